What follows belongs to an exercise in optimizing a design on an open flow for small area, a short achievable clock period and few clock cycles; a production flow would make more cautious choices. At most, simulation tests tie the RTL to the original design; equivalence was not proved. The runs stand in the order in which they began. Some may have run side by side, so a run need not build on the results above it, and the first need not be the original design. Not every run is shown, and edits may drop behaviour that the tests do not exercise. Function not checked in runs 2 to 4, 7, 11 to 15 and 19 to 22: the RTL went through the layout flow alone. No activity file was given, so power comes from the tool's default toggle rates.

===== run.sh =====
#!/bin/bash
# synth_recipe.tcl (not shown) runs the flow's synth.tcl, then flattens the netlist and writes it again
# the make line also repeats each setting of config.mk as NAME=value (left out here)
make -C /OpenROAD-flow-scripts/flow DESIGN_CONFIG=/design/flow/config.mk WORK_HOME=/design/flow/orfs CLKGATE_MAP_FILE= SYNTH_SCRIPT=/design/flow/synth_recipe.tcl finish

===== config.mk =====
export PLATFORM = sky130hd
export DESIGN_NAME = grid_cell_shape_membership_core
export DESIGN_NICKNAME = grid_cell_shape_membership_core
export VERILOG_FILES = /design/flow/design.v
export SDC_FILE = /design/flow/constraint.sdc
export NUM_CORES = 4
export LEC_CHECK = 0
export CAP_MARGIN = 20
export CORE_MARGIN = 2
export CORE_UTILIZATION = 40
export SLEW_MARGIN = 20

===== constraint.sdc =====
create_clock -name core_clock -period 7.0 [get_ports {clk}]
set_input_delay 1.4000 -clock core_clock [delete_from_list [all_inputs] [get_ports {clk}]]
set_output_delay 1.4000 -clock core_clock [all_outputs]
set_load 0.01 [all_outputs]

===== design.v =====
package gcsm_pkg;
  localparam int GRID_SIDE = 64;
  localparam int VALUE_BITS = 32;
  localparam int COORD_W = $clog2(GRID_SIDE);
  localparam int VALUE_W = VALUE_BITS;
  localparam int CFG_IDX_W = 3;
  localparam int KIND_W = 4;
  localparam int MARK_W = 2;
  localparam int SQ_W = 2 * COORD_W;
  localparam int PROD_W = 2 * SQ_W;
  localparam logic [KIND_W-1:0] KIND_CIRCLE   = 4'd0;
  localparam logic [KIND_W-1:0] KIND_HALF_N   = 4'd1;
  localparam logic [KIND_W-1:0] KIND_HALF_S   = 4'd2;
  localparam logic [KIND_W-1:0] KIND_HALF_E   = 4'd3;
  localparam logic [KIND_W-1:0] KIND_HALF_W   = 4'd4;
  localparam logic [KIND_W-1:0] KIND_RECT     = 4'd5;
  localparam logic [KIND_W-1:0] KIND_TRIANGLE = 4'd6;
  localparam logic [KIND_W-1:0] KIND_ELLIPSE  = 4'd7;
  localparam logic [KIND_W-1:0] KIND_INACCESS = 4'd8;
  localparam logic [CFG_IDX_W-1:0] REG_SHAPE_KIND = 3'd0;
  localparam logic [CFG_IDX_W-1:0] REG_CX_X1      = 3'd1;
  localparam logic [CFG_IDX_W-1:0] REG_CY_X2      = 3'd2;
  localparam logic [CFG_IDX_W-1:0] REG_R_Y1       = 3'd3;
  localparam logic [CFG_IDX_W-1:0] REG_EXTRA_Y2   = 3'd4;
  localparam logic [CFG_IDX_W-1:0] REG_GRID_X     = 3'd5;
  localparam logic [CFG_IDX_W-1:0] REG_GRID_Y     = 3'd6;
  localparam logic [CFG_IDX_W-1:0] REG_FILL       = 3'd7;
  localparam logic [MARK_W-1:0] MARK_NONE         = 2'd0;
  localparam logic [MARK_W-1:0] MARK_BOUNDARY     = 2'd1;
  localparam logic [MARK_W-1:0] MARK_INACCESSIBLE = 2'd2;
  localparam logic [COORD_W-1:0] GRID_LAST_RESET = COORD_W'(50);
  typedef struct packed {
    logic [COORD_W-1:0] cx;
    logic [COORD_W-1:0] cy;
    logic [KIND_W-1:0]  kind;
    logic               fits;
    logic               half_ok;
    logic               span_in;
    logic               tri_degen;
    logic               ell_degen;
    logic [COORD_W-1:0] dx_abs;
    logic [COORD_W-1:0] dy_abs;
    logic [COORD_W-1:0] tri_w;
    logic [COORD_W-1:0] tri_t;
    logic [COORD_W-1:0] tri_h;
    logic [COORD_W-1:0] tri_d;
  } s1_t;
  typedef struct packed {
    logic [COORD_W-1:0] cx;
    logic [COORD_W-1:0] cy;
    logic [KIND_W-1:0]  kind;
    logic               fits;
    logic               half_ok;
    logic               span_in;
    logic               tri_degen;
    logic               ell_degen;
    logic [SQ_W-1:0]    dx2;
    logic [SQ_W-1:0]    dy2;
    logic [SQ_W-1:0]    r2;
    logic [SQ_W-1:0]    ry2;
    logic [SQ_W-1:0]    tri_lhs;
    logic [SQ_W-1:0]    tri_rhs;
  } s2_t;
  typedef struct packed {
    logic [COORD_W-1:0] cx;
    logic [COORD_W-1:0] cy;
    logic [KIND_W-1:0]  kind;
    logic               fits;
    logic               half_ok;
    logic               span_in;
    logic               tri_degen;
    logic               ell_degen;
    logic               cir_in;
    logic               tri_in;
    logic [PROD_W-1:0]  ell_x;
    logic [PROD_W-1:0]  ell_y;
    logic [PROD_W-1:0]  ell_r;
  } s3_t;
endpackage
import gcsm_pkg::*;
module grid_cell_shape_membership_core
(
  input  logic                 clk,
  input  logic                 rst,
  input  logic                 cfg_valid,
  output logic                 cfg_ready,
  input  logic [gcsm_pkg::CFG_IDX_W-1:0] cfg_index,
  input  logic [gcsm_pkg::VALUE_W-1:0]   cfg_data,
  input  logic                 in_valid,
  output logic                 in_ready,
  input  logic [gcsm_pkg::COORD_W-1:0]   cell_x,
  input  logic [gcsm_pkg::COORD_W-1:0]   cell_y,
  output logic                 out_valid,
  input  logic                 out_ready,
  output logic [gcsm_pkg::COORD_W-1:0]   out_x,
  output logic [gcsm_pkg::COORD_W-1:0]   out_y,
  output logic [gcsm_pkg::MARK_W-1:0]    mark,
  output logic signed [gcsm_pkg::VALUE_W-1:0] write_value,
  output logic                 shape_fits
);
  logic [KIND_W-1:0]         shape_kind;
  logic [COORD_W-1:0]        reg_a;
  logic [COORD_W-1:0]        reg_b;
  logic [COORD_W-1:0]        reg_c;
  logic [COORD_W-1:0]        reg_d;
  logic [COORD_W-1:0]        grid_x_last;
  logic [COORD_W-1:0]        grid_y_last;
  logic signed [VALUE_W-1:0] fill_value;
  assign cfg_ready = 1'b1;
  always_ff @(posedge clk) begin
    if (rst) begin
      shape_kind  <= KIND_CIRCLE;
      reg_a       <= '0;
      reg_b       <= '0;
      reg_c       <= '0;
      reg_d       <= '0;
      grid_x_last <= GRID_LAST_RESET;
      grid_y_last <= GRID_LAST_RESET;
      fill_value  <= '0;
    end else if (cfg_valid && cfg_ready) begin
      unique case (cfg_index)
        REG_SHAPE_KIND: shape_kind  <= cfg_data[KIND_W-1:0];
        REG_CX_X1:      reg_a       <= cfg_data[COORD_W-1:0];
        REG_CY_X2:      reg_b       <= cfg_data[COORD_W-1:0];
        REG_R_Y1:       reg_c       <= cfg_data[COORD_W-1:0];
        REG_EXTRA_Y2:   reg_d       <= cfg_data[COORD_W-1:0];
        REG_GRID_X:     grid_x_last <= cfg_data[COORD_W-1:0];
        REG_GRID_Y:     grid_y_last <= cfg_data[COORD_W-1:0];
        REG_FILL:       fill_value  <= cfg_data;
      endcase
    end
  end
  logic v1, v2, v3;
  logic rdy1, rdy2, rdy3, rdy4;
  assign rdy4     = !out_valid || out_ready;
  assign rdy3     = !v3 || rdy4;
  assign rdy2     = !v2 || rdy3;
  assign rdy1     = !v1 || rdy2;
  assign in_ready = rdy1;
  always_ff @(posedge clk) begin
    if (rst) begin
      v1        <= 1'b0;
      v2        <= 1'b0;
      v3        <= 1'b0;
      out_valid <= 1'b0;
    end else begin
      if (rdy1) v1 <= in_valid;
      if (rdy2) v2 <= v1;
      if (rdy3) v3 <= v2;
      if (rdy4) out_valid <= v3;
    end
  end
  function automatic logic [COORD_W-1:0] abs_diff(input logic [COORD_W-1:0] p,
                                                  input logic [COORD_W-1:0] q);
    abs_diff = (p >= q) ? p - q : q - p;
  endfunction
  gcsm_pkg::s1_t s1;
  gcsm_pkg::s1_t s1_next;
  logic [COORD_W:0]   a_plus_c, b_plus_c, b_plus_d, a_plus_b;
  logic [COORD_W-1:0] x_lo, x_hi, y_lo, y_hi, tri_xc;
  logic               dx_neg, dx_zero, dy_neg, dy_zero;
  always_comb begin
    a_plus_c = {1'b0, reg_a} + {1'b0, reg_c};
    b_plus_c = {1'b0, reg_b} + {1'b0, reg_c};
    b_plus_d = {1'b0, reg_b} + {1'b0, reg_d};
    a_plus_b = {1'b0, reg_a} + {1'b0, reg_b};
    x_lo     = (reg_a < reg_b) ? reg_a : reg_b;
    x_hi     = (reg_a < reg_b) ? reg_b : reg_a;
    y_lo     = (reg_c < reg_d) ? reg_c : reg_d;
    y_hi     = (reg_c < reg_d) ? reg_d : reg_c;
    tri_xc   = a_plus_b[COORD_W:1];
    dx_neg   = cell_x < reg_a;
    dx_zero  = cell_x == reg_a;
    dy_neg   = cell_y < reg_b;
    dy_zero  = cell_y == reg_b;
    s1_next.cx        = cell_x;
    s1_next.cy        = cell_y;
    s1_next.kind      = shape_kind;
    s1_next.dx_abs    = abs_diff(cell_x, reg_a);
    s1_next.dy_abs    = abs_diff(cell_y, reg_b);
    s1_next.span_in   = (cell_x >= x_lo) && (cell_x <= x_hi) &&
                        (cell_y >= y_lo) && (cell_y <= y_hi);
    s1_next.tri_w     = abs_diff(reg_a, reg_b);
    s1_next.tri_h     = abs_diff(reg_c, reg_d);
    s1_next.tri_d     = abs_diff(cell_x, tri_xc);
    s1_next.tri_t     = (reg_d > reg_c) ? reg_d - cell_y : cell_y - reg_d;
    s1_next.tri_degen = (reg_a == reg_b) || (reg_c == reg_d);
    s1_next.ell_degen = (reg_c == '0) || (reg_d == '0);
    unique case (shape_kind)
      KIND_HALF_N: s1_next.half_ok = !dy_neg;
      KIND_HALF_S: s1_next.half_ok = dy_neg || dy_zero;
      KIND_HALF_E: s1_next.half_ok = !dx_neg;
      KIND_HALF_W: s1_next.half_ok = dx_neg || dx_zero;
      default:     s1_next.half_ok = 1'b1;
    endcase
    unique case (shape_kind)
      KIND_CIRCLE, KIND_HALF_N, KIND_HALF_S, KIND_HALF_E, KIND_HALF_W,
      KIND_INACCESS: begin
        s1_next.fits =
          (shape_kind == KIND_HALF_E || reg_a >= reg_c) &&
          ((shape_kind == KIND_HALF_W) ? (reg_a <= grid_x_last)
                                       : (a_plus_c <= {1'b0, grid_x_last})) &&
          (shape_kind == KIND_HALF_N || reg_b >= reg_c) &&
          ((shape_kind == KIND_HALF_S) ? (reg_b <= grid_y_last)
                                       : (b_plus_c <= {1'b0, grid_y_last}));
      end
      KIND_RECT, KIND_TRIANGLE: begin
        s1_next.fits = (reg_a <= grid_x_last) && (reg_b <= grid_x_last) &&
                       (reg_c <= grid_y_last) && (reg_d <= grid_y_last);
      end
      KIND_ELLIPSE: begin
        s1_next.fits = (reg_a >= reg_c) && (reg_b >= reg_d) &&
                       (a_plus_c <= {1'b0, grid_x_last}) &&
                       (b_plus_d <= {1'b0, grid_y_last});
      end
      default: s1_next.fits = 1'b1;
    endcase
  end
  always_ff @(posedge clk) begin
    if (rdy1 && in_valid) s1 <= s1_next;
  end
  gcsm_pkg::s2_t s2_next;
  gcsm_pkg::s2_t s2;
  always_comb begin
    s2_next.cx        = s1.cx;
    s2_next.cy        = s1.cy;
    s2_next.kind      = s1.kind;
    s2_next.fits      = s1.fits;
    s2_next.half_ok   = s1.half_ok;
    s2_next.span_in   = s1.span_in;
    s2_next.tri_degen = s1.tri_degen;
    s2_next.ell_degen = s1.ell_degen;
    s2_next.dx2       = SQ_W'(s1.dx_abs) * SQ_W'(s1.dx_abs);
    s2_next.dy2       = SQ_W'(s1.dy_abs) * SQ_W'(s1.dy_abs);
    s2_next.r2        = SQ_W'(reg_c) * SQ_W'(reg_c);
    s2_next.ry2       = SQ_W'(reg_d) * SQ_W'(reg_d);
    s2_next.tri_lhs   = SQ_W'(s1.tri_w) * SQ_W'(s1.tri_t);
    s2_next.tri_rhs   = SQ_W'(s1.tri_h) * SQ_W'(s1.tri_d);
  end
  always_ff @(posedge clk) begin
    if (rdy2 && v1) s2 <= s2_next;
  end
  gcsm_pkg::s3_t s3_next;
  gcsm_pkg::s3_t s3;
  always_comb begin
    s3_next.cx        = s2.cx;
    s3_next.cy        = s2.cy;
    s3_next.kind      = s2.kind;
    s3_next.fits      = s2.fits;
    s3_next.half_ok   = s2.half_ok;
    s3_next.span_in   = s2.span_in;
    s3_next.tri_degen = s2.tri_degen;
    s3_next.ell_degen = s2.ell_degen;
    s3_next.cir_in    = ({1'b0, s2.dx2} + {1'b0, s2.dy2}) < {1'b0, s2.r2};
    s3_next.tri_in    = {1'b0, s2.tri_lhs} >= {s2.tri_rhs, 1'b0};
    s3_next.ell_x     = PROD_W'(s2.dx2) * PROD_W'(s2.ry2);
    s3_next.ell_y     = PROD_W'(s2.dy2) * PROD_W'(s2.r2);
    s3_next.ell_r     = PROD_W'(s2.r2) * PROD_W'(s2.ry2);
  end
  always_ff @(posedge clk) begin
    if (rdy3 && v2) s3 <= s3_next;
  end
  logic              ell_in;
  logic [MARK_W-1:0] mark_next;
  always_comb begin
    ell_in = ({1'b0, s3.ell_x} + {1'b0, s3.ell_y}) <= {1'b0, s3.ell_r};
    unique case (s3.kind)
      KIND_CIRCLE, KIND_HALF_N, KIND_HALF_S, KIND_HALF_E, KIND_HALF_W: begin
        mark_next = (s3.fits && s3.cir_in && s3.half_ok) ? MARK_BOUNDARY : MARK_NONE;
      end
      KIND_INACCESS: begin
        mark_next = (s3.fits && s3.cir_in) ? MARK_INACCESSIBLE : MARK_NONE;
      end
      KIND_RECT: begin
        mark_next = (s3.fits && s3.span_in) ? MARK_BOUNDARY : MARK_NONE;
      end
      KIND_TRIANGLE: begin
        mark_next = (s3.fits && s3.span_in && !s3.tri_degen && s3.tri_in)
                    ? MARK_BOUNDARY : MARK_NONE;
      end
      KIND_ELLIPSE: begin
        mark_next = (s3.fits && !s3.ell_degen && ell_in) ? MARK_BOUNDARY : MARK_NONE;
      end
      default: mark_next = MARK_NONE;
    endcase
  end
  always_ff @(posedge clk) begin
    if (rdy4 && v3) begin
      out_x       <= s3.cx;
      out_y       <= s3.cy;
      mark        <= mark_next;
      write_value <= (mark_next != MARK_NONE) ? fill_value : '0;
      shape_fits  <= s3.fits;
    end
  end
endmodule

==> impl_results.md, run 1 <==
- Seq/Total Area, Yosys: 27.1%
- R2r worst-path depth: 17
- Final setup violating endpoints: 0
- Clock share of power: 18.9%
- Final wirelength: roughly 90 mm
- CTS Buf Count: 45
- Clock tree buffer depth: 3
- Top FF cell, synth: edfxtp_1
- H-tree depth: 2
- Worst Setup SP: s2[39]$_DFFE_PP_
- Fin worst setup slack: between 0.9 and 1 ns
- Tot GR Track Use: approximately a fifth
- Post-route ant nets: 0
- CTS Hold Buffers Added: 0
- Final core utilization: 44.7%
- Psw: between 5 and 6 mW
- Core area: 91900 um2
- Slew margin rel.: a little under a fifth
- HP Start: s2[85]$_DFFE_PP_
- Yosys top cell area share: a little under a quarter
- Maxcap violations: 0
- Post-CTS Setup Bufs: 0
- Syn Area/Cell: 9.90 um2
- Pwr dens: 314 nW/um2
- Root Buffer: clkbuf_16
- Vias in the first global route: 26100
- Ports: between 100 and 150
- Final Hold Viols: 0
- Final Net Count: roughly 4800
- Antenna Cells: 0
- Fillers: 8955
- Crit share post-route: 86.4%
- Setup slack on the worst flop-to-flop path: roughly 0.95 ns
- Crit start category: register
- Critical Path End: s3[46]$_DFFE_PP_
- Area Growth Syn to Fin: 10.6%
- Critical Path RT: 7.35 ns
- Avg WL per Cell: 17.6 um
- Buffers on Ports: 100
- FP Rows: 111
- Largest fanout on the critical path: 23
- Mapped cell area: 37200 um2
- FFs w/ async S/R, synth: 0%
- Clock latency at the later pin of the worst-skew pair: 0.62 ns
- Crit end category: register
- Number of synthesized flops with an enable pin: approximately 290
- Worst-margin pin slew: 1.21 ns
- Drc violations: 0
- Final min period: between 6 and 7 ns
- Top cells by area, synth: edfxtp_1 (23%), ha_1 (19%), fa_1 (18%)
- Setup TNS: 0 ns
- Sequential cell area: 10100 um2
- LEAKAGE: 19.2 nW
- Initial Util: 40.4%
- Pre-CTS WS: 0.928 ns
- Largest net degree at the start of global routing: 80
- Unrepaired setup endpoints after global routing: false
- Reg-to-Reg End: s3[46]$_DFFE_PP_
- Seq cells post-synth: 361
- Die X: 309 um
- GPL Wtd Cong: 0.866
- Dominant cell type by area after synthesis: edfxtp_1
- Drt pass-1 iters: 5
- # clock sinks: ~360
- Reg2reg start: s2[39]$_DFFE_PP_
- Multi-input logic area: around 25000 um2
- Internal: about 7.4 mW
- Clock Skew: 0.0538 ns
- DP HPWL: just under 70 mm
- Net Sw Frac: about 43%
- Type of the worst setup path: reg2reg
- Post-synthesis cell count: 3755
- CTS tree: built
- Max VDD drop: between 0.0005 and 0.0006 V
- Via Count: 25700
- Status: timing/DRC/antenna clean
- Initial antenna violation count: 0
- Post-CTS sizing: 0
- GRT overflow: 0
- Max-slew violations: 0
- Die area: 95400 um2
- Critical path arrival: 6.39 ns
- Avg Vias per Cell: 5.03
- Die Span Y: roughly 310 um
- Seq pwr share: about a quarter
- Yosys warning count: 1
- Gate power share: about 57%
- F_max: 165 MHz
- Hold Crit Class: reg2reg
- Share of layout cells above drive strength 1: 3.73%
- First-pass GRT wire length: 144 mm
- Initial DRC count: 1464
- Worst-path clk slew: 0.07 ns
- Netlist cell types: 89
-- worst max-delay path, stage by stage, from the launching register on --
cell      delay [ns]
edfxtp_1        0.95
nand2_1         0.18
fa_1            0.54
fa_1            0.52
inv_1           0.06
fa_1            0.54
inv_1           0.05
fa_1            0.47
inv_1           0.05
fa_1            0.43
ha_1            0.35
a21o_1          0.21
a211oi_2        0.21
nor2_1          0.12
or4_1           0.43
o211a_1         0.24
a31oi_1         0.25
o21ai_0         0.17
-- Yosys cell counts, drive strengths merged (18+ instances only) --
| library cell | count |
|---|---|
| o21ai | 99 |
| ha | 569 |
| xnor2 | 116 |
| nand2 | 387 |
| inv | 577 |
| edfxtp | 285 |
| mux2i | 77 |
| nor3 | 23 |
| nand2b | 30 |
| a211oi | 18 |
| a21oi | 191 |
| nor2 | 172 |
| and2 | 265 |
| xor2 | 46 |
| clkbuf | 106 |
| a21o | 57 |
| dfxtp | 76 |
| nor2b | 46 |
| fa | 334 |
| nand3 | 24 |
| o21a | 29 |
| o21bai | 36 |
| nand4 | 19 |
-- worst min path at each step --
stage                               endpoint  slack, ns  cells past startpoint
after CTS                   s3[91]$_DFFE_PP_       0.42                      0
after detailed placement  out_x[0]$_DFFE_PP_       0.40                      0
after global routing        s2[84]$_DFFE_PP_       0.42                      0
after global placement      s3[80]$_DFFE_PP_       0.40                      0
final                       s3[87]$_DFFE_PP_       0.41                      0
after floorplan           out_x[0]$_DFFE_PP_       0.40                      0
-- through the flow --
step,hold slack [ns],instance area (um2),power [mW],instances
4_1_cts,0.417,41100,13.0,5106
2_1_floorplan,0.400,37200,8.52,3772
3_3_place_gp,0.401,39600,10.4,5024
3_5_place_dp,0.405,39600,10.5,5024
5_1_grt,0.423,41100,14.2,5106
6_report,0.414,41100,12.9,5106
-- logic make-up after synthesis --
kind of cell / count (synthesis) / synth area share [%]
buffers and inverters: 692 / 7.02
multiplexers: 87 / 2.38
XOR/XNOR: 162 / 3.82
AND/OR/NAND/NOR: 1013 / 13.3
adder cells (fa/ha/maj): 903 / 37.1
other: 2 / 0.0202
flip-flops: 361 / 27.1
AO/OA/AOI/OAI: 535 / 9.17
-- routing by layer --
metal  track usage [%]  part of all wire, %
met5                 0                    0
met4              6.41                  3.5
met3              2.32                  4.0
met2              32.4                   47
met1              25.7                   45
-- cell usage in the layout, fill, tap and decap left out, types with 30 or more instances in the layout --
| master | netlist | routed |
|---|---|---|
| inv_1 | 577 | 577 |
| ha_1 | 569 | 569 |
| nand2_1 | 386 | 386 |
| fa_1 | 334 | 334 |
| edfxtp_1 | 285 | 285 |
| and2_1 | 265 | 265 |
| a21oi_1 | 190 | 189 |
| nor2_1 | 170 | 169 |
| xnor2_1 | 116 | 116 |
| clkdlybuf4s50_1 | 0 | 99 |
| o21ai_0 | 96 | 96 |
| mux2i_1 | 77 | 77 |
| dfxtp_1 | 76 | 76 |
| a21o_1 | 57 | 57 |
| xor2_1 | 46 | 46 |
| clkbuf_16 | 0 | 45 |
| nor2b_1 | 46 | 44 |
| o21bai_1 | 35 | 35 |
| nand2b_1 | 30 | 30 |
-- state kept, by name (all words and copies together) (netlist names) --
register / cells
s3: 92
s2: 89
s1: 57
fill_value: 32
write_value: 32
grid_x_last: 6
grid_y_last: 6
out_x: 6
out_y: 6
reg_a: 6
reg_b: 6
reg_c: 6
reg_d: 6
shape_kind: 4
mark: 2
out_valid: 1
shape_fits: 1
v1: 1
v2: 1
v3: 1
-- power groups by stage --
stage,clock network (mW),logic [mW],registers (mW)
finish,2.44,7.33,3.17
detailed placement,0,7.28,3.22
CTS,2.51,7.36,3.17
global route,2.59,8.39,3.19
floorplan,0,5.54,2.98
global placement,0,7.21,3.21
-- cell type report --
type / instances / area share (%)
clock buffer: 52 / 2.85
clock inverter: 30 / 0.906
inverter: 577 / 5.27
multi-input combinational: 2719 / 59.8
sequential: 361 / 24.5
tap: 1243 / 3.78
timing repair buffer: 124 / 2.89
Testbench counts, summed over its fixed seeds: cycles 14,784.
==> inputs of run 2 (changes only) <==
==> design.v (replaced) <==
package gcsm_pkg;
  localparam int COORD_W = 6;
  localparam int VALUE_W = 32;
  localparam int CFG_IDX_W = 3;
  localparam int KIND_W = 4;
  localparam int MARK_W = 2;
  localparam logic [KIND_W-1:0] KIND_CIRCLE   = 4'd0;
  localparam logic [KIND_W-1:0] KIND_HALF_N   = 4'd1;
  localparam logic [KIND_W-1:0] KIND_HALF_S   = 4'd2;
  localparam logic [KIND_W-1:0] KIND_HALF_E   = 4'd3;
  localparam logic [KIND_W-1:0] KIND_HALF_W   = 4'd4;
  localparam logic [KIND_W-1:0] KIND_RECT     = 4'd5;
  localparam logic [KIND_W-1:0] KIND_TRIANGLE = 4'd6;
  localparam logic [KIND_W-1:0] KIND_ELLIPSE  = 4'd7;
  localparam logic [KIND_W-1:0] KIND_INACCESS = 4'd8;
  localparam logic [COORD_W-1:0] GRID_LAST_RESET = 6'd50;
endpackage
import gcsm_pkg::*;
module grid_cell_shape_membership_core
(
  input  logic                 clk,
  input  logic                 rst,
  input  logic                 cfg_valid,
  output logic                 cfg_ready,
  input  logic [gcsm_pkg::CFG_IDX_W-1:0] cfg_index,
  input  logic [gcsm_pkg::VALUE_W-1:0]   cfg_data,
  input  logic                 in_valid,
  output logic                 in_ready,
  input  logic [gcsm_pkg::COORD_W-1:0]   cell_x,
  input  logic [gcsm_pkg::COORD_W-1:0]   cell_y,
  output logic                 out_valid,
  input  logic                 out_ready,
  output logic [gcsm_pkg::COORD_W-1:0]   out_x,
  output logic [gcsm_pkg::COORD_W-1:0]   out_y,
  output logic [gcsm_pkg::MARK_W-1:0]    mark,
  output logic signed [gcsm_pkg::VALUE_W-1:0] write_value,
  output logic                 shape_fits
);
  logic [KIND_W-1:0]         shape_kind;
  logic [COORD_W-1:0]        reg_a, reg_b, reg_c, reg_d;
  logic [COORD_W-1:0]        grid_x_last, grid_y_last;
  logic [VALUE_W-1:0]        fill_value;
  assign cfg_ready = 1'b1;
  always_ff @(posedge clk) begin
    if (rst) begin
      shape_kind  <= KIND_CIRCLE;
      reg_a       <= '0;
      reg_b       <= '0;
      reg_c       <= '0;
      reg_d       <= '0;
      grid_x_last <= GRID_LAST_RESET;
      grid_y_last <= GRID_LAST_RESET;
      fill_value  <= '0;
    end else if (cfg_valid) begin
      case (cfg_index)
        3'd0: shape_kind  <= cfg_data[KIND_W-1:0];
        3'd1: reg_a       <= cfg_data[COORD_W-1:0];
        3'd2: reg_b       <= cfg_data[COORD_W-1:0];
        3'd3: reg_c       <= cfg_data[COORD_W-1:0];
        3'd4: reg_d       <= cfg_data[COORD_W-1:0];
        3'd5: grid_x_last <= cfg_data[COORD_W-1:0];
        3'd6: grid_y_last <= cfg_data[COORD_W-1:0];
        default: fill_value <= cfg_data;
      endcase
    end
  end
  logic is_circ, is_n, is_s, is_e, is_w, is_rect, is_tri, is_ell, is_inacc, is_rt;
  logic fits;
  logic [COORD_W:0]   a_plus_c, b_plus_c, b_plus_d, a_plus_b;
  logic [COORD_W-1:0] cx, cy, k1, k2, tri_w, tri_h;
  logic [COORD_W-1:0] hw_lo, hw_hi1;
  logic               d_gt_c;
  always_comb begin
    is_n     = shape_kind == KIND_HALF_N;
    is_s     = shape_kind == KIND_HALF_S;
    is_e     = shape_kind == KIND_HALF_E;
    is_w     = shape_kind == KIND_HALF_W;
    is_inacc = shape_kind == KIND_INACCESS;
    is_circ  = (shape_kind <= KIND_HALF_W) || is_inacc;
    is_rect  = shape_kind == KIND_RECT;
    is_tri   = shape_kind == KIND_TRIANGLE;
    is_ell   = shape_kind == KIND_ELLIPSE;
    is_rt    = is_rect || is_tri;
    a_plus_c = {1'b0, reg_a} + {1'b0, reg_c};
    b_plus_c = {1'b0, reg_b} + {1'b0, reg_c};
    b_plus_d = {1'b0, reg_b} + {1'b0, reg_d};
    a_plus_b = {1'b0, reg_a} + {1'b0, reg_b};
    if (is_circ)
      fits = (is_e || reg_a >= reg_c) &&
             (is_w ? (reg_a <= grid_x_last) : (a_plus_c <= {1'b0, grid_x_last})) &&
             (is_n || reg_b >= reg_c) &&
             (is_s ? (reg_b <= grid_y_last) : (b_plus_c <= {1'b0, grid_y_last}));
    else if (is_rt)
      fits = (reg_a <= grid_x_last) && (reg_b <= grid_x_last) &&
             (reg_c <= grid_y_last) && (reg_d <= grid_y_last);
    else if (is_ell)
      fits = (reg_a >= reg_c) && (reg_b >= reg_d) &&
             (a_plus_c <= {1'b0, grid_x_last}) && (b_plus_d <= {1'b0, grid_y_last});
    else
      fits = 1'b1;
    tri_w  = (reg_a >= reg_b) ? reg_a - reg_b : reg_b - reg_a;
    tri_h  = (reg_c >= reg_d) ? reg_c - reg_d : reg_d - reg_c;
    d_gt_c = reg_d > reg_c;
    hw_lo  = {1'b0, tri_w[COORD_W-1:1]};
    hw_hi1 = {1'b0, tri_w[COORD_W-1:1]} + {5'd0, tri_w[0]} + 6'd1;
    cx = is_rt ? a_plus_b[COORD_W:1] : reg_a;
    cy = is_rt ? reg_d : reg_b;
    k1 = is_ell ? reg_d : is_tri ? tri_h : 6'd1;
    k2 = is_ell ? reg_c : is_tri ? tri_w : 6'd1;
  end
  logic fits_q;
  always_ff @(posedge clk) fits_q <= fits;
  logic adv, v1, v2;
  assign adv      = !out_valid || out_ready;
  assign in_ready = adv;
  always_ff @(posedge clk) begin
    if (rst) begin
      v1        <= 1'b0;
      v2        <= 1'b0;
      out_valid <= 1'b0;
    end else if (adv) begin
      v1        <= in_valid;
      v2        <= v1;
      out_valid <= v2;
    end
  end
  logic [COORD_W-1:0] x1, y1;
  always_ff @(posedge clk) begin
    if (adv) begin
      x1 <= cell_x;
      y1 <= cell_y;
    end
  end
  logic [COORD_W:0]   dxs, dys;
  logic [COORD_W-1:0] uxc, uyc, uxm, uym;
  logic               sx, sy, zx, zy, sxm, sym, half_ok, span_x, span_y, gate;
  logic [11:0]        m1, m2;
  always_comb begin
    dxs = {1'b0, x1} - {1'b0, cx};
    dys = {1'b0, y1} - {1'b0, cy};
    sx  = dxs[COORD_W];
    sy  = dys[COORD_W];
    uxc = dxs[COORD_W-1:0] ^ {COORD_W{sx}};
    uyc = dys[COORD_W-1:0] ^ {COORD_W{sy}};
    zx  = dxs == '0;
    zy  = dys == '0;
    half_ok = !((is_n && sy) || (is_s && !sy && !zy) ||
                (is_e && sx) || (is_w && !sx && !zx));
    span_x  = uxc < (sx ? hw_lo : hw_hi1);
    span_y  = d_gt_c ? (sy ? (uyc < tri_h) : zy) : (!sy && uyc <= tri_h);
    if (is_circ)      gate = half_ok;
    else if (is_ell)  gate = (reg_c != '0) && (reg_d != '0);
    else if (is_rect) gate = span_x && span_y;
    else if (is_tri)  gate = span_x && span_y && (tri_w != '0) && (tri_h != '0);
    else              gate = 1'b0;
    uxm = v1 ? uxc : reg_c;
    sxm = v1 && sx;
    uym = v1 ? uyc : '0;
    sym = v1 && sy;
  end
  gcsm_mulk u_m1 (.k(k1), .u(uxm), .s(sxm), .p(m1));
  gcsm_mulk u_m2 (.k(k2), .u(uym), .s(sym), .p(m2));
  logic [COORD_W-1:0] x2, y2;
  logic [11:0]        m1q, m2q;
  logic               gate2, thr2;
  always_ff @(posedge clk) begin
    if (adv) begin
      x2    <= x1;
      y2    <= y1;
      m1q   <= m1;
      m2q   <= m2;
      gate2 <= gate;
      thr2  <= !v1;
    end
  end
  logic [19:0] thr, thr_n;
  logic        sub_e;
  logic [21:0] sdiff;
  logic [12:0] tdiff;
  logic        sq_in, tri_in, hit;
  assign thr_n = thr2 ? 20'hfffff : ~thr;
  assign sub_e = thr2 || !is_ell;
  gcsm_sqsum u_sq (.a(m1q[9:0]), .b(m2q[9:0]), .tn(thr_n), .cin(sub_e), .d(sdiff));
  always_comb begin
    sq_in  = sdiff[21] && (m1q[11:10] == 2'd0) && (m2q[11:10] == 2'd0);
    tdiff  = {1'b0, m2q} - {m1q, 1'b0};
    tri_in = !tdiff[12];
    if (is_circ || is_ell) hit = fits_q && gate2 && sq_in;
    else if (is_tri)       hit = fits_q && gate2 && tri_in;
    else                   hit = fits_q && gate2;
  end
  always_ff @(posedge clk) begin
    if (adv && thr2) thr <= sdiff[19:0];
  end
  logic hit_q;
  always_ff @(posedge clk) begin
    if (adv) begin
      out_x <= x2;
      out_y <= y2;
      hit_q <= hit;
    end
  end
  assign mark        = {hit_q && is_inacc, hit_q && !is_inacc};
  assign write_value = hit_q ? fill_value : '0;
  assign shape_fits  = fits_q;
endmodule
module gcsm_mulk (input logic [5:0] k, input logic [5:0] u, input logic s,
                  output logic [11:0] p);
  wire mk_t1 = (k[0] & u[5]) ^ (k[1] & u[4]);
  wire mk_t2 = (k[0] & u[5]) & (k[1] & u[4]);
  wire mk_t3 = (k[0] & u[3]) ^ (k[1] & u[2]);
  wire mk_t4 = (k[0] & u[3]) & (k[1] & u[2]);
  wire mk_t5 = (k[0] & u[4]) ^ (k[1] & u[3]) ^ (k[2] & u[2]);
  wire mk_t6 = ((k[0] & u[4]) & (k[1] & u[3])) | ((k[2] & u[2]) & ((k[0] & u[4]) ^ (k[1] & u[3])));
  wire mk_t7 = (k[3] & u[1]) ^ (k[4] & u[0]);
  wire mk_t8 = (k[3] & u[1]) & (k[4] & u[0]);
  wire mk_t9 = (k[2] & u[3]) ^ (k[3] & u[2]) ^ (k[4] & u[1]);
  wire mk_t10 = ((k[2] & u[3]) & (k[3] & u[2])) | ((k[4] & u[1]) & ((k[2] & u[3]) ^ (k[3] & u[2])));
  wire mk_t11 = (k[5] & u[0]) ^ (k[5] & s) ^ mk_t1;
  wire mk_t12 = ((k[5] & u[0]) & (k[5] & s)) | (mk_t1 & ((k[5] & u[0]) ^ (k[5] & s)));
  wire mk_t13 = (k[1] & u[5]) ^ (k[2] & u[4]) ^ (k[3] & u[3]);
  wire mk_t14 = ((k[1] & u[5]) & (k[2] & u[4])) | ((k[3] & u[3]) & ((k[1] & u[5]) ^ (k[2] & u[4])));
  wire mk_t15 = (k[4] & u[2]) ^ (k[5] & u[1]) ^ mk_t2;
  wire mk_t16 = ((k[4] & u[2]) & (k[5] & u[1])) | (mk_t2 & ((k[4] & u[2]) ^ (k[5] & u[1])));
  wire mk_t17 = (k[2] & u[5]) ^ (k[3] & u[4]) ^ (k[4] & u[3]);
  wire mk_t18 = ((k[2] & u[5]) & (k[3] & u[4])) | ((k[4] & u[3]) & ((k[2] & u[5]) ^ (k[3] & u[4])));
  wire mk_t19 = (k[0] & u[2]) ^ (k[1] & u[1]);
  wire mk_t20 = (k[0] & u[2]) & (k[1] & u[1]);
  wire mk_t21 = (k[2] & u[1]) ^ (k[3] & u[0]) ^ (k[3] & s);
  wire mk_t22 = ((k[2] & u[1]) & (k[3] & u[0])) | ((k[3] & s) & ((k[2] & u[1]) ^ (k[3] & u[0])));
  wire mk_t23 = (k[4] & s) ^ mk_t4 ^ mk_t5;
  wire mk_t24 = ((k[4] & s) & mk_t4) | (mk_t5 & ((k[4] & s) ^ mk_t4));
  wire mk_t25 = mk_t6 ^ mk_t8 ^ mk_t9;
  wire mk_t26 = (mk_t6 & mk_t8) | (mk_t9 & (mk_t6 ^ mk_t8));
  wire mk_t27 = mk_t10 ^ mk_t12 ^ mk_t13;
  wire mk_t28 = (mk_t10 & mk_t12) | (mk_t13 & (mk_t10 ^ mk_t12));
  wire mk_t29 = (k[5] & u[2]) ^ mk_t14 ^ mk_t16;
  wire mk_t30 = ((k[5] & u[2]) & mk_t14) | (mk_t16 & ((k[5] & u[2]) ^ mk_t14));
  wire mk_t31 = (k[3] & u[5]) ^ (k[4] & u[4]) ^ (k[5] & u[3]);
  wire mk_t32 = ((k[3] & u[5]) & (k[4] & u[4])) | ((k[5] & u[3]) & ((k[3] & u[5]) ^ (k[4] & u[4])));
  wire mk_t33 = (k[0] & u[1]) ^ (k[1] & u[0]);
  wire mk_t34 = (k[0] & u[1]) & (k[1] & u[0]);
  wire mk_t35 = (k[2] & u[0]) ^ (k[2] & s) ^ mk_t19;
  wire mk_t36 = ((k[2] & u[0]) & (k[2] & s)) | (mk_t19 & ((k[2] & u[0]) ^ (k[2] & s)));
  wire mk_t37 = mk_t3 ^ mk_t20 ^ mk_t21;
  wire mk_t38 = (mk_t3 & mk_t20) | (mk_t21 & (mk_t3 ^ mk_t20));
  wire mk_t39 = mk_t7 ^ mk_t22 ^ mk_t23;
  wire mk_t40 = (mk_t7 & mk_t22) | (mk_t23 & (mk_t7 ^ mk_t22));
  wire mk_t41 = mk_t11 ^ mk_t24 ^ mk_t25;
  wire mk_t42 = (mk_t11 & mk_t24) | (mk_t25 & (mk_t11 ^ mk_t24));
  wire mk_t43 = mk_t15 ^ mk_t26 ^ mk_t27;
  wire mk_t44 = (mk_t15 & mk_t26) | (mk_t27 & (mk_t15 ^ mk_t26));
  wire mk_t45 = mk_t17 ^ mk_t28 ^ mk_t29;
  wire mk_t46 = (mk_t17 & mk_t28) | (mk_t29 & (mk_t17 ^ mk_t28));
  wire mk_t47 = mk_t18 ^ mk_t30 ^ mk_t31;
  wire mk_t48 = (mk_t18 & mk_t30) | (mk_t31 & (mk_t18 ^ mk_t30));
  wire mk_t49 = (k[4] & u[5]) ^ (k[5] & u[4]) ^ mk_t32;
  wire mk_t50 = ((k[4] & u[5]) & (k[5] & u[4])) | (mk_t32 & ((k[4] & u[5]) ^ (k[5] & u[4])));
  assign p = {1'b0, (k[5] & u[5]), mk_t48, mk_t46, mk_t44, mk_t42, mk_t40, mk_t38, mk_t36, mk_t34, (k[1] & s), (k[0] & u[0])} + {1'b0, mk_t50, mk_t49, mk_t47, mk_t45, mk_t43, mk_t41, mk_t39, mk_t37, mk_t35, mk_t33, (k[0] & s)};
endmodule
module gcsm_sqsum (input logic [9:0] a, input logic [9:0] b,
                   input logic [19:0] tn, input logic cin,
                   output logic [21:0] d);
  wire sq_t1 = (a[0] & a[7]) ^ (a[1] & a[6]) ^ (a[2] & a[5]);
  wire sq_t2 = ((a[0] & a[7]) & (a[1] & a[6])) | ((a[2] & a[5]) & ((a[0] & a[7]) ^ (a[1] & a[6])));
  wire sq_t3 = (a[0] & a[8]) ^ (a[1] & a[7]);
  wire sq_t4 = (a[0] & a[8]) & (a[1] & a[7]);
  wire sq_t5 = (a[0] & a[9]) ^ (a[1] & a[8]) ^ (a[2] & a[7]);
  wire sq_t6 = ((a[0] & a[9]) & (a[1] & a[8])) | ((a[2] & a[7]) & ((a[0] & a[9]) ^ (a[1] & a[8])));
  wire sq_t7 = (a[3] & a[6]) ^ (a[4] & a[5]) ^ a[5];
  wire sq_t8 = ((a[3] & a[6]) & (a[4] & a[5])) | (a[5] & ((a[3] & a[6]) ^ (a[4] & a[5])));
  wire sq_t9 = (b[0] & b[9]) ^ (b[1] & b[8]);
  wire sq_t10 = (b[0] & b[9]) & (b[1] & b[8]);
  wire sq_t11 = (a[1] & a[9]) ^ (a[2] & a[8]) ^ (a[3] & a[7]);
  wire sq_t12 = ((a[1] & a[9]) & (a[2] & a[8])) | ((a[3] & a[7]) & ((a[1] & a[9]) ^ (a[2] & a[8])));
  wire sq_t13 = (a[4] & a[6]) ^ (b[1] & b[9]);
  wire sq_t14 = (a[4] & a[6]) & (b[1] & b[9]);
  wire sq_t15 = (a[2] & a[9]) ^ (a[3] & a[8]) ^ (a[4] & a[7]);
  wire sq_t16 = ((a[2] & a[9]) & (a[3] & a[8])) | ((a[4] & a[7]) & ((a[2] & a[9]) ^ (a[3] & a[8])));
  wire sq_t17 = (a[5] & a[6]) ^ a[6] ^ (b[2] & b[9]);
  wire sq_t18 = ((a[5] & a[6]) & a[6]) | ((b[2] & b[9]) & ((a[5] & a[6]) ^ a[6]));
  wire sq_t19 = (a[0] & a[3]) ^ (a[1] & a[2]);
  wire sq_t20 = (a[0] & a[3]) & (a[1] & a[2]);
  wire sq_t21 = (a[0] & a[5]) ^ (a[1] & a[4]) ^ (a[2] & a[3]);
  wire sq_t22 = ((a[0] & a[5]) & (a[1] & a[4])) | ((a[2] & a[3]) & ((a[0] & a[5]) ^ (a[1] & a[4])));
  wire sq_t23 = a[3] ^ (b[0] & b[5]);
  wire sq_t24 = a[3] & (b[0] & b[5]);
  wire sq_t25 = (a[0] & a[6]) ^ (a[1] & a[5]) ^ (a[2] & a[4]);
  wire sq_t26 = ((a[0] & a[6]) & (a[1] & a[5])) | ((a[2] & a[4]) & ((a[0] & a[6]) ^ (a[1] & a[5])));
  wire sq_t27 = (b[0] & b[6]) ^ (b[1] & b[5]);
  wire sq_t28 = (b[0] & b[6]) & (b[1] & b[5]);
  wire sq_t29 = (a[3] & a[4]) ^ a[4] ^ (b[0] & b[7]);
  wire sq_t30 = ((a[3] & a[4]) & a[4]) | ((b[0] & b[7]) & ((a[3] & a[4]) ^ a[4]));
  wire sq_t31 = (b[1] & b[6]) ^ (b[2] & b[5]) ^ (b[3] & b[4]);
  wire sq_t32 = ((b[1] & b[6]) & (b[2] & b[5])) | ((b[3] & b[4]) & ((b[1] & b[6]) ^ (b[2] & b[5])));
  wire sq_t33 = b[4] ^ tn[8];
  wire sq_t34 = b[4] & tn[8];
  wire sq_t35 = (a[2] & a[6]) ^ (a[3] & a[5]) ^ (b[0] & b[8]);
  wire sq_t36 = ((a[2] & a[6]) & (a[3] & a[5])) | ((b[0] & b[8]) & ((a[2] & a[6]) ^ (a[3] & a[5])));
  wire sq_t37 = (b[1] & b[7]) ^ (b[2] & b[6]) ^ (b[3] & b[5]);
  wire sq_t38 = ((b[1] & b[7]) & (b[2] & b[6])) | ((b[3] & b[5]) & ((b[1] & b[7]) ^ (b[2] & b[6])));
  wire sq_t39 = tn[9] ^ sq_t2 ^ sq_t3;
  wire sq_t40 = (tn[9] & sq_t2) | (sq_t3 & (tn[9] ^ sq_t2));
  wire sq_t41 = (b[2] & b[7]) ^ (b[3] & b[6]) ^ (b[4] & b[5]);
  wire sq_t42 = ((b[2] & b[7]) & (b[3] & b[6])) | ((b[4] & b[5]) & ((b[2] & b[7]) ^ (b[3] & b[6])));
  wire sq_t43 = b[5] ^ tn[10] ^ sq_t4;
  wire sq_t44 = (b[5] & tn[10]) | (sq_t4 & (b[5] ^ tn[10]));
  wire sq_t45 = sq_t5 ^ sq_t7 ^ sq_t9;
  wire sq_t46 = (sq_t5 & sq_t7) | (sq_t9 & (sq_t5 ^ sq_t7));
  wire sq_t47 = (b[2] & b[8]) ^ (b[3] & b[7]) ^ (b[4] & b[6]);
  wire sq_t48 = ((b[2] & b[8]) & (b[3] & b[7])) | ((b[4] & b[6]) & ((b[2] & b[8]) ^ (b[3] & b[7])));
  wire sq_t49 = tn[11] ^ sq_t6 ^ sq_t8;
  wire sq_t50 = (tn[11] & sq_t6) | (sq_t8 & (tn[11] ^ sq_t6));
  wire sq_t51 = sq_t10 ^ sq_t11 ^ sq_t13;
  wire sq_t52 = (sq_t10 & sq_t11) | (sq_t13 & (sq_t10 ^ sq_t11));
  wire sq_t53 = (b[3] & b[8]) ^ (b[4] & b[7]) ^ (b[5] & b[6]);
  wire sq_t54 = ((b[3] & b[8]) & (b[4] & b[7])) | ((b[5] & b[6]) & ((b[3] & b[8]) ^ (b[4] & b[7])));
  wire sq_t55 = b[6] ^ tn[12] ^ sq_t12;
  wire sq_t56 = (b[6] & tn[12]) | (sq_t12 & (b[6] ^ tn[12]));
  wire sq_t57 = sq_t14 ^ sq_t15 ^ sq_t17;
  wire sq_t58 = (sq_t14 & sq_t15) | (sq_t17 & (sq_t14 ^ sq_t15));
  wire sq_t59 = (a[3] & a[9]) ^ (a[4] & a[8]) ^ (a[5] & a[7]);
  wire sq_t60 = ((a[3] & a[9]) & (a[4] & a[8])) | ((a[5] & a[7]) & ((a[3] & a[9]) ^ (a[4] & a[8])));
  wire sq_t61 = (b[3] & b[9]) ^ (b[4] & b[8]) ^ (b[5] & b[7]);
  wire sq_t62 = ((b[3] & b[9]) & (b[4] & b[8])) | ((b[5] & b[7]) & ((b[3] & b[9]) ^ (b[4] & b[8])));
  wire sq_t63 = tn[13] ^ sq_t16 ^ sq_t18;
  wire sq_t64 = (tn[13] & sq_t16) | (sq_t18 & (tn[13] ^ sq_t16));
  wire sq_t65 = (a[4] & a[9]) ^ (a[5] & a[8]) ^ (a[6] & a[7]);
  wire sq_t66 = ((a[4] & a[9]) & (a[5] & a[8])) | ((a[6] & a[7]) & ((a[4] & a[9]) ^ (a[5] & a[8])));
  wire sq_t67 = a[7] ^ (b[4] & b[9]) ^ (b[5] & b[8]);
  wire sq_t68 = (a[7] & (b[4] & b[9])) | ((b[5] & b[8]) & (a[7] ^ (b[4] & b[9])));
  wire sq_t69 = (b[6] & b[7]) ^ b[7] ^ tn[14];
  wire sq_t70 = ((b[6] & b[7]) & b[7]) | (tn[14] & ((b[6] & b[7]) ^ b[7]));
  wire sq_t71 = (a[5] & a[9]) ^ (a[6] & a[8]) ^ (b[5] & b[9]);
  wire sq_t72 = ((a[5] & a[9]) & (a[6] & a[8])) | ((b[5] & b[9]) & ((a[5] & a[9]) ^ (a[6] & a[8])));
  wire sq_t73 = (a[6] & a[9]) ^ (a[7] & a[8]) ^ a[8];
  wire sq_t74 = ((a[6] & a[9]) & (a[7] & a[8])) | (a[8] & ((a[6] & a[9]) ^ (a[7] & a[8])));
  wire sq_t75 = (a[0] & a[1]) ^ a[1];
  wire sq_t76 = (a[0] & a[1]) & a[1];
  wire sq_t77 = a[2] ^ (b[0] & b[3]) ^ (b[1] & b[2]);
  wire sq_t78 = (a[2] & (b[0] & b[3])) | ((b[1] & b[2]) & (a[2] ^ (b[0] & b[3])));
  wire sq_t79 = (a[0] & a[4]) ^ (a[1] & a[3]) ^ (b[0] & b[4]);
  wire sq_t80 = ((a[0] & a[4]) & (a[1] & a[3])) | ((b[0] & b[4]) & ((a[0] & a[4]) ^ (a[1] & a[3])));
  wire sq_t81 = (b[1] & b[3]) ^ tn[5];
  wire sq_t82 = (b[1] & b[3]) & tn[5];
  wire sq_t83 = (b[1] & b[4]) ^ (b[2] & b[3]) ^ b[3];
  wire sq_t84 = ((b[1] & b[4]) & (b[2] & b[3])) | (b[3] & ((b[1] & b[4]) ^ (b[2] & b[3])));
  wire sq_t85 = tn[6] ^ sq_t21 ^ sq_t23;
  wire sq_t86 = (tn[6] & sq_t21) | (sq_t23 & (tn[6] ^ sq_t21));
  wire sq_t87 = (b[2] & b[4]) ^ tn[7] ^ sq_t22;
  wire sq_t88 = ((b[2] & b[4]) & tn[7]) | (sq_t22 & ((b[2] & b[4]) ^ tn[7]));
  wire sq_t89 = sq_t24 ^ sq_t25 ^ sq_t27;
  wire sq_t90 = (sq_t24 & sq_t25) | (sq_t27 & (sq_t24 ^ sq_t25));
  wire sq_t91 = sq_t1 ^ sq_t26 ^ sq_t28;
  wire sq_t92 = (sq_t1 & sq_t26) | (sq_t28 & (sq_t1 ^ sq_t26));
  wire sq_t93 = sq_t29 ^ sq_t31 ^ sq_t33;
  wire sq_t94 = (sq_t29 & sq_t31) | (sq_t33 & (sq_t29 ^ sq_t31));
  wire sq_t95 = sq_t30 ^ sq_t32 ^ sq_t34;
  wire sq_t96 = (sq_t30 & sq_t32) | (sq_t34 & (sq_t30 ^ sq_t32));
  wire sq_t97 = sq_t35 ^ sq_t37 ^ sq_t39;
  wire sq_t98 = (sq_t35 & sq_t37) | (sq_t39 & (sq_t35 ^ sq_t37));
  wire sq_t99 = sq_t36 ^ sq_t38 ^ sq_t40;
  wire sq_t100 = (sq_t36 & sq_t38) | (sq_t40 & (sq_t36 ^ sq_t38));
  wire sq_t101 = sq_t41 ^ sq_t43 ^ sq_t45;
  wire sq_t102 = (sq_t41 & sq_t43) | (sq_t45 & (sq_t41 ^ sq_t43));
  wire sq_t103 = sq_t42 ^ sq_t44 ^ sq_t46;
  wire sq_t104 = (sq_t42 & sq_t44) | (sq_t46 & (sq_t42 ^ sq_t44));
  wire sq_t105 = sq_t47 ^ sq_t49 ^ sq_t51;
  wire sq_t106 = (sq_t47 & sq_t49) | (sq_t51 & (sq_t47 ^ sq_t49));
  wire sq_t107 = sq_t48 ^ sq_t50 ^ sq_t52;
  wire sq_t108 = (sq_t48 & sq_t50) | (sq_t52 & (sq_t48 ^ sq_t50));
  wire sq_t109 = sq_t53 ^ sq_t55 ^ sq_t57;
  wire sq_t110 = (sq_t53 & sq_t55) | (sq_t57 & (sq_t53 ^ sq_t55));
  wire sq_t111 = sq_t54 ^ sq_t56 ^ sq_t58;
  wire sq_t112 = (sq_t54 & sq_t56) | (sq_t58 & (sq_t54 ^ sq_t56));
  wire sq_t113 = sq_t59 ^ sq_t61 ^ sq_t63;
  wire sq_t114 = (sq_t59 & sq_t61) | (sq_t63 & (sq_t59 ^ sq_t61));
  wire sq_t115 = sq_t60 ^ sq_t62 ^ sq_t64;
  wire sq_t116 = (sq_t60 & sq_t62) | (sq_t64 & (sq_t60 ^ sq_t62));
  wire sq_t117 = sq_t65 ^ sq_t67 ^ sq_t69;
  wire sq_t118 = (sq_t65 & sq_t67) | (sq_t69 & (sq_t65 ^ sq_t67));
  wire sq_t119 = (b[6] & b[8]) ^ tn[15] ^ sq_t66;
  wire sq_t120 = ((b[6] & b[8]) & tn[15]) | (sq_t66 & ((b[6] & b[8]) ^ tn[15]));
  wire sq_t121 = sq_t68 ^ sq_t70 ^ sq_t71;
  wire sq_t122 = (sq_t68 & sq_t70) | (sq_t71 & (sq_t68 ^ sq_t70));
  wire sq_t123 = (b[6] & b[9]) ^ (b[7] & b[8]) ^ b[8];
  wire sq_t124 = ((b[6] & b[9]) & (b[7] & b[8])) | (b[8] & ((b[6] & b[9]) ^ (b[7] & b[8])));
  wire sq_t125 = tn[16] ^ sq_t72 ^ sq_t73;
  wire sq_t126 = (tn[16] & sq_t72) | (sq_t73 & (tn[16] ^ sq_t72));
  wire sq_t127 = (a[7] & a[9]) ^ (b[7] & b[9]) ^ tn[17];
  wire sq_t128 = ((a[7] & a[9]) & (b[7] & b[9])) | (tn[17] & ((a[7] & a[9]) ^ (b[7] & b[9])));
  wire sq_t129 = (a[8] & a[9]) ^ a[9] ^ (b[8] & b[9]);
  wire sq_t130 = ((a[8] & a[9]) & a[9]) | ((b[8] & b[9]) & ((a[8] & a[9]) ^ a[9]));
  wire sq_t131 = a[0] ^ b[0];
  wire sq_t132 = a[0] & b[0];
  wire sq_t133 = (b[0] & b[1]) ^ b[1];
  wire sq_t134 = (b[0] & b[1]) & b[1];
  wire sq_t135 = (a[0] & a[2]) ^ (b[0] & b[2]) ^ tn[3];
  wire sq_t136 = ((a[0] & a[2]) & (b[0] & b[2])) | (tn[3] & ((a[0] & a[2]) ^ (b[0] & b[2])));
  wire sq_t137 = b[2] ^ tn[4] ^ sq_t19;
  wire sq_t138 = (b[2] & tn[4]) | (sq_t19 & (b[2] ^ tn[4]));
  wire sq_t139 = sq_t20 ^ sq_t78 ^ sq_t79;
  wire sq_t140 = (sq_t20 & sq_t78) | (sq_t79 & (sq_t20 ^ sq_t78));
  wire sq_t141 = sq_t80 ^ sq_t82 ^ sq_t83;
  wire sq_t142 = (sq_t80 & sq_t82) | (sq_t83 & (sq_t80 ^ sq_t82));
  wire sq_t143 = sq_t84 ^ sq_t86 ^ sq_t87;
  wire sq_t144 = (sq_t84 & sq_t86) | (sq_t87 & (sq_t84 ^ sq_t86));
  wire sq_t145 = sq_t88 ^ sq_t90 ^ sq_t91;
  wire sq_t146 = (sq_t88 & sq_t90) | (sq_t91 & (sq_t88 ^ sq_t90));
  wire sq_t147 = sq_t92 ^ sq_t94 ^ sq_t95;
  wire sq_t148 = (sq_t92 & sq_t94) | (sq_t95 & (sq_t92 ^ sq_t94));
  wire sq_t149 = sq_t96 ^ sq_t98 ^ sq_t99;
  wire sq_t150 = (sq_t96 & sq_t98) | (sq_t99 & (sq_t96 ^ sq_t98));
  wire sq_t151 = sq_t100 ^ sq_t102 ^ sq_t103;
  wire sq_t152 = (sq_t100 & sq_t102) | (sq_t103 & (sq_t100 ^ sq_t102));
  wire sq_t153 = sq_t104 ^ sq_t106 ^ sq_t107;
  wire sq_t154 = (sq_t104 & sq_t106) | (sq_t107 & (sq_t104 ^ sq_t106));
  wire sq_t155 = sq_t108 ^ sq_t110 ^ sq_t111;
  wire sq_t156 = (sq_t108 & sq_t110) | (sq_t111 & (sq_t108 ^ sq_t110));
  wire sq_t157 = sq_t112 ^ sq_t114 ^ sq_t115;
  wire sq_t158 = (sq_t112 & sq_t114) | (sq_t115 & (sq_t112 ^ sq_t114));
  wire sq_t159 = sq_t116 ^ sq_t118 ^ sq_t119;
  wire sq_t160 = (sq_t116 & sq_t118) | (sq_t119 & (sq_t116 ^ sq_t118));
  wire sq_t161 = sq_t120 ^ sq_t122 ^ sq_t123;
  wire sq_t162 = (sq_t120 & sq_t122) | (sq_t123 & (sq_t120 ^ sq_t122));
  wire sq_t163 = sq_t74 ^ sq_t124 ^ sq_t126;
  wire sq_t164 = (sq_t74 & sq_t124) | (sq_t126 & (sq_t74 ^ sq_t124));
  wire sq_t165 = b[9] ^ tn[18] ^ sq_t128;
  wire sq_t166 = (b[9] & tn[18]) | (sq_t128 & (b[9] ^ tn[18]));
  wire sq_t167 = tn[0] ^ cin;
  wire sq_t168 = tn[0] & cin;
  wire sq_t169 = tn[1] ^ sq_t132;
  wire sq_t170 = tn[1] & sq_t132;
  wire sq_t171 = tn[2] ^ sq_t75 ^ sq_t133;
  wire sq_t172 = (tn[2] & sq_t75) | (sq_t133 & (tn[2] ^ sq_t75));
  wire sq_t173 = sq_t76 ^ sq_t134 ^ sq_t135;
  wire sq_t174 = (sq_t76 & sq_t134) | (sq_t135 & (sq_t76 ^ sq_t134));
  wire sq_t175 = sq_t77 ^ sq_t136 ^ sq_t137;
  wire sq_t176 = (sq_t77 & sq_t136) | (sq_t137 & (sq_t77 ^ sq_t136));
  wire sq_t177 = sq_t81 ^ sq_t138 ^ sq_t139;
  wire sq_t178 = (sq_t81 & sq_t138) | (sq_t139 & (sq_t81 ^ sq_t138));
  wire sq_t179 = sq_t85 ^ sq_t140 ^ sq_t141;
  wire sq_t180 = (sq_t85 & sq_t140) | (sq_t141 & (sq_t85 ^ sq_t140));
  wire sq_t181 = sq_t89 ^ sq_t142 ^ sq_t143;
  wire sq_t182 = (sq_t89 & sq_t142) | (sq_t143 & (sq_t89 ^ sq_t142));
  wire sq_t183 = sq_t93 ^ sq_t144 ^ sq_t145;
  wire sq_t184 = (sq_t93 & sq_t144) | (sq_t145 & (sq_t93 ^ sq_t144));
  wire sq_t185 = sq_t97 ^ sq_t146 ^ sq_t147;
  wire sq_t186 = (sq_t97 & sq_t146) | (sq_t147 & (sq_t97 ^ sq_t146));
  wire sq_t187 = sq_t101 ^ sq_t148 ^ sq_t149;
  wire sq_t188 = (sq_t101 & sq_t148) | (sq_t149 & (sq_t101 ^ sq_t148));
  wire sq_t189 = sq_t105 ^ sq_t150 ^ sq_t151;
  wire sq_t190 = (sq_t105 & sq_t150) | (sq_t151 & (sq_t105 ^ sq_t150));
  wire sq_t191 = sq_t109 ^ sq_t152 ^ sq_t153;
  wire sq_t192 = (sq_t109 & sq_t152) | (sq_t153 & (sq_t109 ^ sq_t152));
  wire sq_t193 = sq_t113 ^ sq_t154 ^ sq_t155;
  wire sq_t194 = (sq_t113 & sq_t154) | (sq_t155 & (sq_t113 ^ sq_t154));
  wire sq_t195 = sq_t117 ^ sq_t156 ^ sq_t157;
  wire sq_t196 = (sq_t117 & sq_t156) | (sq_t157 & (sq_t117 ^ sq_t156));
  wire sq_t197 = sq_t121 ^ sq_t158 ^ sq_t159;
  wire sq_t198 = (sq_t121 & sq_t158) | (sq_t159 & (sq_t121 ^ sq_t158));
  wire sq_t199 = sq_t125 ^ sq_t160 ^ sq_t161;
  wire sq_t200 = (sq_t125 & sq_t160) | (sq_t161 & (sq_t125 ^ sq_t160));
  wire sq_t201 = sq_t127 ^ sq_t162 ^ sq_t163;
  wire sq_t202 = (sq_t127 & sq_t162) | (sq_t163 & (sq_t127 ^ sq_t162));
  wire sq_t203 = sq_t129 ^ sq_t164 ^ sq_t165;
  wire sq_t204 = (sq_t129 & sq_t164) | (sq_t165 & (sq_t129 ^ sq_t164));
  wire sq_t205 = tn[19] ^ sq_t130 ^ sq_t166;
  wire sq_t206 = (tn[19] & sq_t130) | (sq_t166 & (tn[19] ^ sq_t130));
  assign d = {1'b1, 1'b1, sq_t204, sq_t202, sq_t200, sq_t198, sq_t196, sq_t194, sq_t192, sq_t190, sq_t188, sq_t186, sq_t184, sq_t182, sq_t180, sq_t178, sq_t176, sq_t174, sq_t172, sq_t170, sq_t168, sq_t131} + {1'b0, sq_t206, sq_t205, sq_t203, sq_t201, sq_t199, sq_t197, sq_t195, sq_t193, sq_t191, sq_t189, sq_t187, sq_t185, sq_t183, sq_t181, sq_t179, sq_t177, sq_t175, sq_t173, sq_t171, sq_t169, sq_t167};
endmodule
==> run 2 against run 1 <==
  * Critical path depth grew 8
  * Largest power group is now registers
  * Still clean
  * Synthesized area is 55% lower
  * Worst setup slack worse by 0.61 ns
  * Fmax shrank 9.1%
  * Total power decreased by 74%
  * Clock skew shrank 0.037 ns
  * Sequential power shrank 62%
  * Largest cell class unchanged
  * Critical path type unchanged
==> impl_results.md, run 2 <==
- Status: timing/DRC/antenna clean
- DP HPWL: 34.4 mm
- Yosys warning count: 1
- Critical Path End: m2q[10]$_DFFE_PN_
- Met2 Track Usage GR: between 30% and 40%
- Drc violations: 0
- Share of layout cells above drive strength 1: 6.00%
- Final Net Count: approximately 2300
- Busiest layer in global routing: met2
- Via Count: 12900
- Crit start category: register
- Internal: 2.19 mW
- Yosys top cell area share: 16.7%
- Grt met3 use: 3.79%
- Reg with most FFs: fill_value
- Die area: 43300 um2
- Number of synthesized flops with an enable pin: 83
- GPL Wtd Cong: between 0.9 and 1
- Dominant cell type by area after synthesis: fa_1
- Critical path's slowest cell: fa_1
- Type of the worst setup path: reg2reg
- FFs w/ async S/R, synth: 0%
- Largest net degree at the start of global routing: 76
- R2r worst-path depth: 25
- Clock share of power: 28.2%
- Design area: 18900 um2
- Met1 Use GR: 26.2%
- Highest-count cells in the layout ignoring fill and taps: inv_1 (234), ha_1 (214), nand2_1 (185)
- # clock sinks: 159
- Post-CTS Setup Bufs: 0
- LEAKAGE: 8.30 nW
- Critical path arrival: 6.86 ns
- Net Sw Frac: 35.3%
- FP Rows: 74
- Root Buffer: clkbuf_16
- Clock Skew: 0.0163 ns
- Clock latency at the later pin of the worst-skew pair: 0.46 ns
- Ports: between 100 and 150
- CP dominant cell by count: a21oi_1
- Vias in the first global route: 13500
- Slew margin rel.: 33.5%
- Top FF cell, synth: edfxtp_1
- CTS Buf Count: 17
- Largest fanout on the critical path: 22
- Tot GR Track Use: 20.7%
- Critical Path RT: 7.21 ns
- CTS Hold Buffers Added: 0
- Crit end category: register
- Post-synth top cells: inv_1 (234), ha_1 (215), nand2_1 (185)
- Slowest cell delay on critical path: 0.50 ns
- Netlist cell types: 83
- Largest registers: fill_value: 32 flops, thr: 20 flops
- Seq pwr share: 36.1%
- Antenna Cells: 0
- Syn Area/Cell: ~9 um2
- Post-CTS sizing: 0
- H-tree depth: 4
- Non-filler instance count after layout: ~2500
- Final min period: 6.65 ns
- Avg Vias per Cell: 5.23
- Seq/Total Area, Yosys: 24.1%
- Final wirelength: about 44 mm
- Buffers on Ports: 100
- Setup slack on the worst flop-to-flop path: 0.35 ns
- Gate power share: 35.7%
- Reg2reg start: shape_kind[0]$_SDFFE_PP0P_
- Mapped cell area: 16700 um2
- Max FFs per register: 32
- Avg WL per Cell: 17.8 um
- Setup TNS: 0 ns
- Maxcap violations: 0
- Hold Crit Depth: 0
- Die X: 208 um
- Max VDD drop: 0.000159 V
- Max-slew violations: 0
- First-pass GRT wire length: 70.9 mm
- Initial DRC count: roughly 730
- Core area: between 40000 and 50000 um2
- Top cells by area, synth: fa_1 (17%), ha_1 (16%), edfxtp_1 (15%)
- Drt pass-1 iters: 5
- GRT overflow: 0
- Psw: 1.19 mW
- Post-synthesis cell count: 1826
- Initial antenna violation count: 0
- Clock tree buffer depth: 2
- Final setup violating endpoints: 0
- Area Growth Syn to Fin: 13.5%
- Unrepaired setup endpoints after global routing: false
- Seq cells post-synth: 159
- Final Hold Viols: 0
- Worst-path clk slew: 0.08 ns
- Worst Setup SP: shape_kind[0]$_SDFFE_PP0P_
- Pwr dens: 179 nW/um2
- Crit share post-route: 95.1%
- CTS tree: built
- Initial Util: 40.7%
- Hold Crit Class: reg2reg
- Die Span Y: 208 um
- Placed cell count: 2432
- Most frequent cell after synthesis: inv_1
- Reg-to-Reg End: m2q[10]$_DFFE_PN_
- Most common cell after layout, fill and taps aside: inv_1
- F_max: approximately 150 MHz
- Dpl cell area: about 18000 um2
- Worst-margin pin slew: 0.990 ns
- Post-route ant nets: 0
-- run 2: cell families (layout without fill, tap and decap cells) --
logic type / Yosys count / in the layout / synth area share, %
simple gates: 566 / 566 / 16.1
other cells: 1 / 1 / 0.0225
compound gates: 315 / 315 / 12.3
mux: 54 / 54 / 3.27
buf+inv: 296 / 402 / 7.04
flops: 159 / 159 / 24.1
fa+ha+maj: 354 / 354 / 32.9
xor+xnor: 81 / 81 / 4.30
-- run 2: how the worst min path moves through the flow --
stage | startpoint | to
floorplan | x2[0]$_DFFE_PN_ | out_x[0]$_DFFE_PN_
global placement | x2[2]$_DFFE_PN_ | out_x[2]$_DFFE_PN_
detailed placement | x2[3]$_DFFE_PN_ | out_x[3]$_DFFE_PN_
CTS | y2[4]$_DFFE_PN_ | out_y[4]$_DFFE_PN_
global route | y2[4]$_DFFE_PN_ | out_y[4]$_DFFE_PN_
finish | y2[4]$_DFFE_PN_ | out_y[4]$_DFFE_PN_
-- run 2: worst max-delay path, delay by kind of cell, from the launching register on --
| kind | cells | cell delay (ns) |
|---|---|---|
| AO/OA/AOI/OAI | 10 | 1.71 |
| adder cells (fa/ha/maj) | 6 | 2.41 |
| buffers and inverters | 3 | 0.39 |
| flip-flops | 1 | 0.44 |
| XOR/XNOR | 2 | 0.43 |
| AND/OR/NAND/NOR | 4 | 1.02 |
-- run 2: stage by stage --
stage               hold slack, ns  power [mW]  worst slack, ns  util (%)
floorplan                    0.400        2.10            0.494         -
finish                       0.409        3.38            0.345      46.2
detailed placement           0.405        2.45            0.425      44.7
global route                 0.413        3.62           0.0107      46.2
CTS                          0.411        3.43            0.392      46.2
global placement             0.402        2.41            0.609      44.7
-- run 2: per-layer routing --
layer  vias to the layer above  part of all wire [%]
li1                       6261                     -
met1                      6287                    45
met2                       280                    49
met3                        51                   4.1
met4                         0                   2.3
met5                         -                     0
-- run 2: power by group through the flow --
stage                     Combinational, mW  Sequential [mW]  Clock, mW
after floorplan                       0.919             1.18          0
after global placement                 1.16             1.24          0
after detailed placement               1.20             1.24          0
after CTS                              1.21             1.23      0.991
after global routing                   1.36             1.24       1.02
final                                  1.21             1.22      0.953
-- run 2: area by class of cell --
cell class / instances / area, um2
fillers: 3984 / 22000
multi-input cells: 1371 / 11500
flip-flops and latches: 159 / 4010
repair buffers: 135 / 1260
inverters: 235 / 882
well taps: 532 / 666
clock buffers: 21 / 503
clock inverters: 11 / 90.1
==> inputs of run 3 (changes only) <==
--- a/design.v
+++ b/design.v
@@ -38,2 +38,26 @@
 );
+  function automatic logic le6(input logic [5:0] a, input logic [5:0] b);
+    logic r;
+    r = 1'b1;
+    for (int i = 0; i < 6; i++) r = (!a[i] && b[i]) || ((!a[i] || b[i]) && r);
+    le6 = r;
+  endfunction
+  function automatic logic lt6(input logic [5:0] a, input logic [5:0] b);
+    logic r;
+    r = 1'b0;
+    for (int i = 0; i < 6; i++) r = (!a[i] && b[i]) || ((!a[i] || b[i]) && r);
+    lt6 = r;
+  endfunction
+  function automatic logic le7(input logic [6:0] a, input logic [6:0] b);
+    logic r;
+    r = 1'b1;
+    for (int i = 0; i < 7; i++) r = (!a[i] && b[i]) || ((!a[i] || b[i]) && r);
+    le7 = r;
+  endfunction
+  function automatic logic le13(input logic [12:0] a, input logic [12:0] b);
+    logic r;
+    r = 1'b1;
+    for (int i = 0; i < 13; i++) r = (!a[i] && b[i]) || ((!a[i] || b[i]) && r);
+    le13 = r;
+  endfunction
   logic [KIND_W-1:0]         shape_kind;
@@ -42,32 +66,27 @@
   logic [VALUE_W-1:0]        fill_value;
+  logic [VALUE_W-1:0]        wdata;
+  logic [COORD_W-1:0]        wgrid;
+  logic [7:0]                wen;
   assign cfg_ready = 1'b1;
+  always_comb begin
+    wdata = rst ? '0 : cfg_data;
+    wgrid = rst ? GRID_LAST_RESET : cfg_data[COORD_W-1:0];
+    for (int i = 0; i < 8; i++) wen[i] = rst || (cfg_valid && cfg_index == 3'(i));
+  end
   always_ff @(posedge clk) begin
-    if (rst) begin
-      shape_kind  <= KIND_CIRCLE;
-      reg_a       <= '0;
-      reg_b       <= '0;
-      reg_c       <= '0;
-      reg_d       <= '0;
-      grid_x_last <= GRID_LAST_RESET;
-      grid_y_last <= GRID_LAST_RESET;
-      fill_value  <= '0;
-    end else if (cfg_valid) begin
-      case (cfg_index)
-        3'd0: shape_kind  <= cfg_data[KIND_W-1:0];
-        3'd1: reg_a       <= cfg_data[COORD_W-1:0];
-        3'd2: reg_b       <= cfg_data[COORD_W-1:0];
-        3'd3: reg_c       <= cfg_data[COORD_W-1:0];
-        3'd4: reg_d       <= cfg_data[COORD_W-1:0];
-        3'd5: grid_x_last <= cfg_data[COORD_W-1:0];
-        3'd6: grid_y_last <= cfg_data[COORD_W-1:0];
-        default: fill_value <= cfg_data;
-      endcase
-    end
+    if (wen[0]) shape_kind  <= wdata[KIND_W-1:0];
+    if (wen[1]) reg_a       <= wdata[COORD_W-1:0];
+    if (wen[2]) reg_b       <= wdata[COORD_W-1:0];
+    if (wen[3]) reg_c       <= wdata[COORD_W-1:0];
+    if (wen[4]) reg_d       <= wdata[COORD_W-1:0];
+    if (wen[5]) grid_x_last <= wgrid;
+    if (wen[6]) grid_y_last <= wgrid;
+    if (wen[7]) fill_value  <= wdata;
   end
   logic is_circ, is_n, is_s, is_e, is_w, is_rect, is_tri, is_ell, is_inacc, is_rt;
-  logic fits;
-  logic [COORD_W:0]   a_plus_c, b_plus_c, b_plus_d, a_plus_b;
-  logic [COORD_W-1:0] cx, cy, k1, k2, tri_w, tri_h;
-  logic [COORD_W-1:0] hw_lo, hw_hi1;
-  logic               d_gt_c;
+  logic fits, shape_ok;
+  logic [COORD_W:0]   a_plus_cx, b_plus_ry, a_plus_b;
+  logic [COORD_W-1:0] ry, cx, cy, k1n, k2n, tri_w, tri_h;
+  logic [COORD_W-1:0] hw_lo, hw_hi1, px, py;
+  logic               d_gt_c, a_ge_b;
   always_comb begin
@@ -78,3 +97,3 @@
     is_inacc = shape_kind == KIND_INACCESS;
-    is_circ  = (shape_kind <= KIND_HALF_W) || is_inacc;
+    is_circ  = (shape_kind[3] == 1'b0 && shape_kind[2:0] <= 3'd4) || is_inacc;
     is_rect  = shape_kind == KIND_RECT;
@@ -83,35 +102,43 @@
     is_rt    = is_rect || is_tri;
-    a_plus_c = {1'b0, reg_a} + {1'b0, reg_c};
-    b_plus_c = {1'b0, reg_b} + {1'b0, reg_c};
-    b_plus_d = {1'b0, reg_b} + {1'b0, reg_d};
-    a_plus_b = {1'b0, reg_a} + {1'b0, reg_b};
-    if (is_circ)
-      fits = (is_e || reg_a >= reg_c) &&
-             (is_w ? (reg_a <= grid_x_last) : (a_plus_c <= {1'b0, grid_x_last})) &&
-             (is_n || reg_b >= reg_c) &&
-             (is_s ? (reg_b <= grid_y_last) : (b_plus_c <= {1'b0, grid_y_last}));
+    ry        = is_ell ? reg_d : reg_c;
+    a_plus_cx = {1'b0, reg_a} + {1'b0, (is_w ? 6'd0 : reg_c)};
+    b_plus_ry = {1'b0, reg_b} + {1'b0, (is_s ? 6'd0 : ry)};
+    if (is_circ || is_ell)
+      fits = (is_e || le6(reg_c, reg_a)) && le7(a_plus_cx, {1'b0, grid_x_last}) &&
+             (is_n || le6(ry, reg_b)) && le7(b_plus_ry, {1'b0, grid_y_last});
     else if (is_rt)
-      fits = (reg_a <= grid_x_last) && (reg_b <= grid_x_last) &&
-             (reg_c <= grid_y_last) && (reg_d <= grid_y_last);
-    else if (is_ell)
-      fits = (reg_a >= reg_c) && (reg_b >= reg_d) &&
-             (a_plus_c <= {1'b0, grid_x_last}) && (b_plus_d <= {1'b0, grid_y_last});
+      fits = le6(reg_a, grid_x_last) && le6(reg_b, grid_x_last) &&
+             le6(reg_c, grid_y_last) && le6(reg_d, grid_y_last);
     else
       fits = 1'b1;
-    tri_w  = (reg_a >= reg_b) ? reg_a - reg_b : reg_b - reg_a;
-    tri_h  = (reg_c >= reg_d) ? reg_c - reg_d : reg_d - reg_c;
-    d_gt_c = reg_d > reg_c;
+    a_ge_b = le6(reg_b, reg_a);
+    d_gt_c = lt6(reg_c, reg_d);
+    tri_w  = a_ge_b ? reg_a - reg_b : reg_b - reg_a;
+    tri_h  = d_gt_c ? reg_d - reg_c : reg_c - reg_d;
     hw_lo  = {1'b0, tri_w[COORD_W-1:1]};
     hw_hi1 = {1'b0, tri_w[COORD_W-1:1]} + {5'd0, tri_w[0]} + 6'd1;
-    cx = is_rt ? a_plus_b[COORD_W:1] : reg_a;
-    cy = is_rt ? reg_d : reg_b;
-    k1 = is_ell ? reg_d : is_tri ? tri_h : 6'd1;
-    k2 = is_ell ? reg_c : is_tri ? tri_w : 6'd1;
-  end
-  logic fits_q;
-  always_ff @(posedge clk) fits_q <= fits;
-  logic adv, v1, v2;
+    a_plus_b = {1'b0, reg_a} + {1'b0, reg_b};
+    cx  = is_rt ? a_plus_b[COORD_W:1] : reg_a;
+    cy  = is_rt ? reg_d : reg_b;
+    k1n = is_ell ? reg_d : is_tri ? tri_h : 6'd1;
+    k2n = is_ell ? reg_c : is_tri ? tri_w : 6'd1;
+    px  = is_w ? reg_a : a_plus_cx[COORD_W-1:0];
+    py  = is_w ? b_plus_ry[COORD_W-1:0] : reg_b;
+    if (is_ell)      shape_ok = (reg_c != '0) && (reg_d != '0);
+    else if (is_tri) shape_ok = (tri_w != '0) && (tri_h != '0);
+    else             shape_ok = is_circ || is_rect;
+  end
+  logic       fits_q;
+  logic [5:0] k1, k2;
+  always_ff @(posedge clk) begin
+    fits_q <= fits;
+    k1     <= k1n;
+    k2     <= k2n;
+  end
+  logic adv, fire, geo_q, v1, v2;
   assign adv      = !out_valid || out_ready;
-  assign in_ready = adv;
+  assign in_ready = adv && !geo_q;
+  assign fire     = in_valid && in_ready;
   always_ff @(posedge clk) begin
+    geo_q <= rst || (cfg_valid && cfg_index != 3'd7);
     if (rst) begin
@@ -121,3 +148,3 @@
     end else if (adv) begin
-      v1        <= in_valid;
+      v1        <= fire;
       v2        <= v1;
@@ -129,4 +156,4 @@
     if (adv) begin
-      x1 <= cell_x;
-      y1 <= cell_y;
+      x1 <= fire ? cell_x : px;
+      y1 <= fire ? cell_y : py;
     end
@@ -134,4 +161,4 @@
   logic [COORD_W:0]   dxs, dys;
-  logic [COORD_W-1:0] uxc, uyc, uxm, uym;
-  logic               sx, sy, zx, zy, sxm, sym, half_ok, span_x, span_y, gate;
+  logic [COORD_W-1:0] uxc, uyc;
+  logic               sx, sy, zx, zy, half_ok, span_x, span_y, gate;
   logic [11:0]        m1, m2;
@@ -148,16 +175,8 @@
                 (is_e && sx) || (is_w && !sx && !zx));
-    span_x  = uxc < (sx ? hw_lo : hw_hi1);
-    span_y  = d_gt_c ? (sy ? (uyc < tri_h) : zy) : (!sy && uyc <= tri_h);
-    if (is_circ)      gate = half_ok;
-    else if (is_ell)  gate = (reg_c != '0) && (reg_d != '0);
-    else if (is_rect) gate = span_x && span_y;
-    else if (is_tri)  gate = span_x && span_y && (tri_w != '0) && (tri_h != '0);
-    else              gate = 1'b0;
-    uxm = v1 ? uxc : reg_c;
-    sxm = v1 && sx;
-    uym = v1 ? uyc : '0;
-    sym = v1 && sy;
+    span_x  = lt6(uxc, (sx ? hw_lo : hw_hi1));
+    span_y  = d_gt_c ? (sy ? lt6(uyc, tri_h) : zy) : (!sy && le6(uyc, tri_h));
+    gate = shape_ok && (is_circ ? half_ok : (is_rt ? (span_x && span_y) : 1'b1));
   end
-  gcsm_mulk u_m1 (.k(k1), .u(uxm), .s(sxm), .p(m1));
-  gcsm_mulk u_m2 (.k(k2), .u(uym), .s(sym), .p(m2));
+  gcsm_mulk u_m1 (.k(k1), .u(uxc), .s(sx), .p(m1));
+  gcsm_mulk u_m2 (.k(k2), .u(uyc), .s(sy), .p(m2));
   logic [COORD_W-1:0] x2, y2;
@@ -178,3 +197,2 @@
   logic [21:0] sdiff;
-  logic [12:0] tdiff;
   logic        sq_in, tri_in, hit;
@@ -185,4 +203,3 @@
     sq_in  = sdiff[21] && (m1q[11:10] == 2'd0) && (m2q[11:10] == 2'd0);
-    tdiff  = {1'b0, m2q} - {m1q, 1'b0};
-    tri_in = !tdiff[12];
+    tri_in = le13({m1q, 1'b0}, {1'b0, m2q});
     if (is_circ || is_ell) hit = fits_q && gate2 && sq_in;
==> run 3 against run 2 <==
  * Die area decreased by 3.9%
  * Register-to-register slack about the same
  * Via count decreased by 7.6%
  * Worst hold slack improved by 0.011 ns
  * Global-route usage decreased by 0.14 points
  * Critical path depth unchanged
  * Clock-buffer cell count decreased by 4
  * Still clean on timing, DRC and antenna
  * Design area decreased by 3.2%
==> impl_results.md, run 3 <==
- Fin worst setup slack: between 0.3 and 0.4 ns
- Crit share post-route: 95.1%
- Die area: approximately 42000 um2
- Status: timing/DRC/antenna clean
- # clock sinks: 172
- Clock latency at the later pin of the worst-skew pair: 0.46 ns
- Reg with most FFs: fill_value
- Sequential cell area: 4990 um2
- Crit start category: register
- DP HPWL: approximately 32 mm
- Slew margin rel.: 30.8%
- Top FF cell, synth: edfxtp_1
- Max FFs per register: 32
- Post-synthesis cell count: roughly 1600
- Metal2 WL: 19.0 mm
- Avg WL per Cell: 18.0 um
- Die Span Y: 204 um
- Area Growth Syn to Fin: 14.5%
- Number of synthesized flops with an enable pin: about 160
- Max-slew violations: 0
- Antenna Cells: 0
- Worst-path clk slew: 0.08 ns
- Final Hold Viols: 0
- Most common cell after layout, fill and taps aside: inv_1
- Post-synth top cells: inv_1 (216), edfxtp_1 (155), nand2_1 (136)
- Pre-CTS WS: approximately 0.028 ns
- Buffers on Ports: 100
- Mapped cell area: 16000 um2
- GRT overflow: 0
- Yosys top cell area share: 29.1%
- Seq/Total Area, Yosys: a little under a third
- Drc violations: 0
- WL met3: 2.20 mm
- Metal-1 WL: about 19 mm
- Die X: just over 200 um
- Netlist cell types: 80
- Syn Area/Cell: 9.82 um2
- Critical path arrival: 6.85 ns
- Root Buffer: clkbuf_16
- Largest fanout on the critical path: 8
- Largest net degree at the start of global routing: between 60 and 70
- Avg Vias per Cell: around 5.3
- Core area: 39500 um2
- Largest registers: fill_value: 32 flops, thr: 20 flops
- Top cells by area, synth: edfxtp_1 (29%), fa_1 (17%), ha_1 (9.9%)
- GPL Wtd Cong: 0.923
- Final wirelength: 40.6 mm
- Via Count: 11900
- Clock Skew: 0.0116 ns
- Hold Crit Class: reg2reg
- Final min period: roughly 6.7 ns
- Final setup violating endpoints: 0
- Most frequent cell after synthesis: inv_1
- Final Net Count: 2033
- Seq cells post-synth: around 170
- FP Rows: 73
- Clock tree buffer depth: 2
- Tot GR Track Use: 20.6%
- First-pass GRT wire length: between 60 and 70 mm
- Initial antenna violation count: 0
- Top sig layer: met4
- Yosys warning count: 1
- CTS Buf Count: 17
- FFs w/ async S/R, synth: 0%
- Worst-margin pin slew: between 1 and 1.5 ns
- H-tree depth: 4
- Critical Path RT: 7.19 ns
- Ports: 102
- Setup slack on the worst flop-to-flop path: 0.34 ns
- CTS Hold Buffers Added: 0
- CTS tree: built
- Share of layout cells above drive strength 1: between 5 and 6%
- Maxcap violations: 0
- Fillers: 3746
- Vias in the first global route: 12300
- Multi-input logic area: about 10000 um2
- Crit end category: register
- Post-route ant nets: 0
- F_max: between 150 and 200 MHz
- Drt pass-1 iters: 6
- Initial Util: 40.4%
- Type of the worst setup path: reg2reg
- Dominant cell type by area after synthesis: edfxtp_1
- Initial DRC count: 836
- Highest-count cells in the layout ignoring fill and taps: inv_1 (215), edfxtp_1 (155), nand2_1 (136)
run 3: changes by cell type after synthesis, moves of 18 or more:
cell      before  now
ha_1         215  127
edfxtp_1      83  155
nor2_1       168  106
dfxtp_1       76   17
nand2_1      185  136
and2_1        55  101
a21oi_1      124   80
nor2b_1       30   72
mux2i_1       51   11
maj3_1         0   26
inv_1        234  216
run 3: metal layers:
metal  global-route usage (%)  vias up
met5                        0        -
li1                         -     5678
met4                     4.58        0
met1                     28.0     5896
met3                     3.76       30
met2                     34.1      292
run 3: area by class of cell:
type	count	share of cell area, %
multi-input combinational	1186	54.9
tap	525	3.59
inverter	216	4.43
clock buffer	17	2.32
clock inverter	15	0.841
sequential	172	27.3
timing repair buffer	127	6.58
run 3: final timing paths:
path | startpoint | to | cells past startpoint
worst min-delay path | y2[0]$_DFFE_PN_ | out_y[0]$_DFFE_PN_ | 0
worst max register to register | reg_a[0]$_DFFE_PP_ | m1q[11]$_DFFE_PN_ | 25
worst max-delay path | reg_a[0]$_DFFE_PP_ | m1q[11]$_DFFE_PN_ | 25
worst min register to register | y2[0]$_DFFE_PN_ | out_y[0]$_DFFE_PN_ | 0
run 3: worst max-delay path, stage by stage, from the launching register on:
cell       delay [ns]
edfxtp_1         0.36
ha_1             0.19
inv_1            0.07
fa_1             0.42
xnor2_1          0.15
o21ai_0          0.39
inv_1            0.09
ha_1             0.27
nor2b_1          0.13
o21a_1           0.18
o21ai_1          0.19
a21oi_1          0.12
a2111oi_2        0.54
xnor2_2          0.21
and2_1           0.21
ha_1             0.30
ha_1             0.19
a31oi_1          0.20
fa_1             0.47
fa_1             0.49
inv_1            0.04
ha_1             0.33
o2111ai_1        0.12
nand3_1          0.12
o41ai_1          0.44
o21ai_0          0.18
run 3: cell families after synthesis:
logic type | synth area share [%]
XOR/XNOR | 4.31
AND/OR/NAND/NOR | 16.9
AO/OA/AOI/OAI | 11.9
multiplexers | 0.759
other | 0.0235
adder cells (fa/ha/maj) | 28.5
flip-flops | 31.2
buffers and inverters | 6.38
run 3: through the flow:
stage          utilization (%)  hold slack, ns  cells  setup TNS (ns)  area (um2)
3_3_place_gp              44.6           0.401   2226               0       17600
6_report                  46.3           0.421   2258               0       18300
2_1_floorplan                -           0.400   1628               0       16000
3_5_place_dp              44.6           0.405   2226               0       17700
5_1_grt                   46.3           0.425   2258         -0.0693       18300
4_1_cts                   46.1           0.421   2258               0       18200
run 3: repair_timing:
| action | CTS | global route |
|---|---|---|
| endpoints found under the hold margin | 0 | 0 |
| setup buffers | 0 | 0 |
| setup endpoints to repair | 0 | 4 |
| gates resized for setup | 0 | 10 |
Power of run 3 is not shown: the default activity estimate is doubtful for this run.
==> inputs of run 4 (changes only) <==
--- a/design.v
+++ b/design.v
@@ -88,4 +88,4 @@
   logic [COORD_W:0]   a_plus_cx, b_plus_ry, a_plus_b;
-  logic [COORD_W-1:0] ry, cx, cy, k1n, k2n, tri_w, tri_h;
-  logic [COORD_W-1:0] hw_lo, hw_hi1, px, py;
+  logic [COORD_W-1:0] ry, cxn, cyn, k1n, k2n, tri_w, tri_h;
+  logic [COORD_W-1:0] hw_lo, hw_hi;
   logic               d_gt_c, a_ge_b;
@@ -118,10 +118,8 @@
     hw_lo  = {1'b0, tri_w[COORD_W-1:1]};
-    hw_hi1 = {1'b0, tri_w[COORD_W-1:1]} + {5'd0, tri_w[0]} + 6'd1;
+    hw_hi  = {1'b0, tri_w[COORD_W-1:1]} + {5'd0, tri_w[0]};
     a_plus_b = {1'b0, reg_a} + {1'b0, reg_b};
-    cx  = is_rt ? a_plus_b[COORD_W:1] : reg_a;
-    cy  = is_rt ? reg_d : reg_b;
+    cxn = is_rt ? a_plus_b[COORD_W:1] : reg_a;
+    cyn = is_rt ? reg_d : reg_b;
     k1n = is_ell ? reg_d : is_tri ? tri_h : 6'd1;
     k2n = is_ell ? reg_c : is_tri ? tri_w : 6'd1;
-    px  = is_w ? reg_a : a_plus_cx[COORD_W-1:0];
-    py  = is_w ? b_plus_ry[COORD_W-1:0] : reg_b;
     if (is_ell)      shape_ok = (reg_c != '0) && (reg_d != '0);
@@ -131,3 +129,3 @@
   logic       fits_q;
-  logic [5:0] k1, k2;
+  logic [5:0] k1, k2, cx, cy;
   always_ff @(posedge clk) begin
@@ -136,2 +134,4 @@
     k2     <= k2n;
+    cx     <= cxn;
+    cy     <= cyn;
   end
@@ -153,30 +153,35 @@
   end
-  logic [COORD_W-1:0] x1, y1;
+  logic [COORD_W:0]   dxs, dys;
+  logic [COORD_W-1:0] dxm, dym;
+  always_comb begin
+    dxs = {1'b0, cell_x} - {1'b0, cx};
+    dys = {1'b0, cell_y} - {1'b0, cy};
+    dxm = dxs[COORD_W] ? -dxs[COORD_W-1:0] : dxs[COORD_W-1:0];
+    dym = dys[COORD_W] ? -dys[COORD_W-1:0] : dys[COORD_W-1:0];
+  end
+  logic [COORD_W-1:0] x1, y1, ux, uy;
+  logic               sx, sy, zx, zy;
   always_ff @(posedge clk) begin
     if (adv) begin
-      x1 <= fire ? cell_x : px;
-      y1 <= fire ? cell_y : py;
+      x1 <= cell_x;
+      y1 <= cell_y;
+      ux <= fire ? dxm : reg_c;
+      uy <= fire ? dym : '0;
+      sx <= fire && dxs[COORD_W];
+      sy <= fire && dys[COORD_W];
+      zx <= fire && dxs == '0;
+      zy <= fire && dys == '0;
     end
   end
-  logic [COORD_W:0]   dxs, dys;
-  logic [COORD_W-1:0] uxc, uyc;
-  logic               sx, sy, zx, zy, half_ok, span_x, span_y, gate;
-  logic [11:0]        m1, m2;
+  logic half_ok, span_x, span_y, gate;
+  logic [11:0] m1, m2;
   always_comb begin
-    dxs = {1'b0, x1} - {1'b0, cx};
-    dys = {1'b0, y1} - {1'b0, cy};
-    sx  = dxs[COORD_W];
-    sy  = dys[COORD_W];
-    uxc = dxs[COORD_W-1:0] ^ {COORD_W{sx}};
-    uyc = dys[COORD_W-1:0] ^ {COORD_W{sy}};
-    zx  = dxs == '0;
-    zy  = dys == '0;
     half_ok = !((is_n && sy) || (is_s && !sy && !zy) ||
                 (is_e && sx) || (is_w && !sx && !zx));
-    span_x  = lt6(uxc, (sx ? hw_lo : hw_hi1));
-    span_y  = d_gt_c ? (sy ? lt6(uyc, tri_h) : zy) : (!sy && le6(uyc, tri_h));
+    span_x  = le6(ux, (sx ? hw_lo : hw_hi));
+    span_y  = le6(uy, tri_h) && (d_gt_c ? (sy || zy) : !sy);
     gate = shape_ok && (is_circ ? half_ok : (is_rt ? (span_x && span_y) : 1'b1));
   end
-  gcsm_mulk u_m1 (.k(k1), .u(uxc), .s(sx), .p(m1));
-  gcsm_mulk u_m2 (.k(k2), .u(uyc), .s(sy), .p(m2));
+  gcsm_mulk u_m1 (.k(k1), .u(ux), .p(m1));
+  gcsm_mulk u_m2 (.k(k2), .u(uy), .p(m2));
   logic [COORD_W-1:0] x2, y2;
@@ -223,55 +228,45 @@
 endmodule
-module gcsm_mulk (input logic [5:0] k, input logic [5:0] u, input logic s,
+module gcsm_mulk (input logic [5:0] k, input logic [5:0] u,
                   output logic [11:0] p);
-  wire mk_t1 = (k[0] & u[5]) ^ (k[1] & u[4]);
-  wire mk_t2 = (k[0] & u[5]) & (k[1] & u[4]);
-  wire mk_t3 = (k[0] & u[3]) ^ (k[1] & u[2]);
-  wire mk_t4 = (k[0] & u[3]) & (k[1] & u[2]);
-  wire mk_t5 = (k[0] & u[4]) ^ (k[1] & u[3]) ^ (k[2] & u[2]);
-  wire mk_t6 = ((k[0] & u[4]) & (k[1] & u[3])) | ((k[2] & u[2]) & ((k[0] & u[4]) ^ (k[1] & u[3])));
-  wire mk_t7 = (k[3] & u[1]) ^ (k[4] & u[0]);
-  wire mk_t8 = (k[3] & u[1]) & (k[4] & u[0]);
-  wire mk_t9 = (k[2] & u[3]) ^ (k[3] & u[2]) ^ (k[4] & u[1]);
-  wire mk_t10 = ((k[2] & u[3]) & (k[3] & u[2])) | ((k[4] & u[1]) & ((k[2] & u[3]) ^ (k[3] & u[2])));
-  wire mk_t11 = (k[5] & u[0]) ^ (k[5] & s) ^ mk_t1;
-  wire mk_t12 = ((k[5] & u[0]) & (k[5] & s)) | (mk_t1 & ((k[5] & u[0]) ^ (k[5] & s)));
-  wire mk_t13 = (k[1] & u[5]) ^ (k[2] & u[4]) ^ (k[3] & u[3]);
-  wire mk_t14 = ((k[1] & u[5]) & (k[2] & u[4])) | ((k[3] & u[3]) & ((k[1] & u[5]) ^ (k[2] & u[4])));
-  wire mk_t15 = (k[4] & u[2]) ^ (k[5] & u[1]) ^ mk_t2;
-  wire mk_t16 = ((k[4] & u[2]) & (k[5] & u[1])) | (mk_t2 & ((k[4] & u[2]) ^ (k[5] & u[1])));
-  wire mk_t17 = (k[2] & u[5]) ^ (k[3] & u[4]) ^ (k[4] & u[3]);
-  wire mk_t18 = ((k[2] & u[5]) & (k[3] & u[4])) | ((k[4] & u[3]) & ((k[2] & u[5]) ^ (k[3] & u[4])));
-  wire mk_t19 = (k[0] & u[2]) ^ (k[1] & u[1]);
-  wire mk_t20 = (k[0] & u[2]) & (k[1] & u[1]);
-  wire mk_t21 = (k[2] & u[1]) ^ (k[3] & u[0]) ^ (k[3] & s);
-  wire mk_t22 = ((k[2] & u[1]) & (k[3] & u[0])) | ((k[3] & s) & ((k[2] & u[1]) ^ (k[3] & u[0])));
-  wire mk_t23 = (k[4] & s) ^ mk_t4 ^ mk_t5;
-  wire mk_t24 = ((k[4] & s) & mk_t4) | (mk_t5 & ((k[4] & s) ^ mk_t4));
-  wire mk_t25 = mk_t6 ^ mk_t8 ^ mk_t9;
-  wire mk_t26 = (mk_t6 & mk_t8) | (mk_t9 & (mk_t6 ^ mk_t8));
-  wire mk_t27 = mk_t10 ^ mk_t12 ^ mk_t13;
-  wire mk_t28 = (mk_t10 & mk_t12) | (mk_t13 & (mk_t10 ^ mk_t12));
-  wire mk_t29 = (k[5] & u[2]) ^ mk_t14 ^ mk_t16;
-  wire mk_t30 = ((k[5] & u[2]) & mk_t14) | (mk_t16 & ((k[5] & u[2]) ^ mk_t14));
-  wire mk_t31 = (k[3] & u[5]) ^ (k[4] & u[4]) ^ (k[5] & u[3]);
-  wire mk_t32 = ((k[3] & u[5]) & (k[4] & u[4])) | ((k[5] & u[3]) & ((k[3] & u[5]) ^ (k[4] & u[4])));
-  wire mk_t33 = (k[0] & u[1]) ^ (k[1] & u[0]);
-  wire mk_t34 = (k[0] & u[1]) & (k[1] & u[0]);
-  wire mk_t35 = (k[2] & u[0]) ^ (k[2] & s) ^ mk_t19;
-  wire mk_t36 = ((k[2] & u[0]) & (k[2] & s)) | (mk_t19 & ((k[2] & u[0]) ^ (k[2] & s)));
-  wire mk_t37 = mk_t3 ^ mk_t20 ^ mk_t21;
-  wire mk_t38 = (mk_t3 & mk_t20) | (mk_t21 & (mk_t3 ^ mk_t20));
-  wire mk_t39 = mk_t7 ^ mk_t22 ^ mk_t23;
-  wire mk_t40 = (mk_t7 & mk_t22) | (mk_t23 & (mk_t7 ^ mk_t22));
-  wire mk_t41 = mk_t11 ^ mk_t24 ^ mk_t25;
-  wire mk_t42 = (mk_t11 & mk_t24) | (mk_t25 & (mk_t11 ^ mk_t24));
-  wire mk_t43 = mk_t15 ^ mk_t26 ^ mk_t27;
-  wire mk_t44 = (mk_t15 & mk_t26) | (mk_t27 & (mk_t15 ^ mk_t26));
-  wire mk_t45 = mk_t17 ^ mk_t28 ^ mk_t29;
-  wire mk_t46 = (mk_t17 & mk_t28) | (mk_t29 & (mk_t17 ^ mk_t28));
-  wire mk_t47 = mk_t18 ^ mk_t30 ^ mk_t31;
-  wire mk_t48 = (mk_t18 & mk_t30) | (mk_t31 & (mk_t18 ^ mk_t30));
-  wire mk_t49 = (k[4] & u[5]) ^ (k[5] & u[4]) ^ mk_t32;
-  wire mk_t50 = ((k[4] & u[5]) & (k[5] & u[4])) | (mk_t32 & ((k[4] & u[5]) ^ (k[5] & u[4])));
-  assign p = {1'b0, (k[5] & u[5]), mk_t48, mk_t46, mk_t44, mk_t42, mk_t40, mk_t38, mk_t36, mk_t34, (k[1] & s), (k[0] & u[0])} + {1'b0, mk_t50, mk_t49, mk_t47, mk_t45, mk_t43, mk_t41, mk_t39, mk_t37, mk_t35, mk_t33, (k[0] & s)};
+  wire mk_t1 = (k[0] & u[4]) ^ (k[1] & u[3]);
+  wire mk_t2 = (k[0] & u[4]) & (k[1] & u[3]);
+  wire mk_t3 = (k[0] & u[5]) ^ (k[1] & u[4]) ^ (k[2] & u[3]);
+  wire mk_t4 = ((k[0] & u[5]) & (k[1] & u[4])) | ((k[2] & u[3]) & ((k[0] & u[5]) ^ (k[1] & u[4])));
+  wire mk_t5 = (k[3] & u[2]) ^ (k[4] & u[1]);
+  wire mk_t6 = (k[3] & u[2]) & (k[4] & u[1]);
+  wire mk_t7 = (k[1] & u[5]) ^ (k[2] & u[4]) ^ (k[3] & u[3]);
+  wire mk_t8 = ((k[1] & u[5]) & (k[2] & u[4])) | ((k[3] & u[3]) & ((k[1] & u[5]) ^ (k[2] & u[4])));
+  wire mk_t9 = (k[4] & u[2]) ^ (k[5] & u[1]);
+  wire mk_t10 = (k[4] & u[2]) & (k[5] & u[1]);
+  wire mk_t11 = (k[2] & u[5]) ^ (k[3] & u[4]) ^ (k[4] & u[3]);
+  wire mk_t12 = ((k[2] & u[5]) & (k[3] & u[4])) | ((k[4] & u[3]) & ((k[2] & u[5]) ^ (k[3] & u[4])));
+  wire mk_t13 = (k[0] & u[3]) ^ (k[1] & u[2]);
+  wire mk_t14 = (k[0] & u[3]) & (k[1] & u[2]);
+  wire mk_t15 = (k[2] & u[2]) ^ (k[3] & u[1]) ^ (k[4] & u[0]);
+  wire mk_t16 = ((k[2] & u[2]) & (k[3] & u[1])) | ((k[4] & u[0]) & ((k[2] & u[2]) ^ (k[3] & u[1])));
+  wire mk_t17 = (k[5] & u[0]) ^ mk_t2 ^ mk_t3;
+  wire mk_t18 = ((k[5] & u[0]) & mk_t2) | (mk_t3 & ((k[5] & u[0]) ^ mk_t2));
+  wire mk_t19 = mk_t4 ^ mk_t6 ^ mk_t7;
+  wire mk_t20 = (mk_t4 & mk_t6) | (mk_t7 & (mk_t4 ^ mk_t6));
+  wire mk_t21 = (k[5] & u[2]) ^ mk_t8 ^ mk_t10;
+  wire mk_t22 = ((k[5] & u[2]) & mk_t8) | (mk_t10 & ((k[5] & u[2]) ^ mk_t8));
+  wire mk_t23 = (k[3] & u[5]) ^ (k[4] & u[4]) ^ (k[5] & u[3]);
+  wire mk_t24 = ((k[3] & u[5]) & (k[4] & u[4])) | ((k[5] & u[3]) & ((k[3] & u[5]) ^ (k[4] & u[4])));
+  wire mk_t25 = (k[0] & u[2]) ^ (k[1] & u[1]);
+  wire mk_t26 = (k[0] & u[2]) & (k[1] & u[1]);
+  wire mk_t27 = (k[2] & u[1]) ^ (k[3] & u[0]) ^ mk_t13;
+  wire mk_t28 = ((k[2] & u[1]) & (k[3] & u[0])) | (mk_t13 & ((k[2] & u[1]) ^ (k[3] & u[0])));
+  wire mk_t29 = mk_t1 ^ mk_t14 ^ mk_t15;
+  wire mk_t30 = (mk_t1 & mk_t14) | (mk_t15 & (mk_t1 ^ mk_t14));
+  wire mk_t31 = mk_t5 ^ mk_t16 ^ mk_t17;
+  wire mk_t32 = (mk_t5 & mk_t16) | (mk_t17 & (mk_t5 ^ mk_t16));
+  wire mk_t33 = mk_t9 ^ mk_t18 ^ mk_t19;
+  wire mk_t34 = (mk_t9 & mk_t18) | (mk_t19 & (mk_t9 ^ mk_t18));
+  wire mk_t35 = mk_t11 ^ mk_t20 ^ mk_t21;
+  wire mk_t36 = (mk_t11 & mk_t20) | (mk_t21 & (mk_t11 ^ mk_t20));
+  wire mk_t37 = mk_t12 ^ mk_t22 ^ mk_t23;
+  wire mk_t38 = (mk_t12 & mk_t22) | (mk_t23 & (mk_t12 ^ mk_t22));
+  wire mk_t39 = (k[4] & u[5]) ^ (k[5] & u[4]) ^ mk_t24;
+  wire mk_t40 = ((k[4] & u[5]) & (k[5] & u[4])) | (mk_t24 & ((k[4] & u[5]) ^ (k[5] & u[4])));
+  assign p = {1'b0, (k[5] & u[5]), mk_t38, mk_t36, mk_t34, mk_t32, mk_t30, mk_t28, mk_t26, (k[2] & u[0]), (k[0] & u[1]), (k[0] & u[0])} + {1'b0, mk_t40, mk_t39, mk_t37, mk_t35, mk_t33, mk_t31, mk_t29, mk_t27, mk_t25, (k[1] & u[0]), 1'b0};
 endmodule
==> run 4 against run 3 <==
  * Critical endpoint is now hit_q$_DFFE_PN_
  * Clock-buffer cell count is 1 higher
  * Synthesized area grew 0.53%
  * Clock skew is 0.0049 ns higher
  * Critical path depth fell by 11
  * Largest cell class unchanged
  * Global-route usage fell by 1.8 points
  * First-iteration DRC count decreased by 33%
  * Synthesized cell count shrank 4.1%
  * Sequential cell count grew 28
  * Fmax rose by 16%
  * Design area shrank 0.70%
==> impl_results.md, run 4 <==
- Syn Area/Cell: 10.3 um2
- Seq/Total Area, Yosys: 35.6%
- Seq cells post-synth: 200
- Area Growth Syn to Fin: 13.1%
- Design area: 18200 um2
- Critical Path RT: 7.27 ns
- Final core utilization: 45.7%
- F_max: 174 MHz
- Hold Crit Class: reg2reg
- Root Buffer: clkbuf_16
- Post-CTS sizing: 0
- Ports: 102
- Max VDD drop: 0.000413 V
- Multi-input logic area: roughly 9400 um2
- Maxcap violations: 0
- Pwr dens: between 300 and 400 nW/um2
- Unrepaired setup endpoints after global routing: false
- # clock sinks: 200
- Clock Skew: approximately 0.017 ns
- Slew margin rel.: between 30% and 40%
- Status: timing/DRC/antenna clean
- Final Power: 6.28 mW
- Setup TNS: 0 ns
- Mapped cell area: 16100 um2
- Antenna Cells: 0
- Yosys top cell area share: a little under a third
- Avg WL per Cell: 16.9 um
- Largest net degree at the start of global routing: 80
- Die Span Y: 204 um
- Crit end category: register
- Placed cell count: around 2100
- Post-synthesis cell count: 1561
- Die area: 41800 um2
- First-pass GRT wire length: 60.5 mm
- Share of layout cells above drive strength 1: 4.90%
- Non-filler instance count after layout: around 2200
- Tot GR Track Use: a little under a fifth
- Fillers: 3780
- Hold Path Sink: out_y[4]$_DFFE_PN_
- Clock tree buffer depth: 2
- Number of synthesized flops with an enable pin: roughly 170
- Setup slack on the worst flop-to-flop path: 1.27 ns
- Vias in the first global route: around 11000
- Reg-to-Reg End: hit_q$_DFFE_PN_
- Fin worst setup slack: 1.27 ns
- CTS tree: built
- Dominant cell type by area after synthesis: edfxtp_1
- Type of the worst setup path: reg2reg
- GRT overflow: 0
- Dpl cell area: 17600 um2
- CTS Hold Buffers Added: 0
- Critical path arrival: 6.00 ns
- LEAKAGE: 7.71 nW
- Top FF cell, synth: edfxtp_1
- Top cells by area, synth: edfxtp_1 (32%), fa_1 (16%), ha_1 (9.7%)
- Initial antenna violation count: 0
- Post-route ant nets: 0
- Worst Setup SP: m1q[2]$_DFFE_PN_
- Clock latency at the later pin of the worst-skew pair: 0.46 ns
- Reg2reg start: m1q[2]$_DFFE_PN_
- Via Count: about 11000
- H-tree depth: 4
- DP HPWL: 28.8 mm
- Buffers on Ports: 100
- Worst-margin pin slew: 1.04 ns
- GPL Wtd Cong: between 0.9 and 1
- Initial DRC count: 559
- Core area: 39700 um2
- Final Hold Viols: 0
- Sequential cell area: 5720 um2
- FP Rows: 73
- CTS Buf Count: 17
- FFs w/ async S/R, synth: 0%
- Reg with most FFs: fill_value
- Final setup violating endpoints: 0
- Crit share post-route: 81.9%
- Crit start category: register
- Avg Vias per Cell: 5.05
- Most frequent cell after synthesis: inv_1
- Max-slew violations: 0
- Hold Crit Depth: 0
- Yosys warning count: 1
- Final min period: 5.73 ns
- Initial Util: 40.5%
- Final wirelength: between 30 and 40 mm
- Final Net Count: 1946
- Final hold slack: roughly 0.42 ns
- Pre-CTS WS: 1.35 ns
- Max FFs per register: 32
- Highest-count cells in the layout ignoring fill and taps: inv_1 (212), edfxtp_1 (171), nand2_1 (134)
- HP Start: y2[4]$_DFFE_PN_
- Largest registers: fill_value: 32 flops, thr: 20 flops
- Largest fanout on the critical path: 12
- Drc violations: 0
- R2r worst-path depth: 14
- Post-synth top cells: inv_1 (213), edfxtp_1 (171), nand2_1 (134)
- Drt pass-1 iters: 7
- Most common cell after layout, fill and taps aside: inv_1
- Post-CTS Setup Bufs: 0
- Netlist cell types: 75
- Die X: 204 um
- Worst-path clk slew: 0.08 ns
==> run 4: cell types whose count changed after synthesis, moves of 7 or more <==
cell	delta
maj3_2	+19
clkbuf_1	-12
o21bai_1	+10
dfxtp_1	+12
maj3_1	-7
edfxtp_1	+16
nor3_1	-9
o22ai_1	-10
nor2_1	-16
==> run 4: logic make-up after synthesis <==
family                     share of synthesized area (%)
muxes                                               1.00
adders and majority gates                           28.3
other                                             0.0233
AOI/OAI and AO/OA                                   9.40
and+or+nand+nor                                     15.7
DFF                                                 35.6
buffers and inverters                               6.18
xor gates and xnor gates                            3.80
==> run 4: how the worst max path moves through the flow <==
stage / slack (ns) / cells past startpoint / to
final: 1.27 / 14 / hit_q$_DFFE_PN_
after global routing: 0.89 / 17 / hit_q$_DFFE_PN_
after CTS: 1.35 / 14 / hit_q$_DFFE_PN_
after detailed placement: 1.35 / 14 / hit_q$_DFFE_PN_
after global placement: 1.47 / 14 / hit_q$_DFFE_PN_
after floorplan: 2.01 / 18 / hit_q$_DFFE_PN_
==> run 4: power breakdown <==
part / internal (mW) / switching [mW]
combinational: 1.54 / 1.89
sequential: 1.64 / 0.215
clock: 0.479 / 0.509
==> run 4: area by class of cell <==
cell class | instances | area share (%)
Multi-Input combinational cell | 1102 | 51.6
Sequential cell | 200 | 31.4
Timing Repair Buffer | 105 | 5.71
Inverter | 215 | 4.45
Tap cell | 525 | 3.61
Clock buffer | 18 | 2.36
Clock inverter | 14 | 0.819
==> run 4: worst max-delay path: stages, from the launching register on <==
cell	delay (ns)
edfxtp_1	0.59
and2_1	0.27
fa_1	0.54
fa_1	0.44
fa_1	0.40
fa_1	0.53
fa_1	0.41
ha_1	0.37
a21oi_1	0.31
o22ai_1	0.15
o41ai_1	0.70
a21oi_1	0.23
o211ai_1	0.24
a31oi_1	0.11
a311oi_1	0.26
==> run 4: routing by layer <==
| metal | routed length, um | share of wire, % | global-route usage (%) | vias to the layer above |
|---|---|---|---|---|
| met4 | 704 | 1.9 | 5.75 | 0 |
| met1 | 16800 | 46 | 25.0 | 5375 |
| met3 | 1860 | 5.0 | 3.59 | 39 |
| met2 | 17400 | 47 | 30.8 | 247 |
| li1 | - | - | - | 5346 |
| met5 | 0 | 0 | 0 | - |
==> inputs of run 5 (changes only) <==
--- a/design.v
+++ b/design.v
@@ -62,2 +62,12 @@
   endfunction
+  function automatic logic [6:0] radd6(input logic [5:0] a, input logic [5:0] b,
+                                       input logic ci);
+    logic c;
+    c = ci;
+    for (int i = 0; i < 6; i++) begin
+      radd6[i] = a[i] ^ b[i] ^ c;
+      c = (a[i] & b[i]) | (a[i] & c) | (b[i] & c);
+    end
+    radd6[6] = c;
+  endfunction
   logic [KIND_W-1:0]         shape_kind;
@@ -91,2 +101,3 @@
   logic               d_gt_c, a_ge_b;
+  logic [COORD_W:0]   tri_w_s, tri_h_s, hw_hi_s;
   always_comb begin
@@ -103,4 +114,4 @@
     ry        = is_ell ? reg_d : reg_c;
-    a_plus_cx = {1'b0, reg_a} + {1'b0, (is_w ? 6'd0 : reg_c)};
-    b_plus_ry = {1'b0, reg_b} + {1'b0, (is_s ? 6'd0 : ry)};
+    a_plus_cx = radd6(reg_a, (is_w ? 6'd0 : reg_c), 1'b0);
+    b_plus_ry = radd6(reg_b, (is_s ? 6'd0 : ry), 1'b0);
     if (is_circ || is_ell)
@@ -115,7 +126,10 @@
     d_gt_c = lt6(reg_c, reg_d);
-    tri_w  = a_ge_b ? reg_a - reg_b : reg_b - reg_a;
-    tri_h  = d_gt_c ? reg_d - reg_c : reg_c - reg_d;
-    hw_lo  = {1'b0, tri_w[COORD_W-1:1]};
-    hw_hi  = {1'b0, tri_w[COORD_W-1:1]} + {5'd0, tri_w[0]};
-    a_plus_b = {1'b0, reg_a} + {1'b0, reg_b};
+    tri_w_s = radd6(reg_a ^ {6{!a_ge_b}}, ~reg_b ^ {6{!a_ge_b}}, 1'b1);
+    tri_h_s = radd6(reg_d ^ {6{!d_gt_c}}, ~reg_c ^ {6{!d_gt_c}}, 1'b1);
+    tri_w   = tri_w_s[COORD_W-1:0];
+    tri_h   = tri_h_s[COORD_W-1:0];
+    hw_lo   = {1'b0, tri_w[COORD_W-1:1]};
+    hw_hi_s = radd6({1'b0, tri_w[COORD_W-1:1]}, 6'd0, tri_w[0]);
+    hw_hi   = hw_hi_s[COORD_W-1:0];
+    a_plus_b = radd6(reg_a, reg_b, 1'b0);
     cxn = is_rt ? a_plus_b[COORD_W:1] : reg_a;
--- a/config.mk
+++ b/config.mk
@@ -7,2 +7,3 @@
 export LEC_CHECK = 0
+export ABC_CLOCK_PERIOD_IN_PS = 4000
 export CAP_MARGIN = 20
@@ -10,2 +11,3 @@
 export CORE_UTILIZATION = 40
+export SETUP_SLACK_MARGIN = 2.5
 export SLEW_MARGIN = 20
==> run 5 against run 4 <==
  * Wire length is 1.9% higher
  * First-iteration DRC count is 0.36% higher
  * Clock-buffer cell count fell by 1
  * Core utilization increased by 1.6 points
  * Final cell count decreased by 1.3%
  * Design area is 0.74% higher
  * Synthesized cell count shrank 3.7%
  * Sequential cell count stayed put
==> impl_results.md, run 5 <==
- Status: timing/DRC/antenna clean
- Reg with most FFs: fill_value
- Dominant cell type by area after synthesis: edfxtp_1
- GPL Wtd Cong: 0.872
- Core area: 38600 um2
- Avg Vias per Cell: 5.12
- Die Span Y: 202 um
- Hold Crit Class: reg2reg
- Yosys top cell area share: 32.7%
- Initial DRC count: 561
- Max VDD drop: a little over 0.0005 V
- Area Growth Syn to Fin: 16.6%
- Crit end category: register
- Dpl cell area: 17200 um2
- Max-slew violations: 0
- Netlist cell types: 73
- Number of synthesized flops with an enable pin: 171
- CP top delay family: adder cells
- CTS tree: built
- Top cells by area, synth: edfxtp_1 (33%), fa_1 (17%), ha_1 (8.8%)
- Via Count: 11000
- Maxcap violations: 0
- Post-synth top cells: inv_1 (194), edfxtp_1 (171), nand2_1 (162)
- Final wirelength: 37.5 mm
- Avg WL per Cell: 17.4 um
- Buffers on Ports: 100
- Unrepaired setup endpoints after global routing: true
- Largest net degree at the start of global routing: 55
- Most frequent cell after synthesis: inv_1
- # clock sinks: 200
- Largest registers: fill_value: 32 flops, thr: 20 flops
- Critical path arrival: 5.24 ns
- Tot GR Track Use: about a fifth
- Initial Util: 40.6%
- Final min period: 4.93 ns
- Seq cells post-synth: 200
- Sequential cell area: between 5000 and 6000 um2
- Pwr dens: 383 nW/um2
- Vias in the first global route: 11400
- Top FF cell, synth: edfxtp_1
- LEAKAGE: 7.74 nW
- Max FFs per register: 32
- CP bufs+invs: 3
- CTS Hold Buffers Added: 0
- Fin worst setup slack: between 2 and 2.5 ns
- Final Power: approximately 7 mW
- Slowest cell delay on critical path: 0.54 ns
- Drc violations: 0
- Final Hold Viols: 0
- CTS Buf Count: 17
- Share of layout cells above drive strength 1: 9.19%
- Root Buffer: clkbuf_16
- Worst-path clk slew: ~0.09 ns
- Worst-margin pin slew: 0.923 ns
- Highest-count cells in the layout ignoring fill and taps: inv_1 (188), edfxtp_1 (171), nand2_1 (160)
- First-pass GRT wire length: 61.0 mm
- H-tree depth: 4
- Syn Area/Cell: 10.4 um2
- Seq/Total Area, Yosys: 36.4%
- FFs w/ async S/R, synth: 0%
- Crit share post-route: 70.4%
- CP dominant cell by count: fa_1
- Final Net Count: 1917
- Clock Skew: ~0.021 ns
- Critical-path cell list: nand2_2 > fa_1 > inv_1 > fa_2 > inv_2 > fa_1 > inv_1 > fa_1 > fa_1 > ha_4 > or4_4 > o41a_1 > and2_4 > a21oi_4 > nor4b_4 > o311ai_1 > a31oi_1
- DP HPWL: 28.1 mm
- Final setup violating endpoints: 0
- Die X: 202 um
- Post-synthesis cell count: 1504
- Fillers: 3537
- FP Rows: 72
- GRT overflow: 0
- Pre-CTS WS: 1.80 ns
- Critical path's slowest cell: fa_1
- Type of the worst setup path: reg2reg
- Antenna Cells: 0
- Slew margin rel.: about two fifths
- Clock tree buffer depth: 2
- Post-route ant nets: 0
- Design area: 18300 um2
- Largest fanout on the critical path: 4
- Yosys warning count: 1
- Clock latency at the later pin of the worst-skew pair: between 0.4 and 0.5 ns
- Setup TNS: 0 ns
- Die area: 40800 um2
- F_max: 203 MHz
- Drt pass-1 iters: 6
- Multi-input logic area: 9220 um2
- Critical Path RT: 7.32 ns
- Initial antenna violation count: 0
- Most common cell after layout, fill and taps aside: inv_1
- Mapped cell area: 15700 um2
- Ports: 102
- Crit start category: register
-- run 5: changes by cell type after synthesis, sizes merged, moves of 11 or more --
cell	delta
ha	-15
maj3	-13
inv	-21
o22ai	+11
a21oi	-13
nand2	+28
nor2	-25
-- run 5: cell type report --
type                            instances  share of cell area (%)
Clock buffer                           17                    2.32
Clock inverter                         15                    1.20
Inverter                              194                    3.98
Multi-Input combinational cell       1060                    50.4
Sequential cell                       200                    31.2
Tap cell                              518                    3.54
Timing Repair Buffer                  146                    7.35
-- run 5: what timing repair did --
item                       in CTS  in global routing
pin swaps                       8                  3
gates resized for setup        19                  7
setup endpoints to repair      12                 11
setup buffers                  28                 15
gates cloned                    0                  0
-- run 5: path summary, 6_finish.rpt --
| kind | from | to | slack [ns] | cells past startpoint |
|---|---|---|---|---|
| hold / removal | y2[1]$_DFFE_PN_ | out_y[1]$_DFFE_PN_ | 0.42 | 0 |
| setup / recovery | m1q[8]$_DFFE_PN_ | hit_q$_DFFE_PN_ | 2.07 | 17 |
| hold reg to reg | y2[1]$_DFFE_PN_ | out_y[1]$_DFFE_PN_ | 0.42 | 0 |
| setup reg to reg | m1q[8]$_DFFE_PN_ | hit_q$_DFFE_PN_ | 2.07 | 17 |
-- run 5: cells by family after synthesis --
logic type / Yosys count / synth area share (%)
mux: 17 / 1.09
simple gates: 485 / 15.8
compound gates: 225 / 9.50
flops: 200 / 36.4
fa+ha+maj: 273 / 28.0
buf+inv: 244 / 5.93
xor+xnor: 59 / 3.29
other cells: 1 / 0.0239
-- run 5: through the flow --
stage / utilization [%] / hold WS [ns] / std cells
2_1_floorplan: - / 0.400 / 1504
3_3_place_gp: 44.6 / 0.401 / 2075
3_5_place_dp: 44.6 / 0.405 / 2075
4_1_cts: 47.0 / 0.425 / 2135
5_1_grt: 47.4 / 0.432 / 2150
6_report: 47.4 / 0.423 / 2150
-- run 5: where the power goes --
part	switching, mW	internal [mW]	total (mW)
Combinational	2.20	1.93	4.12
Sequential	0.177	1.64	1.82
Clock	0.546	0.528	1.07
-- run 5: metal layers --
layer / vias up / part of all wire, % / GRT usage (%)
li1: 5255 / - / -
met1: 5428 / 46 / 26.4
met3: 38 / 5.6 / 3.68
met5: - / 0 / 0
met2: 289 / 47 / 31.0
met4: 0 / 1.6 / 5.38
Testbench counts for the RTL of run 5, summed over its fixed seeds: cycles 14,672.
==> inputs of run 6 (changes only) <==
--- a/config.mk
+++ b/config.mk
@@ -7,3 +7,2 @@
 export LEC_CHECK = 0
-export ABC_CLOCK_PERIOD_IN_PS = 4000
 export CAP_MARGIN = 20
==> run 6 against run 5 <==
  * Final cell count is the same
  * Combinational power about the same
  * Sequential cell count unchanged
  * Fmax is the same
  * Clock power is essentially flat
  * Die area did not move
  * Design area unchanged
  * Total power unchanged
  * Critical path depth stayed put
  * Sequential share of layout area stayed put
  * Global-route usage unchanged
  * Largest cell class unchanged
  * Highest routed layer unchanged
==> impl_results.md, run 6 <==
- Dominant cell type by area after synthesis: edfxtp_1
- Maxcap violations: 0
- Post-route ant nets: 0
- Max FFs per register: 32
- Avg Vias per Cell: between 5 and 6
- F_max: 203 MHz
- Drc violations: 0
- Type of the worst setup path: reg2reg
- Pre-CTS WS: around 1.8 ns
- FP Rows: 72
- Yosys warning count: 1
- CTS tree: built
- Unrepaired setup endpoints after global routing: true
- Design area: ~18000 um2
- Crit share post-route: 70.4%
- Initial antenna violation count: 0
- Drt pass-1 iters: 6
- Hold Crit Class: reg2reg
- FFs w/ async S/R, synth: 0%
- Slew margin rel.: 38.4%
- Syn Area/Cell: 10.4 um2
- GPL Wtd Cong: between 0.8 and 0.9
- Top cells by area, synth: edfxtp_1 (33%), fa_1 (17%), ha_1 (8.8%)
- Yosys top cell area share: 32.7%
- H-tree depth: 4
- Largest registers: fill_value: 32 flops, thr: 20 flops
- Die X: between 200 and 250 um
- Antenna Cells: 0
- Vias in the first global route: about 11000
- Seq/Total Area, Yosys: 36.4%
- First-pass GRT wire length: a little over 60 mm
- Largest fanout on the critical path: 4
- Non-filler instance count after layout: about 2200
- Final core utilization: 47.4%
- Critical path arrival: between 5 and 6 ns
- Crit start category: register
- Most common cell after layout, fill and taps aside: inv_1
- GRT overflow: 0
- Final wirelength: 37.5 mm
- DP HPWL: 28.1 mm
- Final setup violating endpoints: 0
- Initial DRC count: 561
- Tot GR Track Use: 19.2%
- Top FF cell, synth: edfxtp_1
- Netlist cell types: 73
- Via Count: 11000
- R2r worst-path depth: 17
- Avg WL per Cell: 17.4 um
- Clock latency at the later pin of the worst-skew pair: between 0.4 and 0.5 ns
- Share of layout cells above drive strength 1: 9.19%
- Final Net Count: 1917
- Final Hold Viols: 0
- Die Span Y: roughly 200 um
- Critical-path cell list: nand2_2 > fa_1 > inv_1 > fa_2 > inv_2 > fa_1 > inv_1 > fa_1 > fa_1 > ha_4 > or4_4 > o41a_1 > and2_4 > a21oi_4 > nor4b_4 > o311ai_1 > a31oi_1
- Largest net degree at the start of global routing: 55
- CTS Buf Count: 17
- Crit end category: register
- LEAKAGE: just under 8 nW
- Ports: 102
- Root Buffer: clkbuf_16
- CTS Hold Buffers Added: 0
- Area Growth Syn to Fin: 16.6%
- Hold Crit Depth: 0
- Worst-margin pin slew: 0.923 ns
- Setup TNS: 0 ns
- Critical path's slowest cell: fa_1
- Clock tree buffer depth: 2
- Max-slew violations: 0
- Core area: 38600 um2
- Reg with most FFs: fill_value
- Worst-path clk slew: 0.09 ns
- CP dominant cell by count: fa_1
- Critical Path RT: 7.32 ns
- Dpl cell area: roughly 17000 um2
- Highest-count cells in the layout ignoring fill and taps: inv_1 (188), edfxtp_1 (171), nand2_1 (160)
- Slowest cell delay on critical path: 0.54 ns
- Initial Util: 40.6%
- Status: timing/DRC/antenna clean
- Die area: roughly 41000 um2
- Placed cell count: about 2100
- Buffers on Ports: 100
- Max VDD drop: 0.000513 V
- Final min period: 4.93 ns
- Post-synth top cells: inv_1 (194), edfxtp_1 (171), nand2_1 (162)
- Most frequent cell after synthesis: inv_1
- Post-synthesis cell count: between 1500 and 2000
- Number of synthesized flops with an enable pin: ~170
- Clock Skew: 0.0213 ns
- Fin worst setup slack: 2.07 ns
- Mapped cell area: between 15000 and 20000 um2
- Seq cells post-synth: 200
- Pwr dens: roughly 380 nW/um2
- # clock sinks: 200
[run 6: cell counts in the layout (fill, tap and decap cells not counted)]
Identical to the previous run, type by type.
[run 6: logic make-up after synthesis]
logic type	after synthesis	share of synthesized area (%)
compound gates	225	9.50
mux	17	1.09
buf+inv	244	5.93
other cells	1	0.0239
simple gates	485	15.8
flops	200	36.4
fa+ha+maj	273	28.0
xor+xnor	59	3.29
[run 6: report_power, final]
group          total [mW]  switching [mW]  internal [mW]
registers            1.82           0.177           1.64
clock network        1.07           0.546          0.528
logic                4.12            2.20           1.93
total                7.02            2.92           4.10
[run 6: timing repair]
item	4_1_cts	5_1_grt
setup endpoints to repair	12	11
pin swaps	8	3
setup buffers	28	15
gates cloned	0	0
resized for setup	19	7
[run 6: critical path, delay by kind of cell, from the launching register on]
kind                       cells  cell delay, ns
adders and majority gates      6            2.40
and+or+nand+nor                4            0.98
AOI/OAI and AO/OA              4            0.74
DFF                            1            0.46
buffers and inverters          3            0.19
[run 6: cell type report]
cell class	instances	area [um2]
Tap cell	518	648
Clock buffer	17	425
Multi-Input combinational cell	1060	9220
Clock inverter	15	220
Inverter	194	729
Timing Repair Buffer	146	1350
Fill cell	3537	20300
Sequential cell	200	5720
[run 6: worst paths after layout]
path | start | to | slack, ns
worst max-delay path | m1q[8]$_DFFE_PN_ | hit_q$_DFFE_PN_ | 2.07
worst min-delay path | y2[1]$_DFFE_PN_ | out_y[1]$_DFFE_PN_ | 0.42
worst max register to register | m1q[8]$_DFFE_PN_ | hit_q$_DFFE_PN_ | 2.07
worst min register to register | y2[1]$_DFFE_PN_ | out_y[1]$_DFFE_PN_ | 0.42
[run 6: stage by stage]
stage          power, mW  hold slack (ns)
2_1_floorplan       4.60            0.400
3_3_place_gp        5.47            0.401
3_5_place_dp        5.53            0.405
4_1_cts             6.93            0.425
5_1_grt             7.61            0.432
6_report            7.02            0.423
[run 6: per-layer routing]
| layer | track usage, % | routed length (um) |
|---|---|---|
| met1 | 26.4 | 17300 |
| met2 | 31.0 | 17500 |
| met3 | 3.68 | 2080 |
| met4 | 5.38 | 615 |
| met5 | 0 | 0 |
==> inputs of run 7 (changes only) <==
==> design.v (replaced) <==
package gcsm_pkg;
  localparam int COORD_W = 6;
  localparam int VALUE_W = 32;
  localparam int CFG_IDX_W = 3;
  localparam int KIND_W = 4;
  localparam int MARK_W = 2;
  localparam logic [KIND_W-1:0] KIND_CIRCLE   = 4'd0;
  localparam logic [KIND_W-1:0] KIND_HALF_N   = 4'd1;
  localparam logic [KIND_W-1:0] KIND_HALF_S   = 4'd2;
  localparam logic [KIND_W-1:0] KIND_HALF_E   = 4'd3;
  localparam logic [KIND_W-1:0] KIND_HALF_W   = 4'd4;
  localparam logic [KIND_W-1:0] KIND_RECT     = 4'd5;
  localparam logic [KIND_W-1:0] KIND_TRIANGLE = 4'd6;
  localparam logic [KIND_W-1:0] KIND_ELLIPSE  = 4'd7;
  localparam logic [KIND_W-1:0] KIND_INACCESS = 4'd8;
  localparam logic [COORD_W-1:0] GRID_LAST_RESET = 6'd50;
endpackage
import gcsm_pkg::*;
module grid_cell_shape_membership_core
(
  input  logic                 clk,
  input  logic                 rst,
  input  logic                 cfg_valid,
  output logic                 cfg_ready,
  input  logic [gcsm_pkg::CFG_IDX_W-1:0] cfg_index,
  input  logic [gcsm_pkg::VALUE_W-1:0]   cfg_data,
  input  logic                 in_valid,
  output logic                 in_ready,
  input  logic [gcsm_pkg::COORD_W-1:0]   cell_x,
  input  logic [gcsm_pkg::COORD_W-1:0]   cell_y,
  output logic                 out_valid,
  input  logic                 out_ready,
  output logic [gcsm_pkg::COORD_W-1:0]   out_x,
  output logic [gcsm_pkg::COORD_W-1:0]   out_y,
  output logic [gcsm_pkg::MARK_W-1:0]    mark,
  output logic signed [gcsm_pkg::VALUE_W-1:0] write_value,
  output logic                 shape_fits
);
  function automatic logic le6(input logic [5:0] a, input logic [5:0] b);
    logic r;
    r = 1'b1;
    for (int i = 0; i < 6; i++) r = (!a[i] && b[i]) || ((!a[i] || b[i]) && r);
    le6 = r;
  endfunction
  function automatic logic lt6(input logic [5:0] a, input logic [5:0] b);
    logic r;
    r = 1'b0;
    for (int i = 0; i < 6; i++) r = (!a[i] && b[i]) || ((!a[i] || b[i]) && r);
    lt6 = r;
  endfunction
  function automatic logic le7(input logic [6:0] a, input logic [6:0] b);
    logic r;
    r = 1'b1;
    for (int i = 0; i < 7; i++) r = (!a[i] && b[i]) || ((!a[i] || b[i]) && r);
    le7 = r;
  endfunction
  function automatic logic le13(input logic [12:0] a, input logic [12:0] b);
    logic r;
    r = 1'b1;
    for (int i = 0; i < 13; i++) r = (!a[i] && b[i]) || ((!a[i] || b[i]) && r);
    le13 = r;
  endfunction
  function automatic logic [6:0] radd6(input logic [5:0] a, input logic [5:0] b,
                                       input logic ci);
    logic c;
    c = ci;
    for (int i = 0; i < 6; i++) begin
      radd6[i] = a[i] ^ b[i] ^ c;
      c = (a[i] & b[i]) | (a[i] & c) | (b[i] & c);
    end
    radd6[6] = c;
  endfunction
  logic [KIND_W-1:0]         shape_kind;
  logic [COORD_W-1:0]        reg_a, reg_b, reg_c, reg_d;
  logic [COORD_W-1:0]        grid_x_last, grid_y_last;
  logic [VALUE_W-1:0]        fill_value;
  logic [VALUE_W-1:0]        wdata;
  logic [COORD_W-1:0]        wgrid;
  logic [7:0]                wen;
  assign cfg_ready = 1'b1;
  always_comb begin
    wdata = rst ? '0 : cfg_data;
    wgrid = rst ? GRID_LAST_RESET : cfg_data[COORD_W-1:0];
    for (int i = 0; i < 8; i++) wen[i] = rst || (cfg_valid && cfg_index == 3'(i));
  end
  always_ff @(posedge clk) begin
    if (wen[0]) shape_kind  <= wdata[KIND_W-1:0];
    if (wen[1]) reg_a       <= wdata[COORD_W-1:0];
    if (wen[2]) reg_b       <= wdata[COORD_W-1:0];
    if (wen[3]) reg_c       <= wdata[COORD_W-1:0];
    if (wen[4]) reg_d       <= wdata[COORD_W-1:0];
    if (wen[5]) grid_x_last <= wgrid;
    if (wen[6]) grid_y_last <= wgrid;
    if (wen[7]) fill_value  <= wdata;
  end
  logic is_circ, is_n, is_s, is_e, is_w, is_rect, is_tri, is_ell, is_inacc, is_rt;
  logic fits, shape_ok;
  logic [COORD_W:0]   a_plus_cx, b_plus_ry, a_plus_b;
  logic [COORD_W-1:0] ry, cxn, cyn, k1n, k2n, tri_w, tri_h;
  logic [COORD_W-1:0] hw_lo, hw_hi;
  logic               d_gt_c, a_ge_b;
  logic [COORD_W:0]   tri_w_s, tri_h_s, hw_hi_s;
  always_comb begin
    is_n     = shape_kind == KIND_HALF_N;
    is_s     = shape_kind == KIND_HALF_S;
    is_e     = shape_kind == KIND_HALF_E;
    is_w     = shape_kind == KIND_HALF_W;
    is_inacc = shape_kind == KIND_INACCESS;
    is_circ  = (shape_kind[3] == 1'b0 && shape_kind[2:0] <= 3'd4) || is_inacc;
    is_rect  = shape_kind == KIND_RECT;
    is_tri   = shape_kind == KIND_TRIANGLE;
    is_ell   = shape_kind == KIND_ELLIPSE;
    is_rt    = is_rect || is_tri;
    ry        = is_ell ? reg_d : reg_c;
    a_plus_cx = radd6(reg_a, (is_w ? 6'd0 : reg_c), 1'b0);
    b_plus_ry = radd6(reg_b, (is_s ? 6'd0 : ry), 1'b0);
    if (is_circ || is_ell)
      fits = (is_e || le6(reg_c, reg_a)) && le7(a_plus_cx, {1'b0, grid_x_last}) &&
             (is_n || le6(ry, reg_b)) && le7(b_plus_ry, {1'b0, grid_y_last});
    else if (is_rt)
      fits = le6(reg_a, grid_x_last) && le6(reg_b, grid_x_last) &&
             le6(reg_c, grid_y_last) && le6(reg_d, grid_y_last);
    else
      fits = 1'b1;
    a_ge_b = le6(reg_b, reg_a);
    d_gt_c = lt6(reg_c, reg_d);
    tri_w_s = radd6(reg_a ^ {6{!a_ge_b}}, ~reg_b ^ {6{!a_ge_b}}, 1'b1);
    tri_h_s = radd6(reg_d ^ {6{!d_gt_c}}, ~reg_c ^ {6{!d_gt_c}}, 1'b1);
    tri_w   = tri_w_s[COORD_W-1:0];
    tri_h   = tri_h_s[COORD_W-1:0];
    hw_lo   = {1'b0, tri_w[COORD_W-1:1]};
    hw_hi_s = radd6({1'b0, tri_w[COORD_W-1:1]}, 6'd0, tri_w[0]);
    hw_hi   = hw_hi_s[COORD_W-1:0];
    a_plus_b = radd6(reg_a, reg_b, 1'b0);
    cxn = is_rt ? a_plus_b[COORD_W:1] : reg_a;
    cyn = is_rt ? reg_d : reg_b;
    k1n = is_ell ? reg_d : is_tri ? tri_h : 6'd1;
    k2n = is_ell ? reg_c : is_tri ? tri_w : 6'd1;
    if (is_ell)      shape_ok = (reg_c != '0) && (reg_d != '0);
    else if (is_tri) shape_ok = (tri_w != '0) && (tri_h != '0);
    else             shape_ok = is_circ || is_rect;
  end
  logic       fits_q;
  logic [5:0] k1, k2, cx, cy;
  always_ff @(posedge clk) begin
    fits_q <= fits;
    k1     <= k1n;
    k2     <= k2n;
    cx     <= cxn;
    cy     <= cyn;
  end
  logic adv, fire, geo_q, v1, v2, v3;
  assign adv      = !out_valid || out_ready;
  assign in_ready = adv && !geo_q;
  assign fire     = in_valid && in_ready;
  always_ff @(posedge clk) begin
    geo_q <= rst || (cfg_valid && cfg_index != 3'd7);
    if (rst) begin
      v1        <= 1'b0;
      v2        <= 1'b0;
      v3        <= 1'b0;
      out_valid <= 1'b0;
    end else if (adv) begin
      v1        <= fire;
      v2        <= v1;
      v3        <= v2;
      out_valid <= v3;
    end
  end
  logic [COORD_W:0]   dxs, dys;
  logic [COORD_W-1:0] dxm, dym;
  always_comb begin
    dxs = {1'b0, cell_x} - {1'b0, cx};
    dys = {1'b0, cell_y} - {1'b0, cy};
    dxm = dxs[COORD_W] ? -dxs[COORD_W-1:0] : dxs[COORD_W-1:0];
    dym = dys[COORD_W] ? -dys[COORD_W-1:0] : dys[COORD_W-1:0];
  end
  logic [COORD_W-1:0] x1, y1, ux, uy;
  logic               sx, sy, zx, zy;
  always_ff @(posedge clk) begin
    if (adv) begin
      x1 <= cell_x;
      y1 <= cell_y;
      ux <= fire ? dxm : reg_c;
      uy <= fire ? dym : '0;
      sx <= fire && dxs[COORD_W];
      sy <= fire && dys[COORD_W];
      zx <= fire && dxs == '0;
      zy <= fire && dys == '0;
    end
  end
  logic half_ok, span_x, span_y, gate;
  logic [11:0] m1, m2;
  always_comb begin
    half_ok = !((is_n && sy) || (is_s && !sy && !zy) ||
                (is_e && sx) || (is_w && !sx && !zx));
    span_x  = le6(ux, (sx ? hw_lo : hw_hi));
    span_y  = le6(uy, tri_h) && (d_gt_c ? (sy || zy) : !sy);
    gate = shape_ok && (is_circ ? half_ok : (is_rt ? (span_x && span_y) : 1'b1));
  end
  gcsm_mulk u_m1 (.k(k1), .u(ux), .p(m1));
  gcsm_mulk u_m2 (.k(k2), .u(uy), .p(m2));
  logic [COORD_W-1:0] x2, y2;
  logic [11:0]        m1q, m2q;
  logic               gate2, thr2;
  always_ff @(posedge clk) begin
    if (adv) begin
      x2    <= x1;
      y2    <= y1;
      m1q   <= m1;
      m2q   <= m2;
      gate2 <= gate;
      thr2  <= !v1;
    end
  end
  logic [20:0] rowa, rowb;
  logic        is_ce, pass;
  gcsm_sqrows u_sq (.a(m1q[9:0]), .b(m2q[9:0]), .r0(rowa), .r1(rowb));
  always_comb begin
    is_ce = is_circ || is_ell;
    pass  = fits_q && gate2 &&
            (is_tri ? le13({m1q, 1'b0}, {1'b0, m2q}) : 1'b1) &&
            !(is_ce && (m1q[11:10] != 2'd0 || m2q[11:10] != 2'd0));
  end
  logic [COORD_W-1:0] x3, y3;
  logic [20:0]        rowa_q, rowb_q;
  logic               pass3, thr3;
  always_ff @(posedge clk) begin
    if (adv) begin
      x3     <= x2;
      y3     <= y2;
      rowa_q <= rowa;
      rowb_q <= rowb;
      pass3  <= pass;
      thr3   <= thr2;
    end
  end
  logic [19:0] thr;
  logic [21:0] csa_s, csa_c, sdiff, thr_n;
  logic        sub_e, hit;
  always_comb begin
    thr_n = thr3 ? 22'h3fffff : {2'b11, ~thr};
    sub_e = thr3 || !is_ell;
    for (int i = 0; i < 22; i++) begin
      logic p, q;
      p = (i < 21) ? rowa_q[i] : 1'b0;
      q = (i < 21) ? rowb_q[i] : 1'b0;
      csa_s[i] = p ^ q ^ thr_n[i];
      csa_c[i] = (p & q) | (p & thr_n[i]) | (q & thr_n[i]);
    end
    sdiff = csa_s + {csa_c[20:0], sub_e};
    hit   = pass3 && (!is_ce || sdiff[21]);
  end
  always_ff @(posedge clk) begin
    if (adv && thr3) thr <= sdiff[19:0];
  end
  logic hit_q;
  always_ff @(posedge clk) begin
    if (adv) begin
      out_x <= x3;
      out_y <= y3;
      hit_q <= hit;
    end
  end
  assign mark        = {hit_q && is_inacc, hit_q && !is_inacc};
  assign write_value = hit_q ? fill_value : '0;
  assign shape_fits  = fits_q;
endmodule
module gcsm_mulk (input logic [5:0] k, input logic [5:0] u,
                  output logic [11:0] p);
  wire mk_t1 = (k[0] & u[4]) ^ (k[1] & u[3]);
  wire mk_t2 = (k[0] & u[4]) & (k[1] & u[3]);
  wire mk_t3 = (k[0] & u[5]) ^ (k[1] & u[4]) ^ (k[2] & u[3]);
  wire mk_t4 = ((k[0] & u[5]) & (k[1] & u[4])) | ((k[2] & u[3]) & ((k[0] & u[5]) ^ (k[1] & u[4])));
  wire mk_t5 = (k[3] & u[2]) ^ (k[4] & u[1]);
  wire mk_t6 = (k[3] & u[2]) & (k[4] & u[1]);
  wire mk_t7 = (k[1] & u[5]) ^ (k[2] & u[4]) ^ (k[3] & u[3]);
  wire mk_t8 = ((k[1] & u[5]) & (k[2] & u[4])) | ((k[3] & u[3]) & ((k[1] & u[5]) ^ (k[2] & u[4])));
  wire mk_t9 = (k[4] & u[2]) ^ (k[5] & u[1]);
  wire mk_t10 = (k[4] & u[2]) & (k[5] & u[1]);
  wire mk_t11 = (k[2] & u[5]) ^ (k[3] & u[4]) ^ (k[4] & u[3]);
  wire mk_t12 = ((k[2] & u[5]) & (k[3] & u[4])) | ((k[4] & u[3]) & ((k[2] & u[5]) ^ (k[3] & u[4])));
  wire mk_t13 = (k[0] & u[3]) ^ (k[1] & u[2]);
  wire mk_t14 = (k[0] & u[3]) & (k[1] & u[2]);
  wire mk_t15 = (k[2] & u[2]) ^ (k[3] & u[1]) ^ (k[4] & u[0]);
  wire mk_t16 = ((k[2] & u[2]) & (k[3] & u[1])) | ((k[4] & u[0]) & ((k[2] & u[2]) ^ (k[3] & u[1])));
  wire mk_t17 = (k[5] & u[0]) ^ mk_t2 ^ mk_t3;
  wire mk_t18 = ((k[5] & u[0]) & mk_t2) | (mk_t3 & ((k[5] & u[0]) ^ mk_t2));
  wire mk_t19 = mk_t4 ^ mk_t6 ^ mk_t7;
  wire mk_t20 = (mk_t4 & mk_t6) | (mk_t7 & (mk_t4 ^ mk_t6));
  wire mk_t21 = (k[5] & u[2]) ^ mk_t8 ^ mk_t10;
  wire mk_t22 = ((k[5] & u[2]) & mk_t8) | (mk_t10 & ((k[5] & u[2]) ^ mk_t8));
  wire mk_t23 = (k[3] & u[5]) ^ (k[4] & u[4]) ^ (k[5] & u[3]);
  wire mk_t24 = ((k[3] & u[5]) & (k[4] & u[4])) | ((k[5] & u[3]) & ((k[3] & u[5]) ^ (k[4] & u[4])));
  wire mk_t25 = (k[0] & u[2]) ^ (k[1] & u[1]);
  wire mk_t26 = (k[0] & u[2]) & (k[1] & u[1]);
  wire mk_t27 = (k[2] & u[1]) ^ (k[3] & u[0]) ^ mk_t13;
  wire mk_t28 = ((k[2] & u[1]) & (k[3] & u[0])) | (mk_t13 & ((k[2] & u[1]) ^ (k[3] & u[0])));
  wire mk_t29 = mk_t1 ^ mk_t14 ^ mk_t15;
  wire mk_t30 = (mk_t1 & mk_t14) | (mk_t15 & (mk_t1 ^ mk_t14));
  wire mk_t31 = mk_t5 ^ mk_t16 ^ mk_t17;
  wire mk_t32 = (mk_t5 & mk_t16) | (mk_t17 & (mk_t5 ^ mk_t16));
  wire mk_t33 = mk_t9 ^ mk_t18 ^ mk_t19;
  wire mk_t34 = (mk_t9 & mk_t18) | (mk_t19 & (mk_t9 ^ mk_t18));
  wire mk_t35 = mk_t11 ^ mk_t20 ^ mk_t21;
  wire mk_t36 = (mk_t11 & mk_t20) | (mk_t21 & (mk_t11 ^ mk_t20));
  wire mk_t37 = mk_t12 ^ mk_t22 ^ mk_t23;
  wire mk_t38 = (mk_t12 & mk_t22) | (mk_t23 & (mk_t12 ^ mk_t22));
  wire mk_t39 = (k[4] & u[5]) ^ (k[5] & u[4]) ^ mk_t24;
  wire mk_t40 = ((k[4] & u[5]) & (k[5] & u[4])) | (mk_t24 & ((k[4] & u[5]) ^ (k[5] & u[4])));
  assign p = {1'b0, (k[5] & u[5]), mk_t38, mk_t36, mk_t34, mk_t32, mk_t30, mk_t28, mk_t26, (k[2] & u[0]), (k[0] & u[1]), (k[0] & u[0])} + {1'b0, mk_t40, mk_t39, mk_t37, mk_t35, mk_t33, mk_t31, mk_t29, mk_t27, mk_t25, (k[1] & u[0]), 1'b0};
endmodule
module gcsm_sqrows (input logic [9:0] a, input logic [9:0] b,
                    output logic [20:0] r0, output logic [20:0] r1);
  wire sq_t1 = (a[0] & a[8]) ^ (a[1] & a[7]);
  wire sq_t2 = (a[0] & a[8]) & (a[1] & a[7]);
  wire sq_t3 = (a[0] & a[9]) ^ (a[1] & a[8]) ^ (a[2] & a[7]);
  wire sq_t4 = ((a[0] & a[9]) & (a[1] & a[8])) | ((a[2] & a[7]) & ((a[0] & a[9]) ^ (a[1] & a[8])));
  wire sq_t5 = (a[1] & a[9]) ^ (a[2] & a[8]) ^ (a[3] & a[7]);
  wire sq_t6 = ((a[1] & a[9]) & (a[2] & a[8])) | ((a[3] & a[7]) & ((a[1] & a[9]) ^ (a[2] & a[8])));
  wire sq_t7 = (a[0] & a[6]) ^ (a[1] & a[5]) ^ (a[2] & a[4]);
  wire sq_t8 = ((a[0] & a[6]) & (a[1] & a[5])) | ((a[2] & a[4]) & ((a[0] & a[6]) ^ (a[1] & a[5])));
  wire sq_t9 = (a[0] & a[7]) ^ (a[1] & a[6]) ^ (a[2] & a[5]);
  wire sq_t10 = ((a[0] & a[7]) & (a[1] & a[6])) | ((a[2] & a[5]) & ((a[0] & a[7]) ^ (a[1] & a[6])));
  wire sq_t11 = (a[4] & ~a[3]) ^ (b[0] & b[7]);
  wire sq_t12 = (a[4] & ~a[3]) & (b[0] & b[7]);
  wire sq_t13 = (a[2] & a[6]) ^ (a[3] & a[5]) ^ (a[3] & a[4]);
  wire sq_t14 = ((a[2] & a[6]) & (a[3] & a[5])) | ((a[3] & a[4]) & ((a[2] & a[6]) ^ (a[3] & a[5])));
  wire sq_t15 = (b[0] & b[8]) ^ (b[1] & b[7]) ^ (b[2] & b[6]);
  wire sq_t16 = ((b[0] & b[8]) & (b[1] & b[7])) | ((b[2] & b[6]) & ((b[0] & b[8]) ^ (b[1] & b[7])));
  wire sq_t17 = (b[3] & b[5]) ^ (b[3] & b[4]);
  wire sq_t18 = (b[3] & b[5]) & (b[3] & b[4]);
  wire sq_t19 = (a[3] & a[6]) ^ (a[5] & ~a[4]) ^ (b[0] & b[9]);
  wire sq_t20 = ((a[3] & a[6]) & (a[5] & ~a[4])) | ((b[0] & b[9]) & ((a[3] & a[6]) ^ (a[5] & ~a[4])));
  wire sq_t21 = (b[1] & b[8]) ^ (b[2] & b[7]) ^ (b[3] & b[6]);
  wire sq_t22 = ((b[1] & b[8]) & (b[2] & b[7])) | ((b[3] & b[6]) & ((b[1] & b[8]) ^ (b[2] & b[7])));
  wire sq_t23 = (b[5] & ~b[4]) ^ sq_t2 ^ sq_t3;
  wire sq_t24 = ((b[5] & ~b[4]) & sq_t2) | (sq_t3 & ((b[5] & ~b[4]) ^ sq_t2));
  wire sq_t25 = (a[4] & a[6]) ^ (a[4] & a[5]) ^ (b[1] & b[9]);
  wire sq_t26 = ((a[4] & a[6]) & (a[4] & a[5])) | ((b[1] & b[9]) & ((a[4] & a[6]) ^ (a[4] & a[5])));
  wire sq_t27 = (b[2] & b[8]) ^ (b[3] & b[7]) ^ (b[4] & b[6]);
  wire sq_t28 = ((b[2] & b[8]) & (b[3] & b[7])) | ((b[4] & b[6]) & ((b[2] & b[8]) ^ (b[3] & b[7])));
  wire sq_t29 = (b[4] & b[5]) ^ sq_t4 ^ sq_t5;
  wire sq_t30 = ((b[4] & b[5]) & sq_t4) | (sq_t5 & ((b[4] & b[5]) ^ sq_t4));
  wire sq_t31 = (a[2] & a[9]) ^ (a[3] & a[8]) ^ (a[4] & a[7]);
  wire sq_t32 = ((a[2] & a[9]) & (a[3] & a[8])) | ((a[4] & a[7]) & ((a[2] & a[9]) ^ (a[3] & a[8])));
  wire sq_t33 = (a[6] & ~a[5]) ^ (b[2] & b[9]) ^ (b[3] & b[8]);
  wire sq_t34 = ((a[6] & ~a[5]) & (b[2] & b[9])) | ((b[3] & b[8]) & ((a[6] & ~a[5]) ^ (b[2] & b[9])));
  wire sq_t35 = (b[4] & b[7]) ^ (b[6] & ~b[5]) ^ sq_t6;
  wire sq_t36 = ((b[4] & b[7]) & (b[6] & ~b[5])) | (sq_t6 & ((b[4] & b[7]) ^ (b[6] & ~b[5])));
  wire sq_t37 = (a[3] & a[9]) ^ (a[4] & a[8]) ^ (a[5] & a[7]);
  wire sq_t38 = ((a[3] & a[9]) & (a[4] & a[8])) | ((a[5] & a[7]) & ((a[3] & a[9]) ^ (a[4] & a[8])));
  wire sq_t39 = (a[5] & a[6]) ^ (b[3] & b[9]) ^ (b[4] & b[8]);
  wire sq_t40 = ((a[5] & a[6]) & (b[3] & b[9])) | ((b[4] & b[8]) & ((a[5] & a[6]) ^ (b[3] & b[9])));
  wire sq_t41 = (b[5] & b[7]) ^ (b[5] & b[6]);
  wire sq_t42 = (b[5] & b[7]) & (b[5] & b[6]);
  wire sq_t43 = (a[4] & a[9]) ^ (a[5] & a[8]) ^ (a[7] & ~a[6]);
  wire sq_t44 = ((a[4] & a[9]) & (a[5] & a[8])) | ((a[7] & ~a[6]) & ((a[4] & a[9]) ^ (a[5] & a[8])));
  wire sq_t45 = (b[4] & b[9]) ^ (b[5] & b[8]);
  wire sq_t46 = (b[4] & b[9]) & (b[5] & b[8]);
  wire sq_t47 = (a[5] & a[9]) ^ (a[6] & a[8]) ^ (a[6] & a[7]);
  wire sq_t48 = ((a[5] & a[9]) & (a[6] & a[8])) | ((a[6] & a[7]) & ((a[5] & a[9]) ^ (a[6] & a[8])));
  wire sq_t49 = (a[0] & a[4]) ^ (a[1] & a[3]) ^ (a[1] & a[2]);
  wire sq_t50 = ((a[0] & a[4]) & (a[1] & a[3])) | ((a[1] & a[2]) & ((a[0] & a[4]) ^ (a[1] & a[3])));
  wire sq_t51 = (a[0] & a[5]) ^ (a[1] & a[4]) ^ (a[3] & ~a[2]);
  wire sq_t52 = ((a[0] & a[5]) & (a[1] & a[4])) | ((a[3] & ~a[2]) & ((a[0] & a[5]) ^ (a[1] & a[4])));
  wire sq_t53 = (b[0] & b[5]) ^ (b[1] & b[4]);
  wire sq_t54 = (b[0] & b[5]) & (b[1] & b[4]);
  wire sq_t55 = (a[2] & a[3]) ^ (b[0] & b[6]) ^ (b[1] & b[5]);
  wire sq_t56 = ((a[2] & a[3]) & (b[0] & b[6])) | ((b[1] & b[5]) & ((a[2] & a[3]) ^ (b[0] & b[6])));
  wire sq_t57 = (b[2] & b[4]) ^ (b[2] & b[3]) ^ sq_t7;
  wire sq_t58 = ((b[2] & b[4]) & (b[2] & b[3])) | (sq_t7 & ((b[2] & b[4]) ^ (b[2] & b[3])));
  wire sq_t59 = (b[1] & b[6]) ^ (b[2] & b[5]) ^ (b[4] & ~b[3]);
  wire sq_t60 = ((b[1] & b[6]) & (b[2] & b[5])) | ((b[4] & ~b[3]) & ((b[1] & b[6]) ^ (b[2] & b[5])));
  wire sq_t61 = sq_t8 ^ sq_t9 ^ sq_t11;
  wire sq_t62 = (sq_t8 & sq_t9) | (sq_t11 & (sq_t8 ^ sq_t9));
  wire sq_t63 = sq_t1 ^ sq_t10 ^ sq_t12;
  wire sq_t64 = (sq_t1 & sq_t10) | (sq_t12 & (sq_t1 ^ sq_t10));
  wire sq_t65 = sq_t13 ^ sq_t15 ^ sq_t17;
  wire sq_t66 = (sq_t13 & sq_t15) | (sq_t17 & (sq_t13 ^ sq_t15));
  wire sq_t67 = sq_t14 ^ sq_t16 ^ sq_t18;
  wire sq_t68 = (sq_t14 & sq_t16) | (sq_t18 & (sq_t14 ^ sq_t16));
  wire sq_t69 = sq_t19 ^ sq_t21 ^ sq_t23;
  wire sq_t70 = (sq_t19 & sq_t21) | (sq_t23 & (sq_t19 ^ sq_t21));
  wire sq_t71 = sq_t20 ^ sq_t22 ^ sq_t24;
  wire sq_t72 = (sq_t20 & sq_t22) | (sq_t24 & (sq_t20 ^ sq_t22));
  wire sq_t73 = sq_t25 ^ sq_t27 ^ sq_t29;
  wire sq_t74 = (sq_t25 & sq_t27) | (sq_t29 & (sq_t25 ^ sq_t27));
  wire sq_t75 = sq_t26 ^ sq_t28 ^ sq_t30;
  wire sq_t76 = (sq_t26 & sq_t28) | (sq_t30 & (sq_t26 ^ sq_t28));
  wire sq_t77 = sq_t31 ^ sq_t33 ^ sq_t35;
  wire sq_t78 = (sq_t31 & sq_t33) | (sq_t35 & (sq_t31 ^ sq_t33));
  wire sq_t79 = sq_t32 ^ sq_t34 ^ sq_t36;
  wire sq_t80 = (sq_t32 & sq_t34) | (sq_t36 & (sq_t32 ^ sq_t34));
  wire sq_t81 = sq_t37 ^ sq_t39 ^ sq_t41;
  wire sq_t82 = (sq_t37 & sq_t39) | (sq_t41 & (sq_t37 ^ sq_t39));
  wire sq_t83 = (b[7] & ~b[6]) ^ sq_t38 ^ sq_t40;
  wire sq_t84 = ((b[7] & ~b[6]) & sq_t38) | (sq_t40 & ((b[7] & ~b[6]) ^ sq_t38));
  wire sq_t85 = sq_t42 ^ sq_t43 ^ sq_t45;
  wire sq_t86 = (sq_t42 & sq_t43) | (sq_t45 & (sq_t42 ^ sq_t43));
  wire sq_t87 = (b[5] & b[9]) ^ (b[6] & b[8]) ^ (b[6] & b[7]);
  wire sq_t88 = ((b[5] & b[9]) & (b[6] & b[8])) | ((b[6] & b[7]) & ((b[5] & b[9]) ^ (b[6] & b[8])));
  wire sq_t89 = sq_t44 ^ sq_t46 ^ sq_t47;
  wire sq_t90 = (sq_t44 & sq_t46) | (sq_t47 & (sq_t44 ^ sq_t46));
  wire sq_t91 = (a[6] & a[9]) ^ (a[8] & ~a[7]) ^ (b[6] & b[9]);
  wire sq_t92 = ((a[6] & a[9]) & (a[8] & ~a[7])) | ((b[6] & b[9]) & ((a[6] & a[9]) ^ (a[8] & ~a[7])));
  wire sq_t93 = (b[8] & ~b[7]) ^ sq_t48;
  wire sq_t94 = (b[8] & ~b[7]) & sq_t48;
  wire sq_t95 = (a[7] & a[9]) ^ (a[7] & a[8]) ^ (b[7] & b[9]);
  wire sq_t96 = ((a[7] & a[9]) & (a[7] & a[8])) | ((b[7] & b[9]) & ((a[7] & a[9]) ^ (a[7] & a[8])));
  wire sq_t97 = (a[0] & a[2]) ^ (a[0] & a[1]);
  wire sq_t98 = (a[0] & a[2]) & (a[0] & a[1]);
  wire sq_t99 = (a[0] & a[3]) ^ (a[2] & ~a[1]) ^ (b[0] & b[3]);
  wire sq_t100 = ((a[0] & a[3]) & (a[2] & ~a[1])) | ((b[0] & b[3]) & ((a[0] & a[3]) ^ (a[2] & ~a[1])));
  wire sq_t101 = (b[0] & b[4]) ^ (b[1] & b[3]) ^ (b[1] & b[2]);
  wire sq_t102 = ((b[0] & b[4]) & (b[1] & b[3])) | ((b[1] & b[2]) & ((b[0] & b[4]) ^ (b[1] & b[3])));
  wire sq_t103 = (b[3] & ~b[2]) ^ sq_t50 ^ sq_t51;
  wire sq_t104 = ((b[3] & ~b[2]) & sq_t50) | (sq_t51 & ((b[3] & ~b[2]) ^ sq_t50));
  wire sq_t105 = sq_t52 ^ sq_t54 ^ sq_t55;
  wire sq_t106 = (sq_t52 & sq_t54) | (sq_t55 & (sq_t52 ^ sq_t54));
  wire sq_t107 = sq_t56 ^ sq_t58 ^ sq_t59;
  wire sq_t108 = (sq_t56 & sq_t58) | (sq_t59 & (sq_t56 ^ sq_t58));
  wire sq_t109 = sq_t60 ^ sq_t62 ^ sq_t63;
  wire sq_t110 = (sq_t60 & sq_t62) | (sq_t63 & (sq_t60 ^ sq_t62));
  wire sq_t111 = sq_t64 ^ sq_t66 ^ sq_t67;
  wire sq_t112 = (sq_t64 & sq_t66) | (sq_t67 & (sq_t64 ^ sq_t66));
  wire sq_t113 = sq_t68 ^ sq_t70 ^ sq_t71;
  wire sq_t114 = (sq_t68 & sq_t70) | (sq_t71 & (sq_t68 ^ sq_t70));
  wire sq_t115 = sq_t72 ^ sq_t74 ^ sq_t75;
  wire sq_t116 = (sq_t72 & sq_t74) | (sq_t75 & (sq_t72 ^ sq_t74));
  wire sq_t117 = sq_t76 ^ sq_t78 ^ sq_t79;
  wire sq_t118 = (sq_t76 & sq_t78) | (sq_t79 & (sq_t76 ^ sq_t78));
  wire sq_t119 = sq_t80 ^ sq_t82 ^ sq_t83;
  wire sq_t120 = (sq_t80 & sq_t82) | (sq_t83 & (sq_t80 ^ sq_t82));
  wire sq_t121 = sq_t84 ^ sq_t86 ^ sq_t87;
  wire sq_t122 = (sq_t84 & sq_t86) | (sq_t87 & (sq_t84 ^ sq_t86));
  wire sq_t123 = sq_t88 ^ sq_t90 ^ sq_t91;
  wire sq_t124 = (sq_t88 & sq_t90) | (sq_t91 & (sq_t88 ^ sq_t90));
  wire sq_t125 = (b[7] & b[8]) ^ sq_t92 ^ sq_t94;
  wire sq_t126 = ((b[7] & b[8]) & sq_t92) | (sq_t94 & ((b[7] & b[8]) ^ sq_t92));
  wire sq_t127 = (a[9] & ~a[8]) ^ (b[9] & ~b[8]);
  wire sq_t128 = (a[9] & ~a[8]) & (b[9] & ~b[8]);
  wire sq_t129 = (b[0] & b[2]) ^ (b[0] & b[1]);
  wire sq_t130 = (b[0] & b[2]) & (b[0] & b[1]);
  wire sq_t131 = (b[2] & ~b[1]) ^ sq_t98 ^ sq_t99;
  wire sq_t132 = ((b[2] & ~b[1]) & sq_t98) | (sq_t99 & ((b[2] & ~b[1]) ^ sq_t98));
  wire sq_t133 = sq_t49 ^ sq_t100 ^ sq_t101;
  wire sq_t134 = (sq_t49 & sq_t100) | (sq_t101 & (sq_t49 ^ sq_t100));
  wire sq_t135 = sq_t53 ^ sq_t102 ^ sq_t103;
  wire sq_t136 = (sq_t53 & sq_t102) | (sq_t103 & (sq_t53 ^ sq_t102));
  wire sq_t137 = sq_t57 ^ sq_t104 ^ sq_t105;
  wire sq_t138 = (sq_t57 & sq_t104) | (sq_t105 & (sq_t57 ^ sq_t104));
  wire sq_t139 = sq_t61 ^ sq_t106 ^ sq_t107;
  wire sq_t140 = (sq_t61 & sq_t106) | (sq_t107 & (sq_t61 ^ sq_t106));
  wire sq_t141 = sq_t65 ^ sq_t108 ^ sq_t109;
  wire sq_t142 = (sq_t65 & sq_t108) | (sq_t109 & (sq_t65 ^ sq_t108));
  wire sq_t143 = sq_t69 ^ sq_t110 ^ sq_t111;
  wire sq_t144 = (sq_t69 & sq_t110) | (sq_t111 & (sq_t69 ^ sq_t110));
  wire sq_t145 = sq_t73 ^ sq_t112 ^ sq_t113;
  wire sq_t146 = (sq_t73 & sq_t112) | (sq_t113 & (sq_t73 ^ sq_t112));
  wire sq_t147 = sq_t77 ^ sq_t114 ^ sq_t115;
  wire sq_t148 = (sq_t77 & sq_t114) | (sq_t115 & (sq_t77 ^ sq_t114));
  wire sq_t149 = sq_t81 ^ sq_t116 ^ sq_t117;
  wire sq_t150 = (sq_t81 & sq_t116) | (sq_t117 & (sq_t81 ^ sq_t116));
  wire sq_t151 = sq_t85 ^ sq_t118 ^ sq_t119;
  wire sq_t152 = (sq_t85 & sq_t118) | (sq_t119 & (sq_t85 ^ sq_t118));
  wire sq_t153 = sq_t89 ^ sq_t120 ^ sq_t121;
  wire sq_t154 = (sq_t89 & sq_t120) | (sq_t121 & (sq_t89 ^ sq_t120));
  wire sq_t155 = sq_t93 ^ sq_t122 ^ sq_t123;
  wire sq_t156 = (sq_t93 & sq_t122) | (sq_t123 & (sq_t93 ^ sq_t122));
  wire sq_t157 = sq_t95 ^ sq_t124 ^ sq_t125;
  wire sq_t158 = (sq_t95 & sq_t124) | (sq_t125 & (sq_t95 ^ sq_t124));
  wire sq_t159 = sq_t96 ^ sq_t126 ^ sq_t127;
  wire sq_t160 = (sq_t96 & sq_t126) | (sq_t127 & (sq_t96 ^ sq_t126));
  wire sq_t161 = (a[8] & a[9]) ^ (b[8] & b[9]) ^ sq_t128;
  wire sq_t162 = ((a[8] & a[9]) & (b[8] & b[9])) | (sq_t128 & ((a[8] & a[9]) ^ (b[8] & b[9])));
  assign r0 = {sq_t162, sq_t160, sq_t158, sq_t156, sq_t154, sq_t152, sq_t150, sq_t148, sq_t146, sq_t144, sq_t142, sq_t140, sq_t138, sq_t136, sq_t134, sq_t132, sq_t130, sq_t97, (a[1] & ~a[0]), 1'b0, a[0]};
  assign r1 = {1'b0, sq_t161, sq_t159, sq_t157, sq_t155, sq_t153, sq_t151, sq_t149, sq_t147, sq_t145, sq_t143, sq_t141, sq_t139, sq_t137, sq_t135, sq_t133, sq_t131, sq_t129, (b[1] & ~b[0]), 1'b0, b[0]};
endmodule
--- a/config.mk
+++ b/config.mk
@@ -10,3 +10,3 @@
 export CORE_UTILIZATION = 40
-export SETUP_SLACK_MARGIN = 2.5
+export SETUP_SLACK_MARGIN = 3.5
 export SLEW_MARGIN = 20
==> run 7 against run 6 <==
  * Still clean on timing, DRC and antenna
  * Register-to-register slack gained 1.1 ns
  * Clock power grew 38%
  * Worst setup slack gained 1.1 ns
  * Sequential cell count grew 54
  * Combinational power shrank 32%
  * Worst hold slack lost 0.0062 ns
  * First-iteration DRC count grew 5.9%
  * Sequential share of layout area grew 2.2 points
  * Critical path type unchanged
  * Critical endpoint is now gate2$_DFFE_PN_
  * Largest cell class unchanged
==> impl_results.md, run 7 <==
- Final Hold Viols: 0
- CP bufs+invs: 2
- H-tree depth: 1
- Seq/Total Area, Yosys: 40.8%
- Post-synthesis cell count: 1654
- Internal: 4.22 mW
- Reg with most FFs: fill_value
- Placed cell count: 2308
- CP top delay family: adder cells
- Post-route ant nets: 0
- Post-synthesis xor/xnor area fraction: 2.68%
- CTS Hold Buffers Added: 0
- Slew margin rel.: 31.9%
- FFs w/ async S/R, synth: 0%
- Pwr dens: 294 nW/um2
- Critical-path cell list: buf_6 > nor2b_2 > maj3_2 > maj3_1 > mux2i_4 > a21oi_2 > or2_4 > xor2_4 > inv_2 > ha_4 > ha_4 > nand2_1 > a221oi_2 > o311a_1 > o2111ai_2 > o21ai_1
- Via Count: 12200
- Yosys top cell area share: 37.5%
- Avg WL per Cell: ~17 um
- Max VDD drop: about 0.00027 V
- Clock tree buffer depth: 3
- Critical path arrival: 4.24 ns
- Initial Util: 40.6%
- Avg Vias per Cell: 4.98
- Top FF cell, synth: edfxtp_1
- CTS Buf Count: 29
- CP dominant cell by count: ha_4
- Worst-margin pin slew: between 1 and 1.5 ns
- Non-filler instance count after layout: 2457
- Post-synthesis simple-gate area fraction: 15.4%
- Most common cell after layout, fill and taps aside: inv_1
- Drc violations: 0
- Number of synthesized flops with an enable pin: 224
- Clock latency at the later pin of the worst-skew pair: 0.57 ns
- Hold Crit Class: reg2reg
- Psw: 2.22 mW
- CTS tree: built
- Type of the worst setup path: reg2reg
- Largest family of logic cells by synthesized area: adder cells
- FP Rows: 77
- Tot GR Track Use: 17.8%
- Post-synth top cells: inv_1 (260), edfxtp_1 (224), and2_1 (153)
- Drt pass-1 iters: 5
- Max FFs per register: 32
- Max-slew violations: 0
- Gate power share: 43.6%
- # clock sinks: 254
- Seq pwr share: 33.5%
- Slowest cell delay on critical path: approximately 0.50 ns
- Antenna Cells: 0
- Buffers on Ports: 100
- Worst-path clk slew: approximately 0.060 ns
- Final Net Count: between 2000 and 2500
- Clock Skew: 0.0139 ns
- Seq cells post-synth: 254
- Syn Area/Cell: 10.8 um2
- Clock share of power: 22.9%
- Highest-count cells in the layout ignoring fill and taps: inv_1 (248), edfxtp_1 (224), and2_1 (153)
- Largest net degree at the start of global routing: 86
- Final min period: 3.81 ns
- Fillers: 3920
- Yosys warning count: 1
- Final setup violating endpoints: 0
- Design area: around 22000 um2
- Crit start category: register
- Initial DRC count: 594
- Net Sw Frac: 34.5%
- Final wirelength: 41.4 mm
- Die X: around 220 um
- LEAKAGE: 9.29 nW
- Top cells by area, synth: edfxtp_1 (37%), fa_1 (16%), ha_1 (7.3%)
- Ports: about 100
- Critical Path RT: 7.42 ns
- Largest registers: fill_value: 32 flops, rowa_q: 20 flops, thr: 20 flops
- Vias in the first global route: 12500
- Adder-cell share of the synthesized area: 25.2%
- First-pass GRT wire length: 66.6 mm
- Die area: 46600 um2
- Crit share post-route: a little over half
- Core area: 44200 um2
- DP HPWL: 29.6 mm
- Compound-Gate Fraction of Synth Area: 8.59%
- Share of layout cells above drive strength 1: 16.6%
- Area Growth Syn to Fin: 22.2%
- Largest fanout on the critical path: 5
- Critical path's slowest cell: edfxtp_1
- GPL Wtd Cong: 0.893
- Netlist cell types: 76
- Dpl cell area: just under 20000 um2
- Initial antenna violation count: 1
- Status: timing/DRC/antenna clean
- Mapped cell area: 17900 um2
- F_max: 262 MHz
- Maxcap violations: 0
- Root Buffer: clkbuf_16
- Setup TNS: 0 ns
- Mux cell area share after synthesis: 0.809%
- GRT overflow: 0
- Unrepaired setup endpoints after global routing: true
- Die Span Y: 216 um
- Most frequent cell after synthesis: inv_1
- Crit end category: register
- Dominant cell type by area after synthesis: edfxtp_1
[run 7: cell count changes after synthesis, sizes merged, moves of 10 or more]
| cell | before | now |
|---|---|---|
| and2 | 98 | 153 |
| edfxtp | 171 | 224 |
| inv | 194 | 261 |
| maj3 | 27 | 37 |
| nand2 | 162 | 99 |
| nor2 | 66 | 94 |
| nor2b | 67 | 83 |
[run 7: final cells by class]
type                    count  area (um2)  area share, %
clock inverters            14         161          0.736
inverters                 262         988           4.51
well taps                 592         741           3.38
clock buffers              37         756           3.45
repair buffers            202        1880           8.59
flip-flops and latches    254        7340           33.5
multi-input cells        1096       10100           45.9
[run 7: what timing repair did]
action | 4_1_cts | 5_1_grt
endpoints found under the setup margin | 58 | 29
pin swaps | 27 | 46
setup buffers | 62 | 36
gates resized for setup | 63 | 75
[run 7: worst paths after layout]
path | slack [ns] | depth (start not counted) | start | endpoint
max | 3.19 | 16 | reg_a[0]$_DFFE_PP_ | gate2$_DFFE_PN_
min | 0.42 | 0 | y3[2]$_DFFE_PN_ | out_y[2]$_DFFE_PN_
max reg2reg | 3.19 | 16 | reg_a[0]$_DFFE_PP_ | gate2$_DFFE_PN_
min reg2reg | 0.42 | 0 | y3[2]$_DFFE_PN_ | out_y[2]$_DFFE_PN_
[run 7: power by group through the flow]
stage / clock [mW] / sequential (mW) / combinational [mW]
CTS: 1.51 / 2.17 / 2.51
global route: 1.58 / 2.19 / 3.13
floorplan: 0 / 2.10 / 1.80
global placement: 0 / 2.25 / 2.21
detailed placement: 0 / 2.25 / 2.25
finish: 1.48 / 2.16 / 2.80
[run 7: cell families after synthesis]
kind of cell | count (synthesis)
other | 1
xor gates and xnor gates | 54
buffers and inverters | 304
DFF | 254
AOI/OAI and AO/OA | 225
muxes | 13
and+or+nand+nor | 521
adders and majority gates | 282
[run 7: per-layer routing]
layer,track usage (%),vias up,wire (um)
li1,-,5871,-
met1,23.8,6022,18400
met2,29.6,277,19700
met3,3.44,57,2430
met4,5.33,0,861
met5,0,-,0
[run 7: per-stage QoR]
stage,power [mW],setup WS [ns],hold slack [ns],util (%)
after floorplan,3.91,2.99,0.400,-
final,6.44,3.19,0.417,49.6
after global routing,6.89,3.05,0.423,49.6
after CTS,6.19,3.24,0.418,48.2
after global placement,4.45,2.70,0.401,44.5
after detailed placement,4.50,2.70,0.405,44.5
==> inputs of run 8 (changes only) <==
--- a/design.v
+++ b/design.v
@@ -96,8 +96,6 @@
   logic is_circ, is_n, is_s, is_e, is_w, is_rect, is_tri, is_ell, is_inacc, is_rt;
-  logic fits, shape_ok;
+  logic shape_ok, fx1, fx2, fy1, fy2, frt;
   logic [COORD_W:0]   a_plus_cx, b_plus_ry, a_plus_b;
-  logic [COORD_W-1:0] ry, cxn, cyn, k1n, k2n, tri_w, tri_h;
-  logic [COORD_W-1:0] hw_lo, hw_hi;
-  logic               d_gt_c, a_ge_b;
-  logic [COORD_W:0]   tri_w_s, tri_h_s, hw_hi_s;
+  logic [COORD_W-1:0] ry, cxn, cyn, k1n, k2n, xlo, xhi, ylo, yhi;
+  logic               a_lt_b, c_lt_d;
   always_comb begin
@@ -116,19 +114,14 @@
     b_plus_ry = radd6(reg_b, (is_s ? 6'd0 : ry), 1'b0);
-    if (is_circ || is_ell)
-      fits = (is_e || le6(reg_c, reg_a)) && le7(a_plus_cx, {1'b0, grid_x_last}) &&
-             (is_n || le6(ry, reg_b)) && le7(b_plus_ry, {1'b0, grid_y_last});
-    else if (is_rt)
-      fits = le6(reg_a, grid_x_last) && le6(reg_b, grid_x_last) &&
-             le6(reg_c, grid_y_last) && le6(reg_d, grid_y_last);
-    else
-      fits = 1'b1;
-    a_ge_b = le6(reg_b, reg_a);
-    d_gt_c = lt6(reg_c, reg_d);
-    tri_w_s = radd6(reg_a ^ {6{!a_ge_b}}, ~reg_b ^ {6{!a_ge_b}}, 1'b1);
-    tri_h_s = radd6(reg_d ^ {6{!d_gt_c}}, ~reg_c ^ {6{!d_gt_c}}, 1'b1);
-    tri_w   = tri_w_s[COORD_W-1:0];
-    tri_h   = tri_h_s[COORD_W-1:0];
-    hw_lo   = {1'b0, tri_w[COORD_W-1:1]};
-    hw_hi_s = radd6({1'b0, tri_w[COORD_W-1:1]}, 6'd0, tri_w[0]);
-    hw_hi   = hw_hi_s[COORD_W-1:0];
+    fx1 = is_e || le6(reg_c, reg_a);
+    fx2 = le7(a_plus_cx, {1'b0, grid_x_last});
+    fy1 = is_n || le6(ry, reg_b);
+    fy2 = le7(b_plus_ry, {1'b0, grid_y_last});
+    frt = le6(reg_a, grid_x_last) && le6(reg_b, grid_x_last) &&
+          le6(reg_c, grid_y_last) && le6(reg_d, grid_y_last);
+    a_lt_b = lt6(reg_a, reg_b);
+    c_lt_d = lt6(reg_c, reg_d);
+    xlo    = a_lt_b ? reg_a : reg_b;
+    xhi    = a_lt_b ? reg_b : reg_a;
+    ylo    = c_lt_d ? reg_c : reg_d;
+    yhi    = c_lt_d ? reg_d : reg_c;
     a_plus_b = radd6(reg_a, reg_b, 1'b0);
@@ -136,12 +129,18 @@
     cyn = is_rt ? reg_d : reg_b;
-    k1n = is_ell ? reg_d : is_tri ? tri_h : 6'd1;
-    k2n = is_ell ? reg_c : is_tri ? tri_w : 6'd1;
+    k1n = is_ell ? reg_d : is_tri ? yhi - ylo : 6'd1;
+    k2n = is_ell ? reg_c : is_tri ? xhi - xlo : 6'd1;
     if (is_ell)      shape_ok = (reg_c != '0) && (reg_d != '0);
-    else if (is_tri) shape_ok = (tri_w != '0) && (tri_h != '0);
+    else if (is_tri) shape_ok = (reg_a != reg_b) && (reg_c != reg_d);
     else             shape_ok = is_circ || is_rect;
   end
-  logic       fits_q;
+  logic       fx1_q, fx2_q, fy1_q, fy2_q, frt_q, fits_q;
   logic [5:0] k1, k2, cx, cy;
   always_ff @(posedge clk) begin
-    fits_q <= fits;
+    fx1_q  <= fx1;
+    fx2_q  <= fx2;
+    fy1_q  <= fy1;
+    fy2_q  <= fy2;
+    frt_q  <= frt;
+    fits_q <= (is_circ || is_ell) ? (fx1_q && fx2_q && fy1_q && fy2_q) :
+              is_rt ? frt_q : 1'b1;
     k1     <= k1n;
@@ -196,4 +195,4 @@
                 (is_e && sx) || (is_w && !sx && !zx));
-    span_x  = le6(ux, (sx ? hw_lo : hw_hi));
-    span_y  = le6(uy, tri_h) && (d_gt_c ? (sy || zy) : !sy);
+    span_x  = le6(xlo, x1) && le6(x1, xhi);
+    span_y  = le6(ylo, y1) && le6(y1, yhi);
     gate = shape_ok && (is_circ ? half_ok : (is_rt ? (span_x && span_y) : 1'b1));
--- a/config.mk
+++ b/config.mk
@@ -10,3 +10,5 @@
 export CORE_UTILIZATION = 40
-export SETUP_SLACK_MARGIN = 3.5
+export CTS_BUF_LIST = sky130_fd_sc_hd__clkbuf_4 sky130_fd_sc_hd__clkbuf_8
+export CTS_CLUSTER_SIZE = 30
+export SETUP_SLACK_MARGIN = 3.7
 export SLEW_MARGIN = 20
==> run 8 against run 7 <==
  * Still clean
  * Via count grew 3.5%
  * Total power grew 6.9%
  * Fmax grew 11%
  * Design area grew 2.8%
  * Clock-buffer cell count grew 27
  * Final cell count grew 3.3%
  * Critical path type unchanged
  * Largest cell class unchanged
  * Highest routed layer unchanged
==> impl_results.md, run 8 <==
- Status: timing/DRC/antenna clean
- Post-synth top cells: inv_1 (261), edfxtp_1 (224), and2_1 (150)
- Sequential cell area: 7440 um2
- Non-filler instance count after layout: 2537
- Initial Util: around 41%
- Most common cell after layout, fill and taps aside: inv_1
- Worst-path clk slew: ~0.06 ns
- Tot GR Track Use: 18.9%
- Die X: 216 um
- Die area: around 47000 um2
- Most frequent cell after synthesis: inv_1
- Pwr dens: 305 nW/um2
- Initial DRC count: between 700 and 800
- LEAKAGE: 9.94 nW
- Yosys top cell area share: 37.4%
- GPL Wtd Cong: between 0.9 and 1
- Syn Area/Cell: 10.8 um2
- Setup slack on the worst flop-to-flop path: 3.55 ns
- Maxcap violations: 0
- Final hold slack: ~0.41 ns
- Mapped cell area: 18000 um2
- Final setup violating endpoints: 0
- Share of layout cells above drive strength 1: 21.1%
- Reg-to-Reg End: thr[4]$_DFFE_PP_
- Top cells by area, synth: edfxtp_1 (37%), fa_1 (16%), ha_1 (7.3%)
- FP Rows: 77
- Via Count: 12600
- Final Net Count: 2200
- Ports: 102
- Slew margin rel.: 33.8%
- Avg WL per Cell: 17.3 um
- Worst-margin pin slew: about 0.99 ns
- Crit end category: register
- CTS Buf Count: 49
- Dominant cell type by area after synthesis: edfxtp_1
- DP HPWL: around 30 mm
- Largest fanout on the critical path: 6
- Reg2reg start: thr3$_DFFE_PN_
- Unrepaired setup endpoints after global routing: true
- Crit share post-route: between 40 and 50%
- Critical path arrival: approximately 3.8 ns
- CTS tree: built
- Netlist cell types: 67
- HP Start: y2[4]$_DFFE_PN_
- Clock latency at the later pin of the worst-skew pair: 0.64 ns
- Initial antenna violation count: 2
- Die Span Y: 216 um
- Number of synthesized flops with an enable pin: around 220
- Post-route ant nets: 0
- Final Power: between 6 and 7 mW
- Type of the worst setup path: reg2reg
- Hold Crit Class: reg2reg
- Area Growth Syn to Fin: 25.4%
- Reg with most FFs: fill_value
- Max FFs per register: 32
- Core area: 44300 um2
- FFs w/ async S/R, synth: 0%
- Drt pass-1 iters: 5
- Clock tree buffer depth: 3
- Multi-input logic area: 10100 um2
- Final wirelength: 44.0 mm
- Worst Setup SP: thr3$_DFFE_PN_
- Placed cell count: 2315
- Post-synthesis cell count: 1660
- F_max: 290 MHz
- Critical Path End: thr[4]$_DFFE_PP_
- Yosys warning count: 1
- Buffers on Ports: 100
- Highest-count cells in the layout ignoring fill and taps: inv_1 (238), edfxtp_1 (224), and2_1 (147)
- GRT overflow: 0
- Seq/Total Area, Yosys: just over 40%
- Max VDD drop: between 0.0002 and 0.0003 V
- Largest net degree at the start of global routing: ~100
- R2r worst-path depth: 22
- # clock sinks: 259
- Crit start category: register
- Max-slew violations: 0
- Final min period: 3.45 ns
- Critical Path RT: 7.35 ns
- Vias in the first global route: 13200
- H-tree depth: 2
- Seq cells post-synth: 259
- First-pass GRT wire length: roughly 70 mm
- Drc violations: 0
- Setup TNS: 0 ns
- Final core utilization: between 50 and 60%
- Root Buffer: clkbuf_8
- Final Hold Viols: 0
- Top FF cell, synth: edfxtp_1
- Largest registers: fill_value: 32 flops, rowa_q: 20 flops, thr: 20 flops
- Fillers: 3976
- Avg Vias per Cell: 4.99
- Clock Skew: 0.0338 ns
-- run 8: worst min path at each step --
stage                     cells after the start  slack, ns                 end
after detailed placement                      0       0.41     x3[4]$_DFFE_PN_
after floorplan                               0       0.40  out_x[0]$_DFFE_PN_
after global placement                        0       0.40     x3[1]$_DFFE_PN_
final                                         0       0.41     y3[4]$_DFFE_PN_
after CTS                                     0       0.41     y3[4]$_DFFE_PN_
after global routing                          0       0.42     x3[1]$_DFFE_PN_
-- run 8: critical path, stage by stage, from the launching register on --
cell	delay, ns
edfxtp_1	0.41
buf_12	0.16
buf_6	0.12
nor2b_4	0.09
fa_1	0.41
inv_1	0.08
ha_2	0.19
inv_2	0.04
fa_2	0.36
nor3b_4	0.23
buf_4	0.16
buf_6	0.08
buf_6	0.08
buf_6	0.08
buf_6	0.08
buf_6	0.08
buf_6	0.08
buf_6	0.08
buf_6	0.08
buf_6	0.08
buf_6	0.08
nor2_2	0.03
xnor2_1	0.11
-- run 8: routing by layer --
metal | up-vias | wire [um] | track usage [%]
li1 | 6010 | - | -
met1 | 6202 | 18400 | 23.2
met2 | 348 | 21500 | 32.7
met3 | 89 | 2540 | 4.19
met4 | 0 | 1470 | 6.46
met5 | - | 0 | 0
-- run 8: cell type report --
cell class	instances	area share, %
antenna	1	0.0111
clock buffer	64	3.69
clock inverter	28	1.24
inverter	264	4.46
multi-input combinational	1095	44.7
sequential	259	33.0
tap	592	3.29
timing repair buffer	234	9.61
-- run 8: kinds of logic after synthesis --
| kind of cell | share of synthesized area (%) |
|---|---|
| adders and majority gates | 24.9 |
| and+or+nand+nor | 14.7 |
| muxes | 1.12 |
| AOI/OAI and AO/OA | 8.79 |
| buffers and inverters | 6.46 |
| xor gates and xnor gates | 2.63 |
| other | 0.0209 |
| DFF | 41.3 |
-- run 8: repair_timing --
action / 4_1_cts / 5_1_grt
gates resized for setup: 128 / 146
setup buffers: 80 / 48
setup endpoints to repair: 71 / 58
hold endpoints to repair: 0 / 0
pin swaps: 32 / 50
gates cloned: 0 / 1
hold buffers: 0 / 0
-- run 8: per-stage QoR --
stage,worst slack [ns],area [um2]
CTS,3.57,21700
global placement,2.71,19600
global route,3.40,22500
detailed placement,2.57,19600
finish,3.55,22500
floorplan,2.99,18000
-- run 8: power by group --
part	total [mW]	internal [mW]	leakage, nW	switching (mW)
Sequential	2.20	2.03	2.69	0.170
Combinational	3.01	1.44	6.66	1.57
Clock	1.67	0.971	0.586	0.700
Total	6.88	4.45	9.94	2.44
Testbench counts for the RTL of run 8, summed over its fixed seeds: cycles 14,784.
==> inputs of run 9 (changes only) <==
--- a/config.mk
+++ b/config.mk
@@ -7,8 +7,7 @@
 export LEC_CHECK = 0
-export CAP_MARGIN = 20
+export CAP_MARGIN = 0
 export CORE_MARGIN = 2
 export CORE_UTILIZATION = 40
-export CTS_BUF_LIST = sky130_fd_sc_hd__clkbuf_4 sky130_fd_sc_hd__clkbuf_8
-export CTS_CLUSTER_SIZE = 30
 export SETUP_SLACK_MARGIN = 3.7
-export SLEW_MARGIN = 20
+export SLEW_MARGIN = 0
+export TNS_END_PERCENT = 5
==> run 9 against run 8 <==
  * Still clean on timing, DRC and antenna
  * Worst hold slack improved by 0.0040 ns
  * Fmax fell by 2.9%
  * Clock-buffer cell count fell by 24
  * Critical path type unchanged
  * Largest cell class unchanged
  * Largest power group unchanged
==> impl_results.md, run 9 <==
- Status: timing/DRC/antenna clean
- Crit share post-route: 50.8%
- Drt pass-1 iters: 6
- Final min period: approximately 3.6 ns
- Worst-path clk slew: 0.06 ns
- CTS Hold Buffers Added: 0
- Max FFs per register: 32
- Largest net degree at the start of global routing: 84
- Die Span Y: 216 um
- Clock Skew: 0.0178 ns
- Final setup violating endpoints: 0
- Final hold slack: between 0.4 and 0.5 ns
- Core area: 44300 um2
- Yosys top cell area share: between 30% and 40%
- CTS Buf Count: 30
- Initial DRC count: 711
- Most common cell after layout, fill and taps aside: inv_1
- Clock tree buffer depth: 3
- Top cells by area, synth: edfxtp_1 (37%), fa_1 (16%), ha_1 (7.3%)
- Vias in the first global route: 12900
- Sequential cell area: 7430 um2
- Type of the worst setup path: reg2reg
- First-pass GRT wire length: a little under 70 mm
- Post-synth top cells: inv_1 (261), edfxtp_1 (224), and2_1 (150)
- Post-route ant nets: 0
- Highest-count cells in the layout ignoring fill and taps: inv_1 (251), edfxtp_1 (224), and2_1 (150)
- Pwr dens: 300 nW/um2
- Initial antenna violation count: 3
- Yosys warning count: 1
- Mapped cell area: 18000 um2
- Buffers on Ports: 100
- Area Growth Syn to Fin: 20.4%
- Hold Crit Depth: 0
- Slew margin rel.: 40.0%
- Max-slew violations: 0
- Largest fanout on the critical path: 19
- Number of synthesized flops with an enable pin: 224
- Drc violations: 0
- F_max: 281 MHz
- Multi-input logic area: about 9800 um2
- Die X: between 200 and 250 um
- Root Buffer: clkbuf_16
- H-tree depth: 1
- Seq cells post-synth: approximately 260
- Top FF cell, synth: edfxtp_1
- Crit end category: register
- Share of layout cells above drive strength 1: 12.9%
- Syn Area/Cell: 10.8 um2
- Die area: 46600 um2
- # clock sinks: approximately 260
- Initial Util: 40.6%
- Post-synthesis cell count: 1660
- FFs w/ async S/R, synth: 0%
- Worst-margin pin slew: 0.898 ns
- Final Hold Viols: 0
- Dominant cell type by area after synthesis: edfxtp_1
- LEAKAGE: 9.22 nW
- Setup TNS: 0 ns
- Critical path arrival: 3.88 ns
- FP Rows: 77
- Reg with most FFs: fill_value
- Clock latency at the later pin of the worst-skew pair: 0.57 ns
- GPL Wtd Cong: roughly 0.9
- Final Net Count: 2125
- Avg WL per Cell: 17.2 um
- Final wirelength: 42.0 mm
- Max VDD drop: ~0.00025 V
- DP HPWL: 30.4 mm
- Netlist cell types: 67
- Avg Vias per Cell: 5.02
- Crit start category: register
- Ports: just over 100
- Most frequent cell after synthesis: inv_1
- Tot GR Track Use: 18.4%
- Hold Crit Class: reg2reg
- GRT overflow: 0
- Maxcap violations: 0
- CTS tree: built
- Critical Path RT: approximately 7.3 ns
- Via Count: 12300
- R2r worst-path depth: 12
- Seq/Total Area, Yosys: roughly two fifths
- Fillers: 4077
- Unrepaired setup endpoints after global routing: true
- Largest registers: fill_value: 32 flops, rowa_q: 20 flops, thr: 20 flops
- Antenna Cells: 0
## run 9: changes by cell type in the layout (fill, tap and decap cells not counted), sizes merged
cell | before | now
buf | 139 | 81
bufinv | 5 | 4
clkbuf | 71 | 40
clkdlybuf4s50 | 63 | 96
clkinv | 19 | 12
clkinvlp | 4 | 1
diode | 1 | 0
dlygate4sd2 | 13 | 1
dlymetal6s2s | 12 | 0
inv | 264 | 263
## run 9: cell type report
cell class | count | area share (%)
clock inverters | 16 | 0.856
inverters | 264 | 4.60
flip-flops and latches | 259 | 34.4
well taps | 592 | 3.42
multi-input cells | 1095 | 45.3
clock buffers | 40 | 3.79
repair buffers | 178 | 7.63
## run 9: critical path, cell delays in order (launching register included)
cell and delay, ns:
edfxtp_1 0.49, buf_4 0.24, ha_1 0.20, nand2b_1 0.15, a221oi_2 0.33, o41ai_4 0.09, buf_6 0.18, mux2i_1 0.27
a221oi_1 0.14, or3_1 0.49, a221oi_2 0.26, a211oi_1 0.09, o31ai_1 0.38
## run 9: metrics by stage
step	cells	worst slack [ns]	util (%)	cell area, um2	power, mW
3_3_place_gp	2318	2.53	44.3	19600	4.41
6_report	2444	3.45	48.8	21600	6.49
2_1_floorplan	1660	2.99	-	18000	3.85
4_1_cts	2426	3.51	48.2	21400	6.47
3_5_place_dp	2318	2.52	44.3	19600	4.48
5_1_grt	2444	3.39	48.8	21600	6.94
## run 9: worst paths after layout
path                           start                 end  slack [ns]
setup / recovery  reg_c[1]$_DFFE_PP_     gate2$_DFFE_PN_        3.45
hold / removal       x3[3]$_DFFE_PN_  out_x[3]$_DFFE_PN_        0.42
setup reg to reg  reg_c[1]$_DFFE_PP_     gate2$_DFFE_PN_        3.45
hold reg to reg      x3[3]$_DFFE_PN_  out_x[3]$_DFFE_PN_        0.42
## run 9: report_power, final
part	internal, mW	switching [mW]
clock	0.966	0.632
combinational	1.26	1.41
sequential	2.03	0.184
total	4.26	2.23
## run 9: layer usage
layer	routed length (um)	vias up	global-route usage, %
met5	13	-	0
met2	19400	323	30.5
met4	1270	2	5.71
met3	2540	79	3.83
met1	18800	6026	24.3
li1	-	5844	-
## run 9: kinds of logic after synthesis
logic type,after synthesis,share of synthesized area [%]
and+or+nand+nor,497,14.7
buffers and inverters,306,6.46
adders and majority gates,281,24.9
DFF,259,41.3
AOI/OAI and AO/OA,242,8.79
xor gates and xnor gates,54,2.63
muxes,20,1.12
other,1,0.0209
## run 9: repair_timing
action | in CTS | in global routing
hold endpoints to repair | 0 | 0
gates cloned | 1 | 0
gates resized for setup | 100 | 32
setup buffers | 51 | 18
pin swaps | 24 | 18
setup endpoints to repair | 159 | 76
==> inputs of run 10 (changes only) <==
--- a/config.mk
+++ b/config.mk
@@ -7,3 +7,3 @@
 export LEC_CHECK = 0
-export CAP_MARGIN = 0
+export CAP_MARGIN = 20
 export CORE_MARGIN = 2
@@ -11,3 +11,2 @@
 export SETUP_SLACK_MARGIN = 3.7
-export SLEW_MARGIN = 0
-export TNS_END_PERCENT = 5
+export SLEW_MARGIN = 20
==> run 10 against run 9 <==
  * Combinational power rose by 11%
  * Clock skew rose by 0.012 ns
  * Wire length rose by 4.6%
  * Core utilization rose by 2.3 points
  * Clock-buffer cell count fell by 1
  * Sequential share of layout area fell by 1.5 points
  * Critical path depth rose by 2
  * Design area rose by 4.7%
  * Critical endpoint is now m2q[11]$_DFFE_PN_
  * Largest cell class unchanged
==> impl_results.md, run 10 <==
- LEAKAGE: between 10 and 15 nW
- FFs w/ async S/R, synth: 0%
- Share of layout cells above drive strength 1: between 15 and 20%
- Top cells by area, synth: edfxtp_1 (37%), fa_1 (16%), ha_1 (7.3%)
- Fillers: 3972
- CTS Hold Buffers Added: 0
- Via Count: 12700
- HP Start: x2[1]$_DFFE_PN_
- Antenna Cells: 0
- Max VDD drop: 0.000296 V
- Adder-cell share of the synthesized area: 24.9%
- Die Span Y: 216 um
- CTS Buf Count: 31
- Final Hold Viols: 0
- Highest-count cells in the layout ignoring fill and taps: inv_1 (239), edfxtp_1 (224), and2_1 (146)
- Tot GR Track Use: 18.5%
- First-pass GRT wire length: 69.3 mm
- Post-synthesis xor/xnor area fraction: 2.63%
- F_max: 296 MHz
- Avg WL per Cell: roughly 17 um
- Post-route ant nets: 0
- Slew margin rel.: between 30% and 40%
- Largest registers: fill_value: 32 flops, rowa_q: 20 flops, thr: 20 flops
- Most frequent cell after synthesis: inv_1
- GRT overflow: 0
- Worst Setup SP: uy[4]$_SDFFCE_PN0N_
- Crit start category: register
- Dominant cell type by area after synthesis: edfxtp_1
- Type of the worst setup path: reg2reg
- Post-synthesis simple-gate area fraction: 14.7%
- Die area: roughly 47000 um2
- Clock tree buffer depth: 3
- Hold Crit Class: reg2reg
- Drt pass-1 iters: 6
- Mapped cell area: 18000 um2
- Compound-Gate Fraction of Synth Area: approximately 8.8%
- Post-synth top cells: inv_1 (261), edfxtp_1 (224), and2_1 (150)
- Worst-margin pin slew: approximately 0.97 ns
- Max-slew violations: 0
- CTS tree: built
- Reg2reg start: uy[4]$_SDFFCE_PN0N_
- Pwr dens: 301 nW/um2
- Slowest cell delay on critical path: 0.57 ns
- GPL Wtd Cong: 0.916
- Worst-path clk slew: around 0.07 ns
- Final Net Count: approximately 2200
- Most common cell after layout, fill and taps aside: inv_1
- Fin worst setup slack: 3.62 ns
- Yosys warning count: 1
- Crit share post-route: 48.3%
- Final wirelength: 44.0 mm
- Final min period: 3.38 ns
- Ports: roughly 100
- Seq cells post-synth: around 260
- # clock sinks: 259
- Netlist cell types: 67
- Core area: ~44000 um2
- Reg with most FFs: fill_value
- CP bufs+invs: 2
- H-tree depth: 1
- Critical path's slowest cell: fa_2
- Syn Area/Cell: between 10 and 15 um2
- Yosys top cell area share: 37.4%
- Crit end category: register
- Initial DRC count: slightly above 700
- Post-synthesis cell count: roughly 1700
- Mux cell area share after synthesis: 1.12%
- FP Rows: just under 80
- Root Buffer: clkbuf_16
- Top FF cell, synth: edfxtp_1
- Max FFs per register: 32
- Clock latency at the later pin of the worst-skew pair: 0.59 ns
- Maxcap violations: 0
- Final core utilization: 51.1%
- Largest net degree at the start of global routing: 101
- Buffers on Ports: 100
- Crit. path cell count: 14
- Largest fanout on the critical path: 3
- Number of synthesized flops with an enable pin: approximately 220
- R2r worst-path depth: 14
- Seq/Total Area, Yosys: ~41%
- Initial Util: 40.6%
- Drc violations: 0
- Final setup violating endpoints: 0
- DP HPWL: between 30 and 40 mm
- Area Growth Syn to Fin: 26.0%
- Status: timing/DRC/antenna clean
- Unrepaired setup endpoints after global routing: true
- Pre-CTS WS: 2.57 ns
- Critical-path cell list: nand2_2 > fa_1 > inv_2 > fa_1 > fa_2 > ha_4 > inv_2 > o21bai_4 > a21oi_2 > o21bai_1 > a21oi_2 > nor2b_1 > o21ai_1 > nand2b_1
- Critical Path RT: 7.34 ns
- Setup TNS: 0 ns
- CP top delay family: adder cells
- Die X: 216 um
- Largest family of logic cells by synthesized area: adder cells
- Clock Skew: 0.0300 ns
- Vias in the first global route: 13200
- Final Power: 6.82 mW
- Critical path arrival: 3.72 ns
- Final hold slack: 0.417 ns
- Initial antenna violation count: 1
- Hold Crit Depth: 0
- Avg Vias per Cell: ~5.0
[run 10: changes by cell type in the layout (fill, tap and decap cells not counted), moves of 6 or more]
cell | previous run | this run
a21oi_1 | 47 | 38
buf_4 | 68 | 123
buf_6 | 6 | 15
clkdlybuf4s50_1 | 96 | 62
dlymetal6s2s_1 | 0 | 30
fa_1 | 135 | 126
fa_2 | 5 | 14
inv_1 | 251 | 239
inv_2 | 12 | 20
nand2_1 | 106 | 100
nand2_2 | 0 | 6
nor2b_2 | 11 | 5
o21ai_1 | 4 | 11
[run 10: where the power goes]
part / leakage, nW / switching [mW] / internal [mW]
Clock: 0.520 / 0.682 / 0.984
Combinational: 6.97 / 1.54 / 1.42
Sequential: 2.69 / 0.162 / 2.03
[run 10: what timing repair did]
action / in CTS / in global routing
pin swaps: 42 / 62
cloned: 0 / 2
setup buffers: 81 / 57
gates resized for setup: 129 / 131
endpoints found under the setup margin: 75 / 66
[run 10: area by class of cell]
type	count	area (um2)	share of cell area, %
multi-input cells	1095	10100	44.6
clock buffers	39	857	3.78
flip-flops and latches	259	7450	32.9
clock inverters	19	199	0.878
well taps	592	741	3.27
repair buffers	245	2310	10.2
inverters	264	1010	4.45
[run 10: path summary, 6_finish.rpt]
check	end	slack, ns
max	m2q[11]$_DFFE_PN_	3.62
min reg2reg	x3[1]$_DFFE_PN_	0.42
min	x3[1]$_DFFE_PN_	0.42
max reg2reg	m2q[11]$_DFFE_PN_	3.62
[run 10: cell families after synthesis]
group | count (synthesis)
xor gates and xnor gates | 54
adders and majority gates | 281
muxes | 20
AOI/OAI and AO/OA | 242
buffers and inverters | 306
and+or+nand+nor | 497
other | 1
DFF | 259
[run 10: worst reg2reg max path, delay by kind of cell, from the launching register on]
kind / cells / cell delay, ns
AO/OA/AOI/OAI: 5 / 0.59
adder cells (fa/ha/maj): 4 / 1.80
buffers and inverters: 2 / 0.11
flip-flops: 1 / 0.39
AND/OR/NAND/NOR: 3 / 0.23
[run 10: per-layer routing]
metal	GRT usage, %	part of all wire, %	up-vias
met5	0	0	-
met4	5.94	3.0	0
met3	3.82	5.4	76
met2	32.4	50	304
met1	22.9	42	6317
li1	-	-	5979
[run 10: through the flow]
stage	std cells	area, um2
after floorplan	1660	18000
after global placement	2315	19600
after detailed placement	2315	19600
after CTS	2454	21700
after global routing	2513	22700
final	2513	22700
==> inputs of run 11 (changes only) <==
--- a/design.v
+++ b/design.v
@@ -170,2 +170,10 @@
   logic [COORD_W-1:0] dxm, dym;
+  function automatic logic [5:0] mag6(input logic [6:0] d);
+    logic any;
+    any = 1'b0;
+    for (int i = 0; i < 6; i++) begin
+      mag6[i] = d[i] ^ (d[6] & any);
+      any = any | d[i];
+    end
+  endfunction
   always_comb begin
@@ -173,4 +181,4 @@
     dys = {1'b0, cell_y} - {1'b0, cy};
-    dxm = dxs[COORD_W] ? -dxs[COORD_W-1:0] : dxs[COORD_W-1:0];
-    dym = dys[COORD_W] ? -dys[COORD_W-1:0] : dys[COORD_W-1:0];
+    dxm = mag6(dxs);
+    dym = mag6(dys);
   end
@@ -249,5 +257,5 @@
     end
-    sdiff = csa_s + {csa_c[20:0], sub_e};
-    hit   = pass3 && (!is_ce || sdiff[21]);
   end
+  gcsm_add22 u_add (.a(csa_s), .b({csa_c[20:0], 1'b0}), .ci(sub_e), .s(sdiff));
+  assign hit = pass3 && (!is_ce || sdiff[21]);
   always_ff @(posedge clk) begin
@@ -478 +486,81 @@
 endmodule
+module gcsm_add22 (input logic [21:0] a, input logic [21:0] b, input logic ci,
+                output logic [21:0] s);
+  logic [21:0] p, g;
+  assign p = a ^ b;
+  assign g = a & b;
+  wire bg1 = g[0] | (p[0] & ci);
+  wire bg2 = g[1] | (p[1] & bg1);
+  wire bg3 = g[3] | (p[3] & g[2]);
+  wire bp3 = p[3] & p[2];
+  wire bg4 = g[5] | (p[5] & g[4]);
+  wire bp4 = p[5] & p[4];
+  wire bg5 = g[7] | (p[7] & g[6]);
+  wire bp5 = p[7] & p[6];
+  wire bg6 = g[9] | (p[9] & g[8]);
+  wire bp6 = p[9] & p[8];
+  wire bg7 = g[11] | (p[11] & g[10]);
+  wire bp7 = p[11] & p[10];
+  wire bg8 = g[13] | (p[13] & g[12]);
+  wire bp8 = p[13] & p[12];
+  wire bg9 = g[15] | (p[15] & g[14]);
+  wire bp9 = p[15] & p[14];
+  wire bg10 = g[17] | (p[17] & g[16]);
+  wire bp10 = p[17] & p[16];
+  wire bg11 = g[19] | (p[19] & g[18]);
+  wire bp11 = p[19] & p[18];
+  wire bg12 = g[21] | (p[21] & g[20]);
+  wire bp12 = p[21] & p[20];
+  wire bg13 = bg3 | (bp3 & bg2);
+  wire bg14 = bg5 | (bp5 & bg4);
+  wire bp14 = bp5 & bp4;
+  wire bg15 = bg7 | (bp7 & bg6);
+  wire bp15 = bp7 & bp6;
+  wire bg16 = bg9 | (bp9 & bg8);
+  wire bp16 = bp9 & bp8;
+  wire bg17 = bg11 | (bp11 & bg10);
+  wire bp17 = bp11 & bp10;
+  wire bg18 = bg14 | (bp14 & bg13);
+  wire bg19 = bg16 | (bp16 & bg15);
+  wire bp19 = bp16 & bp15;
+  wire bg20 = bg19 | (bp19 & bg18);
+  wire bg21 = bg15 | (bp15 & bg18);
+  wire bg22 = bg17 | (bp17 & bg20);
+  wire bg23 = bg4 | (bp4 & bg13);
+  wire bg24 = bg6 | (bp6 & bg18);
+  wire bg25 = bg8 | (bp8 & bg21);
+  wire bg26 = bg10 | (bp10 & bg20);
+  wire bg27 = bg12 | (bp12 & bg22);
+  wire bg28 = g[2] | (p[2] & bg2);
+  wire bg29 = g[4] | (p[4] & bg13);
+  wire bg30 = g[6] | (p[6] & bg23);
+  wire bg31 = g[8] | (p[8] & bg18);
+  wire bg32 = g[10] | (p[10] & bg24);
+  wire bg33 = g[12] | (p[12] & bg21);
+  wire bg34 = g[14] | (p[14] & bg25);
+  wire bg35 = g[16] | (p[16] & bg20);
+  wire bg36 = g[18] | (p[18] & bg26);
+  wire bg37 = g[20] | (p[20] & bg22);
+  assign s[0] = p[0] ^ ci;
+  assign s[1] = p[1] ^ bg1;
+  assign s[2] = p[2] ^ bg2;
+  assign s[3] = p[3] ^ bg28;
+  assign s[4] = p[4] ^ bg13;
+  assign s[5] = p[5] ^ bg29;
+  assign s[6] = p[6] ^ bg23;
+  assign s[7] = p[7] ^ bg30;
+  assign s[8] = p[8] ^ bg18;
+  assign s[9] = p[9] ^ bg31;
+  assign s[10] = p[10] ^ bg24;
+  assign s[11] = p[11] ^ bg32;
+  assign s[12] = p[12] ^ bg21;
+  assign s[13] = p[13] ^ bg33;
+  assign s[14] = p[14] ^ bg25;
+  assign s[15] = p[15] ^ bg34;
+  assign s[16] = p[16] ^ bg20;
+  assign s[17] = p[17] ^ bg35;
+  assign s[18] = p[18] ^ bg26;
+  assign s[19] = p[19] ^ bg36;
+  assign s[20] = p[20] ^ bg22;
+  assign s[21] = p[21] ^ bg37;
+endmodule
--- a/config.mk
+++ b/config.mk
@@ -7,6 +7,7 @@
 export LEC_CHECK = 0
-export CAP_MARGIN = 20
+export CAP_MARGIN = 0
 export CORE_MARGIN = 2
 export CORE_UTILIZATION = 40
-export SETUP_SLACK_MARGIN = 3.7
-export SLEW_MARGIN = 20
+export SETUP_SLACK_MARGIN = 3.5
+export SLEW_MARGIN = 0
+export TNS_END_PERCENT = 5
==> run 11 against run 10 <==
  * Non-clock buffer count shrank 119
  * Synthesized cell count shrank 2.8%
  * Combinational power shrank 28%
  * Sequential share of layout area grew 3.0 points
  * Global-route usage shrank 0.30 points
  * Clock skew grew 0.0023 ns
  * Total power shrank 14%
  * First-iteration DRC count shrank 13%
  * Fmax shrank 17%
  * Critical endpoint is now fy2_q$_DFF_P_
  * Largest cell class unchanged
  * Largest power group is now registers
==> impl_results.md, run 11 <==
- H-tree depth: 1
- CTS Hold Buffers Added: 0
- Worst-path clk slew: 0.06 ns
- Largest fanout on the critical path: 10
- Buffers on Ports: 100
- # clock sinks: ~260
- Netlist cell types: 72
- DP HPWL: 31.0 mm
- Max-slew violations: 0
- Unrepaired setup endpoints after global routing: true
- Post-synth top cells: inv_1 (261), edfxtp_1 (224), and2_1 (148), fa_1 (148), ha_1 (103)
- Drt pass-1 iters: 5
- Initial antenna violation count: 0
- FFs w/ async S/R, synth: 0%
- Final core utilization: 46.9%
- Max VDD drop: between 0.00015 and 0.0002 V
- Reg-to-Reg End: fy2_q$_DFF_P_
- Drc violations: 0
- Hold Crit Class: reg2reg
- Tot GR Track Use: 18.2%
- GPL Wtd Cong: 0.882
- Core area: 44200 um2
- Largest registers: fill_value: 32 flops, rowa_q: 20 flops, thr: 20 flops
- Design area: about 21000 um2
- Final wirelength: 41.0 mm
- Seq/Total Area, Yosys: about two fifths
- Top FF cell, synth: edfxtp_1
- CTS Buf Count: 31
- FP Rows: 77
- Worst-margin pin slew: 1.29 ns
- Die X: roughly 220 um
- Dominant cell type by area after synthesis: edfxtp_1
- Seq cells post-synth: between 200 and 300
- Share of layout cells above drive strength 1: 6.88%
- Worst Setup SP: shape_kind[3]$_DFFE_PP_
- Crit share post-route: 58.3%
- Clock latency at the later pin of the worst-skew pair: 0.58 ns
- Final Power: 5.90 mW
- R2r worst-path depth: 13
- Critical path arrival: 4.54 ns
- Status: timing/DRC/antenna clean
- Post-synthesis cell count: 1614
- Critical Path End: fy2_q$_DFF_P_
- Avg WL per Cell: 17.5 um
- Final Net Count: 2037
- Non-filler instance count after layout: 2350
- Die Span Y: roughly 220 um
- Via Count: roughly 12000
- Pwr dens: ~280 nW/um2
- Slew margin rel.: around 14%
- Final min period: approximately 4 ns
- First-pass GRT wire length: 67.2 mm
- Reg2reg start: shape_kind[3]$_DFFE_PP_
- Most frequent cell after synthesis: inv_1
- Crit end category: register
- Max FFs per register: 32
- Vias in the first global route: around 12000
- Ports: 102
- Antenna Cells: 0
- F_max: 245 MHz
- Die area: 46400 um2
- Top cells by area, synth: edfxtp_1 (38%), fa_1 (17%), ha_1 (7.2%)
- Setup slack on the worst flop-to-flop path: 2.92 ns
- Syn Area/Cell: 11.1 um2
- Placed cell count: 2276
- Final setup violating endpoints: 0
- Clock tree buffer depth: 3
- Initial DRC count: 623
- Area Growth Syn to Fin: 15.9%
- Maxcap violations: 0
- Critical Path RT: between 7 and 8 ns
- Mapped cell area: 17900 um2
- Dpl cell area: 19500 um2
- Setup TNS: 0 ns
- LEAKAGE: 8.80 nW
- Number of synthesized flops with an enable pin: between 200 and 250
- Yosys top cell area share: 37.6%
- GRT overflow: 0
- Post-route ant nets: 0
- Highest-count cells in the layout ignoring fill and taps: inv_1 (257), edfxtp_1 (224), and2_1 (148)
- Type of the worst setup path: reg2reg
- Crit start category: register
- Final Hold Viols: 0
- Initial Util: 40.5%
- Avg Vias per Cell: 4.98
- Reg with most FFs: fill_value
- Most common cell after layout, fill and taps aside: inv_1
- CTS tree: built
- Largest net degree at the start of global routing: between 40 and 50
- Root Buffer: clkbuf_16
- Clock Skew: 0.0322 ns
- Yosys warning count: 1
run 11: kinds of logic (layout without fill, tap and decap cells):
logic type / Yosys count / after routing / share of synthesized area [%]
DFF: 259 / 259 / 41.5
and+or+nand+nor: 473 / 473 / 14.3
muxes: 17 / 17 / 1.00
AOI/OAI and AO/OA: 221 / 221 / 8.22
adders and majority gates: 291 / 291 / 26.0
xor gates and xnor gates: 50 / 50 / 2.45
buffers and inverters: 302 / 446 / 6.48
other: 1 / 1 / 0.0210
run 11: through the flow:
step	hold slack, ns	setup slack [ns]
after detailed placement	0.405	2.55
after global placement	0.401	2.60
after floorplan	0.400	2.99
final	0.406	2.92
after global routing	0.414	2.80
after CTS	0.408	2.83
run 11: what timing repair did:
action	in CTS	in global routing
pin swaps	5	7
resized for setup	20	8
cloned	0	0
setup endpoints to repair	60	39
setup buffers	12	5
run 11: critical path, cell delays in order (launching register included):
cell	delay, ns
edfxtp_1	0.50
and4b_4	0.46
buf_4	0.23
mux2i_2	0.28
nor2_1	0.07
ha_1	0.21
fa_1	0.48
inv_1	0.04
maj3_1	0.34
maj3_1	0.36
maj3_1	0.36
maj3_1	0.37
o21ai_0	0.14
a21boi_0	0.10
run 11: area by class of cell:
| class | instances | area, um2 |
|---|---|---|
| Fill cell | 4095 | 23500 |
| Tap cell | 592 | 741 |
| Clock buffer | 40 | 810 |
| Timing Repair Buffer | 126 | 1230 |
| Sequential cell | 259 | 7430 |
| Inverter | 263 | 991 |
| Clock inverter | 17 | 144 |
| Multi-Input combinational cell | 1053 | 9390 |
run 11: how the worst min path moves through the flow:
stage	endpoint	start	cells past startpoint
2_1_floorplan	out_x[0]$_DFFE_PN_	x3[0]$_DFFE_PN_	0
3_3_place_gp	x3[2]$_DFFE_PN_	x2[2]$_DFFE_PN_	0
3_5_place_dp	y3[1]$_DFFE_PN_	y2[1]$_DFFE_PN_	0
4_1_cts	y3[1]$_DFFE_PN_	y2[1]$_DFFE_PN_	0
5_1_grt	out_y[0]$_DFFE_PN_	y3[0]$_DFFE_PN_	0
6_report	y3[1]$_DFFE_PN_	y2[1]$_DFFE_PN_	0
run 11: power by group:
group          leakage [nW]  internal, mW  switching, mW
Sequential             2.69          2.04          0.214
Combinational          5.65         0.998           1.12
Clock                 0.459         0.886          0.637
run 11: routing by layer:
| layer | global-route usage, % | share of wire, % | wire (um) | vias up |
|---|---|---|---|---|
| met2 | 31.5 | 49 | 20000 | 274 |
| li1 | - | - | - | 5608 |
| met1 | 23.7 | 44 | 17900 | 5753 |
| met3 | 2.96 | 5.1 | 2100 | 60 |
| met4 | 5.06 | 2.4 | 1000 | 0 |
| met5 | 0 | 0 | 0 | - |
==> inputs of run 12 (changes only) <==
--- a/design.v
+++ b/design.v
@@ -38,25 +38,24 @@
 );
+  function automatic logic gt16(input logic [15:0] a, input logic [15:0] b);
+    logic [15:0] g, e;
+    g = a & ~b;
+    e = ~(a ^ b);
+    for (int s = 1; s < 16; s = s * 2)
+      for (int i = 0; i + s < 16; i = i + 2 * s) begin
+        g[i] = g[i + s] | (e[i + s] & g[i]);
+        e[i] = e[i + s] & e[i];
+      end
+    gt16 = g[0];
+  endfunction
   function automatic logic le6(input logic [5:0] a, input logic [5:0] b);
-    logic r;
-    r = 1'b1;
-    for (int i = 0; i < 6; i++) r = (!a[i] && b[i]) || ((!a[i] || b[i]) && r);
-    le6 = r;
+    le6 = !gt16({10'd0, a}, {10'd0, b});
   endfunction
   function automatic logic lt6(input logic [5:0] a, input logic [5:0] b);
-    logic r;
-    r = 1'b0;
-    for (int i = 0; i < 6; i++) r = (!a[i] && b[i]) || ((!a[i] || b[i]) && r);
-    lt6 = r;
+    lt6 = gt16({10'd0, b}, {10'd0, a});
   endfunction
   function automatic logic le7(input logic [6:0] a, input logic [6:0] b);
-    logic r;
-    r = 1'b1;
-    for (int i = 0; i < 7; i++) r = (!a[i] && b[i]) || ((!a[i] || b[i]) && r);
-    le7 = r;
+    le7 = !gt16({9'd0, a}, {9'd0, b});
   endfunction
   function automatic logic le13(input logic [12:0] a, input logic [12:0] b);
-    logic r;
-    r = 1'b1;
-    for (int i = 0; i < 13; i++) r = (!a[i] && b[i]) || ((!a[i] || b[i]) && r);
-    le13 = r;
+    le13 = !gt16({3'd0, a}, {3'd0, b});
   endfunction
@@ -112,4 +111,4 @@
     ry        = is_ell ? reg_d : reg_c;
-    a_plus_cx = radd6(reg_a, (is_w ? 6'd0 : reg_c), 1'b0);
-    b_plus_ry = radd6(reg_b, (is_s ? 6'd0 : ry), 1'b0);
+    a_plus_cx = {1'b0, reg_a} + {1'b0, (is_w ? 6'd0 : reg_c)};
+    b_plus_ry = {1'b0, reg_b} + {1'b0, (is_s ? 6'd0 : ry)};
     fx1 = is_e || le6(reg_c, reg_a);
@@ -118,4 +117,2 @@
     fy2 = le7(b_plus_ry, {1'b0, grid_y_last});
-    frt = le6(reg_a, grid_x_last) && le6(reg_b, grid_x_last) &&
-          le6(reg_c, grid_y_last) && le6(reg_d, grid_y_last);
     a_lt_b = lt6(reg_a, reg_b);
@@ -126,2 +123,3 @@
     yhi    = c_lt_d ? reg_d : reg_c;
+    frt    = le6(xhi, grid_x_last) && le6(yhi, grid_y_last);
     a_plus_b = radd6(reg_a, reg_b, 1'b0);
--- a/config.mk
+++ b/config.mk
@@ -7,7 +7,6 @@
 export LEC_CHECK = 0
-export CAP_MARGIN = 0
+export CAP_MARGIN = 20
 export CORE_MARGIN = 2
 export CORE_UTILIZATION = 40
-export SETUP_SLACK_MARGIN = 3.5
-export SLEW_MARGIN = 0
-export TNS_END_PERCENT = 5
+export SETUP_SLACK_MARGIN = 3.7
+export SLEW_MARGIN = 20
==> run 12 against run 11 <==
  * Design area rose by 7.6%
  * Clock skew fell by 0.018 ns
  * Core utilization rose by 3.3 points
  * Non-clock buffer count rose by 76
  * Register-to-register slack improved by 0.37 ns
  * Sequential power fell by 2%
  * Worst setup slack improved by 0.37 ns
  * Sequential share of layout area fell by 2.5 points
  * Clock power rose by 14%
  * Clock-buffer cell count fell by 6
  * Synthesized area rose by 1.1%
  * Die area rose by 1.1%
  * Critical path type unchanged
==> impl_results.md, run 12 <==
- Status: timing/DRC/antenna clean
- Highest-count cells in the layout ignoring fill and taps: inv_1 (244), edfxtp_1 (224), ha_1 (142)
- Share of layout cells above drive strength 1: 16.1%
- Reg2reg start: thr3$_DFFE_PN_
- Ports: approximately 100
- CTS Buf Count: 31
- Setup slack on the worst flop-to-flop path: 3.29 ns
- Hold Crit Depth: 0
- Critical Path RT: 7.33 ns
- Hold Crit Class: reg2reg
- First-pass GRT wire length: 69.6 mm
- Area Growth Syn to Fin: 23.2%
- Final core utilization: 50.2%
- R2r worst-path depth: 14
- Drc violations: 0
- LEAKAGE: roughly 10 nW
- DP HPWL: between 30 and 40 mm
- Reg with most FFs: fill_value
- Die Span Y: 217 um
- Pwr dens: 299 nW/um2
- Drt pass-1 iters: 5
- Top cells by area, synth: edfxtp_1 (37%), fa_1 (15%), ha_1 (11%)
- Max-slew violations: 0
- Syn Area/Cell: 10.9 um2
- Final Hold Viols: 0
- Clock tree buffer depth: 3
- Top FF cell, synth: edfxtp_1
- Final wirelength: 43.8 mm
- Number of synthesized flops with an enable pin: 224
- Met1 Use GR: 27.1%
- Dominant cell type by area after synthesis: edfxtp_1
- GPL Wtd Cong: 0.934
- F_max: about 270 MHz
- Yosys warning count: 1
- CTS tree: built
- Worst-margin pin slew: ~0.93 ns
- Core area: ~44000 um2
- FP Rows: 77
- Seq/Total Area, Yosys: 41.1%
- Post-synthesis cell count: 1665
- Post-synth top cells: inv_1 (260), edfxtp_1 (224), ha_1 (161)
- Placed cell count: 2326
- Unrepaired setup endpoints after global routing: true
- Via Count: between 10000 and 15000
- H-tree depth: 1
- Antenna Cells: 0
- Post-route ant nets: 0
- Avg WL per Cell: 17.7 um
- Largest registers: fill_value: 32 flops, rowa_q: 20 flops, thr: 20 flops
- Max FFs per register: 32
- Clock latency at the later pin of the worst-skew pair: about 0.6 ns
- Die X: 217 um
- Largest net degree at the start of global routing: 68
- Die area: 46900 um2
- Worst-path clk slew: around 0.06 ns
- Hold Path Sink: out_y[2]$_DFFE_PN_
- Initial DRC count: 792
- Final Net Count: 2217
- Crit end category: register
- GRT overflow: 0
- Crit share post-route: 53.0%
- Initial antenna violation count: 0
- Grt met3 use: 3.42%
- FFs w/ async S/R, synth: 0%
- Final setup violating endpoints: 0
- Largest fanout on the critical path: 4
- Most common cell after layout, fill and taps aside: inv_1
- Busiest layer in global routing: met2
- Crit start category: register
- # clock sinks: roughly 260
- Clock Skew: approximately 0.014 ns
- Reg-to-Reg End: thr[18]$_DFFE_PP_
- Netlist cell types: 66
- Initial Util: about 41%
- Type of the worst setup path: reg2reg
- Max VDD drop: 0.000252 V
- Buffers on Ports: 100
- Slew margin rel.: 37.7%
- Avg Vias per Cell: 4.99
- Final hold slack: 0.419 ns
- Vias in the first global route: 12700
- Mapped cell area: 18100 um2
- Final min period: around 3.7 ns
- Setup TNS: 0 ns
- Yosys top cell area share: roughly 37%
- Met2 Track Usage GR: ~30%
- Root Buffer: clkbuf_16
- Seq cells post-synth: 259
- Critical path arrival: about 4 ns
- Most frequent cell after synthesis: inv_1
- Non-filler instance count after layout: 2480
- Tot GR Track Use: 19.1%
- Maxcap violations: 0
- HP Start: y3[2]$_DFFE_PN_
## run 12: what timing repair did
action,CTS,global route
gates cloned,2,0
pin swaps,44,46
setup buffers,78,17
gates resized for setup,108,93
setup endpoints to repair,209,125
hold buffers,0,0
endpoints found under the hold margin,0,0
## run 12: routing by layer
layer	vias to the layer above	wire length, um
met1	6020	20500
met2	349	19700
met5	-	0
met3	66	2460
li1	5950	-
met4	0	1080
## run 12: metrics by stage
stage / setup slack [ns] / instance area [um2] / power, mW
finish: 3.29 / 22300 / 6.67
CTS: 3.22 / 21900 / 6.52
detailed placement: 2.39 / 19900 / 4.49
global route: 3.17 / 22300 / 7.12
global placement: 2.46 / 19900 / 4.40
floorplan: 2.99 / 18300 / 3.81
## run 12: area by class of cell
| cell class | instances | area, um2 |
|---|---|---|
| inverter | 267 | 1020 |
| timing repair buffer | 202 | 1840 |
| clock inverter | 23 | 299 |
| clock buffer | 34 | 807 |
| fill | 3959 | 22100 |
| sequential | 259 | 7430 |
| multi-input combinational | 1103 | 10200 |
| tap | 592 | 741 |
## run 12: logic make-up after synthesis
group | count (synthesis) | share of synthesized area (%)
adder cells (fa/ha/maj) | 301 | 26.6
other | 1 | 0.0207
multiplexers | 6 | 0.332
flip-flops | 259 | 41.1
AND/OR/NAND/NOR | 499 | 14.5
buffers and inverters | 304 | 6.40
XOR/XNOR | 58 | 2.81
AO/OA/AOI/OAI | 237 | 8.26
## run 12: worst max-delay path by stage
stage,from,endpoint,depth (start not counted)
floorplan,out_ready,gate2$_DFFE_PN_,3
global placement,out_ready,in_ready,4
detailed placement,out_ready,x1[0]$_DFFE_PN_,4
CTS,thr3$_DFFE_PN_,thr[18]$_DFFE_PP_,15
global route,thr3$_DFFE_PN_,thr[18]$_DFFE_PP_,15
finish,thr3$_DFFE_PN_,thr[18]$_DFFE_PP_,14
## run 12: worst max-delay path, cell delays in order, from the launching register on
cell      delay [ns]
edfxtp_1        0.42
buf_12          0.16
buf_4           0.13
buf_6           0.11
nand2b_4        0.13
fa_1            0.48
ha_4            0.29
nor3b_2         0.18
o21a_1          0.15
o21ai_2         0.07
a211o_1         0.33
a31oi_4         0.27
a31oi_4         0.14
o21ai_2         0.15
fa_2            0.44
## run 12: report_power, final
group	switching, mW	total (mW)	internal (mW)
clock	0.671	1.73	1.06
combinational	1.45	2.74	1.29
sequential	0.160	2.20	2.04
total	2.28	6.67	4.39
==> inputs of run 13 (changes only) <==
--- a/config.mk
+++ b/config.mk
@@ -7,3 +7,3 @@
 export LEC_CHECK = 0
-export CAP_MARGIN = 20
+export CAP_MARGIN = 0
 export CORE_MARGIN = 2
@@ -11,2 +11,3 @@
 export SETUP_SLACK_MARGIN = 3.7
-export SLEW_MARGIN = 20
+export SLEW_MARGIN = 0
+export TNS_END_PERCENT = 5
==> run 13 against run 12 <==
  * Sequential power is essentially flat
  * Worst setup slack lost 0.024 ns
  * Die area is the same
  * Clock skew grew 0.016 ns
  * Worst hold slack lost 0.0022 ns
  * Sequential share of layout area grew 0.92 points
  * Largest cell class unchanged
  * Still clean
  * First-iteration DRC count shrank 4.0%
  * Combinational power shrank 9.1%
  * Synthesized cell count is the same
  * Design area shrank 2.7%
==> impl_results.md, run 13 <==
- Status: timing/DRC/antenna clean
- Largest registers: fill_value: 32 flops, rowa_q: 20 flops, thr: 20 flops
- FP Rows: between 70 and 80
- Critical path arrival: 2.33 ns
- Avg Vias per Cell: between 5 and 6
- Crit share post-route: 53.3%
- Via Count: between 10000 and 15000
- Drt pass-1 iters: 5
- Ports: a little over 100
- Yosys top cell area share: 37.2%
- GPL Wtd Cong: 0.971
- Critical Path RT: 5.60 ns
- Number of synthesized flops with an enable pin: 224
- Yosys warning count: 1
- Share of layout cells above drive strength 1: 11.3%
- Final wirelength: 42.7 mm
- Mapped cell area: 18100 um2
- Type of the worst setup path: in2out
- Final Hold Viols: 0
- Final min period: 3.73 ns
- Crit end category: output pin
- Design area: between 20000 and 25000 um2
- Most common cell after layout, fill and taps aside: inv_1
- Setup TNS: 0 ns
- Tot GR Track Use: 18.7%
- Reg with most FFs: fill_value
- Initial Util: 40.7%
- Max-slew violations: 0
- Largest family of logic cells by synthesized area: adder cells
- HP Start: x2[5]$_DFFE_PN_
- Post-synthesis simple-gate area fraction: 14.5%
- Final Net Count: 2184
- Critical-path cell list: clkdlybuf4s50_1 > nor2b_4 > nor2_2 > clkdlybuf4s15_1
- DP HPWL: 31.8 mm
- LEAKAGE: 9.53 nW
- Post-synthesis xor/xnor area fraction: 2.81%
- F_max: around 270 MHz
- Pwr dens: 291 nW/um2
- Most frequent cell after synthesis: inv_1
- Compound-Gate Fraction of Synth Area: 8.26%
- Largest net degree at the start of global routing: between 60 and 70
- Root Buffer: clkbuf_16
- Seq/Total Area, Yosys: 41.1%
- Dpl cell area: 19700 um2
- Antenna Cells: 0
- Initial DRC count: 760
- Die area: 46900 um2
- CTS tree: built
- Critical path's slowest cell: clkdlybuf4s50_1
- Reg2reg start: thr3$_DFFE_PN_
- Clock tree buffer depth: 3
- Area Growth Syn to Fin: 19.9%
- Worst Setup SP: out_ready
- Max VDD drop: 0.000238 V
- Post-route ant nets: 0
- Mux cell area share after synthesis: 0.332%
- Dominant cell type by area after synthesis: edfxtp_1
- CTS Buf Count: 29
- Hold Crit Class: reg2reg
- Largest fanout on the critical path: 2
- FFs w/ async S/R, synth: 0%
- Worst-margin pin slew: 0.895 ns
- Fin worst setup slack: 3.27 ns
- Drc violations: 0
- Pre-CTS WS: 2.32 ns
- Top FF cell, synth: edfxtp_1
- Post-synthesis cell count: between 1500 and 2000
- Syn Area/Cell: around 11 um2
- Max FFs per register: 32
- Unrepaired setup endpoints after global routing: true
- Core area: 44400 um2
- Final setup violating endpoints: 0
- Die X: 217 um
- Avg WL per Cell: about 17 um
- Adder-cell share of the synthesized area: 26.6%
- Netlist cell types: 66
- Die Span Y: 217 um
- Seq cells post-synth: 259
- Clock latency at the later pin of the worst-skew pair: 0.58 ns
- Clock Skew: 0.0306 ns
- Top cells by area, synth: edfxtp_1 (37%), fa_1 (15%), ha_1 (11%)
- Highest-count cells in the layout ignoring fill and taps: inv_1 (248), edfxtp_1 (224), ha_1 (152)
- Initial antenna violation count: 0
- GRT overflow: 0
- Maxcap violations: 0
- Slew margin rel.: 40.2%
- # clock sinks: about 260
- Crit start category: input port
- First-pass GRT wire length: 68.8 mm
- Vias in the first global route: 12800
- Final Power: 6.31 mW
- CTS Hold Buffers Added: 0
- Buffers on Ports: 100
- Worst-path clk slew: approximately 0.060 ns
- Slowest cell delay on critical path: about 0.5 ns
- H-tree depth: 1
- Post-synth top cells: inv_1 (260), edfxtp_1 (224), ha_1 (161)
## run 13: cell counts after synthesis
No cell type changed its count.
## run 13: final timing paths
| check | to | slack (ns) | cells past startpoint |
|---|---|---|---|
| max | in_ready | 3.27 | 4 |
| min | x3[5]$_DFFE_PN_ | 0.42 | 0 |
| min reg2reg | x3[5]$_DFFE_PN_ | 0.42 | 0 |
| max reg2reg | thr[18]$_DFFE_PP_ | 3.28 | 15 |
## run 13: area by class of cell
| cell class | count | area, um2 |
|---|---|---|
| fill | 4046 | 22700 |
| multi-input combinational | 1102 | 9890 |
| sequential | 259 | 7430 |
| timing repair buffer | 172 | 1620 |
| inverter | 267 | 1010 |
| clock buffer | 32 | 747 |
| tap | 592 | 741 |
| clock inverter | 22 | 248 |
## run 13: timing repair
item,4_1_cts,5_1_grt
setup buffers,44,21
resized for setup,74,46
endpoints found under the setup margin,218,153
pin swaps,16,16
## run 13: report_power, final
part	switching [mW]	internal (mW)	total [mW]	leakage, nW
registers	0.192	2.04	2.23	2.69
logic	1.33	1.16	2.49	6.36
clock network	0.654	0.927	1.58	0.474
## run 13: critical path: cells and delay by family
kind / cells / cell delay (ns)
buffers and inverters: 2 / 0.76
AND/OR/NAND/NOR: 2 / 0.17
## run 13: layer usage
| metal | wire (um) | global-route usage, % | up-vias |
|---|---|---|---|
| met3 | 2640 | 3.68 | 65 |
| li1 | - | - | 5871 |
| met2 | 19300 | 30.0 | 315 |
| met1 | 19600 | 25.8 | 6025 |
| met5 | 0 | 0 | - |
| met4 | 1120 | 5.05 | 0 |
## run 13: kinds of logic (layout without fill, tap and decap cells)
family	Yosys count	after routing
DFF	259	259
other	1	1
buffers and inverters	304	493
xor gates and xnor gates	58	58
muxes	6	6
and+or+nand+nor	499	499
AOI/OAI and AO/OA	237	237
adders and majority gates	301	301
## run 13: stage by stage
| step | cells | hold slack, ns | util (%) |
|---|---|---|---|
| after floorplan | 1665 | 0.400 | - |
| after global placement | 2327 | 0.402 | 44.4 |
| after detailed placement | 2327 | 0.405 | 44.4 |
| after CTS | 2425 | 0.417 | 48.1 |
| after global routing | 2446 | 0.424 | 48.8 |
| final | 2446 | 0.417 | 48.8 |
==> inputs of run 14 (changes only) <==
--- a/design.v
+++ b/design.v
@@ -255,5 +255,5 @@
     end
+    sdiff = csa_s + {csa_c[20:0], sub_e};
+    hit   = pass3 && (!is_ce || sdiff[21]);
   end
-  gcsm_add22 u_add (.a(csa_s), .b({csa_c[20:0], 1'b0}), .ci(sub_e), .s(sdiff));
-  assign hit = pass3 && (!is_ce || sdiff[21]);
   always_ff @(posedge clk) begin
@@ -484,81 +484 @@
 endmodule
-module gcsm_add22 (input logic [21:0] a, input logic [21:0] b, input logic ci,
-                output logic [21:0] s);
-  logic [21:0] p, g;
-  assign p = a ^ b;
-  assign g = a & b;
-  wire bg1 = g[0] | (p[0] & ci);
-  wire bg2 = g[1] | (p[1] & bg1);
-  wire bg3 = g[3] | (p[3] & g[2]);
-  wire bp3 = p[3] & p[2];
-  wire bg4 = g[5] | (p[5] & g[4]);
-  wire bp4 = p[5] & p[4];
-  wire bg5 = g[7] | (p[7] & g[6]);
-  wire bp5 = p[7] & p[6];
-  wire bg6 = g[9] | (p[9] & g[8]);
-  wire bp6 = p[9] & p[8];
-  wire bg7 = g[11] | (p[11] & g[10]);
-  wire bp7 = p[11] & p[10];
-  wire bg8 = g[13] | (p[13] & g[12]);
-  wire bp8 = p[13] & p[12];
-  wire bg9 = g[15] | (p[15] & g[14]);
-  wire bp9 = p[15] & p[14];
-  wire bg10 = g[17] | (p[17] & g[16]);
-  wire bp10 = p[17] & p[16];
-  wire bg11 = g[19] | (p[19] & g[18]);
-  wire bp11 = p[19] & p[18];
-  wire bg12 = g[21] | (p[21] & g[20]);
-  wire bp12 = p[21] & p[20];
-  wire bg13 = bg3 | (bp3 & bg2);
-  wire bg14 = bg5 | (bp5 & bg4);
-  wire bp14 = bp5 & bp4;
-  wire bg15 = bg7 | (bp7 & bg6);
-  wire bp15 = bp7 & bp6;
-  wire bg16 = bg9 | (bp9 & bg8);
-  wire bp16 = bp9 & bp8;
-  wire bg17 = bg11 | (bp11 & bg10);
-  wire bp17 = bp11 & bp10;
-  wire bg18 = bg14 | (bp14 & bg13);
-  wire bg19 = bg16 | (bp16 & bg15);
-  wire bp19 = bp16 & bp15;
-  wire bg20 = bg19 | (bp19 & bg18);
-  wire bg21 = bg15 | (bp15 & bg18);
-  wire bg22 = bg17 | (bp17 & bg20);
-  wire bg23 = bg4 | (bp4 & bg13);
-  wire bg24 = bg6 | (bp6 & bg18);
-  wire bg25 = bg8 | (bp8 & bg21);
-  wire bg26 = bg10 | (bp10 & bg20);
-  wire bg27 = bg12 | (bp12 & bg22);
-  wire bg28 = g[2] | (p[2] & bg2);
-  wire bg29 = g[4] | (p[4] & bg13);
-  wire bg30 = g[6] | (p[6] & bg23);
-  wire bg31 = g[8] | (p[8] & bg18);
-  wire bg32 = g[10] | (p[10] & bg24);
-  wire bg33 = g[12] | (p[12] & bg21);
-  wire bg34 = g[14] | (p[14] & bg25);
-  wire bg35 = g[16] | (p[16] & bg20);
-  wire bg36 = g[18] | (p[18] & bg26);
-  wire bg37 = g[20] | (p[20] & bg22);
-  assign s[0] = p[0] ^ ci;
-  assign s[1] = p[1] ^ bg1;
-  assign s[2] = p[2] ^ bg2;
-  assign s[3] = p[3] ^ bg28;
-  assign s[4] = p[4] ^ bg13;
-  assign s[5] = p[5] ^ bg29;
-  assign s[6] = p[6] ^ bg23;
-  assign s[7] = p[7] ^ bg30;
-  assign s[8] = p[8] ^ bg18;
-  assign s[9] = p[9] ^ bg31;
-  assign s[10] = p[10] ^ bg24;
-  assign s[11] = p[11] ^ bg32;
-  assign s[12] = p[12] ^ bg21;
-  assign s[13] = p[13] ^ bg33;
-  assign s[14] = p[14] ^ bg25;
-  assign s[15] = p[15] ^ bg34;
-  assign s[16] = p[16] ^ bg20;
-  assign s[17] = p[17] ^ bg35;
-  assign s[18] = p[18] ^ bg26;
-  assign s[19] = p[19] ^ bg36;
-  assign s[20] = p[20] ^ bg22;
-  assign s[21] = p[21] ^ bg37;
-endmodule
--- a/config.mk
+++ b/config.mk
@@ -7,3 +7,3 @@
 export LEC_CHECK = 0
-export CAP_MARGIN = 0
+export CAP_MARGIN = 20
 export CORE_MARGIN = 2
@@ -11,3 +11,2 @@
 export SETUP_SLACK_MARGIN = 3.7
-export SLEW_MARGIN = 0
-export TNS_END_PERCENT = 5
+export SLEW_MARGIN = 20
==> run 14 against run 13 <==
  * Largest cell class unchanged
  * Worst setup slack gained 0.23 ns
  * Still clean on timing, DRC and antenna
  * Global-route usage grew 0.69 points
  * Largest power group unchanged
  * First-iteration DRC count grew 16%
  * Total power grew 15%
  * Via count grew 9.4%
  * Sequential share of layout area shrank 2.1 points
  * Wire length grew 8.8%
  * Die area grew 2.6%
  * Core utilization grew 1.9 points
==> impl_results.md, run 14 <==
- Adder-cell share of the synthesized area: roughly a quarter
- Final hold slack: 0.419 ns
- R2r worst-path depth: 21
- Max VDD drop: between 0.0002 and 0.0003 V
- Post-synthesis cell count: around 1700
- Post-synth top cells: inv_1 (284), edfxtp_1 (224), ha_1 (161)
- LEAKAGE: 10.3 nW
- Clock latency at the later pin of the worst-skew pair: just under 0.6 ns
- Crit end category: register
- Final min period: 3.50 ns
- Clock tree buffer depth: 3
- Largest registers: fill_value: 32 flops, rowa_q: 20 flops, thr: 20 flops
- Setup TNS: 0 ns
- Largest net degree at the start of global routing: 74
- Via Count: 13400
- Top cells by area, synth: edfxtp_1 (36%), fa_1 (14%), ha_1 (11%)
- Die X: between 200 and 250 um
- Drc violations: 0
- Root Buffer: clkbuf_16
- Post-route ant nets: 0
- Reg with most FFs: fill_value
- Fin worst setup slack: roughly 3.5 ns
- Mux cell area share after synthesis: 0.815%
- F_max: 286 MHz
- Slew margin rel.: around 35%
- Design area: approximately 23000 um2
- Highest-count cells in the layout ignoring fill and taps: inv_1 (261), edfxtp_1 (224), ha_1 (138)
- Hold Crit Class: reg2reg
- Tot GR Track Use: about a fifth
- Final Net Count: approximately 2300
- Maxcap violations: 0
- Netlist cell types: 86
- Yosys top cell area share: 36.2%
- Die Span Y: approximately 220 um
- Clock Skew: 0.0237 ns
- Number of synthesized flops with an enable pin: 224
- Initial antenna violation count: 2
- Post-synthesis xor/xnor area fraction: 2.53%
- Die area: 48200 um2
- Area Growth Syn to Fin: 24.6%
- Core area: 45600 um2
- Pre-CTS WS: 2.82 ns
- Type of the worst setup path: reg2reg
- Non-filler instance count after layout: 2594
- Share of layout cells above drive strength 1: a little under a fifth
- Top FF cell, synth: edfxtp_1
- CTS tree: built
- Final setup violating endpoints: 0
- CTS Buf Count: 30
- Initial DRC count: 883
- Max FFs per register: 32
- Compound-Gate Fraction of Synth Area: 10.0%
- Largest fanout on the critical path: 4
- First-pass GRT wire length: around 72 mm
- Critical path arrival: 3.83 ns
- Crit share post-route: 50.0%
- Most frequent cell after synthesis: inv_1
- Final Power: 7.22 mW
- Dpl cell area: 20200 um2
- Dominant cell type by area after synthesis: edfxtp_1
- Avg WL per Cell: 17.9 um
- GRT overflow: 0
- Final Hold Viols: 0
- Worst-margin pin slew: just under 1 ns
- Max-slew violations: 0
- Vias in the first global route: 13600
- Syn Area/Cell: 10.6 um2
- Most common cell after layout, fill and taps aside: inv_1
- Ports: about 100
- Largest family of logic cells by synthesized area: adder cells
- # clock sinks: about 260
- Mapped cell area: 18600 um2
- FP Rows: 78
- Critical Path RT: 7.33 ns
- Hold Crit Depth: 0
- Seq/Total Area, Yosys: 40.0%
- Seq cells post-synth: ~260
- FFs w/ async S/R, synth: 0%
- Status: timing/DRC/antenna clean
- Crit start category: register
- Final wirelength: roughly 47 mm
- DP HPWL: 32.8 mm
- Yosys warning count: 1
- Final core utilization: 50.8%
- H-tree depth: 1
- Worst-path clk slew: roughly 0.060 ns
- Pwr dens: 312 nW/um2
- Drt pass-1 iters: 5
- Placed cell count: 2413
- GPL Wtd Cong: 0.935
- Initial Util: 40.7%
- Unrepaired setup endpoints after global routing: true
- Post-synthesis simple-gate area fraction: 14.8%
- Buffers on Ports: 100
- Avg Vias per Cell: ~5.2
- CTS Hold Buffers Added: 0
run 14: cell count changes after synthesis, moves of 6 or more:
cell | before | now
nor3_1 | 6 | 20
xor2_1 | 31 | 21
a21o_1 | 18 | 24
nand2_1 | 126 | 109
o21ai_0 | 70 | 53
a21oi_1 | 59 | 70
fa_1 | 140 | 132
clkbuf_1 | 29 | 37
nor2_1 | 80 | 93
inv_1 | 260 | 284
run 14: final timing paths:
| check | startpoint | endpoint | slack, ns |
|---|---|---|---|
| min reg2reg | x3[3]$_DFFE_PN_ | out_x[3]$_DFFE_PN_ | 0.42 |
| min | x3[3]$_DFFE_PN_ | out_x[3]$_DFFE_PN_ | 0.42 |
| max | thr3$_DFFE_PN_ | thr[4]$_DFFE_PP_ | 3.50 |
| max reg2reg | thr3$_DFFE_PN_ | thr[4]$_DFFE_PP_ | 3.50 |
run 14: repair_timing:
action                     4_1_cts  5_1_grt
gates resized for setup        117      106
setup buffers                   70       49
setup endpoints to repair       72       56
pin swaps                       40       59
gates cloned                     4        1
run 14: cell type report:
cell class,count,area [um2]
multi-input combinational,1157,10600
sequential,259,7430
clock inverter,25,345
antenna,1,2.50
fill,4096,22400
inverter,292,1110
tap,600,751
timing repair buffer,229,2120
clock buffer,31,754
run 14: worst max-delay path: stages, from the launching register on:
cell and delay (ns):
edfxtp_1 0.41, buf_12 0.17, buf_12 0.14, nor2b_4 0.11
fa_1 0.41, inv_1 0.08, ha_2 0.19, inv_2 0.04
fa_2 0.37, nor3b_4 0.24, buf_4 0.15, buf_4 0.09
buf_4 0.09, buf_4 0.09, buf_4 0.09, buf_4 0.09
buf_4 0.09, buf_4 0.09, buf_4 0.09, buf_4 0.08
nor2_1 0.05, xnor2_1 0.11
run 14: layer usage:
metal	GRT usage (%)	vias up	routed length (um)
met5	0	-	13
met4	5.77	2	1320
met3	3.55	87	2830
met2	31.5	392	21600
met1	26.3	6602	20700
li1	-	6344	-
run 14: cell families after synthesis:
logic type | after synthesis
buf+inv | 333
xor+xnor | 52
fa+ha+maj | 293
mux | 14
other cells | 1
compound gates | 277
simple gates | 518
flops | 259
run 14: power breakdown:
group,leakage [nW],switching (mW),internal (mW)
clock,0.519,0.682,1.05
combinational,7.04,1.72,1.58
sequential,2.69,0.159,2.03
total,10.3,2.56,4.66
==> inputs of run 15 (changes only) <==
==> design.v (replaced) <==
package gcsm_pkg;
  localparam int COORD_W = 6;
  localparam int VALUE_W = 32;
  localparam int CFG_IDX_W = 3;
  localparam int KIND_W = 4;
  localparam int MARK_W = 2;
  localparam logic [KIND_W-1:0] KIND_CIRCLE   = 4'd0;
  localparam logic [KIND_W-1:0] KIND_HALF_N   = 4'd1;
  localparam logic [KIND_W-1:0] KIND_HALF_S   = 4'd2;
  localparam logic [KIND_W-1:0] KIND_HALF_E   = 4'd3;
  localparam logic [KIND_W-1:0] KIND_HALF_W   = 4'd4;
  localparam logic [KIND_W-1:0] KIND_RECT     = 4'd5;
  localparam logic [KIND_W-1:0] KIND_TRIANGLE = 4'd6;
  localparam logic [KIND_W-1:0] KIND_ELLIPSE  = 4'd7;
  localparam logic [KIND_W-1:0] KIND_INACCESS = 4'd8;
  localparam logic [COORD_W-1:0] GRID_LAST_RESET = 6'd50;
endpackage
import gcsm_pkg::*;
module grid_cell_shape_membership_core
(
  input  logic                 clk,
  input  logic                 rst,
  input  logic                 cfg_valid,
  output logic                 cfg_ready,
  input  logic [gcsm_pkg::CFG_IDX_W-1:0] cfg_index,
  input  logic [gcsm_pkg::VALUE_W-1:0]   cfg_data,
  input  logic                 in_valid,
  output logic                 in_ready,
  input  logic [gcsm_pkg::COORD_W-1:0]   cell_x,
  input  logic [gcsm_pkg::COORD_W-1:0]   cell_y,
  output logic                 out_valid,
  input  logic                 out_ready,
  output logic [gcsm_pkg::COORD_W-1:0]   out_x,
  output logic [gcsm_pkg::COORD_W-1:0]   out_y,
  output logic [gcsm_pkg::MARK_W-1:0]    mark,
  output logic signed [gcsm_pkg::VALUE_W-1:0] write_value,
  output logic                 shape_fits
);
  function automatic logic gt16(input logic [15:0] a, input logic [15:0] b);
    logic [15:0] g, e;
    g = a & ~b;
    e = ~(a ^ b);
    for (int s = 1; s < 16; s = s * 2)
      for (int i = 0; i + s < 16; i = i + 2 * s) begin
        g[i] = g[i + s] | (e[i + s] & g[i]);
        e[i] = e[i + s] & e[i];
      end
    gt16 = g[0];
  endfunction
  function automatic logic le6(input logic [5:0] a, input logic [5:0] b);
    le6 = !gt16({10'd0, a}, {10'd0, b});
  endfunction
  function automatic logic lt6(input logic [5:0] a, input logic [5:0] b);
    lt6 = gt16({10'd0, b}, {10'd0, a});
  endfunction
  function automatic logic le7(input logic [6:0] a, input logic [6:0] b);
    le7 = !gt16({9'd0, a}, {9'd0, b});
  endfunction
  function automatic logic le13(input logic [12:0] a, input logic [12:0] b);
    le13 = !gt16({3'd0, a}, {3'd0, b});
  endfunction
  function automatic logic [6:0] radd6(input logic [5:0] a, input logic [5:0] b,
                                       input logic ci);
    logic c;
    c = ci;
    for (int i = 0; i < 6; i++) begin
      radd6[i] = a[i] ^ b[i] ^ c;
      c = (a[i] & b[i]) | (a[i] & c) | (b[i] & c);
    end
    radd6[6] = c;
  endfunction
  logic [KIND_W-1:0]         shape_kind;
  logic [COORD_W-1:0]        reg_a, reg_b, reg_c, reg_d;
  logic [COORD_W-1:0]        grid_x_last, grid_y_last;
  logic [VALUE_W-1:0]        fill_value;
  logic [VALUE_W-1:0]        wdata;
  logic [COORD_W-1:0]        wgrid;
  logic [7:0]                wen;
  assign cfg_ready = 1'b1;
  always_comb begin
    wdata = rst ? '0 : cfg_data;
    wgrid = rst ? GRID_LAST_RESET : cfg_data[COORD_W-1:0];
    for (int i = 0; i < 8; i++) wen[i] = rst || (cfg_valid && cfg_index == 3'(i));
  end
  always_ff @(posedge clk) begin
    if (wen[0]) shape_kind  <= wdata[KIND_W-1:0];
    if (wen[1]) reg_a       <= wdata[COORD_W-1:0];
    if (wen[2]) reg_b       <= wdata[COORD_W-1:0];
    if (wen[3]) reg_c       <= wdata[COORD_W-1:0];
    if (wen[4]) reg_d       <= wdata[COORD_W-1:0];
    if (wen[5]) grid_x_last <= wgrid;
    if (wen[6]) grid_y_last <= wgrid;
    if (wen[7]) fill_value  <= wdata;
  end
  logic is_circ, is_n, is_s, is_e, is_w, is_rect, is_tri, is_ell, is_inacc, is_rt;
  logic shape_ok, fx1, fx2, fy1, fy2, frt;
  logic [COORD_W:0]   a_plus_cx, b_plus_ry, a_plus_b;
  logic [COORD_W-1:0] ry, cxn, cyn, k1n, k2n, xlo, xhi, ylo, yhi;
  logic               a_lt_b, c_lt_d;
  always_comb begin
    is_n     = shape_kind == KIND_HALF_N;
    is_s     = shape_kind == KIND_HALF_S;
    is_e     = shape_kind == KIND_HALF_E;
    is_w     = shape_kind == KIND_HALF_W;
    is_inacc = shape_kind == KIND_INACCESS;
    is_circ  = (shape_kind[3] == 1'b0 && shape_kind[2:0] <= 3'd4) || is_inacc;
    is_rect  = shape_kind == KIND_RECT;
    is_tri   = shape_kind == KIND_TRIANGLE;
    is_ell   = shape_kind == KIND_ELLIPSE;
    is_rt    = is_rect || is_tri;
    ry        = is_ell ? reg_d : reg_c;
    a_plus_cx = {1'b0, reg_a} + {1'b0, (is_w ? 6'd0 : reg_c)};
    b_plus_ry = {1'b0, reg_b} + {1'b0, (is_s ? 6'd0 : ry)};
    fx1 = is_e || le6(reg_c, reg_a);
    fx2 = le7(a_plus_cx, {1'b0, grid_x_last});
    fy1 = is_n || le6(ry, reg_b);
    fy2 = le7(b_plus_ry, {1'b0, grid_y_last});
    a_lt_b = lt6(reg_a, reg_b);
    c_lt_d = lt6(reg_c, reg_d);
    xlo    = a_lt_b ? reg_a : reg_b;
    xhi    = a_lt_b ? reg_b : reg_a;
    ylo    = c_lt_d ? reg_c : reg_d;
    yhi    = c_lt_d ? reg_d : reg_c;
    frt    = le6(xhi, grid_x_last) && le6(yhi, grid_y_last);
    a_plus_b = radd6(reg_a, reg_b, 1'b0);
    cxn = is_rt ? a_plus_b[COORD_W:1] : reg_a;
    cyn = is_rt ? reg_d : reg_b;
    k1n = is_ell ? reg_d : is_tri ? yhi - ylo : 6'd1;
    k2n = is_ell ? reg_c : is_tri ? xhi - xlo : 6'd1;
    if (is_ell)      shape_ok = (reg_c != '0) && (reg_d != '0);
    else if (is_tri) shape_ok = (reg_a != reg_b) && (reg_c != reg_d);
    else             shape_ok = is_circ || is_rect;
  end
  logic       fx1_q, fx2_q, fy1_q, fy2_q, frt_q, fits_q;
  logic [5:0] k1, k2, cx, cy;
  always_ff @(posedge clk) begin
    fx1_q  <= fx1;
    fx2_q  <= fx2;
    fy1_q  <= fy1;
    fy2_q  <= fy2;
    frt_q  <= frt;
    fits_q <= (is_circ || is_ell) ? (fx1_q && fx2_q && fy1_q && fy2_q) :
              is_rt ? frt_q : 1'b1;
    k1     <= k1n;
    k2     <= k2n;
    cx     <= cxn;
    cy     <= cyn;
  end
  logic adv, fire, geo_q, thr_q, thr_qq, v1, v2, v3;
  assign adv      = !out_valid || out_ready;
  assign in_ready = adv && !geo_q && !thr_qq;
  assign fire     = in_valid && in_ready;
  always_ff @(posedge clk) begin
    geo_q  <= rst || (cfg_valid && cfg_index != 3'd7);
    thr_q  <= rst || (cfg_valid && (cfg_index == 3'd0 || cfg_index == 3'd3 ||
                                    cfg_index == 3'd4));
    thr_qq <= thr_q;
    if (rst) begin
      v1        <= 1'b0;
      v2        <= 1'b0;
      v3        <= 1'b0;
      out_valid <= 1'b0;
    end else if (adv) begin
      v1        <= fire;
      v2        <= v1;
      v3        <= v2;
      out_valid <= v3;
    end
  end
  logic [COORD_W:0]   dxs, dys;
  logic [COORD_W-1:0] dxm, dym;
  function automatic logic [5:0] mag6(input logic [6:0] d);
    logic any;
    any = 1'b0;
    for (int i = 0; i < 6; i++) begin
      mag6[i] = d[i] ^ (d[6] & any);
      any = any | d[i];
    end
  endfunction
  always_comb begin
    dxs = {1'b0, cell_x} - {1'b0, cx};
    dys = {1'b0, cell_y} - {1'b0, cy};
    dxm = mag6(dxs);
    dym = mag6(dys);
  end
  logic [COORD_W-1:0] x1, y1, ux, uy;
  logic               sx, sy, zx, zy;
  always_ff @(posedge clk) begin
    if (adv) begin
      x1 <= cell_x;
      y1 <= cell_y;
      ux <= fire ? dxm : reg_c;
      uy <= fire ? dym : '0;
      sx <= fire && dxs[COORD_W];
      sy <= fire && dys[COORD_W];
      zx <= fire && dxs == '0;
      zy <= fire && dys == '0;
    end
  end
  logic half_ok, span_x, span_y, gate;
  logic [11:0] m1, m2;
  always_comb begin
    half_ok = !((is_n && sy) || (is_s && !sy && !zy) ||
                (is_e && sx) || (is_w && !sx && !zx));
    span_x  = le6(xlo, x1) && le6(x1, xhi);
    span_y  = le6(ylo, y1) && le6(y1, yhi);
    gate = shape_ok && (is_circ ? half_ok : (is_rt ? (span_x && span_y) : 1'b1));
  end
  gcsm_mulk u_m1 (.k(k1), .u(ux), .p(m1));
  gcsm_mulk u_m2 (.k(k2), .u(uy), .p(m2));
  logic [COORD_W-1:0] x2, y2;
  logic [11:0]        m1q, m2q;
  logic               gate2, thr2;
  always_ff @(posedge clk) begin
    if (adv) begin
      x2    <= x1;
      y2    <= y1;
      m1q   <= m1;
      m2q   <= m2;
      gate2 <= gate;
      thr2  <= !v1;
    end
  end
  logic [19:0] thr, thr_n;
  logic        sub_e;
  logic [21:0] rowa, rowb;
  logic        is_ce, pass;
  assign thr_n = thr2 ? 20'hfffff : ~thr;
  assign sub_e = thr2 || !is_ell;
  gcsm_sqrows u_sq (.a(m1q[9:0]), .b(m2q[9:0]), .tn(thr_n), .ci(sub_e),
                    .r0(rowa), .r1(rowb));
  always_comb begin
    is_ce = is_circ || is_ell;
    pass  = fits_q && gate2 &&
            (is_tri ? le13({m1q, 1'b0}, {1'b0, m2q}) : 1'b1) &&
            !(is_ce && (m1q[11:10] != 2'd0 || m2q[11:10] != 2'd0));
  end
  logic [COORD_W-1:0] x3, y3;
  logic [21:0]        rowa_q, rowb_q;
  logic               pass3, thr3;
  always_ff @(posedge clk) begin
    if (adv) begin
      x3     <= x2;
      y3     <= y2;
      rowa_q <= rowa;
      rowb_q <= rowb;
      pass3  <= pass;
      thr3   <= thr2;
    end
  end
  logic [21:0] sdiff;
  logic        hit;
  gcsm_add22 u_add (.a(rowa_q), .b(rowb_q), .ci(1'b0), .s(sdiff));
  assign hit = pass3 && (!is_ce || sdiff[21]);
  always_ff @(posedge clk) begin
    if (adv && thr3) thr <= sdiff[19:0];
  end
  logic hit_q;
  always_ff @(posedge clk) begin
    if (adv) begin
      out_x <= x3;
      out_y <= y3;
      hit_q <= hit;
    end
  end
  assign mark        = {hit_q && is_inacc, hit_q && !is_inacc};
  assign write_value = hit_q ? fill_value : '0;
  assign shape_fits  = fits_q;
endmodule
module gcsm_mulk (input logic [5:0] k, input logic [5:0] u,
                  output logic [11:0] p);
  wire mk_t1 = (k[0] & u[4]) ^ (k[1] & u[3]);
  wire mk_t2 = (k[0] & u[4]) & (k[1] & u[3]);
  wire mk_t3 = (k[0] & u[5]) ^ (k[1] & u[4]) ^ (k[2] & u[3]);
  wire mk_t4 = ((k[0] & u[5]) & (k[1] & u[4])) | ((k[2] & u[3]) & ((k[0] & u[5]) ^ (k[1] & u[4])));
  wire mk_t5 = (k[3] & u[2]) ^ (k[4] & u[1]);
  wire mk_t6 = (k[3] & u[2]) & (k[4] & u[1]);
  wire mk_t7 = (k[1] & u[5]) ^ (k[2] & u[4]) ^ (k[3] & u[3]);
  wire mk_t8 = ((k[1] & u[5]) & (k[2] & u[4])) | ((k[3] & u[3]) & ((k[1] & u[5]) ^ (k[2] & u[4])));
  wire mk_t9 = (k[4] & u[2]) ^ (k[5] & u[1]);
  wire mk_t10 = (k[4] & u[2]) & (k[5] & u[1]);
  wire mk_t11 = (k[2] & u[5]) ^ (k[3] & u[4]) ^ (k[4] & u[3]);
  wire mk_t12 = ((k[2] & u[5]) & (k[3] & u[4])) | ((k[4] & u[3]) & ((k[2] & u[5]) ^ (k[3] & u[4])));
  wire mk_t13 = (k[0] & u[3]) ^ (k[1] & u[2]);
  wire mk_t14 = (k[0] & u[3]) & (k[1] & u[2]);
  wire mk_t15 = (k[2] & u[2]) ^ (k[3] & u[1]) ^ (k[4] & u[0]);
  wire mk_t16 = ((k[2] & u[2]) & (k[3] & u[1])) | ((k[4] & u[0]) & ((k[2] & u[2]) ^ (k[3] & u[1])));
  wire mk_t17 = (k[5] & u[0]) ^ mk_t2 ^ mk_t3;
  wire mk_t18 = ((k[5] & u[0]) & mk_t2) | (mk_t3 & ((k[5] & u[0]) ^ mk_t2));
  wire mk_t19 = mk_t4 ^ mk_t6 ^ mk_t7;
  wire mk_t20 = (mk_t4 & mk_t6) | (mk_t7 & (mk_t4 ^ mk_t6));
  wire mk_t21 = (k[5] & u[2]) ^ mk_t8 ^ mk_t10;
  wire mk_t22 = ((k[5] & u[2]) & mk_t8) | (mk_t10 & ((k[5] & u[2]) ^ mk_t8));
  wire mk_t23 = (k[3] & u[5]) ^ (k[4] & u[4]) ^ (k[5] & u[3]);
  wire mk_t24 = ((k[3] & u[5]) & (k[4] & u[4])) | ((k[5] & u[3]) & ((k[3] & u[5]) ^ (k[4] & u[4])));
  wire mk_t25 = (k[0] & u[2]) ^ (k[1] & u[1]);
  wire mk_t26 = (k[0] & u[2]) & (k[1] & u[1]);
  wire mk_t27 = (k[2] & u[1]) ^ (k[3] & u[0]) ^ mk_t13;
  wire mk_t28 = ((k[2] & u[1]) & (k[3] & u[0])) | (mk_t13 & ((k[2] & u[1]) ^ (k[3] & u[0])));
  wire mk_t29 = mk_t1 ^ mk_t14 ^ mk_t15;
  wire mk_t30 = (mk_t1 & mk_t14) | (mk_t15 & (mk_t1 ^ mk_t14));
  wire mk_t31 = mk_t5 ^ mk_t16 ^ mk_t17;
  wire mk_t32 = (mk_t5 & mk_t16) | (mk_t17 & (mk_t5 ^ mk_t16));
  wire mk_t33 = mk_t9 ^ mk_t18 ^ mk_t19;
  wire mk_t34 = (mk_t9 & mk_t18) | (mk_t19 & (mk_t9 ^ mk_t18));
  wire mk_t35 = mk_t11 ^ mk_t20 ^ mk_t21;
  wire mk_t36 = (mk_t11 & mk_t20) | (mk_t21 & (mk_t11 ^ mk_t20));
  wire mk_t37 = mk_t12 ^ mk_t22 ^ mk_t23;
  wire mk_t38 = (mk_t12 & mk_t22) | (mk_t23 & (mk_t12 ^ mk_t22));
  wire mk_t39 = (k[4] & u[5]) ^ (k[5] & u[4]) ^ mk_t24;
  wire mk_t40 = ((k[4] & u[5]) & (k[5] & u[4])) | (mk_t24 & ((k[4] & u[5]) ^ (k[5] & u[4])));
  assign p = {1'b0, (k[5] & u[5]), mk_t38, mk_t36, mk_t34, mk_t32, mk_t30, mk_t28, mk_t26, (k[2] & u[0]), (k[0] & u[1]), (k[0] & u[0])} + {1'b0, mk_t40, mk_t39, mk_t37, mk_t35, mk_t33, mk_t31, mk_t29, mk_t27, mk_t25, (k[1] & u[0]), 1'b0};
endmodule
module gcsm_sqrows (input logic [9:0] a, input logic [9:0] b,
                    input logic [19:0] tn, input logic ci,
                    output logic [21:0] r0, output logic [21:0] r1);
  wire sq_t1 = (a[0] & a[8]) ^ (a[1] & a[7]) ^ (a[2] & a[6]);
  wire sq_t2 = ((a[0] & a[8]) & (a[1] & a[7])) | ((a[2] & a[6]) & ((a[0] & a[8]) ^ (a[1] & a[7])));
  wire sq_t3 = (a[0] & a[9]) ^ (a[1] & a[8]) ^ (a[2] & a[7]);
  wire sq_t4 = ((a[0] & a[9]) & (a[1] & a[8])) | ((a[2] & a[7]) & ((a[0] & a[9]) ^ (a[1] & a[8])));
  wire sq_t5 = (a[3] & a[6]) ^ (a[5] & ~a[4]);
  wire sq_t6 = (a[3] & a[6]) & (a[5] & ~a[4]);
  wire sq_t7 = (a[1] & a[9]) ^ (a[2] & a[8]) ^ (a[3] & a[7]);
  wire sq_t8 = ((a[1] & a[9]) & (a[2] & a[8])) | ((a[3] & a[7]) & ((a[1] & a[9]) ^ (a[2] & a[8])));
  wire sq_t9 = (a[4] & a[6]) ^ (a[4] & a[5]) ^ (b[1] & b[9]);
  wire sq_t10 = ((a[4] & a[6]) & (a[4] & a[5])) | ((b[1] & b[9]) & ((a[4] & a[6]) ^ (a[4] & a[5])));
  wire sq_t11 = (a[2] & a[9]) ^ (a[3] & a[8]) ^ (a[4] & a[7]);
  wire sq_t12 = ((a[2] & a[9]) & (a[3] & a[8])) | ((a[4] & a[7]) & ((a[2] & a[9]) ^ (a[3] & a[8])));
  wire sq_t13 = (a[3] & a[9]) ^ (a[4] & a[8]);
  wire sq_t14 = (a[3] & a[9]) & (a[4] & a[8]);
  wire sq_t15 = (a[0] & a[4]) ^ (a[1] & a[3]);
  wire sq_t16 = (a[0] & a[4]) & (a[1] & a[3]);
  wire sq_t17 = (a[0] & a[5]) ^ (a[1] & a[4]) ^ (a[3] & ~a[2]);
  wire sq_t18 = ((a[0] & a[5]) & (a[1] & a[4])) | ((a[3] & ~a[2]) & ((a[0] & a[5]) ^ (a[1] & a[4])));
  wire sq_t19 = (a[0] & a[6]) ^ (a[1] & a[5]) ^ (a[2] & a[4]);
  wire sq_t20 = ((a[0] & a[6]) & (a[1] & a[5])) | ((a[2] & a[4]) & ((a[0] & a[6]) ^ (a[1] & a[5])));
  wire sq_t21 = (a[2] & a[3]) ^ (b[0] & b[6]) ^ (b[1] & b[5]);
  wire sq_t22 = ((a[2] & a[3]) & (b[0] & b[6])) | ((b[1] & b[5]) & ((a[2] & a[3]) ^ (b[0] & b[6])));
  wire sq_t23 = (a[0] & a[7]) ^ (a[1] & a[6]) ^ (a[2] & a[5]);
  wire sq_t24 = ((a[0] & a[7]) & (a[1] & a[6])) | ((a[2] & a[5]) & ((a[0] & a[7]) ^ (a[1] & a[6])));
  wire sq_t25 = (a[4] & ~a[3]) ^ (b[0] & b[7]) ^ (b[1] & b[6]);
  wire sq_t26 = ((a[4] & ~a[3]) & (b[0] & b[7])) | ((b[1] & b[6]) & ((a[4] & ~a[3]) ^ (b[0] & b[7])));
  wire sq_t27 = (b[2] & b[5]) ^ (b[4] & ~b[3]);
  wire sq_t28 = (b[2] & b[5]) & (b[4] & ~b[3]);
  wire sq_t29 = (a[3] & a[5]) ^ (a[3] & a[4]) ^ (b[0] & b[8]);
  wire sq_t30 = ((a[3] & a[5]) & (a[3] & a[4])) | ((b[0] & b[8]) & ((a[3] & a[5]) ^ (a[3] & a[4])));
  wire sq_t31 = (b[1] & b[7]) ^ (b[2] & b[6]) ^ (b[3] & b[5]);
  wire sq_t32 = ((b[1] & b[7]) & (b[2] & b[6])) | ((b[3] & b[5]) & ((b[1] & b[7]) ^ (b[2] & b[6])));
  wire sq_t33 = (b[3] & b[4]) ^ tn[9] ^ sq_t1;
  wire sq_t34 = ((b[3] & b[4]) & tn[9]) | (sq_t1 & ((b[3] & b[4]) ^ tn[9]));
  wire sq_t35 = (b[0] & b[9]) ^ (b[1] & b[8]) ^ (b[2] & b[7]);
  wire sq_t36 = ((b[0] & b[9]) & (b[1] & b[8])) | ((b[2] & b[7]) & ((b[0] & b[9]) ^ (b[1] & b[8])));
  wire sq_t37 = (b[3] & b[6]) ^ (b[5] & ~b[4]) ^ tn[10];
  wire sq_t38 = ((b[3] & b[6]) & (b[5] & ~b[4])) | (tn[10] & ((b[3] & b[6]) ^ (b[5] & ~b[4])));
  wire sq_t39 = sq_t2 ^ sq_t3 ^ sq_t5;
  wire sq_t40 = (sq_t2 & sq_t3) | (sq_t5 & (sq_t2 ^ sq_t3));
  wire sq_t41 = (b[2] & b[8]) ^ (b[3] & b[7]) ^ (b[4] & b[6]);
  wire sq_t42 = ((b[2] & b[8]) & (b[3] & b[7])) | ((b[4] & b[6]) & ((b[2] & b[8]) ^ (b[3] & b[7])));
  wire sq_t43 = (b[4] & b[5]) ^ tn[11] ^ sq_t4;
  wire sq_t44 = ((b[4] & b[5]) & tn[11]) | (sq_t4 & ((b[4] & b[5]) ^ tn[11]));
  wire sq_t45 = sq_t6 ^ sq_t7 ^ sq_t9;
  wire sq_t46 = (sq_t6 & sq_t7) | (sq_t9 & (sq_t6 ^ sq_t7));
  wire sq_t47 = (a[6] & ~a[5]) ^ (b[2] & b[9]) ^ (b[3] & b[8]);
  wire sq_t48 = ((a[6] & ~a[5]) & (b[2] & b[9])) | ((b[3] & b[8]) & ((a[6] & ~a[5]) ^ (b[2] & b[9])));
  wire sq_t49 = (b[4] & b[7]) ^ (b[6] & ~b[5]) ^ tn[12];
  wire sq_t50 = ((b[4] & b[7]) & (b[6] & ~b[5])) | (tn[12] & ((b[4] & b[7]) ^ (b[6] & ~b[5])));
  wire sq_t51 = sq_t8 ^ sq_t10 ^ sq_t11;
  wire sq_t52 = (sq_t8 & sq_t10) | (sq_t11 & (sq_t8 ^ sq_t10));
  wire sq_t53 = (a[5] & a[7]) ^ (a[5] & a[6]) ^ (b[3] & b[9]);
  wire sq_t54 = ((a[5] & a[7]) & (a[5] & a[6])) | ((b[3] & b[9]) & ((a[5] & a[7]) ^ (a[5] & a[6])));
  wire sq_t55 = (b[4] & b[8]) ^ (b[5] & b[7]) ^ (b[5] & b[6]);
  wire sq_t56 = ((b[4] & b[8]) & (b[5] & b[7])) | ((b[5] & b[6]) & ((b[4] & b[8]) ^ (b[5] & b[7])));
  wire sq_t57 = tn[13] ^ sq_t12 ^ sq_t13;
  wire sq_t58 = (tn[13] & sq_t12) | (sq_t13 & (tn[13] ^ sq_t12));
  wire sq_t59 = (a[4] & a[9]) ^ (a[5] & a[8]) ^ (a[7] & ~a[6]);
  wire sq_t60 = ((a[4] & a[9]) & (a[5] & a[8])) | ((a[7] & ~a[6]) & ((a[4] & a[9]) ^ (a[5] & a[8])));
  wire sq_t61 = (b[4] & b[9]) ^ (b[5] & b[8]) ^ (b[7] & ~b[6]);
  wire sq_t62 = ((b[4] & b[9]) & (b[5] & b[8])) | ((b[7] & ~b[6]) & ((b[4] & b[9]) ^ (b[5] & b[8])));
  wire sq_t63 = tn[14] ^ sq_t14;
  wire sq_t64 = tn[14] & sq_t14;
  wire sq_t65 = (a[5] & a[9]) ^ (a[6] & a[8]) ^ (a[6] & a[7]);
  wire sq_t66 = ((a[5] & a[9]) & (a[6] & a[8])) | ((a[6] & a[7]) & ((a[5] & a[9]) ^ (a[6] & a[8])));
  wire sq_t67 = (b[5] & b[9]) ^ (b[6] & b[8]) ^ (b[6] & b[7]);
  wire sq_t68 = ((b[5] & b[9]) & (b[6] & b[8])) | ((b[6] & b[7]) & ((b[5] & b[9]) ^ (b[6] & b[8])));
  wire sq_t69 = (a[6] & a[9]) ^ (a[8] & ~a[7]);
  wire sq_t70 = (a[6] & a[9]) & (a[8] & ~a[7]);
  wire sq_t71 = (a[0] & a[2]) ^ (a[0] & a[1]);
  wire sq_t72 = (a[0] & a[2]) & (a[0] & a[1]);
  wire sq_t73 = (a[0] & a[3]) ^ (a[2] & ~a[1]) ^ (b[0] & b[3]);
  wire sq_t74 = ((a[0] & a[3]) & (a[2] & ~a[1])) | ((b[0] & b[3]) & ((a[0] & a[3]) ^ (a[2] & ~a[1])));
  wire sq_t75 = (a[1] & a[2]) ^ (b[0] & b[4]) ^ (b[1] & b[3]);
  wire sq_t76 = ((a[1] & a[2]) & (b[0] & b[4])) | ((b[1] & b[3]) & ((a[1] & a[2]) ^ (b[0] & b[4])));
  wire sq_t77 = (b[1] & b[2]) ^ tn[5];
  wire sq_t78 = (b[1] & b[2]) & tn[5];
  wire sq_t79 = (b[0] & b[5]) ^ (b[1] & b[4]) ^ (b[3] & ~b[2]);
  wire sq_t80 = ((b[0] & b[5]) & (b[1] & b[4])) | ((b[3] & ~b[2]) & ((b[0] & b[5]) ^ (b[1] & b[4])));
  wire sq_t81 = tn[6] ^ sq_t16 ^ sq_t17;
  wire sq_t82 = (tn[6] & sq_t16) | (sq_t17 & (tn[6] ^ sq_t16));
  wire sq_t83 = (b[2] & b[4]) ^ (b[2] & b[3]) ^ tn[7];
  wire sq_t84 = ((b[2] & b[4]) & (b[2] & b[3])) | (tn[7] & ((b[2] & b[4]) ^ (b[2] & b[3])));
  wire sq_t85 = sq_t18 ^ sq_t19 ^ sq_t21;
  wire sq_t86 = (sq_t18 & sq_t19) | (sq_t21 & (sq_t18 ^ sq_t19));
  wire sq_t87 = tn[8] ^ sq_t20 ^ sq_t22;
  wire sq_t88 = (tn[8] & sq_t20) | (sq_t22 & (tn[8] ^ sq_t20));
  wire sq_t89 = sq_t23 ^ sq_t25 ^ sq_t27;
  wire sq_t90 = (sq_t23 & sq_t25) | (sq_t27 & (sq_t23 ^ sq_t25));
  wire sq_t91 = sq_t24 ^ sq_t26 ^ sq_t28;
  wire sq_t92 = (sq_t24 & sq_t26) | (sq_t28 & (sq_t24 ^ sq_t26));
  wire sq_t93 = sq_t29 ^ sq_t31 ^ sq_t33;
  wire sq_t94 = (sq_t29 & sq_t31) | (sq_t33 & (sq_t29 ^ sq_t31));
  wire sq_t95 = sq_t30 ^ sq_t32 ^ sq_t34;
  wire sq_t96 = (sq_t30 & sq_t32) | (sq_t34 & (sq_t30 ^ sq_t32));
  wire sq_t97 = sq_t35 ^ sq_t37 ^ sq_t39;
  wire sq_t98 = (sq_t35 & sq_t37) | (sq_t39 & (sq_t35 ^ sq_t37));
  wire sq_t99 = sq_t36 ^ sq_t38 ^ sq_t40;
  wire sq_t100 = (sq_t36 & sq_t38) | (sq_t40 & (sq_t36 ^ sq_t38));
  wire sq_t101 = sq_t41 ^ sq_t43 ^ sq_t45;
  wire sq_t102 = (sq_t41 & sq_t43) | (sq_t45 & (sq_t41 ^ sq_t43));
  wire sq_t103 = sq_t42 ^ sq_t44 ^ sq_t46;
  wire sq_t104 = (sq_t42 & sq_t44) | (sq_t46 & (sq_t42 ^ sq_t44));
  wire sq_t105 = sq_t47 ^ sq_t49 ^ sq_t51;
  wire sq_t106 = (sq_t47 & sq_t49) | (sq_t51 & (sq_t47 ^ sq_t49));
  wire sq_t107 = sq_t48 ^ sq_t50 ^ sq_t52;
  wire sq_t108 = (sq_t48 & sq_t50) | (sq_t52 & (sq_t48 ^ sq_t50));
  wire sq_t109 = sq_t53 ^ sq_t55 ^ sq_t57;
  wire sq_t110 = (sq_t53 & sq_t55) | (sq_t57 & (sq_t53 ^ sq_t55));
  wire sq_t111 = sq_t54 ^ sq_t56 ^ sq_t58;
  wire sq_t112 = (sq_t54 & sq_t56) | (sq_t58 & (sq_t54 ^ sq_t56));
  wire sq_t113 = sq_t59 ^ sq_t61 ^ sq_t63;
  wire sq_t114 = (sq_t59 & sq_t61) | (sq_t63 & (sq_t59 ^ sq_t61));
  wire sq_t115 = tn[15] ^ sq_t60 ^ sq_t62;
  wire sq_t116 = (tn[15] & sq_t60) | (sq_t62 & (tn[15] ^ sq_t60));
  wire sq_t117 = sq_t64 ^ sq_t65 ^ sq_t67;
  wire sq_t118 = (sq_t64 & sq_t65) | (sq_t67 & (sq_t64 ^ sq_t65));
  wire sq_t119 = (b[6] & b[9]) ^ (b[8] & ~b[7]) ^ tn[16];
  wire sq_t120 = ((b[6] & b[9]) & (b[8] & ~b[7])) | (tn[16] & ((b[6] & b[9]) ^ (b[8] & ~b[7])));
  wire sq_t121 = sq_t66 ^ sq_t68 ^ sq_t69;
  wire sq_t122 = (sq_t66 & sq_t68) | (sq_t69 & (sq_t66 ^ sq_t68));
  wire sq_t123 = (a[7] & a[9]) ^ (a[7] & a[8]) ^ (b[7] & b[9]);
  wire sq_t124 = ((a[7] & a[9]) & (a[7] & a[8])) | ((b[7] & b[9]) & ((a[7] & a[9]) ^ (a[7] & a[8])));
  wire sq_t125 = (b[7] & b[8]) ^ tn[17] ^ sq_t70;
  wire sq_t126 = ((b[7] & b[8]) & tn[17]) | (sq_t70 & ((b[7] & b[8]) ^ tn[17]));
  wire sq_t127 = (a[9] & ~a[8]) ^ (b[9] & ~b[8]);
  wire sq_t128 = (a[9] & ~a[8]) & (b[9] & ~b[8]);
  wire sq_t129 = a[0] ^ b[0];
  wire sq_t130 = a[0] & b[0];
  wire sq_t131 = (b[0] & b[2]) ^ (b[0] & b[1]);
  wire sq_t132 = (b[0] & b[2]) & (b[0] & b[1]);
  wire sq_t133 = (b[2] & ~b[1]) ^ tn[4] ^ sq_t72;
  wire sq_t134 = ((b[2] & ~b[1]) & tn[4]) | (sq_t72 & ((b[2] & ~b[1]) ^ tn[4]));
  wire sq_t135 = sq_t15 ^ sq_t74 ^ sq_t75;
  wire sq_t136 = (sq_t15 & sq_t74) | (sq_t75 & (sq_t15 ^ sq_t74));
  wire sq_t137 = sq_t76 ^ sq_t78 ^ sq_t79;
  wire sq_t138 = (sq_t76 & sq_t78) | (sq_t79 & (sq_t76 ^ sq_t78));
  wire sq_t139 = sq_t80 ^ sq_t82 ^ sq_t83;
  wire sq_t140 = (sq_t80 & sq_t82) | (sq_t83 & (sq_t80 ^ sq_t82));
  wire sq_t141 = sq_t84 ^ sq_t86 ^ sq_t87;
  wire sq_t142 = (sq_t84 & sq_t86) | (sq_t87 & (sq_t84 ^ sq_t86));
  wire sq_t143 = sq_t88 ^ sq_t90 ^ sq_t91;
  wire sq_t144 = (sq_t88 & sq_t90) | (sq_t91 & (sq_t88 ^ sq_t90));
  wire sq_t145 = sq_t92 ^ sq_t94 ^ sq_t95;
  wire sq_t146 = (sq_t92 & sq_t94) | (sq_t95 & (sq_t92 ^ sq_t94));
  wire sq_t147 = sq_t96 ^ sq_t98 ^ sq_t99;
  wire sq_t148 = (sq_t96 & sq_t98) | (sq_t99 & (sq_t96 ^ sq_t98));
  wire sq_t149 = sq_t100 ^ sq_t102 ^ sq_t103;
  wire sq_t150 = (sq_t100 & sq_t102) | (sq_t103 & (sq_t100 ^ sq_t102));
  wire sq_t151 = sq_t104 ^ sq_t106 ^ sq_t107;
  wire sq_t152 = (sq_t104 & sq_t106) | (sq_t107 & (sq_t104 ^ sq_t106));
  wire sq_t153 = sq_t108 ^ sq_t110 ^ sq_t111;
  wire sq_t154 = (sq_t108 & sq_t110) | (sq_t111 & (sq_t108 ^ sq_t110));
  wire sq_t155 = sq_t112 ^ sq_t114 ^ sq_t115;
  wire sq_t156 = (sq_t112 & sq_t114) | (sq_t115 & (sq_t112 ^ sq_t114));
  wire sq_t157 = sq_t116 ^ sq_t118 ^ sq_t119;
  wire sq_t158 = (sq_t116 & sq_t118) | (sq_t119 & (sq_t116 ^ sq_t118));
  wire sq_t159 = sq_t120 ^ sq_t122 ^ sq_t123;
  wire sq_t160 = (sq_t120 & sq_t122) | (sq_t123 & (sq_t120 ^ sq_t122));
  wire sq_t161 = tn[18] ^ sq_t124 ^ sq_t126;
  wire sq_t162 = (tn[18] & sq_t124) | (sq_t126 & (tn[18] ^ sq_t124));
  wire sq_t163 = (a[8] & a[9]) ^ (b[8] & b[9]) ^ tn[19];
  wire sq_t164 = ((a[8] & a[9]) & (b[8] & b[9])) | (tn[19] & ((a[8] & a[9]) ^ (b[8] & b[9])));
  wire sq_t165 = tn[0] ^ ci;
  wire sq_t166 = tn[0] & ci;
  wire sq_t167 = tn[1] ^ sq_t130;
  wire sq_t168 = tn[1] & sq_t130;
  wire sq_t169 = (a[1] & ~a[0]) ^ (b[1] & ~b[0]) ^ tn[2];
  wire sq_t170 = ((a[1] & ~a[0]) & (b[1] & ~b[0])) | (tn[2] & ((a[1] & ~a[0]) ^ (b[1] & ~b[0])));
  wire sq_t171 = tn[3] ^ sq_t71 ^ sq_t131;
  wire sq_t172 = (tn[3] & sq_t71) | (sq_t131 & (tn[3] ^ sq_t71));
  wire sq_t173 = sq_t73 ^ sq_t132 ^ sq_t133;
  wire sq_t174 = (sq_t73 & sq_t132) | (sq_t133 & (sq_t73 ^ sq_t132));
  wire sq_t175 = sq_t77 ^ sq_t134 ^ sq_t135;
  wire sq_t176 = (sq_t77 & sq_t134) | (sq_t135 & (sq_t77 ^ sq_t134));
  wire sq_t177 = sq_t81 ^ sq_t136 ^ sq_t137;
  wire sq_t178 = (sq_t81 & sq_t136) | (sq_t137 & (sq_t81 ^ sq_t136));
  wire sq_t179 = sq_t85 ^ sq_t138 ^ sq_t139;
  wire sq_t180 = (sq_t85 & sq_t138) | (sq_t139 & (sq_t85 ^ sq_t138));
  wire sq_t181 = sq_t89 ^ sq_t140 ^ sq_t141;
  wire sq_t182 = (sq_t89 & sq_t140) | (sq_t141 & (sq_t89 ^ sq_t140));
  wire sq_t183 = sq_t93 ^ sq_t142 ^ sq_t143;
  wire sq_t184 = (sq_t93 & sq_t142) | (sq_t143 & (sq_t93 ^ sq_t142));
  wire sq_t185 = sq_t97 ^ sq_t144 ^ sq_t145;
  wire sq_t186 = (sq_t97 & sq_t144) | (sq_t145 & (sq_t97 ^ sq_t144));
  wire sq_t187 = sq_t101 ^ sq_t146 ^ sq_t147;
  wire sq_t188 = (sq_t101 & sq_t146) | (sq_t147 & (sq_t101 ^ sq_t146));
  wire sq_t189 = sq_t105 ^ sq_t148 ^ sq_t149;
  wire sq_t190 = (sq_t105 & sq_t148) | (sq_t149 & (sq_t105 ^ sq_t148));
  wire sq_t191 = sq_t109 ^ sq_t150 ^ sq_t151;
  wire sq_t192 = (sq_t109 & sq_t150) | (sq_t151 & (sq_t109 ^ sq_t150));
  wire sq_t193 = sq_t113 ^ sq_t152 ^ sq_t153;
  wire sq_t194 = (sq_t113 & sq_t152) | (sq_t153 & (sq_t113 ^ sq_t152));
  wire sq_t195 = sq_t117 ^ sq_t154 ^ sq_t155;
  wire sq_t196 = (sq_t117 & sq_t154) | (sq_t155 & (sq_t117 ^ sq_t154));
  wire sq_t197 = sq_t121 ^ sq_t156 ^ sq_t157;
  wire sq_t198 = (sq_t121 & sq_t156) | (sq_t157 & (sq_t121 ^ sq_t156));
  wire sq_t199 = sq_t125 ^ sq_t158 ^ sq_t159;
  wire sq_t200 = (sq_t125 & sq_t158) | (sq_t159 & (sq_t125 ^ sq_t158));
  wire sq_t201 = sq_t127 ^ sq_t160 ^ sq_t161;
  wire sq_t202 = (sq_t127 & sq_t160) | (sq_t161 & (sq_t127 ^ sq_t160));
  wire sq_t203 = sq_t128 ^ sq_t162 ^ sq_t163;
  wire sq_t204 = (sq_t128 & sq_t162) | (sq_t163 & (sq_t128 ^ sq_t162));
  wire sq_t205 = 1'b1 ^ sq_t164;
  wire sq_t206 = 1'b1 & sq_t164;
  assign r0 = {1'b1, sq_t204, sq_t202, sq_t200, sq_t198, sq_t196, sq_t194, sq_t192, sq_t190, sq_t188, sq_t186, sq_t184, sq_t182, sq_t180, sq_t178, sq_t176, sq_t174, sq_t172, sq_t170, sq_t168, sq_t166, sq_t129};
  assign r1 = {sq_t206, sq_t205, sq_t203, sq_t201, sq_t199, sq_t197, sq_t195, sq_t193, sq_t191, sq_t189, sq_t187, sq_t185, sq_t183, sq_t181, sq_t179, sq_t177, sq_t175, sq_t173, sq_t171, sq_t169, sq_t167, sq_t165};
endmodule
module gcsm_add22 (input logic [21:0] a, input logic [21:0] b, input logic ci,
                output logic [21:0] s);
  logic [21:0] p, g;
  assign p = a ^ b;
  assign g = a & b;
  wire bg1 = g[0] | (p[0] & ci);
  wire bg2 = g[1] | (p[1] & bg1);
  wire bg3 = g[3] | (p[3] & g[2]);
  wire bp3 = p[3] & p[2];
  wire bg4 = g[5] | (p[5] & g[4]);
  wire bp4 = p[5] & p[4];
  wire bg5 = g[7] | (p[7] & g[6]);
  wire bp5 = p[7] & p[6];
  wire bg6 = g[9] | (p[9] & g[8]);
  wire bp6 = p[9] & p[8];
  wire bg7 = g[11] | (p[11] & g[10]);
  wire bp7 = p[11] & p[10];
  wire bg8 = g[13] | (p[13] & g[12]);
  wire bp8 = p[13] & p[12];
  wire bg9 = g[15] | (p[15] & g[14]);
  wire bp9 = p[15] & p[14];
  wire bg10 = g[17] | (p[17] & g[16]);
  wire bp10 = p[17] & p[16];
  wire bg11 = g[19] | (p[19] & g[18]);
  wire bp11 = p[19] & p[18];
  wire bg12 = g[21] | (p[21] & g[20]);
  wire bp12 = p[21] & p[20];
  wire bg13 = bg3 | (bp3 & bg2);
  wire bg14 = bg5 | (bp5 & bg4);
  wire bp14 = bp5 & bp4;
  wire bg15 = bg7 | (bp7 & bg6);
  wire bp15 = bp7 & bp6;
  wire bg16 = bg9 | (bp9 & bg8);
  wire bp16 = bp9 & bp8;
  wire bg17 = bg11 | (bp11 & bg10);
  wire bp17 = bp11 & bp10;
  wire bg18 = bg14 | (bp14 & bg13);
  wire bg19 = bg16 | (bp16 & bg15);
  wire bp19 = bp16 & bp15;
  wire bg20 = bg19 | (bp19 & bg18);
  wire bg21 = bg15 | (bp15 & bg18);
  wire bg22 = bg17 | (bp17 & bg20);
  wire bg23 = bg4 | (bp4 & bg13);
  wire bg24 = bg6 | (bp6 & bg18);
  wire bg25 = bg8 | (bp8 & bg21);
  wire bg26 = bg10 | (bp10 & bg20);
  wire bg27 = bg12 | (bp12 & bg22);
  wire bg28 = g[2] | (p[2] & bg2);
  wire bg29 = g[4] | (p[4] & bg13);
  wire bg30 = g[6] | (p[6] & bg23);
  wire bg31 = g[8] | (p[8] & bg18);
  wire bg32 = g[10] | (p[10] & bg24);
  wire bg33 = g[12] | (p[12] & bg21);
  wire bg34 = g[14] | (p[14] & bg25);
  wire bg35 = g[16] | (p[16] & bg20);
  wire bg36 = g[18] | (p[18] & bg26);
  wire bg37 = g[20] | (p[20] & bg22);
  assign s[0] = p[0] ^ ci;
  assign s[1] = p[1] ^ bg1;
  assign s[2] = p[2] ^ bg2;
  assign s[3] = p[3] ^ bg28;
  assign s[4] = p[4] ^ bg13;
  assign s[5] = p[5] ^ bg29;
  assign s[6] = p[6] ^ bg23;
  assign s[7] = p[7] ^ bg30;
  assign s[8] = p[8] ^ bg18;
  assign s[9] = p[9] ^ bg31;
  assign s[10] = p[10] ^ bg24;
  assign s[11] = p[11] ^ bg32;
  assign s[12] = p[12] ^ bg21;
  assign s[13] = p[13] ^ bg33;
  assign s[14] = p[14] ^ bg25;
  assign s[15] = p[15] ^ bg34;
  assign s[16] = p[16] ^ bg20;
  assign s[17] = p[17] ^ bg35;
  assign s[18] = p[18] ^ bg26;
  assign s[19] = p[19] ^ bg36;
  assign s[20] = p[20] ^ bg22;
  assign s[21] = p[21] ^ bg37;
endmodule
==> run 15 against run 14 <==
  * Core utilization shrank 0.20 points
  * Design area down 0.61%
  * Worst hold slack got worse by 0.089 ns
  * Highest routed layer unchanged
  * Largest cell class unchanged
  * Still clean
  * Final cell count decreased by 2.2%
  * Clock skew rose by 0.0021 ns
  * Register-to-register slack gained 0.099 ns
  * Global-route usage decreased by 0.052 points
  * Sequential cell count increased by 6
  * Critical endpoint is now in_ready
  * Clock power fell by 3%
==> impl_results.md, run 15 <==
- F_max: about 290 MHz
- Final wirelength: 45.5 mm
- Final setup violating endpoints: 0
- FFs w/ async S/R, synth: 0%
- Initial DRC count: 769
- Initial antenna violation count: 2
- Worst-path clk slew: 0.06 ns
- H-tree depth: 1
- Final hold slack: 0.330 ns
- Most common cell after layout, fill and taps aside: edfxtp_1
- GPL Wtd Cong: 0.901
- # clock sinks: 265
- Crit share post-route: 49.2%
- Slew margin rel.: between 40% and 50%
- Largest registers: fill_value: 32 flops, rowb_q: 22 flops, rowa_q: 21 flops
- Antenna Cells: 0
- Ports: 102
- Post-route ant nets: 0
- Drt pass-1 iters: 5
- Max VDD drop: 0.000283 V
- Clock latency at the later pin of the worst-skew pair: slightly below 0.6 ns
- Yosys warning count: 1
- Maxcap violations: 0
- Yosys top cell area share: 37.0%
- Hold Path Sink: thr_qq$_DFF_P_
- Seq cells post-synth: 265
- Final min period: 3.44 ns
- Netlist cell types: 70
- Non-filler instance count after layout: 2536
- Vias in the first global route: 13600
- Hold Crit Class: reg2reg
- Avg Vias per Cell: between 5 and 6
- Unrepaired setup endpoints after global routing: true
- Pwr dens: 274 nW/um2
- Crit end category: output pin
- FP Rows: roughly 80
- Max-slew violations: 0
- Drc violations: 0
- Die Span Y: 219 um
- Final Power: 6.30 mW
- Core area: 45500 um2
- Post-synthesis cell count: 1677
- Number of synthesized flops with an enable pin: 228
- Post-synth top cells: inv_1 (248), edfxtp_1 (228), ha_1 (164)
- Setup TNS: 0 ns
- Root Buffer: clkbuf_16
- Final Net Count: between 2000 and 2500
- Via Count: 12900
- Dominant cell type by area after synthesis: edfxtp_1
- Seq/Total Area, Yosys: between 40% and 50%
- Top cells by area, synth: edfxtp_1 (37%), fa_1 (15%), ha_1 (11%)
- Die area: 48000 um2
- Most frequent cell after synthesis: inv_1
- Largest fanout on the critical path: 3
- Reg-to-Reg End: m1q[10]$_DFFE_PN_
- CTS Hold Buffers Added: 0
- Critical path arrival: 2.04 ns
- Buffers on Ports: 100
- Syn Area/Cell: about 11 um2
- Max FFs per register: 32
- Share of layout cells above drive strength 1: 19.2%
- Tot GR Track Use: 19.3%
- Hold Crit Depth: 0
- DP HPWL: approximately 33 mm
- CTS tree: built
- R2r worst-path depth: 11
- Initial Util: 40.7%
- Highest-count cells in the layout ignoring fill and taps: edfxtp_1 (228), inv_1 (223), ha_1 (150)
- First-pass GRT wire length: 72.3 mm
- Die X: roughly 220 um
- Type of the worst setup path: in2out
- HP Start: thr_q$_DFF_P_
- Area Growth Syn to Fin: 24.2%
- Clock Skew: roughly 0.026 ns
- Largest net degree at the start of global routing: 56
- Critical Path RT: 5.60 ns
- Clock tree buffer depth: 3
- LEAKAGE: 10.5 nW
- Final Hold Viols: 0
- Crit start category: input port
- Reg with most FFs: fill_value
- Mapped cell area: 18500 um2
- Worst-margin pin slew: 0.844 ns
- Placed cell count: 2346
- CTS Buf Count: 29
- Avg WL per Cell: 17.9 um
- Setup slack on the worst flop-to-flop path: 3.60 ns
- GRT overflow: 0
- Status: timing/DRC/antenna clean
- Reg2reg start: ux[3]$_DFFE_PN_
- Top FF cell, synth: edfxtp_1
## run 15: changes by cell type after synthesis, moves of 6 or more
cell / delta
clkbuf_1: -6
fa_1: +8
inv_1: -36
mux2_2: +7
nor3_1: -7
o21ai_0: -9
## run 15: critical path, cell delays in order
cell           delay (ns)
dlygate4sd2_1        0.24
nor2b_4              0.06
nor3_4               0.17
buf_2                0.17
## run 15: worst max path at each step
stage | start | slack (ns) | end | cells after the start
after floorplan | out_ready | 2.93 | gate2$_DFFE_PN_ | 3
after global placement | out_ready | 2.19 | in_ready | 4
after detailed placement | out_ready | 2.22 | in_ready | 4
after CTS | out_ready | 3.41 | in_ready | 4
after global routing | ux[3]$_DFFE_PN_ | 3.46 | m1q[10]$_DFFE_PN_ | 11
final | out_ready | 3.56 | in_ready | 4
## run 15: what timing repair did
action / CTS / global route
gates resized for setup: 69 / 134
pin swaps: 46 / 61
cloned: 2 / 3
setup endpoints to repair: 180 / 80
setup buffers: 80 / 51
## run 15: where the power goes
group	switching, mW	total, mW	internal [mW]
clock	0.654	1.68	1.03
combinational	1.25	2.37	1.12
sequential	0.150	2.25	2.10
## run 15: kinds of logic (layout without fill, tap and decap cells)
kind of cell             Yosys count  after routing  synth area share [%]
flip-flops                       265            265                  41.0
multiplexers                      25             25                  1.45
other                              1              1                0.0203
AND/OR/NAND/NOR                  504            505                  14.4
adder cells (fa/ha/maj)          304            304                  26.2
buffers and inverters            290            547                  6.06
XOR/XNOR                          47             47                  2.22
AO/OA/AOI/OAI                    241            242                  8.64
## run 15: per-layer routing
| metal | wire length [um] | track usage, % | vias up |
|---|---|---|---|
| met5 | 13 | 0 | - |
| met4 | 1250 | 5.70 | 2 |
| met3 | 2870 | 3.42 | 91 |
| met2 | 21400 | 32.2 | 355 |
| met1 | 19900 | 25.8 | 6320 |
| li1 | - | - | 6131 |
## run 15: metrics by stage
stage	setup slack (ns)	area, um2	util (%)
global route	3.46	23000	50.6
finish	3.56	23000	50.6
detailed placement	2.22	20300	44.6
floorplan	2.93	18700	-
CTS	3.41	22200	48.8
global placement	2.19	20300	44.6
## run 15: cell type report
cell class | instances | area, um2
fill | 4059 | 22500
multi-input combinational | 1124 | 10500
sequential | 265 | 7590
timing repair buffer | 240 | 2160
inverter | 253 | 970
clock buffer | 33 | 781
tap | 600 | 751
clock inverter | 21 | 287
==> inputs of run 16 (changes only) <==
==> design.v: back to that of run 8 <==
--- a/config.mk
+++ b/config.mk
@@ -10,2 +10,5 @@
 export CORE_UTILIZATION = 40
+export CTS_BUF_LIST = sky130_fd_sc_hd__clkbuf_16
+export CTS_CLUSTER_DIAMETER = 150
+export CTS_CLUSTER_SIZE = 30
 export SETUP_SLACK_MARGIN = 3.7
==> run 16 against run 15 <==
  * Die area is 2.8% lower
  * Sequential share of layout area grew 0.95 points
  * Worst hold slack improved by 0.093 ns
  * Synthesized area down 2.9%
  * Total power decreased by 3.3%
  * Design area down 4.7%
  * Final cell count is 2.3% lower
  * Wire length is 5.4% lower
  * Critical path type is now reg2reg
  * Critical endpoint is now thr[4]$_DFFE_PP_
  * Highest routed layer is now met4
==> impl_results.md, run 16 <==
- Status: timing/DRC/antenna clean
- DP HPWL: 30.1 mm
- Max-slew violations: 0
- Slew margin rel.: roughly two fifths
- Compound-Gate Fraction of Synth Area: 8.79%
- Avg Vias per Cell: 5.04
- CTS tree: built
- Largest registers: fill_value: 32 flops, rowa_q: 20 flops, thr: 20 flops
- First-pass GRT wire length: 68.3 mm
- Critical path's slowest cell: edfxtp_1
- Tot GR Track Use: 18.3%
- Top cells by area, synth: edfxtp_1 (37%), fa_1 (16%), ha_1 (7.3%)
- Initial Util: 40.6%
- Setup TNS: 0 ns
- Multi-input logic area: 10100 um2
- Post-synthesis simple-gate area fraction: 14.7%
- Worst-path clk slew: 0.12 ns
- Post-synthesis xor/xnor area fraction: roughly 2.6%
- Largest net degree at the start of global routing: 101
- Most common cell after layout, fill and taps aside: inv_1
- CTS Buf Count: 12
- Core area: about 44000 um2
- Dominant cell type by area after synthesis: edfxtp_1
- FFs w/ async S/R, synth: 0%
- H-tree depth: 1
- Seq/Total Area, Yosys: approximately two fifths
- CP dominant cell by count: buf_4
- Final wirelength: 43.0 mm
- Seq cells post-synth: 259
- Initial DRC count: between 700 and 800
- Dpl cell area: 19600 um2
- GPL Wtd Cong: around 0.92
- Area Growth Syn to Fin: 22.0%
- Maxcap violations: 0
- Clock Skew: about 0.022 ns
- FP Rows: 77
- Pwr dens: between 200 and 300 nW/um2
- Top FF cell, synth: edfxtp_1
- Final Net Count: 2176
- Avg WL per Cell: 17.4 um
- Largest family of logic cells by synthesized area: adder cells
- Mapped cell area: 18000 um2
- Slowest cell delay on critical path: 0.45 ns
- F_max: 278 MHz
- Post-route ant nets: 0
- Root Buffer: clkbuf_16
- Fillers: between 4000 and 5000
- Drt pass-1 iters: 5
- Final hold slack: 0.423 ns
- Worst-margin pin slew: 0.903 ns
- Reg with most FFs: fill_value
- Final min period: 3.59 ns
- Design area: around 22000 um2
- CTS Hold Buffers Added: 0
- Yosys top cell area share: 37.4%
- Post-synth top cells: inv_1 (261), edfxtp_1 (224), and2_1 (150)
- Number of synthesized flops with an enable pin: 224
- R2r worst-path depth: 22
- Syn Area/Cell: approximately 11 um2
- Via Count: 12500
- Final setup violating endpoints: 0
- Critical path arrival: 3.88 ns
- GRT overflow: 0
- Crit share post-route: 51.3%
- Hold Crit Class: reg2reg
- LEAKAGE: 9.70 nW
- Adder-cell share of the synthesized area: 24.9%
- Sequential cell area: 7440 um2
- Die X: around 220 um
- Share of layout cells above drive strength 1: between 10% and 20%
- Clock tree buffer depth: 3
- Clock latency at the later pin of the worst-skew pair: 0.52 ns
- Post-synthesis cell count: 1660
- Die Span Y: 216 um
- Buffers on Ports: 100
- Type of the worst setup path: reg2reg
- Highest-count cells in the layout ignoring fill and taps: inv_1 (238), edfxtp_1 (224), and2_1 (146)
- Crit end category: register
- Unrepaired setup endpoints after global routing: true
- Most frequent cell after synthesis: inv_1
- # clock sinks: 259
- Yosys warning count: 1
- Ports: 102
- Initial antenna violation count: 1
- Netlist cell types: 67
- Crit start category: register
- Final Hold Viols: 0
- Hold Crit Depth: 0
- Vias in the first global route: 12900
- Max VDD drop: 0.000271 V
- Max FFs per register: 32
- Die area: ~47000 um2
- Mux cell area share after synthesis: 1.12%
- Critical-path cell list: buf_4 > buf_6 > nor2b_2 > fa_1 > inv_1 > ha_2 > inv_1 > fa_2 > nor3b_4 > buf_4 > buf_4 > buf_4 > buf_4 > buf_4 > buf_4 > buf_4 > buf_4 > buf_4 > buf_4 > buf_4 > nor2_1 > xnor2_1
- Largest fanout on the critical path: 3
- Critical Path RT: 7.29 ns
- Drc violations: 0
## run 16: cell count changes after synthesis, moves of 9 or more
cell / change
xnor2_1: +13
o21ai_0: +11
o21bai_1: +9
mux2_2: -12
maj3_1: +32
nor2_1: -15
nand3_1: -9
nand2b_1: +9
ha_1: -59
and2_1: +10
inv_1: +13
## run 16: logic make-up after synthesis
logic type	count (synthesis)
compound gates	242
xor+xnor	54
fa+ha+maj	281
buf+inv	306
flops	259
mux	20
other cells	1
simple gates	497
## run 16: routing by layer
layer / part of all wire (%) / GRT usage [%] / vias to the layer above
met5: 0 / 0 / -
met4: 2.4 / 4.54 / 0
met3: 5.3 / 3.44 / 53
met2: 49 / 32.3 / 292
met1: 43 / 23.2 / 6213
li1: - / - / 5923
## run 16: report_power, final
group | switching, mW | internal [mW] | leakage, nW
sequential | 0.162 | 2.03 | 2.69
combinational | 1.59 | 1.47 | 6.81
clock | 0.498 | 0.346 | 0.199
## run 16: what timing repair did
item                       4_1_cts  5_1_grt
resized for setup              128      125
pin swaps                       55       78
gates cloned                     0        1
setup buffers                   89       52
setup endpoints to repair       81       62
## run 16: layout make-up
type / instances / area share, %
Antenna cell: 1 / 0.0114
Clock buffer: 13 / 1.48
Clock inverter: 7 / 0.177
Inverter: 264 / 4.62
Multi-Input combinational cell: 1095 / 46.0
Sequential cell: 259 / 33.9
Tap cell: 592 / 3.38
Timing Repair Buffer: 247 / 10.4
## run 16: final timing paths
check                     end             from  slack [ns]
max          thr[4]$_DFFE_PP_   thr3$_DFFE_PN_        3.41
min           y3[5]$_DFFE_PN_  y2[5]$_DFFE_PN_        0.42
max reg2reg  thr[4]$_DFFE_PP_   thr3$_DFFE_PN_        3.41
min reg2reg   y3[5]$_DFFE_PN_  y2[5]$_DFFE_PN_        0.42
## run 16: metrics by stage
stage               setup slack [ns]  util [%]  std cells  total power [mW]
finish                          3.41      49.5       2478              6.09
floorplan                       2.99         -       1660              3.86
detailed placement              2.57      44.3       2315              4.47
CTS                             3.41      47.6       2424              5.68
global placement                2.71      44.3       2315              4.40
global route                    3.29      49.5       2478              6.51
## run 16: critical path: cells and delay by family (launching register included)
| kind | cells | cell delay, ns |
|---|---|---|
| xor gates and xnor gates | 1 | 0.12 |
| buffers and inverters | 15 | 1.48 |
| adders and majority gates | 3 | 0.96 |
| and+or+nand+nor | 3 | 0.37 |
| DFF | 1 | 0.45 |
Testbench counts for the RTL of run 16, summed over its fixed seeds: cycles 14,784.
==> inputs of run 17 (changes only) <==
--- a/config.mk
+++ b/config.mk
@@ -9,6 +9,3 @@
 export CORE_MARGIN = 2
-export CORE_UTILIZATION = 40
-export CTS_BUF_LIST = sky130_fd_sc_hd__clkbuf_16
-export CTS_CLUSTER_DIAMETER = 150
-export CTS_CLUSTER_SIZE = 30
+export CORE_UTILIZATION = 60
 export SETUP_SLACK_MARGIN = 3.7
==> run 17 against run 16 <==
  * Via count barely moved
  * Register-to-register slack improved by 0.10 ns
  * Sequential power barely moved
  * Highest routed layer unchanged
  * Still clean
  * Largest cell class unchanged
  * Total power rose by 6.0%
  * Design area fell by 0.49%
==> impl_results.md, run 17 <==
- Highest-count cells in the layout ignoring fill and taps: inv_1 (240), edfxtp_1 (224), and2_1 (146)
- Slew margin rel.: 38.2%
- Clock share of power: 22.9%
- Final Hold Viols: 0
- # clock sinks: 259
- Final min period: 3.49 ns
- Status: timing/DRC/antenna clean
- Worst-margin pin slew: roughly 0.93 ns
- F_max: 286 MHz
- Crit start category: register
- Critical Path RT: 7.30 ns
- Buffers on Ports: 100
- Worst Setup SP: thr3$_DFFE_PN_
- Yosys top cell area share: 37.4%
- H-tree depth: 1
- Final setup violating endpoints: 0
- Avg Vias per Cell: around 5.5
- Max FFs per register: 32
- Tot GR Track Use: between 20 and 30%
- Most frequent cell after synthesis: inv_1
- Seq/Total Area, Yosys: 41.3%
- Final wirelength: 41.7 mm
- CTS tree: built
- Clock tree buffer depth: 3
- First-pass GRT wire length: 65.8 mm
- GPL Wtd Cong: 0.937
- LEAKAGE: 9.60 nW
- Largest fanout on the critical path: 10
- Critical path arrival: approximately 3.8 ns
- Top cells by area, synth: edfxtp_1 (37%), fa_1 (16%), ha_1 (7.3%)
- GRT overflow: 0
- Net Sw Frac: a little over a third
- Ports: 102
- Crit share post-route: between 40 and 50%
- FFs w/ async S/R, synth: 0%
- CP dominant cell by count: a21oi_2
- Reg with most FFs: fill_value
- FP Rows: 63
- Post-synth top cells: inv_1 (261), edfxtp_1 (224), and2_1 (150)
- Max-slew violations: 0
- Psw: 2.25 mW
- Clock latency at the later pin of the worst-skew pair: ~0.55 ns
- Syn Area/Cell: 10.8 um2
- Hold Crit Depth: 0
- Seq cells post-synth: 259
- Pwr dens: ~300 nW/um2
- DP HPWL: 29.1 mm
- Drt pass-1 iters: 5
- Root Buffer: clkbuf_16
- Dpl cell area: 19400 um2
- Largest registers: fill_value: 32 flops, rowa_q: 20 flops, thr: 20 flops
- Worst-path clk slew: 0.06 ns
- Initial DRC count: 814
- Final Net Count: 2164
- Number of synthesized flops with an enable pin: between 200 and 250
- Type of the worst setup path: reg2reg
- CTS Buf Count: 28
- Initial Util: 60.8%
- Final hold slack: 0.418 ns
- CTS Hold Buffers Added: 0
- R2r worst-path depth: 16
- Seq pwr share: 34.0%
- Crit end category: register
- Drc violations: 0
- Initial antenna violation count: 0
- Post-route ant nets: 0
- Share of layout cells above drive strength 1: 17.8%
- Netlist cell types: 67
- Reg2reg start: thr3$_DFFE_PN_
- Area Growth Syn to Fin: 21.4%
- Hold Crit Class: reg2reg
- Yosys warning count: 1
- Top FF cell, synth: edfxtp_1
- Gate power share: a little over two fifths
- Critical path's slowest cell: edfxtp_1
- Largest net degree at the start of global routing: 73
- Die area: 31400 um2
- Post-synthesis cell count: around 1700
- Unrepaired setup endpoints after global routing: true
- Core area: 29600 um2
- Critical Path End: thr[18]$_DFFE_PP_
- Internal: 4.20 mW
- Final core utilization: 73.8%
- Clock Skew: 0.00935 ns
- Dominant cell type by area after synthesis: edfxtp_1
- Avg WL per Cell: 18.3 um
- Mapped cell area: approximately 18000 um2
- Final Power: 6.46 mW
- Most common cell after layout, fill and taps aside: inv_1
- Setup slack on the worst flop-to-flop path: roughly 3.5 ns
- Reg-to-Reg End: thr[18]$_DFFE_PP_
- Max VDD drop: between 0.0002 and 0.00025 V
- Setup TNS: 0 ns
- Slowest cell delay on critical path: 0.44 ns
- Vias in the first global route: 12900
- Die X: 177 um
- Via Count: 12500
- Die Span Y: approximately 180 um
- Design area: 21800 um2
- Antenna Cells: 0
- Maxcap violations: 0
- Critical-path cell list: buf_12 > nor2b_2 > fa_1 > inv_1 > ha_1 > inv_1 > fa_2 > nor3b_4 > o21ai_1 > a21oi_2 > o21ai_2 > a21oi_2 > o21ai_2 > a21oi_2 > mux2i_1 > nand2_1
-- run 17: cell types whose count changed in the layout (fill, tap and decap cells not counted), moves of 9 or more --
cell,before,now
buf_4,126,104
clkbuf_16,14,30
clkdlybuf4s50_1,74,83
buf_6,17,7
dlymetal6s2s_1,21,12
-- run 17: worst min path at each step --
stage / end / startpoint
2_1_floorplan: out_x[0]$_DFFE_PN_ / x3[0]$_DFFE_PN_
3_3_place_gp: out_x[1]$_DFFE_PN_ / x3[1]$_DFFE_PN_
3_5_place_dp: out_x[5]$_DFFE_PN_ / x3[5]$_DFFE_PN_
4_1_cts: x3[5]$_DFFE_PN_ / x2[5]$_DFFE_PN_
5_1_grt: y3[1]$_DFFE_PN_ / y2[1]$_DFFE_PN_
6_report: out_y[3]$_DFFE_PN_ / y3[3]$_DFFE_PN_
-- run 17: cells by family after synthesis --
logic type	share of synthesized area [%]
AND/OR/NAND/NOR	14.7
buffers and inverters	6.46
adder cells (fa/ha/maj)	24.9
flip-flops	41.3
AO/OA/AOI/OAI	8.79
XOR/XNOR	2.63
multiplexers	1.12
other	0.0209
-- run 17: critical path: cells and delay by family, from the launching register on --
family / cells / cell delay (ns)
buffers and inverters: 3 / 0.32
DFF: 1 / 0.44
muxes: 1 / 0.19
and+or+nand+nor: 3 / 0.41
adders and majority gates: 3 / 0.99
AOI/OAI and AO/OA: 6 / 0.88
-- run 17: power by group through the flow --
stage / registers [mW] / logic (mW) / clock network (mW)
global placement: 2.27 / 2.11 / 0
CTS: 2.19 / 2.62 / 1.51
global route: 2.22 / 3.09 / 1.56
detailed placement: 2.27 / 2.21 / 0
finish: 2.19 / 2.78 / 1.48
floorplan: 2.15 / 1.71 / 0
-- run 17: through the flow --
stage               setup slack (ns)  cells
floorplan                       2.99   1660
global placement                2.64   2114
detailed placement              2.59   2114
CTS                             3.53   2238
global route                    3.34   2278
finish                          3.51   2278
-- run 17: area by class of cell --
class	instances	area [um2]
clock buffers	34	754
clock inverters	17	171
fillers	2106	7740
inverters	264	1000
multi-input cells	1095	9950
flip-flops and latches	259	7440
well taps	390	488
repair buffers	219	2010
-- run 17: layer usage --
metal  vias to the layer above  wire [um]  global-route usage, %  part of all wire [%]
met3                       119       2010                   3.91                   4.8
met2                       367      21300                   49.3                    51
met4                         0       1780                   10.6                   4.3
met5                         -          0                      0                     0
met1                      6065      16600                   31.7                    40
li1                       5922          -                      -                     -
-- run 17: what timing repair did --
| item | in CTS | in global routing |
|---|---|---|
| pin swaps | 47 | 60 |
| resized for setup | 116 | 91 |
| setup buffers | 72 | 38 |
| endpoints found under the setup margin | 174 | 62 |
| hold endpoints to repair | 0 | 0 |
| cloned | 1 | 2 |
==> inputs of run 18 (changes only) <==
--- a/design.v
+++ b/design.v
@@ -76,2 +76,3 @@
   logic [VALUE_W-1:0]        fill_value;
+  logic                      fill_ok;
   logic [VALUE_W-1:0]        wdata;
@@ -93,3 +94,4 @@
     if (wen[6]) grid_y_last <= wgrid;
-    if (wen[7]) fill_value  <= wdata;
+    if (cfg_valid && cfg_index == 3'd7) fill_value <= cfg_data;
+    fill_ok <= !rst && (fill_ok || (cfg_valid && cfg_index == 3'd7));
   end
@@ -150,5 +152,9 @@
   end
-  logic adv, fire, geo_q, v1, v2, v3;
-  assign adv      = !out_valid || out_ready;
-  assign in_ready = adv && !geo_q;
+  logic blocked, leave, again, fire, geo_q, head_q;
+  logic v1, v2, v3, h1, h2, h3;
+  logic [COORD_W-1:0] x3, y3;
+  assign blocked  = out_valid && !out_ready;
+  assign leave    = v3 && !blocked && (!head_q || h3);
+  assign again    = v3 && !leave;
+  assign in_ready = !geo_q && !head_q && !again;
   assign fire     = in_valid && in_ready;
@@ -160,17 +166,30 @@
       v3        <= 1'b0;
+      h1        <= 1'b0;
+      h2        <= 1'b0;
+      h3        <= 1'b0;
+      head_q    <= 1'b0;
       out_valid <= 1'b0;
-    end else if (adv) begin
-      v1        <= fire;
+    end else begin
+      v1        <= fire || again;
       v2        <= v1;
       v3        <= v2;
-      out_valid <= v3;
+      h1        <= again && (!head_q || h3);
+      h2        <= h1;
+      h3        <= h2;
+      head_q    <= head_q ? !(leave && h3) : again;
+      if (!blocked) out_valid <= leave;
     end
   end
+  logic [COORD_W-1:0] xin, yin;
   logic [COORD_W:0]   dxs, dys;
   logic [COORD_W-1:0] dxm, dym;
+  logic               load;
   always_comb begin
-    dxs = {1'b0, cell_x} - {1'b0, cx};
-    dys = {1'b0, cell_y} - {1'b0, cy};
-    dxm = dxs[COORD_W] ? -dxs[COORD_W-1:0] : dxs[COORD_W-1:0];
-    dym = dys[COORD_W] ? -dys[COORD_W-1:0] : dys[COORD_W-1:0];
+    xin  = again ? x3 : cell_x;
+    yin  = again ? y3 : cell_y;
+    load = fire || again;
+    dxs  = {1'b0, xin} - {1'b0, cx};
+    dys  = {1'b0, yin} - {1'b0, cy};
+    dxm  = dxs[COORD_W] ? -dxs[COORD_W-1:0] : dxs[COORD_W-1:0];
+    dym  = dys[COORD_W] ? -dys[COORD_W-1:0] : dys[COORD_W-1:0];
   end
@@ -178,13 +197,11 @@
   logic               sx, sy, zx, zy;
+  assign zx = ux == '0;
+  assign zy = uy == '0;
   always_ff @(posedge clk) begin
-    if (adv) begin
-      x1 <= cell_x;
-      y1 <= cell_y;
-      ux <= fire ? dxm : reg_c;
-      uy <= fire ? dym : '0;
-      sx <= fire && dxs[COORD_W];
-      sy <= fire && dys[COORD_W];
-      zx <= fire && dxs == '0;
-      zy <= fire && dys == '0;
-    end
+    x1 <= xin;
+    y1 <= yin;
+    ux <= load ? dxm : reg_c;
+    uy <= load ? dym : '0;
+    sx <= load && dxs[COORD_W];
+    sy <= load && dys[COORD_W];
   end
@@ -205,3 +222,3 @@
   always_ff @(posedge clk) begin
-    if (adv) begin
+    begin
       x2    <= x1;
@@ -223,3 +240,2 @@
   end
-  logic [COORD_W-1:0] x3, y3;
   logic [20:0]        rowa_q, rowb_q;
@@ -227,3 +243,3 @@
   always_ff @(posedge clk) begin
-    if (adv) begin
+    begin
       x3     <= x2;
@@ -253,3 +269,3 @@
   always_ff @(posedge clk) begin
-    if (adv && thr3) thr <= sdiff[19:0];
+    if (thr3) thr <= sdiff[19:0];
   end
@@ -257,3 +273,3 @@
   always_ff @(posedge clk) begin
-    if (adv) begin
+    if (!blocked) begin
       out_x <= x3;
@@ -264,3 +280,3 @@
   assign mark        = {hit_q && is_inacc, hit_q && !is_inacc};
-  assign write_value = hit_q ? fill_value : '0;
+  assign write_value = (hit_q && fill_ok) ? fill_value : '0;
   assign shape_fits  = fits_q;
--- a/config.mk
+++ b/config.mk
@@ -9,3 +9,3 @@
 export CORE_MARGIN = 2
-export CORE_UTILIZATION = 60
+export CORE_UTILIZATION = 40
 export SETUP_SLACK_MARGIN = 3.7
==> run 18 against run 17 <==
  * Synthesized cell count decreased by 1.2%
  * Non-clock buffer count decreased by 36
  * Core utilization decreased by 24 points
  * Critical endpoint is now in_ready
  * Highest routed layer is now met5
==> impl_results.md, run 18 <==
- GPL Wtd Cong: slightly above 0.9
- Final Net Count: about 2100
- Worst-margin pin slew: 0.835 ns
- Initial Util: 40.8%
- First-pass GRT wire length: roughly 66 mm
- Slew margin rel.: between 40 and 50%
- Reg2reg start: shape_kind[3]$_DFFE_PP_
- Most frequent cell after synthesis: inv_1
- Initial DRC count: a little under 800
- Root Buffer: clkbuf_16
- Core area: 41100 um2
- Top cells by area, synth: edfxtp_1 (19%), dfxtp_1 (19%), fa_1 (17%)
- Reg-to-Reg End: fy2_q$_DFF_P_
- Fillers: approximately 3800
- Critical path's slowest cell: buf_12
- F_max: roughly 290 MHz
- DP HPWL: about 29 mm
- CTS Hold Buffers Added: 0
- Crit end category: output pin
- Via Count: 12000
- FP Rows: 74
- Die Span Y: approximately 210 um
- LEAKAGE: around 9.3 nW
- WL met3: about 2.4 mm
- CP dominant cell by count: buf_6
- Share of layout cells above drive strength 1: approximately 15%
- Post-synth top cells: inv_1 (256), dfxtp_1 (157), fa_1 (140)
- Tot GR Track Use: 19.0%
- Seq cells post-synth: approximately 260
- Largest fanout on the critical path: 2
- Yosys warning count: 1
- Final min period: roughly 3.5 ns
- Final Hold Viols: 0
- Max VDD drop: 0.000196 V
- Die area: 43500 um2
- Clock Skew: approximately 0.027 ns
- Top sig layer: met5
- Max-slew violations: 0
- Highest-count cells in the layout ignoring fill and taps: inv_1 (249), dfxtp_1 (137), fa_1 (133)
- Die X: 209 um
- # clock sinks: 262
- Critical Path RT: 5.60 ns
- Buffers on Ports: 100
- Area Growth Syn to Fin: 22.7%
- Final setup violating endpoints: 0
- Setup slack on the worst flop-to-flop path: 3.57 ns
- Vias in the first global route: roughly 13000
- Metal2 WL: 18.4 mm
- R2r worst-path depth: 12
- Hold Crit Class: reg2reg
- Critical path arrival: between 2 and 2.5 ns
- Syn Area/Cell: roughly 10 um2
- Avg WL per Cell: 17.1 um
- Post-synthesis cell count: 1640
- Type of the worst setup path: in2out
- Setup TNS: 0 ns
- Ports: 102
- Worst Setup SP: out_ready
- Status: timing/DRC/antenna clean
- Final core utilization: roughly 50%
- Seq/Total Area, Yosys: a little under two fifths
- Metal-1 WL: 18.4 mm
- Crit start category: input port
- Slowest cell delay on critical path: 0.14 ns
- H-tree depth: 1
- Clock latency at the later pin of the worst-skew pair: 0.60 ns
- Design area: ~21000 um2
- Final wirelength: 40.6 mm
- Mapped cell area: 16800 um2
- CTS tree: built
- Yosys top cell area share: approximately a fifth
- FFs w/ async S/R, synth: 0%
- Post-route ant nets: 0
- Critical-path cell list: buf_6 > nor2b_4 > o21ai_4 > buf_12 > and2_4 > buf_6
- Crit share post-route: 49.7%
- Maxcap violations: 0
- Drc violations: 0
- HP Start: x2[4]$_DFF_P_
- Avg Vias per Cell: between 5 and 6
- Clock tree buffer depth: 3
- Max FFs per register: 32
- Top FF cell, synth: dfxtp_1
- Initial antenna violation count: 1
- Number of synthesized flops with an enable pin: 105
- Most common cell after layout, fill and taps aside: inv_1
- Largest registers: fill_value: 32 flops, rowa_q: 20 flops, thr: 20 flops
- Pwr dens: 297 nW/um2
- Unrepaired setup endpoints after global routing: true
- Critical Path End: in_ready
- CTS Buf Count: 30
- Dpl cell area: roughly 18000 um2
- Antenna Cells: 0
- Reg with most FFs: fill_value
- Netlist cell types: 70
- Drt pass-1 iters: 5
- Largest net degree at the start of global routing: 34
- Worst-path clk slew: roughly 0.06 ns
- Dominant cell type by area after synthesis: edfxtp_1
- GRT overflow: 0
## run 18: cell count changes in the layout (fill, tap and decap cells not counted), moves of 13 or more
cell	change
and2_1	-17
fa_1	+13
fa_2	-13
dfxtp_1	+109
inv_2	-14
a21oi_1	+14
buf_4	-38
edfxtp_1	-119
and3_1	+29
## run 18: metal layers
| layer | GRT usage [%] | up-vias |
|---|---|---|
| met1 | 26.2 | 5893 |
| li1 | - | 5709 |
| met5 | 0 | - |
| met3 | 3.11 | 85 |
| met4 | 6.06 | 2 |
| met2 | 30.5 | 343 |
## run 18: stage by stage
step / hold WS (ns) / setup slack [ns] / power [mW] / instances
floorplan: 0.309 / 3.19 / 3.67 / 1640
global placement: 0.311 / 2.27 / 4.17 / 2233
detailed placement: 0.312 / 2.21 / 4.21 / 2233
CTS: 0.324 / 3.55 / 6.02 / 2337
global route: 0.324 / 3.46 / 6.54 / 2371
finish: 0.324 / 3.52 / 6.10 / 2371
## run 18: cell type report
type / instances / area, um2 / area share, %
Inverter: 259 / 980 / 4.76
Clock buffer: 36 / 793 / 3.86
Timing Repair Buffer: 183 / 1790 / 8.71
Multi-Input combinational cell: 1079 / 9820 / 47.7
Tap cell: 532 / 666 / 3.24
Sequential cell: 262 / 6340 / 30.8
Clock inverter: 20 / 180 / 0.876
## run 18: how the worst min path moves through the flow
stage	endpoint	slack [ns]	depth (start not counted)
floorplan	thr3$_DFF_P_	0.31	0
global placement	y3[2]$_DFF_P_	0.31	0
detailed placement	x3[5]$_DFF_P_	0.31	0
CTS	x3[4]$_DFF_P_	0.32	0
global route	x3[4]$_DFF_P_	0.32	0
finish	x3[4]$_DFF_P_	0.32	0
## run 18: power by group
part	total (mW)	leakage, nW	internal (mW)	switching [mW]
clock network	1.52	0.457	0.855	0.664
registers	2.10	2.33	1.90	0.204
logic	2.48	6.48	1.14	1.34
total	6.10	9.27	3.89	2.21
## run 18: cells by family (layout without fill, tap and decap cells)
| logic type | after synthesis | count (layout) | synth area share [%] |
|---|---|---|---|
| XOR/XNOR | 56 | 56 | 2.93 |
| AND/OR/NAND/NOR | 482 | 483 | 15.3 |
| other | 1 | 1 | 0.0224 |
| AO/OA/AOI/OAI | 229 | 229 | 8.68 |
| flip-flops | 262 | 262 | 37.6 |
| buffers and inverters | 300 | 498 | 6.94 |
| adder cells (fa/ha/maj) | 280 | 280 | 26.7 |
| multiplexers | 30 | 30 | 1.87 |
## run 18: timing repair
item                                    4_1_cts  5_1_grt
pin swaps                                    39       39
cloned                                        1        0
setup buffers                                47       34
resized for setup                           114       65
hold endpoints to repair                      0        0
endpoints found under the setup margin       70       64
## run 18: critical path: cells and delay by family
family | cells | cell delay [ns]
and+or+nand+nor | 2 | 0.26
buffers and inverters | 3 | 0.34
AOI/OAI and AO/OA | 1 | 0.08
Testbench counts for the RTL of run 18, summed over its fixed seeds: cycles 14,784.
==> inputs of run 19 (changes only) <==
--- a/design.v
+++ b/design.v
@@ -72,2 +72,13 @@
   endfunction
+  function automatic logic fit_hi(input logic [5:0] p, input logic [5:0] q,
+                                  input logic [5:0] g);
+    logic [7:0] u, v, w, cs, cc, t;
+    u  = {2'b00, g};
+    v  = ~{2'b00, p};
+    w  = ~{2'b00, q};
+    cs = u ^ v ^ w;
+    cc = ((u & v) | (u & w) | (v & w)) << 1;
+    t  = cs + cc + 8'd2;
+    fit_hi = !t[7];
+  endfunction
   logic [KIND_W-1:0]         shape_kind;
@@ -99,3 +110,4 @@
   logic shape_ok, fx1, fx2, fy1, fy2, frt;
-  logic [COORD_W:0]   a_plus_cx, b_plus_ry, a_plus_b;
+  logic [COORD_W:0]   a_plus_b;
+  logic [COORD_W-1:0] rx, ryy;
   logic [COORD_W-1:0] ry, cxn, cyn, k1n, k2n, xlo, xhi, ylo, yhi;
@@ -114,8 +126,8 @@
     ry        = is_ell ? reg_d : reg_c;
-    a_plus_cx = radd6(reg_a, (is_w ? 6'd0 : reg_c), 1'b0);
-    b_plus_ry = radd6(reg_b, (is_s ? 6'd0 : ry), 1'b0);
+    rx  = is_w ? 6'd0 : reg_c;
+    ryy = is_s ? 6'd0 : ry;
     fx1 = is_e || le6(reg_c, reg_a);
-    fx2 = le7(a_plus_cx, {1'b0, grid_x_last});
+    fx2 = fit_hi(reg_a, rx, grid_x_last);
     fy1 = is_n || le6(ry, reg_b);
-    fy2 = le7(b_plus_ry, {1'b0, grid_y_last});
+    fy2 = fit_hi(reg_b, ryy, grid_y_last);
     frt = le6(reg_a, grid_x_last) && le6(reg_b, grid_x_last) &&
@@ -158,3 +170,3 @@
   assign again    = v3 && !leave;
-  assign in_ready = !geo_q && !head_q && !again;
+  assign in_ready = !geo_q && !head_q && !(v3 && blocked);
   assign fire     = in_valid && in_ready;
==> run 19 against run 18 <==
  * Total power rose by 0.29%
  * Sequential share of layout area fell by 0.58 points
  * Sequential power barely moved
  * Still clean
  * Wire length rose by 3.2%
  * Clock skew rose by 0.0095 ns
  * Synthesized area rose by 2.8%
==> impl_results.md, run 19 <==
- Status: timing/DRC/antenna clean
- Syn Area/Cell: 10.1 um2
- Number of synthesized flops with an enable pin: between 100 and 150
- Worst-path clk slew: 0.06 ns
- GRT overflow: 0
- R2r worst-path depth: 13
- Yosys top cell area share: a little under a fifth
- Slowest cell delay on critical path: 0.42 ns
- Vias in the first global route: ~13000
- CTS tree: built
- GPL Wtd Cong: 0.937
- Dominant cell type by area after synthesis: edfxtp_1
- Final Hold Viols: 0
- Most common cell after layout, fill and taps aside: inv_1
- LEAKAGE: around 9.6 nW
- Maxcap violations: 0
- Max VDD drop: 0.000204 V
- Clock latency at the later pin of the worst-skew pair: 0.60 ns
- Sequential cell area: 6340 um2
- Reg with most FFs: fill_value
- FP Rows: 76
- Final min period: between 3 and 4 ns
- Max-slew violations: 0
- Ports: a little over 100
- Tot GR Track Use: 18.8%
- DP HPWL: 30.6 mm
- Avg WL per Cell: 17.0 um
- Share of layout cells above drive strength 1: 14.1%
- Post-route ant nets: 0
- Initial Util: 40.3%
- Core area: 42800 um2
- Worst-margin pin slew: 1.06 ns
- Type of the worst setup path: reg2reg
- Largest fanout on the critical path: 3
- Internal: 3.92 mW
- Critical path arrival: ~3.7 ns
- Psw: 2.19 mW
- # clock sinks: 262
- Root Buffer: clkbuf_16
- Gate power share: around two fifths
- First-pass GRT wire length: 66.6 mm
- Unrepaired setup endpoints after global routing: true
- Via Count: 12400
- Netlist cell types: 71
- Hold Crit Class: reg2reg
- F_max: approximately 300 MHz
- Seq cells post-synth: around 260
- Crit share post-route: 48.2%
- Multi-input logic area: 10200 um2
- Most frequent cell after synthesis: inv_1
- Antenna Cells: 0
- Top cells by area, synth: edfxtp_1 (18%), dfxtp_1 (18%), fa_1 (16%)
- Critical Path RT: between 7 and 8 ns
- Critical-path cell list: buf_4 > and4b_4 > nand2b_4 > ha_2 > buf_4 > a21oi_1 > o21ai_2 > a22o_2 > a21oi_4 > a21oi_1 > a211oi_2 > nor4bb_1 > a311oi_1
- CTS Buf Count: 30
- Pwr dens: slightly below 300 nW/um2
- Final setup violating endpoints: 0
- Clock tree buffer depth: 3
- Final Net Count: around 2200
- Clock share of power: between 20% and 30%
- Buffers on Ports: 100
- H-tree depth: 1
- Initial antenna violation count: 0
- Post-synthesis cell count: 1705
- Die X: 212 um
- Yosys warning count: 1
- Top FF cell, synth: dfxtp_1
- Area Growth Syn to Fin: 21.8%
- Post-synth top cells: inv_1 (273), dfxtp_1 (157), fa_1 (140)
- Drt pass-1 iters: 7
- CTS Hold Buffers Added: 0
- Crit start category: register
- Hold Crit Depth: 0
- Mapped cell area: between 15000 and 20000 um2
- Net Sw Frac: 35.9%
- Clock Skew: around 0.036 ns
- FFs w/ async S/R, synth: 0%
- Avg Vias per Cell: 5.04
- Initial DRC count: 715
- Highest-count cells in the layout ignoring fill and taps: inv_1 (266), fa_1 (137), dfxtp_1 (136)
- Final wirelength: 41.8 mm
- Crit end category: register
- Max FFs per register: 32
- Seq/Total Area, Yosys: 36.5%
- Largest net degree at the start of global routing: 34
- Seq pwr share: approximately 34%
- Die Span Y: 212 um
- Final hold slack: 0.324 ns
- Slew margin rel.: between 20 and 30%
- Largest registers: fill_value: 32 flops, rowa_q: 20 flops, thr: 20 flops
- Fillers: 3890
- Drc violations: 0
- Setup TNS: 0 ns
- Die area: roughly 45000 um2
- Critical path's slowest cell: edfxtp_1
==> run 19: changes by cell type in the layout (fill, tap and decap cells not counted), moves of 11 or more <==
cell and delta:
ha_1 +26, inv_1 +17, buf_4 +16, mux2i_1 -11, dlygate4sd2_1 +15, nor2_1 +11, o21a_1 +12, clkdlybuf4s50_1 -14
nand2_1 -12, nand3_1 +13
==> run 19: worst max-delay path, delay by kind of cell (launching register included) <==
family / cells / cell delay (ns)
AOI/OAI and AO/OA: 7 / 1.68
DFF: 1 / 0.42
adders and majority gates: 1 / 0.18
buffers and inverters: 2 / 0.30
and+or+nand+nor: 3 / 0.55
==> run 19: logic make-up after synthesis <==
family / Yosys count / synth area share [%]
other cells: 1 / 0.0218
xor+xnor: 44 / 2.24
mux: 20 / 1.25
fa+ha+maj: 297 / 27.3
buf+inv: 319 / 7.00
compound gates: 258 / 10.1
flops: 262 / 36.5
simple gates: 504 / 15.6
==> run 19: power by group through the flow <==
stage,sequential [mW],combinational (mW),clock [mW]
2_1_floorplan,2.01,1.73,0
3_3_place_gp,2.16,2.07,0
3_5_place_dp,2.16,2.15,0
4_1_cts,2.10,2.37,1.55
5_1_grt,2.12,2.86,1.61
6_report,2.09,2.52,1.51
==> run 19: path summary, 6_finish.rpt <==
| path | startpoint | end | slack, ns |
|---|---|---|---|
| worst min-delay path | thr2$_DFF_P_ | thr3$_DFF_P_ | 0.32 |
| worst min register to register | thr2$_DFF_P_ | thr3$_DFF_P_ | 0.32 |
| worst max register to register | shape_kind[3]$_DFFE_PP_ | hit_q$_DFFE_PN_ | 3.63 |
| worst max-delay path | shape_kind[3]$_DFFE_PP_ | hit_q$_DFFE_PN_ | 3.63 |
==> run 19: through the flow <==
step / instance area [um2] / instances / worst slack [ns] / utilization (%) / power, mW
after floorplan: 17300 / 1705 / 3.16 / - / 3.74
after global placement: 18900 / 2312 / 2.14 / 44.1 / 4.23
after detailed placement: 18900 / 2312 / 2.01 / 44.1 / 4.30
after CTS: 20400 / 2410 / 3.65 / 47.7 / 6.02
after global routing: 21000 / 2455 / 3.46 / 49.0 / 6.59
final: 21000 / 2455 / 3.63 / 49.0 / 6.12
==> run 19: layout make-up <==
type,instances,area share (%)
multi-input combinational,1125,48.4
sequential,262,30.2
timing repair buffer,189,8.47
inverter,277,5.04
clock buffer,42,4.04
tap,546,3.26
clock inverter,14,0.519
==> run 19: layer usage <==
metal  vias to the layer above  routed length (um)  global-route usage [%]  part of all wire, %
li1                       5997                   -                       -                    -
met1                      6063               17400                    22.9                   42
met2                       242               21500                    34.1                   51
met3                        83                1610                    2.67                  3.9
met4                         0                1340                    6.34                  3.2
met5                         -                   0                       0                    0
==> run 19: repair_timing <==
action,in CTS,in global routing
setup buffers,41,44
cloned,1,1
pin swaps,12,43
endpoints found under the setup margin,70,50
gates resized for setup,89,72
==> inputs of run 20 (changes only) <==
==> design.v (replaced) <==
package gcsm_pkg;
  localparam int COORD_W = 6;
  localparam int VALUE_W = 32;
  localparam int CFG_IDX_W = 3;
  localparam int KIND_W = 4;
  localparam int MARK_W = 2;
  localparam logic [KIND_W-1:0] KIND_CIRCLE   = 4'd0;
  localparam logic [KIND_W-1:0] KIND_HALF_N   = 4'd1;
  localparam logic [KIND_W-1:0] KIND_HALF_S   = 4'd2;
  localparam logic [KIND_W-1:0] KIND_HALF_E   = 4'd3;
  localparam logic [KIND_W-1:0] KIND_HALF_W   = 4'd4;
  localparam logic [KIND_W-1:0] KIND_RECT     = 4'd5;
  localparam logic [KIND_W-1:0] KIND_TRIANGLE = 4'd6;
  localparam logic [KIND_W-1:0] KIND_ELLIPSE  = 4'd7;
  localparam logic [KIND_W-1:0] KIND_INACCESS = 4'd8;
  localparam logic [COORD_W-1:0] GRID_LAST_RESET = 6'd50;
endpackage
import gcsm_pkg::*;
module grid_cell_shape_membership_core
(
  input  logic                 clk,
  input  logic                 rst,
  input  logic                 cfg_valid,
  output logic                 cfg_ready,
  input  logic [gcsm_pkg::CFG_IDX_W-1:0] cfg_index,
  input  logic [gcsm_pkg::VALUE_W-1:0]   cfg_data,
  input  logic                 in_valid,
  output logic                 in_ready,
  input  logic [gcsm_pkg::COORD_W-1:0]   cell_x,
  input  logic [gcsm_pkg::COORD_W-1:0]   cell_y,
  output logic                 out_valid,
  input  logic                 out_ready,
  output logic [gcsm_pkg::COORD_W-1:0]   out_x,
  output logic [gcsm_pkg::COORD_W-1:0]   out_y,
  output logic [gcsm_pkg::MARK_W-1:0]    mark,
  output logic signed [gcsm_pkg::VALUE_W-1:0] write_value,
  output logic                 shape_fits
);
  function automatic logic le6(input logic [5:0] a, input logic [5:0] b);
    logic r;
    r = 1'b1;
    for (int i = 0; i < 6; i++) r = (!a[i] && b[i]) || ((!a[i] || b[i]) && r);
    le6 = r;
  endfunction
  function automatic logic lt6(input logic [5:0] a, input logic [5:0] b);
    logic r;
    r = 1'b0;
    for (int i = 0; i < 6; i++) r = (!a[i] && b[i]) || ((!a[i] || b[i]) && r);
    lt6 = r;
  endfunction
  function automatic logic le7(input logic [6:0] a, input logic [6:0] b);
    logic r;
    r = 1'b1;
    for (int i = 0; i < 7; i++) r = (!a[i] && b[i]) || ((!a[i] || b[i]) && r);
    le7 = r;
  endfunction
  function automatic logic le13(input logic [12:0] a, input logic [12:0] b);
    logic r;
    r = 1'b1;
    for (int i = 0; i < 13; i++) r = (!a[i] && b[i]) || ((!a[i] || b[i]) && r);
    le13 = r;
  endfunction
  function automatic logic [6:0] radd6(input logic [5:0] a, input logic [5:0] b,
                                       input logic ci);
    logic c;
    c = ci;
    for (int i = 0; i < 6; i++) begin
      radd6[i] = a[i] ^ b[i] ^ c;
      c = (a[i] & b[i]) | (a[i] & c) | (b[i] & c);
    end
    radd6[6] = c;
  endfunction
  function automatic logic fit_hi(input logic [5:0] p, input logic [5:0] q,
                                  input logic [5:0] g);
    logic [7:0] u, v, w, cs, cc, t;
    u  = {2'b00, g};
    v  = ~{2'b00, p};
    w  = ~{2'b00, q};
    cs = u ^ v ^ w;
    cc = ((u & v) | (u & w) | (v & w)) << 1;
    t  = cs + cc + 8'd2;
    fit_hi = !t[7];
  endfunction
  logic [KIND_W-1:0]         shape_kind;
  logic [COORD_W-1:0]        reg_a, reg_b, reg_c, reg_d;
  logic [COORD_W-1:0]        grid_x_last, grid_y_last;
  logic [VALUE_W-1:0]        fill_value;
  logic                      fill_ok;
  logic [VALUE_W-1:0]        wdata;
  logic [COORD_W-1:0]        wgrid;
  logic [7:0]                wen;
  assign cfg_ready = 1'b1;
  always_comb begin
    wdata = rst ? '0 : cfg_data;
    wgrid = rst ? GRID_LAST_RESET : cfg_data[COORD_W-1:0];
    for (int i = 0; i < 8; i++) wen[i] = rst || (cfg_valid && cfg_index == 3'(i));
  end
  always_ff @(posedge clk) begin
    if (wen[0]) shape_kind  <= wdata[KIND_W-1:0];
    if (wen[1]) reg_a       <= wdata[COORD_W-1:0];
    if (wen[2]) reg_b       <= wdata[COORD_W-1:0];
    if (wen[3]) reg_c       <= wdata[COORD_W-1:0];
    if (wen[4]) reg_d       <= wdata[COORD_W-1:0];
    if (wen[5]) grid_x_last <= wgrid;
    if (wen[6]) grid_y_last <= wgrid;
    if (cfg_valid && cfg_index == 3'd7) fill_value <= cfg_data;
    fill_ok <= !rst && (fill_ok || (cfg_valid && cfg_index == 3'd7));
  end
  logic is_circ, is_n, is_s, is_e, is_w, is_rect, is_tri, is_ell, is_inacc, is_rt;
  logic shape_ok, fx1, fx2, fy1, fy2, frt;
  logic [COORD_W:0]   a_plus_b;
  logic [COORD_W-1:0] rx, ryy;
  logic [COORD_W-1:0] ry, cxn, cyn, k1n, k2n, xlo, xhi, ylo, yhi;
  logic               a_lt_b, c_lt_d;
  always_comb begin
    is_n     = shape_kind == KIND_HALF_N;
    is_s     = shape_kind == KIND_HALF_S;
    is_e     = shape_kind == KIND_HALF_E;
    is_w     = shape_kind == KIND_HALF_W;
    is_inacc = shape_kind == KIND_INACCESS;
    is_circ  = (shape_kind[3] == 1'b0 && shape_kind[2:0] <= 3'd4) || is_inacc;
    is_rect  = shape_kind == KIND_RECT;
    is_tri   = shape_kind == KIND_TRIANGLE;
    is_ell   = shape_kind == KIND_ELLIPSE;
    is_rt    = is_rect || is_tri;
    ry        = is_ell ? reg_d : reg_c;
    rx  = is_w ? 6'd0 : reg_c;
    ryy = is_s ? 6'd0 : ry;
    fx1 = is_e || le6(reg_c, reg_a);
    fx2 = fit_hi(reg_a, rx, grid_x_last);
    fy1 = is_n || le6(ry, reg_b);
    fy2 = fit_hi(reg_b, ryy, grid_y_last);
    frt = le6(reg_a, grid_x_last) && le6(reg_b, grid_x_last) &&
          le6(reg_c, grid_y_last) && le6(reg_d, grid_y_last);
    a_lt_b = lt6(reg_a, reg_b);
    c_lt_d = lt6(reg_c, reg_d);
    xlo    = a_lt_b ? reg_a : reg_b;
    xhi    = a_lt_b ? reg_b : reg_a;
    ylo    = c_lt_d ? reg_c : reg_d;
    yhi    = c_lt_d ? reg_d : reg_c;
    a_plus_b = radd6(reg_a, reg_b, 1'b0);
    cxn = is_rt ? a_plus_b[COORD_W:1] : reg_a;
    cyn = is_rt ? reg_d : reg_b;
    k1n = is_ell ? reg_d : is_tri ? yhi - ylo : 6'd1;
    k2n = is_ell ? reg_c : is_tri ? xhi - xlo : 6'd1;
    if (is_ell)      shape_ok = (reg_c != '0) && (reg_d != '0);
    else if (is_tri) shape_ok = (reg_a != reg_b) && (reg_c != reg_d);
    else             shape_ok = is_circ || is_rect;
  end
  logic       fx1_q, fx2_q, fy1_q, fy2_q, frt_q, fits_q;
  logic [5:0] k1, k2, cx, cy;
  always_ff @(posedge clk) begin
    fx1_q  <= fx1;
    fx2_q  <= fx2;
    fy1_q  <= fy1;
    fy2_q  <= fy2;
    frt_q  <= frt;
    fits_q <= (is_circ || is_ell) ? (fx1_q && fx2_q && fy1_q && fy2_q) :
              is_rt ? frt_q : 1'b1;
    k1     <= k1n;
    k2     <= k2n;
    cx     <= cxn;
    cy     <= cyn;
  end
  logic blocked, leave, again, fire, geo_q, thr_q, thr_qq, head_q;
  logic v1, v2, v3, h1, h2, h3;
  logic [COORD_W-1:0] x3, y3;
  assign blocked  = out_valid && !out_ready;
  assign leave    = v3 && !blocked && (!head_q || h3);
  assign again    = v3 && !leave;
  assign in_ready = !geo_q && !thr_qq && !head_q && !(v3 && blocked);
  assign fire     = in_valid && in_ready;
  always_ff @(posedge clk) begin
    geo_q  <= rst || (cfg_valid && cfg_index != 3'd7);
    thr_q  <= rst || (cfg_valid && (cfg_index == 3'd0 || cfg_index == 3'd3 ||
                                    cfg_index == 3'd4));
    thr_qq <= thr_q;
    if (rst) begin
      v1        <= 1'b0;
      v2        <= 1'b0;
      v3        <= 1'b0;
      h1        <= 1'b0;
      h2        <= 1'b0;
      h3        <= 1'b0;
      head_q    <= 1'b0;
      out_valid <= 1'b0;
    end else begin
      v1        <= fire || again;
      v2        <= v1;
      v3        <= v2;
      h1        <= again && (!head_q || h3);
      h2        <= h1;
      h3        <= h2;
      head_q    <= head_q ? !(leave && h3) : again;
      if (!blocked) out_valid <= leave;
    end
  end
  logic [COORD_W-1:0] xin, yin;
  logic [COORD_W:0]   dxs, dys;
  logic [COORD_W-1:0] dxm, dym;
  logic               load;
  always_comb begin
    xin  = again ? x3 : cell_x;
    yin  = again ? y3 : cell_y;
    load = fire || again;
    dxs  = {1'b0, xin} - {1'b0, cx};
    dys  = {1'b0, yin} - {1'b0, cy};
    dxm  = dxs[COORD_W] ? -dxs[COORD_W-1:0] : dxs[COORD_W-1:0];
    dym  = dys[COORD_W] ? -dys[COORD_W-1:0] : dys[COORD_W-1:0];
  end
  logic [COORD_W-1:0] x1, y1, ux, uy;
  logic               sx, sy, zx, zy;
  assign zx = ux == '0;
  assign zy = uy == '0;
  always_ff @(posedge clk) begin
    x1 <= xin;
    y1 <= yin;
    ux <= load ? dxm : reg_c;
    uy <= load ? dym : '0;
    sx <= load && dxs[COORD_W];
    sy <= load && dys[COORD_W];
  end
  logic half_ok, span_x, span_y, gate;
  logic [11:0] m1, m2;
  always_comb begin
    half_ok = !((is_n && sy) || (is_s && !sy && !zy) ||
                (is_e && sx) || (is_w && !sx && !zx));
    span_x  = le6(xlo, x1) && le6(x1, xhi);
    span_y  = le6(ylo, y1) && le6(y1, yhi);
    gate = shape_ok && (is_circ ? half_ok : (is_rt ? (span_x && span_y) : 1'b1));
  end
  gcsm_mulk u_m1 (.k(k1), .u(ux), .p(m1));
  gcsm_mulk u_m2 (.k(k2), .u(uy), .p(m2));
  logic [COORD_W-1:0] x2, y2;
  logic [11:0]        m1q, m2q;
  logic               gate2, thr2;
  always_ff @(posedge clk) begin
    begin
      x2    <= x1;
      y2    <= y1;
      m1q   <= m1;
      m2q   <= m2;
      gate2 <= gate;
      thr2  <= !v1;
    end
  end
  logic [19:0] thr, thr_n;
  logic        sub_e;
  logic [21:0] rowa, rowb;
  logic        is_ce, pass;
  assign thr_n = thr2 ? 20'hfffff : ~thr;
  assign sub_e = thr2 || !is_ell;
  gcsm_sqrows u_sq (.a(m1q[9:0]), .b(m2q[9:0]), .tn(thr_n), .ci(sub_e),
                    .r0(rowa), .r1(rowb));
  always_comb begin
    is_ce = is_circ || is_ell;
    pass  = fits_q && gate2 &&
            (is_tri ? le13({m1q, 1'b0}, {1'b0, m2q}) : 1'b1) &&
            !(is_ce && (m1q[11:10] != 2'd0 || m2q[11:10] != 2'd0));
  end
  logic [21:0]        rowa_q, rowb_q;
  logic               pass3, thr3;
  always_ff @(posedge clk) begin
    x3     <= x2;
    y3     <= y2;
    rowa_q <= rowa;
    rowb_q <= rowb;
    pass3  <= pass;
    thr3   <= thr2;
  end
  logic [21:0] sdiff;
  logic        hit;
  always_comb begin
    sdiff = rowa_q + rowb_q;
    hit   = pass3 && (!is_ce || sdiff[21]);
  end
  always_ff @(posedge clk) begin
    if (thr3) thr <= sdiff[19:0];
  end
  logic hit_q;
  always_ff @(posedge clk) begin
    if (!blocked) begin
      out_x <= x3;
      out_y <= y3;
      hit_q <= hit;
    end
  end
  assign mark        = {hit_q && is_inacc, hit_q && !is_inacc};
  assign write_value = (hit_q && fill_ok) ? fill_value : '0;
  assign shape_fits  = fits_q;
endmodule
module gcsm_mulk (input logic [5:0] k, input logic [5:0] u,
                  output logic [11:0] p);
  wire mk_t1 = (k[0] & u[4]) ^ (k[1] & u[3]);
  wire mk_t2 = (k[0] & u[4]) & (k[1] & u[3]);
  wire mk_t3 = (k[0] & u[5]) ^ (k[1] & u[4]) ^ (k[2] & u[3]);
  wire mk_t4 = ((k[0] & u[5]) & (k[1] & u[4])) | ((k[2] & u[3]) & ((k[0] & u[5]) ^ (k[1] & u[4])));
  wire mk_t5 = (k[3] & u[2]) ^ (k[4] & u[1]);
  wire mk_t6 = (k[3] & u[2]) & (k[4] & u[1]);
  wire mk_t7 = (k[1] & u[5]) ^ (k[2] & u[4]) ^ (k[3] & u[3]);
  wire mk_t8 = ((k[1] & u[5]) & (k[2] & u[4])) | ((k[3] & u[3]) & ((k[1] & u[5]) ^ (k[2] & u[4])));
  wire mk_t9 = (k[4] & u[2]) ^ (k[5] & u[1]);
  wire mk_t10 = (k[4] & u[2]) & (k[5] & u[1]);
  wire mk_t11 = (k[2] & u[5]) ^ (k[3] & u[4]) ^ (k[4] & u[3]);
  wire mk_t12 = ((k[2] & u[5]) & (k[3] & u[4])) | ((k[4] & u[3]) & ((k[2] & u[5]) ^ (k[3] & u[4])));
  wire mk_t13 = (k[0] & u[3]) ^ (k[1] & u[2]);
  wire mk_t14 = (k[0] & u[3]) & (k[1] & u[2]);
  wire mk_t15 = (k[2] & u[2]) ^ (k[3] & u[1]) ^ (k[4] & u[0]);
  wire mk_t16 = ((k[2] & u[2]) & (k[3] & u[1])) | ((k[4] & u[0]) & ((k[2] & u[2]) ^ (k[3] & u[1])));
  wire mk_t17 = (k[5] & u[0]) ^ mk_t2 ^ mk_t3;
  wire mk_t18 = ((k[5] & u[0]) & mk_t2) | (mk_t3 & ((k[5] & u[0]) ^ mk_t2));
  wire mk_t19 = mk_t4 ^ mk_t6 ^ mk_t7;
  wire mk_t20 = (mk_t4 & mk_t6) | (mk_t7 & (mk_t4 ^ mk_t6));
  wire mk_t21 = (k[5] & u[2]) ^ mk_t8 ^ mk_t10;
  wire mk_t22 = ((k[5] & u[2]) & mk_t8) | (mk_t10 & ((k[5] & u[2]) ^ mk_t8));
  wire mk_t23 = (k[3] & u[5]) ^ (k[4] & u[4]) ^ (k[5] & u[3]);
  wire mk_t24 = ((k[3] & u[5]) & (k[4] & u[4])) | ((k[5] & u[3]) & ((k[3] & u[5]) ^ (k[4] & u[4])));
  wire mk_t25 = (k[0] & u[2]) ^ (k[1] & u[1]);
  wire mk_t26 = (k[0] & u[2]) & (k[1] & u[1]);
  wire mk_t27 = (k[2] & u[1]) ^ (k[3] & u[0]) ^ mk_t13;
  wire mk_t28 = ((k[2] & u[1]) & (k[3] & u[0])) | (mk_t13 & ((k[2] & u[1]) ^ (k[3] & u[0])));
  wire mk_t29 = mk_t1 ^ mk_t14 ^ mk_t15;
  wire mk_t30 = (mk_t1 & mk_t14) | (mk_t15 & (mk_t1 ^ mk_t14));
  wire mk_t31 = mk_t5 ^ mk_t16 ^ mk_t17;
  wire mk_t32 = (mk_t5 & mk_t16) | (mk_t17 & (mk_t5 ^ mk_t16));
  wire mk_t33 = mk_t9 ^ mk_t18 ^ mk_t19;
  wire mk_t34 = (mk_t9 & mk_t18) | (mk_t19 & (mk_t9 ^ mk_t18));
  wire mk_t35 = mk_t11 ^ mk_t20 ^ mk_t21;
  wire mk_t36 = (mk_t11 & mk_t20) | (mk_t21 & (mk_t11 ^ mk_t20));
  wire mk_t37 = mk_t12 ^ mk_t22 ^ mk_t23;
  wire mk_t38 = (mk_t12 & mk_t22) | (mk_t23 & (mk_t12 ^ mk_t22));
  wire mk_t39 = (k[4] & u[5]) ^ (k[5] & u[4]) ^ mk_t24;
  wire mk_t40 = ((k[4] & u[5]) & (k[5] & u[4])) | (mk_t24 & ((k[4] & u[5]) ^ (k[5] & u[4])));
  assign p = {1'b0, (k[5] & u[5]), mk_t38, mk_t36, mk_t34, mk_t32, mk_t30, mk_t28, mk_t26, (k[2] & u[0]), (k[0] & u[1]), (k[0] & u[0])} + {1'b0, mk_t40, mk_t39, mk_t37, mk_t35, mk_t33, mk_t31, mk_t29, mk_t27, mk_t25, (k[1] & u[0]), 1'b0};
endmodule
module gcsm_sqrows (input logic [9:0] a, input logic [9:0] b,
                    input logic [19:0] tn, input logic ci,
                    output logic [21:0] r0, output logic [21:0] r1);
  wire sq_t1 = (a[0] & a[8]) ^ (a[1] & a[7]) ^ (a[2] & a[6]);
  wire sq_t2 = ((a[0] & a[8]) & (a[1] & a[7])) | ((a[2] & a[6]) & ((a[0] & a[8]) ^ (a[1] & a[7])));
  wire sq_t3 = (a[0] & a[9]) ^ (a[1] & a[8]) ^ (a[2] & a[7]);
  wire sq_t4 = ((a[0] & a[9]) & (a[1] & a[8])) | ((a[2] & a[7]) & ((a[0] & a[9]) ^ (a[1] & a[8])));
  wire sq_t5 = (a[3] & a[6]) ^ (a[5] & ~a[4]);
  wire sq_t6 = (a[3] & a[6]) & (a[5] & ~a[4]);
  wire sq_t7 = (a[1] & a[9]) ^ (a[2] & a[8]) ^ (a[3] & a[7]);
  wire sq_t8 = ((a[1] & a[9]) & (a[2] & a[8])) | ((a[3] & a[7]) & ((a[1] & a[9]) ^ (a[2] & a[8])));
  wire sq_t9 = (a[4] & a[6]) ^ (a[4] & a[5]) ^ (b[1] & b[9]);
  wire sq_t10 = ((a[4] & a[6]) & (a[4] & a[5])) | ((b[1] & b[9]) & ((a[4] & a[6]) ^ (a[4] & a[5])));
  wire sq_t11 = (a[2] & a[9]) ^ (a[3] & a[8]) ^ (a[4] & a[7]);
  wire sq_t12 = ((a[2] & a[9]) & (a[3] & a[8])) | ((a[4] & a[7]) & ((a[2] & a[9]) ^ (a[3] & a[8])));
  wire sq_t13 = (a[3] & a[9]) ^ (a[4] & a[8]);
  wire sq_t14 = (a[3] & a[9]) & (a[4] & a[8]);
  wire sq_t15 = (a[0] & a[4]) ^ (a[1] & a[3]);
  wire sq_t16 = (a[0] & a[4]) & (a[1] & a[3]);
  wire sq_t17 = (a[0] & a[5]) ^ (a[1] & a[4]) ^ (a[3] & ~a[2]);
  wire sq_t18 = ((a[0] & a[5]) & (a[1] & a[4])) | ((a[3] & ~a[2]) & ((a[0] & a[5]) ^ (a[1] & a[4])));
  wire sq_t19 = (a[0] & a[6]) ^ (a[1] & a[5]) ^ (a[2] & a[4]);
  wire sq_t20 = ((a[0] & a[6]) & (a[1] & a[5])) | ((a[2] & a[4]) & ((a[0] & a[6]) ^ (a[1] & a[5])));
  wire sq_t21 = (a[2] & a[3]) ^ (b[0] & b[6]) ^ (b[1] & b[5]);
  wire sq_t22 = ((a[2] & a[3]) & (b[0] & b[6])) | ((b[1] & b[5]) & ((a[2] & a[3]) ^ (b[0] & b[6])));
  wire sq_t23 = (a[0] & a[7]) ^ (a[1] & a[6]) ^ (a[2] & a[5]);
  wire sq_t24 = ((a[0] & a[7]) & (a[1] & a[6])) | ((a[2] & a[5]) & ((a[0] & a[7]) ^ (a[1] & a[6])));
  wire sq_t25 = (a[4] & ~a[3]) ^ (b[0] & b[7]) ^ (b[1] & b[6]);
  wire sq_t26 = ((a[4] & ~a[3]) & (b[0] & b[7])) | ((b[1] & b[6]) & ((a[4] & ~a[3]) ^ (b[0] & b[7])));
  wire sq_t27 = (b[2] & b[5]) ^ (b[4] & ~b[3]);
  wire sq_t28 = (b[2] & b[5]) & (b[4] & ~b[3]);
  wire sq_t29 = (a[3] & a[5]) ^ (a[3] & a[4]) ^ (b[0] & b[8]);
  wire sq_t30 = ((a[3] & a[5]) & (a[3] & a[4])) | ((b[0] & b[8]) & ((a[3] & a[5]) ^ (a[3] & a[4])));
  wire sq_t31 = (b[1] & b[7]) ^ (b[2] & b[6]) ^ (b[3] & b[5]);
  wire sq_t32 = ((b[1] & b[7]) & (b[2] & b[6])) | ((b[3] & b[5]) & ((b[1] & b[7]) ^ (b[2] & b[6])));
  wire sq_t33 = (b[3] & b[4]) ^ tn[9] ^ sq_t1;
  wire sq_t34 = ((b[3] & b[4]) & tn[9]) | (sq_t1 & ((b[3] & b[4]) ^ tn[9]));
  wire sq_t35 = (b[0] & b[9]) ^ (b[1] & b[8]) ^ (b[2] & b[7]);
  wire sq_t36 = ((b[0] & b[9]) & (b[1] & b[8])) | ((b[2] & b[7]) & ((b[0] & b[9]) ^ (b[1] & b[8])));
  wire sq_t37 = (b[3] & b[6]) ^ (b[5] & ~b[4]) ^ tn[10];
  wire sq_t38 = ((b[3] & b[6]) & (b[5] & ~b[4])) | (tn[10] & ((b[3] & b[6]) ^ (b[5] & ~b[4])));
  wire sq_t39 = sq_t2 ^ sq_t3 ^ sq_t5;
  wire sq_t40 = (sq_t2 & sq_t3) | (sq_t5 & (sq_t2 ^ sq_t3));
  wire sq_t41 = (b[2] & b[8]) ^ (b[3] & b[7]) ^ (b[4] & b[6]);
  wire sq_t42 = ((b[2] & b[8]) & (b[3] & b[7])) | ((b[4] & b[6]) & ((b[2] & b[8]) ^ (b[3] & b[7])));
  wire sq_t43 = (b[4] & b[5]) ^ tn[11] ^ sq_t4;
  wire sq_t44 = ((b[4] & b[5]) & tn[11]) | (sq_t4 & ((b[4] & b[5]) ^ tn[11]));
  wire sq_t45 = sq_t6 ^ sq_t7 ^ sq_t9;
  wire sq_t46 = (sq_t6 & sq_t7) | (sq_t9 & (sq_t6 ^ sq_t7));
  wire sq_t47 = (a[6] & ~a[5]) ^ (b[2] & b[9]) ^ (b[3] & b[8]);
  wire sq_t48 = ((a[6] & ~a[5]) & (b[2] & b[9])) | ((b[3] & b[8]) & ((a[6] & ~a[5]) ^ (b[2] & b[9])));
  wire sq_t49 = (b[4] & b[7]) ^ (b[6] & ~b[5]) ^ tn[12];
  wire sq_t50 = ((b[4] & b[7]) & (b[6] & ~b[5])) | (tn[12] & ((b[4] & b[7]) ^ (b[6] & ~b[5])));
  wire sq_t51 = sq_t8 ^ sq_t10 ^ sq_t11;
  wire sq_t52 = (sq_t8 & sq_t10) | (sq_t11 & (sq_t8 ^ sq_t10));
  wire sq_t53 = (a[5] & a[7]) ^ (a[5] & a[6]) ^ (b[3] & b[9]);
  wire sq_t54 = ((a[5] & a[7]) & (a[5] & a[6])) | ((b[3] & b[9]) & ((a[5] & a[7]) ^ (a[5] & a[6])));
  wire sq_t55 = (b[4] & b[8]) ^ (b[5] & b[7]) ^ (b[5] & b[6]);
  wire sq_t56 = ((b[4] & b[8]) & (b[5] & b[7])) | ((b[5] & b[6]) & ((b[4] & b[8]) ^ (b[5] & b[7])));
  wire sq_t57 = tn[13] ^ sq_t12 ^ sq_t13;
  wire sq_t58 = (tn[13] & sq_t12) | (sq_t13 & (tn[13] ^ sq_t12));
  wire sq_t59 = (a[4] & a[9]) ^ (a[5] & a[8]) ^ (a[7] & ~a[6]);
  wire sq_t60 = ((a[4] & a[9]) & (a[5] & a[8])) | ((a[7] & ~a[6]) & ((a[4] & a[9]) ^ (a[5] & a[8])));
  wire sq_t61 = (b[4] & b[9]) ^ (b[5] & b[8]) ^ (b[7] & ~b[6]);
  wire sq_t62 = ((b[4] & b[9]) & (b[5] & b[8])) | ((b[7] & ~b[6]) & ((b[4] & b[9]) ^ (b[5] & b[8])));
  wire sq_t63 = tn[14] ^ sq_t14;
  wire sq_t64 = tn[14] & sq_t14;
  wire sq_t65 = (a[5] & a[9]) ^ (a[6] & a[8]) ^ (a[6] & a[7]);
  wire sq_t66 = ((a[5] & a[9]) & (a[6] & a[8])) | ((a[6] & a[7]) & ((a[5] & a[9]) ^ (a[6] & a[8])));
  wire sq_t67 = (b[5] & b[9]) ^ (b[6] & b[8]) ^ (b[6] & b[7]);
  wire sq_t68 = ((b[5] & b[9]) & (b[6] & b[8])) | ((b[6] & b[7]) & ((b[5] & b[9]) ^ (b[6] & b[8])));
  wire sq_t69 = (a[6] & a[9]) ^ (a[8] & ~a[7]);
  wire sq_t70 = (a[6] & a[9]) & (a[8] & ~a[7]);
  wire sq_t71 = (a[0] & a[2]) ^ (a[0] & a[1]);
  wire sq_t72 = (a[0] & a[2]) & (a[0] & a[1]);
  wire sq_t73 = (a[0] & a[3]) ^ (a[2] & ~a[1]) ^ (b[0] & b[3]);
  wire sq_t74 = ((a[0] & a[3]) & (a[2] & ~a[1])) | ((b[0] & b[3]) & ((a[0] & a[3]) ^ (a[2] & ~a[1])));
  wire sq_t75 = (a[1] & a[2]) ^ (b[0] & b[4]) ^ (b[1] & b[3]);
  wire sq_t76 = ((a[1] & a[2]) & (b[0] & b[4])) | ((b[1] & b[3]) & ((a[1] & a[2]) ^ (b[0] & b[4])));
  wire sq_t77 = (b[1] & b[2]) ^ tn[5];
  wire sq_t78 = (b[1] & b[2]) & tn[5];
  wire sq_t79 = (b[0] & b[5]) ^ (b[1] & b[4]) ^ (b[3] & ~b[2]);
  wire sq_t80 = ((b[0] & b[5]) & (b[1] & b[4])) | ((b[3] & ~b[2]) & ((b[0] & b[5]) ^ (b[1] & b[4])));
  wire sq_t81 = tn[6] ^ sq_t16 ^ sq_t17;
  wire sq_t82 = (tn[6] & sq_t16) | (sq_t17 & (tn[6] ^ sq_t16));
  wire sq_t83 = (b[2] & b[4]) ^ (b[2] & b[3]) ^ tn[7];
  wire sq_t84 = ((b[2] & b[4]) & (b[2] & b[3])) | (tn[7] & ((b[2] & b[4]) ^ (b[2] & b[3])));
  wire sq_t85 = sq_t18 ^ sq_t19 ^ sq_t21;
  wire sq_t86 = (sq_t18 & sq_t19) | (sq_t21 & (sq_t18 ^ sq_t19));
  wire sq_t87 = tn[8] ^ sq_t20 ^ sq_t22;
  wire sq_t88 = (tn[8] & sq_t20) | (sq_t22 & (tn[8] ^ sq_t20));
  wire sq_t89 = sq_t23 ^ sq_t25 ^ sq_t27;
  wire sq_t90 = (sq_t23 & sq_t25) | (sq_t27 & (sq_t23 ^ sq_t25));
  wire sq_t91 = sq_t24 ^ sq_t26 ^ sq_t28;
  wire sq_t92 = (sq_t24 & sq_t26) | (sq_t28 & (sq_t24 ^ sq_t26));
  wire sq_t93 = sq_t29 ^ sq_t31 ^ sq_t33;
  wire sq_t94 = (sq_t29 & sq_t31) | (sq_t33 & (sq_t29 ^ sq_t31));
  wire sq_t95 = sq_t30 ^ sq_t32 ^ sq_t34;
  wire sq_t96 = (sq_t30 & sq_t32) | (sq_t34 & (sq_t30 ^ sq_t32));
  wire sq_t97 = sq_t35 ^ sq_t37 ^ sq_t39;
  wire sq_t98 = (sq_t35 & sq_t37) | (sq_t39 & (sq_t35 ^ sq_t37));
  wire sq_t99 = sq_t36 ^ sq_t38 ^ sq_t40;
  wire sq_t100 = (sq_t36 & sq_t38) | (sq_t40 & (sq_t36 ^ sq_t38));
  wire sq_t101 = sq_t41 ^ sq_t43 ^ sq_t45;
  wire sq_t102 = (sq_t41 & sq_t43) | (sq_t45 & (sq_t41 ^ sq_t43));
  wire sq_t103 = sq_t42 ^ sq_t44 ^ sq_t46;
  wire sq_t104 = (sq_t42 & sq_t44) | (sq_t46 & (sq_t42 ^ sq_t44));
  wire sq_t105 = sq_t47 ^ sq_t49 ^ sq_t51;
  wire sq_t106 = (sq_t47 & sq_t49) | (sq_t51 & (sq_t47 ^ sq_t49));
  wire sq_t107 = sq_t48 ^ sq_t50 ^ sq_t52;
  wire sq_t108 = (sq_t48 & sq_t50) | (sq_t52 & (sq_t48 ^ sq_t50));
  wire sq_t109 = sq_t53 ^ sq_t55 ^ sq_t57;
  wire sq_t110 = (sq_t53 & sq_t55) | (sq_t57 & (sq_t53 ^ sq_t55));
  wire sq_t111 = sq_t54 ^ sq_t56 ^ sq_t58;
  wire sq_t112 = (sq_t54 & sq_t56) | (sq_t58 & (sq_t54 ^ sq_t56));
  wire sq_t113 = sq_t59 ^ sq_t61 ^ sq_t63;
  wire sq_t114 = (sq_t59 & sq_t61) | (sq_t63 & (sq_t59 ^ sq_t61));
  wire sq_t115 = tn[15] ^ sq_t60 ^ sq_t62;
  wire sq_t116 = (tn[15] & sq_t60) | (sq_t62 & (tn[15] ^ sq_t60));
  wire sq_t117 = sq_t64 ^ sq_t65 ^ sq_t67;
  wire sq_t118 = (sq_t64 & sq_t65) | (sq_t67 & (sq_t64 ^ sq_t65));
  wire sq_t119 = (b[6] & b[9]) ^ (b[8] & ~b[7]) ^ tn[16];
  wire sq_t120 = ((b[6] & b[9]) & (b[8] & ~b[7])) | (tn[16] & ((b[6] & b[9]) ^ (b[8] & ~b[7])));
  wire sq_t121 = sq_t66 ^ sq_t68 ^ sq_t69;
  wire sq_t122 = (sq_t66 & sq_t68) | (sq_t69 & (sq_t66 ^ sq_t68));
  wire sq_t123 = (a[7] & a[9]) ^ (a[7] & a[8]) ^ (b[7] & b[9]);
  wire sq_t124 = ((a[7] & a[9]) & (a[7] & a[8])) | ((b[7] & b[9]) & ((a[7] & a[9]) ^ (a[7] & a[8])));
  wire sq_t125 = (b[7] & b[8]) ^ tn[17] ^ sq_t70;
  wire sq_t126 = ((b[7] & b[8]) & tn[17]) | (sq_t70 & ((b[7] & b[8]) ^ tn[17]));
  wire sq_t127 = (a[9] & ~a[8]) ^ (b[9] & ~b[8]);
  wire sq_t128 = (a[9] & ~a[8]) & (b[9] & ~b[8]);
  wire sq_t129 = a[0] ^ b[0];
  wire sq_t130 = a[0] & b[0];
  wire sq_t131 = (b[0] & b[2]) ^ (b[0] & b[1]);
  wire sq_t132 = (b[0] & b[2]) & (b[0] & b[1]);
  wire sq_t133 = (b[2] & ~b[1]) ^ tn[4] ^ sq_t72;
  wire sq_t134 = ((b[2] & ~b[1]) & tn[4]) | (sq_t72 & ((b[2] & ~b[1]) ^ tn[4]));
  wire sq_t135 = sq_t15 ^ sq_t74 ^ sq_t75;
  wire sq_t136 = (sq_t15 & sq_t74) | (sq_t75 & (sq_t15 ^ sq_t74));
  wire sq_t137 = sq_t76 ^ sq_t78 ^ sq_t79;
  wire sq_t138 = (sq_t76 & sq_t78) | (sq_t79 & (sq_t76 ^ sq_t78));
  wire sq_t139 = sq_t80 ^ sq_t82 ^ sq_t83;
  wire sq_t140 = (sq_t80 & sq_t82) | (sq_t83 & (sq_t80 ^ sq_t82));
  wire sq_t141 = sq_t84 ^ sq_t86 ^ sq_t87;
  wire sq_t142 = (sq_t84 & sq_t86) | (sq_t87 & (sq_t84 ^ sq_t86));
  wire sq_t143 = sq_t88 ^ sq_t90 ^ sq_t91;
  wire sq_t144 = (sq_t88 & sq_t90) | (sq_t91 & (sq_t88 ^ sq_t90));
  wire sq_t145 = sq_t92 ^ sq_t94 ^ sq_t95;
  wire sq_t146 = (sq_t92 & sq_t94) | (sq_t95 & (sq_t92 ^ sq_t94));
  wire sq_t147 = sq_t96 ^ sq_t98 ^ sq_t99;
  wire sq_t148 = (sq_t96 & sq_t98) | (sq_t99 & (sq_t96 ^ sq_t98));
  wire sq_t149 = sq_t100 ^ sq_t102 ^ sq_t103;
  wire sq_t150 = (sq_t100 & sq_t102) | (sq_t103 & (sq_t100 ^ sq_t102));
  wire sq_t151 = sq_t104 ^ sq_t106 ^ sq_t107;
  wire sq_t152 = (sq_t104 & sq_t106) | (sq_t107 & (sq_t104 ^ sq_t106));
  wire sq_t153 = sq_t108 ^ sq_t110 ^ sq_t111;
  wire sq_t154 = (sq_t108 & sq_t110) | (sq_t111 & (sq_t108 ^ sq_t110));
  wire sq_t155 = sq_t112 ^ sq_t114 ^ sq_t115;
  wire sq_t156 = (sq_t112 & sq_t114) | (sq_t115 & (sq_t112 ^ sq_t114));
  wire sq_t157 = sq_t116 ^ sq_t118 ^ sq_t119;
  wire sq_t158 = (sq_t116 & sq_t118) | (sq_t119 & (sq_t116 ^ sq_t118));
  wire sq_t159 = sq_t120 ^ sq_t122 ^ sq_t123;
  wire sq_t160 = (sq_t120 & sq_t122) | (sq_t123 & (sq_t120 ^ sq_t122));
  wire sq_t161 = tn[18] ^ sq_t124 ^ sq_t126;
  wire sq_t162 = (tn[18] & sq_t124) | (sq_t126 & (tn[18] ^ sq_t124));
  wire sq_t163 = (a[8] & a[9]) ^ (b[8] & b[9]) ^ tn[19];
  wire sq_t164 = ((a[8] & a[9]) & (b[8] & b[9])) | (tn[19] & ((a[8] & a[9]) ^ (b[8] & b[9])));
  wire sq_t165 = tn[0] ^ ci;
  wire sq_t166 = tn[0] & ci;
  wire sq_t167 = tn[1] ^ sq_t130;
  wire sq_t168 = tn[1] & sq_t130;
  wire sq_t169 = (a[1] & ~a[0]) ^ (b[1] & ~b[0]) ^ tn[2];
  wire sq_t170 = ((a[1] & ~a[0]) & (b[1] & ~b[0])) | (tn[2] & ((a[1] & ~a[0]) ^ (b[1] & ~b[0])));
  wire sq_t171 = tn[3] ^ sq_t71 ^ sq_t131;
  wire sq_t172 = (tn[3] & sq_t71) | (sq_t131 & (tn[3] ^ sq_t71));
  wire sq_t173 = sq_t73 ^ sq_t132 ^ sq_t133;
  wire sq_t174 = (sq_t73 & sq_t132) | (sq_t133 & (sq_t73 ^ sq_t132));
  wire sq_t175 = sq_t77 ^ sq_t134 ^ sq_t135;
  wire sq_t176 = (sq_t77 & sq_t134) | (sq_t135 & (sq_t77 ^ sq_t134));
  wire sq_t177 = sq_t81 ^ sq_t136 ^ sq_t137;
  wire sq_t178 = (sq_t81 & sq_t136) | (sq_t137 & (sq_t81 ^ sq_t136));
  wire sq_t179 = sq_t85 ^ sq_t138 ^ sq_t139;
  wire sq_t180 = (sq_t85 & sq_t138) | (sq_t139 & (sq_t85 ^ sq_t138));
  wire sq_t181 = sq_t89 ^ sq_t140 ^ sq_t141;
  wire sq_t182 = (sq_t89 & sq_t140) | (sq_t141 & (sq_t89 ^ sq_t140));
  wire sq_t183 = sq_t93 ^ sq_t142 ^ sq_t143;
  wire sq_t184 = (sq_t93 & sq_t142) | (sq_t143 & (sq_t93 ^ sq_t142));
  wire sq_t185 = sq_t97 ^ sq_t144 ^ sq_t145;
  wire sq_t186 = (sq_t97 & sq_t144) | (sq_t145 & (sq_t97 ^ sq_t144));
  wire sq_t187 = sq_t101 ^ sq_t146 ^ sq_t147;
  wire sq_t188 = (sq_t101 & sq_t146) | (sq_t147 & (sq_t101 ^ sq_t146));
  wire sq_t189 = sq_t105 ^ sq_t148 ^ sq_t149;
  wire sq_t190 = (sq_t105 & sq_t148) | (sq_t149 & (sq_t105 ^ sq_t148));
  wire sq_t191 = sq_t109 ^ sq_t150 ^ sq_t151;
  wire sq_t192 = (sq_t109 & sq_t150) | (sq_t151 & (sq_t109 ^ sq_t150));
  wire sq_t193 = sq_t113 ^ sq_t152 ^ sq_t153;
  wire sq_t194 = (sq_t113 & sq_t152) | (sq_t153 & (sq_t113 ^ sq_t152));
  wire sq_t195 = sq_t117 ^ sq_t154 ^ sq_t155;
  wire sq_t196 = (sq_t117 & sq_t154) | (sq_t155 & (sq_t117 ^ sq_t154));
  wire sq_t197 = sq_t121 ^ sq_t156 ^ sq_t157;
  wire sq_t198 = (sq_t121 & sq_t156) | (sq_t157 & (sq_t121 ^ sq_t156));
  wire sq_t199 = sq_t125 ^ sq_t158 ^ sq_t159;
  wire sq_t200 = (sq_t125 & sq_t158) | (sq_t159 & (sq_t125 ^ sq_t158));
  wire sq_t201 = sq_t127 ^ sq_t160 ^ sq_t161;
  wire sq_t202 = (sq_t127 & sq_t160) | (sq_t161 & (sq_t127 ^ sq_t160));
  wire sq_t203 = sq_t128 ^ sq_t162 ^ sq_t163;
  wire sq_t204 = (sq_t128 & sq_t162) | (sq_t163 & (sq_t128 ^ sq_t162));
  wire sq_t205 = 1'b1 ^ sq_t164;
  wire sq_t206 = 1'b1 & sq_t164;
  assign r0 = {1'b1, sq_t204, sq_t202, sq_t200, sq_t198, sq_t196, sq_t194, sq_t192, sq_t190, sq_t188, sq_t186, sq_t184, sq_t182, sq_t180, sq_t178, sq_t176, sq_t174, sq_t172, sq_t170, sq_t168, sq_t166, sq_t129};
  assign r1 = {sq_t206, sq_t205, sq_t203, sq_t201, sq_t199, sq_t197, sq_t195, sq_t193, sq_t191, sq_t189, sq_t187, sq_t185, sq_t183, sq_t181, sq_t179, sq_t177, sq_t175, sq_t173, sq_t171, sq_t169, sq_t167, sq_t165};
endmodule
==> run 20 against run 19 <==
  * Combinational power fell by 14%
  * Via count fell by 1.2%
  * Synthesized area rose by 0.23%
  * Still clean
  * Fmax fell by 1.9%
  * Final cell count fell by 2.0%
  * Worst setup slack got worse by 0.067 ns
  * Critical path depth rose by 4
  * Worst hold slack barely moved
  * Critical endpoint is now ux[4]$_DFF_P_
  * Largest cell class unchanged
  * Clock power rose by 7%
  * Design area fell by 0.41%
  * Die area rose by 0.22%
  * Largest power group unchanged
  * Highest routed layer unchanged
==> impl_results.md, run 20 <==
- Seq cells post-synth: 268
- Number of synthesized flops with an enable pin: about 110
- Largest registers: fill_value: 32 flops, rowb_q: 22 flops, rowa_q: 21 flops
- Die Span Y: 212 um
- Ports: between 100 and 150
- Avg Vias per Cell: between 5 and 6
- Multi-input logic area: approximately 10000 um2
- Largest family of logic cells by synthesized area: adder cells
- Worst-path clk slew: 0.06 ns
- Drc violations: 0
- # clock sinks: 268
- Worst Setup SP: out_ready
- Met2 Track Usage GR: 31.9%
- Post-synth top cells: inv_1 (211), dfxtp_1 (163), fa_1 (139)
- Mux cell area share after synthesis: 1.64%
- Clock tree buffer depth: 3
- Final Hold Viols: 0
- Busiest layer in global routing: met2
- Root Buffer: clkbuf_16
- HP Start: y2[3]$_DFF_P_
- Max-slew violations: 0
- Post-synthesis xor/xnor area fraction: 2.64%
- Slew margin rel.: 30.7%
- Seq/Total Area, Yosys: roughly 37%
- Crit start category: input port
- First-pass GRT wire length: 68.4 mm
- Pwr dens: around 280 nW/um2
- Critical-path cell list: buf_6 > nor2b_4 > inv_6 > nand2_8 > nand2_8 > mux2i_4 > ha_2 > inv_2 > fa_2 > a21o_1 > a21oi_2 > nor2b_1 > o21ai_1 > nand2b_1 > a31oi_1 > xnor2_1 > mux2i_1
- Crit. path cell count: 17
- Unrepaired setup endpoints after global routing: true
- Initial antenna violation count: 6
- Final Net Count: 2120
- Yosys top cell area share: 18.9%
- Met1 Use GR: 26.9%
- CTS Buf Count: 31
- Reg2reg start: reg_c[2]$_DFFE_PP_
- GRT overflow: 0
- Largest net degree at the start of global routing: 34
- LEAKAGE: 9.23 nW
- CTS tree: built
- Grt met3 use: under 10%
- Via Count: approximately 12000
- DP HPWL: about 32 mm
- Pre-CTS WS: 2.19 ns
- Top FF cell, synth: dfxtp_1
- Critical Path RT: 7.47 ns
- FP Rows: 76
- GPL Wtd Cong: 0.893
- Largest fanout on the critical path: 6
- Most frequent cell after synthesis: inv_1
- CP top delay family: compound AO/OA/AOI/OAI gates
- H-tree depth: 1
- Compound-Gate Fraction of Synth Area: 9.75%
- Post-synthesis simple-gate area fraction: 15.2%
- Die X: 212 um
- Setup TNS: 0 ns
- Critical Path End: ux[4]$_DFF_P_
- Netlist cell types: 77
- Adder-cell share of the synthesized area: 27.9%
- Maxcap violations: 0
- Worst-margin pin slew: approximately 1.0 ns
- Mapped cell area: 17300 um2
- Syn Area/Cell: 10.5 um2
- Tot GR Track Use: 19.6%
- Placed cell count: ~2300
- Status: timing/DRC/antenna clean
- Fin worst setup slack: 3.56 ns
- Die area: around 45000 um2
- Most common cell after layout, fill and taps aside: inv_1
- Avg WL per Cell: between 15 and 20 um
- Share of layout cells above drive strength 1: 14.0%
- Area Growth Syn to Fin: 21.0%
- Final wirelength: 42.6 mm
- Dominant cell type by area after synthesis: dfxtp_1
- Slowest cell delay on critical path: 0.34 ns
- Reg with most FFs: fill_value
- Initial Util: 40.3%
- Core area: 42900 um2
- Top cells by area, synth: dfxtp_1 (19%), edfxtp_1 (18%), fa_1 (16%)
- Yosys warning count: 1
- Buffers on Ports: 100
- Final min period: 3.44 ns
- Final setup violating endpoints: 0
- Critical path's slowest cell: fa_2
- Max VDD drop: ~0.00022 V
- R2r worst-path depth: 10
- Post-synthesis cell count: between 1500 and 2000
- CP dominant cell by count: nand2_8
- Hold Crit Class: reg2reg
- Clock Skew: between 0.015 and 0.02 ns
- Initial DRC count: 820
- CP bufs+invs: 3
- Reg-to-Reg End: k1[5]$_DFF_P_
- Type of the worst setup path: in2reg
- Drt pass-1 iters: 5
- Crit share post-route: 49.1%
- F_max: between 200 and 300 MHz
- Crit end category: register
- Fillers: 3886
- FFs w/ async S/R, synth: 0%
- Max FFs per register: 32
- Vias in the first global route: 12700
- Non-filler instance count after layout: 2407
- Post-route ant nets: 0
- Critical path arrival: 3.91 ns
- Sequential cell area: 6480 um2
- Highest-count cells in the layout ignoring fill and taps: inv_1 (206), fa_1 (137), dfxtp_1 (136)
- Setup slack on the worst flop-to-flop path: approximately 3.8 ns
- Clock latency at the later pin of the worst-skew pair: roughly 0.59 ns
[run 20: timing repair]
action / in CTS / in global routing
endpoints found under the setup margin: 61 / 64
cloned: 1 / 1
hold buffers: 0 / 0
resized for setup: 58 / 96
setup buffers: 26 / 22
pin swaps: 17 / 34
[run 20: report_power, final]
part           internal (mW)  switching [mW]
clock                  0.929           0.684
combinational           1.00            1.16
sequential              1.93           0.189
total                   3.86            2.03
[run 20: how the worst min path moves through the flow]
| stage | slack, ns | cells after the start | end |
|---|---|---|---|
| after detailed placement | 0.31 | 0 | x3[0]$_DFF_P_ |
| after global routing | 0.33 | 0 | y3[1]$_DFF_P_ |
| after CTS | 0.32 | 0 | y3[3]$_DFF_P_ |
| after global placement | 0.31 | 0 | x3[0]$_DFF_P_ |
| final | 0.32 | 0 | y3[3]$_DFF_P_ |
| after floorplan | 0.31 | 0 | thr_qq$_DFF_P_ |
[run 20: worst reg2reg max path: cells and delay by family, from the launching register on]
| kind | cells | cell delay, ns |
|---|---|---|
| and+or+nand+nor | 4 | 1.10 |
| DFF | 1 | 0.53 |
| adders and majority gates | 1 | 0.22 |
| buffers and inverters | 1 | 0.26 |
| AOI/OAI and AO/OA | 4 | 1.02 |
[run 20: metal layers]
| metal | share of wire (%) | up-vias |
|---|---|---|
| met5 | 0 | - |
| met4 | 2.7 | 0 |
| met3 | 4.4 | 66 |
| met2 | 47 | 250 |
| met1 | 46 | 6088 |
| li1 | - | 5835 |
[run 20: kinds of logic (layout without fill, tap and decap cells)]
family,count (synthesis),after routing
and+or+nand+nor,486,487
AOI/OAI and AO/OA,250,250
adders and majority gates,308,308
xor gates and xnor gates,52,52
muxes,27,27
DFF,268,268
buffers and inverters,257,428
other,1,2
[run 20: area by class of cell]
| type | count | share of cell area [%] |
|---|---|---|
| sequential | 268 | 31.0 |
| clock buffer | 35 | 3.93 |
| inverter | 216 | 3.93 |
| multi-input combinational | 1125 | 49.5 |
| tap | 585 | 3.50 |
| clock inverter | 23 | 1.05 |
| antenna | 1 | 0.0120 |
| timing repair buffer | 154 | 7.04 |
[run 20: through the flow]
stage / area, um2 / total power, mW / utilization [%] / hold WS, ns
2_1_floorplan: 17400 / 3.60 / - / 0.310
3_3_place_gp: 18900 / 4.10 / 44.2 / 0.311
3_5_place_dp: 18900 / 4.15 / 44.2 / 0.312
4_1_cts: 20400 / 5.85 / 47.5 / 0.324
5_1_grt: 20900 / 6.35 / 48.7 / 0.332
6_report: 20900 / 5.90 / 48.7 / 0.324
==> inputs of run 21 (changes only) <==
--- a/design.v
+++ b/design.v
@@ -164,5 +164,5 @@
   end
-  logic blocked, leave, again, fire, geo_q, thr_q, thr_qq, head_q;
-  logic v1, v2, v3, h1, h2, h3;
-  logic [COORD_W-1:0] x3, y3;
+  logic blocked, leave, again, fire, geo_q, thr_q, thr_qq, head_q, vb;
+  logic v1, v2, v3, h1, h2, h3, hb;
+  logic [COORD_W-1:0] x3, y3, xb, yb;
   assign blocked  = out_valid && !out_ready;
@@ -170,3 +170,3 @@
   assign again    = v3 && !leave;
-  assign in_ready = !geo_q && !thr_qq && !head_q && !(v3 && blocked);
+  assign in_ready = !geo_q && !thr_qq && !head_q;
   assign fire     = in_valid && in_ready;
@@ -177,2 +177,4 @@
     thr_qq <= thr_q;
+    xb     <= x3;
+    yb     <= y3;
     if (rst) begin
@@ -181,2 +183,3 @@
       v3        <= 1'b0;
+      vb        <= 1'b0;
       h1        <= 1'b0;
@@ -184,2 +187,3 @@
       h3        <= 1'b0;
+      hb        <= 1'b0;
       head_q    <= 1'b0;
@@ -187,6 +191,8 @@
     end else begin
-      v1        <= fire || again;
+      vb        <= again;
+      hb        <= again && (!head_q || h3);
+      v1        <= fire || vb;
       v2        <= v1;
       v3        <= v2;
-      h1        <= again && (!head_q || h3);
+      h1        <= hb;
       h2        <= h1;
@@ -202,5 +208,5 @@
   always_comb begin
-    xin  = again ? x3 : cell_x;
-    yin  = again ? y3 : cell_y;
-    load = fire || again;
+    xin  = vb ? xb : cell_x;
+    yin  = vb ? yb : cell_y;
+    load = fire || vb;
     dxs  = {1'b0, xin} - {1'b0, cx};
--- a/config.mk
+++ b/config.mk
@@ -10,3 +10,3 @@
 export CORE_UTILIZATION = 40
-export SETUP_SLACK_MARGIN = 3.7
+export SETUP_SLACK_MARGIN = 3.8
 export SLEW_MARGIN = 20
==> run 21 against run 20 <==
  * Still clean on timing, DRC and antenna
  * Wire length increased by 1.3%
  * Synthesized cell count increased by 1.2%
  * Design area increased by 2.6%
  * Total power increased by 4.4%
  * Global-route usage decreased by 0.16 points
  * Worst hold slack improved by 0.0013 ns
  * Non-clock buffer count increased by 38
==> impl_results.md, run 21 <==
- Status: timing/DRC/antenna clean
- Final Power: 6.15 mW
- Non-filler instance count after layout: 2461
- Area Growth Syn to Fin: 21.9%
- Max-slew violations: 0
- Post-synth top cells: inv_1 (214), dfxtp_1 (177), fa_1 (139)
- Largest net degree at the start of global routing: 34
- Die area: 45700 um2
- Clock share of power: 28.3%
- Mapped cell area: 17600 um2
- Syn Area/Cell: 10.5 um2
- Antenna Cells: 0
- Clock Skew: 0.0182 ns
- Final wirelength: approximately 43 mm
- Post-synthesis cell count: 1668
- Seq cells post-synth: 282
- Avg WL per Cell: 17.6 um
- H-tree depth: 1
- Initial DRC count: 796
- Crit share post-route: 46.2%
- Share of layout cells above drive strength 1: 16.5%
- Vias in the first global route: 12800
- Final min period: 3.23 ns
- Number of synthesized flops with an enable pin: 105
- Psw: 2.06 mW
- Dominant cell type by area after synthesis: dfxtp_1
- Largest fanout on the critical path: 14
- LEAKAGE: 9.50 nW
- Die X: 214 um
- Critical path's slowest cell: clkdlybuf4s50_1
- DP HPWL: 31.5 mm
- Initial antenna violation count: 0
- Most common cell after layout, fill and taps aside: inv_1
- Crit end category: output pin
- Hold Crit Class: reg2reg
- Net Sw Frac: 33.4%
- Buffers on Ports: 100
- Maxcap violations: 0
- Drc violations: 0
- Final setup violating endpoints: 0
- Setup TNS: 0 ns
- Worst-path clk slew: about 0.060 ns
- CTS Buf Count: 31
- FP Rows: between 70 and 80
- CTS Hold Buffers Added: 0
- Final hold slack: 0.325 ns
- Most frequent cell after synthesis: inv_1
- Slowest cell delay on critical path: around 0.54 ns
- Unrepaired setup endpoints after global routing: true
- Design area: 21400 um2
- Ports: 102
- Pwr dens: 287 nW/um2
- Clock latency at the later pin of the worst-skew pair: 0.59 ns
- # clock sinks: 282
- Max FFs per register: 32
- Via Count: 12500
- HP Start: x2[2]$_DFF_P_
- Critical path arrival: about 1.8 ns
- Seq pwr share: 35.7%
- Initial Util: 40.7%
- Top cells by area, synth: dfxtp_1 (20%), edfxtp_1 (18%), fa_1 (16%)
- Worst Setup SP: hit_q$_DFFE_PN_
- Final Net Count: 2175
- Crit start category: register
- Placed cell count: around 2300
- Reg with most FFs: fill_value
- Avg Vias per Cell: 5.08
- Clock tree buffer depth: 3
- Dpl cell area: 19200 um2
- Highest-count cells in the layout ignoring fill and taps: inv_1 (198), dfxtp_1 (143), fa_1 (131)
- Drt pass-1 iters: 5
- Seq/Total Area, Yosys: about two fifths
- Root Buffer: clkbuf_16
- Yosys warning count: 1
- GPL Wtd Cong: slightly above 0.9
- Post-route ant nets: 0
- Max VDD drop: ~0.00019 V
- Reg2reg start: uy[5]$_SDFF_PP0_
- F_max: 309 MHz
- Critical Path RT: 5.60 ns
- First-pass GRT wire length: 68.8 mm
- Tot GR Track Use: roughly 19%
- Yosys top cell area share: roughly 20%
- Type of the worst setup path: reg2out
- Largest registers: fill_value: 32 flops, rowb_q: 22 flops, rowa_q: 21 flops
- Gate power share: 35.9%
- Internal: slightly above 4 mW
- Core area: 43300 um2
- Critical-path cell list: buf_6 > and3_1 > clkdlybuf4s50_1
- Slew margin rel.: between 30% and 40%
- Final Hold Viols: 0
- Worst-margin pin slew: 1.02 ns
- GRT overflow: 0
- Netlist cell types: 81
- Top FF cell, synth: dfxtp_1
- CTS tree: built
- Die Span Y: between 200 and 250 um
- FFs w/ async S/R, synth: 0%
[run 21: worst paths after layout]
kind,end,slack (ns),depth (start not counted)
worst max register to register,m2q[10]$_DFF_P_,3.85,11
worst max-delay path,write_value[31],3.77,3
worst min register to register,x3[2]$_DFF_P_,0.33,0
worst min-delay path,x3[2]$_DFF_P_,0.33,0
[run 21: cell families after synthesis]
| group | count (synthesis) | share of synthesized area, % |
|---|---|---|
| buffers and inverters | 259 | 5.81 |
| other | 1 | 0.0213 |
| adder cells (fa/ha/maj) | 309 | 27.5 |
| XOR/XNOR | 50 | 2.49 |
| AND/OR/NAND/NOR | 498 | 15.0 |
| multiplexers | 30 | 1.79 |
| AO/OA/AOI/OAI | 239 | 9.33 |
| flip-flops | 282 | 38.1 |
[run 21: critical path, delay by kind of cell, from the launching register on]
family,cells,cell delay (ns)
buffers and inverters,2,0.70
AND/OR/NAND/NOR,1,0.16
flip-flops,1,0.38
[run 21: power by group through the flow]
| stage | clock (mW) | combinational, mW | sequential (mW) |
|---|---|---|---|
| 2_1_floorplan | 0 | 1.56 | 2.14 |
| 3_3_place_gp | 0 | 1.93 | 2.26 |
| 3_5_place_dp | 0 | 1.96 | 2.27 |
| 4_1_cts | 1.79 | 2.09 | 2.21 |
| 5_1_grt | 1.85 | 2.53 | 2.23 |
| 6_report | 1.74 | 2.21 | 2.20 |
[run 21: layer usage]
| metal | GRT usage (%) | vias up | wire length, um |
|---|---|---|---|
| met5 | 0 | - | 0 |
| met4 | 4.14 | 0 | 710 |
| met3 | 3.97 | 54 | 2630 |
| met2 | 31.9 | 290 | 20100 |
| met1 | 26.5 | 6192 | 19700 |
| li1 | - | 5956 | - |
[run 21: layout make-up]
| class | count | area (um2) |
|---|---|---|
| fillers | 3919 | 21800 |
| repair buffers | 192 | 1740 |
| well taps | 585 | 732 |
| multi-input cells | 1127 | 10200 |
| clock buffers | 42 | 931 |
| inverters | 217 | 837 |
| flip-flops and latches | 282 | 6790 |
| clock inverters | 16 | 188 |
[run 21: metrics by stage]
stage | utilization (%) | worst slack (ns)
floorplan | - | 3.74
global placement | 44.4 | 3.12
detailed placement | 44.4 | 3.07
CTS | 48.0 | 3.68
global route | 49.6 | 3.69
finish | 49.6 | 3.77
[run 21: timing repair]
action                     4_1_cts  5_1_grt
gates resized for setup         88      103
pin swaps                       18       39
setup endpoints to repair       62       50
setup buffers                   40       46
==> inputs of run 22 (changes only) <==
--- a/config.mk
+++ b/config.mk
@@ -10,3 +10,3 @@
 export CORE_UTILIZATION = 40
-export SETUP_SLACK_MARGIN = 3.8
+export SETUP_SLACK_MARGIN = 4.0
 export SLEW_MARGIN = 20
==> run 22 against run 21 <==
  * Combinational power up 9.5%
  * Worst setup slack improved by 0.032 ns
  * Sequential power about the same
  * Wire length rose by 3.6%
  * Non-clock buffer count up 37
  * Design area grew 2.7%
  * Synthesized cell count did not move
  * Global-route usage is 0.52 points higher
  * Critical endpoint is now mark[1]
  * Largest cell class unchanged
==> impl_results.md, run 22 <==
- Status: timing/DRC/antenna clean
- FP Rows: 76
- Worst-path clk slew: 0.06 ns
- Yosys warning count: 1
- Most frequent cell after synthesis: inv_1
- Reg-to-Reg End: m2q[10]$_DFF_P_
- Non-filler instance count after layout: 2501
- Critical Path RT: around 5.6 ns
- Number of synthesized flops with an enable pin: 105
- Crit end category: output pin
- Clock Skew: around 0.010 ns
- Final wirelength: around 45 mm
- CTS tree: built
- Highest-count cells in the layout ignoring fill and taps: inv_1 (188), dfxtp_1 (140), ha_1 (121)
- Die Span Y: roughly 210 um
- Drt pass-1 iters: 5
- Unrepaired setup endpoints after global routing: true
- Buffers on Ports: 100
- Reg with most FFs: fill_value
- Initial antenna violation count: 2
- Met1 Use GR: 27.3%
- Seq cells post-synth: about 280
- Final Net Count: 2215
- Final Hold Viols: 0
- Max-slew violations: 0
- CTS Buf Count: 31
- H-tree depth: 1
- Largest fanout on the critical path: 2
- Hold Crit Class: reg2reg
- GRT overflow: 0
- Fillers: roughly 3900
- Via Count: approximately 13000
- GPL Wtd Cong: 0.901
- Max FFs per register: 32
- Antenna Cells: 0
- Crit share post-route: 45.7%
- Post-synthesis cell count: 1668
- Reg2reg start: uy[5]$_SDFF_PP0_
- Dominant cell type by area after synthesis: dfxtp_1
- Mapped cell area: 17600 um2
- Critical path arrival: 1.80 ns
- Top cells by area, synth: dfxtp_1 (20%), edfxtp_1 (18%), fa_1 (16%)
- Clock latency at the later pin of the worst-skew pair: 0.58 ns
- Post-synth top cells: inv_1 (214), dfxtp_1 (177), fa_1 (139)
- Pwr dens: 284 nW/um2
- Top FF cell, synth: dfxtp_1
- Worst-margin pin slew: 1.01 ns
- Setup slack on the worst flop-to-flop path: 3.86 ns
- Worst Setup SP: shape_kind[0]$_DFFE_PP_
- Setup TNS: 0 ns
- F_max: around 310 MHz
- Ports: 102
- Core area: 43300 um2
- Max VDD drop: 0.000194 V
- Share of layout cells above drive strength 1: 23.7%
- Final hold slack: 0.325 ns
- Fin worst setup slack: 3.80 ns
- Die X: 214 um
- Grt met3 use: under 10%
- Multi-input logic area: about 11000 um2
- Die area: 45700 um2
- Tot GR Track Use: between 10% and 20%
- Final min period: about 3.2 ns
- Clock tree buffer depth: 3
- Largest registers: fill_value: 32 flops, rowb_q: 22 flops, rowa_q: 21 flops
- Sequential cell area: a little under 7000 um2
- DP HPWL: between 30 and 40 mm
- Vias in the first global route: 13000
- Busiest layer in global routing: met2
- Type of the worst setup path: reg2out
- Most common cell after layout, fill and taps aside: inv_1
- Netlist cell types: between 80 and 90
- Pre-CTS WS: slightly above 3 ns
- Area Growth Syn to Fin: 25.2%
- Maxcap violations: 0
- Met2 Track Usage GR: 32.7%
- Initial DRC count: 813
- Crit start category: register
- Yosys top cell area share: 20.1%
- Syn Area/Cell: 10.5 um2
- FFs w/ async S/R, synth: 0%
- CTS Hold Buffers Added: 0
- First-pass GRT wire length: ~70 mm
- Drc violations: 0
- Final setup violating endpoints: 0
- Seq/Total Area, Yosys: 38.1%
- # clock sinks: about 280
- Slew margin rel.: 32.9%
- R2r worst-path depth: 11
- Avg WL per Cell: 17.9 um
- Post-route ant nets: 0
- Final Power: between 6 and 7 mW
- Root Buffer: clkbuf_16
- Critical Path End: mark[1]
- LEAKAGE: 9.33 nW
- Placed cell count: 2317
- Initial Util: approximately 41%
- Largest net degree at the start of global routing: 34
- Avg Vias per Cell: 5.11
## run 22: final cells by class
type                    instances  share of cell area (%)
multi-input cells            1130                    47.8
clock buffers                  38                    3.82
clock inverters                20                   0.863
inverters                     217                    3.80
repair buffers                229                    9.47
well taps                     585                    3.32
flip-flops and latches        282                    30.9
## run 22: report_power, final
group / internal, mW / leakage [nW] / switching, mW
combinational: 1.15 / 6.31 / 1.27
sequential: 2.02 / 2.52 / 0.166
clock: 0.964 / 0.504 / 0.672
total: 4.14 / 9.33 / 2.11
## run 22: worst max-delay path: stages, from the launching register on
cell	delay [ns]
edfxtp_1	0.44
nor4b_4	0.39
buf_4	0.17
and2_4	0.12
buf_6	0.09
## run 22: repair_timing
action | 4_1_cts | 5_1_grt
setup buffers | 78 | 43
endpoints found under the setup margin | 81 | 80
pin swaps | 42 | 79
cloned | 2 | 3
gates resized for setup | 278 | 123
## run 22: worst min-delay path by stage
| stage | start | to | slack [ns] | cells past startpoint |
|---|---|---|---|---|
| floorplan | thr_q$_DFF_P_ | thr_qq$_DFF_P_ | 0.31 | 0 |
| global placement | y2[0]$_DFF_P_ | y3[0]$_DFF_P_ | 0.31 | 0 |
| detailed placement | y2[3]$_DFF_P_ | y3[3]$_DFF_P_ | 0.31 | 0 |
| CTS | y2[3]$_DFF_P_ | y3[3]$_DFF_P_ | 0.33 | 0 |
| global route | y2[1]$_DFF_P_ | y3[1]$_DFF_P_ | 0.34 | 0 |
| finish | y2[3]$_DFF_P_ | y3[3]$_DFF_P_ | 0.32 | 0 |
## run 22: cell families after synthesis
group	after synthesis	share of synthesized area (%)
AO/OA/AOI/OAI	239	9.33
XOR/XNOR	50	2.49
adder cells (fa/ha/maj)	309	27.5
buffers and inverters	259	5.81
flip-flops	282	38.1
multiplexers	30	1.79
other	1	0.0213
AND/OR/NAND/NOR	498	15.0
## run 22: per-stage QoR
stage	instance area, um2	utilization (%)
2_1_floorplan	17800	-
3_3_place_gp	19300	44.6
3_5_place_dp	19300	44.6
4_1_cts	21300	49.2
5_1_grt	22000	50.9
6_report	22000	50.9
## run 22: routing by layer
layer	vias to the layer above	share of wire (%)
met1	6351	45
li1	6039	-
met4	2	2.3
met5	-	0.027
met2	318	47
met3	70	5.7
==> inputs of run 23 (changes only) <==
--- a/design.v
+++ b/design.v
@@ -285,3 +285,4 @@
   end
-  logic hit_q;
+  logic       hit_q;
+  logic [3:0] wv_q;
   always_ff @(posedge clk) begin
@@ -291,6 +292,8 @@
       hit_q <= hit;
+      wv_q  <= {4{hit && fill_ok}};
     end
   end
-  assign mark        = {hit_q && is_inacc, hit_q && !is_inacc};
-  assign write_value = (hit_q && fill_ok) ? fill_value : '0;
+  assign mark = {hit_q && is_inacc, hit_q && !is_inacc};
+  always_comb
+    for (int i = 0; i < VALUE_W; i++) write_value[i] = wv_q[i / 8] && fill_value[i];
   assign shape_fits  = fits_q;
--- a/config.mk
+++ b/config.mk
@@ -10,3 +10,3 @@
 export CORE_UTILIZATION = 40
-export SETUP_SLACK_MARGIN = 4.0
+export SETUP_SLACK_MARGIN = 3.9
 export SLEW_MARGIN = 20
==> run 23 against run 22 <==
  * Sequential share of layout area grew 0.78 points
  * Fmax grew 3.7%
  * Critical path depth grew 8
  * Clock skew grew 0.024 ns
  * Critical endpoint is now m2q[9]$_DFF_P_
  * Largest cell class unchanged
==> impl_results.md, run 23 <==
- Fillers: about 4000
- Clock Skew: ~0.034 ns
- Largest net degree at the start of global routing: 34
- Critical-path cell list: nand2_4 > fa_1 > inv_1 > fa_1 > fa_1 > ha_4 > inv_2 > o21bai_1 > a21oi_2 > o21bai_1 > a21oi_2 > xnor2_1
- Critical path's slowest cell: fa_1
- Most common cell after layout, fill and taps aside: inv_1
- Unrepaired setup endpoints after global routing: true
- Die Span Y: 213 um
- Drc violations: 0
- Critical path arrival: 3.51 ns
- R2r worst-path depth: 12
- Buffers on Ports: 100
- CP top delay family: adder cells
- CTS tree: built
- Fin worst setup slack: 3.91 ns
- F_max: 324 MHz
- CP dominant cell by count: fa_1
- # clock sinks: between 200 and 300
- Avg WL per Cell: 17.8 um
- Post-synthesis cell count: 1671
- Setup slack on the worst flop-to-flop path: ~3.9 ns
- Largest fanout on the critical path: 3
- Vias in the first global route: 13000
- Die area: 45500 um2
- Crit end category: register
- Netlist cell types: between 70 and 80
- Tot GR Track Use: between 20% and 30%
- Yosys warning count: 1
- Syn Area/Cell: 10.5 um2
- Highest-count cells in the layout ignoring fill and taps: inv_1 (185), dfxtp_1 (147), and2_1 (137)
- Hold Crit Class: reg2reg
- Root Buffer: clkbuf_16
- Ports: about 100
- Antenna Cells: 0
- Post-route ant nets: 0
- Final min period: 3.09 ns
- Pwr dens: 291 nW/um2
- Worst-path clk slew: 0.06 ns
- Top FF cell, synth: dfxtp_1
- Reg with most FFs: fill_value
- Critical Path RT: 7.42 ns
- DP HPWL: 31.5 mm
- Initial Util: about two fifths
- Sequential cell area: 6810 um2
- Drt pass-1 iters: 5
- First-pass GRT wire length: 70.5 mm
- Final hold slack: 0.324 ns
- Number of synthesized flops with an enable pin: 106
- HP Start: y2[5]$_DFF_P_
- Setup TNS: 0 ns
- Seq cells post-synth: 283
- Hold Path Sink: y3[5]$_DFF_P_
- Initial DRC count: about 630
- Type of the worst setup path: reg2reg
- Area Growth Syn to Fin: 22.9%
- Max FFs per register: 32
- Via Count: approximately 12000
- Pre-CTS WS: 3.11 ns
- Multi-input logic area: roughly 10000 um2
- Share of layout cells above drive strength 1: between 10% and 20%
- Final Hold Viols: 0
- Slew margin rel.: 35.1%
- Crit start category: register
- H-tree depth: 2
- Max VDD drop: around 0.00017 V
- Core area: 43200 um2
- Slowest cell delay on critical path: 0.52 ns
- Hold Crit Depth: 0
- FFs w/ async S/R, synth: 0%
- LEAKAGE: 9.33 nW
- Status: timing/DRC/antenna clean
- Post-synth top cells: inv_1 (204), dfxtp_1 (177), and2_1 (145)
- Final Net Count: 2196
- CTS Buf Count: 35
- Die X: between 200 and 250 um
- Maxcap violations: 0
- Most frequent cell after synthesis: inv_1
- Initial antenna violation count: 0
- GPL Wtd Cong: 0.923
- Clock tree buffer depth: 3
- Final setup violating endpoints: 0
- Yosys top cell area share: 20.2%
- Top cells by area, synth: dfxtp_1 (20%), edfxtp_1 (18%), fa_1 (16%)
- Max-slew violations: 0
- GRT overflow: 0
- Seq/Total Area, Yosys: 38.4%
- Mapped cell area: between 15000 and 20000 um2
- Final wirelength: 44.2 mm
- Crit share post-route: 44.1%
- Clock latency at the later pin of the worst-skew pair: 0.56 ns
- Reg2reg start: uy[5]$_SDFF_PP0_
- Largest registers: fill_value: 32 flops, rowb_q: 22 flops, rowa_q: 21 flops
- CP bufs+invs: 2
- Reg-to-Reg End: m2q[9]$_DFF_P_
- Dominant cell type by area after synthesis: dfxtp_1
- FP Rows: 76
- Worst-margin pin slew: 0.972 ns
- Avg Vias per Cell: roughly 5.0
run 23: cell type report:
type / instances / area share [%]
Clock buffer: 44 / 4.51
Clock inverter: 20 / 0.953
Inverter: 211 / 3.84
Multi-Input combinational cell: 1137 / 47.7
Sequential cell: 283 / 31.7
Tap cell: 585 / 3.40
Timing Repair Buffer: 204 / 7.92
run 23: timing repair:
item,4_1_cts,5_1_grt
setup buffers,52,45
gates resized for setup,219,88
gates cloned,1,0
pin swaps,39,51
hold buffers,0,0
setup endpoints to repair,70,47
run 23: layer usage:
| metal | vias up | global-route usage [%] | wire, um |
|---|---|---|---|
| met4 | 0 | 6.18 | 1050 |
| met2 | 316 | 33.0 | 20500 |
| met3 | 69 | 3.27 | 2460 |
| met1 | 6130 | 27.6 | 20200 |
| li1 | 5956 | - | - |
| met5 | - | 0 | 0 |
run 23: logic make-up (layout without fill, tap and decap cells):
| group | Yosys count | after routing | synth area share, % |
|---|---|---|---|
| other | 1 | 1 | 0.0214 |
| buffers and inverters | 251 | 479 | 5.57 |
| flip-flops | 283 | 283 | 38.4 |
| multiplexers | 35 | 35 | 2.07 |
| XOR/XNOR | 56 | 56 | 2.80 |
| AND/OR/NAND/NOR | 503 | 503 | 15.1 |
| AO/OA/AOI/OAI | 247 | 247 | 9.35 |
| adder cells (fa/ha/maj) | 295 | 295 | 26.7 |
run 23: per-stage QoR:
| step | utilization (%) | cells | power, mW | instance area, um2 |
|---|---|---|---|---|
| floorplan | - | 1671 | 3.69 | 17600 |
| global placement | 44.4 | 2322 | 4.16 | 19200 |
| detailed placement | 44.4 | 2322 | 4.22 | 19200 |
| CTS | 48.4 | 2439 | 6.19 | 20900 |
| global route | 49.9 | 2484 | 6.71 | 21500 |
| finish | 49.9 | 2484 | 6.26 | 21500 |
run 23: power breakdown:
group          switching, mW  internal, mW
Sequential             0.179          2.03
Combinational           1.20          1.03
Clock                  0.726          1.10
run 23: worst max-delay path by stage:
stage	start	to	slack [ns]	cells after the start
2_1_floorplan	cell_x[0]	ux[4]$_DFF_P_	3.74	12
3_3_place_gp	cell_y[0]	uy[4]$_SDFF_PP0_	3.08	13
3_5_place_dp	cell_y[0]	uy[4]$_SDFF_PP0_	3.11	13
4_1_cts	wv_q[0]$_DFFE_PN_	write_value[15]	3.83	5
5_1_grt	ux[3]$_DFF_P_	m1q[9]$_DFF_P_	3.79	12
6_report	uy[5]$_SDFF_PP0_	m2q[9]$_DFF_P_	3.91	12
Testbench counts for the RTL of run 23, summed over its fixed seeds: cycles 14,784.
==> inputs of run 24 (changes only) <==
--- a/config.mk
+++ b/config.mk
@@ -10,2 +10,3 @@
 export CORE_UTILIZATION = 40
+export CTS_BUF_LIST = sky130_fd_sc_hd__clkbuf_8
 export SETUP_SLACK_MARGIN = 3.9
==> run 24 against run 23 <==
  * Still clean on timing, DRC and antenna
  * Final cell count increased by 0.93%
  * Worst setup slack got worse by 0.0047 ns
  * Design area down 0.63%
  * Critical endpoint is now rowb_q[11]$_DFF_P_
  * Largest power group unchanged
  * Highest routed layer is now met5
==> impl_results.md, run 24 <==
- GRT overflow: 0
- Yosys top cell area share: 20.2%
- Initial antenna violation count: 1
- H-tree depth: 2
- Largest net degree at the start of global routing: 34
- Max VDD drop: 0.000146 V
- Seq cells post-synth: 283
- CP bufs+invs: 4
- Maxcap violations: 0
- Reg2reg start: m1q[9]$_DFF_P_
- Slew margin rel.: 36.1%
- Crit share post-route: around 44%
- Sequential cell area: 6820 um2
- Avg Vias per Cell: 4.99
- Final core utilization: 49.5%
- Critical Path RT: 7.49 ns
- Largest registers: fill_value: 32 flops, rowb_q: 22 flops, rowa_q: 21 flops
- Tot GR Track Use: roughly a fifth
- Final Net Count: 2206
- CTS Buf Count: 50
- Reg-to-Reg End: rowb_q[11]$_DFF_P_
- Vias in the first global route: 13100
- Reg with most FFs: fill_value
- CP dominant cell by count: fa_1
- Netlist cell types: 75
- Antenna Cells: 0
- Syn Area/Cell: 10.5 um2
- Most frequent cell after synthesis: inv_1
- Ports: slightly above 100
- Buffers on Ports: 100
- Unrepaired setup endpoints after global routing: true
- Initial Util: around 41%
- Die area: 45500 um2
- Critical path arrival: between 3 and 4 ns
- Crit start category: register
- Initial DRC count: 656
- Post-synth top cells: inv_1 (204), dfxtp_1 (177), and2_1 (145)
- Metal-1 WL: ~20 mm
- Max FFs per register: 32
- Pwr dens: 279 nW/um2
- # clock sinks: around 280
- Final setup violating endpoints: 0
- Worst Setup SP: m1q[9]$_DFF_P_
- DP HPWL: 31.5 mm
- Type of the worst setup path: reg2reg
- Avg WL per Cell: 17.5 um
- Die X: 213 um
- Clock latency at the later pin of the worst-skew pair: 0.62 ns
- Drc violations: 0
- Crit end category: register
- Via Count: 12500
- Post-synthesis cell count: 1671
- FFs w/ async S/R, synth: 0%
- Clock tree buffer depth: 3
- GPL Wtd Cong: 0.923
- Largest fanout on the critical path: 12
- CP top delay family: adder cells
- CTS tree: built
- Fillers: roughly 4000
- Yosys warning count: 1
- Top sig layer: met5
- Most common cell after layout, fill and taps aside: inv_1
- Worst-margin pin slew: 0.958 ns
- CTS Hold Buffers Added: 0
- Critical-path cell list: and2_4 > fa_1 > inv_1 > fa_2 > inv_1 > fa_2 > inv_2 > fa_1 > inv_2 > fa_1
- Final min period: 3.09 ns
- Number of synthesized flops with an enable pin: 106
- Multi-input logic area: 10300 um2
- R2r worst-path depth: 10
- First-pass GRT wire length: 70.3 mm
- Area Growth Syn to Fin: 22.1%
- Critical path's slowest cell: fa_2
- F_max: between 300 and 400 MHz
- Setup TNS: 0 ns
- Post-route ant nets: 0
- Slowest cell delay on critical path: 0.53 ns
- Max-slew violations: 0
- LEAKAGE: 9.31 nW
- Seq/Total Area, Yosys: approximately two fifths
- FP Rows: 76
- Clock Skew: 0.0348 ns
- Final wirelength: 43.9 mm
- Mapped cell area: 17500 um2
- Share of layout cells above drive strength 1: 19.7%
- Fin worst setup slack: 3.91 ns
- Crit. path cell count: 10
- Hold Crit Class: reg2reg
- Status: timing/DRC/antenna clean
- Drt pass-1 iters: 5
- Pre-CTS WS: just over 3 ns
- WL met3: between 2 and 2.5 mm
- Final Hold Viols: 0
- Critical Path End: rowb_q[11]$_DFF_P_
- Setup slack on the worst flop-to-flop path: just under 4 ns
- Core area: between 40000 and 50000 um2
- Highest-count cells in the layout ignoring fill and taps: inv_1 (203), dfxtp_1 (146), and2_1 (131)
- Top FF cell, synth: dfxtp_1
- Dominant cell type by area after synthesis: dfxtp_1
- Worst-path clk slew: 0.06 ns
- Top cells by area, synth: dfxtp_1 (20%), edfxtp_1 (18%), fa_1 (16%)
- Root Buffer: clkbuf_8
- Metal2 WL: around 20 mm
- Final Power: 5.96 mW
- Die Span Y: 213 um
==> run 24: stage by stage <==
stage	instances	hold WS, ns	area (um2)
4_1_cts	2463	0.321	20700
5_1_grt	2507	0.330	21400
2_1_floorplan	1671	0.310	17600
3_3_place_gp	2322	0.311	19200
6_report	2507	0.320	21400
3_5_place_dp	2322	0.312	19200
==> run 24: timing repair <==
item | 4_1_cts | 5_1_grt
gates resized for setup | 209 | 108
gates cloned | 1 | 0
hold endpoints to repair | 0 | 0
setup endpoints to repair | 70 | 55
pin swaps | 33 | 45
setup buffers | 48 | 44
==> run 24: worst min path at each step <==
stage,to,depth (start not counted),start
after floorplan,thr_qq$_DFF_P_,0,thr_q$_DFF_P_
after global placement,y3[0]$_DFF_P_,0,y2[0]$_DFF_P_
after detailed placement,y3[0]$_DFF_P_,0,y2[0]$_DFF_P_
after CTS,y3[0]$_DFF_P_,0,y2[0]$_DFF_P_
after global routing,y3[4]$_DFF_P_,0,y2[4]$_DFF_P_
final,y3[3]$_DFF_P_,0,y2[3]$_DFF_P_
==> run 24: per-layer routing <==
metal	GRT usage [%]	up-vias
met3	3.75	83
met1	27.3	6154
met5	0.779	-
met4	7.71	2
met2	32.0	309
li1	-	5970
==> run 24: cells by family (layout without fill, tap and decap cells) <==
kind of cell / after synthesis / after routing / synth area share [%]
XOR/XNOR: 56 / 56 / 2.80
AO/OA/AOI/OAI: 247 / 247 / 9.35
buffers and inverters: 251 / 502 / 5.57
multiplexers: 35 / 35 / 2.07
flip-flops: 283 / 283 / 38.4
AND/OR/NAND/NOR: 503 / 503 / 15.1
other: 1 / 1 / 0.0214
adder cells (fa/ha/maj): 295 / 295 / 26.7
==> run 24: area by class of cell <==
type,instances,area share (%)
inverters,211,3.84
repair buffers,199,7.97
clock inverters,33,0.918
flip-flops and latches,283,31.9
clock buffers,59,3.80
well taps,585,3.42
multi-input cells,1137,48.2
==> run 24: worst register-to-register path, stage by stage, from the launching register on <==
cell     delay, ns
dfxtp_4       0.38
and2_4        0.16
fa_1          0.52
inv_1         0.05
fa_2          0.53
inv_1         0.06
fa_2          0.33
inv_2         0.06
fa_1          0.39
inv_2         0.07
fa_1          0.42
==> run 24: power breakdown <==
part	switching, mW	leakage, nW	internal, mW	total [mW]
sequential	0.176	2.53	2.03	2.21
combinational	1.20	6.22	1.03	2.23
clock	0.691	0.570	0.840	1.53
==> inputs of run 25 (changes only) <==
--- a/config.mk
+++ b/config.mk
@@ -10,3 +10,3 @@
 export CORE_UTILIZATION = 40
-export CTS_BUF_LIST = sky130_fd_sc_hd__clkbuf_8
+export CTS_BUF_LIST = sky130_fd_sc_hd__clkbuf_4
 export SETUP_SLACK_MARGIN = 3.9
==> run 25 against run 24 <==
  * Core utilization increased by 0.34 points
  * Final cell count increased by 1.8%
  * Via count increased by 1.3%
  * Highest routed layer unchanged
==> impl_results.md, run 25 <==
- Final Power: 5.94 mW
- Setup TNS: 0 ns
- Syn Area/Cell: 10.5 um2
- Avg Vias per Cell: 4.97
- Buffers on Ports: 100
- Post-synthesis cell count: 1671
- Area Growth Syn to Fin: 23.0%
- Worst-margin pin slew: between 0.9 and 1 ns
- Largest registers: fill_value: 32 flops, rowb_q: 22 flops, rowa_q: 21 flops
- Hold Crit Class: reg2reg
- Via Count: 12700
- Worst-path clk slew: 0.07 ns
- GPL Wtd Cong: 0.923
- Final min period: 3.28 ns
- Reg2reg start: m1q[8]$_DFF_P_
- CTS tree: built
- FFs w/ async S/R, synth: 0%
- Pwr dens: 276 nW/um2
- Die Span Y: around 210 um
- Status: timing/DRC/antenna clean
- Worst Setup SP: wv_q[0]$_DFFE_PN_
- Seq/Total Area, Yosys: around two fifths
- Max FFs per register: 32
- Clock Skew: 0.0639 ns
- # clock sinks: 283
- Drc violations: 0
- Max VDD drop: 0.000139 V
- Top FF cell, synth: dfxtp_1
- Netlist cell types: 75
- Number of synthesized flops with an enable pin: 106
- Reg with most FFs: fill_value
- Highest-count cells in the layout ignoring fill and taps: inv_1 (184), dfxtp_1 (147), clkbuf_4 (126)
- Maxcap violations: 0
- F_max: 305 MHz
- Top cells by area, synth: dfxtp_1 (20%), edfxtp_1 (18%), fa_1 (16%)
- Mapped cell area: between 15000 and 20000 um2
- CTS Buf Count: 79
- Tot GR Track Use: roughly a fifth
- LEAKAGE: 9.39 nW
- Initial antenna violation count: 2
- Slew margin rel.: roughly 34%
- CTS Hold Buffers Added: 0
- Crit share post-route: between 40 and 50%
- Final Net Count: between 2000 and 2500
- Final hold slack: 0.295 ns
- Type of the worst setup path: reg2out
- Vias in the first global route: 13400
- Fillers: 4032
- Crit start category: register
- Largest fanout on the critical path: 8
- R2r worst-path depth: 10
- Critical path arrival: 1.88 ns
- Die area: 45500 um2
- FP Rows: between 70 and 80
- Crit end category: output pin
- Final Hold Viols: 0
- Ports: ~100
- Final setup violating endpoints: 0
- Final wirelength: 44.5 mm
- Clock tree buffer depth: 3
- Drt pass-1 iters: 5
- Yosys top cell area share: 20.2%
- Critical Path RT: 5.60 ns
- Most common cell after layout, fill and taps aside: inv_1
- Die X: 213 um
- Yosys warning count: 1
- Initial DRC count: 747
- Largest net degree at the start of global routing: 34
- DP HPWL: 31.5 mm
- Post-synth top cells: inv_1 (204), dfxtp_1 (177), and2_1 (145)
- Unrepaired setup endpoints after global routing: true
- Setup slack on the worst flop-to-flop path: 3.88 ns
- Clock latency at the later pin of the worst-skew pair: 0.83 ns
- First-pass GRT wire length: 71.7 mm
- H-tree depth: 3
- Core area: 43200 um2
- Root Buffer: clkbuf_4
- Seq cells post-synth: around 280
- Post-route ant nets: 0
- Critical Path End: write_value[27]
- GRT overflow: 0
- Dominant cell type by area after synthesis: dfxtp_1
- Initial Util: 40.6%
- Most frequent cell after synthesis: inv_1
- Max-slew violations: 0
- Reg-to-Reg End: rowb_q[10]$_DFF_P_
- Share of layout cells above drive strength 1: 23.2%
- Avg WL per Cell: 17.4 um
==> run 25: power by group <==
| group | total [mW] | internal (mW) | switching (mW) |
|---|---|---|---|
| registers | 2.20 | 2.03 | 0.176 |
| logic | 2.21 | 1.02 | 1.19 |
| clock network | 1.53 | 0.817 | 0.711 |
| total | 5.94 | 3.86 | 2.08 |
==> run 25: layout make-up <==
cell class                      count  area, um2  area share, %
Antenna cell                        1       2.50         0.0116
Clock inverter                     20       86.3          0.401
Multi-Input combinational cell   1137      10300           48.0
Inverter                          211        823           3.82
Timing Repair Buffer              189       1790           8.33
Clock buffer                      126        946           4.39
Sequential cell                   283       6820           31.7
Tap cell                          585        732           3.40
==> run 25: worst min path at each step <==
stage                   from             end  slack (ns)  cells after the start
4_1_cts        y2[1]$_DFF_P_   y3[1]$_DFF_P_        0.29                      0
3_5_place_dp   y2[0]$_DFF_P_   y3[0]$_DFF_P_        0.31                      0
2_1_floorplan  thr_q$_DFF_P_  thr_qq$_DFF_P_        0.31                      0
3_3_place_gp   y2[0]$_DFF_P_   y3[0]$_DFF_P_        0.31                      0
6_report       y2[1]$_DFF_P_   y3[1]$_DFF_P_        0.29                      0
5_1_grt        y2[1]$_DFF_P_   y3[1]$_DFF_P_        0.31                      0
==> run 25: per-stage QoR <==
stage | utilization [%] | instance area (um2) | cells | setup WS, ns
after floorplan | - | 17600 | 1671 | 3.74
after global placement | 44.4 | 19200 | 2322 | 3.08
after detailed placement | 44.4 | 19200 | 2322 | 3.11
after CTS | 48.7 | 21000 | 2521 | 3.63
after global routing | 49.9 | 21500 | 2552 | 3.65
final | 49.9 | 21500 | 2552 | 3.72
==> run 25: cells by family (layout without fill, tap and decap cells) <==
group | Yosys count | count (layout) | share of synthesized area, %
xor gates and xnor gates | 56 | 56 | 2.80
AOI/OAI and AO/OA | 247 | 247 | 9.35
DFF | 283 | 283 | 38.4
adders and majority gates | 295 | 295 | 26.7
muxes | 35 | 35 | 2.07
buffers and inverters | 251 | 546 | 5.57
and+or+nand+nor | 503 | 503 | 15.1
other | 1 | 2 | 0.0214
==> run 25: timing repair <==
item                                    4_1_cts  5_1_grt
gates resized for setup                     308       77
endpoints found under the setup margin       74       69
cloned                                        2        0
setup buffers                                51       30
pin swaps                                    35       53
==> run 25: worst max-delay path, cell delays in order, from the launching register on <==
cell and delay, ns:
edfxtp_1 0.37, buf_6 0.14, buf_12 0.13, buf_12 0.15, and2_4 0.14, buf_6 0.11
==> run 25: metal layers <==
metal  wire [um]  vias up  GRT usage, %
met4        1380        2          9.03
met5          43        -         0.779
li1            -     6068             -
met2       20200      331          32.5
met3        2480       81          4.50
met1       20300     6202          27.5
==> inputs of run 26 (changes only) <==
--- a/config.mk
+++ b/config.mk
@@ -10,3 +10,4 @@
 export CORE_UTILIZATION = 40
-export CTS_BUF_LIST = sky130_fd_sc_hd__clkbuf_4
+export CTS_BUF_LIST = sky130_fd_sc_hd__clkbuf_8
+export PLACE_DENSITY = 0.6
 export SETUP_SLACK_MARGIN = 3.9
==> run 26 against run 25 <==
  * Wire length fell by 1.2%
  * Die area is the same
  * Worst hold slack better by 0.025 ns
  * Register-to-register slack better by 0.03 ns
  * Fmax up 6.0%
  * Clock-buffer cell count decreased by 67
  * Global-route usage shrank 0.57 points
  * Final cell count decreased by 1.8%
  * Critical endpoint is now rowb_q[11]$_DFF_P_
  * Still clean
  * Combinational power barely moved
  * First-iteration DRC count down 12%
  * Total power rose by 0.33%
  * Largest cell class unchanged
  * Worst setup slack improved by 0.19 ns
==> impl_results.md, run 26 <==
- Status: timing/DRC/antenna clean
- Initial antenna violation count: 1
- DP HPWL: 31.5 mm
- Critical Path RT: 7.49 ns
- F_max: 323 MHz
- Final core utilization: 49.5%
- GRT overflow: 0
- Pre-CTS WS: 3.11 ns
- FP Rows: 76
- Avg Vias per Cell: 4.99
- Worst-margin pin slew: 0.958 ns
- Max VDD drop: 0.000146 V
- Most frequent cell after synthesis: inv_1
- Worst-path clk slew: roughly 0.060 ns
- Fin worst setup slack: around 3.9 ns
- Initial DRC count: 656
- Dominant cell type by area after synthesis: dfxtp_1
- Clock Skew: 0.0348 ns
- Die Span Y: 213 um
- Drc violations: 0
- Avg WL per Cell: 17.5 um
- Final Net Count: 2206
- Max FFs per register: 32
- Final min period: 3.09 ns
- Yosys warning count: 1
- Maxcap violations: 0
- Final hold slack: 0.320 ns
- Type of the worst setup path: reg2reg
- Setup TNS: 0 ns
- Drt pass-1 iters: 5
- Slew margin rel.: 36.1%
- Antenna Cells: 0
- Post-route ant nets: 0
- Mapped cell area: between 15000 and 20000 um2
- H-tree depth: 2
- CTS tree: built
- Critical path's slowest cell: fa_2
- GPL Wtd Cong: just over 0.9
- Via Count: 12500
- FFs w/ async S/R, synth: 0%
- Clock latency at the later pin of the worst-skew pair: between 0.6 and 0.7 ns
- Pwr dens: 279 nW/um2
- Largest fanout on the critical path: 12
- Placed cell count: 2322
- Clock tree buffer depth: 3
- Top FF cell, synth: dfxtp_1
- Core area: 43200 um2
- Most common cell after layout, fill and taps aside: inv_1
- Number of synthesized flops with an enable pin: around 110
- CTS Buf Count: 50
- Max-slew violations: 0
- Largest net degree at the start of global routing: 34
- Post-synthesis cell count: between 1500 and 2000
- Die X: 213 um
- Vias in the first global route: approximately 13000
- Buffers on Ports: 100
- Largest registers: fill_value: 32 flops, rowb_q: 22 flops, rowa_q: 21 flops
- Crit start category: register
- First-pass GRT wire length: between 70 and 80 mm
- Tot GR Track Use: ~20%
- Non-filler instance count after layout: 2507
- LEAKAGE: 9.31 nW
- Root Buffer: clkbuf_8
- Seq/Total Area, Yosys: 38.4%
- Final setup violating endpoints: 0
- Share of layout cells above drive strength 1: 19.7%
- Netlist cell types: 75
- Hold Crit Class: reg2reg
- Crit end category: register
- # clock sinks: 283
- Critical-path cell list: and2_4 > fa_1 > inv_1 > fa_2 > inv_1 > fa_2 > inv_2 > fa_1 > inv_2 > fa_1
- Post-synth top cells: inv_1 (204), dfxtp_1 (177), and2_1 (145)
- Top cells by area, synth: dfxtp_1 (20%), edfxtp_1 (18%), fa_1 (16%)
- Seq cells post-synth: 283
- Area Growth Syn to Fin: 22.1%
- Critical path arrival: 3.59 ns
- Initial Util: 40.6%
- Die area: 45500 um2
- Ports: 102
- Slowest cell delay on critical path: 0.53 ns
- Unrepaired setup endpoints after global routing: true
- Final Hold Viols: 0
- CP dominant cell by count: fa_1
- Crit share post-route: 44.2%
- Reg with most FFs: fill_value
- Highest-count cells in the layout ignoring fill and taps: inv_1 (203), dfxtp_1 (146), and2_1 (131)
- Syn Area/Cell: 10.5 um2
- Final wirelength: ~44 mm
- Yosys top cell area share: about a fifth
-- run 26: cell counts after synthesis --
Identical to the previous run, type by type.
-- run 26: what timing repair did --
action                     in CTS  in global routing
setup buffers                  48                 44
hold buffers                    0                  0
resized for setup             209                108
setup endpoints to repair      70                 55
pin swaps                      33                 45
gates cloned                    1                  0
-- run 26: cell type report --
cell class              count  area (um2)
multi-input cells        1137       10300
clock buffers              59         812
flip-flops and latches    283        6820
well taps                 585         732
fillers                  4037       21800
repair buffers            199        1700
clock inverters            33         196
inverters                 211         821
-- run 26: worst max-delay path: cells and delay by family, from the launching register on --
kind / cells / cell delay (ns)
fa+ha+maj: 5 / 2.19
buf+inv: 4 / 0.24
flops: 1 / 0.38
simple gates: 1 / 0.15
-- run 26: stage by stage --
stage | power (mW) | area [um2]
after floorplan | 3.69 | 17600
after global placement | 4.16 | 19200
after detailed placement | 4.22 | 19200
after CTS | 5.91 | 20700
after global routing | 6.44 | 21400
final | 5.96 | 21400
-- run 26: cell families (layout without fill, tap and decap cells) --
kind of cell    after synthesis  in the layout  share of synthesized area, %
simple gates                503            503                          15.1
fa+ha+maj                   295            295                          26.7
flops                       283            283                          38.4
buf+inv                     251            502                          5.57
compound gates              247            247                          9.35
xor+xnor                     56             56                          2.80
mux                          35             35                          2.07
other cells                   1              1                        0.0214
-- run 26: worst paths after layout --
path | start | to | slack, ns | depth (start not counted)
worst max-delay path | m1q[9]$_DFF_P_ | rowb_q[11]$_DFF_P_ | 3.91 | 10
worst min-delay path | y2[3]$_DFF_P_ | y3[3]$_DFF_P_ | 0.32 | 0
worst min register to register | y2[3]$_DFF_P_ | y3[3]$_DFF_P_ | 0.32 | 0
worst max register to register | m1q[9]$_DFF_P_ | rowb_q[11]$_DFF_P_ | 3.91 | 10
-- run 26: per-layer routing --
layer  track usage [%]  vias to the layer above  share of wire [%]
li1                  -                     5970                  -
met1              27.3                     6154                 46
met2              32.0                      309                 45
met3              3.75                       83                5.5
met4              7.71                        2                3.2
met5             0.779                        -              0.098
-- run 26: power breakdown --
part	total (mW)	internal [mW]	leakage (nW)	switching, mW
clock	1.53	0.840	0.570	0.691
combinational	2.23	1.03	6.22	1.20
sequential	2.21	2.03	2.53	0.176
==> inputs of run 27 (changes only) <==
--- a/config.mk
+++ b/config.mk
@@ -9,6 +9,5 @@
 export CORE_MARGIN = 2
-export CORE_UTILIZATION = 40
+export CORE_UTILIZATION = 50
 export CTS_BUF_LIST = sky130_fd_sc_hd__clkbuf_8
-export PLACE_DENSITY = 0.6
-export SETUP_SLACK_MARGIN = 3.9
+export SETUP_SLACK_MARGIN = 4.1
 export SLEW_MARGIN = 20
==> run 27 against run 26 <==
  * Clock power increased by 9.8%
  * Die area down 20%
  * Still clean
  * Worst hold slack worse by 0.0039 ns
  * Via count rose by 1.4%
  * Largest cell class unchanged
==> impl_results.md, run 27 <==
- Final setup violating endpoints: 0
- Clock tree buffer depth: 3
- Seq pwr share: a little over a third
- Seq/Total Area, Yosys: 38.4%
- Critical path's slowest cell: fa_1
- Max VDD drop: between 0.0002 and 0.00025 V
- Largest fanout on the critical path: 2
- CP bufs+invs: 4
- Initial antenna violation count: 0
- Reg-to-Reg End: rowb_q[12]$_DFF_P_
- Reg2reg start: m2q[1]$_DFF_P_
- Worst-margin pin slew: 1.09 ns
- Avg WL per Cell: 19.2 um
- Antenna Cells: 0
- Yosys top cell area share: 20.2%
- Crit end category: register
- Gate power share: 37.8%
- Crit share post-route: 44.4%
- First-pass GRT wire length: 71.4 mm
- Worst Setup SP: m2q[1]$_DFF_P_
- Mapped cell area: between 15000 and 20000 um2
- Pwr dens: ~280 nW/um2
- Largest net degree at the start of global routing: 33
- Syn Area/Cell: 10.5 um2
- WL met3: 2.17 mm
- Initial DRC count: roughly 580
- Share of layout cells above drive strength 1: 25.5%
- Avg Vias per Cell: 5.26
- Metal2 WL: roughly 24 mm
- R2r worst-path depth: 10
- Crit. path cell count: 10
- Net Sw Frac: roughly 35%
- FFs w/ async S/R, synth: 0%
- Worst-path clk slew: 0.07 ns
- Maxcap violations: 0
- GPL Wtd Cong: 0.903
- Ports: about 100
- Buffers on Ports: 100
- Die area: 36500 um2
- Top FF cell, synth: dfxtp_1
- Setup TNS: 0 ns
- Max FFs per register: 32
- Largest registers: fill_value: 32 flops, rowb_q: 22 flops, rowa_q: 21 flops
- Design area: around 22000 um2
- Die Span Y: 191 um
- Seq cells post-synth: 283
- Clock Skew: 0.0407 ns
- Unrepaired setup endpoints after global routing: true
- Dpl cell area: ~19000 um2
- Slowest cell delay on critical path: 0.54 ns
- Post-synth top cells: inv_1 (204), dfxtp_1 (177), and2_1 (145)
- CTS Buf Count: 50
- Placed cell count: 2191
- Via Count: 12700
- DP HPWL: roughly 32 mm
- Most frequent cell after synthesis: inv_1
- CP top delay family: adder cells
- Internal: 4.08 mW
- Drt pass-1 iters: 5
- Root Buffer: clkbuf_8
- Metal-1 WL: around 18 mm
- Core area: 34500 um2
- Top sig layer: met4
- LEAKAGE: 9.66 nW
- Status: timing/DRC/antenna clean
- Critical Path RT: 7.50 ns
- Number of synthesized flops with an enable pin: 106
- FP Rows: 68
- Netlist cell types: 75
- Critical-path cell list: and2_4 > fa_1 > inv_2 > fa_2 > inv_2 > fa_2 > inv_2 > fa_1 > inv_2 > fa_2
- Psw: ~2.2 mW
- Drc violations: 0
- Area Growth Syn to Fin: 26.5%
- Type of the worst setup path: reg2reg
- Critical path arrival: 3.61 ns
- Hold Crit Class: reg2reg
- Initial Util: 50.7%
- H-tree depth: 2
- Final min period: 3.11 ns
- Highest-count cells in the layout ignoring fill and taps: inv_1 (187), dfxtp_1 (144), ha_1 (119)
- Post-synthesis cell count: 1671
- Slew margin rel.: 27.4%
- Final wirelength: 46.5 mm
- Non-filler instance count after layout: 2415
- CP dominant cell by count: inv_2
- Setup slack on the worst flop-to-flop path: 3.89 ns
- Tot GR Track Use: 25.8%
- Dominant cell type by area after synthesis: dfxtp_1
- Most common cell after layout, fill and taps aside: inv_1
- CTS tree: built
- # clock sinks: 283
- Yosys warning count: 1
- Reg with most FFs: fill_value
- Post-route ant nets: 0
- Clock latency at the later pin of the worst-skew pair: 0.66 ns
- Critical Path End: rowb_q[12]$_DFF_P_
- Max-slew violations: 0
- Top cells by area, synth: dfxtp_1 (20%), edfxtp_1 (18%), fa_1 (16%)
- Final Net Count: between 2000 and 2500
- Die X: 191 um
- Crit start category: register
- F_max: ~320 MHz
- Final Hold Viols: 0
- Vias in the first global route: around 13000
- GRT overflow: 0
- Clock share of power: 26.9%
## run 27: cell counts after synthesis
Identical to the previous run, type by type.
## run 27: per-stage QoR
| stage | util [%] | hold slack (ns) | power [mW] | setup WS (ns) |
|---|---|---|---|---|
| finish | 64.1 | 0.316 | 6.24 | 3.89 |
| floorplan | - | 0.310 | 3.72 | 3.74 |
| CTS | 61.7 | 0.320 | 6.18 | 3.86 |
| detailed placement | 55.3 | 0.314 | 4.24 | 3.08 |
| global placement | 55.3 | 0.313 | 4.19 | 3.13 |
| global route | 64.1 | 0.321 | 6.69 | 3.77 |
## run 27: final cells by class
type,instances,area (um2)
clock buffers,61,840
clock inverters,33,280
fillers,2830,12400
inverters,211,838
multi-input cells,1137,10600
flip-flops and latches,283,6820
well taps,455,569
repair buffers,235,2200
## run 27: logic make-up (layout without fill, tap and decap cells)
kind of cell	after synthesis	after routing	synth area share (%)
other cells	1	1	0.0214
fa+ha+maj	295	295	26.7
compound gates	247	247	9.35
simple gates	503	503	15.1
xor+xnor	56	56	2.80
buf+inv	251	540	5.57
mux	35	35	2.07
flops	283	283	38.4
## run 27: power groups by stage
stage               logic (mW)  clock network (mW)  registers, mW
floorplan                 1.57                   0           2.15
global placement          1.93                   0           2.26
detailed placement        1.98                   0           2.26
CTS                       2.25                1.73           2.20
global route              2.67                1.79           2.23
finish                    2.36                1.68           2.20
## run 27: how the worst min path moves through the flow
stage	from	endpoint	slack, ns	depth (start not counted)
CTS	y2[5]$_DFF_P_	y3[5]$_DFF_P_	0.32	0
finish	y2[5]$_DFF_P_	y3[5]$_DFF_P_	0.32	0
detailed placement	y2[3]$_DFF_P_	y3[3]$_DFF_P_	0.31	0
global placement	y2[2]$_DFF_P_	y3[2]$_DFF_P_	0.31	0
global route	y2[5]$_DFF_P_	y3[5]$_DFF_P_	0.32	0
floorplan	thr_q$_DFF_P_	thr_qq$_DFF_P_	0.31	0
## run 27: repair_timing
item | CTS | global route
setup buffers | 88 | 39
resized for setup | 323 | 130
hold buffers | 0 | 0
pin swaps | 52 | 68
gates cloned | 2 | 1
setup endpoints to repair | 99 | 76
## run 27: per-layer routing
layer  track usage (%)  up-vias
met5                 0        -
met2              47.6      312
met1              28.9     6206
li1                  -     6047
met4              12.1        0
met3              4.50      127
==> inputs of run 28 (changes only) <==
--- a/config.mk
+++ b/config.mk
@@ -11,3 +11,4 @@
 export CTS_BUF_LIST = sky130_fd_sc_hd__clkbuf_8
-export SETUP_SLACK_MARGIN = 4.1
+export SETUP_SLACK_MARGIN = 3.9
 export SLEW_MARGIN = 20
+export TNS_END_PERCENT = 20
==> run 28 against run 27 <==
  * Combinational power is 8% lower
  * Highest routed layer unchanged
  * Wire length is 6.1% lower
  * Design area is 4.4% lower
==> impl_results.md, run 28 <==
- Status: timing/DRC/antenna clean
- Netlist cell types: 75
- FFs w/ async S/R, synth: 0%
- GPL Wtd Cong: about 0.93
- Final wirelength: 43.6 mm
- Final Power: around 6.0 mW
- Crit end category: register
- Max FFs per register: 32
- Critical-path cell list: buf_4 > nand2_1 > fa_1 > fa_1 > inv_1 > fa_1 > ha_4 > a21oi_1 > o21ai_2 > a21o_1 > a21oi_1 > xnor2_1
- Critical Path End: m1q[10]$_DFF_P_
- R2r worst-path depth: 12
- Critical Path RT: 7.55 ns
- Dpl cell area: 19000 um2
- Largest registers: fill_value: 32 flops, rowb_q: 22 flops, rowa_q: 21 flops
- Fillers: around 2900
- Post-route ant nets: 0
- DP HPWL: between 30 and 40 mm
- Die Span Y: 191 um
- F_max: around 310 MHz
- Setup TNS: 0 ns
- Worst-path clk slew: 0.07 ns
- H-tree depth: 2
- Hold Crit Depth: 0
- Critical path's slowest cell: fa_1
- Setup slack on the worst flop-to-flop path: 3.80 ns
- Fin worst setup slack: 3.80 ns
- FP Rows: 68
- Pwr dens: between 200 and 300 nW/um2
- Critical path arrival: 3.76 ns
- CP dominant cell by count: fa_1
- GRT overflow: 0
- Worst Setup SP: ux[3]$_DFF_P_
- Pre-CTS WS: 3.06 ns
- Ports: 102
- Largest net degree at the start of global routing: 33
- CTS Hold Buffers Added: 0
- Yosys top cell area share: around 20%
- First-pass GRT wire length: 67.7 mm
- Clock tree buffer depth: 3
- Crit start category: register
- Worst-margin pin slew: between 1 and 1.5 ns
- Core area: 34500 um2
- Mapped cell area: approximately 18000 um2
- LEAKAGE: 9.32 nW
- Initial antenna violation count: 0
- Initial DRC count: between 500 and 600
- Clock Skew: 0.0323 ns
- Top FF cell, synth: dfxtp_1
- # clock sinks: 283
- Share of layout cells above drive strength 1: 16.9%
- Tot GR Track Use: between 20% and 30%
- Crit share post-route: a little under half
- Highest-count cells in the layout ignoring fill and taps: inv_1 (197), dfxtp_1 (148), and2_1 (140)
- Seq cells post-synth: 283
- Slew margin rel.: 31.4%
- Unrepaired setup endpoints after global routing: true
- Avg Vias per Cell: 5.22
- Final Net Count: 2198
- Post-synth top cells: inv_1 (204), dfxtp_1 (177), and2_1 (145)
- Vias in the first global route: 12600
- Reg2reg start: ux[3]$_DFF_P_
- Multi-input logic area: 10200 um2
- Root Buffer: clkbuf_8
- Initial Util: 50.7%
- Area Growth Syn to Fin: 20.9%
- Dominant cell type by area after synthesis: dfxtp_1
- Slowest cell delay on critical path: 0.51 ns
- Reg with most FFs: fill_value
- Clock latency at the later pin of the worst-skew pair: between 0.6 and 0.7 ns
- Post-synthesis cell count: 1671
- Maxcap violations: 0
- Die X: 191 um
- Drt pass-1 iters: 7
- Max-slew violations: 0
- Antenna Cells: 0
- CTS Buf Count: 48
- Buffers on Ports: 100
- Most frequent cell after synthesis: inv_1
- Final setup violating endpoints: 0
- Syn Area/Cell: ~10 um2
- Most common cell after layout, fill and taps aside: inv_1
- Number of synthesized flops with an enable pin: 106
- CTS tree: built
- Yosys warning count: 1
- Max VDD drop: ~0.00019 V
- Type of the worst setup path: reg2reg
- Via Count: roughly 12000
- Top cells by area, synth: dfxtp_1 (20%), edfxtp_1 (18%), fa_1 (16%)
- Final Hold Viols: 0
- Design area: approximately 21000 um2
- Seq/Total Area, Yosys: between 30% and 40%
- Final min period: between 3 and 4 ns
- Reg-to-Reg End: m1q[10]$_DFF_P_
- Avg WL per Cell: 18.4 um
- Largest fanout on the critical path: 5
- Hold Crit Class: reg2reg
- Drc violations: 0
- Die area: 36500 um2
- Sequential cell area: 6810 um2
[run 28: cell counts after synthesis]
Identical to the previous run, type by type.
[run 28: how the worst min path moves through the flow]
| stage | from | end | slack, ns |
|---|---|---|---|
| floorplan | thr_q$_DFF_P_ | thr_qq$_DFF_P_ | 0.31 |
| global placement | y2[4]$_DFF_P_ | y3[4]$_DFF_P_ | 0.31 |
| detailed placement | y2[4]$_DFF_P_ | y3[4]$_DFF_P_ | 0.31 |
| CTS | x2[4]$_DFF_P_ | x3[4]$_DFF_P_ | 0.32 |
| global route | x2[4]$_DFF_P_ | x3[4]$_DFF_P_ | 0.32 |
| finish | x2[4]$_DFF_P_ | x3[4]$_DFF_P_ | 0.32 |
[run 28: power by group]
group / leakage, nW / internal [mW] / total, mW / switching (mW)
Clock: 0.598 / 0.918 / 1.62 / 0.698
Sequential: 2.52 / 2.03 / 2.21 / 0.181
Combinational: 6.19 / 0.989 / 2.17 / 1.18
Total: 9.32 / 3.94 / 6.00 / 2.06
[run 28: per-stage QoR]
| step | hold WS, ns | instances | util [%] |
|---|---|---|---|
| 2_1_floorplan | 0.310 | 1671 | - |
| 3_3_place_gp | 0.312 | 2192 | 55.0 |
| 3_5_place_dp | 0.312 | 2192 | 55.0 |
| 4_1_cts | 0.321 | 2293 | 58.4 |
| 5_1_grt | 0.319 | 2369 | 61.3 |
| 6_report | 0.319 | 2369 | 61.3 |
[run 28: area by class of cell]
class                   count  share of cell area (%)
flip-flops and latches    283                    32.1
repair buffers            193                    8.10
clock buffers              59                    3.83
clock inverters            31                    1.22
well taps                 455                    2.69
inverters                 211                    3.92
multi-input cells        1137                    48.1
[run 28: timing repair]
| action | in CTS | in global routing |
|---|---|---|
| hold endpoints to repair | 0 | 0 |
| setup buffers | 10 | 76 |
| setup endpoints to repair | 70 | 71 |
| gates resized for setup | 92 | 143 |
| pin swaps | 1 | 49 |
| cloned | 1 | 0 |
[run 28: critical path: cells and delay by family (launching register included)]
kind	cells	cell delay (ns)
adder cells (fa/ha/maj)	4	1.67
AO/OA/AOI/OAI	4	0.66
flip-flops	1	0.41
buffers and inverters	2	0.19
XOR/XNOR	1	0.13
AND/OR/NAND/NOR	1	0.07
[run 28: kinds of logic (layout without fill, tap and decap cells)]
group | count (synthesis) | after routing | synth area share (%)
mux | 35 | 35 | 2.07
compound gates | 247 | 247 | 9.35
fa+ha+maj | 295 | 295 | 26.7
xor+xnor | 56 | 56 | 2.80
flops | 283 | 283 | 38.4
simple gates | 503 | 503 | 15.1
other cells | 1 | 1 | 0.0214
buf+inv | 251 | 494 | 5.57
[run 28: layer usage]
layer  vias to the layer above  track usage [%]  part of all wire, %
met4                         0             12.1                  3.9
met2                       269             44.5                   52
met1                      6024             27.6                   40
li1                       5969                -                    -
met5                         -                0                    0
met3                       109             3.67                  3.6
==> inputs of run 29 (changes only) <==
--- a/config.mk
+++ b/config.mk
@@ -13,2 +13 @@
 export SLEW_MARGIN = 20
-export TNS_END_PERCENT = 20
==> run 29 against run 28 <==
  * Worst setup slack gained 0.082 ns
  * First-iteration DRC count down 6.3%
  * Critical path depth down 8
  * Synthesized area unchanged
  * Combinational power is essentially flat
  * Via count down 0.93%
  * Non-clock buffer count down 11
  * Clock-buffer cell count is 7 lower
  * Global-route usage rose by 0.40 points
  * Total power up 1.0%
  * Still clean on timing, DRC and antenna
  * Final cell count shrank 0.42%
==> impl_results.md, run 29 <==
- Final setup violating endpoints: 0
- Yosys warning count: 1
- DP HPWL: 32.0 mm
- Worst-path clk slew: about 0.060 ns
- Reg2reg start: m1q[1]$_DFF_P_
- Critical path arrival: 1.72 ns
- Post-synthesis cell count: between 1500 and 2000
- Top FF cell, synth: dfxtp_1
- Max VDD drop: 0.000228 V
- Share of layout cells above drive strength 1: 19.2%
- F_max: 320 MHz
- Fillers: 2968
- Maxcap violations: 0
- Final wirelength: ~44 mm
- Top cells by area, synth: dfxtp_1 (20%), edfxtp_1 (18%), fa_1 (16%)
- Clock latency at the later pin of the worst-skew pair: ~0.64 ns
- Seq cells post-synth: between 200 and 300
- Initial antenna violation count: 0
- Largest registers: fill_value: 32 flops, rowb_q: 22 flops, rowa_q: 21 flops
- Post-synth top cells: inv_1 (204), dfxtp_1 (177), and2_1 (145)
- Grt met3 use: between 3 and 4%
- First-pass GRT wire length: about 69 mm
- Critical path's slowest cell: edfxtp_1
- Busiest layer in global routing: met2
- Crit share post-route: 44.6%
- Critical-path cell list: nor4b_4 > buf_4 > nor2b_1 > buf_2
- Worst Setup SP: shape_kind[2]$_DFFE_PP_
- Buffers on Ports: 100
- # clock sinks: 283
- Status: timing/DRC/antenna clean
- Die Span Y: 191 um
- Syn Area/Cell: about 10 um2
- Netlist cell types: 75
- Final min period: 3.12 ns
- CTS Hold Buffers Added: 0
- LEAKAGE: between 9 and 10 nW
- Die X: ~190 um
- FFs w/ async S/R, synth: 0%
- Pre-CTS WS: 3.05 ns
- Max-slew violations: 0
- CP top delay family: flip-flops
- Initial DRC count: 539
- Pwr dens: between 200 and 300 nW/um2
- Type of the worst setup path: reg2out
- Vias in the first global route: 13000
- Area Growth Syn to Fin: 21.1%
- CP bufs+invs: 2
- Most frequent cell after synthesis: inv_1
- Max FFs per register: 32
- FP Rows: 68
- Root Buffer: clkbuf_8
- CTS tree: built
- Largest net degree at the start of global routing: 34
- Crit start category: register
- Setup TNS: 0 ns
- Post-route ant nets: 0
- CTS Buf Count: 49
- Most common cell after layout, fill and taps aside: inv_1
- Final Hold Viols: 0
- Dominant cell type by area after synthesis: dfxtp_1
- Worst-margin pin slew: between 1 and 1.5 ns
- Avg Vias per Cell: around 5.2
- Final Net Count: 2188
- HP Start: x2[1]$_DFF_P_
- Mapped cell area: 17500 um2
- Unrepaired setup endpoints after global routing: true
- Core area: 34500 um2
- Yosys top cell area share: 20.2%
- Die area: 36500 um2
- Number of synthesized flops with an enable pin: 106
- Largest fanout on the critical path: 2
- Highest-count cells in the layout ignoring fill and taps: inv_1 (204), dfxtp_1 (148), fa_1 (128)
- Crit end category: output pin
- Slowest cell delay on critical path: 0.49 ns
- Initial Util: 50.7%
- Antenna Cells: 0
- GRT overflow: 0
- Clock Skew: between 0.03 and 0.04 ns
- Clock tree buffer depth: 3
- Drc violations: 0
- H-tree depth: 2
- Drt pass-1 iters: 5
- Seq/Total Area, Yosys: between 30% and 40%
- Hold Crit Class: reg2reg
- Critical Path RT: ~5.6 ns
- Avg WL per Cell: 18.8 um
- Met1 Use GR: 27.9%
- Via Count: ~12000
- GPL Wtd Cong: 0.903
- Met2 Track Usage GR: 44.8%
- Tot GR Track Use: approximately a quarter
- Slew margin rel.: 31.1%
- Fin worst setup slack: 3.88 ns
- Final hold slack: 0.327 ns
- Ports: 102
- Final Power: between 6 and 7 mW
- Reg with most FFs: fill_value
[run 29: cells by family (layout without fill, tap and decap cells)]
| family | Yosys count | count (layout) | share of synthesized area, % |
|---|---|---|---|
| buf+inv | 251 | 484 | 5.57 |
| simple gates | 503 | 503 | 15.1 |
| compound gates | 247 | 247 | 9.35 |
| xor+xnor | 56 | 56 | 2.80 |
| mux | 35 | 35 | 2.07 |
| fa+ha+maj | 295 | 295 | 26.7 |
| other cells | 1 | 1 | 0.0214 |
| flops | 283 | 283 | 38.4 |
[run 29: power by group]
part	switching [mW]	internal, mW	total (mW)
Clock	0.703	0.956	1.66
Sequential	0.176	2.03	2.20
Combinational	1.20	1.00	2.20
Total	2.08	3.98	6.06
[run 29: path summary, 6_finish.rpt]
| kind | end | slack (ns) | cells past startpoint |
|---|---|---|---|
| worst min-delay path | x3[1]$_DFF_P_ | 0.33 | 0 |
| worst max-delay path | mark[0] | 3.88 | 4 |
| worst max register to register | rowb_q[12]$_DFF_P_ | 3.89 | 10 |
| worst min register to register | x3[1]$_DFF_P_ | 0.33 | 0 |
[run 29: metal layers]
| metal | wire (um) | vias to the layer above |
|---|---|---|
| li1 | - | 5937 |
| met1 | 17700 | 5933 |
| met2 | 22500 | 265 |
| met3 | 1750 | 121 |
| met4 | 2310 | 0 |
| met5 | 0 | - |
[run 29: per-stage QoR]
stage	instances	cell area, um2	utilization (%)
CTS	2331	20600	59.7
floorplan	1671	17600	-
global placement	2191	19000	55.0
detailed placement	2191	19000	55.0
finish	2359	21200	61.4
global route	2359	21200	61.4
[run 29: area by class of cell]
cell class	instances	area (um2)	area share, %
multi-input combinational	1137	10300	48.8
timing repair buffer	182	1570	7.40
tap	455	569	2.69
sequential	283	6810	32.1
clock inverter	39	369	1.74
inverter	211	820	3.87
clock buffer	52	716	3.38
[run 29: timing repair]
action                                  in CTS  in global routing
endpoints found under the setup margin      73                 59
setup buffers                               48                 27
gates cloned                                 1                  1
pin swaps                                   29                 52
resized for setup                          217                114

[static timing again, ports no longer ideal]
In the flow no input, the clock included, has a driving cell. The finished layouts below were timed again as built, in two steps. Step 1, drivers: a clkbuf_16 drives clk and a buf_2 each remaining input, both assumed. Step 2 times the ports against the registers' clock, not the clock port: input delays grow and output delays shrink by t, the midpoint of the rising clock arrivals with the driver on. Three values: ideal, step 1, step 2; two values: the first two.
run | t (ns) | slack for setup (ns) | worst slew at a driven data input, ns
run 1 | 0.655 | 0.951 / 0.951 / 0.951 | 0.09
run 2 | 0.500 | 0.345 / 0.345 / 0.345 | 0.05
run 3 | 0.510 | 0.343 / 0.343 / 0.343 | 0.05
run 4 | 0.503 | 1.267 / 1.267 / 1.267 | 0.05
run 5 | 0.514 | 2.074 / 2.074 / 2.074 | 0.05
run 6 | 0.514 | 2.074 / 2.074 / 2.074 | 0.05
run 7 | 0.617 | 3.186 / 3.186 / 3.067 | 0.06
run 8 | 0.679 | 3.552 / 3.552 / 3.183 | 0.07
run 9 | 0.615 | 3.447 / 3.447 / 3.017 | 0.07
run 10 | 0.631 | 3.622 / 3.610 / 3.203 | 0.06
run 11 | 0.617 | 2.922 / 2.922 / 2.922 | 0.05
run 12 | 0.635 | 3.291 / 3.291 / 3.179 | 0.08
run 13 | 0.625 | 3.267 / 3.242 / 2.827 | 0.04
run 14 | 0.628 | 3.501 / 3.501 / 3.191 | 0.05
run 15 | 0.624 | 3.555 / 3.501 / 3.176 | 0.05
run 16 | 0.565 | 3.408 / 3.408 / 3.275 | 0.06
run 17 | 0.603 | 3.509 / 3.509 / 3.281 | 0.05
run 18 | 0.636 | 3.522 / 3.488 / 2.978 | 0.05
run 19 | 0.637 | 3.629 / 3.618 / 3.060 | 0.05
run 20 | 0.631 | 3.562 / 3.540 / 2.947 | 0.06
run 21 | 0.635 | 3.767 / 3.715 / 3.263 | 0.05
run 22 | 0.631 | 3.799 / 3.744 / 3.490 | 0.05
run 23 | 0.599 | 3.913 / 3.913 / 3.468 | 0.05
run 24 | 0.649 | 3.908 / 3.885 / 3.349 | 0.06
run 25 | 0.843 | 3.723 / 3.674 / 3.199 | 0.05
run 26 | 0.649 | 3.908 / 3.885 / 3.349 | 0.06
run 27 | 0.690 | 3.890 / 3.847 / 3.515 | 0.05
run 28 | 0.671 | 3.796 / 3.753 / 3.300 | 0.06
run 29 | 0.673 | 3.878 / 3.827 / 3.361 | 0.05
After both steps every run listed still meets setup and hold. The setup slack of run 20, which loses most, moves by -0.022 ns with the drivers and by -0.615 ns with both steps.
